From an optimization exercise on the open Yosys and OpenROAD flow, aimed at small area, a short achievable clock period and few clock cycles per item; shortcuts taken in it are not production practice.
Where RTL was checked, it was by simulation tests only, not by an equivalence proof against the original.
Order is by start time. A run may have started before the one above it ended, and the first run may already hold edits.
The series may have gaps, and a smaller design here may also do less where the tests do not look.
Function not checked in runs 5, 6, 9 to 12, 20, 21 and 25 to 27: the RTL went through the layout flow alone.
Power and IR drop assume default switching activity.

[flow/run.sh]
#!/bin/bash
# synth_recipe.tcl (not shown) runs the flow's synth.tcl, then flattens the netlist and writes it again
# the make line also repeats each setting of config.mk as NAME=value (left out here)
make -C /OpenROAD-flow-scripts/flow DESIGN_CONFIG=/design/flow/config.mk WORK_HOME=/design/flow/orfs CLKGATE_MAP_FILE= SYNTH_SCRIPT=/design/flow/synth_recipe.tcl finish
[flow/config.mk]
export PLATFORM = sky130hd
export DESIGN_NAME = sliding_window_frame_detector_unit
export DESIGN_NICKNAME = sliding_window_frame_detector_unit
export VERILOG_FILES = /design/flow/design.v
export SDC_FILE = /design/flow/constraint.sdc
export NUM_CORES = 4
export LEC_CHECK = 0
export CAP_MARGIN = 20
export CORE_MARGIN = 2
export CORE_UTILIZATION = 40
export SLEW_MARGIN = 20
[flow/constraint.sdc]
create_clock -name core_clock -period 6.0 [get_ports {clk}]
set_input_delay 1.2000 -clock core_clock [delete_from_list [all_inputs] [get_ports {clk}]]
set_output_delay 1.2000 -clock core_clock [all_outputs]
set_load 0.01 [all_outputs]
[flow/design.v]
package swfd_pkg;
    localparam int MAX_WORDS      = 16;
    localparam int RING_DEPTH     = 64;
    localparam int RING_AW        = $clog2(RING_DEPTH);
    localparam int CFG_W          = 5;
    localparam int CNT_W          = $clog2(MAX_WORDS + 1);
    localparam int WIDX_W         = 4;
    localparam int FRAME_OVERHEAD = 9;
    localparam int FRAME_MAX      = FRAME_OVERHEAD + 2 * MAX_WORDS;
    localparam int FS_W           = $clog2(FRAME_MAX + 1);
    localparam int POS_SIZE  = 2;
    localparam int POS_ADDR  = 3;
    localparam int POS_TYPE  = 4;
    localparam int WORD_BASE = 5;
    localparam logic [15:0] CRC_POLY   = 16'h1021;
    localparam logic [15:0] CRC_INIT   = 16'hFFFF;
    localparam logic [7:0]  FRAME_TYPE = 8'h01;
    localparam logic [7:0]  MARKER     = 8'h00;
    localparam logic [7:0]  RING_FILL  = 8'hFF;
    localparam logic [CFG_W-1:0] WORD_COUNT_RESET = 5'd1;
    typedef enum logic [2:0] {
        ST_IDLE,
        ST_SCAN,
        ST_DRAIN,
        ST_DECIDE,
        ST_WLO,
        ST_WHI,
        ST_WGET,
        ST_OUT
    } swfd_state_t;
endpackage
module swfd_ram #(
    parameter int WIDTH = 8,
    parameter int DEPTH = 64
) (
    input  logic                     clk,
    input  logic                     we,
    input  logic [$clog2(DEPTH)-1:0] waddr,
    input  logic [WIDTH-1:0]         wdata,
    input  logic [$clog2(DEPTH)-1:0] raddr,
    output logic [WIDTH-1:0]         rdata
);
    logic [WIDTH-1:0] mem [DEPTH];
    always_ff @(posedge clk)
    begin
        if (we)
        begin
            mem[waddr] <= wdata;
        end
        rdata <= mem[raddr];
    end
endmodule
module swfd_crc_unit (
    input  logic [15:0] crc_in,
    input  logic [7:0]  data_in,
    output logic [15:0] crc_out
);
    logic [15:0] c;
    always_comb
    begin
        c = crc_in ^ {data_in, 8'h00};
        for (int k = 0; k < 8; k++)
        begin
            if (c[15])
            begin
                c = {c[14:0], 1'b0} ^ swfd_pkg::CRC_POLY;
            end
            else
            begin
                c = {c[14:0], 1'b0};
            end
        end
        crc_out = c;
    end
endmodule
module sliding_window_frame_detector_unit (
    input  logic                        clk,
    input  logic                        rst_n,
    input  logic                        in_valid,
    output logic                        in_stall,
    input  logic [7:0]                  rx_byte,
    output logic                        out_valid,
    input  logic                        out_stall,
    output logic                        frame_found,
    output logic [7:0]                  frame_address,
    output logic                        has_word,
    output logic [swfd_pkg::WIDX_W-1:0] word_index,
    output logic [15:0]                 data_word,
    output logic                        last,
    input  logic                        cfg_we,
    input  logic [swfd_pkg::CFG_W-1:0]  cfg_wdata
);
    localparam int AW   = swfd_pkg::RING_AW;
    localparam int FSW  = swfd_pkg::FS_W;
    localparam int CW   = swfd_pkg::CNT_W;
    localparam int WIW  = swfd_pkg::WIDX_W;
    swfd_pkg::swfd_state_t state_reg, state_next;
    logic [swfd_pkg::CFG_W-1:0]      word_count_reg;
    logic [AW-1:0]                   wp_reg, wp_next;
    logic [swfd_pkg::RING_DEPTH-1:0] ring_valid_reg, ring_valid_next;
    logic [AW-1:0]                   start_reg, start_next;
    logic [CW-1:0]                   n_reg, n_next;
    logic [FSW-1:0]                  fsize_reg, fsize_next;
    logic [FSW-1:0]                  issue_reg, issue_next;
    logic [FSW-1:0]                  scan_j_reg, scan_j_next;
    logic                            scan_pend_reg, scan_pend_next;
    logic                            ok_reg, ok_next;
    logic [15:0]                     crc_reg, crc_next;
    logic [15:0]                     rxcrc_reg, rxcrc_next;
    logic [7:0]                      addr_reg, addr_next;
    logic [7:0]                      lo_reg, lo_next;
    logic [WIW-1:0]                  word_i_reg, word_i_next;
    logic                            rd_valid_reg;
    logic                            found_reg, found_next;
    logic [7:0]                      faddr_reg, faddr_next;
    logic                            has_word_reg, has_word_next;
    logic [WIW-1:0]                  widx_reg, widx_next;
    logic [15:0]                     data_reg, data_next;
    logic                            last_reg, last_next;
    logic                            accept;
    logic                            ram_we;
    logic [AW-1:0]                   ram_raddr;
    logic [7:0]                      ram_rdata;
    logic [7:0]                      rd_byte;
    logic [15:0]                     crc_step;
    logic [CW-1:0]                   n_cap;
    logic [FSW-1:0]                  fsize_cap;
    logic [FSW-1:0]                  word_off;
    logic                            match;
    logic                            word_last;
    assign accept = in_valid && !in_stall;
    assign ram_we = accept;
    swfd_ram #(
        .WIDTH (8),
        .DEPTH (swfd_pkg::RING_DEPTH)
    ) u_ring (
        .clk   (clk),
        .we    (ram_we),
        .waddr (wp_reg),
        .wdata (rx_byte),
        .raddr (ram_raddr),
        .rdata (ram_rdata)
    );
    assign rd_byte = rd_valid_reg ? ram_rdata : swfd_pkg::RING_FILL;
    swfd_crc_unit u_crc (
        .crc_in  (crc_reg),
        .data_in (rd_byte),
        .crc_out (crc_step)
    );
    always_comb
    begin
        if (int'(word_count_reg) > swfd_pkg::MAX_WORDS)
        begin
            n_cap = CW'(swfd_pkg::MAX_WORDS);
        end
        else
        begin
            n_cap = CW'(word_count_reg);
        end
        fsize_cap = FSW'(swfd_pkg::FRAME_OVERHEAD) + FSW'({n_cap, 1'b0});
    end
    assign word_off  = FSW'(swfd_pkg::WORD_BASE) + FSW'({word_i_reg, 1'b0});
    assign match     = ok_reg && (crc_reg == rxcrc_reg);
    assign word_last = (CW'(word_i_reg) + CW'(1)) == n_reg;
    always_comb
    begin
        state_next = state_reg;
        unique case (state_reg)
            swfd_pkg::ST_IDLE:
            begin
                if (accept)
                begin
                    state_next = swfd_pkg::ST_SCAN;
                end
            end
            swfd_pkg::ST_SCAN:
            begin
                if (issue_reg == fsize_reg - FSW'(1))
                begin
                    state_next = swfd_pkg::ST_DRAIN;
                end
            end
            swfd_pkg::ST_DRAIN:
            begin
                state_next = swfd_pkg::ST_DECIDE;
            end
            swfd_pkg::ST_DECIDE:
            begin
                if (!match || n_reg == '0)
                begin
                    state_next = swfd_pkg::ST_OUT;
                end
                else
                begin
                    state_next = swfd_pkg::ST_WLO;
                end
            end
            swfd_pkg::ST_WLO:
            begin
                state_next = swfd_pkg::ST_WHI;
            end
            swfd_pkg::ST_WHI:
            begin
                state_next = swfd_pkg::ST_WGET;
            end
            swfd_pkg::ST_WGET:
            begin
                state_next = swfd_pkg::ST_OUT;
            end
            swfd_pkg::ST_OUT:
            begin
                if (!out_stall)
                begin
                    state_next = last_reg ? swfd_pkg::ST_IDLE : swfd_pkg::ST_WLO;
                end
            end
            default:
            begin
                state_next = swfd_pkg::ST_IDLE;
            end
        endcase
    end
    always_comb
    begin
        in_stall  = 1'b1;
        out_valid = 1'b0;
        ram_raddr = start_reg;
        unique case (state_reg)
            swfd_pkg::ST_IDLE:
            begin
                in_stall = 1'b0;
            end
            swfd_pkg::ST_SCAN:
            begin
                ram_raddr = start_reg + AW'(issue_reg);
            end
            swfd_pkg::ST_WLO:
            begin
                ram_raddr = start_reg + AW'(word_off);
            end
            swfd_pkg::ST_WHI:
            begin
                ram_raddr = start_reg + AW'(word_off) + AW'(1);
            end
            swfd_pkg::ST_OUT:
            begin
                out_valid = 1'b1;
            end
            default:
            begin
                in_stall = 1'b1;
            end
        endcase
    end
    always_comb
    begin
        wp_next         = wp_reg;
        ring_valid_next = ring_valid_reg;
        start_next      = start_reg;
        n_next          = n_reg;
        fsize_next      = fsize_reg;
        issue_next      = issue_reg;
        scan_pend_next  = (state_reg == swfd_pkg::ST_SCAN);
        scan_j_next     = issue_reg;
        ok_next         = ok_reg;
        crc_next        = crc_reg;
        rxcrc_next      = rxcrc_reg;
        addr_next       = addr_reg;
        lo_next         = lo_reg;
        word_i_next     = word_i_reg;
        found_next      = found_reg;
        faddr_next      = faddr_reg;
        has_word_next   = has_word_reg;
        widx_next       = widx_reg;
        data_next       = data_reg;
        last_next       = last_reg;
        if (accept)
        begin
            ring_valid_next[wp_reg] = 1'b1;
            wp_next     = wp_reg + AW'(1);
            n_next      = n_cap;
            fsize_next  = fsize_cap;
            start_next  = wp_reg + AW'(1) - AW'(fsize_cap);
            issue_next  = '0;
            ok_next     = 1'b1;
            crc_next    = swfd_pkg::CRC_INIT;
            word_i_next = '0;
        end
        if (state_reg == swfd_pkg::ST_SCAN)
        begin
            issue_next = issue_reg + FSW'(1);
        end
        if (scan_pend_reg)
        begin
            if (scan_j_reg == FSW'(0) || scan_j_reg == FSW'(1) ||
                scan_j_reg == fsize_reg - FSW'(2) || scan_j_reg == fsize_reg - FSW'(1))
            begin
                if (rd_byte != swfd_pkg::MARKER)
                begin
                    ok_next = 1'b0;
                end
            end
            if (scan_j_reg == FSW'(swfd_pkg::POS_SIZE) && rd_byte != 8'(fsize_reg))
            begin
                ok_next = 1'b0;
            end
            if (scan_j_reg == FSW'(swfd_pkg::POS_TYPE) && rd_byte != swfd_pkg::FRAME_TYPE)
            begin
                ok_next = 1'b0;
            end
            if (scan_j_reg == FSW'(swfd_pkg::POS_ADDR))
            begin
                addr_next = rd_byte;
            end
            if (scan_j_reg < fsize_reg - FSW'(4))
            begin
                crc_next = crc_step;
            end
            if (scan_j_reg == fsize_reg - FSW'(4))
            begin
                rxcrc_next[7:0] = rd_byte;
            end
            if (scan_j_reg == fsize_reg - FSW'(3))
            begin
                rxcrc_next[15:8] = rd_byte;
            end
        end
        case (state_reg)
            swfd_pkg::ST_DECIDE:
            begin
                found_next    = match;
                faddr_next    = match ? addr_reg : 8'h00;
                has_word_next = 1'b0;
                widx_next     = '0;
                data_next     = 16'h0000;
                last_next     = 1'b1;
            end
            swfd_pkg::ST_WHI:
            begin
                lo_next = rd_byte;
            end
            swfd_pkg::ST_WGET:
            begin
                found_next    = 1'b1;
                faddr_next    = addr_reg;
                has_word_next = 1'b1;
                widx_next     = word_i_reg;
                data_next     = {rd_byte, lo_reg};
                last_next     = word_last;
            end
            swfd_pkg::ST_OUT:
            begin
                if (!out_stall && !last_reg)
                begin
                    word_i_next = word_i_reg + WIW'(1);
                end
            end
            default:
            begin
                lo_next = lo_reg;
            end
        endcase
    end
    always_ff @(posedge clk or negedge rst_n)
    begin
        if (!rst_n)
        begin
            state_reg      <= swfd_pkg::ST_IDLE;
            word_count_reg <= swfd_pkg::WORD_COUNT_RESET;
            wp_reg         <= '0;
            ring_valid_reg <= '0;
            scan_pend_reg  <= 1'b0;
        end
        else
        begin
            state_reg      <= state_next;
            wp_reg         <= wp_next;
            ring_valid_reg <= ring_valid_next;
            scan_pend_reg  <= scan_pend_next;
            if (cfg_we)
            begin
                word_count_reg <= cfg_wdata;
            end
        end
    end
    always_ff @(posedge clk)
    begin
        rd_valid_reg <= ring_valid_reg[ram_raddr];
        start_reg    <= start_next;
        n_reg        <= n_next;
        fsize_reg    <= fsize_next;
        issue_reg    <= issue_next;
        scan_j_reg   <= scan_j_next;
        ok_reg       <= ok_next;
        crc_reg      <= crc_next;
        rxcrc_reg    <= rxcrc_next;
        addr_reg     <= addr_next;
        lo_reg       <= lo_next;
        word_i_reg   <= word_i_next;
        found_reg    <= found_next;
        faddr_reg    <= faddr_next;
        has_word_reg <= has_word_next;
        widx_reg     <= widx_next;
        data_reg     <= data_next;
        last_reg     <= last_next;
    end
    assign frame_found   = found_reg;
    assign frame_address = faddr_reg;
    assign has_word      = has_word_reg;
    assign word_index    = widx_reg;
    assign data_word     = data_reg;
    assign last          = last_reg;
endmodule
==> impl_metrics.tcl, run 1 <==
set metrics [dict create \
    grt_use_met2 0.322 \
    seq_area_mm2 0.0206 \
    synth_cell_types 77 \
    grt_max_degree 97 \
    cts_buffers 75 \
    largest_reg_flops 512 \
    dp_hpwl_um 48100 \
    synth_seq_cells 710 \
    crit_arrival_ns 5.38 \
    grt_pass1_vias 18900 \
    vias_per_cell 5.83 \
    first_pass_iters 6 \
    fin_skew_ns 0.0245 \
    drv_cap 0 \
    wl_per_cell_um 23.7 \
    cts_tree "built" \
    clockRootBuffer "clkbuf_16" \
    fin_crit_sh 0.815 \
    hold_slack_ns 0.471 \
    yosys-top-cells-area "edfxtp_1 (59%), dfrtp_1 (6.4%), nand2_1 (3.4%)" \
    row_count 100 \
    critPathMaxStageDelay_ns 1.08 \
    grt_pass1_wl_um 119000 \
    worst_pin_slew_ns 1.04 \
    htree_levels 3 \
    groute.usage.overall 0.201 \
    cp.required_ns 6.49 \
    grt_use_met1 0.280 \
    top_usage_layer "met2" \
    p_leak_nw 11.9 \
    n_antenna_cell 0 \
    endpoint "u_ring.rdata[3]$_DFF_P_" \
    die_x_um 279 \
    synth_compound_area_frac 0.111 \
    yosysTopAreaCell "edfxtp_1" \
    synth_comb_area_leader "simple AND/OR/NAND/NOR gates" \
    status "no timing/DRC/antenna violations" \
    synth_fa_ha_area_frac 0.0158 \
    route.detailed.drc 0 \
    stdcell_area_mm2 0.0344 \
    p_per_area_mw_per_mm2 544 \
    synth_edf_count 595 \
    hold_violations 0 \
    worstReg2RegEnd "u_ring.rdata[3]$_DFF_P_" \
    routed_wl_um 78700 \
    slew_headroom 0.304 \
    multi_input_area_mm2 0.00896 \
    dieArea_mm2 0.0780 \
    dp.cells 3181 \
    initial_utilization 0.406 \
    path_max_fanout 96 \
    cts_buffer_depth 3 \
    syn_avg_cell_area_um2 13.3 \
    r2r_start "state_reg[1]$_DFFE_PN0P_" \
    clk_latency_ns 0.64 \
    dpl_cell_area_mm2 0.0317 \
    nets 2344 \
    via_count 19400 \
    hp-class "reg2reg" \
    startpoint "state_reg[1]$_DFFE_PN0P_" \
    clock_sinks 710 \
    crit_slowest_cell "a2111oi_0" \
    drive_gt1_frac 0.0846 \
    nFillCells 6542 \
    clkSlewWorstSetupHoldPaths_ns 0.06 \
    fmax_mhz 205 \
    yosys.area_share.simple 0.114 \
    critPathKind "reg2reg" \
    core_area_mm2 0.0747 \
    ys_seq_area_frac 0.679 \
    port_buffers 50 \
    synth_ff_type "edfxtp_1" \
    netlist.area_leader.share 0.590 \
    cp-start-kind "register" \
    grt_util_met3 0.0318 \
    grt_overflow_total 0 \
    p_total_mw 18.7 \
    rrSetupSlack_ns 1.11 \
    report.final.setup_viol 0 \
    gp_congestion 0.838 \
    first_iter_violations 1923 \
    io_pins 51 \
    fin_cells 3321 \
    postRouteAntennaNets 0 \
    ctsHoldBuffers 0 \
    ys_warn_count 3 \
    area_growth_pct 13.5 \
    antenna_found_initial 0 \
    rsz0062_at_grt "no" \
    syn_nets 2329 \
    endpoint_kind "register" \
    cts_resized 0 \
    vdd_drop_max_v 0.000353 \
    async_reset_ff_frac 0.111 \
    period_minus_slack_ns 4.89 \
    syn_inst 2274 \
    yosys-mux-area-fraction 0.0247 \
    synth_area_mm2 0.0303 \
    cts_setup_buffers 0 \
    worstRegToRegCells 8 \
    die_h_um 279 \
    synthXorXnorAreaFrac 0.0275 \
    setup_tns_ns 0 \
    slew_viol_final 0 \
    path_cells "and2b_4, a311oi_4, nand2_4, a2111oi_0, nor4_1, a221o_1, a22oi_1, o211ai_1" \
]
## cell type report
type	count	share of cell area
Clock buffer	90	0.0574
Inverter	38	0.00422
Timing Repair Buffer	91	0.0231
Sequential cell	710	0.598
Clock inverter	50	0.0217
Tap cell	969	0.0352
Multi-Input combinational cell	1373	0.261
## kinds of logic (layout without fill, tap and decap cells)
| logic type | Yosys count | count (layout) |
|---|---|---|
| simple gates | 726 | 726 |
| fa+ha+maj | 37 | 37 |
| compound gates | 441 | 441 |
| buf+inv | 191 | 269 |
| mux | 74 | 74 |
| flops | 710 | 710 |
| xor+xnor | 95 | 95 |
## cells in the final DEF (no fill, tap or decap), drive strengths merged, types with 8 or more instances in the layout
cell type / n
o21ai: 17
a221oi: 9
nand3: 97
dfxtp: 36
a221o: 17
a32oi: 8
and2: 28
xor2: 28
clkdlybuf4s50: 41
bufinv: 16
a2111oi: 92
a31oi: 18
o221ai: 10
or3: 10
a211oi: 42
and3: 96
edfxtp: 595
clkinv: 29
a21oi: 75
ha: 35
a21boi: 19
o21bai: 64
inv: 39
nand2: 273
buf: 50
nor4: 28
xnor2: 67
a32o: 11
nor2: 116
nor2b: 15
nor3: 28
dfrtp: 78
a22oi: 10
mux2i: 69
clkbuf: 90
a21o: 8
## layer usage
metal / up-vias / wire, um
met3: 121 / 5810
met1: 9690 / 33800
met2: 837 / 36800
met4: 0 / 2260
li1: 8709 / -
met5: - / 0
## critical path, delay by kind of cell, from the launching register on
| family | cells | cell delay, ns |
|---|---|---|
| AOI/OAI and AO/OA | 5 | 2.74 |
| DFF | 1 | 0.73 |
| and+or+nand+nor | 3 | 1.25 |
## through the flow
stage	setup slack (ns)	utilization
final	1.11	0.461
after detailed placement	1.22	0.424
after CTS	1.22	0.460
after global placement	1.33	0.424
after global routing	0.946	0.461
after floorplan	2.41	-
## where the power goes
part | switching (mW) | internal, mW
Sequential | 0.330 | 5.78
Combinational | 4.98 | 2.56
Clock | 1.99 | 3.07
Total | 7.30 | 11.4
## cell usage after synthesis (8+ instances only)
| library cell | count |
|---|---|
| edfxtp_1 | 595 |
| nand2_1 | 271 |
| nor2_1 | 116 |
| nand3_1 | 97 |
| and3_1 | 96 |
| clkbuf_1 | 91 |
| a2111oi_0 | 80 |
| dfrtp_1 | 78 |
| a21oi_1 | 75 |
| mux2i_1 | 69 |
| xnor2_1 | 67 |
| o21bai_1 | 64 |
| a211oi_1 | 42 |
| buf_2 | 37 |
| dfxtp_1 | 36 |
| inv_1 | 36 |
| ha_1 | 35 |
| nor3_1 | 28 |
| nor4_1 | 28 |
| xor2_1 | 28 |
| and2_1 | 27 |
| a21boi_0 | 19 |
| a221o_1 | 17 |
| a31oi_1 | 17 |
| o21ai_0 | 16 |
| nor2b_1 | 15 |
| buf_1 | 13 |
| a2111oi_1 | 12 |
| a32o_1 | 11 |
| a22oi_1 | 10 |
| o221ai_1 | 10 |
| or3_1 | 10 |
| a221oi_1 | 9 |
| a21o_1 | 8 |
| a32oi_1 | 8 |
## worst min path at each step
stage	startpoint	endpoint	cells past startpoint
6_report	ring_valid_reg[46]$_DFFE_PN0P_	ring_valid_reg[46]$_DFFE_PN0P_	1
5_1_grt	ring_valid_reg[25]$_DFFE_PN0P_	ring_valid_reg[25]$_DFFE_PN0P_	1
4_1_cts	ring_valid_reg[10]$_DFFE_PN0P_	ring_valid_reg[10]$_DFFE_PN0P_	1
3_5_place_dp	ring_valid_reg[46]$_DFFE_PN0P_	ring_valid_reg[46]$_DFFE_PN0P_	1
3_3_place_gp	ring_valid_reg[8]$_DFFE_PN0P_	ring_valid_reg[8]$_DFFE_PN0P_	1
2_1_floorplan	ring_valid_reg[33]$_DFFE_PN0P_	ring_valid_reg[33]$_DFFE_PN0P_	1
Testbench counts, summed over its fixed seeds: cycles 614,312, bytes 24,469.
==> inputs of run 2 (changes only) <==
==> flow/design.v (replaced) <==
package swfd_pkg;
    localparam int MAX_WORDS      = 16;
    localparam int RING_DEPTH     = 64;
    localparam int CFG_W          = 5;
    localparam int CNT_W          = $clog2(MAX_WORDS + 1);
    localparam int WIDX_W         = 4;
    localparam int FRAME_OVERHEAD = 9;
    localparam int FRAME_MAX      = FRAME_OVERHEAD + 2 * MAX_WORDS;
    localparam int HIST_DEPTH     = FRAME_MAX - 3;
    localparam int NUM_TRK        = 8;
    localparam int TRK_W          = $clog2(NUM_TRK);
    localparam int REM_W          = 6;
    localparam logic [15:0] CRC_POLY   = 16'h1021;
    localparam logic [15:0] CRC_INIT   = 16'hFFFF;
    localparam logic [7:0]  FRAME_TYPE = 8'h01;
    localparam logic [7:0]  MARKER     = 8'h00;
    localparam logic [CFG_W-1:0] WORD_COUNT_RESET = 5'd1;
    localparam logic [15:0] CRC_00     = 16'h1D0F;
endpackage
module swfd_ram #(
    parameter int WIDTH = 8,
    parameter int DEPTH = 38
) (
    input  logic                    clk,
    input  logic                    we,
    input  logic [WIDTH-1:0]        wdata,
    output logic [DEPTH*WIDTH-1:0]  rdata
);
    logic [WIDTH-1:0] mem [DEPTH];
    always_ff @(posedge clk)
    begin
        if (we)
        begin
            mem[0] <= wdata;
            for (int i = 1; i < DEPTH; i++)
            begin
                mem[i] <= mem[i-1];
            end
        end
    end
    always_comb
    begin
        for (int i = 0; i < DEPTH; i++)
        begin
            rdata[i*WIDTH +: WIDTH] = mem[i];
        end
    end
endmodule
module swfd_crc_unit (
    input  logic [15:0] crc_in,
    input  logic [7:0]  data_in,
    output logic [15:0] crc_out
);
    logic [15:0] c;
    always_comb
    begin
        c = crc_in ^ {data_in, 8'h00};
        for (int k = 0; k < 8; k++)
        begin
            if (c[15])
            begin
                c = {c[14:0], 1'b0} ^ swfd_pkg::CRC_POLY;
            end
            else
            begin
                c = {c[14:0], 1'b0};
            end
        end
        crc_out = c;
    end
endmodule
module sliding_window_frame_detector_unit (
    input  logic                        clk,
    input  logic                        rst_n,
    input  logic                        in_valid,
    output logic                        in_stall,
    input  logic [7:0]                  rx_byte,
    output logic                        out_valid,
    input  logic                        out_stall,
    output logic                        frame_found,
    output logic [7:0]                  frame_address,
    output logic                        has_word,
    output logic [swfd_pkg::WIDX_W-1:0] word_index,
    output logic [15:0]                 data_word,
    output logic                        last,
    input  logic                        cfg_we,
    input  logic [swfd_pkg::CFG_W-1:0]  cfg_wdata
);
    localparam int HD  = swfd_pkg::HIST_DEPTH;
    localparam int NT  = swfd_pkg::NUM_TRK;
    localparam int TW  = swfd_pkg::TRK_W;
    localparam int RW  = swfd_pkg::REM_W;
    localparam int CW  = swfd_pkg::CNT_W;
    localparam int WIW = swfd_pkg::WIDX_W;
    logic [swfd_pkg::CFG_W-1:0] word_count_reg;
    logic [CW-1:0]              n_cap;
    assign n_cap = (word_count_reg > 5'(swfd_pkg::MAX_WORDS)) ? CW'(swfd_pkg::MAX_WORDS)
                                                              : CW'(word_count_reg);
    logic          h_v, t_v;
    logic [7:0]    h_b, t_b;
    logic [CW-1:0] h_n, t_n;
    logic          accept;
    logic          consume;
    assign in_stall = t_v;
    assign accept   = in_valid && !t_v;
    logic [HD*8-1:0] hist_flat;
    logic [7:0]      hist [HD];
    logic [2:0]      vcnt_reg;
    swfd_ram #(
        .WIDTH (8),
        .DEPTH (HD)
    ) u_hist (
        .clk   (clk),
        .we    (consume),
        .wdata (h_b),
        .rdata (hist_flat)
    );
    always_comb
    begin
        for (int i = 0; i < HD; i++)
        begin
            hist[i] = hist_flat[i*8 +: 8];
        end
    end
    logic [7:0]    sz;
    logic          sz_ok;
    logic          hdr;
    logic [15:0]   hdr_crc;
    logic [15:0]   crc_a, crc_b;
    assign sz    = hist[1];
    assign sz_ok = sz[0] && (sz >= 8'(swfd_pkg::FRAME_OVERHEAD)) && (sz <= 8'(swfd_pkg::FRAME_MAX));
    assign hdr   = (vcnt_reg == 3'd4) && (hist[3] == swfd_pkg::MARKER) && (hist[2] == swfd_pkg::MARKER) &&
                   sz_ok && (h_b == swfd_pkg::FRAME_TYPE);
    swfd_crc_unit u_crc_sz (.crc_in(swfd_pkg::CRC_00), .data_in(sz),                   .crc_out(crc_a));
    swfd_crc_unit u_crc_ad (.crc_in(crc_a),  .data_in(hist[0]),              .crc_out(crc_b));
    swfd_crc_unit u_crc_ty (.crc_in(crc_b),  .data_in(swfd_pkg::FRAME_TYPE), .crc_out(hdr_crc));
    logic [NT-1:0]   tv;
    logic [15:0]     tcrc [NT];
    logic [RW-1:0]   trem [NT];
    logic [CW-1:0]   tn   [NT];
    logic [15:0]     tupd [NT];
    logic [NT-1:0]   tchk;
    logic [NT-1:0]   tend;
    logic [TW-1:0]   ptr;
    logic            good;
    for (genvar g = 0; g < NT; g++)
    begin : g_trk
        swfd_crc_unit u_crc (.crc_in(tcrc[g]), .data_in(h_b), .crc_out(tupd[g]));
    end
    always_comb
    begin
        for (int t = 0; t < NT; t++)
        begin
            unique case (trem[t])
                RW'(4):  tchk[t] = (tcrc[t][7:0]  == h_b);
                RW'(3):  tchk[t] = (tcrc[t][15:8] == h_b);
                RW'(2):  tchk[t] = (h_b == swfd_pkg::MARKER);
                RW'(1):  tchk[t] = 1'b0;
                default: tchk[t] = 1'b1;
            endcase
            tend[t] = tv[t] && (trem[t] == RW'(1)) && (tn[t] == h_n);
        end
        good = (|tend) && (h_b == swfd_pkg::MARKER);
    end
    logic            r_v;
    logic            r_good;
    logic            r_hasw;
    logic [WIW-1:0]  r_i;
    logic [WIW-1:0]  r_m;
    logic [7:0]      r_addr;
    logic            r_last;
    logic            r_busy;
    logic            out_take;
    logic [CW-1:0]   sel;
    logic [15:0]     pair;
    logic [15:0]     word;
    assign r_last   = !r_hasw || (r_m == '0);
    assign r_busy   = r_v && !r_last;
    assign out_take = !out_valid || !out_stall;
    assign consume  = h_v && (!r_v || (out_take && r_last));
    assign sel = r_busy ? CW'(r_m) : h_n;
    always_comb
    begin
        pair = '0;
        for (int m = 0; m <= swfd_pkg::MAX_WORDS; m++)
        begin
            if (sel == CW'(m))
            begin
                pair = {hist[2*m+4], hist[2*m+5]};
            end
        end
    end
    assign word = (r_m == '0) ? {hist[4], hist[5]} : pair;
    logic             found_reg;
    logic [7:0]       faddr_reg;
    logic             has_word_reg;
    logic [WIW-1:0]   widx_reg;
    logic [15:0]      data_reg;
    logic             last_reg;
    always_ff @(posedge clk or negedge rst_n)
    begin
        if (!rst_n)
        begin
            word_count_reg <= swfd_pkg::WORD_COUNT_RESET;
            h_v            <= 1'b0;
            t_v            <= 1'b0;
            vcnt_reg       <= '0;
            tv             <= '0;
            ptr            <= '0;
            r_v            <= 1'b0;
            out_valid      <= 1'b0;
        end
        else
        begin
            if (cfg_we)
            begin
                word_count_reg <= cfg_wdata;
            end
            if (t_v)
            begin
                if (consume)
                begin
                    t_v <= 1'b0;
                end
            end
            else if (h_v && !consume)
            begin
                t_v <= accept;
            end
            else
            begin
                h_v <= accept;
            end
            if (consume)
            begin
                if (vcnt_reg != 3'd4)
                begin
                    vcnt_reg <= vcnt_reg + 3'd1;
                end
                for (int t = 0; t < NT; t++)
                begin
                    tv[t] <= tv[t] && tchk[t];
                end
                if (hdr)
                begin
                    tv[ptr] <= 1'b1;
                    ptr     <= ptr + TW'(1);
                end
            end
            if (consume)
            begin
                r_v <= 1'b1;
            end
            else if (out_take && r_last)
            begin
                r_v <= 1'b0;
            end
            if (out_take)
            begin
                out_valid <= r_v;
            end
        end
    end
    always_ff @(posedge clk)
    begin
        if (t_v)
        begin
            if (consume)
            begin
                h_b <= t_b;
                h_n <= t_n;
            end
        end
        else if (h_v && !consume)
        begin
            t_b <= rx_byte;
            t_n <= n_cap;
        end
        else
        begin
            h_b <= rx_byte;
            h_n <= n_cap;
        end
        if (consume)
        begin
            for (int t = 0; t < NT; t++)
            begin
                if (hdr && ptr == TW'(t))
                begin
                    tcrc[t] <= hdr_crc;
                    trem[t] <= RW'(sz - 8'd5);
                    tn[t]   <= CW'((sz - 8'(swfd_pkg::FRAME_OVERHEAD)) >> 1);
                end
                else
                begin
                    if (trem[t] >= RW'(5))
                    begin
                        tcrc[t] <= tupd[t];
                    end
                    trem[t] <= trem[t] - RW'(1);
                end
            end
        end
        if (consume)
        begin
            r_good <= good;
            r_hasw <= good && (h_n != '0);
            r_i    <= '0;
            r_m    <= WIW'(h_n - CW'(1));
            r_addr <= pair[15:8];
        end
        else if (out_take && !r_last)
        begin
            r_i <= r_i + WIW'(1);
            r_m <= r_m - WIW'(1);
        end
        if (out_take && r_v)
        begin
            found_reg    <= r_good;
            faddr_reg    <= r_good ? r_addr : 8'h00;
            has_word_reg <= r_hasw;
            widx_reg     <= r_i;
            data_reg     <= r_hasw ? word : 16'h0000;
            last_reg     <= r_last;
        end
    end
    assign frame_found   = found_reg;
    assign frame_address = faddr_reg;
    assign has_word      = has_word_reg;
    assign word_index    = widx_reg;
    assign data_word     = data_reg;
    assign last          = last_reg;
endmodule
==> run 2 against run 1 <==
  * Synthesized cell count rose by 5.2%
  * Clock skew rose by 0.016 ns
  * Utilization fell by 0.24 points
  * Critical endpoint is now data_reg[12]$_SDFFCE_PN0P_
  * Flip-flop and latch count fell by 92
==> impl_metrics.tcl, run 2 <==
set metrics [dict create \
    cts_buffer_depth 3 \
    dp_hpwl_um 60300 \
    clk_latency_ns 0.63 \
    wl_per_cell_um 25.2 \
    grt_overflow_total 0 \
    groute.usage.overall 0.224 \
    slew_viol_final 0 \
    initial_utilization 0.404 \
    clkSlewWorstSetupHoldPaths_ns 0.06 \
    netlist.area_leader.share 0.590 \
    ctsHoldBuffers 0 \
    path_buf_inv 1 \
    cp.required_ns 6.39 \
    hp-class "reg2reg" \
    status "no timing/DRC/antenna violations" \
    slew_headroom 0.202 \
    drive_gt1_frac 0.0948 \
    io_pins 51 \
    fin_crit_sh 0.722 \
    first_iter_violations 2303 \
    syn_nets 2466 \
    crit_slowest_cell "or4_1" \
    clockRootBuffer "clkbuf_16" \
    syn_inst 2392 \
    grt_max_degree 124 \
    cpMostUsedCell "nand4_1" \
    path_max_fanout 25 \
    rrSetupSlack_ns 1.67 \
    hold_slack_ns 0.425 \
    synth_cell_types 93 \
    cts_tree "built" \
    crit_arrival_ns 4.72 \
    rsz0062_at_grt "no" \
    dieArea_mm2 0.0774 \
    synth_ff_type "edfxtp_1" \
    nets 2530 \
    top_register "u_hist.mem" \
    htree_levels 3 \
    worstRegToRegCells 8 \
    die_x_um 278 \
    report.final.setup_viol 0 \
    synth_edf_count 591 \
    synth_seq_cells 618 \
    core_area_mm2 0.0744 \
    row_count 100 \
    stdcell_area_mm2 0.0341 \
    antenna_found_initial 1 \
    r2r_start "r_m[1]$_DFFE_PP_" \
    yosys-top-cells-area "edfxtp_1 (59%), xnor2_1 (7.7%), xor2_1 (4.8%)" \
    multi_input_area_mm2 0.0111 \
    nFillCells 6620 \
    setup_tns_ns 0 \
    via_count 20300 \
    final_common_cell "edfxtp_1" \
    vias_per_cell 5.82 \
    yosysTopAreaCell "edfxtp_1" \
    clock_sinks 618 \
    fmax_mhz 231 \
    die_h_um 278 \
    cts_resized 0 \
    largest_reg_flops 304 \
    syn_avg_cell_area_um2 12.6 \
    hold_violations 0 \
    yosysMostFrequentCell "edfxtp_1" \
    ys_seq_area_frac 0.612 \
    yosys-top-cells-count "edfxtp_1 (591), xnor2_1 (263), nor2_1 (168)" \
    path_cells "or4_1, buf_4, nand4_1, and2_1, nand4_1, nor4b_1, o211ai_1, o21ba_1" \
    grt_pass1_vias 20000 \
    ys_warn_count 13 \
    dpl_cell_area_mm2 0.0319 \
    cts_buffers 69 \
    critPathKind "reg2reg" \
    route.detailed.drc 0 \
    utilization 0.458 \
    routed_wl_um 87600 \
    period_minus_slack_ns 4.33 \
    endpoint_kind "register" \
    first_pass_iters 9 \
    synth_area_mm2 0.0301 \
    critPathMaxStageDelay_ns 0.89 \
    area_growth_pct 13.4 \
    seq_area_mm2 0.0184 \
    grt_pass1_wl_um 130000 \
    hp-start "u_hist.mem[24][0]$_DFFE_PP_" \
    cp-start-kind "register" \
    worstReg2RegEnd "data_reg[12]$_SDFFCE_PN0P_" \
    hold-path-endpoint "u_hist.mem[25][0]$_DFFE_PP_" \
    fin_skew_ns 0.0403 \
    port_buffers 50 \
    final_cell_mix "edfxtp_1 (591), xnor2_1 (253), nor2_1 (168)" \
    critPathTopFamily "simple AND/OR/NAND/NOR gates" \
    drv_cap 0 \
    worst_pin_slew_ns 1.19 \
    postRouteAntennaNets 0 \
    worstHoldPathCells 0 \
    gp_congestion 0.946 \
    async_reset_ff_frac 0.0372 \
    cts_setup_buffers 0 \
]
## run 2: final cells by class
| class | count | share of cell area |
|---|---|---|
| clock buffer | 84 | 0.0529 |
| timing repair buffer | 111 | 0.0292 |
| multi-input combinational | 1616 | 0.326 |
| antenna | 1 | 0.0000734 |
| inverter | 40 | 0.00462 |
| sequential | 618 | 0.540 |
| clock inverter | 41 | 0.0119 |
| tap | 969 | 0.0355 |
## run 2: cells by family after synthesis
kind of cell	share of synthesized area
compound gates	0.105
xor+xnor	0.125
fa+ha+maj	0.0233
buf+inv	0.0218
flops	0.612
mux	0.0161
simple gates	0.0965
## run 2: worst reg2reg max path, cell delays in order, from the launching register on
cell	delay [ns]
edfxtp_1	0.66
or4_1	0.90
buf_4	0.36
nand4_1	0.18
and2_1	0.58
nand4_1	0.32
nor4b_1	0.70
o211ai_1	0.19
o21ba_1	0.22
## run 2: layer usage
layer / global-route usage / share of wire / up-vias
met4: 0.0934 / 0.043 / 0
li1: - / - / 8983
met5: 0 / 0 / -
met2: 0.377 / 0.49 / 910
met1: 0.292 / 0.40 / 10200
met3: 0.0294 / 0.066 / 203
## run 2: how the worst max path moves through the flow
stage                startpoint                          to  cells past startpoint
2_1_floorplan         out_stall          tn[1][0]$_DFFE_PP_                      5
3_3_place_gp   r_m[1]$_DFFE_PP_  data_reg[12]$_SDFFCE_PN0P_                      8
3_5_place_dp   r_m[1]$_DFFE_PP_  data_reg[12]$_SDFFCE_PN0P_                      8
4_1_cts        r_m[1]$_DFFE_PP_  data_reg[12]$_SDFFCE_PN0P_                      8
5_1_grt        h_b[7]$_DFFE_PP_        tcrc[6][0]$_DFFE_PP_                      7
6_report       r_m[1]$_DFFE_PP_  data_reg[12]$_SDFFCE_PN0P_                      8
## run 2: per-stage QoR
stage                     cells  setup slack, ns
after floorplan            2392            0.745
after global placement     3354             1.83
after detailed placement   3354             1.68
after CTS                  3479             1.69
after global routing       3479             1.44
final                      3480             1.67
Testbench counts for the RTL of run 2, summed over its fixed seeds: cycles 27,796, bytes 24,469.
Power of run 2 is left out: the tool's default activity adds up to more than one toggle a clock period on the data nets, which glitch-free logic cannot reach.
==> inputs of run 3 (changes only) <==
--- a/flow/design.v
+++ b/flow/design.v
@@ -6,10 +6,8 @@
     localparam int WIDX_W         = 4;
     localparam int FRAME_OVERHEAD = 9;
     localparam int FRAME_MAX      = FRAME_OVERHEAD + 2 * MAX_WORDS;
-    localparam int HIST_DEPTH     = FRAME_MAX - 3;
-    localparam int NUM_TRK        = 8;
-    localparam int TRK_W          = $clog2(NUM_TRK);
-    localparam int REM_W          = 6;
+    localparam int HIST_DEPTH     = FRAME_MAX;
+    localparam int POS_W          = 6;
     localparam logic [15:0] CRC_POLY   = 16'h1021;
     localparam logic [15:0] CRC_INIT   = 16'hFFFF;
     localparam logic [7:0]  FRAME_TYPE = 8'h01;
@@ -19,10 +17,11 @@
 endpackage
 module swfd_ram #(
     parameter int WIDTH = 8,
-    parameter int DEPTH = 38
+    parameter int DEPTH = 41
 ) (
     input  logic                    clk,
     input  logic                    we,
+    input  logic                    rot,
     input  logic [WIDTH-1:0]        wdata,
     output logic [DEPTH*WIDTH-1:0]  rdata
 );
@@ -31,7 +30,7 @@
     begin
         if (we)
         begin
-            mem[0] <= wdata;
+            mem[0] <= rot ? mem[DEPTH-1] : wdata;
             for (int i = 1; i < DEPTH; i++)
             begin
                 mem[i] <= mem[i-1];
@@ -87,9 +86,7 @@
     input  logic [swfd_pkg::CFG_W-1:0]  cfg_wdata
 );
     localparam int HD  = swfd_pkg::HIST_DEPTH;
-    localparam int NT  = swfd_pkg::NUM_TRK;
-    localparam int TW  = swfd_pkg::TRK_W;
-    localparam int RW  = swfd_pkg::REM_W;
+    localparam int PW  = swfd_pkg::POS_W;
     localparam int CW  = swfd_pkg::CNT_W;
     localparam int WIW = swfd_pkg::WIDX_W;
     logic [swfd_pkg::CFG_W-1:0] word_count_reg;
@@ -105,13 +102,15 @@
     assign accept   = in_valid && !t_v;
     logic [HD*8-1:0] hist_flat;
     logic [7:0]      hist [HD];
-    logic [2:0]      vcnt_reg;
+    logic [PW-1:0]   vcnt_reg;       
+    logic            scan;
     swfd_ram #(
         .WIDTH (8),
         .DEPTH (HD)
     ) u_hist (
         .clk   (clk),
-        .we    (consume),
+        .we    (consume || scan),
+        .rot   (scan),
         .wdata (h_b),
         .rdata (hist_flat)
     );
@@ -123,44 +122,85 @@
         end
     end
     logic [7:0]    sz;
-    logic          sz_ok;
     logic          hdr;
     logic [15:0]   hdr_crc;
     logic [15:0]   crc_a, crc_b;
-    assign sz    = hist[1];
-    assign sz_ok = sz[0] && (sz >= 8'(swfd_pkg::FRAME_OVERHEAD)) && (sz <= 8'(swfd_pkg::FRAME_MAX));
-    assign hdr   = (vcnt_reg == 3'd4) && (hist[3] == swfd_pkg::MARKER) && (hist[2] == swfd_pkg::MARKER) &&
-                   sz_ok && (h_b == swfd_pkg::FRAME_TYPE);
+    assign sz  = hist[1];
+    assign hdr = (vcnt_reg >= PW'(4)) && (hist[3] == swfd_pkg::MARKER) && (hist[2] == swfd_pkg::MARKER) &&
+                 sz[0] && (sz >= 8'(swfd_pkg::FRAME_OVERHEAD)) && (sz <= 8'(swfd_pkg::FRAME_MAX)) &&
+                 (h_b == swfd_pkg::FRAME_TYPE);
     swfd_crc_unit u_crc_sz (.crc_in(swfd_pkg::CRC_00), .data_in(sz),                   .crc_out(crc_a));
-    swfd_crc_unit u_crc_ad (.crc_in(crc_a),  .data_in(hist[0]),              .crc_out(crc_b));
-    swfd_crc_unit u_crc_ty (.crc_in(crc_b),  .data_in(swfd_pkg::FRAME_TYPE), .crc_out(hdr_crc));
-    logic [NT-1:0]   tv;
-    logic [15:0]     tcrc [NT];
-    logic [RW-1:0]   trem [NT];
-    logic [CW-1:0]   tn   [NT];
-    logic [15:0]     tupd [NT];
-    logic [NT-1:0]   tchk;
-    logic [NT-1:0]   tend;
-    logic [TW-1:0]   ptr;
-    logic            good;
-    for (genvar g = 0; g < NT; g++)
-    begin : g_trk
-        swfd_crc_unit u_crc (.crc_in(tcrc[g]), .data_in(h_b), .crc_out(tupd[g]));
+    swfd_crc_unit u_crc_ad (.crc_in(crc_a),            .data_in(hist[0]),              .crc_out(crc_b));
+    swfd_crc_unit u_crc_ty (.crc_in(crc_b),            .data_in(swfd_pkg::FRAME_TYPE), .crc_out(hdr_crc));
+    logic          tv;
+    logic [15:0]   tcrc;
+    logic [PW-1:0] trem;
+    logic [CW-1:0] tn;
+    logic [15:0]   tupd;
+    logic          tchk;
+    logic          t_open;           
+    logic          trk_good;
+    swfd_crc_unit u_crc_trk (.crc_in(tcrc), .data_in(h_b), .crc_out(tupd));
+    always_comb
+    begin
+        unique case (trem)
+            PW'(4):  tchk = (tcrc[7:0]  == h_b);
+            PW'(3):  tchk = (tcrc[15:8] == h_b);
+            PW'(2):  tchk = (h_b == swfd_pkg::MARKER);
+            PW'(1):  tchk = 1'b0;
+            default: tchk = 1'b1;
+        endcase
     end
+    assign t_open   = tv && tchk;
+    assign trk_good = tv && (trem == PW'(1)) && (tn == h_n) && (h_b == swfd_pkg::MARKER);
+    logic          u_v;
+    logic [PW-1:0] u_rem;
+    logic [PW-1:0] wide_cnt;
+    logic          u_end;
+    logic          evict;
+    logic          trig;
+    assign u_end = u_v && (u_rem == PW'(1));
+    assign evict = hdr && t_open;
+    assign trig  = (h_b == swfd_pkg::MARKER) && (hist[0] == swfd_pkg::MARKER) && !trk_good &&
+                   (u_end || (wide_cnt != '0));
+    logic [15:0]   s_crc;
+    logic [PW-1:0] s_off;
+    logic          s_ok;
+    logic [CW-1:0] s_n;
+    logic [PW:0]   s_idx;            
+    logic [7:0]    s_byte;
+    logic [7:0]    s_f;
+    logic [15:0]   s_upd;
+    logic          s_chk;
+    logic          s_done;
+    assign s_byte = hist[HD-1];
+    assign s_f    = 8'(swfd_pkg::FRAME_OVERHEAD) + 8'({s_n, 1'b0});
+    assign s_idx  = (PW+1)'(s_f) - (PW+1)'(1) - (PW+1)'(s_off);
+    assign s_done = (s_off == '0);
+    swfd_crc_unit u_crc_scan (.crc_in(s_crc), .data_in(s_byte), .crc_out(s_upd));
     always_comb
     begin
-        for (int t = 0; t < NT; t++)
+        s_chk = 1'b1;
+        if (s_idx == (PW+1)'(0) || s_idx == (PW+1)'(1) || s_off == PW'(1) || s_off == PW'(0))
+        begin
+            s_chk = (s_byte == swfd_pkg::MARKER);
+        end
+        if (s_idx == (PW+1)'(2))
+        begin
+            s_chk = (s_byte == s_f);
+        end
+        if (s_idx == (PW+1)'(4))
+        begin
+            s_chk = (s_byte == swfd_pkg::FRAME_TYPE);
+        end
+        if (s_off == PW'(3))
+        begin
+            s_chk = (s_byte == s_crc[7:0]);
+        end
+        if (s_off == PW'(2))
         begin
-            unique case (trem[t])
-                RW'(4):  tchk[t] = (tcrc[t][7:0]  == h_b);
-                RW'(3):  tchk[t] = (tcrc[t][15:8] == h_b);
-                RW'(2):  tchk[t] = (h_b == swfd_pkg::MARKER);
-                RW'(1):  tchk[t] = 1'b0;
-                default: tchk[t] = 1'b1;
-            endcase
-            tend[t] = tv[t] && (trem[t] == RW'(1)) && (tn[t] == h_n);
+            s_chk = (s_byte == s_crc[15:8]);
         end
-        good = (|tend) && (h_b == swfd_pkg::MARKER);
     end
     logic            r_v;
     logic            r_good;
@@ -177,7 +217,7 @@
     assign r_last   = !r_hasw || (r_m == '0);
     assign r_busy   = r_v && !r_last;
     assign out_take = !out_valid || !out_stall;
-    assign consume  = h_v && (!r_v || (out_take && r_last));
+    assign consume  = h_v && (!r_v || (out_take && r_last && !scan));
     assign sel = r_busy ? CW'(r_m) : h_n;
     always_comb
     begin
@@ -205,8 +245,10 @@
             h_v            <= 1'b0;
             t_v            <= 1'b0;
             vcnt_reg       <= '0;
-            tv             <= '0;
-            ptr            <= '0;
+            tv             <= 1'b0;
+            u_v            <= 1'b0;
+            wide_cnt       <= '0;
+            scan           <= 1'b0;
             r_v            <= 1'b0;
             out_valid      <= 1'b0;
         end
@@ -233,31 +275,44 @@
             end
             if (consume)
             begin
-                if (vcnt_reg != 3'd4)
+                if (vcnt_reg != '1)
                 begin
-                    vcnt_reg <= vcnt_reg + 3'd1;
+                    vcnt_reg <= vcnt_reg + PW'(1);
                 end
-                for (int t = 0; t < NT; t++)
+                tv <= hdr || t_open;
+                if (evict && !(u_v && !u_end))
                 begin
-                    tv[t] <= tv[t] && tchk[t];
+                    u_v <= 1'b1;
                 end
-                if (hdr)
+                else if (u_end)
                 begin
-                    tv[ptr] <= 1'b1;
-                    ptr     <= ptr + TW'(1);
+                    u_v <= 1'b0;
                 end
+                if (evict && u_v && !u_end)
+                begin
+                    wide_cnt <= PW'(37);
+                end
+                else if (wide_cnt != '0)
+                begin
+                    wide_cnt <= wide_cnt - PW'(1);
+                end
+                scan <= trig;
+            end
+            else if (scan && s_done)
+            begin
+                scan <= 1'b0;
             end
             if (consume)
             begin
                 r_v <= 1'b1;
             end
-            else if (out_take && r_last)
+            else if (out_take && r_last && !scan)
             begin
                 r_v <= 1'b0;
             end
             if (out_take)
             begin
-                out_valid <= r_v;
+                out_valid <= r_v && !scan;
             end
         end
     end
@@ -283,38 +338,71 @@
         end
         if (consume)
         begin
-            for (int t = 0; t < NT; t++)
+            if (hdr)
             begin
-                if (hdr && ptr == TW'(t))
-                begin
-                    tcrc[t] <= hdr_crc;
-                    trem[t] <= RW'(sz - 8'd5);
-                    tn[t]   <= CW'((sz - 8'(swfd_pkg::FRAME_OVERHEAD)) >> 1);
-                end
-                else
+                tcrc <= hdr_crc;
+                trem <= PW'(sz - 8'd5);
+                tn   <= CW'((sz - 8'(swfd_pkg::FRAME_OVERHEAD)) >> 1);
+            end
+            else
+            begin
+                if (trem >= PW'(5))
                 begin
-                    if (trem[t] >= RW'(5))
-                    begin
-                        tcrc[t] <= tupd[t];
-                    end
-                    trem[t] <= trem[t] - RW'(1);
+                    tcrc <= tupd;
                 end
+                trem <= trem - PW'(1);
+            end
+            if (evict && !(u_v && !u_end))
+            begin
+                u_rem <= trem - PW'(1);
+            end
+            else
+            begin
+                u_rem <= u_rem - PW'(1);
             end
         end
         if (consume)
         begin
-            r_good <= good;
-            r_hasw <= good && (h_n != '0);
+            s_crc <= swfd_pkg::CRC_INIT;
+            s_off <= PW'(HD - 1);
+            s_ok  <= (vcnt_reg >= PW'(CW'(swfd_pkg::FRAME_OVERHEAD - 1) + {h_n, 1'b0}));
+            s_n   <= h_n;
+        end
+        else if (scan)
+        begin
+            if (s_idx[PW] == 1'b0 && s_off >= PW'(4))
+            begin
+                s_crc <= s_upd;
+            end
+            s_ok  <= s_ok && (s_idx[PW] || s_chk);
+            s_off <= s_off - PW'(1);
+        end
+        if (consume)
+        begin
+            r_good <= trk_good;
+            r_hasw <= trk_good && (h_n != '0);
             r_i    <= '0;
             r_m    <= WIW'(h_n - CW'(1));
             r_addr <= pair[15:8];
         end
+        else if (scan)
+        begin
+            if (s_idx == (PW+1)'(3))
+            begin
+                r_addr <= s_byte;
+            end
+            if (s_done)
+            begin
+                r_good <= s_ok && s_chk;
+                r_hasw <= s_ok && s_chk && (s_n != '0);
+            end
+        end
         else if (out_take && !r_last)
         begin
             r_i <= r_i + WIW'(1);
             r_m <= r_m - WIW'(1);
         end
-        if (out_take && r_v)
+        if (out_take && r_v && !scan)
         begin
             found_reg    <= r_good;
             faddr_reg    <= r_good ? r_addr : 8'h00;
==> run 3 against run 2 <==
  * Sequential share of layout area is 3.2 points higher
  * Worst setup slack improved by 0.21 ns
  * Synthesized cell count is 31% lower
  * First-iteration DRC count fell by 26%
  * Critical endpoint is now r_addr[7]$_DFFE_PP_
  * Largest cell class unchanged
==> impl_metrics.tcl, run 3 <==
set metrics [dict create \
    status "no timing/DRC/antenna violations" \
    yosys-top-cells-area "edfxtp_1 (60%), xnor2_1 (4.1%), dfrtp_1 (2.6%)" \
    postRouteAntennaNets 0 \
    fin_crit_sh 0.687 \
    groute.usage.overall 0.204 \
    slew_viol_final 0 \
    syn_nets 1704 \
    dp_hpwl_um 40900 \
    worst_pin_slew_ns 1.05 \
    netlist.area_leader.share 0.600 \
    fin_skew_ns 0.0257 \
    top_register "u_hist.mem" \
    first_pass_iters 6 \
    yosysTopAreaCell "edfxtp_1" \
    dp.cells 2345 \
    syn_avg_cell_area_um2 13.3 \
    worstRegToRegCells 9 \
    yosysMostFrequentCell "edfxtp_1" \
    multi_input_area_mm2 0.00717 \
    cts_tree "built" \
    crit_arrival_ns 4.58 \
    fmax_mhz 243 \
    synth_edf_count 438 \
    io_pins 51 \
    worstReg2RegEnd "r_addr[7]$_DFFE_PP_" \
    grt_max_degree 216 \
    nets 1752 \
    hold_violations 0 \
    largest_reg_flops 328 \
    startpoint "r_m[1]$_DFFE_PP_" \
    core_area_mm2 0.0540 \
    n_antenna_cell 0 \
    routed_wl_um 58400 \
    route.detailed.drc 0 \
    antenna_found_initial 0 \
    grt_overflow_total 0 \
    cp-start-kind "register" \
    ctsHoldBuffers 0 \
    cts_setup_buffers 0 \
    setup_tns_ns 0 \
    synth_seq_cells 488 \
    grt_pass1_wl_um 87600 \
    die_h_um 238 \
    drive_gt1_frac 0.100 \
    fin_cells 2440 \
    drv_cap 0 \
    yosys-top-cells-count "edfxtp_1 (438), nand2_1 (114), xnor2_1 (102)" \
    htree_levels 2 \
    final_cell_mix "edfxtp_1 (438), nand2_1 (114), xnor2_1 (102)" \
    grt_pass1_vias 13600 \
    clock_sinks 488 \
    final_common_cell "edfxtp_1" \
    cts_buffers 50 \
    synth_ff_type "edfxtp_1" \
    dieArea_mm2 0.0567 \
    clockRootBuffer "clkbuf_16" \
    port_buffers 50 \
    wl_per_cell_um 23.9 \
    synth_area_mm2 0.0219 \
    endpoint "r_addr[7]$_DFFE_PP_" \
    report.final.setup_viol 0 \
    synth_cell_types 84 \
    endpoint_kind "register" \
    clk_latency_ns 0.60 \
    syn_inst 1654 \
    cp.required_ns 6.46 \
    nFillCells 4743 \
    ys_seq_area_frac 0.651 \
    r2r_start "r_m[1]$_DFFE_PP_" \
    slew_headroom 0.292 \
    seq_area_mm2 0.0143 \
    critPathKind "reg2reg" \
    area_growth_pct 13.9 \
    hp-class "reg2reg" \
    ys_warn_count 6 \
    rsz0062_at_grt "no" \
    rrSetupSlack_ns 1.88 \
    first_iter_violations 1698 \
    cts_buffer_depth 3 \
    cts_resized 0 \
    utilization 0.462 \
    row_count 85 \
    async_reset_ff_frac 0.0492 \
    path_max_fanout 23 \
    die_x_um 238 \
    via_count 14400 \
    vias_per_cell 5.92 \
    gp_congestion 0.930 \
    clkSlewWorstSetupHoldPaths_ns 0.06 \
    initial_utilization 0.406 \
    period_minus_slack_ns 4.12 \
]
[run 3: critical path: stages (launching register included)]
cell       delay (ns)
edfxtp_1         0.71
nor4_4           0.67
buf_4            0.39
nor2_1           0.10
buf_4            0.23
a31oi_1          0.42
o2111ai_1        0.30
a211oi_1         0.77
o211ai_1         0.22
nand3_1          0.15
[run 3: per-layer routing]
metal | global-route usage | up-vias | wire, um
li1 | - | 6486 | -
met1 | 0.301 | 7146 | 26000
met2 | 0.301 | 701 | 25600
met3 | 0.0475 | 101 | 5360
met4 | 0.0549 | 0 | 1410
met5 | 0 | - | 0
[run 3: layout make-up]
cell class                 instances  area share
sequential                       488       0.572
multi-input combinational       1042       0.287
clock buffer                      54      0.0511
tap                              696      0.0349
timing repair buffer              78      0.0298
clock inverter                    40      0.0190
inverter                          42     0.00631
[run 3: worst min-delay path by stage]
| stage | startpoint | slack (ns) | to | depth (start not counted) |
|---|---|---|---|---|
| 2_1_floorplan | u_hist.mem[38][0]$_DFFE_PP_ | 0.40 | u_hist.mem[39][0]$_DFFE_PP_ | 0 |
| 5_1_grt | u_hist.mem[39][0]$_DFFE_PP_ | 0.42 | u_hist.mem[40][0]$_DFFE_PP_ | 0 |
| 3_5_place_dp | u_hist.mem[38][6]$_DFFE_PP_ | 0.40 | u_hist.mem[39][6]$_DFFE_PP_ | 0 |
| 4_1_cts | u_hist.mem[39][1]$_DFFE_PP_ | 0.42 | u_hist.mem[40][1]$_DFFE_PP_ | 0 |
| 6_report | u_hist.mem[38][2]$_DFFE_PP_ | 0.42 | u_hist.mem[39][2]$_DFFE_PP_ | 0 |
| 3_3_place_gp | u_hist.mem[39][3]$_DFFE_PP_ | 0.40 | u_hist.mem[40][3]$_DFFE_PP_ | 0 |
[run 3: metrics by stage]
stage / setup slack (ns) / cell area [um^2] / hold WS [ns]
floorplan: 1.47 / 21900 / 0.400
finish: 1.88 / 25000 / 0.418
CTS: 1.96 / 24900 / 0.416
global placement: 1.82 / 23200 / 0.401
detailed placement: 1.78 / 23200 / 0.405
global route: 1.66 / 25000 / 0.425
[run 3: cells by family after synthesis]
group	Yosys count	share of synthesized area
adders and majority gates	32	0.0183
muxes	44	0.0216
AOI/OAI and AO/OA	401	0.127
DFF	488	0.651
xor gates and xnor gates	157	0.0627
buffers and inverters	124	0.0243
and+or+nand+nor	408	0.0946
Testbench counts for the RTL of run 3, summed over its fixed seeds: cycles 27,837, bytes 24,469.
Power of run 3 is not shown: the default activity estimate is doubtful for this run.
==> inputs of run 4 (changes only) <==
--- a/flow/config.mk
+++ b/flow/config.mk
@@ -5,7 +5,9 @@
 export SDC_FILE = /design/flow/constraint.sdc
 export NUM_CORES = 4
 export LEC_CHECK = 0
+export ABC_CLOCK_PERIOD_IN_PS = 2500
 export CAP_MARGIN = 20
 export CORE_MARGIN = 2
 export CORE_UTILIZATION = 40
+export SETUP_SLACK_MARGIN = 3.5
 export SLEW_MARGIN = 20
==> run 4 against run 3 <==
  * Still clean on timing, DRC and antenna
  * Die area unchanged
  * Via count increased by 14%
  * First-iteration DRC count rose by 25%
  * Clock skew shrank 0.0051 ns
  * Final cell count rose by 11%
  * Area after synthesis is the same
  * Sequential share of layout area down 8.6 points
  * Routed wire length grew 22%
  * Register-to-register slack improved by 1.0 ns
  * Highest routed layer is now met5
==> impl_metrics.tcl, run 4 <==
set metrics [dict create \
    yosys-top-cells-area "edfxtp_1 (60%), xnor2_1 (4.1%), dfrtp_1 (2.6%)" \
    cts_tree "built" \
    yosys-top-cells-count "edfxtp_1 (438), nand2_1 (114), xnor2_1 (102)" \
    fmax_mhz 324 \
    ys_seq_area_frac 0.651 \
    vias_per_cell 6.07 \
    core_area_mm2 0.0540 \
    fin_crit_sh 0.514 \
    syn_nets 1704 \
    crit_arrival_ns 3.53 \
    route.detailed.drc 0 \
    grt_pass1_vias 15600 \
    dp.cells 2340 \
    setup_tns_ns 0 \
    postRouteAntennaNets 0 \
    grt_max_degree 61 \
    antenna_found_initial 2 \
    report.final.setup_viol 0 \
    ys_warn_count 6 \
    synth_cell_types 84 \
    hp-class "reg2reg" \
    critPathMaxStageDelay_ns 0.51 \
    nFillCells 4333 \
    die_h_um 238 \
    synth_seq_cells 488 \
    grt_pass1_wl_um 100000 \
    cp.required_ns 6.45 \
    clockRootBuffer "clkbuf_16" \
    netlist.area_leader.share 0.600 \
    synth_edf_count 438 \
    cp-start-kind "register" \
    htree_levels 2 \
    endpoint_kind "register" \
    drive_gt1_frac 0.314 \
    path_cells "nor4_4, buf_4, buf_6, nor2_4, buf_6, buf_12, o22ai_4, nor2_1, a31oi_1, o211ai_1, a21oi_2" \
    status "no timing/DRC/antenna violations" \
    cts_buffer_depth 3 \
    dp_hpwl_um 42800 \
    via_count 16400 \
    cpMostUsedCell "buf_6" \
    wl_per_cell_um 26.3 \
    synth_area_mm2 0.0219 \
    drv_cap 0 \
    row_count 85 \
    nets 2024 \
    critPathTopFamily "compound AO/OA/AOI/OAI gates" \
    hold_violations 0 \
    top_register "u_hist.mem" \
    port_buffers 50 \
    clkSlewWorstSetupHoldPaths_ns 0.06 \
    syn_avg_cell_area_um2 13.3 \
    first_pass_iters 8 \
    fin_skew_ns 0.0206 \
    rsz0062_at_grt "yes" \
    dp_slack_ns 1.76 \
    setup_slack_ns 2.92 \
    period_minus_slack_ns 3.08 \
    path_buf_inv 4 \
    io_pins 51 \
    cts_buffers 52 \
    area_growth_pct 34.2 \
    ctsHoldBuffers 0 \
    die_x_um 238 \
    async_reset_ff_frac 0.0492 \
    routed_wl_um 71400 \
    path_max_fanout 9 \
    slew_viol_final 0 \
    worst_pin_slew_ns 0.958 \
    syn_inst 1654 \
    largest_reg_flops 328 \
    first_iter_violations 2124 \
    final_cell_mix "edfxtp_1 (438), buf_4 (168), nand2_1 (98)" \
    clk_latency_ns 0.62 \
    yosysTopAreaCell "edfxtp_1" \
    final_common_cell "edfxtp_1" \
    dieArea_mm2 0.0567 \
    fin_cells 2710 \
    groute.usage.overall 0.235 \
    critPathKind "reg2reg" \
    gp_congestion 0.919 \
    yosysMostFrequentCell "edfxtp_1" \
    slew_headroom 0.356 \
    synth_ff_type "edfxtp_1" \
    n_antenna_cell 0 \
    initial_utilization 0.406 \
    crit_slowest_cell "edfxtp_1" \
    clock_sinks 488 \
    grt_overflow_total 0 \
]
-- run 4: cell counts after synthesis --
No cell type changed its count.
-- run 4: cells by family (layout without fill, tap and decap cells) --
family                     Yosys count  after routing  share of synthesized area
adders and majority gates           32             32                     0.0183
DFF                                488            488                      0.651
muxes                               44             44                     0.0216
buffers and inverters              124            473                     0.0243
xor gates and xnor gates           157            157                     0.0627
and+or+nand+nor                    408            417                     0.0946
AOI/OAI and AO/OA                  401            403                      0.127
-- run 4: stage by stage --
step | instance area, um^2 | util | hold WS, ns
floorplan | 22100 | - | 0.400
global placement | 23300 | 0.431 | 0.402
detailed placement | 23300 | 0.431 | 0.405
CTS | 27500 | 0.508 | 0.418
global route | 29400 | 0.544 | 0.428
finish | 29400 | 0.544 | 0.418
-- run 4: final cells by class --
type,instances,area [um^2],share of cell area
Clock buffer,60,1330,0.0453
Tap cell,696,871,0.0296
Clock inverter,34,298,0.0101
Timing Repair Buffer,333,3710,0.126
Multi-Input combinational cell,1053,8690,0.295
Sequential cell,488,14300,0.485
Timing Repair inverter,4,57.6,0.00196
Inverter,42,184,0.00625
-- run 4: final timing paths --
check                                            start                             to  slack [ns]  depth (start not counted)
setup reg to reg                      r_m[1]$_DFFE_PP_      data_reg[3]$_SDFFCE_PN0P_        2.92                         11
setup / recovery                      r_m[1]$_DFFE_PP_      data_reg[3]$_SDFFCE_PN0P_        2.92                         11
max in group asynchronous                        rst_n  word_count_reg[0]$_DFFE_PN1P_        4.68                          2
min in group asynchronous                        rst_n                 tv$_DFFE_PN0P_        0.98                          2
hold reg to reg            u_hist.mem[38][4]$_DFFE_PP_    u_hist.mem[39][4]$_DFFE_PP_        0.42                          0
hold / removal             u_hist.mem[38][4]$_DFFE_PP_    u_hist.mem[39][4]$_DFFE_PP_        0.42                          0
-- run 4: worst reg2reg max path, stage by stage, from the launching register on --
cell and delay [ns]:
edfxtp_1 0.51, nor4_4 0.38, buf_4 0.17, buf_6 0.11, nor2_4 0.04, buf_6 0.14, buf_12 0.14, o22ai_4 0.37
nor2_1 0.20, a31oi_1 0.35, o211ai_1 0.27, a21oi_2 0.24
-- run 4: per-layer routing --
metal	GRT usage	vias up	wire length, um
met5	0	-	13
met4	0.0892	2	3430
met3	0.0487	228	6900
met2	0.361	974	31600
met1	0.330	8179	29400
li1	-	7060	-
-- run 4: repair_timing --
action / in CTS / in global routing
endpoints found under the hold margin: 0 / 0
gates cloned: 16 / 38
pin swaps: 74 / 76
gates resized for setup: 297 / 164
setup endpoints to repair: 564 / 462
setup buffers: 162 / 59
Power of run 4 is not shown: the default activity estimate is doubtful for this run.
==> inputs of run 5 (changes only) <==
--- a/flow/design.v
+++ b/flow/design.v
@@ -93,24 +93,27 @@
     logic [CW-1:0]              n_cap;
     assign n_cap = (word_count_reg > 5'(swfd_pkg::MAX_WORDS)) ? CW'(swfd_pkg::MAX_WORDS)
                                                               : CW'(word_count_reg);
-    logic          h_v, t_v;
-    logic [7:0]    h_b, t_b;
-    logic [CW-1:0] h_n, t_n;
+    logic          h_v;
+    logic [7:0]    h_b;
+    logic [CW-1:0] h_n;
+    logic          in_stall_reg;
     logic          accept;
+    logic          consume_ok;
     logic          consume;
-    assign in_stall = t_v;
-    assign accept   = in_valid && !t_v;
+    assign in_stall = in_stall_reg;
+    assign accept   = in_valid && !in_stall_reg;
+    assign consume  = h_v && consume_ok;
     logic [HD*8-1:0] hist_flat;
     logic [7:0]      hist [HD];
     logic [PW-1:0]   vcnt_reg;       
-    logic            scan;
+    logic            scanning;
     swfd_ram #(
         .WIDTH (8),
         .DEPTH (HD)
     ) u_hist (
         .clk   (clk),
-        .we    (consume || scan),
-        .rot   (scan),
+        .we    (consume || scanning),
+        .rot   (scanning),
         .wdata (h_b),
         .rdata (hist_flat)
     );
@@ -136,6 +139,7 @@
     logic [15:0]   tcrc;
     logic [PW-1:0] trem;
     logic [CW-1:0] tn;
+    logic [7:0]    taddr;
     logic [15:0]   tupd;
     logic          tchk;
     logic          t_open;           
@@ -157,26 +161,28 @@
     logic [PW-1:0] u_rem;
     logic [PW-1:0] wide_cnt;
     logic          u_end;
+    logic          u_keep;
     logic          evict;
     logic          trig;
-    assign u_end = u_v && (u_rem == PW'(1));
-    assign evict = hdr && t_open;
-    assign trig  = (h_b == swfd_pkg::MARKER) && (hist[0] == swfd_pkg::MARKER) && !trk_good &&
-                   (u_end || (wide_cnt != '0));
+    assign u_end  = u_v && (u_rem == PW'(1));
+    assign u_keep = u_v && !u_end;
+    assign evict  = hdr && t_open;
+    assign trig   = (h_b == swfd_pkg::MARKER) && (hist[0] == swfd_pkg::MARKER) && !trk_good &&
+                    (u_end || (wide_cnt != '0));
     logic [15:0]   s_crc;
     logic [PW-1:0] s_off;
+    logic [PW:0]   s_idx;
+    logic [PW-1:0] s_f;
     logic          s_ok;
-    logic [CW-1:0] s_n;
-    logic [PW:0]   s_idx;            
     logic [7:0]    s_byte;
-    logic [7:0]    s_f;
     logic [15:0]   s_upd;
     logic          s_chk;
     logic          s_done;
+    logic          s_good;
+    logic [PW-1:0] h_f_m1;           
     assign s_byte = hist[HD-1];
-    assign s_f    = 8'(swfd_pkg::FRAME_OVERHEAD) + 8'({s_n, 1'b0});
-    assign s_idx  = (PW+1)'(s_f) - (PW+1)'(1) - (PW+1)'(s_off);
     assign s_done = (s_off == '0);
+    assign h_f_m1 = PW'(swfd_pkg::FRAME_OVERHEAD - 1) + PW'({h_n, 1'b0});
     swfd_crc_unit u_crc_scan (.crc_in(s_crc), .data_in(s_byte), .crc_out(s_upd));
     always_comb
     begin
@@ -187,7 +193,7 @@
         end
         if (s_idx == (PW+1)'(2))
         begin
-            s_chk = (s_byte == s_f);
+            s_chk = (s_byte == 8'(s_f));
         end
         if (s_idx == (PW+1)'(4))
         begin
@@ -202,35 +208,87 @@
             s_chk = (s_byte == s_crc[15:8]);
         end
     end
-    logic            r_v;
-    logic            r_good;
-    logic            r_hasw;
-    logic [WIW-1:0]  r_i;
-    logic [WIW-1:0]  r_m;
-    logic [7:0]      r_addr;
-    logic            r_last;
-    logic            r_busy;
+    assign s_good = s_ok && s_chk;
+    logic            r0_v, r0_sp, r0_good, r0_hasw, r0_last, r0_sh;
+    logic [WIW-1:0]  r0_m, r0_i;
+    logic [7:0]      r0_addr;
+    logic            r1_v, r1_sp, r1_good, r1_hasw, r1_last;
+    logic [WIW-1:0]  r1_m;
+    logic [7:0]      r1_addr;
     logic            out_take;
-    logic [CW-1:0]   sel;
-    logic [15:0]     pair;
+    logic            r0_issue;
+    logic            r0_free;        
+    logic [15:0]     pair0;
     logic [15:0]     word;
-    assign r_last   = !r_hasw || (r_m == '0);
-    assign r_busy   = r_v && !r_last;
-    assign out_take = !out_valid || !out_stall;
-    assign consume  = h_v && (!r_v || (out_take && r_last && !scan));
-    assign sel = r_busy ? CW'(r_m) : h_n;
+    logic            nd_sp, nd_good, nd_hasw, nd_last;
+    logic [WIW-1:0]  nd_m;
+    assign nd_sp   = trig;
+    assign nd_good = trk_good;
+    assign nd_hasw = trk_good && (h_n != '0);
+    assign nd_last = !nd_hasw || (h_n == CW'(1));
+    assign nd_m    = WIW'(h_n - CW'(1));
+    assign scanning   = r0_v && r0_sp;
+    assign consume_ok = !r1_v && !(r0_v && (r0_sp || !r0_last));
+    assign out_take   = !out_valid || !out_stall;
+    assign r0_issue   = out_take && r0_v && !r0_sp;
+    assign r0_free    = !r0_v || (r0_issue && r0_last);
+    assign pair0 = r0_sh ? {hist[5], hist[6]} : {hist[4], hist[5]};
     always_comb
     begin
-        pair = '0;
-        for (int m = 0; m <= swfd_pkg::MAX_WORDS; m++)
+        word = pair0;
+        for (int m = 1; m < swfd_pkg::MAX_WORDS; m++)
         begin
-            if (sel == CW'(m))
+            if (r0_m == WIW'(m))
             begin
-                pair = {hist[2*m+4], hist[2*m+5]};
+                word = {hist[2*m+4], hist[2*m+5]};
             end
         end
     end
-    assign word = (r_m == '0) ? {hist[4], hist[5]} : pair;
+    logic r0_v_n, r0_sp_n, r0_last_n, r1_v_n, h_v_n;
+    always_comb
+    begin
+        r0_v_n    = r0_v;
+        r0_sp_n   = r0_sp;
+        r0_last_n = r0_last;
+        r1_v_n    = r1_v;
+        if (r0_free)
+        begin
+            if (r1_v)
+            begin
+                r0_v_n    = 1'b1;
+                r0_sp_n   = r1_sp;
+                r0_last_n = r1_last;
+                r1_v_n    = 1'b0;
+            end
+            else if (consume)
+            begin
+                r0_v_n    = 1'b1;
+                r0_sp_n   = nd_sp;
+                r0_last_n = nd_last;
+            end
+            else
+            begin
+                r0_v_n    = 1'b0;
+            end
+        end
+        else
+        begin
+            if (consume)
+            begin
+                r1_v_n = 1'b1;
+            end
+            if (r0_issue)
+            begin
+                r0_last_n = (r0_m == WIW'(1));
+            end
+            else if (scanning && s_done)
+            begin
+                r0_sp_n   = 1'b0;
+                r0_last_n = !(s_good && (s_f != PW'(swfd_pkg::FRAME_OVERHEAD))) || (r0_m == '0);
+            end
+        end
+        h_v_n = accept || (h_v && !consume);
+    end
     logic             found_reg;
     logic [7:0]       faddr_reg;
     logic             has_word_reg;
@@ -243,13 +301,13 @@
         begin
             word_count_reg <= swfd_pkg::WORD_COUNT_RESET;
             h_v            <= 1'b0;
-            t_v            <= 1'b0;
+            in_stall_reg   <= 1'b0;
             vcnt_reg       <= '0;
             tv             <= 1'b0;
             u_v            <= 1'b0;
             wide_cnt       <= '0;
-            scan           <= 1'b0;
-            r_v            <= 1'b0;
+            r0_v           <= 1'b0;
+            r1_v           <= 1'b0;
             out_valid      <= 1'b0;
         end
         else
@@ -258,21 +316,10 @@
             begin
                 word_count_reg <= cfg_wdata;
             end
-            if (t_v)
-            begin
-                if (consume)
-                begin
-                    t_v <= 1'b0;
-                end
-            end
-            else if (h_v && !consume)
-            begin
-                t_v <= accept;
-            end
-            else
-            begin
-                h_v <= accept;
-            end
+            h_v          <= h_v_n;
+            in_stall_reg <= h_v_n && !(!r1_v_n && !(r0_v_n && (r0_sp_n || !r0_last_n)));
+            r0_v         <= r0_v_n;
+            r1_v         <= r1_v_n;
             if (consume)
             begin
                 if (vcnt_reg != '1)
@@ -280,7 +327,7 @@
                     vcnt_reg <= vcnt_reg + PW'(1);
                 end
                 tv <= hdr || t_open;
-                if (evict && !(u_v && !u_end))
+                if (evict && !u_keep)
                 begin
                     u_v <= 1'b1;
                 end
@@ -288,7 +335,7 @@
                 begin
                     u_v <= 1'b0;
                 end
-                if (evict && u_v && !u_end)
+                if (evict && u_keep)
                 begin
                     wide_cnt <= PW'(37);
                 end
@@ -296,42 +343,16 @@
                 begin
                     wide_cnt <= wide_cnt - PW'(1);
                 end
-                scan <= trig;
-            end
-            else if (scan && s_done)
-            begin
-                scan <= 1'b0;
-            end
-            if (consume)
-            begin
-                r_v <= 1'b1;
-            end
-            else if (out_take && r_last && !scan)
-            begin
-                r_v <= 1'b0;
             end
             if (out_take)
             begin
-                out_valid <= r_v && !scan;
+                out_valid <= r0_v && !r0_sp;
             end
         end
     end
     always_ff @(posedge clk)
     begin
-        if (t_v)
-        begin
-            if (consume)
-            begin
-                h_b <= t_b;
-                h_n <= t_n;
-            end
-        end
-        else if (h_v && !consume)
-        begin
-            t_b <= rx_byte;
-            t_n <= n_cap;
-        end
-        else
+        if (accept)
         begin
             h_b <= rx_byte;
             h_n <= n_cap;
@@ -340,9 +361,10 @@
         begin
             if (hdr)
             begin
-                tcrc <= hdr_crc;
-                trem <= PW'(sz - 8'd5);
-                tn   <= CW'((sz - 8'(swfd_pkg::FRAME_OVERHEAD)) >> 1);
+                tcrc  <= hdr_crc;
+                trem  <= PW'(sz - 8'd5);
+                tn    <= CW'((sz - 8'(swfd_pkg::FRAME_OVERHEAD)) >> 1);
+                taddr <= hist[0];
             end
             else
             begin
@@ -352,7 +374,7 @@
                 end
                 trem <= trem - PW'(1);
             end
-            if (evict && !(u_v && !u_end))
+            if (evict && !u_keep)
             begin
                 u_rem <= trem - PW'(1);
             end
@@ -365,10 +387,11 @@
         begin
             s_crc <= swfd_pkg::CRC_INIT;
             s_off <= PW'(HD - 1);
-            s_ok  <= (vcnt_reg >= PW'(CW'(swfd_pkg::FRAME_OVERHEAD - 1) + {h_n, 1'b0}));
-            s_n   <= h_n;
+            s_idx <= (PW+1)'(h_f_m1) - (PW+1)'(HD - 1);
+            s_f   <= PW'(h_f_m1) + PW'(1);
+            s_ok  <= (vcnt_reg >= PW'(h_f_m1));
         end
-        else if (scan)
+        else if (scanning)
         begin
             if (s_idx[PW] == 1'b0 && s_off >= PW'(4))
             begin
@@ -376,40 +399,75 @@
             end
             s_ok  <= s_ok && (s_idx[PW] || s_chk);
             s_off <= s_off - PW'(1);
+            s_idx <= s_idx + (PW+1)'(1);
         end
-        if (consume)
+        if (r0_free)
         begin
-            r_good <= trk_good;
-            r_hasw <= trk_good && (h_n != '0);
-            r_i    <= '0;
-            r_m    <= WIW'(h_n - CW'(1));
-            r_addr <= pair[15:8];
+            r0_sh <= 1'b0;
+            r0_i  <= '0;
+            if (r1_v)
+            begin
+                r0_sp   <= r1_sp;
+                r0_good <= r1_good;
+                r0_hasw <= r1_hasw;
+                r0_last <= r1_last;
+                r0_m    <= r1_m;
+                r0_addr <= r1_addr;
+            end
+            else
+            begin
+                r0_sp   <= nd_sp;
+                r0_good <= nd_good;
+                r0_hasw <= nd_hasw;
+                r0_last <= nd_last;
+                r0_m    <= nd_m;
+                r0_addr <= taddr;
+            end
         end
-        else if (scan)
+        else
         begin
-            if (s_idx == (PW+1)'(3))
+            if (consume)
             begin
-                r_addr <= s_byte;
+                r0_sh <= 1'b1;
             end
-            if (s_done)
+            if (r0_issue)
             begin
-                r_good <= s_ok && s_chk;
-                r_hasw <= s_ok && s_chk && (s_n != '0);
+                r0_last <= (r0_m == WIW'(1));
+                r0_m    <= r0_m - WIW'(1);
+                r0_i    <= r0_i + WIW'(1);
+            end
+            else if (scanning)
+            begin
+                if (s_idx == (PW+1)'(3))
+                begin
+                    r0_addr <= s_byte;
+                end
+                if (s_done)
+                begin
+                    r0_sp   <= 1'b0;
+                    r0_good <= s_good;
+                    r0_hasw <= s_good && (s_f != PW'(swfd_pkg::FRAME_OVERHEAD));
+                    r0_last <= !(s_good && (s_f != PW'(swfd_pkg::FRAME_OVERHEAD))) || (r0_m == '0);
+                end
             end
         end
-        else if (out_take && !r_last)
-        begin
-            r_i <= r_i + WIW'(1);
-            r_m <= r_m - WIW'(1);
-        end
-        if (out_take && r_v && !scan)
+        if (consume && !r0_free)
         begin
-            found_reg    <= r_good;
-            faddr_reg    <= r_good ? r_addr : 8'h00;
-            has_word_reg <= r_hasw;
-            widx_reg     <= r_i;
-            data_reg     <= r_hasw ? word : 16'h0000;
-            last_reg     <= r_last;
+            r1_sp   <= nd_sp;
+            r1_good <= nd_good;
+            r1_hasw <= nd_hasw;
+            r1_last <= nd_last;
+            r1_m    <= nd_m;
+            r1_addr <= taddr;
+        end
+        if (r0_issue)
+        begin
+            found_reg    <= r0_good;
+            faddr_reg    <= r0_good ? r0_addr : 8'h00;
+            has_word_reg <= r0_hasw;
+            widx_reg     <= r0_i;
+            data_reg     <= r0_hasw ? word : 16'h0000;
+            last_reg     <= r0_last;
         end
     end
     assign frame_found   = found_reg;
==> run 5 against run 4 <==
  * Critical endpoint is now data_reg[4]$_SDFFCE_PN0P_
  * Flip-flop and latch count is 21 higher
  * Maximum frequency is 21% higher
  * Still clean on timing, DRC and antenna
  * Synthesized cell count is 7.0% lower
  * Die area is 0.44% higher
  * Critical path type unchanged
  * Clock skew is 0.010 ns higher
  * Sequential share of layout area is 8.2 points higher
  * Worst hold slack worse by 0.0038 ns
  * Global-route usage is 6.1 points lower
  * Register-to-register slack better by 0.54 ns
  * Non-clock buffer count is 189 lower
  * Design area is 11% lower
  * Routed wire length is 29% lower
==> impl_metrics.tcl, run 5 <==
set metrics [dict create \
    yosys-top-cells-area "edfxtp_1 (62%), xnor2_1 (4.1%), dfrtp_1 (2.6%)" \
    final_common_cell "edfxtp_1" \
    nets 1718 \
    ctsHoldBuffers 0 \
    die_x_um 239 \
    seq_area_mm2 0.0149 \
    grt_overflow_total 0 \
    nFillCells 4670 \
    setup_tns_ns 0 \
    hold_violations 0 \
    port_buffers 50 \
    syn_nets 1592 \
    cts_buffer_depth 3 \
    io_pins 51 \
    synth_ff_type "edfxtp_1" \
    critPathTopFamily "compound AO/OA/AOI/OAI gates" \
    critPathMaxStageDelay_ns 0.48 \
    worstHoldPathCells 0 \
    largest_reg_flops 328 \
    first_iter_violations 1049 \
    route.detailed.drc 0 \
    antenna_found_initial 0 \
    first_pass_iters 5 \
    clkSlewWorstSetupHoldPaths_ns 0.06 \
    fmax_mhz 393 \
    cts_tree "built" \
    synth_edf_count 458 \
    grt_max_degree 69 \
    status "no timing/DRC/antenna violations" \
    netlist.area_leader.share 0.625 \
    slew_viol_final 0 \
    final_cell_mix "edfxtp_1 (458), nand2_1 (115), xnor2_1 (99)" \
    htree_levels 2 \
    worstReg2RegEnd "data_reg[4]$_SDFFCE_PN0P_" \
    top_register "u_hist.mem" \
    initial_utilization 0.402 \
    clock_sinks 509 \
    routed_wl_um 50500 \
    clockRootBuffer "clkbuf_16" \
    synth_seq_cells 509 \
    wl_per_cell_um 21.0 \
    fin_skew_ns 0.0310 \
    grt_pass1_wl_um 77000 \
    hold-path-endpoint "u_hist.mem[38][4]$_DFFE_PP_" \
    path_cells "inv_2, ha_4, or3b_4, mux2i_1, o211ai_1, o221ai_2, a2111oi_4, o21ai_1, a21oi_1" \
    vias_per_cell 5.49 \
    yosysMostFrequentCell "edfxtp_1" \
    area_growth_pct 19.2 \
    crit_arrival_ns 2.99 \
    cts_buffers 53 \
    endpoint_kind "register" \
    worstRegToRegCells 9 \
    ys_warn_count 6 \
    grt_pass1_vias 13000 \
    rsz0062_at_grt "yes" \
    clk_latency_ns 0.60 \
    drive_gt1_frac 0.202 \
    postRouteAntennaNets 0 \
    n_antenna_cell 0 \
    worst_pin_slew_ns 0.841 \
    yosys-top-cells-count "edfxtp_1 (458), nand2_1 (119), xnor2_1 (103)" \
    slew_headroom 0.439 \
    path_max_fanout 5 \
    synth_cell_types 80 \
    crit_slowest_cell "or3b_4" \
    synth_area_mm2 0.0220 \
    via_count 13200 \
    groute.usage.overall 0.175 \
    rrSetupSlack_ns 3.46 \
    cp.required_ns 6.44 \
    ys_seq_area_frac 0.676 \
    r2r_start "r0_m[1]$_DFFE_PP_" \
    gp_congestion 0.833 \
    die_h_um 239 \
    fin_crit_sh 0.424 \
    syn_avg_cell_area_um2 14.3 \
    async_reset_ff_frac 0.0472 \
    period_minus_slack_ns 2.54 \
    yosysTopAreaCell "edfxtp_1" \
    dieArea_mm2 0.0569 \
    row_count 86 \
    multi_input_area_mm2 0.00741 \
    critPathKind "reg2reg" \
    core_area_mm2 0.0548 \
    report.final.setup_viol 0 \
    cp-start-kind "register" \
    dp_hpwl_um 31000 \
    hp-start "u_hist.mem[37][4]$_DFFE_PP_" \
    syn_inst 1538 \
    path_buf_inv 1 \
    drv_cap 0 \
    hp-class "reg2reg" \
]
[run 5: cell count changes after synthesis, sizes merged, moves of 15 or more]
cell,before,now
o21ai,85,64
nor2,86,70
buf,40,25
a222oi,18,2
edfxtp,438,458
a22oi,34,1
mux2i,18,41
a31oi,22,5
a211oi,22,5
a22o,4,44
a21oi,59,42
[run 5: final cells by class]
| type | instances | area share |
|---|---|---|
| inverter | 36 | 0.00558 |
| timing repair buffer | 144 | 0.0487 |
| sequential | 509 | 0.568 |
| clock buffer | 59 | 0.0525 |
| clock inverter | 38 | 0.00944 |
| tap | 704 | 0.0336 |
| multi-input combinational | 920 | 0.283 |
[run 5: how the worst max path moves through the flow]
| stage | startpoint | end | slack, ns | cells after the start |
|---|---|---|---|---|
| after floorplan | r0_last$_DFFE_PP_ | s_idx[0]$_SDFFCE_PP0P_ | 3.13 | 5 |
| after global placement | r0_m[2]$_DFFE_PP_ | data_reg[2]$_SDFFCE_PN0P_ | 2.44 | 7 |
| after detailed placement | r0_m[0]$_DFFE_PP_ | data_reg[2]$_SDFFCE_PN0P_ | 2.25 | 9 |
| after CTS | out_stall | r0_last$_DFFE_PP_ | 3.47 | 4 |
| after global routing | r0_m[1]$_DFFE_PP_ | data_reg[4]$_SDFFCE_PN0P_ | 3.29 | 9 |
| final | r0_m[1]$_DFFE_PP_ | data_reg[4]$_SDFFCE_PN0P_ | 3.46 | 9 |
[run 5: metal layers]
| layer | track usage | wire length (um) | vias up | part of all wire |
|---|---|---|---|---|
| met5 | 0 | 0 | - | 0 |
| met4 | 0.0578 | 1290 | 0 | 0.026 |
| met3 | 0.0294 | 2940 | 79 | 0.058 |
| met2 | 0.266 | 22800 | 415 | 0.45 |
| met1 | 0.254 | 23600 | 6604 | 0.47 |
| li1 | - | - | 6121 | - |
[run 5: worst reg2reg max path, delay by kind of cell (launching register included)]
kind,cells,cell delay (ns)
simple gates,1,0.48
compound gates,5,1.03
fa+ha+maj,1,0.18
buf+inv,1,0.11
mux,1,0.16
flops,1,0.44
[run 5: repair_timing]
item,in CTS,in global routing
setup buffers,42,30
endpoints found under the hold margin,0,0
pin swaps,28,47
endpoints found under the setup margin,529,298
gates cloned,8,1
resized for setup,143,69
[run 5: logic make-up after synthesis]
family,count (synthesis),share of synthesized area
xor gates and xnor gates,164,0.0673
adders and majority gates,36,0.0205
buffers and inverters,116,0.0227
and+or+nand+nor,337,0.0758
muxes,70,0.0335
DFF,509,0.676
AOI/OAI and AO/OA,306,0.104
[run 5: through the flow]
stage	hold slack [ns]	utilization	cell area, um^2	setup slack (ns)	std cells
floorplan	0.400	-	22100	3.13	1538
global placement	0.403	0.425	23300	2.44	2232
detailed placement	0.405	0.425	23300	2.25	2232
CTS	0.416	0.468	25600	3.47	2379
global route	0.431	0.479	26200	3.29	2410
finish	0.414	0.479	26200	3.46	2410
Power of run 5 is not shown: the default activity estimate is doubtful for this run.
==> inputs of run 6 (changes only) <==
--- a/flow/config.mk
+++ b/flow/config.mk
@@ -5,9 +5,9 @@
 export SDC_FILE = /design/flow/constraint.sdc
 export NUM_CORES = 4
 export LEC_CHECK = 0
-export ABC_CLOCK_PERIOD_IN_PS = 2500
+export ABC_CLOCK_PERIOD_IN_PS = 2200
 export CAP_MARGIN = 20
 export CORE_MARGIN = 2
 export CORE_UTILIZATION = 40
-export SETUP_SLACK_MARGIN = 3.5
+export SETUP_SLACK_MARGIN = 3.8
 export SLEW_MARGIN = 20
==> run 6 against run 5 <==
  * Routed wire length rose by 4.2%
  * Utilization rose by 2.0 points
  * Design area rose by 4.1%
  * Via count rose by 3.3%
  * Area after synthesis did not move
  * Non-clock buffer count rose by 67
  * Clock skew rose by 0.020 ns
  * First-iteration DRC count rose by 3.9%
  * Critical path depth rose by 2
==> impl_metrics.tcl, run 6 <==
set metrics [dict create \
    r2r_start "r0_m[0]$_DFFE_PP_" \
    clockRootBuffer "clkbuf_16" \
    grt_overflow_total 0 \
    syn_inst 1538 \
    crit_slowest_cell "edfxtp_1" \
    path_cells "buf_4, inv_2, ha_4, nor3b_4, buf_6, nand2_1, o211ai_1, o221ai_1, a2111oi_2, o21ai_1, a21oi_1" \
    die_x_um 239 \
    seq_area_mm2 0.0149 \
    critPathMaxStageDelay_ns 0.49 \
    drive_gt1_frac 0.281 \
    io_pins 51 \
    final_cell_mix "edfxtp_1 (458), buf_4 (125), nand2_1 (102)" \
    largest_reg_flops 328 \
    slew_viol_final 0 \
    dp_slack_ns 2.39 \
    postRouteAntennaNets 0 \
    die_h_um 239 \
    clkSlewWorstSetupHoldPaths_ns 0.06 \
    nets 1785 \
    htree_levels 2 \
    hold_violations 0 \
    rsz0062_at_grt "yes" \
    report.final.setup_viol 0 \
    ys_warn_count 6 \
    critPathKind "reg2reg" \
    fmax_mhz 387 \
    dieArea_mm2 0.0569 \
    fin_crit_sh 0.431 \
    vias_per_cell 5.51 \
    dp.cells 2229 \
    grt_max_degree 87 \
    synth_compound_area_frac 0.104 \
    path_max_fanout 15 \
    yosys-mux-area-fraction 0.0335 \
    fin_skew_ns 0.0514 \
    synth_comb_area_leader "compound AO/OA/AOI/OAI gates" \
    worstReg2RegEnd "data_reg[3]$_SDFFCE_PN0P_" \
    ys_seq_area_frac 0.676 \
    yosys-top-cells-count "edfxtp_1 (458), nand2_1 (119), xnor2_1 (103)" \
    yosys-top-cells-area "edfxtp_1 (62%), xnor2_1 (4.1%), dfrtp_1 (2.6%)" \
    startpoint "r0_m[0]$_DFFE_PP_" \
    hold-path-endpoint "u_hist.mem[37][5]$_DFFE_PP_" \
    period_minus_slack_ns 2.59 \
    crit_arrival_ns 3.02 \
    syn_nets 1592 \
    setup_slack_ns 3.41 \
    worstHoldPathCells 0 \
    n_antenna_cell 0 \
    drv_cap 0 \
    rrSetupSlack_ns 3.41 \
    multi_input_area_mm2 0.00774 \
    final_common_cell "edfxtp_1" \
    synth_seq_cells 509 \
    yosysTopAreaCell "edfxtp_1" \
    syn_avg_cell_area_um2 14.3 \
    route.detailed.drc 0 \
    status "no timing/DRC/antenna violations" \
    groute.usage.overall 0.181 \
    netlist.area_leader.share 0.625 \
    cts_buffer_depth 3 \
    top_register "u_hist.mem" \
    gp_congestion 0.830 \
    nFillCells 4560 \
    yosys.area_share.simple 0.0758 \
    worst_pin_slew_ns 0.880 \
    async_reset_ff_frac 0.0472 \
    core_area_mm2 0.0548 \
    cp-start-kind "register" \
    hp-start "u_hist.mem[36][5]$_DFFE_PP_" \
    row_count 86 \
    first_iter_violations 1090 \
    via_count 13700 \
    antenna_found_initial 0 \
    endpoint_kind "register" \
    synth_fa_ha_area_frac 0.0205 \
    synth_cell_types 80 \
    cp.required_ns 6.44 \
    synthXorXnorAreaFrac 0.0673 \
    first_pass_iters 5 \
    clock_sinks 509 \
    ctsHoldBuffers 0 \
    slew_headroom 0.408 \
    dp_hpwl_um 31000 \
    synth_edf_count 458 \
    yosysMostFrequentCell "edfxtp_1" \
    area_growth_pct 24.1 \
    grt_pass1_wl_um 79800 \
    routed_wl_um 52700 \
    synth_area_mm2 0.0220 \
    cts_buffers 53 \
    grt_pass1_vias 13200 \
    wl_per_cell_um 21.3 \
    hp-class "reg2reg" \
    setup_tns_ns 0 \
    clk_latency_ns 0.60 \
    port_buffers 50 \
    fin_cells 2478 \
    synth_ff_type "edfxtp_1" \
    cts_tree "built" \
    initial_utilization 0.402 \
    worstRegToRegCells 11 \
]
==> run 6: cell families (layout without fill, tap and decap cells) <==
kind of cell,count (synthesis),after routing
AOI/OAI and AO/OA,306,307
xor gates and xnor gates,164,164
adders and majority gates,36,36
buffers and inverters,116,345
DFF,509,509
muxes,70,70
and+or+nand+nor,337,343
==> run 6: layout make-up <==
type                            count  share of cell area
Clock buffer                       60              0.0499
Multi-Input combinational cell    920               0.283
Timing Repair Buffer              211              0.0694
Sequential cell                   509               0.545
Clock inverter                     38              0.0145
Tap cell                          704              0.0322
Inverter                           36             0.00554
==> run 6: worst max-delay path, delay by kind of cell, from the launching register on <==
family                   cells  cell delay, ns
adder cells (fa/ha/maj)      1            0.22
buffers and inverters        3            0.47
AO/OA/AOI/OAI                5            0.95
AND/OR/NAND/NOR              2            0.31
flip-flops                   1            0.49
==> run 6: how the worst max path moves through the flow <==
stage / slack (ns) / to
2_1_floorplan: 3.13 / s_idx[0]$_SDFFCE_PP0P_
3_3_place_gp: 2.59 / in_stall_reg$_DFF_PN0_
3_5_place_dp: 2.39 / data_reg[1]$_SDFFCE_PN0P_
4_1_cts: 3.48 / data_reg[6]$_SDFFCE_PN0P_
5_1_grt: 3.30 / data_reg[6]$_SDFFCE_PN0P_
6_report: 3.41 / data_reg[3]$_SDFFCE_PN0P_
==> run 6: layer usage <==
| metal | up-vias | track usage | wire length (um) |
|---|---|---|---|
| met3 | 86 | 0.0297 | 3430 |
| met1 | 6876 | 0.265 | 24000 |
| li1 | 6263 | - | - |
| met5 | - | 0 | 0 |
| met4 | 0 | 0.0460 | 1050 |
| met2 | 436 | 0.281 | 24200 |
==> run 6: what timing repair did <==
item                                    in CTS  in global routing
setup buffers                              104                 33
resized for setup                          286                 74
cloned                                      11                  3
endpoints found under the setup margin     551                304
pin swaps                                   45                 38
==> run 6: metrics by stage <==
step | hold WS, ns | util | instance area, um^2
after global routing | 0.431 | 0.499 | 27300
after detailed placement | 0.405 | 0.426 | 23300
after global placement | 0.406 | 0.426 | 23300
final | 0.418 | 0.499 | 27300
after CTS | 0.418 | 0.486 | 26600
after floorplan | 0.400 | - | 22200
Power of run 6 is not shown: the default activity estimate is doubtful for this run.
==> inputs of run 7 (changes only) <==
--- a/flow/design.v
+++ b/flow/design.v
@@ -96,6 +96,8 @@
     logic          h_v;
     logic [7:0]    h_b;
     logic [CW-1:0] h_n;
+    logic          h_zero;           
+    logic          h_type;           
     logic          in_stall_reg;
     logic          accept;
     logic          consume_ok;
@@ -106,14 +108,18 @@
     logic [HD*8-1:0] hist_flat;
     logic [7:0]      hist [HD];
     logic [PW-1:0]   vcnt_reg;       
-    logic            scanning;
+    logic [3:0]      hz;             
+    logic [1:0]      hsz;            
+    logic            h_size;         
+    logic            scanning;       
+    logic            rotating;       
     swfd_ram #(
         .WIDTH (8),
         .DEPTH (HD)
     ) u_hist (
         .clk   (clk),
-        .we    (consume || scanning),
-        .rot   (scanning),
+        .we    (consume || rotating),
+        .rot   (rotating),
         .wdata (h_b),
         .rdata (hist_flat)
     );
@@ -128,11 +134,10 @@
     logic          hdr;
     logic [15:0]   hdr_crc;
     logic [15:0]   crc_a, crc_b;
-    assign sz  = hist[1];
-    assign hdr = (vcnt_reg >= PW'(4)) && (hist[3] == swfd_pkg::MARKER) && (hist[2] == swfd_pkg::MARKER) &&
-                 sz[0] && (sz >= 8'(swfd_pkg::FRAME_OVERHEAD)) && (sz <= 8'(swfd_pkg::FRAME_MAX)) &&
-                 (h_b == swfd_pkg::FRAME_TYPE);
-    swfd_crc_unit u_crc_sz (.crc_in(swfd_pkg::CRC_00), .data_in(sz),                   .crc_out(crc_a));
+    assign sz     = hist[1];
+    assign h_size = h_b[0] && (h_b >= 8'(swfd_pkg::FRAME_OVERHEAD)) && (h_b <= 8'(swfd_pkg::FRAME_MAX));
+    assign hdr    = (vcnt_reg >= PW'(4)) && hz[3] && hz[2] && hsz[1] && h_type;
+    swfd_crc_unit u_crc_sz (.crc_in(swfd_pkg::CRC_00), .data_in({2'b00, sz[5:1], 1'b1}), .crc_out(crc_a));
     swfd_crc_unit u_crc_ad (.crc_in(crc_a),            .data_in(hist[0]),              .crc_out(crc_b));
     swfd_crc_unit u_crc_ty (.crc_in(crc_b),            .data_in(swfd_pkg::FRAME_TYPE), .crc_out(hdr_crc));
     logic          tv;
@@ -150,13 +155,13 @@
         unique case (trem)
             PW'(4):  tchk = (tcrc[7:0]  == h_b);
             PW'(3):  tchk = (tcrc[15:8] == h_b);
-            PW'(2):  tchk = (h_b == swfd_pkg::MARKER);
+            PW'(2):  tchk = h_zero;
             PW'(1):  tchk = 1'b0;
             default: tchk = 1'b1;
         endcase
     end
     assign t_open   = tv && tchk;
-    assign trk_good = tv && (trem == PW'(1)) && (tn == h_n) && (h_b == swfd_pkg::MARKER);
+    assign trk_good = tv && (trem == PW'(1)) && (tn == h_n) && h_zero;
     logic          u_v;
     logic [PW-1:0] u_rem;
     logic [PW-1:0] wide_cnt;
@@ -167,13 +172,14 @@
     assign u_end  = u_v && (u_rem == PW'(1));
     assign u_keep = u_v && !u_end;
     assign evict  = hdr && t_open;
-    assign trig   = (h_b == swfd_pkg::MARKER) && (hist[0] == swfd_pkg::MARKER) && !trk_good &&
+    assign trig   = h_zero && hz[0] && !trk_good &&
                     (u_end || (wide_cnt != '0));
     logic [15:0]   s_crc;
     logic [PW-1:0] s_off;
     logic [PW:0]   s_idx;
     logic [PW-1:0] s_f;
     logic          s_ok;
+    logic          s_fin;            
     logic [7:0]    s_byte;
     logic [15:0]   s_upd;
     logic          s_chk;
@@ -208,9 +214,10 @@
             s_chk = (s_byte == s_crc[15:8]);
         end
     end
-    assign s_good = s_ok && s_chk;
+    assign s_good = s_ok;
     logic            r0_v, r0_sp, r0_good, r0_hasw, r0_last, r0_sh;
-    logic [WIW-1:0]  r0_m, r0_i;
+    logic [swfd_pkg::MAX_WORDS-1:0] r0_oh;       
+    logic [WIW-1:0]  r0_i;
     logic [7:0]      r0_addr;
     logic            r1_v, r1_sp, r1_good, r1_hasw, r1_last;
     logic [WIW-1:0]  r1_m;
@@ -228,6 +235,7 @@
     assign nd_last = !nd_hasw || (h_n == CW'(1));
     assign nd_m    = WIW'(h_n - CW'(1));
     assign scanning   = r0_v && r0_sp;
+    assign rotating   = scanning && !s_fin;
     assign consume_ok = !r1_v && !(r0_v && (r0_sp || !r0_last));
     assign out_take   = !out_valid || !out_stall;
     assign r0_issue   = out_take && r0_v && !r0_sp;
@@ -235,15 +243,16 @@
     assign pair0 = r0_sh ? {hist[5], hist[6]} : {hist[4], hist[5]};
     always_comb
     begin
-        word = pair0;
+        word = r0_oh[0] ? pair0 : 16'h0000;
         for (int m = 1; m < swfd_pkg::MAX_WORDS; m++)
         begin
-            if (r0_m == WIW'(m))
-            begin
-                word = {hist[2*m+4], hist[2*m+5]};
-            end
+            word = word | (r0_oh[m] ? {hist[2*m+4], hist[2*m+5]} : 16'h0000);
         end
     end
+    function automatic logic [swfd_pkg::MAX_WORDS-1:0] onehot(input logic [WIW-1:0] m);
+        onehot = '0;
+        onehot[m] = 1'b1;
+    endfunction
     logic r0_v_n, r0_sp_n, r0_last_n, r1_v_n, h_v_n;
     always_comb
     begin
@@ -279,12 +288,12 @@
             end
             if (r0_issue)
             begin
-                r0_last_n = (r0_m == WIW'(1));
+                r0_last_n = r0_oh[1];
             end
-            else if (scanning && s_done)
+            else if (scanning && s_fin)
             begin
                 r0_sp_n   = 1'b0;
-                r0_last_n = !(s_good && (s_f != PW'(swfd_pkg::FRAME_OVERHEAD))) || (r0_m == '0);
+                r0_last_n = !(s_good && (s_f != PW'(swfd_pkg::FRAME_OVERHEAD))) || r0_oh[0];
             end
         end
         h_v_n = accept || (h_v && !consume);
@@ -303,6 +312,8 @@
             h_v            <= 1'b0;
             in_stall_reg   <= 1'b0;
             vcnt_reg       <= '0;
+            hz             <= '0;
+            hsz            <= '0;
             tv             <= 1'b0;
             u_v            <= 1'b0;
             wide_cnt       <= '0;
@@ -322,6 +333,8 @@
             r1_v         <= r1_v_n;
             if (consume)
             begin
+                hz  <= {hz[2:0], h_zero};
+                hsz <= {hsz[0], h_size};
                 if (vcnt_reg != '1)
                 begin
                     vcnt_reg <= vcnt_reg + PW'(1);
@@ -354,8 +367,10 @@
     begin
         if (accept)
         begin
-            h_b <= rx_byte;
-            h_n <= n_cap;
+            h_b    <= rx_byte;
+            h_n    <= n_cap;
+            h_zero <= (rx_byte == swfd_pkg::MARKER);
+            h_type <= (rx_byte == swfd_pkg::FRAME_TYPE);
         end
         if (consume)
         begin
@@ -390,8 +405,9 @@
             s_idx <= (PW+1)'(h_f_m1) - (PW+1)'(HD - 1);
             s_f   <= PW'(h_f_m1) + PW'(1);
             s_ok  <= (vcnt_reg >= PW'(h_f_m1));
+            s_fin <= 1'b0;
         end
-        else if (scanning)
+        else if (scanning && !s_fin)
         begin
             if (s_idx[PW] == 1'b0 && s_off >= PW'(4))
             begin
@@ -400,6 +416,7 @@
             s_ok  <= s_ok && (s_idx[PW] || s_chk);
             s_off <= s_off - PW'(1);
             s_idx <= s_idx + (PW+1)'(1);
+            s_fin <= s_done;
         end
         if (r0_free)
         begin
@@ -411,7 +428,7 @@
                 r0_good <= r1_good;
                 r0_hasw <= r1_hasw;
                 r0_last <= r1_last;
-                r0_m    <= r1_m;
+                r0_oh   <= onehot(r1_m);
                 r0_addr <= r1_addr;
             end
             else
@@ -420,7 +437,7 @@
                 r0_good <= nd_good;
                 r0_hasw <= nd_hasw;
                 r0_last <= nd_last;
-                r0_m    <= nd_m;
+                r0_oh   <= onehot(nd_m);
                 r0_addr <= taddr;
             end
         end
@@ -432,22 +449,22 @@
             end
             if (r0_issue)
             begin
-                r0_last <= (r0_m == WIW'(1));
-                r0_m    <= r0_m - WIW'(1);
+                r0_last <= r0_oh[1];
+                r0_oh   <= r0_oh >> 1;
                 r0_i    <= r0_i + WIW'(1);
             end
             else if (scanning)
             begin
-                if (s_idx == (PW+1)'(3))
+                if (s_idx == (PW+1)'(3) && !s_fin)
                 begin
                     r0_addr <= s_byte;
                 end
-                if (s_done)
+                if (s_fin)
                 begin
                     r0_sp   <= 1'b0;
                     r0_good <= s_good;
                     r0_hasw <= s_good && (s_f != PW'(swfd_pkg::FRAME_OVERHEAD));
-                    r0_last <= !(s_good && (s_f != PW'(swfd_pkg::FRAME_OVERHEAD))) || (r0_m == '0);
+                    r0_last <= !(s_good && (s_f != PW'(swfd_pkg::FRAME_OVERHEAD))) || r0_oh[0];
                 end
             end
         end
--- a/flow/config.mk
+++ b/flow/config.mk
@@ -5,9 +5,9 @@
 export SDC_FILE = /design/flow/constraint.sdc
 export NUM_CORES = 4
 export LEC_CHECK = 0
-export ABC_CLOCK_PERIOD_IN_PS = 2200
+export ABC_CLOCK_PERIOD_IN_PS = 2500
 export CAP_MARGIN = 20
 export CORE_MARGIN = 2
 export CORE_UTILIZATION = 40
-export SETUP_SLACK_MARGIN = 3.8
+export SETUP_SLACK_MARGIN = 3.5
 export SLEW_MARGIN = 20
==> run 7 against run 6 <==
  * Worst setup slack better by 0.048 ns
  * Flip-flop and latch count is 21 higher
  * Register-to-register slack better by 0.17 ns
  * Routed wire length is 6.0% lower
  * Critical path depth is 10 lower
  * First-iteration DRC count is 11% higher
  * Count of clock-buffer cells in the layout is 7 higher
  * Final cell count is 8.5% lower
  * Synthesized cell count is 4.5% lower
  * Largest cell class unchanged
==> impl_metrics.tcl, run 7 <==
set metrics [dict create \
    status "no timing/DRC/antenna violations" \
    yosysMostFrequentCell "edfxtp_1" \
    drive_gt1_frac 0.115 \
    synth_edf_count 472 \
    path_cells "buf_2" \
    synth_seq_cells 530 \
    slew_viol_final 0 \
    row_count 85 \
    die_h_um 237 \
    fmax_mhz 394 \
    yosys-top-cells-count "edfxtp_1 (472), nand2_1 (145), a22oi_1 (98)" \
    worstRegToRegCells 6 \
    syn_inst 1469 \
    dieArea_mm2 0.0559 \
    yosys.area_share.simple 0.0721 \
    worst-path-stages 1 \
    syn_avg_cell_area_um2 14.7 \
    crit_arrival_ns 1.34 \
    groute.usage.overall 0.175 \
    hp-start "u_hist.mem[39][5]$_DFFE_PP_" \
    postRouteAntennaNets 0 \
    synth_area_mm2 0.0216 \
    antenna_found_initial 1 \
    hold_violations 0 \
    ctsHoldBuffers 0 \
    critPathKind "reg2out" \
    synth_comb_area_leader "compound AO/OA/AOI/OAI gates" \
    dp_hpwl_um 29700 \
    wl_per_cell_um 21.8 \
    fin_skew_ns 0.0542 \
    netlist.area_leader.share 0.655 \
    clkSlewWorstSetupHoldPaths_ns 0.06 \
    grt_pass1_wl_um 74700 \
    die_x_um 237 \
    worstHoldPathCells 0 \
    cts_buffers 54 \
    first_iter_violations 1207 \
    port_buffers 50 \
    crit_slowest_cell "edfxtp_1" \
    critPathMaxStageDelay_ns 0.50 \
    hold-path-endpoint "u_hist.mem[40][5]$_DFFE_PP_" \
    grt_overflow_total 0 \
    via_count 12500 \
    cts_buffer_depth 3 \
    final_common_cell "edfxtp_1" \
    yosysTopAreaCell "edfxtp_1" \
    syn_nets 1520 \
    drv_cap 0 \
    worst_pin_slew_ns 1.08 \
    yosys-top-cells-area "edfxtp_1 (66%), a22oi_1 (3.4%), dfrtp_1 (3.4%)" \
    initial_utilization 0.404 \
    r2r_start "r0_sp$_SDFFCE_PP0P_" \
    fin_crit_sh 0.423 \
    ys_warn_count 6 \
    slew_headroom 0.281 \
    area_growth_pct 15.2 \
    critPathTopFamily "flip-flops" \
    setup_tns_ns 0 \
    routed_wl_um 49500 \
    report.final.setup_viol 0 \
    hp-class "reg2reg" \
    rrSetupSlack_ns 3.58 \
    async_reset_ff_frac 0.0566 \
    synth_cell_types 66 \
    path_buf_inv 1 \
    grt_pass1_vias 12300 \
    io_pins 51 \
    clk_latency_ns 0.64 \
    top_register "u_hist.mem" \
    cp-start-kind "register" \
    worstReg2RegEnd "r1_addr[7]$_DFFE_PP_" \
    endpoint_kind "primary output" \
    synth_compound_area_frac 0.0860 \
    vias_per_cell 5.49 \
    clockRootBuffer "clkbuf_16" \
    period_minus_slack_ns 2.54 \
    cp.required_ns 4.80 \
    clock_sinks 530 \
    gp_congestion 0.807 \
    first_pass_iters 5 \
    largest_reg_flops 328 \
    cts_tree "built" \
    route.detailed.drc 0 \
    n_antenna_cell 0 \
    ys_seq_area_frac 0.716 \
    nets 1580 \
    synth_ff_type "edfxtp_1" \
    path_max_fanout 1 \
    yosys-mux-area-fraction 0.0221 \
    final_cell_mix "edfxtp_1 (472), nand2_1 (139), a22oi_1 (98)" \
    grt_max_degree 107 \
    synthXorXnorAreaFrac 0.0636 \
    rsz0062_at_grt "yes" \
    synth_fa_ha_area_frac 0.0191 \
    core_area_mm2 0.0536 \
    htree_levels 2 \
]
## run 7: per-layer routing
metal,vias to the layer above,global-route usage,routed length [um],share of wire
li1,5655,-,-,-
met1,6279,0.255,22500,0.45
met2,434,0.266,22400,0.45
met3,88,0.0353,3310,0.067
met4,0,0.0526,1340,0.027
met5,-,0,0,0
## run 7: layout make-up
type                    instances  area, um^2
fillers                      4717       28700
inverters                      39         163
repair inverters                1        8.76
repair buffers                 77         709
multi-input cells             826        5910
flip-flops and latches        530       15500
clock buffers                  67        1410
well taps                     696         871
clock inverters                32         350
## run 7: worst max-delay path by stage
stage / startpoint / slack (ns) / to
floorplan: r0_sp$_SDFFCE_PP0P_ / 3.08 / s_idx[0]$_SDFFCE_PP0P_
global placement: out_stall / 2.52 / r0_last$_DFFE_PP_
detailed placement: out_stall / 2.48 / r0_last$_DFFE_PP_
CTS: out_stall / 3.32 / r0_oh[4]$_DFFE_PP_
global route: faddr_reg[3]$_SDFFCE_PN0P_ / 3.45 / frame_address[3]
finish: faddr_reg[3]$_SDFFCE_PN0P_ / 3.46 / frame_address[3]
## run 7: cell families (layout without fill, tap and decap cells)
logic type / count (synthesis) / count (layout)
AO/OA/AOI/OAI: 266 / 267
adder cells (fa/ha/maj): 33 / 33
AND/OR/NAND/NOR: 324 / 327
XOR/XNOR: 154 / 154
multiplexers: 45 / 45
flip-flops: 530 / 530
buffers and inverters: 117 / 216
## run 7: timing repair
action,4_1_cts,5_1_grt
setup endpoints to repair,508,264
gates cloned,3,3
gates resized for setup,89,19
pin swaps,2,6
setup buffers,4,10
## run 7: through the flow
step	hold WS (ns)	util	cells	cell area [um^2]	worst slack, ns
floorplan	0.400	-	1469	21700	3.08
global placement	0.402	0.426	2149	22800	2.52
detailed placement	0.405	0.426	2149	22800	2.48
CTS	0.368	0.461	2255	24700	3.32
global route	0.391	0.465	2268	24900	3.45
finish	0.372	0.465	2268	24900	3.46
Testbench counts for the RTL of run 7, summed over its fixed seeds: cycles 27,838, bytes 24,469.
Power of run 7 is not shown: the default activity estimate is doubtful for this run.
==> inputs of run 8 (changes only) <==
--- a/flow/config.mk
+++ b/flow/config.mk
@@ -9,5 +9,7 @@
 export CAP_MARGIN = 20
 export CORE_MARGIN = 2
 export CORE_UTILIZATION = 40
+export CTS_CLUSTER_DIAMETER = 120
+export CTS_CLUSTER_SIZE = 24
 export SETUP_SLACK_MARGIN = 3.5
 export SLEW_MARGIN = 20
==> run 8 against run 7 <==
  * Still clean on timing, DRC and antenna
  * Register-to-register slack hardly changed
  * Non-clock buffer count is 1 higher
  * Utilization is 1.9 points lower
  * Clock skew is 0.032 ns lower
  * Largest cell class unchanged
  * Highest routed layer unchanged
==> impl_metrics.tcl, run 8 <==
set metrics [dict create \
    area_growth_pct 10.4 \
    nets 1551 \
    yosysMostFrequentCell "edfxtp_1" \
    critPathTopFamily "flip-flops" \
    drv_cap 0 \
    routed-wl-met3_um 3020 \
    grt_pass1_wl_um 73400 \
    worst_pin_slew_ns 1.13 \
    path_cells "buf_2" \
    report.final.setup_viol 0 \
    critPathMaxStageDelay_ns 0.50 \
    die_x_um 237 \
    dp_hpwl_um 29700 \
    r2r_start "h_b[6]$_DFFE_PP_" \
    drive_gt1_frac 0.0888 \
    fin_cells 2205 \
    grt_pass1_vias 11900 \
    io_pins 51 \
    ys_warn_count 6 \
    dp.cells 2149 \
    hold_slack_ns 0.422 \
    dieArea_mm2 0.0559 \
    largest_reg_flops 328 \
    syn_nets 1520 \
    fmax_mhz 404 \
    synth_edf_count 472 \
    n_antenna_cell 0 \
    htree_levels 1 \
    cts_buffer_depth 3 \
    synth_seq_cells 530 \
    nFillCells 4821 \
    setup_tns_ns 0 \
    yosys-top-cells-count "edfxtp_1 (472), nand2_1 (145), a22oi_1 (98)" \
    antenna_found_initial 5 \
    multi_input_area_mm2 0.00591 \
    wl_met1_um 22300 \
    path_max_fanout 1 \
    grt_max_degree 87 \
    highest_layer "met4" \
    cp-start-kind "register" \
    clock_sinks 530 \
    syn_inst 1469 \
    synth_ff_type "edfxtp_1" \
    cp.required_ns 4.80 \
    netlist.area_leader.share 0.655 \
    final_cell_mix "edfxtp_1 (472), nand2_1 (139), a22oi_1 (98)" \
    rrSetupSlack_ns 3.58 \
    path_buf_inv 1 \
    via_count 12200 \
    port_buffers 50 \
    postRouteAntennaNets 0 \
    vias_per_cell 5.51 \
    top_register "u_hist.mem" \
    syn_avg_cell_area_um2 14.7 \
    first_iter_violations 1270 \
    status "no timing/DRC/antenna violations" \
    groute.usage.overall 0.171 \
    yosysTopAreaCell "edfxtp_1" \
    rsz0062_at_grt "yes" \
    ys_seq_area_frac 0.716 \
    cts_tree "built" \
    fin_crit_sh 0.413 \
    crit_arrival_ns 1.28 \
    async_reset_ff_frac 0.0566 \
    wl_met2_um 22300 \
    synth_cell_types 66 \
    initial_utilization 0.404 \
    hold_violations 0 \
    crit_slowest_cell "edfxtp_1" \
    seq_area_mm2 0.0155 \
    die_h_um 237 \
    fin_skew_ns 0.0219 \
    cts_buffers 26 \
    grt_overflow_total 0 \
    wl_per_cell_um 21.9 \
    final_common_cell "edfxtp_1" \
    critPathKind "reg2out" \
    startpoint "faddr_reg[6]$_SDFFCE_PN0P_" \
    yosys-top-cells-area "edfxtp_1 (66%), a22oi_1 (3.4%), dfrtp_1 (3.4%)" \
    worstRegToRegCells 6 \
    endpoint "frame_address[6]" \
    worstReg2RegEnd "u_rem[2]$_DFFE_PP_" \
    worst-path-stages 1 \
    hp-class "reg2reg" \
    slew_viol_final 0 \
    row_count 85 \
    gp_congestion 0.807 \
    clk_latency_ns 0.59 \
    period_minus_slack_ns 2.48 \
    route.detailed.drc 0 \
    core_area_mm2 0.0536 \
    routed_wl_um 48300 \
    clockRootBuffer "clkbuf_16" \
    first_pass_iters 5 \
    synth_area_mm2 0.0216 \
    endpoint_kind "primary output" \
    slew_headroom 0.248 \
    clkSlewWorstSetupHoldPaths_ns 0.10 \
]
## run 8: cell types whose count changed in the layout (fill, tap and decap cells not counted), moves of 5 or more
cell,previous run,this run
clkdlybuf4s15_1,12,3
clkinv_1,13,0
clkbuf_16,55,26
clkbuf_1,12,7
bufinv_16,5,0
dlygate4sd2_1,11,21
clkinv_2,9,0
## run 8: routing by layer
metal | global-route usage | vias to the layer above
met3 | 0.0244 | 42
met1 | 0.255 | 6121
met4 | 0.0343 | 0
met5 | 0 | -
li1 | - | 5562
met2 | 0.266 | 435
## run 8: worst min path at each step
stage | startpoint | to | slack (ns) | cells past startpoint
after global placement | u_hist.mem[39][0]$_DFFE_PP_ | u_hist.mem[40][0]$_DFFE_PP_ | 0.40 | 0
after detailed placement | u_hist.mem[3][2]$_DFFE_PP_ | u_hist.mem[4][2]$_DFFE_PP_ | 0.40 | 0
after floorplan | u_hist.mem[1][6]$_DFFE_PP_ | u_hist.mem[2][6]$_DFFE_PP_ | 0.40 | 0
after global routing | u_hist.mem[3][5]$_DFFE_PP_ | u_hist.mem[4][5]$_DFFE_PP_ | 0.44 | 0
after CTS | u_hist.mem[1][6]$_DFFE_PP_ | u_hist.mem[2][6]$_DFFE_PP_ | 0.42 | 0
final | u_hist.mem[1][6]$_DFFE_PP_ | u_hist.mem[2][6]$_DFFE_PP_ | 0.42 | 0
## run 8: what timing repair did
item                                    in CTS  in global routing
resized for setup                           75                 23
setup buffers                                4                 11
hold buffers                                 0                  0
endpoints found under the setup margin     505                215
pin swaps                                    2                  5
gates cloned                                 4                  0
## run 8: cells by family (layout without fill, tap and decap cells)
logic type      after synthesis  count (layout)  synth area share
simple gates                324             326            0.0721
mux                          45              45            0.0221
buf+inv                     117             154            0.0212
xor+xnor                    154             154            0.0636
fa+ha+maj                    33              33            0.0191
flops                       530             530             0.716
compound gates              266             267            0.0860
## run 8: area by class of cell
class                           instances  share of cell area
Inverter                               39             0.00681
Clock inverter                          4             0.00189
Tap cell                              696              0.0365
Timing Repair Buffer                   78              0.0304
Sequential cell                       530               0.649
Clock buffer                           33              0.0283
Multi-Input combinational cell        825               0.247
## run 8: stage by stage
stage               setup WS, ns  cell area (um^2)  utilization
CTS                         3.32             23700        0.442
global route                3.48             23900        0.446
detailed placement          2.48             22800        0.426
finish                      3.52             23900        0.446
floorplan                   3.08             21700            -
global placement            2.52             22800        0.426
## run 8: worst reg2reg max path: stages, from the launching register on
cell and delay [ns]:
edfxtp_1 0.51, xor2_1 0.22, nor4_2 0.37, a21oi_1 0.17
o2111ai_4 0.36, nand4_4 0.22, mux2_2 0.32
Power of run 8 is not shown: the default activity estimate is doubtful for this run.
==> inputs of run 9 (changes only) <==
--- a/flow/design.v
+++ b/flow/design.v
@@ -89,10 +89,10 @@
     localparam int PW  = swfd_pkg::POS_W;
     localparam int CW  = swfd_pkg::CNT_W;
     localparam int WIW = swfd_pkg::WIDX_W;
+    localparam int MW  = swfd_pkg::MAX_WORDS;
     logic [swfd_pkg::CFG_W-1:0] word_count_reg;
     logic [CW-1:0]              n_cap;
-    assign n_cap = (word_count_reg > 5'(swfd_pkg::MAX_WORDS)) ? CW'(swfd_pkg::MAX_WORDS)
-                                                              : CW'(word_count_reg);
+    assign n_cap = (word_count_reg > 5'(MW)) ? CW'(MW) : CW'(word_count_reg);
     logic          h_v;
     logic [7:0]    h_b;
     logic [CW-1:0] h_n;
@@ -108,18 +108,14 @@
     logic [HD*8-1:0] hist_flat;
     logic [7:0]      hist [HD];
     logic [PW-1:0]   vcnt_reg;       
-    logic [3:0]      hz;             
-    logic [1:0]      hsz;            
-    logic            h_size;         
-    logic            scanning;       
-    logic            rotating;       
+    logic            replay;         
     swfd_ram #(
         .WIDTH (8),
         .DEPTH (HD)
     ) u_hist (
         .clk   (clk),
-        .we    (consume || rotating),
-        .rot   (rotating),
+        .we    (consume || replay),
+        .rot   (replay),
         .wdata (h_b),
         .rdata (hist_flat)
     );
@@ -130,13 +126,30 @@
             hist[i] = hist_flat[i*8 +: 8];
         end
     end
+    logic [7:0]    cur_b;
+    logic          cur_zero, cur_type, cur_size;
+    logic [CW-1:0] cur_n;
+    logic          step;
+    logic [3:0]    hz;               
+    logic [1:0]    hsz;              
+    logic [CW-1:0] s_n;              
+    logic [PW-1:0] rc;               
+    logic          s_ok;             
+    assign step     = consume || replay;
+    assign cur_b    = replay ? hist[HD-1] : h_b;
+    assign cur_zero = replay ? (hist[HD-1] == swfd_pkg::MARKER) : h_zero;
+    assign cur_type = replay ? (hist[HD-1] == swfd_pkg::FRAME_TYPE) : h_type;
+    assign cur_size = cur_b[0] && (cur_b >= 8'(swfd_pkg::FRAME_OVERHEAD)) && (cur_b <= 8'(swfd_pkg::FRAME_MAX));
+    assign cur_n    = replay ? s_n : h_n;
     logic [7:0]    sz;
+    logic          hdr_pat;
     logic          hdr;
     logic [15:0]   hdr_crc;
     logic [15:0]   crc_a, crc_b;
-    assign sz     = hist[1];
-    assign h_size = h_b[0] && (h_b >= 8'(swfd_pkg::FRAME_OVERHEAD)) && (h_b <= 8'(swfd_pkg::FRAME_MAX));
-    assign hdr    = (vcnt_reg >= PW'(4)) && hz[3] && hz[2] && hsz[1] && h_type;
+    assign sz      = hist[1];
+    assign hdr_pat = hz[3] && hz[2] && hsz[1] && cur_type;
+    assign hdr     = hdr_pat && (replay ? (s_ok && rc == {s_n + CW'(2), 1'b0})
+                                        : (vcnt_reg >= PW'(4)));
     swfd_crc_unit u_crc_sz (.crc_in(swfd_pkg::CRC_00), .data_in({2'b00, sz[5:1], 1'b1}), .crc_out(crc_a));
     swfd_crc_unit u_crc_ad (.crc_in(crc_a),            .data_in(hist[0]),              .crc_out(crc_b));
     swfd_crc_unit u_crc_ty (.crc_in(crc_b),            .data_in(swfd_pkg::FRAME_TYPE), .crc_out(hdr_crc));
@@ -149,82 +162,39 @@
     logic          tchk;
     logic          t_open;           
     logic          trk_good;
-    swfd_crc_unit u_crc_trk (.crc_in(tcrc), .data_in(h_b), .crc_out(tupd));
+    swfd_crc_unit u_crc_trk (.crc_in(tcrc), .data_in(cur_b), .crc_out(tupd));
     always_comb
     begin
         unique case (trem)
-            PW'(4):  tchk = (tcrc[7:0]  == h_b);
-            PW'(3):  tchk = (tcrc[15:8] == h_b);
-            PW'(2):  tchk = h_zero;
+            PW'(4):  tchk = (tcrc[7:0]  == cur_b);
+            PW'(3):  tchk = (tcrc[15:8] == cur_b);
+            PW'(2):  tchk = cur_zero;
             PW'(1):  tchk = 1'b0;
             default: tchk = 1'b1;
         endcase
     end
     assign t_open   = tv && tchk;
-    assign trk_good = tv && (trem == PW'(1)) && (tn == h_n) && h_zero;
+    assign trk_good = tv && (trem == PW'(1)) && (tn == cur_n) && cur_zero;
     logic          u_v;
     logic [PW-1:0] u_rem;
     logic [PW-1:0] wide_cnt;
     logic          u_end;
     logic          u_keep;
-    logic          evict;
     logic          trig;
+    logic          moved;            
     assign u_end  = u_v && (u_rem == PW'(1));
     assign u_keep = u_v && !u_end;
-    assign evict  = hdr && t_open;
-    assign trig   = h_zero && hz[0] && !trk_good &&
-                    (u_end || (wide_cnt != '0));
-    logic [15:0]   s_crc;
-    logic [PW-1:0] s_off;
-    logic [PW:0]   s_idx;
-    logic [PW-1:0] s_f;
-    logic          s_ok;
-    logic          s_fin;            
-    logic [7:0]    s_byte;
-    logic [15:0]   s_upd;
-    logic          s_chk;
-    logic          s_done;
-    logic          s_good;
-    logic [PW-1:0] h_f_m1;           
-    assign s_byte = hist[HD-1];
-    assign s_done = (s_off == '0);
-    assign h_f_m1 = PW'(swfd_pkg::FRAME_OVERHEAD - 1) + PW'({h_n, 1'b0});
-    swfd_crc_unit u_crc_scan (.crc_in(s_crc), .data_in(s_byte), .crc_out(s_upd));
-    always_comb
-    begin
-        s_chk = 1'b1;
-        if (s_idx == (PW+1)'(0) || s_idx == (PW+1)'(1) || s_off == PW'(1) || s_off == PW'(0))
-        begin
-            s_chk = (s_byte == swfd_pkg::MARKER);
-        end
-        if (s_idx == (PW+1)'(2))
-        begin
-            s_chk = (s_byte == 8'(s_f));
-        end
-        if (s_idx == (PW+1)'(4))
-        begin
-            s_chk = (s_byte == swfd_pkg::FRAME_TYPE);
-        end
-        if (s_off == PW'(3))
-        begin
-            s_chk = (s_byte == s_crc[7:0]);
-        end
-        if (s_off == PW'(2))
-        begin
-            s_chk = (s_byte == s_crc[15:8]);
-        end
-    end
-    assign s_good = s_ok;
-    logic            r0_v, r0_sp, r0_good, r0_hasw, r0_last, r0_sh;
-    logic [swfd_pkg::MAX_WORDS-1:0] r0_oh;       
-    logic [WIW-1:0]  r0_i;
-    logic [7:0]      r0_addr;
+    assign trig   = h_zero && hz[0] && !trk_good && (u_end || (wide_cnt != '0));
+    assign moved  = t_open && (hdr || trig);
+    logic            r0_v, r0_sp, r0_good, r0_hasw, r0_last, r0_sh, r0_first;
+    logic [MW-1:0]   r0_oh;          
     logic            r1_v, r1_sp, r1_good, r1_hasw, r1_last;
     logic [WIW-1:0]  r1_m;
-    logic [7:0]      r1_addr;
     logic            out_take;
     logic            r0_issue;
     logic            r0_free;        
+    logic            replay_end;
+    logic            rp_hasw;
     logic [15:0]     pair0;
     logic [15:0]     word;
     logic            nd_sp, nd_good, nd_hasw, nd_last;
@@ -234,8 +204,9 @@
     assign nd_hasw = trk_good && (h_n != '0);
     assign nd_last = !nd_hasw || (h_n == CW'(1));
     assign nd_m    = WIW'(h_n - CW'(1));
-    assign scanning   = r0_v && r0_sp;
-    assign rotating   = scanning && !s_fin;
+    assign replay     = r0_v && r0_sp;
+    assign replay_end = replay && (rc == '0);
+    assign rp_hasw    = trk_good && (s_n != '0);
     assign consume_ok = !r1_v && !(r0_v && (r0_sp || !r0_last));
     assign out_take   = !out_valid || !out_stall;
     assign r0_issue   = out_take && r0_v && !r0_sp;
@@ -244,12 +215,12 @@
     always_comb
     begin
         word = r0_oh[0] ? pair0 : 16'h0000;
-        for (int m = 1; m < swfd_pkg::MAX_WORDS; m++)
+        for (int m = 1; m < MW; m++)
         begin
             word = word | (r0_oh[m] ? {hist[2*m+4], hist[2*m+5]} : 16'h0000);
         end
     end
-    function automatic logic [swfd_pkg::MAX_WORDS-1:0] onehot(input logic [WIW-1:0] m);
+    function automatic logic [MW-1:0] onehot(input logic [WIW-1:0] m);
         onehot = '0;
         onehot[m] = 1'b1;
     endfunction
@@ -290,10 +261,10 @@
             begin
                 r0_last_n = r0_oh[1];
             end
-            else if (scanning && s_fin)
+            else if (replay_end)
             begin
                 r0_sp_n   = 1'b0;
-                r0_last_n = !(s_good && (s_f != PW'(swfd_pkg::FRAME_OVERHEAD))) || r0_oh[0];
+                r0_last_n = !rp_hasw || (s_n == CW'(1));
             end
         end
         h_v_n = accept || (h_v && !consume);
@@ -331,16 +302,19 @@
             in_stall_reg <= h_v_n && !(!r1_v_n && !(r0_v_n && (r0_sp_n || !r0_last_n)));
             r0_v         <= r0_v_n;
             r1_v         <= r1_v_n;
+            if (step)
+            begin
+                hz  <= {hz[2:0], cur_zero};
+                hsz <= {hsz[0], cur_size};
+                tv  <= hdr || (t_open && !(consume && trig));
+            end
             if (consume)
             begin
-                hz  <= {hz[2:0], h_zero};
-                hsz <= {hsz[0], h_size};
                 if (vcnt_reg != '1)
                 begin
                     vcnt_reg <= vcnt_reg + PW'(1);
                 end
-                tv <= hdr || t_open;
-                if (evict && !u_keep)
+                if (moved && !u_keep)
                 begin
                     u_v <= 1'b1;
                 end
@@ -348,7 +322,7 @@
                 begin
                     u_v <= 1'b0;
                 end
-                if (evict && u_keep)
+                if (moved && u_keep)
                 begin
                     wide_cnt <= PW'(37);
                 end
@@ -372,7 +346,7 @@
             h_zero <= (rx_byte == swfd_pkg::MARKER);
             h_type <= (rx_byte == swfd_pkg::FRAME_TYPE);
         end
-        if (consume)
+        if (step)
         begin
             if (hdr)
             begin
@@ -389,7 +363,10 @@
                 end
                 trem <= trem - PW'(1);
             end
-            if (evict && !u_keep)
+        end
+        if (consume)
+        begin
+            if (moved && !u_keep)
             begin
                 u_rem <= trem - PW'(1);
             end
@@ -400,28 +377,18 @@
         end
         if (consume)
         begin
-            s_crc <= swfd_pkg::CRC_INIT;
-            s_off <= PW'(HD - 1);
-            s_idx <= (PW+1)'(h_f_m1) - (PW+1)'(HD - 1);
-            s_f   <= PW'(h_f_m1) + PW'(1);
-            s_ok  <= (vcnt_reg >= PW'(h_f_m1));
-            s_fin <= 1'b0;
-        end
-        else if (scanning && !s_fin)
-        begin
-            if (s_idx[PW] == 1'b0 && s_off >= PW'(4))
-            begin
-                s_crc <= s_upd;
-            end
-            s_ok  <= s_ok && (s_idx[PW] || s_chk);
-            s_off <= s_off - PW'(1);
-            s_idx <= s_idx + (PW+1)'(1);
-            s_fin <= s_done;
+            rc   <= PW'(HD - 1);
+            s_n  <= h_n;
+            s_ok <= (vcnt_reg >= PW'(swfd_pkg::FRAME_OVERHEAD - 1) + PW'({h_n, 1'b0}));
+        end
+        else if (replay)
+        begin
+            rc <= rc - PW'(1);
         end
         if (r0_free)
         begin
-            r0_sh <= 1'b0;
-            r0_i  <= '0;
+            r0_sh    <= 1'b0;
+            r0_first <= 1'b1;
             if (r1_v)
             begin
                 r0_sp   <= r1_sp;
@@ -429,7 +396,6 @@
                 r0_hasw <= r1_hasw;
                 r0_last <= r1_last;
                 r0_oh   <= onehot(r1_m);
-                r0_addr <= r1_addr;
             end
             else
             begin
@@ -438,7 +404,6 @@
                 r0_hasw <= nd_hasw;
                 r0_last <= nd_last;
                 r0_oh   <= onehot(nd_m);
-                r0_addr <= taddr;
             end
         end
         else
@@ -449,23 +414,16 @@
             end
             if (r0_issue)
             begin
-                r0_last <= r0_oh[1];
-                r0_oh   <= r0_oh >> 1;
-                r0_i    <= r0_i + WIW'(1);
-            end
-            else if (scanning)
-            begin
-                if (s_idx == (PW+1)'(3) && !s_fin)
-                begin
-                    r0_addr <= s_byte;
-                end
-                if (s_fin)
-                begin
-                    r0_sp   <= 1'b0;
-                    r0_good <= s_good;
-                    r0_hasw <= s_good && (s_f != PW'(swfd_pkg::FRAME_OVERHEAD));
-                    r0_last <= !(s_good && (s_f != PW'(swfd_pkg::FRAME_OVERHEAD))) || r0_oh[0];
-                end
+                r0_first <= 1'b0;
+                r0_last  <= r0_oh[1];
+                r0_oh    <= r0_oh >> 1;
+            end
+            else if (replay_end)
+            begin
+                r0_sp   <= 1'b0;
+                r0_good <= trk_good;
+                r0_hasw <= rp_hasw;
+                r0_last <= !rp_hasw || (s_n == CW'(1));
             end
         end
         if (consume && !r0_free)
@@ -475,14 +433,13 @@
             r1_hasw <= nd_hasw;
             r1_last <= nd_last;
             r1_m    <= nd_m;
-            r1_addr <= taddr;
         end
         if (r0_issue)
         begin
             found_reg    <= r0_good;
-            faddr_reg    <= r0_good ? r0_addr : 8'h00;
+            faddr_reg    <= r0_good ? taddr : 8'h00;
             has_word_reg <= r0_hasw;
-            widx_reg     <= r0_i;
+            widx_reg     <= r0_first ? '0 : widx_reg + WIW'(1);
             data_reg     <= r0_hasw ? word : 16'h0000;
             last_reg     <= r0_last;
         end
==> run 9 against run 8 <==
  * Global-route usage rose by 0.25 points
  * Still clean on timing, DRC and antenna
  * Utilization up 2.4 points
  * Clock skew about the same
  * Critical path depth increased by 8
  * Die area down 7.5%
  * Highest routed layer unchanged
  * First-iteration DRC count down 17%
  * Flip-flop and latch count down 43
  * Non-clock buffer count increased by 56
  * Design area decreased by 3.4%
  * Final cell count shrank 5.3%
  * Worst hold slack gained 0.0036 ns
  * Worst setup slack worse by 0.24 ns
==> impl_metrics.tcl, run 9 <==
set metrics [dict create \
    status "no timing/DRC/antenna violations" \
    route.detailed.drc 0 \
    cp-start-kind "register" \
    vias_per_cell 5.47 \
    synth_ff_type "edfxtp_1" \
    setup_tns_ns 0 \
    grt_max_degree 79 \
    yosys-top-cells-area "edfxtp_1 (67%), a22oi_1 (3.7%), dfrtp_1 (3.6%)" \
    die_h_um 227 \
    fin_skew_ns 0.0220 \
    io_pins 51 \
    first_pass_iters 5 \
    dp_hpwl_um 27100 \
    htree_levels 1 \
    seq_area_mm2 0.0144 \
    path_cells "buf_6, nor4_4, or4b_4, o31ai_4, buf_12, buf_12, a211oi_2, nor2_2, buf_6" \
    syn_inst 1303 \
    wl_met2_um 21400 \
    multi_input_area_mm2 0.00548 \
    synth_cell_types 79 \
    drv_cap 0 \
    yosysMostFrequentCell "edfxtp_1" \
    hold_slack_ns 0.425 \
    groute.usage.overall 0.173 \
    synth_seq_cells 487 \
    fin_crit_sh 0.453 \
    worst_pin_slew_ns 1.14 \
    yosysTopAreaCell "edfxtp_1" \
    nets 1452 \
    grt_pass1_vias 11200 \
    via_count 11400 \
    ys_seq_area_frac 0.720 \
    clock_sinks 487 \
    synth_edf_count 447 \
    routed_wl_um 45800 \
    initial_utilization 0.406 \
    largest_reg_flops 328 \
    hold_violations 0 \
    cts_tree "built" \
    port_buffers 50 \
    yosys-top-cells-count "edfxtp_1 (447), a22oi_1 (99), nand2_1 (70)" \
    postRouteAntennaNets 0 \
    critPathKind "reg2reg" \
    antenna_found_initial 0 \
    path_max_fanout 8 \
    async_reset_ff_frac 0.0616 \
    grt_overflow_total 0 \
    first_iter_violations 1054 \
    hp-class "reg2reg" \
    crit_slowest_cell "or4b_4" \
    wl_met1_um 20600 \
    wl_per_cell_um 21.9 \
    cts_buffer_depth 3 \
    syn_avg_cell_area_um2 15.3 \
    endpoint_kind "register" \
    synth_area_mm2 0.0200 \
    slew_headroom 0.241 \
    row_count 81 \
    routed-wl-met3_um 2790 \
    drive_gt1_frac 0.160 \
    final_cell_mix "edfxtp_1 (447), a22oi_1 (99), nand2_1 (64)" \
    core_area_mm2 0.0492 \
    n_antenna_cell 0 \
    period_minus_slack_ns 2.72 \
    top_register "u_hist.mem" \
    cts_buffers 24 \
    clockRootBuffer "clkbuf_16" \
    grt_pass1_wl_um 67500 \
    fmax_mhz 368 \
    report.final.setup_viol 0 \
    crit_arrival_ns 2.99 \
    clkSlewWorstSetupHoldPaths_ns 0.10 \
    syn_nets 1349 \
    ys_warn_count 6 \
    final_common_cell "edfxtp_1" \
    gp_congestion 0.860 \
    slew_viol_final 0 \
    die_x_um 227 \
    area_growth_pct 15.5 \
    dieArea_mm2 0.0517 \
    clk_latency_ns 0.58 \
    nFillCells 4278 \
    rsz0062_at_grt "yes" \
    critPathMaxStageDelay_ns 0.53 \
    cp.required_ns 6.28 \
    highest_layer "met4" \
    netlist.area_leader.share 0.672 \
]
[run 9: cell count changes in the layout (fill, tap and decap cells not counted), sizes merged, moves of 18 or more]
cell	change
edfxtp	-25
buf	+44
o21ai	-18
xnor2	-19
dfxtp	-18
nand2	-76
xor2	-21
[run 9: repair_timing]
action / 4_1_cts / 5_1_grt
resized for setup: 96 / 78
endpoints found under the setup margin: 470 / 405
pin swaps: 14 / 24
setup buffers: 38 / 24
hold buffers: 0 / 0
cloned: 5 / 9
[run 9: worst paths after layout]
check	startpoint	cells past startpoint	slack [ns]	endpoint
max	u_hist.mem[40][6]$_DFFE_PP_	9	3.28	tcrc[12]$_DFFE_PP_
min	u_hist.mem[38][6]$_DFFE_PP_	0	0.43	u_hist.mem[39][6]$_DFFE_PP_
max reg2reg	u_hist.mem[40][6]$_DFFE_PP_	9	3.28	tcrc[12]$_DFFE_PP_
min reg2reg	u_hist.mem[38][6]$_DFFE_PP_	0	0.43	u_hist.mem[39][6]$_DFFE_PP_
max in group asynchronous	rst_n	2	4.64	r0_v$_DFF_PN0_
min in group asynchronous	rst_n	2	1.02	vcnt_reg[2]$_DFFE_PN0P_
[run 9: worst max-delay path, delay by kind of cell, from the launching register on]
kind / cells / cell delay, ns
AND/OR/NAND/NOR: 3 / 1.02
flip-flops: 1 / 0.44
buffers and inverters: 4 / 0.60
AO/OA/AOI/OAI: 2 / 0.37
[run 9: per-stage QoR]
stage               cell area, um^2   util  worst slack, ns  cells
finish                        23100  0.469             3.28   2088
global route                  23100  0.469             3.20   2088
CTS                           22500  0.457             3.34   2055
detailed placement            21200  0.431             2.09   1968
global placement              21200  0.431             2.15   1968
floorplan                     20000      -            -1.05   1303
[run 9: cell type report]
class / instances / area share
flip-flops and latches: 487 / 0.623
multi-input cells: 712 / 0.238
inverters: 47 / 0.00830
repair buffers: 134 / 0.0642
well taps: 664 / 0.0360
clock inverters: 3 / 0.00174
clock buffers: 41 / 0.0288
[run 9: logic make-up after synthesis]
group | Yosys count | synth area share
AO/OA/AOI/OAI | 251 | 0.0926
XOR/XNOR | 114 | 0.0500
adder cells (fa/ha/maj) | 28 | 0.0175
buffers and inverters | 106 | 0.0224
flip-flops | 487 | 0.720
multiplexers | 45 | 0.0243
AND/OR/NAND/NOR | 272 | 0.0735
[run 9: metal layers]
layer	up-vias	global-route usage
met3	67	0.0252
met2	374	0.276
met5	-	0
li1	5205	-
met4	0	0.0426
met1	5768	0.250
Power of run 9 is not shown: the default activity estimate is doubtful for this run.
==> inputs of run 10 (changes only) <==
--- a/flow/config.mk
+++ b/flow/config.mk
@@ -9,7 +9,7 @@
 export CAP_MARGIN = 20
 export CORE_MARGIN = 2
 export CORE_UTILIZATION = 40
-export CTS_CLUSTER_DIAMETER = 120
-export CTS_CLUSTER_SIZE = 24
+export CTS_CLUSTER_DIAMETER = 150
+export CTS_CLUSTER_SIZE = 32
 export SETUP_SLACK_MARGIN = 3.5
 export SLEW_MARGIN = 20
==> run 10 against run 9 <==
  * Sequential share of layout area rose by 0.32 points
  * Flip-flop and latch count unchanged
  * Critical path depth fell by 1
  * Utilization decreased by 0.24 points
  * Die area stayed put
  * Count of clock-buffer cells in the layout is 10 lower
  * Design area fell by 0.51%
  * Still clean
  * Clock skew is 0.0031 ns higher
  * Routed wire length increased by 0.10%
==> impl_metrics.tcl, run 10 <==
set metrics [dict create \
    status "no timing/DRC/antenna violations" \
    async_reset_ff_frac 0.0616 \
    vias_per_cell 5.47 \
    fin_crit_sh 0.453 \
    area_growth_pct 14.9 \
    grt_pass1_wl_um 67700 \
    htree_levels 1 \
    first_pass_iters 8 \
    grt_pass1_vias 11200 \
    cp-start-kind "register" \
    path_max_fanout 8 \
    ctsHoldBuffers 0 \
    initial_utilization 0.406 \
    core_area_mm2 0.0492 \
    slew_viol_final 0 \
    critPathTopFamily "simple AND/OR/NAND/NOR gates" \
    multi_input_area_mm2 0.00549 \
    route.detailed.drc 0 \
    cts_buffer_depth 3 \
    synth_ff_type "edfxtp_1" \
    postRouteAntennaNets 0 \
    synth_cell_types 79 \
    cts_buffers 19 \
    yosysTopAreaCell "edfxtp_1" \
    die_h_um 227 \
    ys_seq_area_frac 0.720 \
    synth_edf_count 447 \
    clockRootBuffer "clkbuf_16" \
    routed_wl_um 45800 \
    critPathMaxStageDelay_ns 0.56 \
    fin_skew_ns 0.0251 \
    syn_nets 1349 \
    path_buf_inv 1 \
    nFillCells 4283 \
    synth_area_mm2 0.0200 \
    fin_cells 2086 \
    cts_tree "built" \
    critPathKind "reg2reg" \
    nets 1455 \
    dp.cells 1968 \
    syn_avg_cell_area_um2 15.3 \
    clk_latency_ns 0.57 \
    drive_gt1_frac 0.163 \
    first_iter_violations 1120 \
    period_minus_slack_ns 2.72 \
    clkSlewWorstSetupHoldPaths_ns 0.12 \
    antenna_found_initial 0 \
    final_common_cell "edfxtp_1" \
    syn_inst 1303 \
    worst_pin_slew_ns 1.14 \
    crit_arrival_ns 3.12 \
    clock_sinks 487 \
    row_count 81 \
    hold_violations 0 \
    drv_cap 0 \
    grt_overflow_total 0 \
    cp.required_ns 6.41 \
    seq_area_mm2 0.0144 \
    fmax_mhz 368 \
    rrSetupSlack_ns 3.28 \
    largest_reg_flops 328 \
    wl_per_cell_um 22.0 \
    top_register "u_hist.mem" \
    die_x_um 227 \
    via_count 11400 \
    io_pins 51 \
    path_cells "and3_4, or3_1, a222oi_1, and4_1, nor3_4, nor3b_4, buf_12, mux2i_1" \
    gp_congestion 0.860 \
    synth_seq_cells 487 \
    yosys-top-cells-count "edfxtp_1 (447), a22oi_1 (99), nand2_1 (70)" \
    final_cell_mix "edfxtp_1 (447), a22oi_1 (99), nand2_1 (64)" \
    hp-class "reg2reg" \
    dp_hpwl_um 27100 \
    slew_headroom 0.238 \
    ys_warn_count 6 \
    netlist.area_leader.share 0.672 \
    crit_slowest_cell "dfrtp_4" \
    port_buffers 50 \
    yosysMostFrequentCell "edfxtp_1" \
    endpoint_kind "register" \
    grt_max_degree 79 \
    yosys-top-cells-area "edfxtp_1 (67%), a22oi_1 (3.7%), dfrtp_1 (3.6%)" \
    report.final.setup_viol 0 \
    rsz0062_at_grt "yes" \
    dieArea_mm2 0.0517 \
    n_antenna_cell 0 \
    groute.usage.overall 0.174 \
]
-- run 10: logic make-up after synthesis --
| kind of cell | after synthesis | synth area share |
|---|---|---|
| xor gates and xnor gates | 114 | 0.0500 |
| buffers and inverters | 106 | 0.0224 |
| and+or+nand+nor | 272 | 0.0735 |
| muxes | 45 | 0.0243 |
| AOI/OAI and AO/OA | 251 | 0.0926 |
| adders and majority gates | 28 | 0.0175 |
| DFF | 487 | 0.720 |
-- run 10: timing repair --
item | 4_1_cts | 5_1_grt
cloned | 5 | 6
endpoints found under the setup margin | 471 | 423
pin swaps | 11 | 30
setup buffers | 39 | 34
resized for setup | 92 | 86
-- run 10: metal layers --
| layer | track usage | share of wire | vias up | wire length, um |
|---|---|---|---|---|
| met1 | 0.254 | 0.46 | 5787 | 21000 |
| met2 | 0.276 | 0.47 | 375 | 21300 |
| met4 | 0.0432 | 0.024 | 0 | 1090 |
| met3 | 0.0226 | 0.053 | 51 | 2410 |
| li1 | - | - | 5201 | - |
| met5 | 0 | 0 | - | 0 |
-- run 10: worst register-to-register path, cell delays in order, from the launching register on --
cell and delay, ns:
dfrtp_4 0.56, and3_4 0.20, or3_1 0.36, a222oi_1 0.47, and4_1 0.32, nor3_4 0.09, nor3b_4 0.24, buf_12 0.15
mux2i_1 0.17
-- run 10: layout make-up --
type,instances,area share
clock buffer,31,0.0227
clock inverter,3,0.00158
inverter,47,0.00856
multi-input combinational,711,0.239
sequential,487,0.627
tap,664,0.0362
timing repair buffer,143,0.0655
-- run 10: worst paths after layout --
check / start / end / cells after the start
worst min register to register: u_hist.mem[38][6]$_DFFE_PP_ / u_hist.mem[39][6]$_DFFE_PP_ / 0
worst min-delay path: u_hist.mem[38][6]$_DFFE_PP_ / u_hist.mem[39][6]$_DFFE_PP_ / 0
min in group asynchronous: rst_n / word_count_reg[1]$_DFFE_PN0P_ / 2
max in group asynchronous: rst_n / word_count_reg[0]$_DFFE_PN1P_ / 2
worst max-delay path: r0_v$_DFF_PN0_ / u_rem[5]$_DFFE_PP_ / 8
worst max register to register: r0_v$_DFF_PN0_ / u_rem[5]$_DFFE_PP_ / 8
-- run 10: through the flow --
stage               instance area, um^2  setup slack, ns  hold WS (ns)  setup TNS, ns  utilization
finish                            23000             3.28         0.433              0        0.467
global route                      23000             3.18         0.443              0        0.467
CTS                               22300             3.31         0.434              0        0.454
detailed placement                21200             2.09         0.405              0        0.431
global placement                  21200             2.15         0.401              0        0.431
floorplan                         20000            -1.05         0.400        -235.66            -
Power of run 10 is not shown: the default activity estimate is doubtful for this run.
==> inputs of run 11 (changes only) <==
--- a/flow/design.v
+++ b/flow/design.v
@@ -135,10 +135,13 @@
     logic [CW-1:0] s_n;              
     logic [PW-1:0] rc;               
     logic          s_ok;             
+    logic          rp_zero;          
+    logic          rp_type;          
+    logic          rp_at_type;       
     assign step     = consume || replay;
     assign cur_b    = replay ? hist[HD-1] : h_b;
-    assign cur_zero = replay ? (hist[HD-1] == swfd_pkg::MARKER) : h_zero;
-    assign cur_type = replay ? (hist[HD-1] == swfd_pkg::FRAME_TYPE) : h_type;
+    assign cur_zero = replay ? rp_zero : h_zero;
+    assign cur_type = replay ? rp_type : h_type;
     assign cur_size = cur_b[0] && (cur_b >= 8'(swfd_pkg::FRAME_OVERHEAD)) && (cur_b <= 8'(swfd_pkg::FRAME_MAX));
     assign cur_n    = replay ? s_n : h_n;
     logic [7:0]    sz;
@@ -148,8 +151,7 @@
     logic [15:0]   crc_a, crc_b;
     assign sz      = hist[1];
     assign hdr_pat = hz[3] && hz[2] && hsz[1] && cur_type;
-    assign hdr     = hdr_pat && (replay ? (s_ok && rc == {s_n + CW'(2), 1'b0})
-                                        : (vcnt_reg >= PW'(4)));
+    assign hdr     = hdr_pat && (replay ? (s_ok && rp_at_type) : (vcnt_reg >= PW'(4)));
     swfd_crc_unit u_crc_sz (.crc_in(swfd_pkg::CRC_00), .data_in({2'b00, sz[5:1], 1'b1}), .crc_out(crc_a));
     swfd_crc_unit u_crc_ad (.crc_in(crc_a),            .data_in(hist[0]),              .crc_out(crc_b));
     swfd_crc_unit u_crc_ty (.crc_in(crc_b),            .data_in(swfd_pkg::FRAME_TYPE), .crc_out(hdr_crc));
@@ -174,6 +176,17 @@
         endcase
     end
     assign t_open   = tv && tchk;
+    logic          tchk_h;
+    always_comb
+    begin
+        unique case (trem)
+            PW'(4):  tchk_h = (tcrc[7:0]  == h_b);
+            PW'(3):  tchk_h = (tcrc[15:8] == h_b);
+            PW'(2):  tchk_h = h_zero;
+            PW'(1):  tchk_h = 1'b0;
+            default: tchk_h = 1'b1;
+        endcase
+    end
     assign trk_good = tv && (trem == PW'(1)) && (tn == cur_n) && cur_zero;
     logic          u_v;
     logic [PW-1:0] u_rem;
@@ -185,7 +198,7 @@
     assign u_end  = u_v && (u_rem == PW'(1));
     assign u_keep = u_v && !u_end;
     assign trig   = h_zero && hz[0] && !trk_good && (u_end || (wide_cnt != '0));
-    assign moved  = t_open && (hdr || trig);
+    assign moved  = tv && tchk_h && (hdr || trig);
     logic            r0_v, r0_sp, r0_good, r0_hasw, r0_last, r0_sh, r0_first;
     logic [MW-1:0]   r0_oh;          
     logic            r1_v, r1_sp, r1_good, r1_hasw, r1_last;
@@ -348,6 +361,8 @@
         end
         if (step)
         begin
+            rp_zero <= (hist[HD-2] == swfd_pkg::MARKER);
+            rp_type <= (hist[HD-2] == swfd_pkg::FRAME_TYPE);
             if (hdr)
             begin
                 tcrc  <= hdr_crc;
@@ -378,12 +393,14 @@
         if (consume)
         begin
             rc   <= PW'(HD - 1);
+            rp_at_type <= 1'b0;
             s_n  <= h_n;
             s_ok <= (vcnt_reg >= PW'(swfd_pkg::FRAME_OVERHEAD - 1) + PW'({h_n, 1'b0}));
         end
         else if (replay)
         begin
             rc <= rc - PW'(1);
+            rp_at_type <= (rc == {s_n + CW'(2), 1'b0} + PW'(1));
         end
         if (r0_free)
         begin
--- a/flow/config.mk
+++ b/flow/config.mk
@@ -9,7 +9,7 @@
 export CAP_MARGIN = 20
 export CORE_MARGIN = 2
 export CORE_UTILIZATION = 40
-export CTS_CLUSTER_DIAMETER = 150
-export CTS_CLUSTER_SIZE = 32
+export CTS_CLUSTER_DIAMETER = 120
+export CTS_CLUSTER_SIZE = 24
 export SETUP_SLACK_MARGIN = 3.5
 export SLEW_MARGIN = 20
==> run 11 against run 10 <==
  * Final cell count is 1.8% lower
  * Die area down 0.43%
  * Critical path depth up 1
  * Critical endpoint is now in_stall_reg$_DFF_PN0_
==> impl_metrics.tcl, run 11 <==
set metrics [dict create \
    dp_slack_ns 2.30 \
    cts_buffers 24 \
    ctsHoldBuffers 0 \
    routed_wl_um 44000 \
    largest_reg_flops 328 \
    synth_edf_count 449 \
    clk_latency_ns 0.59 \
    top_usage_layer "met2" \
    path_cells "nor4_4, buf_6, nand3_2, a2111oi_4, o211ai_1, buf_4, o41ai_4, o21ai_1, a21oi_2" \
    first_iter_violations 1154 \
    final_common_cell "edfxtp_1" \
    io_pins 51 \
    period_minus_slack_ns 2.54 \
    htree_levels 1 \
    critPathMaxStageDelay_ns 0.48 \
    slew_headroom 0.243 \
    crit_slowest_cell "edfxtp_1" \
    worst_pin_slew_ns 1.14 \
    synth_ff_type "edfxtp_1" \
    rrSetupSlack_ns 3.46 \
    nets 1413 \
    ys_seq_area_frac 0.727 \
    r2r_start "trem[4]$_DFFE_PP_" \
    cp.required_ns 6.51 \
    fin_crit_sh 0.423 \
    worstReg2RegEnd "in_stall_reg$_DFF_PN0_" \
    via_count 11100 \
    synth_seq_cells 490 \
    grt_use_met1 0.250 \
    first_pass_iters 6 \
    critPathTopFamily "compound AO/OA/AOI/OAI gates" \
    route.detailed.drc 0 \
    grt_pass1_vias 11000 \
    hp-start "u_hist.mem[3][4]$_DFFE_PP_" \
    yosys.area_share.simple 0.0638 \
    row_count 81 \
    status "no timing/DRC/antenna violations" \
    critPathKind "reg2reg" \
    vias_per_cell 5.40 \
    top_register "u_hist.mem" \
    report.final.setup_viol 0 \
    die_h_um 227 \
    dp_hpwl_um 27200 \
    hold-path-endpoint "u_hist.mem[4][4]$_DFFE_PP_" \
    postRouteAntennaNets 0 \
    n_antenna_cell 0 \
    cts_tree "built" \
    fin_skew_ns 0.0241 \
    antenna_found_initial 0 \
    synth_comb_area_leader "compound AO/OA/AOI/OAI gates" \
    dieArea_mm2 0.0515 \
    yosysTopAreaCell "edfxtp_1" \
    worstHoldPathCells 0 \
    cts_buffer_depth 3 \
    area_growth_pct 13.0 \
    syn_inst 1295 \
    path_max_fanout 4 \
    grt_pass1_wl_um 66800 \
    synth_area_mm2 0.0199 \
    groute.usage.overall 0.171 \
    syn_avg_cell_area_um2 15.4 \
    synthXorXnorAreaFrac 0.0559 \
    yosys-top-cells-count "edfxtp_1 (449), a22oi_1 (97), nand2_1 (82)" \
    async_reset_ff_frac 0.0612 \
    rsz0062_at_grt "yes" \
    hp-class "reg2reg" \
    endpoint_kind "register" \
    synth_compound_area_frac 0.0863 \
    grt_use_met2 0.267 \
    wl_per_cell_um 21.5 \
    slew_viol_final 0 \
    clock_sinks 490 \
    syn_nets 1341 \
    crit_arrival_ns 3.05 \
    netlist.area_leader.share 0.678 \
    hold_violations 0 \
    fmax_mhz 394 \
    final_cell_mix "edfxtp_1 (449), a22oi_1 (97), nand2_1 (76)" \
    die_x_um 227 \
    path_buf_inv 2 \
    port_buffers 50 \
    core_area_mm2 0.0491 \
    drive_gt1_frac 0.117 \
    grt_max_degree 82 \
    cp-start-kind "register" \
    gp_congestion 0.815 \
    clkSlewWorstSetupHoldPaths_ns 0.10 \
    worstRegToRegCells 9 \
    clockRootBuffer "clkbuf_16" \
    ys_warn_count 6 \
    grt_util_met3 0.0228 \
    yosys-top-cells-area "edfxtp_1 (68%), a22oi_1 (3.7%), dfrtp_1 (3.6%)" \
    yosys-mux-area-fraction 0.0289 \
    synth_cell_types 62 \
    yosysMostFrequentCell "edfxtp_1" \
    nFillCells 4295 \
    initial_utilization 0.405 \
    synth_fa_ha_area_frac 0.0176 \
    setup_slack_ns 3.46 \
    grt_overflow_total 0 \
    drv_cap 0 \
]
## run 11: cell count changes in the layout (fill, tap and decap cells not counted), moves of 7 or more
| cell | previous run | this run |
|---|---|---|
| o21ai_2 | 10 | 1 |
| a22o_1 | 10 | 0 |
| xnor2_1 | 56 | 73 |
| nand2_1 | 64 | 76 |
| nand3_1 | 19 | 9 |
| buf_4 | 61 | 35 |
| buf_6 | 12 | 5 |
| o21ai_0 | 23 | 36 |
| a21oi_1 | 14 | 24 |
## run 11: cell families (layout without fill, tap and decap cells)
kind of cell | Yosys count | in the layout
AO/OA/AOI/OAI | 238 | 238
XOR/XNOR | 127 | 127
adder cells (fa/ha/maj) | 28 | 28
buffers and inverters | 104 | 193
flip-flops | 490 | 490
multiplexers | 54 | 54
AND/OR/NAND/NOR | 254 | 255
## run 11: worst register-to-register path, cell delays in order (launching register included)
cell and delay [ns]:
edfxtp_1 0.48, nor4_4 0.32, buf_6 0.15, nand3_2 0.10, a2111oi_4 0.34, o211ai_1 0.21
buf_4 0.21, o41ai_4 0.34, o21ai_1 0.15, a21oi_2 0.17
## run 11: final cells by class
class	instances	area [um^2]	area share
clock buffers	42	668	0.0297
clock inverters	2	32.5	0.00145
inverters	50	191	0.00852
multi-input cells	702	5280	0.235
flip-flops and latches	490	14500	0.643
well taps	664	831	0.0370
repair buffers	99	1010	0.0451
## run 11: per-stage QoR
step	cell area [um^2]	hold slack [ns]	TNS [ns]	util	std cells
floorplan	19900	0.400	-181.02	-	1295
global placement	21100	0.402	0	0.430	1964
detailed placement	21100	0.405	0	0.430	1964
CTS	22200	0.419	0	0.452	2034
global route	22500	0.424	0	0.458	2049
finish	22500	0.423	0	0.458	2049
## run 11: worst max path at each step
stage | slack (ns) | depth (start not counted) | endpoint | from
6_report | 3.46 | 9 | in_stall_reg$_DFF_PN0_ | trem[4]$_DFFE_PP_
5_1_grt | 3.35 | 9 | in_stall_reg$_DFF_PN0_ | trem[5]$_DFFE_PP_
4_1_cts | 3.50 | 9 | in_stall_reg$_DFF_PN0_ | trem[4]$_DFFE_PP_
3_5_place_dp | 2.30 | 8 | u_hist.mem[26][6]$_DFFE_PP_ | r0_last$_DFF_P_
3_3_place_gp | 2.40 | 8 | u_hist.mem[26][6]$_DFFE_PP_ | r0_last$_DFF_P_
2_1_floorplan | -0.54 | 5 | rp_type$_DFFE_PP_ | r0_v$_DFF_PN0_
## run 11: layer usage
metal | vias to the layer above | routed length (um) | share of wire
met3 | 76 | 2460 | 0.056
met2 | 331 | 20000 | 0.45
met5 | - | 0 | 0
met1 | 5582 | 20200 | 0.46
met4 | 0 | 1370 | 0.031
li1 | 5079 | - | -
## run 11: repair_timing
item / in CTS / in global routing
pin swaps: 7 / 9
endpoints found under the hold margin: 0 / 0
resized for setup: 86 / 45
setup buffers: 22 / 14
endpoints found under the setup margin: 450 / 240
cloned: 4 / 1
Power of run 11 is not shown: the default activity estimate is doubtful for this run.
==> inputs of run 12 (changes only) <==
--- a/flow/design.v
+++ b/flow/design.v
@@ -460,6 +460,15 @@
             data_reg     <= r0_hasw ? word : 16'h0000;
             last_reg     <= r0_last;
         end
+        else
+        begin
+            found_reg    <= found_reg    & out_valid;
+            faddr_reg    <= faddr_reg    & {8{out_valid}};
+            has_word_reg <= has_word_reg & out_valid;
+            widx_reg     <= widx_reg     & {WIW{out_valid}};
+            data_reg     <= data_reg     & {16{out_valid}};
+            last_reg     <= last_reg     & out_valid;
+        end
     end
     assign frame_found   = found_reg;
     assign frame_address = faddr_reg;
==> run 12 against run 11 <==
  * Design area is 0.35% lower
  * Area after synthesis is 0.52% lower
  * Synthesized cell count is 2.3% higher
  * Clock skew is 0.0013 ns higher
  * Final cell count is 1.3% higher
  * Maximum frequency is 8.3% lower
  * Count of clock-buffer cells in the layout stayed put
  * Critical path type unchanged
  * Largest cell class unchanged
==> impl_metrics.tcl, run 12 <==
set metrics [dict create \
    drive_gt1_frac 0.124 \
    netlist.area_leader.share 0.634 \
    rsz0062_at_grt "yes" \
    clockRootBuffer "clkbuf_16" \
    cts_buffers 24 \
    grt_overflow_total 0 \
    port_buffers 50 \
    final_cell_mix "edfxtp_1 (418), nand2_1 (80), xnor2_1 (75)" \
    hold_slack_ns 0.421 \
    endpoint_kind "register" \
    report.final.setup_viol 0 \
    final_common_cell "edfxtp_1" \
    fmax_mhz 361 \
    antenna_found_initial 0 \
    nets 1439 \
    nFillCells 4339 \
    fin_crit_sh 0.461 \
    largest_reg_flops 328 \
    syn_inst 1325 \
    die_x_um 226 \
    yosysMostFrequentCell "edfxtp_1" \
    yosysTopAreaCell "edfxtp_1" \
    n_antenna_cell 0 \
    area_growth_pct 13.2 \
    cts_tree "built" \
    syn_avg_cell_area_um2 14.9 \
    slew_headroom 0.295 \
    synth_cell_types 67 \
    synth_ff_type "edfxtp_1" \
    path_cells "or4_4, o21ai_2, a21oi_2, a2111oi_4, o2111ai_4, a221oi_4, buf_12, mux2i_1" \
    dp_hpwl_um 28200 \
    htree_levels 1 \
    synth_area_mm2 0.0198 \
    crit_arrival_ns 3.07 \
    first_iter_violations 975 \
    async_reset_ff_frac 0.0612 \
    syn_nets 1370 \
    status "no timing/DRC/antenna violations" \
    routed_wl_um 45100 \
    worst_pin_slew_ns 1.06 \
    route.detailed.drc 0 \
    via_count 11500 \
    stdcell_area_mm2 0.0224 \
    dieArea_mm2 0.0513 \
    hold_violations 0 \
    gp_congestion 0.892 \
    first_pass_iters 6 \
    critPathMaxStageDelay_ns 0.59 \
    postRouteAntennaNets 0 \
    vias_per_cell 5.52 \
    hp-class "reg2reg" \
    slew_viol_final 0 \
    yosys-top-cells-count "edfxtp_1 (418), nand2_1 (83), xnor2_1 (78)" \
    ys_seq_area_frac 0.715 \
    ctsHoldBuffers 0 \
    grt_pass1_wl_um 67900 \
    drv_cap 0 \
    path_max_fanout 6 \
    cp.required_ns 6.30 \
    cts_buffer_depth 3 \
    clkSlewWorstSetupHoldPaths_ns 0.10 \
    synth_seq_cells 490 \
    multi_input_area_mm2 0.00550 \
    grt_pass1_vias 11000 \
    cp-start-kind "register" \
    synth_edf_count 418 \
    clock_sinks 490 \
    critPathKind "reg2reg" \
    ys_warn_count 6 \
    clk_latency_ns 0.59 \
    row_count 81 \
    die_h_um 226 \
    fin_skew_ns 0.0254 \
    wl_per_cell_um 21.7 \
    seq_area_mm2 0.0142 \
    period_minus_slack_ns 2.77 \
    core_area_mm2 0.0488 \
    groute.usage.overall 0.175 \
    crit_slowest_cell "or4_4" \
    grt_max_degree 56 \
    initial_utilization 0.405 \
    io_pins 51 \
    top_register "u_hist.mem" \
    dpl_cell_area_mm2 0.0210 \
    yosys-top-cells-area "edfxtp_1 (63%), dfxtp_1 (4.2%), dfrtp_1 (3.7%)" \
]
run 12: critical path: cells and delay by family, from the launching register on:
family / cells / cell delay [ns]
buf+inv: 1 / 0.16
simple gates: 1 / 0.59
flops: 1 / 0.47
mux: 1 / 0.07
compound gates: 5 / 1.19
run 12: final cells by class:
class                   instances  area share
flip-flops and latches        490       0.632
inverters                      50     0.00911
well taps                     664      0.0371
clock inverters                 2     0.00145
multi-input cells             728       0.246
clock buffers                  42      0.0298
repair buffers                100      0.0445
run 12: repair_timing:
item,in CTS,in global routing
pin swaps,17,8
resized for setup,87,32
setup buffers,26,9
cloned,5,0
endpoints found under the setup margin,446,289
run 12: kinds of logic (layout without fill, tap and decap cells):
| group | Yosys count | in the layout | share of synthesized area |
|---|---|---|---|
| flops | 490 | 490 | 0.715 |
| compound gates | 287 | 287 | 0.108 |
| simple gates | 249 | 250 | 0.0622 |
| xor+xnor | 117 | 117 | 0.0518 |
| buf+inv | 108 | 194 | 0.0207 |
| mux | 47 | 47 | 0.0255 |
| fa+ha+maj | 27 | 27 | 0.0171 |
run 12: per-layer routing:
| layer | share of wire | up-vias | track usage | wire, um |
|---|---|---|---|---|
| met5 | 0 | - | 0 | 0 |
| met2 | 0.47 | 378 | 0.285 | 21400 |
| li1 | - | 5222 | - | - |
| met1 | 0.45 | 5802 | 0.248 | 20100 |
| met4 | 0.024 | 0 | 0.0469 | 1090 |
| met3 | 0.055 | 61 | 0.0227 | 2480 |
run 12: path summary, 6_finish.rpt:
check                                                 to  cells past startpoint  slack [ns]                       start
setup reg to reg                      u_rem[5]$_DFFE_PP_                      8        3.23           trem[4]$_DFFE_PP_
hold / removal                u_hist.mem[2][7]$_DFFE_PP_                      0        0.42  u_hist.mem[1][7]$_DFFE_PP_
hold reg to reg               u_hist.mem[2][7]$_DFFE_PP_                      0        0.42  u_hist.mem[1][7]$_DFFE_PP_
setup / recovery                      u_rem[5]$_DFFE_PP_                      8        3.23           trem[4]$_DFFE_PP_
min in group asynchronous  word_count_reg[4]$_DFFE_PN0P_                      2        1.01                       rst_n
max in group asynchronous  word_count_reg[0]$_DFFE_PN1P_                      2        4.67                       rst_n
run 12: metrics by stage:
step	setup WS [ns]	setup TNS [ns]	util	cells
after global placement	2.15	0	0.430	1992
final	3.23	0	0.458	2076
after global routing	3.13	0	0.458	2076
after floorplan	-0.647	-217.52	-	1325
after detailed placement	1.99	0	0.430	1992
after CTS	3.26	0	0.454	2067
Power of run 12 is not shown: the default activity estimate is doubtful for this run.
==> inputs of run 13 (changes only) <==
--- a/flow/design.v
+++ b/flow/design.v
@@ -158,7 +158,10 @@
     logic          tv;
     logic [15:0]   tcrc;
     logic [PW-1:0] trem;
+    logic [3:0]    t_is;             
     logic [CW-1:0] tn;
+    logic          tn_h, tn_s;       
+    logic [CW-1:0] tn_nx, h_n_nx, s_n_nx;
     logic [7:0]    taddr;
     logic [15:0]   tupd;
     logic          tchk;
@@ -167,27 +170,48 @@
     swfd_crc_unit u_crc_trk (.crc_in(tcrc), .data_in(cur_b), .crc_out(tupd));
     always_comb
     begin
-        unique case (trem)
-            PW'(4):  tchk = (tcrc[7:0]  == cur_b);
-            PW'(3):  tchk = (tcrc[15:8] == cur_b);
-            PW'(2):  tchk = cur_zero;
-            PW'(1):  tchk = 1'b0;
-            default: tchk = 1'b1;
-        endcase
+        if (t_is[3])
+        begin
+            tchk = (tcrc[7:0] == cur_b);
+        end
+        else if (t_is[2])
+        begin
+            tchk = (tcrc[15:8] == cur_b);
+        end
+        else if (t_is[1])
+        begin
+            tchk = cur_zero;
+        end
+        else
+        begin
+            tchk = !t_is[0];
+        end
     end
     assign t_open   = tv && tchk;
     logic          tchk_h;
     always_comb
     begin
-        unique case (trem)
-            PW'(4):  tchk_h = (tcrc[7:0]  == h_b);
-            PW'(3):  tchk_h = (tcrc[15:8] == h_b);
-            PW'(2):  tchk_h = h_zero;
-            PW'(1):  tchk_h = 1'b0;
-            default: tchk_h = 1'b1;
-        endcase
+        if (t_is[3])
+        begin
+            tchk_h = (tcrc[7:0] == h_b);
+        end
+        else if (t_is[2])
+        begin
+            tchk_h = (tcrc[15:8] == h_b);
+        end
+        else if (t_is[1])
+        begin
+            tchk_h = h_zero;
+        end
+        else
+        begin
+            tchk_h = !t_is[0];
+        end
     end
-    assign trk_good = tv && (trem == PW'(1)) && (tn == cur_n) && cur_zero;
+    assign trk_good = tv && t_is[0] && (replay ? tn_s : tn_h) && cur_zero;
+    assign tn_nx  = (step && hdr) ? CW'((sz - 8'(swfd_pkg::FRAME_OVERHEAD)) >> 1) : tn;
+    assign h_n_nx = accept ? n_cap : h_n;
+    assign s_n_nx = consume ? h_n : s_n;
     logic          u_v;
     logic [PW-1:0] u_rem;
     logic [PW-1:0] wide_cnt;
@@ -282,6 +306,39 @@
         end
         h_v_n = accept || (h_v && !consume);
     end
+    logic maybe_good, maybe_trig, busy_n;
+    assign maybe_good = tv && t_is[0] && tn_h && h_zero;
+    assign maybe_trig = h_zero && hz[0] && (u_end || (wide_cnt != '0));
+    always_comb
+    begin
+        if (r0_free)
+        begin
+            if (r1_v)
+            begin
+                busy_n = r1_sp || !r1_last;
+            end
+            else
+            begin
+                busy_n = consume && (maybe_trig || (maybe_good && h_n > CW'(1)));
+            end
+        end
+        else if (r1_v || consume)
+        begin
+            busy_n = 1'b1;
+        end
+        else if (r0_issue)
+        begin
+            busy_n = !r0_oh[1];
+        end
+        else if (replay_end)
+        begin
+            busy_n = tv && t_is[0] && tn_s && s_n > CW'(1);
+        end
+        else
+        begin
+            busy_n = r0_sp || !r0_last;
+        end
+    end
     logic             found_reg;
     logic [7:0]       faddr_reg;
     logic             has_word_reg;
@@ -312,7 +369,7 @@
                 word_count_reg <= cfg_wdata;
             end
             h_v          <= h_v_n;
-            in_stall_reg <= h_v_n && !(!r1_v_n && !(r0_v_n && (r0_sp_n || !r0_last_n)));
+            in_stall_reg <= h_v_n && busy_n;
             r0_v         <= r0_v_n;
             r1_v         <= r1_v_n;
             if (step)
@@ -359,6 +416,8 @@
             h_zero <= (rx_byte == swfd_pkg::MARKER);
             h_type <= (rx_byte == swfd_pkg::FRAME_TYPE);
         end
+        tn_h <= (tn_nx == h_n_nx);
+        tn_s <= (tn_nx == s_n_nx);
         if (step)
         begin
             rp_zero <= (hist[HD-2] == swfd_pkg::MARKER);
@@ -367,16 +426,18 @@
             begin
                 tcrc  <= hdr_crc;
                 trem  <= PW'(sz - 8'd5);
+                t_is  <= {sz[5:1] == 5'd4, 3'b000};
                 tn    <= CW'((sz - 8'(swfd_pkg::FRAME_OVERHEAD)) >> 1);
                 taddr <= hist[0];
             end
             else
             begin
-                if (trem >= PW'(5))
+                if (t_is == '0)
                 begin
                     tcrc <= tupd;
                 end
                 trem <= trem - PW'(1);
+                t_is <= {trem == PW'(5), t_is[3:1]};
             end
         end
         if (consume)
==> flow/flow/run.sh (new file) <==
#!/bin/bash
# The standard layout (standard synthesis included), with plain buffers on the ports
# instead of the delay cells the placer picks by default.
set -euo pipefail
bash standard.sh "BUFFER_PORTS_ARGS=-buffer_cell sky130_fd_sc_hd__buf_4" finish > make_finish.log 2>&1
==> flow/standard.sh (new file) <==
#!/bin/bash
# synth_recipe.tcl (not shown) runs the flow's synth.tcl, then flattens the netlist and writes it again
# the make line also repeats each setting of config.mk as NAME=value (left out here)
make -C /OpenROAD-flow-scripts/flow DESIGN_CONFIG=/design/flow/config.mk WORK_HOME=/design/flow/orfs CLKGATE_MAP_FILE= SYNTH_SCRIPT=/design/flow/synth_recipe.tcl "${@:-finish}"
removed: flow/run.sh
==> run 13 against run 12 <==
  * Highest routed layer unchanged
  * Die area increased by 3.2%
  * Critical path depth shrank 7
  * Critical path type is now reg2out
  * Area after synthesis increased by 3.2%
  * Count of clock-buffer cells in the layout is 1 higher
  * Synthesized cell count increased by 3.5%
  * Via count up 1.4%
  * First-iteration DRC count increased by 16%
  * Largest cell class unchanged
  * Worst hold slack improved by 0.0031 ns
  * Routed wire length grew 2.0%
==> impl_metrics.tcl, run 13 <==
set metrics [dict create \
    route.detailed.drc 0 \
    hp-start "u_hist.mem[38][4]$_DFFE_PN_" \
    dieArea_mm2 0.0529 \
    syn_nets 1415 \
    dp_hpwl_um 29500 \
    yosys-top-cells-area "edfxtp_1 (61%), dfxtp_1 (5.1%), dfrtp_1 (3.6%)" \
    core_area_mm2 0.0503 \
    critPathKind "reg2out" \
    stdcell_area_mm2 0.0224 \
    final_common_cell "edfxtp_1" \
    grt_pass1_vias 11600 \
    cts_buffers 24 \
    worst_pin_slew_ns 1.10 \
    clk_latency_ns 0.58 \
    postRouteAntennaNets 0 \
    synth_comb_area_leader "compound AO/OA/AOI/OAI gates" \
    period_minus_slack_ns 2.42 \
    async_reset_ff_frac 0.0605 \
    groute.usage.overall 0.173 \
    hold_violations 0 \
    critPathMaxStageDelay_ns 0.47 \
    initial_utilization 0.406 \
    routed_wl_um 46000 \
    drive_gt1_frac 0.126 \
    synth_compound_area_frac 0.112 \
    status "no timing/DRC/antenna violations" \
    yosys-mux-area-fraction 0.0270 \
    fin_skew_ns 0.0214 \
    htree_levels 1 \
    die_x_um 230 \
    nets 1449 \
    row_count 82 \
    largest_reg_flops 328 \
    die_h_um 230 \
    final_cell_mix "edfxtp_1 (414), nand2_1 (87), xnor2_1 (78)" \
    slew_headroom 0.264 \
    wl_per_cell_um 22.0 \
    netlist.area_leader.share 0.609 \
    slew_viol_final 0 \
    synthXorXnorAreaFrac 0.0608 \
    vias_per_cell 5.55 \
    synth_ff_type "edfxtp_1" \
    dp_slack_ns 2.64 \
    n_antenna_cell 0 \
    antenna_found_initial 0 \
    yosys.area_share.simple 0.0649 \
    setup_tns_ns 0 \
    r2r_start "vcnt_reg[4]$_DFFE_PN0P_" \
    synth_seq_cells 496 \
    via_count 11600 \
    fin_crit_sh 0.404 \
    nFillCells 4511 \
    yosysTopAreaCell "edfxtp_1" \
    area_growth_pct 9.74 \
    setup_slack_ns 3.58 \
    cp.required_ns 4.80 \
    port_buffers 50 \
    clockRootBuffer "clkbuf_16" \
    grt_pass1_wl_um 70500 \
    drv_cap 0 \
    first_pass_iters 6 \
    path_cells "buf_4" \
    critPathTopFamily "flip-flops" \
    endpoint_kind "primary output" \
    clock_sinks 496 \
    crit_slowest_cell "dfrtp_1" \
    yosys-top-cells-count "edfxtp_1 (414), nand2_1 (87), xnor2_1 (79)" \
    ys_seq_area_frac 0.697 \
    cts_tree "built" \
    top_register "u_hist.mem" \
    synth_fa_ha_area_frac 0.0159 \
    syn_inst 1371 \
    crit_arrival_ns 1.22 \
    multi_input_area_mm2 0.00583 \
    report.final.setup_viol 0 \
    clkSlewWorstSetupHoldPaths_ns 0.10 \
    grt_overflow_total 0 \
    synth_cell_types 86 \
    ctsHoldBuffers 0 \
    dpl_cell_area_mm2 0.0214 \
    first_iter_violations 1135 \
    io_pins 51 \
    cts_buffer_depth 3 \
    rsz0062_at_grt "yes" \
    yosysMostFrequentCell "edfxtp_1" \
    syn_avg_cell_area_um2 14.9 \
    synth_edf_count 414 \
    utilization 0.446 \
    startpoint "out_valid$_DFFE_PN0N_" \
    hp-class "reg2reg" \
    path_max_fanout 5 \
    ys_warn_count 6 \
    grt_max_degree 80 \
    path_buf_inv 1 \
    cp-start-kind "register" \
    synth_area_mm2 0.0204 \
    gp_congestion 0.825 \
    seq_area_mm2 0.0142 \
    fmax_mhz 413 \
]
==> run 13: changes by cell type after synthesis, moves of 7 or more <==
cell | previous run | this run
nor2_1 | 50 | 58
inv_1 | 49 | 42
a32o_1 | 2 | 14
xnor2_2 | 0 | 8
and3_1 | 3 | 10
mux2i_1 | 22 | 10
o21ai_0 | 50 | 41
nand2b_1 | 13 | 6
nand3b_1 | 0 | 7
dfxtp_1 | 42 | 52
==> run 13: logic make-up (layout without fill, tap and decap cells) <==
group / count (synthesis) / count (layout)
flip-flops: 496 / 496
AO/OA/AOI/OAI: 297 / 297
AND/OR/NAND/NOR: 266 / 266
XOR/XNOR: 131 / 131
buffers and inverters: 110 / 162
multiplexers: 45 / 45
adder cells (fa/ha/maj): 26 / 26
==> run 13: per-layer routing <==
layer	up-vias	global-route usage	part of all wire
met5	-	0	0
met4	0	0.0343	0.017
met3	51	0.0202	0.063
met2	371	0.283	0.47
met1	5870	0.249	0.45
li1	5330	-	-
==> run 13: area by class of cell <==
type / instances / share of cell area
well taps: 672 / 0.0375
flip-flops and latches: 496 / 0.635
clock buffers: 43 / 0.0319
repair buffers: 67 / 0.0241
multi-input cells: 765 / 0.260
repair inverters: 2 / 0.000782
inverters: 49 / 0.00977
clock inverters: 1 / 0.000726
==> run 13: final timing paths <==
path | to | slack [ns] | cells after the start
worst max-delay path | out_valid | 3.58 | 1
worst min-delay path | u_hist.mem[39][4]$_DFFE_PN_ | 0.42 | 0
worst max register to register | tv$_DFFE_PN0N_ | 3.62 | 7
worst min register to register | u_hist.mem[39][4]$_DFFE_PN_ | 0.42 | 0
max in group asynchronous | r1_v$_DFFE_PN0P_ | 5.09 | 1
min in group asynchronous | wide_cnt[3]$_DFFE_PN0P_ | 0.57 | 1
==> run 13: repair_timing <==
item                       4_1_cts  5_1_grt
resized for setup               16       12
hold endpoints to repair         0        0
setup endpoints to repair      288      116
cloned                           2        0
setup buffers                    5        6
pin swaps                        2        4
==> run 13: per-stage QoR <==
stage	hold slack, ns	std cells
final	0.424	2095
after global routing	0.432	2095
after CTS	0.425	2089
after detailed placement	0.405	2038
after global placement	0.402	2038
after floorplan	0.400	1371
Testbench counts for the RTL of run 13, summed over its fixed seeds: cycles 27,879, bytes 24,469.
Power of run 13 is not shown: the default activity estimate is doubtful for this run.
==> inputs of run 14 (changes only) <==
==> flow/run.sh (new file) <==
#!/bin/bash
# synth_recipe.tcl (not shown) runs the flow's synth.tcl, then flattens the netlist and writes it again
# the make line also repeats each setting of config.mk as NAME=value (left out here)
make -C /OpenROAD-flow-scripts/flow DESIGN_CONFIG=/design/flow/config.mk WORK_HOME=/design/flow/orfs CLKGATE_MAP_FILE= SYNTH_SCRIPT=/design/flow/synth_recipe.tcl finish
removed: flow/flow/run.sh
removed: flow/standard.sh
==> run 14 against run 13 <==
  * Worst hold slack worse by 0.0097 ns
  * Register-to-register slack hardly changed
  * Maximum frequency is 1.5% lower
  * Synthesized cell count stayed put
  * Clock skew is 0.0021 ns higher
  * Still clean
  * Utilization is 0.51 points higher
  * Via count is 0.84% higher
  * Highest routed layer is now met5
  * Final cell count is 0.57% higher
  * Worst setup slack worse by 0.038 ns
  * First-iteration DRC count is 5.0% higher
  * Design area is 1.1% higher
  * Routed wire length is 1.8% higher
==> impl_metrics.tcl, run 14 <==
set metrics [dict create \
    status "no timing/DRC/antenna violations" \
    htree_levels 1 \
    cts_tree "built" \
    wl_per_cell_um 22.2 \
    critPathKind "reg2out" \
    netlist.area_leader.share 0.609 \
    hold_violations 0 \
    dpl_cell_area_mm2 0.0216 \
    dp_hpwl_um 29500 \
    endpoint_kind "primary output" \
    routed_wl_um 46800 \
    slew_headroom 0.242 \
    setup_tns_ns 0 \
    path_cells "clkdlybuf4s15_1" \
    fin_skew_ns 0.0235 \
    clk_latency_ns 0.58 \
    yosys-top-cells-area "edfxtp_1 (61%), dfxtp_1 (5.1%), dfrtp_1 (3.6%)" \
    route.detailed.drc 0 \
    gp_congestion 0.865 \
    synth_area_mm2 0.0204 \
    report.final.setup_viol 0 \
    ys_warn_count 6 \
    critPathTopFamily "flip-flops" \
    final_cell_mix "edfxtp_1 (414), nand2_1 (83), xnor2_1 (78)" \
    drive_gt1_frac 0.112 \
    nFillCells 4508 \
    cts_buffers 24 \
    cp-start-kind "register" \
    postRouteAntennaNets 0 \
    slew_viol_final 0 \
    clockRootBuffer "clkbuf_16" \
    port_buffers 50 \
    critPathMaxStageDelay_ns 0.45 \
    fin_crit_sh 0.410 \
    final_common_cell "edfxtp_1" \
    synth_ff_type "edfxtp_1" \
    worst_pin_slew_ns 1.14 \
    core_area_mm2 0.0503 \
    path_max_fanout 2 \
    dieArea_mm2 0.0529 \
    dp_slack_ns 2.43 \
    stdcell_area_mm2 0.0227 \
    yosysMostFrequentCell "edfxtp_1" \
    initial_utilization 0.406 \
    syn_inst 1371 \
    setup_slack_ns 3.54 \
    vias_per_cell 5.56 \
    first_pass_iters 5 \
    crit_arrival_ns 1.26 \
    fmax_mhz 406 \
    synthXorXnorAreaFrac 0.0608 \
    groute.usage.overall 0.174 \
    syn_avg_cell_area_um2 14.9 \
    first_iter_violations 1192 \
    synth_compound_area_frac 0.112 \
    clkSlewWorstSetupHoldPaths_ns 0.11 \
    path_buf_inv 1 \
    syn_nets 1415 \
    synth_fa_ha_area_frac 0.0159 \
    rsz0062_at_grt "yes" \
    nets 1461 \
    clock_sinks 496 \
    yosys-top-cells-count "edfxtp_1 (414), nand2_1 (87), xnor2_1 (79)" \
    grt_max_degree 163 \
    grt_pass1_wl_um 70600 \
    antenna_found_initial 1 \
    area_growth_pct 11.0 \
    hp-class "reg2reg" \
    largest_reg_flops 328 \
    n_antenna_cell 0 \
    grt_overflow_total 0 \
    ctsHoldBuffers 0 \
    cts_buffer_depth 3 \
    grt_pass1_vias 11500 \
    top_register "u_hist.mem" \
    crit_slowest_cell "dfrtp_2" \
    yosysTopAreaCell "edfxtp_1" \
    ys_seq_area_frac 0.697 \
    yosys-mux-area-fraction 0.0270 \
    async_reset_ff_frac 0.0605 \
    drv_cap 0 \
    via_count 11700 \
    yosys.area_share.simple 0.0649 \
    synth_comb_area_leader "compound AO/OA/AOI/OAI gates" \
    synth_seq_cells 496 \
    synth_edf_count 414 \
    die_h_um 230 \
    synth_cell_types 86 \
    cp.required_ns 4.80 \
    die_x_um 230 \
    period_minus_slack_ns 2.46 \
    row_count 82 \
    io_pins 51 \
]
==> run 14: cell count changes in the layout (fill, tap and decap cells not counted), moves of 3 or more <==
cell / change
buf_4: -45
dlygate4sd2_1: +29
clkdlybuf4s50_1: +17
dfxtp_2: +9
dfxtp_1: -8
nand2_1: -4
nand2_2: +4
buf_12: +3
==> run 14: repair_timing <==
item | CTS | global route
pin swaps | 3 | 4
gates cloned | 4 | 1
hold endpoints to repair | 0 | 0
setup buffers | 11 | 8
resized for setup | 64 | 18
endpoints found under the setup margin | 376 | 214
==> run 14: metrics by stage <==
| stage | cells | hold WS, ns | util |
|---|---|---|---|
| after floorplan | 1371 | 0.400 | - |
| after global placement | 2039 | 0.401 | 0.429 |
| after detailed placement | 2039 | 0.405 | 0.429 |
| after CTS | 2098 | 0.412 | 0.447 |
| after global routing | 2107 | 0.410 | 0.451 |
| final | 2107 | 0.414 | 0.451 |
==> run 14: final timing paths <==
kind | start | endpoint | slack, ns | cells past startpoint
min | u_hist.mem[3][2]$_DFFE_PN_ | u_hist.mem[4][2]$_DFFE_PN_ | 0.41 | 0
min reg2reg | u_hist.mem[3][2]$_DFFE_PN_ | u_hist.mem[4][2]$_DFFE_PN_ | 0.41 | 0
max | out_valid$_DFFE_PN0N_ | out_valid | 3.54 | 1
min in group asynchronous | rst_n | wide_cnt[3]$_DFFE_PN0P_ | 1.03 | 2
max in group asynchronous | rst_n | word_count_reg[0]$_DFFE_PN1P_ | 4.64 | 2
max reg2reg | vcnt_reg[4]$_DFFE_PN0P_ | tv$_DFFE_PN0N_ | 3.63 | 7
==> run 14: routing by layer <==
| layer | vias to the layer above | global-route usage | wire (um) |
|---|---|---|---|
| met3 | 64 | 0.0211 | 2990 |
| met1 | 5875 | 0.251 | 20800 |
| met2 | 424 | 0.277 | 21900 |
| met4 | 2 | 0.0516 | 1110 |
| met5 | - | 0 | 9 |
| li1 | 5355 | - | - |
==> run 14: cells by family after synthesis <==
group,after synthesis
fa+ha+maj,26
xor+xnor,131
mux,45
flops,496
simple gates,266
buf+inv,110
compound gates,297
==> run 14: area by class of cell <==
class	instances	area, um^2	share of cell area
clock buffers	41	664	0.0293
repair inverters	3	22.5	0.000994
inverters	49	223	0.00983
flip-flops and latches	496	14200	0.628
clock inverters	3	42.5	0.00188
well taps	672	841	0.0371
repair buffers	77	772	0.0341
multi-input cells	766	5860	0.259
Power of run 14 is not shown: the default activity estimate is doubtful for this run.
==> inputs of run 15 (changes only) <==
==> flow/flow/run.sh (new file) <==
#!/bin/bash
# The standard layout (standard synthesis included), with plain buffers on the ports
# instead of the delay cells the placer picks by default.
set -euo pipefail
bash standard.sh "BUFFER_PORTS_ARGS=-buffer_cell sky130_fd_sc_hd__buf_4" finish > make_finish.log 2>&1
==> flow/standard.sh (new file) <==
#!/bin/bash
# synth_recipe.tcl (not shown) runs the flow's synth.tcl, then flattens the netlist and writes it again
# the make line also repeats each setting of config.mk as NAME=value (left out here)
make -C /OpenROAD-flow-scripts/flow DESIGN_CONFIG=/design/flow/config.mk WORK_HOME=/design/flow/orfs CLKGATE_MAP_FILE= SYNTH_SCRIPT=/design/flow/synth_recipe.tcl "${@:-finish}"
--- a/flow/config.mk
+++ b/flow/config.mk
@@ -11,5 +11,5 @@
 export CORE_UTILIZATION = 40
 export CTS_CLUSTER_DIAMETER = 120
 export CTS_CLUSTER_SIZE = 24
-export SETUP_SLACK_MARGIN = 3.5
+export SETUP_SLACK_MARGIN = 3.8
 export SLEW_MARGIN = 20
removed: flow/run.sh
==> run 15 against run 14 <==
  * Clock skew is 0.010 ns lower
  * Worst hold slack better by 0.0050 ns
  * Non-clock buffer count is 94 higher
  * Utilization is 2.4 points higher
  * Highest routed layer is now met4
==> impl_metrics.tcl, run 15 <==
set metrics [dict create \
    grt_pass1_wl_um 72900 \
    syn_inst 1371 \
    fin_skew_ns 0.0135 \
    first_iter_violations 1082 \
    routed_wl_um 48100 \
    wl_per_cell_um 21.9 \
    cts_buffer_depth 3 \
    setup_tns_ns 0 \
    vias_per_cell 5.50 \
    critPathMaxStageDelay_ns 0.49 \
    crit_arrival_ns 1.21 \
    critPathKind "reg2out" \
    synth_area_mm2 0.0204 \
    seq_area_mm2 0.0143 \
    period_minus_slack_ns 2.41 \
    final_common_cell "edfxtp_1" \
    rrSetupSlack_ns 3.69 \
    yosys-top-cells-area "edfxtp_1 (61%), dfxtp_1 (5.1%), dfrtp_1 (3.6%)" \
    yosys-top-cells-count "edfxtp_1 (414), nand2_1 (87), xnor2_1 (79)" \
    dp.cells 2038 \
    worst_pin_slew_ns 1.04 \
    synth_edf_count 414 \
    area_growth_pct 16.9 \
    die_x_um 230 \
    synth_seq_cells 496 \
    drive_gt1_frac 0.226 \
    initial_utilization 0.406 \
    io_pins 51 \
    multi_input_area_mm2 0.00615 \
    hold_violations 0 \
    die_h_um 230 \
    synthXorXnorAreaFrac 0.0608 \
    slew_viol_final 0 \
    critPathTopFamily "flip-flops" \
    dieArea_mm2 0.0529 \
    rsz0062_at_grt "yes" \
    cts_tree "built" \
    core_area_mm2 0.0503 \
    fin_cells 2202 \
    slew_headroom 0.307 \
    clk_latency_ns 0.58 \
    yosysTopAreaCell "edfxtp_1" \
    hold_slack_ns 0.419 \
    synth_ff_type "edfxtp_1" \
    first_pass_iters 5 \
    cp-start-kind "register" \
    hp-class "reg2reg" \
    grt_max_degree 94 \
    n_antenna_cell 0 \
    clockRootBuffer "clkbuf_16" \
    clkSlewWorstSetupHoldPaths_ns 0.10 \
    row_count 82 \
    grt_pass1_vias 11800 \
    synth_comb_area_leader "compound AO/OA/AOI/OAI gates" \
    ctsHoldBuffers 0 \
    final_cell_mix "edfxtp_1 (414), buf_4 (117), nand2_1 (85)" \
    endpoint_kind "primary output" \
    path_cells "buf_6" \
    ys_seq_area_frac 0.697 \
    yosysMostFrequentCell "edfxtp_1" \
    yosys-mux-area-fraction 0.0270 \
    cts_buffers 24 \
    path_buf_inv 1 \
    synth_compound_area_frac 0.112 \
    gp_congestion 0.842 \
    syn_avg_cell_area_um2 14.9 \
    netlist.area_leader.share 0.609 \
    groute.usage.overall 0.179 \
    yosys.area_share.simple 0.0649 \
    port_buffers 50 \
    top_register "u_hist.mem" \
    dp_hpwl_um 29700 \
    report.final.setup_viol 0 \
    drv_cap 0 \
    largest_reg_flops 328 \
    ys_warn_count 6 \
    fin_crit_sh 0.402 \
    postRouteAntennaNets 0 \
    cp.required_ns 4.80 \
    status "no timing/DRC/antenna violations" \
    synth_cell_types 86 \
    path_max_fanout 5 \
    nFillCells 4428 \
    syn_nets 1415 \
    crit_slowest_cell "dfrtp_2" \
    fmax_mhz 414 \
    htree_levels 1 \
    synth_fa_ha_area_frac 0.0159 \
    async_reset_ff_frac 0.0605 \
    clock_sinks 496 \
    grt_overflow_total 0 \
    nets 1556 \
    route.detailed.drc 0 \
    via_count 12100 \
    antenna_found_initial 0 \
]
[run 15: changes by cell type in the layout (fill, tap and decap cells not counted), sizes merged]
| cell | previous run | this run |
|---|---|---|
| clkinv | 3 | 2 |
| bufbuf | 0 | 1 |
| bufinv | 2 | 0 |
| buf | 26 | 170 |
| clkinvlp | 2 | 4 |
| clkdlybuf4s15 | 3 | 0 |
| dlygate4sd2 | 29 | 0 |
| clkdlybuf4s50 | 17 | 0 |
[run 15: final timing paths]
check	to	cells after the start	from
max in group asynchronous	r1_v$_DFFE_PN0P_	1	rst_n
min in group asynchronous	wide_cnt[2]$_DFFE_PN0P_	1	rst_n
worst min-delay path	u_hist.mem[39][3]$_DFFE_PN_	0	u_hist.mem[38][3]$_DFFE_PN_
worst max register to register	u_rem[4]$_DFFE_PP_	9	r0_sp$_SDFFCE_PP0P_
worst max-delay path	out_valid	1	out_valid$_DFFE_PN0N_
worst min register to register	u_hist.mem[39][3]$_DFFE_PN_	0	u_hist.mem[38][3]$_DFFE_PN_
[run 15: cell type report]
| type | count | share of cell area |
|---|---|---|
| clock buffers | 43 | 0.0299 |
| clock inverters | 1 | 0.000681 |
| inverters | 49 | 0.00969 |
| multi-input cells | 766 | 0.258 |
| flip-flops and latches | 496 | 0.598 |
| well taps | 672 | 0.0352 |
| repair buffers | 171 | 0.0675 |
| repair inverters | 4 | 0.00131 |
[run 15: logic make-up after synthesis]
logic type / after synthesis
XOR/XNOR: 131
flip-flops: 496
multiplexers: 45
AO/OA/AOI/OAI: 297
buffers and inverters: 110
adder cells (fa/ha/maj): 26
AND/OR/NAND/NOR: 266
[run 15: metal layers]
layer / wire length [um] / part of all wire / vias to the layer above / global-route usage
met3: 2740 / 0.057 / 62 / 0.0236
met2: 23100 / 0.48 / 386 / 0.290
met4: 1060 / 0.022 / 0 / 0.0494
met1: 21300 / 0.44 / 6116 / 0.254
li1: - / - / 5550 / -
met5: 0 / 0 / - / 0
[run 15: metrics by stage]
stage / cell area (um^2) / utilization / setup WS [ns]
global route: 23900 / 0.475 / 3.56
finish: 23900 / 0.475 / 3.59
global placement: 21500 / 0.427 / 2.89
floorplan: 20500 / - / 3.18
detailed placement: 21500 / 0.427 / 2.88
CTS: 23100 / 0.459 / 3.57
[run 15: what timing repair did]
item | 4_1_cts | 5_1_grt
setup buffers | 46 | 68
pin swaps | 9 | 25
resized for setup | 117 | 44
setup endpoints to repair | 493 | 162
gates cloned | 5 | 1
Power of run 15 is not shown: the default activity estimate is doubtful for this run.
==> inputs of run 16 (changes only) <==
--- a/flow/config.mk
+++ b/flow/config.mk
@@ -11,5 +11,5 @@
 export CORE_UTILIZATION = 40
 export CTS_CLUSTER_DIAMETER = 120
 export CTS_CLUSTER_SIZE = 24
-export SETUP_SLACK_MARGIN = 3.8
+export SETUP_SLACK_MARGIN = 3.3
 export SLEW_MARGIN = 20
==> run 16 against run 15 <==
  * Still clean on timing, DRC and antenna
  * Worst setup slack worse by 0.16 ns
  * Worst hold slack better by 0.0044 ns
  * Area after synthesis unchanged
==> impl_metrics.tcl, run 16 <==
set metrics [dict create \
    status "no timing/DRC/antenna violations" \
    nFillCells 4532 \
    groute.usage.overall 0.172 \
    row_count 82 \
    ctsHoldBuffers 0 \
    critPathKind "reg2reg" \
    htree_levels 1 \
    path_cells "nand2b_1, o21a_2, inv_16, buf_4" \
    yosysTopAreaCell "edfxtp_1" \
    routed_wl_um 45800 \
    clock_sinks 496 \
    area_growth_pct 8.93 \
    port_buffers 50 \
    yosysMostFrequentCell "edfxtp_1" \
    cp-start-kind "register" \
    cts_buffer_depth 3 \
    report.final.setup_viol 0 \
    grt_use_met1 0.248 \
    dp_hpwl_um 29500 \
    cts_buffers 24 \
    slew_viol_final 0 \
    critPathMaxStageDelay_ns 0.71 \
    worst_pin_slew_ns 1.10 \
    path_buf_inv 2 \
    syn_nets 1415 \
    endpoint_kind "register" \
    synth_edf_count 414 \
    path_max_fanout 68 \
    grt_max_degree 80 \
    synth_seq_cells 496 \
    slew_headroom 0.267 \
    crit_arrival_ns 2.77 \
    ys_seq_area_frac 0.697 \
    async_reset_ff_frac 0.0605 \
    syn_avg_cell_area_um2 14.9 \
    first_iter_violations 1150 \
    via_count 11600 \
    seq_area_mm2 0.0142 \
    critPathTopFamily "buffers and inverters" \
    fin_skew_ns 0.0247 \
    die_h_um 230 \
    ys_warn_count 6 \
    first_pass_iters 7 \
    postRouteAntennaNets 0 \
    clockRootBuffer "clkbuf_16" \
    initial_utilization 0.406 \
    final_common_cell "edfxtp_1" \
    yosys-top-cells-count "edfxtp_1 (414), nand2_1 (87), xnor2_1 (79)" \
    hold_violations 0 \
    largest_reg_flops 328 \
    fmax_mhz 389 \
    grt_pass1_wl_um 70500 \
    vias_per_cell 5.57 \
    antenna_found_initial 0 \
    netlist.area_leader.share 0.609 \
    drv_cap 0 \
    wl_per_cell_um 22.0 \
    synth_area_mm2 0.0204 \
    top_register "u_hist.mem" \
    hp-class "reg2reg" \
    dieArea_mm2 0.0529 \
    synth_cell_types 86 \
    grt_overflow_total 0 \
    grt_pass1_vias 11600 \
    grt_use_met2 0.283 \
    drive_gt1_frac 0.117 \
    fin_crit_sh 0.429 \
    synth_ff_type "edfxtp_1" \
    nets 1440 \
    rsz0062_at_grt "yes" \
    utilization 0.443 \
    setup_tns_ns 0 \
    yosys-top-cells-area "edfxtp_1 (61%), dfxtp_1 (5.1%), dfrtp_1 (3.6%)" \
    gp_congestion 0.825 \
    clkSlewWorstSetupHoldPaths_ns 0.10 \
    syn_inst 1371 \
    top_usage_layer "met2" \
    cts_tree "built" \
    period_minus_slack_ns 2.57 \
    cp.required_ns 6.20 \
    route.detailed.drc 0 \
    clk_latency_ns 0.58 \
    crit_slowest_cell "buf_4" \
    multi_input_area_mm2 0.00578 \
    die_x_um 230 \
    io_pins 51 \
    core_area_mm2 0.0503 \
    grt_util_met3 0.0202 \
    final_cell_mix "edfxtp_1 (414), nand2_1 (87), xnor2_1 (79)" \
    n_antenna_cell 0 \
]
==> run 16: changes by cell type in the layout (fill, tap and decap cells not counted), sizes merged <==
cell,delta
clkinvlp,-4
bufbuf,-1
inv,+1
clkinv,+1
a21oi,-1
buf,-112
==> run 16: cell type report <==
cell class,count,area share
Sequential cell,496,0.640
Multi-Input combinational cell,765,0.260
Tap cell,672,0.0378
Clock buffer,43,0.0321
Timing Repair Buffer,58,0.0199
Inverter,49,0.00928
Timing Repair inverter,2,0.000787
Clock inverter,1,0.000731
==> run 16: worst paths after layout <==
kind / from / end / slack, ns / depth (start not counted)
min in group asynchronous: rst_n / wide_cnt[3]$_DFFE_PN0P_ / 0.57 / 1
setup / recovery: r1_v$_DFFE_PN0P_ / u_hist.mem[19][2]$_DFFE_PN_ / 3.43 / 4
max in group asynchronous: rst_n / r0_v$_DFFE_PN0N_ / 5.10 / 1
setup reg to reg: r1_v$_DFFE_PN0P_ / u_hist.mem[19][2]$_DFFE_PN_ / 3.43 / 4
hold / removal: u_hist.mem[38][4]$_DFFE_PN_ / u_hist.mem[39][4]$_DFFE_PN_ / 0.42 / 0
hold reg to reg: u_hist.mem[38][4]$_DFFE_PN_ / u_hist.mem[39][4]$_DFFE_PN_ / 0.42 / 0
==> run 16: per-stage QoR <==
step	cell area, um^2	setup slack [ns]	hold slack [ns]	cells
global route	22200	3.28	0.432	2086
finish	22200	3.43	0.424	2086
global placement	21400	2.75	0.402	2038
floorplan	20400	3.18	0.400	1371
detailed placement	21400	2.64	0.405	2038
CTS	22200	3.29	0.425	2086
==> run 16: layer usage <==
metal  vias to the layer above  wire [um]
met5                         -          0
met4                         0        771
met3                        48       2620
met2                       371      21700
met1                      5887      20700
li1                       5316          -
==> run 16: cell families after synthesis <==
group | after synthesis | synth area share
compound gates | 297 | 0.112
xor+xnor | 131 | 0.0608
fa+ha+maj | 26 | 0.0159
buf+inv | 110 | 0.0228
flops | 496 | 0.697
mux | 45 | 0.0270
simple gates | 266 | 0.0649
==> run 16: what timing repair did <==
action	CTS	global route
setup endpoints to repair	266	86
setup buffers	2	0
resized for setup	10	4
cloned	2	0
Power of run 16 is not shown: the default activity estimate is doubtful for this run.
==> inputs of run 17 (changes only) <==
--- a/flow/design.v
+++ b/flow/design.v
@@ -96,6 +96,7 @@
     logic          h_v;
     logic [7:0]    h_b;
     logic [CW-1:0] h_n;
+    logic [WIW-1:0] h_m;             
     logic          h_zero;           
     logic          h_type;           
     logic          in_stall_reg;
@@ -108,6 +109,7 @@
     logic [HD*8-1:0] hist_flat;
     logic [7:0]      hist [HD];
     logic [PW-1:0]   vcnt_reg;       
+    logic            vcnt4;          
     logic            replay;         
     swfd_ram #(
         .WIDTH (8),
@@ -151,7 +153,7 @@
     logic [15:0]   crc_a, crc_b;
     assign sz      = hist[1];
     assign hdr_pat = hz[3] && hz[2] && hsz[1] && cur_type;
-    assign hdr     = hdr_pat && (replay ? (s_ok && rp_at_type) : (vcnt_reg >= PW'(4)));
+    assign hdr     = hdr_pat && (replay ? (s_ok && rp_at_type) : vcnt4);
     swfd_crc_unit u_crc_sz (.crc_in(swfd_pkg::CRC_00), .data_in({2'b00, sz[5:1], 1'b1}), .crc_out(crc_a));
     swfd_crc_unit u_crc_ad (.crc_in(crc_a),            .data_in(hist[0]),              .crc_out(crc_b));
     swfd_crc_unit u_crc_ty (.crc_in(crc_b),            .data_in(swfd_pkg::FRAME_TYPE), .crc_out(hdr_crc));
@@ -240,8 +242,9 @@
     assign nd_good = trk_good;
     assign nd_hasw = trk_good && (h_n != '0);
     assign nd_last = !nd_hasw || (h_n == CW'(1));
-    assign nd_m    = WIW'(h_n - CW'(1));
-    assign replay     = r0_v && r0_sp;
+    assign nd_m    = h_m;
+    logic replay_reg;
+    assign replay     = replay_reg;
     assign replay_end = replay && (rc == '0);
     assign rp_hasw    = trk_good && (s_n != '0);
     assign consume_ok = !r1_v && !(r0_v && (r0_sp || !r0_last));
@@ -353,6 +356,7 @@
             h_v            <= 1'b0;
             in_stall_reg   <= 1'b0;
             vcnt_reg       <= '0;
+            vcnt4          <= 1'b0;
             hz             <= '0;
             hsz            <= '0;
             tv             <= 1'b0;
@@ -360,6 +364,7 @@
             wide_cnt       <= '0;
             r0_v           <= 1'b0;
             r1_v           <= 1'b0;
+            replay_reg     <= 1'b0;
             out_valid      <= 1'b0;
         end
         else
@@ -372,6 +377,7 @@
             in_stall_reg <= h_v_n && busy_n;
             r0_v         <= r0_v_n;
             r1_v         <= r1_v_n;
+            replay_reg   <= r0_v_n && r0_sp_n;
             if (step)
             begin
                 hz  <= {hz[2:0], cur_zero};
@@ -384,6 +390,10 @@
                 begin
                     vcnt_reg <= vcnt_reg + PW'(1);
                 end
+                if (vcnt_reg == PW'(3))
+                begin
+                    vcnt4 <= 1'b1;
+                end
                 if (moved && !u_keep)
                 begin
                     u_v <= 1'b1;
@@ -413,6 +423,7 @@
         begin
             h_b    <= rx_byte;
             h_n    <= n_cap;
+            h_m    <= WIW'(n_cap - CW'(1));
             h_zero <= (rx_byte == swfd_pkg::MARKER);
             h_type <= (rx_byte == swfd_pkg::FRAME_TYPE);
         end
--- a/flow/config.mk
+++ b/flow/config.mk
@@ -5,11 +5,11 @@
 export SDC_FILE = /design/flow/constraint.sdc
 export NUM_CORES = 4
 export LEC_CHECK = 0
-export ABC_CLOCK_PERIOD_IN_PS = 2500
+export ABC_AREA = 1
 export CAP_MARGIN = 20
 export CORE_MARGIN = 2
 export CORE_UTILIZATION = 40
 export CTS_CLUSTER_DIAMETER = 120
 export CTS_CLUSTER_SIZE = 24
-export SETUP_SLACK_MARGIN = 3.3
+export SETUP_SLACK_MARGIN = 3.5
 export SLEW_MARGIN = 20
==> run 17 against run 16 <==
  * Clock skew grew 0.0032 ns
  * Register-to-register slack gained 0.15 ns
  * Still clean on timing, DRC and antenna
  * Global-route usage grew 1.0 points
  * Critical endpoint is now out_valid
  * Area after synthesis grew 2.9%
  * Worst hold slack worse by 0.010 ns
  * Final cell count rose by 23%
  * Sequential share of layout area is 1.5 points lower
  * Non-clock buffer count up 14
  * Routed wire length increased by 8.4%
  * First-iteration DRC count grew 3.5%
  * Flip-flop and latch count up 6
  * Worst setup slack gained 0.12 ns
  * Largest cell class unchanged
==> impl_metrics.tcl, run 17 <==
set metrics [dict create \
    status "no timing/DRC/antenna violations" \
    cts_buffer_depth 3 \
    io_pins 51 \
    grt_pass1_vias 13200 \
    worst-path-stages 2 \
    critPathMaxStageDelay_ns 0.44 \
    first_pass_iters 5 \
    nFillCells 4823 \
    path_buf_inv 2 \
    grt_overflow_total 0 \
    yosys-top-cells-count "nand2_1 (461), edfxtp_1 (417), inv_1 (151)" \
    synth_cell_types 63 \
    initial_utilization 0.402 \
    slew_viol_final 0 \
    dp_hpwl_um 32600 \
    grt_use_met2 0.299 \
    async_reset_ff_frac 0.0637 \
    first_iter_violations 1190 \
    clockRootBuffer "clkbuf_16" \
    multi_input_area_mm2 0.00585 \
    core_area_mm2 0.0522 \
    slew_headroom 0.308 \
    cp.required_ns 4.80 \
    clk_latency_ns 0.58 \
    htree_levels 1 \
    fin_skew_ns 0.0279 \
    crit_slowest_cell "dfrtp_2" \
    port_buffers 50 \
    fmax_mhz 408 \
    die_x_um 233 \
    final_common_cell "nand2_1" \
    vias_per_cell 5.26 \
    critPathTopFamily "flip-flops" \
    postRouteAntennaNets 0 \
    netlist.area_leader.share 0.596 \
    n_antenna_cell 0 \
    synth_seq_cells 502 \
    groute.usage.overall 0.183 \
    yosysTopAreaCell "edfxtp_1" \
    path_cells "buf_12, buf_6" \
    die_h_um 233 \
    path_max_fanout 2 \
    clkSlewWorstSetupHoldPaths_ns 0.10 \
    route.detailed.drc 0 \
    syn_avg_cell_area_um2 11.6 \
    period_minus_slack_ns 2.45 \
    drv_cap 0 \
    ctsHoldBuffers 0 \
    antenna_found_initial 0 \
    endpoint_kind "primary output" \
    hold_violations 0 \
    crit_arrival_ns 1.25 \
    final_cell_mix "nand2_1 (459), edfxtp_1 (417), inv_1 (147)" \
    largest_reg_flops 328 \
    nets 1902 \
    dieArea_mm2 0.0544 \
    report.final.setup_viol 0 \
    top_register "u_hist.mem" \
    cp-start-kind "register" \
    clock_sinks 502 \
    worstRegToRegCells 8 \
    cts_buffers 24 \
    hp-class "reg2reg" \
    yosysMostFrequentCell "nand2_1" \
    gp_congestion 0.909 \
    rsz0062_at_grt "yes" \
    critPathKind "reg2out" \
    grt_pass1_wl_um 76100 \
    fin_crit_sh 0.408 \
    synth_ff_type "edfxtp_1" \
    via_count 13500 \
    grt_max_degree 105 \
    top_usage_layer "met2" \
    syn_nets 1860 \
    row_count 84 \
    worst_pin_slew_ns 1.04 \
    seq_area_mm2 0.0144 \
    grt_util_met3 0.0171 \
    worstHoldPathCells 0 \
    yosys-top-cells-area "edfxtp_1 (60%), nand2_1 (8.2%), dfxtp_1 (5.0%)" \
    routed_wl_um 49700 \
    drive_gt1_frac 0.0841 \
    area_growth_pct 9.58 \
    ys_warn_count 6 \
    synth_edf_count 417 \
    syn_inst 1819 \
    grt_use_met1 0.261 \
    setup_tns_ns 0 \
    cts_tree "built" \
    synth_area_mm2 0.0210 \
    ys_seq_area_frac 0.684 \
    wl_per_cell_um 19.3 \
]
run 17: cell count changes after synthesis, sizes merged, moves of 11 or more:
cell / before / now
xnor2: 87 / 37
or2: 0 / 11
mux2: 26 / 1
a222oi: 16 / 0
a221oi: 50 / 16
mux2i: 19 / 0
inv: 47 / 157
a21oi: 58 / 33
nand2: 87 / 473
o21ai: 43 / 128
a32o: 14 / 1
nor2: 59 / 81
nand3: 18 / 121
a22o: 61 / 15
run 17: logic make-up (layout without fill, tap and decap cells):
kind of cell,count (synthesis),count (layout),share of synthesized area
XOR/XNOR,84,84,0.0363
flip-flops,502,502,0.684
AND/OR/NAND/NOR,756,760,0.154
AO/OA/AOI/OAI,233,233,0.0694
adder cells (fa/ha/maj),23,23,0.0137
multiplexers,1,1,0.000536
buffers and inverters,220,276,0.0416
run 17: layer usage:
| layer | up-vias | share of wire |
|---|---|---|
| met5 | - | 0 |
| met4 | 0 | 0.025 |
| met3 | 58 | 0.049 |
| met2 | 328 | 0.47 |
| met1 | 6731 | 0.46 |
| li1 | 6384 | - |
run 17: worst register-to-register path, cell delays in order (launching register included):
cell      delay (ns)
edfxtp_1        0.60
xnor2_1         0.50
inv_1           0.13
nand2_1         0.11
nand2_1         0.15
xor2_1          0.19
inv_1           0.11
nor2_1          0.05
o31ai_1         0.35
run 17: path summary, 6_finish.rpt:
path | from | to | slack, ns
min in group asynchronous | rst_n | wide_cnt[0]$_DFFE_PN0P_ | 0.56
worst max register to register | u_hist.mem[1][2]$_DFFE_PN_ | tcrc[7]$_DFFE_PP_ | 3.58
worst max-delay path | out_valid$_DFFE_PN0N_ | out_valid | 3.55
worst min-delay path | u_hist.mem[3][3]$_DFFE_PN_ | u_hist.mem[4][3]$_DFFE_PN_ | 0.41
max in group asynchronous | rst_n | out_valid$_DFFE_PN0N_ | 5.07
worst min register to register | u_hist.mem[3][3]$_DFFE_PN_ | u_hist.mem[4][3]$_DFFE_PN_ | 0.41
run 17: cell type report:
type,instances,area share
clock buffer,43,0.0296
clock inverter,1,0.000706
inverter,159,0.0274
multi-input combinational,1101,0.254
sequential,502,0.625
tap,688,0.0374
timing repair buffer,72,0.0260
timing repair inverter,1,0.000326
run 17: per-stage QoR:
step	cell area [um^2]	worst slack (ns)	util	std cells	hold WS [ns]
6_report	23000	3.55	0.441	2567	0.414
5_1_grt	23000	3.44	0.441	2567	0.424
4_1_cts	23000	3.41	0.440	2564	0.413
3_5_place_dp	22200	2.79	0.424	2512	0.405
3_3_place_gp	22200	2.86	0.424	2512	0.402
2_1_floorplan	21100	2.86	-	1819	0.400
run 17: repair_timing:
| item | in CTS | in global routing |
|---|---|---|
| endpoints found under the setup margin | 273 | 152 |
| setup buffers | 2 | 3 |
| gates cloned | 6 | 0 |
| pin swaps | 2 | 0 |
| gates resized for setup | 11 | 8 |
Testbench counts for the RTL of run 17, summed over its fixed seeds: cycles 27,879, bytes 24,469.
Power of run 17 is not shown: the default activity estimate is doubtful for this run.
==> inputs of run 18 (changes only) <==
--- a/flow/config.mk
+++ b/flow/config.mk
@@ -5,7 +5,7 @@
 export SDC_FILE = /design/flow/constraint.sdc
 export NUM_CORES = 4
 export LEC_CHECK = 0
-export ABC_AREA = 1
+export ABC_CLOCK_PERIOD_IN_PS = 2500
 export CAP_MARGIN = 20
 export CORE_MARGIN = 2
 export CORE_UTILIZATION = 40
==> run 18 against run 17 <==
  * Worst hold slack improved by 0.014 ns
  * Non-clock buffer count decreased by 8
  * Design area is 3.5% lower
  * Critical path depth decreased by 1
  * Synthesized cell count shrank 25%
  * Critical path type unchanged
  * Still clean
  * First-iteration DRC count down 4.5%
  * Routed wire length decreased by 11%
  * Maximum frequency grew 2.6%
  * Area after synthesis fell by 3.7%
  * Largest cell class unchanged
==> impl_metrics.tcl, run 18 <==
set metrics [dict create \
    wl_per_cell_um 21.1 \
    port_buffers 50 \
    grt_util_met3 0.0200 \
    hp-class "reg2reg" \
    first_iter_violations 1136 \
    utilization 0.444 \
    fin_skew_ns 0.0278 \
    worst_pin_slew_ns 1.05 \
    yosys.area_share.simple 0.0650 \
    row_count 82 \
    slew_headroom 0.299 \
    clockRootBuffer "clkbuf_16" \
    endpoint_kind "primary output" \
    ctsHoldBuffers 0 \
    nFillCells 4528 \
    via_count 11400 \
    gp_congestion 0.837 \
    yosys-top-cells-count "edfxtp_1 (417), nand2_1 (110), xnor2_1 (90)" \
    grt_max_degree 86 \
    cp-start-kind "register" \
    die_h_um 229 \
    final_common_cell "edfxtp_1" \
    yosysMostFrequentCell "edfxtp_1" \
    startpoint "out_valid$_DFFE_PN0N_" \
    setup_slack_ns 3.61 \
    routed_wl_um 44000 \
    drv_cap 0 \
    drive_gt1_frac 0.113 \
    synth_ff_type "edfxtp_1" \
    period_minus_slack_ns 2.39 \
    largest_reg_flops 328 \
    critPathKind "reg2out" \
    route.detailed.drc 0 \
    crit_arrival_ns 1.19 \
    clkSlewWorstSetupHoldPaths_ns 0.10 \
    nets 1438 \
    top_usage_layer "met2" \
    synth_edf_count 417 \
    area_growth_pct 9.77 \
    groute.usage.overall 0.166 \
    vias_per_cell 5.45 \
    final_cell_mix "edfxtp_1 (417), nand2_1 (110), xnor2_1 (90)" \
    cts_tree "built" \
    r2r_start "replay_reg$_DFF_PN0_" \
    cts_buffers 25 \
    synthXorXnorAreaFrac 0.0570 \
    path_buf_inv 1 \
    top_register "u_hist.mem" \
    grt_use_met2 0.277 \
    io_pins 51 \
    hold_violations 0 \
    syn_inst 1366 \
    htree_levels 1 \
    fin_cells 2088 \
    synth_seq_cells 502 \
    path_max_fanout 5 \
    async_reset_ff_frac 0.0637 \
    cp.required_ns 4.80 \
    syn_nets 1407 \
    status "no timing/DRC/antenna violations" \
    dpl_cell_area_mm2 0.0213 \
    yosys-top-cells-area "edfxtp_1 (62%), dfxtp_1 (5.2%), xnor2_1 (3.9%)" \
    core_area_mm2 0.0501 \
    multi_input_area_mm2 0.00548 \
    critPathMaxStageDelay_ns 0.44 \
    n_antenna_cell 0 \
    report.final.setup_viol 0 \
    first_pass_iters 5 \
    yosys-mux-area-fraction 0.0337 \
    crit_slowest_cell "dfrtp_1" \
    ys_seq_area_frac 0.711 \
    synth_area_mm2 0.0202 \
    dieArea_mm2 0.0524 \
    synth_fa_ha_area_frac 0.0142 \
    synth_cell_types 67 \
    grt_use_met1 0.233 \
    stdcell_area_mm2 0.0222 \
    clock_sinks 502 \
    cts_buffer_depth 3 \
    syn_avg_cell_area_um2 14.8 \
    dp.cells 2035 \
    yosysTopAreaCell "edfxtp_1" \
    fin_crit_sh 0.398 \
    seq_area_mm2 0.0144 \
    postRouteAntennaNets 0 \
    netlist.area_leader.share 0.619 \
    die_x_um 229 \
    clk_latency_ns 0.59 \
    antenna_found_initial 0 \
    rsz0062_at_grt "yes" \
    fmax_mhz 419 \
    synth_compound_area_frac 0.0978 \
    dp_slack_ns 2.38 \
    path_cells "buf_4" \
    grt_pass1_vias 11500 \
    dp_hpwl_um 27900 \
    slew_viol_final 0 \
    grt_overflow_total 0 \
    hp-start "u_hist.mem[37][4]$_DFFE_PN_" \
    critPathTopFamily "flip-flops" \
    initial_utilization 0.404 \
    synth_comb_area_leader "compound AO/OA/AOI/OAI gates" \
    grt_pass1_wl_um 68100 \
    ys_warn_count 6 \
]
## run 18: cell count changes after synthesis, moves of 44 or more
cell / delta
a22o_1: +44
inv_1: -105
nand2_1: -351
nand3_1: -101
o21ai_0: -53
xnor2_1: +53
## run 18: layout make-up
cell class,instances,area share
Tap cell,672,0.0378
Clock buffer,43,0.0312
Timing Repair inverter,1,0.000338
Multi-Input combinational cell,754,0.247
Inverter,49,0.00918
Sequential cell,502,0.647
Timing Repair Buffer,64,0.0254
Clock inverter,3,0.00186
## run 18: final timing paths
check / slack [ns] / end / depth (start not counted)
setup / recovery: 3.61 / out_valid / 1
hold / removal: 0.43 / u_hist.mem[38][4]$_DFFE_PN_ / 0
max in group asynchronous: 5.07 / r1_v$_DFFE_PN0P_ / 1
hold reg to reg: 0.43 / u_hist.mem[38][4]$_DFFE_PN_ / 0
setup reg to reg: 3.63 / tcrc[7]$_DFFE_PP_ / 7
min in group asynchronous: 0.55 / wide_cnt[1]$_DFFE_PN0P_ / 1
## run 18: per-stage QoR
stage | setup TNS (ns) | hold slack, ns
floorplan | -175.85 | 0.400
global placement | 0 | 0.401
detailed placement | 0 | 0.405
CTS | 0 | 0.428
global route | 0 | 0.438
finish | 0 | 0.428
## run 18: cells by family (layout without fill, tap and decap cells)
logic type               count (synthesis)  after routing
AO/OA/AOI/OAI                          269            269
XOR/XNOR                               131            131
buffers and inverters                  110            160
adder cells (fa/ha/maj)                 23             23
AND/OR/NAND/NOR                        270            270
flip-flops                             502            502
multiplexers                            61             61
## run 18: routing by layer
layer | wire [um] | part of all wire
met4 | 1020 | 0.023
met5 | 0 | 0
met3 | 1820 | 0.041
met2 | 21300 | 0.48
met1 | 19800 | 0.45
## run 18: timing repair
item / in CTS / in global routing
pin swaps: 1 / 2
setup buffers: 3 / 2
resized for setup: 13 / 6
endpoints found under the setup margin: 386 / 336
cloned: 2 / 0
Power of run 18 is not shown: the default activity estimate is doubtful for this run.
==> inputs of run 19 (changes only) <==
--- a/flow/config.mk
+++ b/flow/config.mk
@@ -8,7 +8,7 @@
 export ABC_CLOCK_PERIOD_IN_PS = 2500
 export CAP_MARGIN = 20
 export CORE_MARGIN = 2
-export CORE_UTILIZATION = 40
+export CORE_UTILIZATION = 55
 export CTS_CLUSTER_DIAMETER = 120
 export CTS_CLUSTER_SIZE = 24
 export SETUP_SLACK_MARGIN = 3.5
==> run 19 against run 18 <==
  * Still clean on timing, DRC and antenna
  * Utilization up 16 points
  * Count of clock-buffer cells in the layout down 1
  * Global-route usage up 6.1 points
  * Worst hold slack worse by 0.012 ns
  * Final cell count down 9.5%
  * Via count down 1.1%
  * Area after synthesis unchanged
  * Critical path type is now reg2reg
  * Highest routed layer unchanged
==> impl_metrics.tcl, run 19 <==
set metrics [dict create \
    final_common_cell "edfxtp_1" \
    syn_nets 1407 \
    clockRootBuffer "clkbuf_16" \
    htree_levels 1 \
    fmax_mhz 421 \
    drive_gt1_frac 0.118 \
    dp_hpwl_um 27700 \
    initial_utilization 0.556 \
    hp-class "reg2reg" \
    route.detailed.drc 0 \
    die_h_um 196 \
    period_minus_slack_ns 2.37 \
    gp_congestion 0.854 \
    cp-start-kind "register" \
    drv_cap 0 \
    grt_pass1_wl_um 66400 \
    syn_avg_cell_area_um2 14.8 \
    clk_latency_ns 0.57 \
    rsz0062_at_grt "no" \
    dieArea_mm2 0.0384 \
    async_reset_ff_frac 0.0637 \
    final_cell_mix "edfxtp_1 (417), nand2_1 (110), xnor2_1 (90)" \
    grt_util_met3 0.0296 \
    top_register "u_hist.mem" \
    grt_overflow_total 0 \
    first_pass_iters 6 \
    clock_sinks 502 \
    wl_per_cell_um 22.9 \
    postRouteAntennaNets 0 \
    ys_seq_area_frac 0.711 \
    fin_crit_sh 0.396 \
    syn_inst 1366 \
    worst_pin_slew_ns 1.10 \
    yosys-top-cells-area "edfxtp_1 (62%), dfxtp_1 (5.2%), xnor2_1 (3.9%)" \
    area_growth_pct 9.15 \
    top_usage_layer "met2" \
    cts_buffer_depth 3 \
    grt_max_degree 88 \
    hold_violations 0 \
    vias_per_cell 5.95 \
    grt_use_met2 0.360 \
    nFillCells 2776 \
    synth_ff_type "edfxtp_1" \
    cts_buffers 24 \
    endpoint_kind "register" \
    report.final.setup_viol 0 \
    die_x_um 196 \
    grt_use_met1 0.340 \
    yosys-top-cells-count "edfxtp_1 (417), nand2_1 (110), xnor2_1 (90)" \
    cp.required_ns 6.27 \
    n_antenna_cell 0 \
    synth_cell_types 67 \
    yosysMostFrequentCell "edfxtp_1" \
    largest_reg_flops 328 \
    routed_wl_um 43300 \
    clkSlewWorstSetupHoldPaths_ns 0.10 \
    port_buffers 50 \
    via_count 11300 \
    synth_seq_cells 502 \
    nets 1445 \
    ys_warn_count 6 \
    antenna_found_initial 1 \
    cts_tree "built" \
    setup_tns_ns 0 \
    slew_headroom 0.269 \
    slew_viol_final 0 \
    synth_edf_count 417 \
    crit_arrival_ns 2.65 \
    yosysTopAreaCell "edfxtp_1" \
    io_pins 51 \
    first_iter_violations 938 \
    critPathKind "reg2reg" \
    path_max_fanout 38 \
    row_count 70 \
    status "no timing/DRC/antenna violations" \
    synth_area_mm2 0.0202 \
    grt_pass1_vias 11000 \
    groute.usage.overall 0.227 \
    netlist.area_leader.share 0.619 \
    core_area_mm2 0.0364 \
    fin_skew_ns 0.0187 \
]
[run 19: cell count changes in the layout (fill, tap and decap cells not counted), sizes merged]
cell and change:
buf +7, bufbuf +1, bufinv +1, clkinv +1, clkinvlp -1, inv -3
[run 19: worst max-delay path: stages (launching register included)]
cell        delay, ns
dfrtp_4          0.61
nor2b_2          0.22
o21ai_4          0.11
inv_8            0.20
nor2_4           0.10
clkinvlp_4       0.16
buf_12           0.23
bufbuf_16        0.40
[run 19: what timing repair did]
action	4_1_cts	5_1_grt
pin swaps	2	2
setup buffers	6	4
hold buffers	0	0
gates cloned	2	1
resized for setup	21	14
endpoints found under the setup margin	392	181
[run 19: path summary, 6_finish.rpt]
check / start / endpoint / slack (ns) / depth (start not counted)
worst max register to register: r1_v$_DFFE_PN0P_ / u_hist.mem[29][5]$_DFFE_PN_ / 3.63 / 7
worst min-delay path: u_hist.mem[3][6]$_DFFE_PN_ / u_hist.mem[4][6]$_DFFE_PN_ / 0.42 / 0
min in group asynchronous: rst_n / hz[2]$_DFFE_PN0N_ / 0.56 / 1
max in group asynchronous: rst_n / r1_v$_DFFE_PN0P_ / 5.07 / 1
worst max-delay path: r1_v$_DFFE_PN0P_ / u_hist.mem[29][5]$_DFFE_PN_ / 3.63 / 7
worst min register to register: u_hist.mem[3][6]$_DFFE_PN_ / u_hist.mem[4][6]$_DFFE_PN_ / 0.42 / 0
[run 19: routing by layer]
layer	share of wire	vias to the layer above
met1	0.46	5615
met2	0.46	332
met5	0	-
met4	0.021	0
met3	0.057	50
li1	-	5255
[run 19: through the flow]
step	cell area, um^2	hold WS (ns)	util	std cells	setup slack [ns]
floorplan	20300	0.400	-	1366	-0.545
global placement	21100	0.403	0.579	1833	2.37
detailed placement	21100	0.405	0.579	1833	2.30
CTS	22000	0.418	0.603	1885	3.51
global route	22100	0.436	0.606	1890	3.50
finish	22100	0.416	0.606	1890	3.63
[run 19: final cells by class]
cell class              instances  area (um^2)  area share
clock buffers                  42          668      0.0302
well taps                     468          586      0.0265
clock inverters                 2         20.0    0.000906
flip-flops and latches        502        14400       0.651
inverters                      49          225      0.0102
multi-input cells             754         5500       0.249
repair buffers                 73          704      0.0319
[run 19: kinds of logic after synthesis]
logic type | count (synthesis) | share of synthesized area
XOR/XNOR | 131 | 0.0570
AND/OR/NAND/NOR | 270 | 0.0650
flip-flops | 502 | 0.711
buffers and inverters | 110 | 0.0217
multiplexers | 61 | 0.0337
AO/OA/AOI/OAI | 269 | 0.0978
adder cells (fa/ha/maj) | 23 | 0.0142
Power of run 19 is not shown: the default activity estimate is doubtful for this run.
==> inputs of run 20 (changes only) <==
--- a/flow/design.v
+++ b/flow/design.v
@@ -93,19 +93,20 @@
     logic [swfd_pkg::CFG_W-1:0] word_count_reg;
     logic [CW-1:0]              n_cap;
     assign n_cap = (word_count_reg > 5'(MW)) ? CW'(MW) : CW'(word_count_reg);
-    logic          h_v;
     logic [7:0]    h_b;
     logic [CW-1:0] h_n;
     logic [WIW-1:0] h_m;             
     logic          h_zero;           
     logic          h_type;           
     logic          in_stall_reg;
-    logic          accept;
-    logic          consume_ok;
     logic          consume;
     assign in_stall = in_stall_reg;
-    assign accept   = in_valid && !in_stall_reg;
-    assign consume  = h_v && consume_ok;
+    assign consume  = in_valid && !in_stall_reg;
+    assign h_b      = rx_byte;
+    assign h_n      = n_cap;
+    assign h_m      = WIW'(n_cap - CW'(1));
+    assign h_zero   = (rx_byte == swfd_pkg::MARKER);
+    assign h_type   = (rx_byte == swfd_pkg::FRAME_TYPE);
     logic [HD*8-1:0] hist_flat;
     logic [7:0]      hist [HD];
     logic [PW-1:0]   vcnt_reg;       
@@ -212,7 +213,9 @@
     end
     assign trk_good = tv && t_is[0] && (replay ? tn_s : tn_h) && cur_zero;
     assign tn_nx  = (step && hdr) ? CW'((sz - 8'(swfd_pkg::FRAME_OVERHEAD)) >> 1) : tn;
-    assign h_n_nx = accept ? n_cap : h_n;
+    logic [swfd_pkg::CFG_W-1:0] wc_nx;
+    assign wc_nx  = cfg_we ? cfg_wdata : word_count_reg;
+    assign h_n_nx = (wc_nx > 5'(MW)) ? CW'(MW) : CW'(wc_nx);
     assign s_n_nx = consume ? h_n : s_n;
     logic          u_v;
     logic [PW-1:0] u_rem;
@@ -247,7 +250,6 @@
     assign replay     = replay_reg;
     assign replay_end = replay && (rc == '0);
     assign rp_hasw    = trk_good && (s_n != '0);
-    assign consume_ok = !r1_v && !(r0_v && (r0_sp || !r0_last));
     assign out_take   = !out_valid || !out_stall;
     assign r0_issue   = out_take && r0_v && !r0_sp;
     assign r0_free    = !r0_v || (r0_issue && r0_last);
@@ -264,7 +266,7 @@
         onehot = '0;
         onehot[m] = 1'b1;
     endfunction
-    logic r0_v_n, r0_sp_n, r0_last_n, r1_v_n, h_v_n;
+    logic r0_v_n, r0_sp_n, r0_last_n, r1_v_n;
     always_comb
     begin
         r0_v_n    = r0_v;
@@ -307,7 +309,6 @@
                 r0_last_n = !rp_hasw || (s_n == CW'(1));
             end
         end
-        h_v_n = accept || (h_v && !consume);
     end
     logic maybe_good, maybe_trig, busy_n;
     assign maybe_good = tv && t_is[0] && tn_h && h_zero;
@@ -353,7 +354,6 @@
         if (!rst_n)
         begin
             word_count_reg <= swfd_pkg::WORD_COUNT_RESET;
-            h_v            <= 1'b0;
             in_stall_reg   <= 1'b0;
             vcnt_reg       <= '0;
             vcnt4          <= 1'b0;
@@ -373,8 +373,7 @@
             begin
                 word_count_reg <= cfg_wdata;
             end
-            h_v          <= h_v_n;
-            in_stall_reg <= h_v_n && busy_n;
+            in_stall_reg <= busy_n;
             r0_v         <= r0_v_n;
             r1_v         <= r1_v_n;
             replay_reg   <= r0_v_n && r0_sp_n;
@@ -419,14 +418,6 @@
     end
     always_ff @(posedge clk)
     begin
-        if (accept)
-        begin
-            h_b    <= rx_byte;
-            h_n    <= n_cap;
-            h_m    <= WIW'(n_cap - CW'(1));
-            h_zero <= (rx_byte == swfd_pkg::MARKER);
-            h_type <= (rx_byte == swfd_pkg::FRAME_TYPE);
-        end
         tn_h <= (tn_nx == h_n_nx);
         tn_s <= (tn_nx == s_n_nx);
         if (step)
--- a/flow/config.mk
+++ b/flow/config.mk
@@ -8,7 +8,7 @@
 export ABC_CLOCK_PERIOD_IN_PS = 2500
 export CAP_MARGIN = 20
 export CORE_MARGIN = 2
-export CORE_UTILIZATION = 55
+export CORE_UTILIZATION = 40
 export CTS_CLUSTER_DIAMETER = 120
 export CTS_CLUSTER_SIZE = 24
 export SETUP_SLACK_MARGIN = 3.5
==> run 20 against run 19 <==
  * Worst setup slack got worse by 0.53 ns
  * Clock skew rose by 0.0091 ns
  * Design area rose by 1.1%
  * Flip-flop and latch count fell by 20
  * Largest cell class unchanged
  * Synthesized cell count fell by 4.6%
  * Global-route usage fell by 4.5 points
  * Count of clock-buffer cells in the layout rose by 1
  * Register-to-register slack got worse by 0.13 ns
  * Worst hold slack improved by 0.0096 ns
  * Routed wire length rose by 8.0%
  * Critical path depth rose by 1
  * Highest routed layer unchanged
==> impl_metrics.tcl, run 20 <==
set metrics [dict create \
    fmax_mhz 344 \
    top_register "u_hist.mem" \
    hp-class "reg2reg" \
    nFillCells 4138 \
    p_leak_nw 7.78 \
    highest_layer "met4" \
    yosysTopAreaCell "edfxtp_1" \
    first_iter_violations 1159 \
    antenna_found_initial 0 \
    vdd_drop_max_v 0.000322 \
    postRouteAntennaNets 0 \
    syn_inst 1303 \
    hold_violations 0 \
    status "no timing/DRC/antenna violations" \
    report.final.setup_viol 0 \
    grt_pass1_vias 11100 \
    groute.usage.overall 0.183 \
    netlist.area_leader.share 0.623 \
    period_minus_slack_ns 2.90 \
    path_max_fanout 3 \
    via_count 11400 \
    final_common_cell "edfxtp_1" \
    clkSlewWorstSetupHoldPaths_ns 0.10 \
    syn_avg_cell_area_um2 14.9 \
    final_cell_mix "edfxtp_1 (403), xnor2_1 (84), a22o_1 (72)" \
    cp.required_ns 6.33 \
    fin_crit_sh 0.484 \
    fin_skew_ns 0.0278 \
    cts_buffer_depth 3 \
    p_per_area_mw_per_mm2 519 \
    crit_arrival_ns 3.23 \
    worst_pin_slew_ns 1.13 \
    die_h_um 224 \
    critPathMaxStageDelay_ns 0.55 \
    rsz0062_at_grt "yes" \
    multi_input_area_mm2 0.00558 \
    critPathTopFamily "simple AND/OR/NAND/NOR gates" \
    die_x_um 224 \
    dp.cells 1918 \
    seq_area_mm2 0.0138 \
    clockRootBuffer "clkbuf_16" \
    dieArea_mm2 0.0503 \
    area_growth_pct 15.0 \
    io_pins 51 \
    synth_seq_cells 482 \
    cts_buffers 24 \
    vias_per_cell 5.65 \
    critPathKind "in2reg" \
    clk_latency_ns 0.56 \
    yosys-top-cells-count "edfxtp_1 (403), xnor2_1 (85), nand2_1 (80)" \
    yosysMostFrequentCell "edfxtp_1" \
    path_buf_inv 2 \
    endpoint_kind "register" \
    async_reset_ff_frac 0.0643 \
    port_buffers 50 \
    core_area_mm2 0.0478 \
    gp_congestion 0.849 \
    wl_met1_um 20400 \
    drive_gt1_frac 0.170 \
    grt_pass1_wl_um 69800 \
    wl_per_cell_um 23.3 \
    yosys-top-cells-area "edfxtp_1 (62%), dfxtp_1 (4.9%), dfrtp_1 (3.9%)" \
    ys_warn_count 6 \
    utilization 0.467 \
    routed_wl_um 46800 \
    first_pass_iters 8 \
    slew_headroom 0.247 \
    slew_viol_final 0 \
    routed-wl-met3_um 2990 \
    p_total_mw 11.6 \
    route.detailed.drc 0 \
    synth_area_mm2 0.0194 \
    clock_sinks 482 \
    ys_seq_area_frac 0.713 \
    syn_nets 1346 \
    fin_cells 2012 \
    synth_ff_type "edfxtp_1" \
    path_cells "buf_8, or4_4, nor3_4, buf_6, a311o_1, o2111ai_4, a21oi_4, mux2_4" \
    synth_cell_types 58 \
    cts_tree "built" \
    drv_cap 0 \
    cp-start-kind "input pin" \
    grt_overflow_total 0 \
    wl_met2_um 22500 \
    n_antenna_cell 0 \
    initial_utilization 0.406 \
    dp_hpwl_um 28500 \
    htree_levels 1 \
    crit_slowest_cell "or4_4" \
    largest_reg_flops 328 \
    ctsHoldBuffers 0 \
    nets 1422 \
    synth_edf_count 403 \
    grt_max_degree 85 \
    row_count 80 \
]
==> run 20: final cells by class <==
type                       instances  area share
sequential                       482       0.620
multi-input combinational        718       0.250
timing repair buffer             107      0.0546
tap                              615      0.0345
clock buffer                      43      0.0310
inverter                          46     0.00857
clock inverter                     1     0.00134
==> run 20: final timing paths <==
check / startpoint / end / slack, ns / cells past startpoint
setup / recovery: rx_byte[6] / u_rem[2]$_DFFE_PP_ / 3.10 / 8
hold / removal: u_hist.mem[2][6]$_DFFE_PN_ / u_hist.mem[3][6]$_DFFE_PN_ / 0.43 / 0
setup reg to reg: replay_reg$_DFF_PN0_ / u_rem[2]$_DFFE_PP_ / 3.50 / 7
hold reg to reg: u_hist.mem[2][6]$_DFFE_PN_ / u_hist.mem[3][6]$_DFFE_PN_ / 0.43 / 0
max in group asynchronous: rst_n / replay_reg$_DFF_PN0_ / 5.08 / 1
min in group asynchronous: rst_n / vcnt_reg[4]$_DFFE_PN0P_ / 0.57 / 1
==> run 20: stage by stage <==
step / cell area [um^2] / hold WS, ns / setup TNS [ns] / worst slack (ns)
final: 22300 / 0.425 / 0 / 3.10
after global routing: 22300 / 0.434 / 0 / 3.07
after CTS: 21900 / 0.427 / 0 / 3.16
after detailed placement: 20500 / 0.405 / 0 / 1.68
after global placement: 20500 / 0.402 / 0 / 1.75
after floorplan: 19600 / 0.400 / -393.28 / -1.15
==> run 20: layer usage <==
metal,track usage,vias to the layer above
li1,-,5155
met1,0.258,5742
met2,0.306,406
met3,0.0226,63
met4,0.0363,0
met5,0,-
==> run 20: what timing repair did <==
| item | in CTS | in global routing |
|---|---|---|
| pin swaps | 11 | 9 |
| setup buffers | 21 | 17 |
| endpoints found under the setup margin | 436 | 203 |
| gates resized for setup | 74 | 51 |
| cloned | 10 | 2 |
==> run 20: worst reg2reg max path: stages, from the launching register on <==
cell	delay, ns
dfrtp_4	0.65
nand3b_1	0.23
o31a_1	0.34
buf_4	0.15
nor2_4	0.17
o2111ai_4	0.17
a21oi_4	0.24
mux2_4	0.32
==> run 20: cell families (layout without fill, tap and decap cells) <==
family | after synthesis | after routing | share of synthesized area
flip-flops | 482 | 482 | 0.713
XOR/XNOR | 133 | 133 | 0.0600
adder cells (fa/ha/maj) | 25 | 25 | 0.0161
AND/OR/NAND/NOR | 241 | 242 | 0.0604
AO/OA/AOI/OAI | 262 | 262 | 0.100
multiplexers | 56 | 56 | 0.0305
buffers and inverters | 104 | 197 | 0.0201
==> run 20: power by group <==
| part | leakage, nW | switching, mW | internal, mW |
|---|---|---|---|
| registers | 4.61 | 1.29 | 5.26 |
| clock network | 0.341 | 1.03 | 0.800 |
| logic | 2.83 | 1.80 | 1.40 |
==> inputs of run 21 (changes only) <==
--- a/flow/design.v
+++ b/flow/design.v
@@ -93,20 +93,18 @@
     logic [swfd_pkg::CFG_W-1:0] word_count_reg;
     logic [CW-1:0]              n_cap;
     assign n_cap = (word_count_reg > 5'(MW)) ? CW'(MW) : CW'(word_count_reg);
+    logic          h_v;
     logic [7:0]    h_b;
     logic [CW-1:0] h_n;
-    logic [WIW-1:0] h_m;             
     logic          h_zero;           
     logic          h_type;           
     logic          in_stall_reg;
+    logic          accept;
+    logic          consume_ok;
     logic          consume;
     assign in_stall = in_stall_reg;
-    assign consume  = in_valid && !in_stall_reg;
-    assign h_b      = rx_byte;
-    assign h_n      = n_cap;
-    assign h_m      = WIW'(n_cap - CW'(1));
-    assign h_zero   = (rx_byte == swfd_pkg::MARKER);
-    assign h_type   = (rx_byte == swfd_pkg::FRAME_TYPE);
+    assign accept   = in_valid && !in_stall_reg;
+    assign consume  = h_v && consume_ok;
     logic [HD*8-1:0] hist_flat;
     logic [7:0]      hist [HD];
     logic [PW-1:0]   vcnt_reg;       
@@ -213,9 +211,7 @@
     end
     assign trk_good = tv && t_is[0] && (replay ? tn_s : tn_h) && cur_zero;
     assign tn_nx  = (step && hdr) ? CW'((sz - 8'(swfd_pkg::FRAME_OVERHEAD)) >> 1) : tn;
-    logic [swfd_pkg::CFG_W-1:0] wc_nx;
-    assign wc_nx  = cfg_we ? cfg_wdata : word_count_reg;
-    assign h_n_nx = (wc_nx > 5'(MW)) ? CW'(MW) : CW'(wc_nx);
+    assign h_n_nx = accept ? n_cap : h_n;
     assign s_n_nx = consume ? h_n : s_n;
     logic          u_v;
     logic [PW-1:0] u_rem;
@@ -229,7 +225,7 @@
     assign trig   = h_zero && hz[0] && !trk_good && (u_end || (wide_cnt != '0));
     assign moved  = tv && tchk_h && (hdr || trig);
     logic            r0_v, r0_sp, r0_good, r0_hasw, r0_last, r0_sh, r0_first;
-    logic [MW-1:0]   r0_oh;          
+    logic [WIW-1:0]  r0_m;           
     logic            r1_v, r1_sp, r1_good, r1_hasw, r1_last;
     logic [WIW-1:0]  r1_m;
     logic            out_take;
@@ -245,28 +241,25 @@
     assign nd_good = trk_good;
     assign nd_hasw = trk_good && (h_n != '0);
     assign nd_last = !nd_hasw || (h_n == CW'(1));
-    assign nd_m    = h_m;
+    assign nd_m    = WIW'(h_n - CW'(1));
     logic replay_reg;
     assign replay     = replay_reg;
     assign replay_end = replay && (rc == '0);
     assign rp_hasw    = trk_good && (s_n != '0);
+    assign consume_ok = !r1_v && !(r0_v && (r0_sp || !r0_last));
     assign out_take   = !out_valid || !out_stall;
     assign r0_issue   = out_take && r0_v && !r0_sp;
     assign r0_free    = !r0_v || (r0_issue && r0_last);
     assign pair0 = r0_sh ? {hist[5], hist[6]} : {hist[4], hist[5]};
     always_comb
     begin
-        word = r0_oh[0] ? pair0 : 16'h0000;
+        word = (r0_m == '0) ? pair0 : 16'h0000;
         for (int m = 1; m < MW; m++)
         begin
-            word = word | (r0_oh[m] ? {hist[2*m+4], hist[2*m+5]} : 16'h0000);
+            word = word | ((r0_m == WIW'(m)) ? {hist[2*m+4], hist[2*m+5]} : 16'h0000);
         end
     end
-    function automatic logic [MW-1:0] onehot(input logic [WIW-1:0] m);
-        onehot = '0;
-        onehot[m] = 1'b1;
-    endfunction
-    logic r0_v_n, r0_sp_n, r0_last_n, r1_v_n;
+    logic r0_v_n, r0_sp_n, r0_last_n, r1_v_n, h_v_n;
     always_comb
     begin
         r0_v_n    = r0_v;
@@ -301,7 +294,7 @@
             end
             if (r0_issue)
             begin
-                r0_last_n = r0_oh[1];
+                r0_last_n = (r0_m == WIW'(1));
             end
             else if (replay_end)
             begin
@@ -309,6 +302,7 @@
                 r0_last_n = !rp_hasw || (s_n == CW'(1));
             end
         end
+        h_v_n = accept || (h_v && !consume);
     end
     logic maybe_good, maybe_trig, busy_n;
     assign maybe_good = tv && t_is[0] && tn_h && h_zero;
@@ -332,7 +326,7 @@
         end
         else if (r0_issue)
         begin
-            busy_n = !r0_oh[1];
+            busy_n = (r0_m != WIW'(1));
         end
         else if (replay_end)
         begin
@@ -354,6 +348,7 @@
         if (!rst_n)
         begin
             word_count_reg <= swfd_pkg::WORD_COUNT_RESET;
+            h_v            <= 1'b0;
             in_stall_reg   <= 1'b0;
             vcnt_reg       <= '0;
             vcnt4          <= 1'b0;
@@ -373,7 +368,8 @@
             begin
                 word_count_reg <= cfg_wdata;
             end
-            in_stall_reg <= busy_n;
+            h_v          <= h_v_n;
+            in_stall_reg <= h_v_n && busy_n;
             r0_v         <= r0_v_n;
             r1_v         <= r1_v_n;
             replay_reg   <= r0_v_n && r0_sp_n;
@@ -418,6 +414,13 @@
     end
     always_ff @(posedge clk)
     begin
+        if (accept)
+        begin
+            h_b    <= rx_byte;
+            h_n    <= n_cap;
+            h_zero <= (rx_byte == swfd_pkg::MARKER);
+            h_type <= (rx_byte == swfd_pkg::FRAME_TYPE);
+        end
         tn_h <= (tn_nx == h_n_nx);
         tn_s <= (tn_nx == s_n_nx);
         if (step)
@@ -475,7 +478,7 @@
                 r0_good <= r1_good;
                 r0_hasw <= r1_hasw;
                 r0_last <= r1_last;
-                r0_oh   <= onehot(r1_m);
+                r0_m    <= r1_m;
             end
             else
             begin
@@ -483,7 +486,7 @@
                 r0_good <= nd_good;
                 r0_hasw <= nd_hasw;
                 r0_last <= nd_last;
-                r0_oh   <= onehot(nd_m);
+                r0_m    <= nd_m;
             end
         end
         else
@@ -495,8 +498,8 @@
             if (r0_issue)
             begin
                 r0_first <= 1'b0;
-                r0_last  <= r0_oh[1];
-                r0_oh    <= r0_oh >> 1;
+                r0_last  <= (r0_m == WIW'(1));
+                r0_m     <= r0_m - WIW'(1);
             end
             else if (replay_end)
             begin
==> run 21 against run 20 <==
  * Maximum frequency is 16% higher
  * Synthesized cell count rose by 8.7%
  * Still clean on timing, DRC and antenna
  * Register-to-register slack about the same
  * First-iteration DRC count increased by 21%
  * Die area up 3.7%
  * Largest cell class unchanged
  * Routed wire length increased by 1.1%
==> impl_metrics.tcl, run 21 <==
set metrics [dict create \
    status "no timing/DRC/antenna violations" \
    die_h_um 228 \
    syn_inst 1416 \
    path_max_fanout 17 \
    first_pass_iters 6 \
    htree_levels 1 \
    fin_skew_ns 0.0295 \
    postRouteAntennaNets 0 \
    initial_utilization 0.403 \
    vias_per_cell 5.48 \
    nets 1518 \
    period_minus_slack_ns 2.51 \
    yosysMostFrequentCell "edfxtp_1" \
    via_count 11900 \
    worst_pin_slew_ns 0.830 \
    report.final.setup_viol 0 \
    slew_viol_final 0 \
    core_area_mm2 0.0500 \
    cts_tree "built" \
    cts_buffer_depth 3 \
    dp.cells 2093 \
    clockRootBuffer "clkbuf_16" \
    grt_pass1_vias 11900 \
    setup_slack_ns 3.49 \
    io_pins 51 \
    hp-class "reg2reg" \
    fmax_mhz 399 \
    synth_seq_cells 486 \
    grt_use_met2 0.282 \
    yosys-top-cells-count "edfxtp_1 (401), nand2_1 (101), xnor2_1 (89)" \
    first_iter_violations 1407 \
    crit_slowest_cell "edfxtp_1" \
    path_cells "buf_4, mux2_2, a22o_1, a222oi_1, nand4_1, a22o_1" \
    row_count 82 \
    async_reset_ff_frac 0.0658 \
    synth_edf_count 401 \
    fin_crit_sh 0.418 \
    antenna_found_initial 2 \
    grt_util_met3 0.0230 \
    clock_sinks 486 \
    endpoint_kind "register" \
    area_growth_pct 11.5 \
    yosys-top-cells-area "edfxtp_1 (60%), dfxtp_1 (5.3%), xnor2_1 (3.9%)" \
    cp-start-kind "register" \
    ys_warn_count 6 \
    clkSlewWorstSetupHoldPaths_ns 0.10 \
    yosysTopAreaCell "edfxtp_1" \
    grt_max_degree 88 \
    ys_seq_area_frac 0.690 \
    n_antenna_cell 0 \
    drive_gt1_frac 0.139 \
    crit_arrival_ns 2.98 \
    rsz0062_at_grt "yes" \
    final_common_cell "edfxtp_1" \
    port_buffers 50 \
    syn_avg_cell_area_um2 14.2 \
    largest_reg_flops 328 \
    wl_per_cell_um 21.9 \
    synth_cell_types 75 \
    groute.usage.overall 0.178 \
    hold_slack_ns 0.405 \
    die_x_um 228 \
    cts_buffers 24 \
    synth_ff_type "edfxtp_1" \
    syn_nets 1461 \
    dp_hpwl_um 30100 \
    route.detailed.drc 0 \
    routed_wl_um 47300 \
    dieArea_mm2 0.0522 \
    dp_slack_ns 2.19 \
    critPathKind "reg2reg" \
    drv_cap 0 \
    hold_violations 0 \
    fin_cells 2163 \
    gp_congestion 0.883 \
    slew_headroom 0.445 \
    critPathMaxStageDelay_ns 0.66 \
    netlist.area_leader.share 0.598 \
    clk_latency_ns 0.58 \
    synth_area_mm2 0.0201 \
    top_usage_layer "met2" \
    grt_pass1_wl_um 72400 \
    grt_overflow_total 0 \
    final_cell_mix "edfxtp_1 (401), nand2_1 (99), xnor2_1 (88)" \
    grt_use_met1 0.262 \
    utilization 0.450 \
    cpMostUsedCell "a22o_1" \
    cp.required_ns 6.48 \
]
-- run 21: cell types whose count changed after synthesis, moves of 12 or more --
cell | before | now
a211oi_1 | 1 | 13
a221oi_1 | 49 | 12
a22o_1 | 72 | 42
a22oi_1 | 1 | 19
a32oi_1 | 0 | 14
mux2i_1 | 30 | 52
nand2_1 | 80 | 101
nand3_1 | 17 | 36
nor2_1 | 48 | 66
-- run 21: final cells by class --
type / count / area, um^2
clock inverters: 2 / 25.0
flip-flops and latches: 486 / 13900
inverters: 45 / 191
well taps: 672 / 841
fillers: 4519 / 27500
repair buffers: 92 / 808
clock buffers: 42 / 689
multi-input cells: 822 / 5980
repair inverters: 2 / 12.5
-- run 21: cell families after synthesis --
| kind of cell | synth area share |
|---|---|
| DFF | 0.690 |
| and+or+nand+nor | 0.0770 |
| AOI/OAI and AO/OA | 0.0945 |
| xor gates and xnor gates | 0.0552 |
| buffers and inverters | 0.0218 |
| muxes | 0.0443 |
| adders and majority gates | 0.0168 |
-- run 21: worst max-delay path, delay by kind of cell, from the launching register on --
kind | cells | cell delay, ns
simple gates | 1 | 0.19
mux | 1 | 0.37
buf+inv | 1 | 0.37
flops | 1 | 0.66
compound gates | 3 | 0.81
-- run 21: through the flow --
step           TNS (ns)  area [um^2]
3_5_place_dp          0        21300
5_1_grt               0        22500
2_1_floorplan   -237.16        20200
6_report              0        22500
3_3_place_gp          0        21300
4_1_cts               0        22200
-- run 21: final timing paths --
check | startpoint | to | slack, ns | cells after the start
min | u_hist.mem[38][6]$_DFFE_PN_ | u_hist.mem[39][6]$_DFFE_PN_ | 0.40 | 0
max | r0_m[3]$_DFFE_PP_ | data_reg[1]$_DFF_P_ | 3.49 | 6
min reg2reg | u_hist.mem[38][6]$_DFFE_PN_ | u_hist.mem[39][6]$_DFFE_PN_ | 0.40 | 0
max in group asynchronous | rst_n | word_count_reg[0]$_DFFE_PN1P_ | 5.10 | 1
max reg2reg | r0_m[3]$_DFFE_PP_ | data_reg[1]$_DFF_P_ | 3.49 | 6
min in group asynchronous | rst_n | vcnt_reg[1]$_DFFE_PN0P_ | 0.57 | 1
-- run 21: timing repair --
action,in CTS,in global routing
gates resized for setup,24,37
cloned,3,1
setup endpoints to repair,440,334
setup buffers,10,12
hold buffers,0,0
pin swaps,3,2
-- run 21: per-layer routing --
metal	vias to the layer above	routed length [um]
met5	-	0
met4	0	1150
met3	67	2570
met2	380	21900
met1	5950	21600
li1	5457	-
Power of run 21 is not shown: the default activity estimate is doubtful for this run.
==> inputs of run 22 (changes only) <==
==> flow/design.v: back to that of run 17 <==
--- a/flow/config.mk
+++ b/flow/config.mk
@@ -9,6 +9,7 @@
 export CAP_MARGIN = 20
 export CORE_MARGIN = 2
 export CORE_UTILIZATION = 40
+export CTS_BUF_LIST = sky130_fd_sc_hd__clkbuf_8 sky130_fd_sc_hd__clkbuf_16
 export CTS_CLUSTER_DIAMETER = 120
 export CTS_CLUSTER_SIZE = 24
 export SETUP_SLACK_MARGIN = 3.5
==> run 22 against run 21 <==
  * Routed wire length decreased by 6.9%
  * First-iteration DRC count decreased by 17%
  * Design area decreased by 1.1%
  * Critical path depth decreased by 5
  * Worst hold slack improved by 0.022 ns
  * Critical endpoint is now out_valid
  * Highest routed layer unchanged
==> impl_metrics.tcl, run 22 <==
set metrics [dict create \
    rrSetupSlack_ns 3.63 \
    async_reset_ff_frac 0.0637 \
    via_count 11400 \
    path_buf_inv 1 \
    grt_pass1_wl_um 68100 \
    period_minus_slack_ns 2.38 \
    synth_cell_types 67 \
    synth_seq_cells 502 \
    antenna_found_initial 0 \
    synth_area_mm2 0.0202 \
    yosys-top-cells-count "edfxtp_1 (417), nand2_1 (110), xnor2_1 (90)" \
    hp-class "reg2reg" \
    dp_hpwl_um 27900 \
    critPathTopFamily "flip-flops" \
    drive_gt1_frac 0.113 \
    n_antenna_cell 0 \
    cts_buffer_depth 3 \
    grt_overflow_total 0 \
    nets 1438 \
    clkSlewWorstSetupHoldPaths_ns 0.10 \
    io_pins 51 \
    cp.required_ns 4.80 \
    port_buffers 50 \
    dieArea_mm2 0.0524 \
    yosysMostFrequentCell "edfxtp_1" \
    crit_arrival_ns 1.18 \
    yosys-top-cells-area "edfxtp_1 (62%), dfxtp_1 (5.2%), xnor2_1 (3.9%)" \
    hold_violations 0 \
    fin_crit_sh 0.397 \
    area_growth_pct 9.77 \
    rsz0062_at_grt "yes" \
    synth_ff_type "edfxtp_1" \
    vias_per_cell 5.46 \
    syn_inst 1366 \
    routed_wl_um 44000 \
    ys_warn_count 6 \
    route.detailed.drc 0 \
    syn_nets 1407 \
    fin_skew_ns 0.0257 \
    critPathMaxStageDelay_ns 0.44 \
    drv_cap 0 \
    ys_seq_area_frac 0.711 \
    endpoint_kind "primary output" \
    crit_slowest_cell "dfrtp_1" \
    critPathKind "reg2out" \
    htree_levels 1 \
    first_iter_violations 1161 \
    largest_reg_flops 328 \
    first_pass_iters 7 \
    clockRootBuffer "clkbuf_16" \
    top_register "u_hist.mem" \
    grt_pass1_vias 11500 \
    slew_headroom 0.282 \
    setup_slack_ns 3.62 \
    cts_tree "built" \
    yosysTopAreaCell "edfxtp_1" \
    netlist.area_leader.share 0.619 \
    wl_per_cell_um 21.1 \
    fmax_mhz 420 \
    path_cells "buf_4" \
    grt_max_degree 86 \
    gp_congestion 0.837 \
    row_count 82 \
    status "no timing/DRC/antenna violations" \
    report.final.setup_viol 0 \
    cp-start-kind "register" \
    path_max_fanout 5 \
    clock_sinks 502 \
    worst_pin_slew_ns 1.08 \
    final_cell_mix "edfxtp_1 (417), nand2_1 (110), xnor2_1 (90)" \
    slew_viol_final 0 \
    ctsHoldBuffers 0 \
    cts_buffers 25 \
    core_area_mm2 0.0501 \
    die_h_um 229 \
    postRouteAntennaNets 0 \
    clk_latency_ns 0.58 \
    dp_slack_ns 2.38 \
    synth_edf_count 417 \
    final_common_cell "edfxtp_1" \
    groute.usage.overall 0.166 \
    die_x_um 229 \
    initial_utilization 0.404 \
    syn_avg_cell_area_um2 14.8 \
]
## run 22: changes by cell type in the layout (fill, tap and decap cells not counted), sizes merged, moves of 18 or more
cell | before | now
a221oi | 12 | 49
buf | 91 | 64
clkbuf | 43 | 25
nor2 | 67 | 48
inv | 44 | 67
mux2i | 52 | 28
## run 22: layer usage
| layer | wire, um | GRT usage | share of wire | up-vias |
|---|---|---|---|---|
| li1 | - | - | - | 5253 |
| met1 | 19900 | 0.233 | 0.45 | 5801 |
| met2 | 21300 | 0.277 | 0.48 | 277 |
| met3 | 1830 | 0.0200 | 0.041 | 61 |
| met4 | 1020 | 0.0418 | 0.023 | 0 |
| met5 | 0 | 0 | 0 | - |
## run 22: layout make-up
cell class	count	area, um^2
clock buffer	25	626
clock inverter	21	109
fill	4528	27800
inverter	49	204
multi-input combinational	754	5480
sequential	502	14400
tap	672	841
timing repair buffer	64	564
timing repair inverter	1	7.51
## run 22: kinds of logic after synthesis
logic type / count (synthesis) / synth area share
flip-flops: 502 / 0.711
AND/OR/NAND/NOR: 270 / 0.0650
AO/OA/AOI/OAI: 269 / 0.0978
XOR/XNOR: 131 / 0.0570
buffers and inverters: 110 / 0.0217
multiplexers: 61 / 0.0337
adder cells (fa/ha/maj): 23 / 0.0142
## run 22: path summary, 6_finish.rpt
check	from	end	depth (start not counted)
max	out_valid$_DFFE_PN0N_	out_valid	1
min	u_hist.mem[3][5]$_DFFE_PN_	u_hist.mem[4][5]$_DFFE_PN_	0
min in group asynchronous	rst_n	wide_cnt[1]$_DFFE_PN0P_	1
min reg2reg	u_hist.mem[3][5]$_DFFE_PN_	u_hist.mem[4][5]$_DFFE_PN_	0
max in group asynchronous	rst_n	r1_v$_DFFE_PN0P_	1
max reg2reg	replay_reg$_DFF_PN0_	tcrc[7]$_DFFE_PP_	7
## run 22: through the flow
step	std cells	setup TNS, ns	area [um^2]	utilization	hold slack [ns]
global placement	2035	0	21300	0.426	0.401
finish	2088	0	22200	0.444	0.427
floorplan	1366	-175.85	20300	-	0.400
CTS	2086	0	22200	0.443	0.428
global route	2088	0	22200	0.444	0.438
detailed placement	2035	0	21300	0.426	0.405
## run 22: worst register-to-register path, cell delays in order, from the launching register on
cell,delay (ns)
dfrtp_1,0.37
buf_8,0.25
mux2i_1,0.63
xnor2_1,0.20
xnor2_1,0.37
xnor2_1,0.13
nor2_1,0.10
a21oi_1,0.05
## run 22: what timing repair did
action | 4_1_cts | 5_1_grt
pin swaps | 1 | 2
endpoints found under the setup margin | 386 | 336
gates cloned | 2 | 0
setup buffers | 3 | 2
resized for setup | 13 | 6
Testbench counts for the RTL of run 22, summed over its fixed seeds: cycles 27,879, bytes 24,469.
Power of run 22 is not shown: the default activity estimate is doubtful for this run.
==> inputs of run 23 (changes only) <==
--- a/flow/config.mk
+++ b/flow/config.mk
@@ -5,11 +5,10 @@
 export SDC_FILE = /design/flow/constraint.sdc
 export NUM_CORES = 4
 export LEC_CHECK = 0
-export ABC_CLOCK_PERIOD_IN_PS = 2500
+export ABC_CLOCK_PERIOD_IN_PS = 3500
 export CAP_MARGIN = 20
 export CORE_MARGIN = 2
 export CORE_UTILIZATION = 40
-export CTS_BUF_LIST = sky130_fd_sc_hd__clkbuf_8 sky130_fd_sc_hd__clkbuf_16
 export CTS_CLUSTER_DIAMETER = 120
 export CTS_CLUSTER_SIZE = 24
 export SETUP_SLACK_MARGIN = 3.5
==> run 23 against run 22 <==
  * Still clean
  * Via count is 0.15% lower
  * Routed wire length hardly changed
  * Synthesized cell count stayed put
  * Count of clock-buffer cells in the layout is 18 higher
  * Flip-flop and latch count stayed put
  * Critical path type unchanged
  * Largest cell class unchanged
==> impl_metrics.tcl, run 23 <==
set metrics [dict create \
    utilization 0.444 \
    gp_congestion 0.837 \
    hp-start "u_hist.mem[37][4]$_DFFE_PN_" \
    grt_overflow_total 0 \
    synth_seq_cells 502 \
    final_cell_mix "edfxtp_1 (417), nand2_1 (110), xnor2_1 (90)" \
    netlist.area_leader.share 0.619 \
    cts_tree "built" \
    cp.required_ns 4.80 \
    dp_hpwl_um 27900 \
    htree_levels 1 \
    largest_reg_flops 328 \
    worst_pin_slew_ns 1.05 \
    yosysTopAreaCell "edfxtp_1" \
    fin_cells 2088 \
    hold-path-endpoint "u_hist.mem[38][4]$_DFFE_PN_" \
    ys_seq_area_frac 0.711 \
    worstRegToRegCells 7 \
    drv_cap 0 \
    slew_headroom 0.299 \
    clock_sinks 502 \
    top_register "u_hist.mem" \
    n_antenna_cell 0 \
    clockRootBuffer "clkbuf_16" \
    clk_latency_ns 0.59 \
    port_buffers 50 \
    synth_ff_type "edfxtp_1" \
    die_h_um 229 \
    die_x_um 229 \
    synth_cell_types 67 \
    fmax_mhz 419 \
    io_pins 51 \
    hp-class "reg2reg" \
    grt_max_degree 86 \
    rsz0062_at_grt "yes" \
    path_buf_inv 1 \
    path_max_fanout 5 \
    rrSetupSlack_ns 3.63 \
    clkSlewWorstSetupHoldPaths_ns 0.10 \
    vias_per_cell 5.45 \
    core_area_mm2 0.0501 \
    drive_gt1_frac 0.113 \
    final_common_cell "edfxtp_1" \
    cts_buffers 25 \
    period_minus_slack_ns 2.39 \
    syn_nets 1407 \
    status "no timing/DRC/antenna violations" \
    yosys-top-cells-area "edfxtp_1 (62%), dfxtp_1 (5.2%), xnor2_1 (3.9%)" \
    wl_per_cell_um 21.1 \
    r2r_start "replay_reg$_DFF_PN0_" \
    route.detailed.drc 0 \
    grt_pass1_wl_um 68100 \
    slew_viol_final 0 \
    routed_wl_um 44000 \
    first_iter_violations 1136 \
    report.final.setup_viol 0 \
    area_growth_pct 9.77 \
    dieArea_mm2 0.0524 \
    cp-start-kind "register" \
    grt_pass1_vias 11500 \
    ys_warn_count 6 \
    yosys-top-cells-count "edfxtp_1 (417), nand2_1 (110), xnor2_1 (90)" \
    critPathMaxStageDelay_ns 0.44 \
    critPathTopFamily "flip-flops" \
    hold_violations 0 \
    first_pass_iters 5 \
    nets 1438 \
    worstReg2RegEnd "tcrc[7]$_DFFE_PP_" \
    syn_avg_cell_area_um2 14.8 \
    path_cells "buf_4" \
    endpoint_kind "primary output" \
    row_count 82 \
    worstHoldPathCells 0 \
    antenna_found_initial 0 \
    critPathKind "reg2out" \
    fin_crit_sh 0.398 \
    cts_buffer_depth 3 \
    groute.usage.overall 0.166 \
    async_reset_ff_frac 0.0637 \
    synth_area_mm2 0.0202 \
    synth_edf_count 417 \
    dp.cells 2035 \
    crit_arrival_ns 1.19 \
    fin_skew_ns 0.0278 \
    postRouteAntennaNets 0 \
    initial_utilization 0.404 \
    via_count 11400 \
    yosysMostFrequentCell "edfxtp_1" \
    syn_inst 1366 \
    crit_slowest_cell "dfrtp_1" \
]
-- run 23: cell counts after synthesis --
Identical to the previous run, type by type.
-- run 23: layer usage --
metal / track usage / share of wire
met1: 0.233 / 0.45
met3: 0.0200 / 0.041
met4: 0.0418 / 0.023
met2: 0.277 / 0.48
met5: 0 / 0
-- run 23: worst max path at each step --
stage,depth (start not counted),startpoint,to,slack [ns]
floorplan,6,r0_last$_DFFE_PP_,hsz[1]$_DFFE_PN0N_,-0.55
global placement,7,r1_v$_DFFE_PN0P_,hsz[1]$_DFFE_PN0N_,2.47
detailed placement,7,r1_v$_DFFE_PN0P_,hsz[1]$_DFFE_PN0N_,2.38
CTS,8,r1_v$_DFFE_PN0P_,hsz[1]$_DFFE_PN0N_,3.51
global route,7,replay_reg$_DFF_PN0_,tcrc[7]$_DFFE_PP_,3.48
finish,1,out_valid$_DFFE_PN0N_,out_valid,3.61
-- run 23: cell families after synthesis --
logic type | count (synthesis) | synth area share
fa+ha+maj | 23 | 0.0142
simple gates | 270 | 0.0650
xor+xnor | 131 | 0.0570
buf+inv | 110 | 0.0217
compound gates | 269 | 0.0978
mux | 61 | 0.0337
flops | 502 | 0.711
-- run 23: per-stage QoR --
| step | instance area (um^2) | worst slack [ns] | setup TNS, ns | hold slack (ns) |
|---|---|---|---|---|
| finish | 22200 | 3.61 | 0 | 0.428 |
| global placement | 21300 | 2.47 | 0 | 0.401 |
| global route | 22200 | 3.48 | 0 | 0.438 |
| CTS | 22200 | 3.51 | 0 | 0.428 |
| floorplan | 20300 | -0.545 | -175.85 | 0.400 |
| detailed placement | 21300 | 2.38 | 0 | 0.405 |
-- run 23: area by class of cell --
type                       instances  area [um^2]
clock inverter                     3         41.3
clock buffer                      43          693
multi-input combinational        754         5480
timing repair buffer              64          564
timing repair inverter             1         7.51
tap                              672          841
fill                            4528        27800
inverter                          49          204
sequential                       502        14400
-- run 23: what timing repair did --
action | 4_1_cts | 5_1_grt
cloned | 2 | 0
gates resized for setup | 13 | 6
endpoints found under the setup margin | 386 | 336
hold buffers | 0 | 0
pin swaps | 1 | 2
setup buffers | 3 | 2
Power of run 23 is not shown: the default activity estimate is doubtful for this run.
==> inputs of run 24 (changes only) <==
--- a/flow/config.mk
+++ b/flow/config.mk
@@ -5,7 +5,7 @@
 export SDC_FILE = /design/flow/constraint.sdc
 export NUM_CORES = 4
 export LEC_CHECK = 0
-export ABC_CLOCK_PERIOD_IN_PS = 3500
+export ABC_CLOCK_PERIOD_IN_PS = 2000
 export CAP_MARGIN = 20
 export CORE_MARGIN = 2
 export CORE_UTILIZATION = 40
==> run 24 against run 23 <==
  * First-iteration DRC count is the same
  * Non-clock buffer count is the same
  * Count of clock-buffer cells in the layout is the same
  * Largest cell class unchanged
==> impl_metrics.tcl, run 24 <==
set metrics [dict create \
    status "no timing/DRC/antenna violations" \
    fin_crit_sh 0.398 \
    postRouteAntennaNets 0 \
    critPathTopFamily "flip-flops" \
    clock_sinks 502 \
    top_register "u_hist.mem" \
    crit_slowest_cell "dfrtp_1" \
    gp_congestion 0.837 \
    clkSlewWorstSetupHoldPaths_ns 0.10 \
    io_pins 51 \
    drive_gt1_frac 0.113 \
    fin_cells 2088 \
    synth_edf_count 417 \
    yosys-top-cells-count "edfxtp_1 (417), nand2_1 (110), xnor2_1 (90)" \
    hp-class "reg2reg" \
    rsz0062_at_grt "yes" \
    report.final.setup_viol 0 \
    area_growth_pct 9.77 \
    initial_utilization 0.404 \
    cts_tree "built" \
    first_iter_violations 1136 \
    path_max_fanout 5 \
    netlist.area_leader.share 0.619 \
    path_buf_inv 1 \
    grt_pass1_wl_um 68100 \
    hold_slack_ns 0.428 \
    fin_skew_ns 0.0278 \
    slew_headroom 0.299 \
    wl_per_cell_um 21.1 \
    dp.cells 2035 \
    row_count 82 \
    core_area_mm2 0.0501 \
    path_cells "buf_4" \
    first_pass_iters 5 \
    dp_hpwl_um 27900 \
    grt_overflow_total 0 \
    worst-path-stages 1 \
    syn_inst 1366 \
    async_reset_ff_frac 0.0637 \
    cp-start-kind "register" \
    die_h_um 229 \
    drv_cap 0 \
    cp.required_ns 4.80 \
    largest_reg_flops 328 \
    critPathMaxStageDelay_ns 0.44 \
    via_count 11400 \
    ys_warn_count 6 \
    ctsHoldBuffers 0 \
    port_buffers 50 \
    crit_arrival_ns 1.19 \
    slew_viol_final 0 \
    synth_seq_cells 502 \
    yosys-top-cells-area "edfxtp_1 (62%), dfxtp_1 (5.2%), xnor2_1 (3.9%)" \
    period_minus_slack_ns 2.39 \
    die_x_um 229 \
    route.detailed.drc 0 \
    final_common_cell "edfxtp_1" \
    antenna_found_initial 0 \
    vias_per_cell 5.45 \
    setup_slack_ns 3.61 \
    syn_nets 1407 \
    yosysTopAreaCell "edfxtp_1" \
    synth_cell_types 67 \
    nFillCells 4528 \
    worst_pin_slew_ns 1.05 \
    cts_buffer_depth 3 \
    groute.usage.overall 0.166 \
    worstHoldPathCells 0 \
    yosysMostFrequentCell "edfxtp_1" \
    grt_max_degree 86 \
    synth_ff_type "edfxtp_1" \
    cts_buffers 25 \
    dp_slack_ns 2.38 \
    endpoint_kind "primary output" \
    n_antenna_cell 0 \
    critPathKind "reg2out" \
    synth_area_mm2 0.0202 \
    syn_avg_cell_area_um2 14.8 \
    nets 1438 \
    fmax_mhz 419 \
    hold_violations 0 \
    final_cell_mix "edfxtp_1 (417), nand2_1 (110), xnor2_1 (90)" \
    worstRegToRegCells 7 \
    clockRootBuffer "clkbuf_16" \
    htree_levels 1 \
    dieArea_mm2 0.0524 \
    routed_wl_um 44000 \
    ys_seq_area_frac 0.711 \
    grt_pass1_vias 11500 \
    clk_latency_ns 0.59 \
]
run 24: final timing paths:
path                                              from                          end  slack, ns
max                              out_valid$_DFFE_PN0N_                    out_valid       3.61
min                        u_hist.mem[37][4]$_DFFE_PN_  u_hist.mem[38][4]$_DFFE_PN_       0.43
max reg2reg                       replay_reg$_DFF_PN0_            tcrc[7]$_DFFE_PP_       3.63
min reg2reg                u_hist.mem[37][4]$_DFFE_PN_  u_hist.mem[38][4]$_DFFE_PN_       0.43
max in group asynchronous                        rst_n             r1_v$_DFFE_PN0P_       5.07
min in group asynchronous                        rst_n      wide_cnt[1]$_DFFE_PN0P_       0.55
run 24: layout make-up:
type                    count  area, um^2  share of cell area
well taps                 672         841              0.0378
repair inverters            1        7.51            0.000338
multi-input cells         754        5480               0.247
flip-flops and latches    502       14400               0.647
clock buffers              43         693              0.0312
inverters                  49         204             0.00918
repair buffers             64         564              0.0254
clock inverters             3        41.3             0.00186
run 24: stage by stage:
step / setup TNS, ns / instance area, um^2 / utilization
2_1_floorplan: -175.85 / 20300 / -
5_1_grt: 0 / 22200 / 0.444
4_1_cts: 0 / 22200 / 0.443
6_report: 0 / 22200 / 0.444
3_3_place_gp: 0 / 21300 / 0.426
3_5_place_dp: 0 / 21300 / 0.426
run 24: kinds of logic after synthesis:
| logic type | after synthesis | share of synthesized area |
|---|---|---|
| flip-flops | 502 | 0.711 |
| AND/OR/NAND/NOR | 270 | 0.0650 |
| AO/OA/AOI/OAI | 269 | 0.0978 |
| XOR/XNOR | 131 | 0.0570 |
| buffers and inverters | 110 | 0.0217 |
| multiplexers | 61 | 0.0337 |
| adder cells (fa/ha/maj) | 23 | 0.0142 |
run 24: routing by layer:
layer,part of all wire,wire (um),vias up,track usage
li1,-,-,5247,-
met1,0.45,19800,5771,0.233
met2,0.48,21300,292,0.277
met3,0.041,1820,65,0.0200
met4,0.023,1020,0,0.0418
met5,0,0,-,0
run 24: repair_timing:
| item | CTS | global route |
|---|---|---|
| setup buffers | 3 | 2 |
| hold endpoints to repair | 0 | 0 |
| pin swaps | 1 | 2 |
| cloned | 2 | 0 |
| resized for setup | 13 | 6 |
| setup endpoints to repair | 386 | 336 |
Power of run 24 is not shown: the default activity estimate is doubtful for this run.
==> inputs of run 25 (changes only) <==
--- a/flow/design.v
+++ b/flow/design.v
@@ -99,6 +99,7 @@
     logic [WIW-1:0] h_m;             
     logic          h_zero;           
     logic          h_type;           
+    logic          h_szf;            
     logic          in_stall_reg;
     logic          accept;
     logic          consume_ok;
@@ -139,12 +140,13 @@
     logic          s_ok;             
     logic          rp_zero;          
     logic          rp_type;          
+    logic          rp_szf;           
     logic          rp_at_type;       
     assign step     = consume || replay;
     assign cur_b    = replay ? hist[HD-1] : h_b;
     assign cur_zero = replay ? rp_zero : h_zero;
     assign cur_type = replay ? rp_type : h_type;
-    assign cur_size = cur_b[0] && (cur_b >= 8'(swfd_pkg::FRAME_OVERHEAD)) && (cur_b <= 8'(swfd_pkg::FRAME_MAX));
+    assign cur_size = replay ? rp_szf : h_szf;
     assign cur_n    = replay ? s_n : h_n;
     logic [7:0]    sz;
     logic          hdr_pat;
@@ -211,7 +213,9 @@
         end
     end
     assign trk_good = tv && t_is[0] && (replay ? tn_s : tn_h) && cur_zero;
-    assign tn_nx  = (step && hdr) ? CW'((sz - 8'(swfd_pkg::FRAME_OVERHEAD)) >> 1) : tn;
+    logic [CW-1:0] tn_new;
+    assign tn_new = CW'((sz - 8'(swfd_pkg::FRAME_OVERHEAD)) >> 1);
+    assign tn_nx  = (step && hdr) ? tn_new : tn;
     assign h_n_nx = accept ? n_cap : h_n;
     assign s_n_nx = consume ? h_n : s_n;
     logic          u_v;
@@ -221,9 +225,11 @@
     logic          u_keep;
     logic          trig;
     logic          moved;            
-    assign u_end  = u_v && (u_rem == PW'(1));
+    logic          u_one;            
+    logic          wide;             
+    assign u_end  = u_v && u_one;
     assign u_keep = u_v && !u_end;
-    assign trig   = h_zero && hz[0] && !trk_good && (u_end || (wide_cnt != '0));
+    assign trig   = h_zero && hz[0] && !trk_good && (u_end || wide);
     assign moved  = tv && tchk_h && (hdr || trig);
     logic            r0_v, r0_sp, r0_good, r0_hasw, r0_last, r0_sh, r0_first;
     logic [MW-1:0]   r0_oh;          
@@ -311,7 +317,7 @@
     end
     logic maybe_good, maybe_trig, busy_n;
     assign maybe_good = tv && t_is[0] && tn_h && h_zero;
-    assign maybe_trig = h_zero && hz[0] && (u_end || (wide_cnt != '0));
+    assign maybe_trig = h_zero && hz[0] && (u_end || wide);
     always_comb
     begin
         if (r0_free)
@@ -362,6 +368,7 @@
             tv             <= 1'b0;
             u_v            <= 1'b0;
             wide_cnt       <= '0;
+            wide           <= 1'b0;
             r0_v           <= 1'b0;
             r1_v           <= 1'b0;
             replay_reg     <= 1'b0;
@@ -405,10 +412,12 @@
                 if (moved && u_keep)
                 begin
                     wide_cnt <= PW'(37);
+                    wide     <= 1'b1;
                 end
-                else if (wide_cnt != '0)
+                else if (wide)
                 begin
                     wide_cnt <= wide_cnt - PW'(1);
+                    wide     <= (wide_cnt != PW'(1));
                 end
             end
             if (out_take)
@@ -426,13 +435,16 @@
             h_m    <= WIW'(n_cap - CW'(1));
             h_zero <= (rx_byte == swfd_pkg::MARKER);
             h_type <= (rx_byte == swfd_pkg::FRAME_TYPE);
+            h_szf  <= rx_byte[0] && (rx_byte >= 8'(swfd_pkg::FRAME_OVERHEAD)) && (rx_byte <= 8'(swfd_pkg::FRAME_MAX));
         end
-        tn_h <= (tn_nx == h_n_nx);
-        tn_s <= (tn_nx == s_n_nx);
+        tn_h <= (step && hdr) ? (tn_new == h_n_nx) : (tn == h_n_nx);
+        tn_s <= (step && hdr) ? (tn_new == s_n_nx) : (tn == s_n_nx);
         if (step)
         begin
             rp_zero <= (hist[HD-2] == swfd_pkg::MARKER);
             rp_type <= (hist[HD-2] == swfd_pkg::FRAME_TYPE);
+            rp_szf  <= hist[HD-2][0] && (hist[HD-2] >= 8'(swfd_pkg::FRAME_OVERHEAD)) &&
+                       (hist[HD-2] <= 8'(swfd_pkg::FRAME_MAX));
             if (hdr)
             begin
                 tcrc  <= hdr_crc;
@@ -456,10 +468,12 @@
             if (moved && !u_keep)
             begin
                 u_rem <= trem - PW'(1);
+                u_one <= (trem == PW'(2));
             end
             else
             begin
                 u_rem <= u_rem - PW'(1);
+                u_one <= (u_rem == PW'(2));
             end
         end
         if (consume)
--- a/flow/config.mk
+++ b/flow/config.mk
@@ -5,7 +5,7 @@
 export SDC_FILE = /design/flow/constraint.sdc
 export NUM_CORES = 4
 export LEC_CHECK = 0
-export ABC_CLOCK_PERIOD_IN_PS = 2000
+export ABC_CLOCK_PERIOD_IN_PS = 2500
 export CAP_MARGIN = 20
 export CORE_MARGIN = 2
 export CORE_UTILIZATION = 40
==> run 25 against run 24 <==
  * Design area rose by 0.22%
  * Register-to-register slack got worse by 0.10 ns
  * First-iteration DRC count fell by 1.4%
  * Maximum frequency fell by 3.4%
  * Critical path type is now reg2reg
  * Highest routed layer unchanged
  * Count of clock-buffer cells in the layout rose by 1
  * Via count rose by 0.78%
==> impl_metrics.tcl, run 25 <==
set metrics [dict create \
    status "no timing/DRC/antenna violations" \
    synth_area_mm2 0.0203 \
    report.final.setup_viol 0 \
    ys_warn_count 6 \
    postRouteAntennaNets 0 \
    netlist.area_leader.share 0.622 \
    routed_wl_um 44300 \
    synth_cell_types 64 \
    syn_avg_cell_area_um2 14.8 \
    endpoint_kind "register" \
    period_minus_slack_ns 2.47 \
    grt_use_met1 0.236 \
    n_antenna_cell 0 \
    drive_gt1_frac 0.107 \
    first_pass_iters 6 \
    yosys-top-cells-count "edfxtp_1 (420), nand2_1 (104), xnor2_1 (67), xor2_1 (67), a22o_1 (64)" \
    nets 1443 \
    io_pins 51 \
    synth_ff_type "edfxtp_1" \
    top_usage_layer "met2" \
    final_common_cell "edfxtp_1" \
    ctsHoldBuffers 0 \
    dieArea_mm2 0.0525 \
    port_buffers 50 \
    grt_use_met2 0.273 \
    syn_nets 1410 \
    dpl_cell_area_mm2 0.0213 \
    ys_seq_area_frac 0.715 \
    cp-start-kind "register" \
    clockRootBuffer "clkbuf_16" \
    async_reset_ff_frac 0.0652 \
    clk_latency_ns 0.59 \
    grt_max_degree 84 \
    htree_levels 1 \
    slew_headroom 0.317 \
    worst_pin_slew_ns 1.02 \
    yosysTopAreaCell "edfxtp_1" \
    drv_cap 0 \
    cts_tree "built" \
    largest_reg_flops 328 \
    cts_buffer_depth 3 \
    clkSlewWorstSetupHoldPaths_ns 0.11 \
    fin_skew_ns 0.0344 \
    crit_arrival_ns 2.82 \
    hold_violations 0 \
    fmax_mhz 404 \
    top_register "u_hist.mem" \
    stdcell_area_mm2 0.0223 \
    core_area_mm2 0.0501 \
    yosys-top-cells-area "edfxtp_1 (62%), dfxtp_1 (5.2%), dfrtp_1 (3.9%)" \
    dp.cells 2039 \
    grt_pass1_vias 11300 \
    rrSetupSlack_ns 3.53 \
    cp.required_ns 6.35 \
    die_h_um 229 \
    slew_viol_final 0 \
    syn_inst 1370 \
    path_max_fanout 7 \
    synth_edf_count 420 \
    grt_util_met3 0.0229 \
    critPathKind "reg2reg" \
    dp_hpwl_um 28200 \
    first_iter_violations 1120 \
    via_count 11500 \
    route.detailed.drc 0 \
    hp-class "reg2reg" \
    die_x_um 229 \
    grt_pass1_wl_um 67800 \
    wl_per_cell_um 21.2 \
    yosysMostFrequentCell "edfxtp_1" \
    dp_slack_ns 2.75 \
    gp_congestion 0.856 \
    grt_overflow_total 0 \
    initial_utilization 0.405 \
    synth_seq_cells 506 \
    rsz0062_at_grt "yes" \
    vias_per_cell 5.47 \
    area_growth_pct 9.81 \
    fin_crit_sh 0.412 \
    final_cell_mix "edfxtp_1 (420), nand2_1 (102), xor2_1 (67), xnor2_1 (67), a22o_1 (64)" \
    cts_buffers 25 \
    row_count 82 \
    fin_cells 2094 \
    clock_sinks 506 \
    groute.usage.overall 0.166 \
    setup_slack_ns 3.53 \
    antenna_found_initial 0 \
]
run 25: path summary, 6_finish.rpt:
kind	cells past startpoint	to	from
max	7	u_rem[2]$_DFFE_PP_	h_b[6]$_DFFE_PP_
max in group asynchronous	1	r1_v$_DFFE_PN0P_	rst_n
max reg2reg	7	u_rem[2]$_DFFE_PP_	h_b[6]$_DFFE_PP_
min in group asynchronous	1	wide_cnt[5]$_DFFE_PN0P_	rst_n
min	0	u_hist.mem[38][6]$_DFFE_PN_	u_hist.mem[37][6]$_DFFE_PN_
min reg2reg	0	u_hist.mem[38][6]$_DFFE_PN_	u_hist.mem[37][6]$_DFFE_PN_
run 25: worst max-delay path, cell delays in order, from the launching register on:
cell and delay, ns:
edfxtp_1 0.47, xor2_1 0.21, nor4_2 0.28, nand4_1 0.13, a21oi_1 0.17, a31oi_1 0.12
or3_4 0.51, mux2_4 0.32
run 25: kinds of logic (layout without fill, tap and decap cells):
| kind of cell | after synthesis | count (layout) | synth area share |
|---|---|---|---|
| buffers and inverters | 110 | 162 | 0.0223 |
| XOR/XNOR | 135 | 135 | 0.0587 |
| AND/OR/NAND/NOR | 271 | 271 | 0.0639 |
| AO/OA/AOI/OAI | 270 | 270 | 0.0964 |
| multiplexers | 56 | 56 | 0.0301 |
| adder cells (fa/ha/maj) | 22 | 22 | 0.0136 |
| flip-flops | 506 | 506 | 0.715 |
run 25: stage by stage:
| stage | util | TNS, ns | hold WS (ns) |
|---|---|---|---|
| CTS | 0.444 | 0 | 0.426 |
| detailed placement | 0.426 | 0 | 0.405 |
| finish | 0.445 | 0 | 0.425 |
| floorplan | - | -223.65 | 0.400 |
| global placement | 0.426 | 0 | 0.401 |
| global route | 0.445 | 0 | 0.436 |
run 25: layer usage:
| layer | up-vias | routed length, um |
|---|---|---|
| li1 | 5258 | - |
| met3 | 52 | 2590 |
| met4 | 0 | 689 |
| met1 | 5794 | 19800 |
| met2 | 360 | 21300 |
| met5 | - | 0 |
run 25: area by class of cell:
class                           instances  area, um^2
Multi-Input combinational cell        754        5360
Clock buffer                           44         707
Timing Repair Buffer                   69         637
Tap cell                              672         841
Fill cell                            4540       27800
Sequential cell                       506       14500
Inverter                               47         185
Clock inverter                          2        40.0
run 25: repair_timing:
action | CTS | global route
setup buffers | 2 | 5
endpoints found under the setup margin | 400 | 221
gates cloned | 2 | 0
endpoints found under the hold margin | 0 | 0
resized for setup | 11 | 3
Power of run 25 is not shown: the default activity estimate is doubtful for this run.
==> inputs of run 26 (changes only) <==
--- a/flow/config.mk
+++ b/flow/config.mk
@@ -11,5 +11,5 @@
 export CORE_UTILIZATION = 40
 export CTS_CLUSTER_DIAMETER = 120
 export CTS_CLUSTER_SIZE = 24
-export SETUP_SLACK_MARGIN = 3.5
+export SETUP_SLACK_MARGIN = 3.65
 export SLEW_MARGIN = 20
==> run 26 against run 25 <==
  * Still clean
  * Synthesized cell count is the same
  * Worst hold slack got worse by 0.0039 ns
  * Final cell count increased by 0.96%
  * Critical path depth is 6 lower
  * Area after synthesis did not move
  * Utilization is 0.49 points higher
  * Clock skew down 0.0034 ns
  * Non-clock buffer count is 19 higher
  * Via count rose by 0.51%
  * Design area increased by 1.1%
  * Highest routed layer unchanged
==> impl_metrics.tcl, run 26 <==
set metrics [dict create \
    endpoint_kind "primary output" \
    worstHoldPathCells 0 \
    die_x_um 229 \
    netlist.area_leader.share 0.622 \
    route.detailed.drc 0 \
    n_antenna_cell 0 \
    slew_headroom 0.273 \
    clk_latency_ns 0.58 \
    synth_edf_count 420 \
    drive_gt1_frac 0.134 \
    via_count 11500 \
    top_register "u_hist.mem" \
    critPathMaxStageDelay_ns 0.43 \
    yosys-top-cells-count "edfxtp_1 (420), nand2_1 (104), xnor2_1 (67), xor2_1 (67), a22o_1 (64)" \
    fin_crit_sh 0.390 \
    grt_max_degree 79 \
    async_reset_ff_frac 0.0652 \
    rrSetupSlack_ns 3.74 \
    critPathTopFamily "flip-flops" \
    vias_per_cell 5.45 \
    hold_violations 0 \
    hp-class "reg2reg" \
    cp.required_ns 4.80 \
    yosysMostFrequentCell "edfxtp_1" \
    antenna_found_initial 0 \
    startpoint "out_valid$_DFFE_PN0N_" \
    hold-path-endpoint "u_hist.mem[39][0]$_DFFE_PN_" \
    yosysTopAreaCell "edfxtp_1" \
    crit_arrival_ns 1.14 \
    htree_levels 1 \
    cts_buffers 25 \
    worstReg2RegEnd "u_rem[2]$_DFFE_PP_" \
    hold_slack_ns 0.421 \
    dieArea_mm2 0.0525 \
    clkSlewWorstSetupHoldPaths_ns 0.10 \
    postRouteAntennaNets 0 \
    cts_buffer_depth 3 \
    worst_pin_slew_ns 1.09 \
    first_iter_violations 1213 \
    synth_ff_type "edfxtp_1" \
    row_count 82 \
    period_minus_slack_ns 2.34 \
    ys_seq_area_frac 0.715 \
    first_pass_iters 6 \
    io_pins 51 \
    clock_sinks 506 \
    synth_area_mm2 0.0203 \
    routed_wl_um 44900 \
    path_buf_inv 1 \
    critPathKind "reg2out" \
    fmax_mhz 428 \
    grt_pass1_wl_um 67600 \
    synth_seq_cells 506 \
    cp-start-kind "register" \
    path_cells "buf_6" \
    core_area_mm2 0.0501 \
    dp_hpwl_um 28200 \
    syn_inst 1370 \
    die_h_um 229 \
    syn_nets 1410 \
    status "no timing/DRC/antenna violations" \
    ys_warn_count 6 \
    yosys-top-cells-area "edfxtp_1 (62%), dfxtp_1 (5.2%), dfrtp_1 (3.9%)" \
    port_buffers 50 \
    wl_per_cell_um 21.3 \
    gp_congestion 0.845 \
    synth_cell_types 64 \
    rsz0062_at_grt "yes" \
    final_common_cell "edfxtp_1" \
    clockRootBuffer "clkbuf_16" \
    crit_slowest_cell "dfrtp_1" \
    groute.usage.overall 0.165 \
    syn_avg_cell_area_um2 14.8 \
    cts_tree "built" \
    grt_overflow_total 0 \
    drv_cap 0 \
    nets 1463 \
    fin_skew_ns 0.0310 \
    r2r_start "h_b[6]$_DFFE_PP_" \
    grt_pass1_vias 11300 \
    path_max_fanout 4 \
    hp-start "u_hist.mem[38][0]$_DFFE_PN_" \
    report.final.setup_viol 0 \
    final_cell_mix "edfxtp_1 (420), nand2_1 (101), buf_4 (77)" \
    worstRegToRegCells 6 \
    largest_reg_flops 328 \
    area_growth_pct 11.0 \
    initial_utilization 0.405 \
    slew_viol_final 0 \
]
[run 26: kinds of logic (layout without fill, tap and decap cells)]
kind of cell    Yosys count  count (layout)  synth area share
fa+ha+maj                22              22            0.0136
mux                      56              56            0.0301
compound gates          270             270            0.0964
xor+xnor                135             135            0.0587
buf+inv                 110             182            0.0223
simple gates            271             271            0.0639
flops                   506             506             0.715
[run 26: how the worst max path moves through the flow]
stage | slack (ns) | to | depth (start not counted)
floorplan | -0.66 | rp_szf$_DFFE_PN_ | 7
global placement | 2.90 | u_hist.mem[21][5]$_DFFE_PN_ | 6
detailed placement | 2.84 | u_hist.mem[23][0]$_DFFE_PN_ | 6
CTS | 3.63 | out_valid | 1
global route | 3.61 | out_valid | 1
finish | 3.66 | out_valid | 1
[run 26: through the flow]
stage	cells	setup slack [ns]	util	cell area [um^2]	setup TNS (ns)
finish	2114	3.66	0.450	22500	0
detailed placement	2036	2.84	0.426	21300	0
global route	2114	3.61	0.450	22500	0
floorplan	1370	-0.656	-	20300	-223.65
CTS	2093	3.63	0.444	22200	0
global placement	2036	2.90	0.426	21300	0
[run 26: routing by layer]
layer  part of all wire  track usage  up-vias  wire length (um)
li1                   -            -     5288                 -
met1               0.44        0.230     5806             19900
met2               0.48        0.277      372             21600
met3              0.054       0.0222       57              2440
met4              0.021       0.0377        0               947
met5                  0            0        -                 0
[run 26: layout make-up]
type | instances | area [um^2]
sequential | 506 | 14500
timing repair buffer | 88 | 817
inverter | 47 | 196
fill | 4501 | 27600
clock buffer | 44 | 697
multi-input combinational | 754 | 5400
clock inverter | 2 | 38.8
timing repair inverter | 1 | 7.51
tap | 672 | 841
[run 26: what timing repair did]
item,4_1_cts,5_1_grt
resized for setup,18,22
hold buffers,0,0
setup buffers,9,18
cloned,2,3
pin swaps,2,2
endpoints found under the setup margin,395,366
Power of run 26 is not shown: the default activity estimate is doubtful for this run.
==> inputs of run 27 (changes only) <==
--- a/flow/config.mk
+++ b/flow/config.mk
@@ -11,5 +11,5 @@
 export CORE_UTILIZATION = 40
 export CTS_CLUSTER_DIAMETER = 120
 export CTS_CLUSTER_SIZE = 24
-export SETUP_SLACK_MARGIN = 3.65
+export SETUP_SLACK_MARGIN = 3.75
 export SLEW_MARGIN = 20
==> run 27 against run 26 <==
  * Via count fell by 0.45%
  * Clock skew rose by 0.0010 ns
  * Register-to-register slack worse by 0.09 ns
  * Routed wire length grew 0.85%
  * Count of clock-buffer cells in the layout did not move
  * Critical endpoint is now u_rem[2]$_DFFE_PP_
  * Maximum frequency shrank 0.42%
  * Worst hold slack improved by 0.0046 ns
==> impl_metrics.tcl, run 27 <==
set metrics [dict create \
    status "no timing/DRC/antenna violations" \
    cts_tree "built" \
    ys_seq_area_frac 0.715 \
    worst_pin_slew_ns 1.09 \
    routed_wl_um 45300 \
    synth_seq_cells 506 \
    synth_fa_ha_area_frac 0.0136 \
    final_cell_mix "edfxtp_1 (420), nand2_1 (99), xor2_1 (66)" \
    clkSlewWorstSetupHoldPaths_ns 0.10 \
    drv_cap 0 \
    endpoint_kind "register" \
    vias_per_cell 5.41 \
    fmax_mhz 426 \
    critPathKind "reg2reg" \
    grt_pass1_wl_um 69200 \
    yosys-top-cells-count "edfxtp_1 (420), nand2_1 (104), xnor2_1 (67), xor2_1 (67), a22o_1 (64)" \
    path_cells "xor2_2, nor4_2, nand4_1, a21oi_2, a31oi_4, or3_4, mux2_4" \
    grt_max_degree 73 \
    path_max_fanout 5 \
    antenna_found_initial 0 \
    syn_avg_cell_area_um2 14.8 \
    initial_utilization 0.405 \
    syn_nets 1410 \
    first_pass_iters 6 \
    largest_reg_flops 328 \
    synth_compound_area_frac 0.0964 \
    yosysTopAreaCell "edfxtp_1" \
    setup_slack_ns 3.65 \
    hold_violations 0 \
    ys_warn_count 6 \
    dieArea_mm2 0.0525 \
    wl_per_cell_um 21.4 \
    synth_cell_types 64 \
    synth_ff_type "edfxtp_1" \
    groute.usage.overall 0.170 \
    fin_skew_ns 0.0321 \
    clockRootBuffer "clkbuf_16" \
    io_pins 51 \
    report.final.setup_viol 0 \
    synth_edf_count 420 \
    cts_buffers 25 \
    crit_arrival_ns 2.68 \
    hp-class "reg2reg" \
    crit_slowest_cell "edfxtp_1" \
    via_count 11500 \
    nets 1470 \
    slew_headroom 0.275 \
    top_register "u_hist.mem" \
    drive_gt1_frac 0.164 \
    synthXorXnorAreaFrac 0.0587 \
    gp_congestion 0.839 \
    rsz0062_at_grt "yes" \
    dp_slack_ns 2.56 \
    fin_cells 2122 \
    period_minus_slack_ns 2.35 \
    die_h_um 229 \
    slew_viol_final 0 \
    synth_comb_area_leader "compound AO/OA/AOI/OAI gates" \
    clock_sinks 506 \
    async_reset_ff_frac 0.0652 \
    yosysMostFrequentCell "edfxtp_1" \
    clk_latency_ns 0.58 \
    grt_overflow_total 0 \
    htree_levels 1 \
    dp_hpwl_um 28000 \
    die_x_um 229 \
    dp.cells 2036 \
    cts_buffer_depth 3 \
    netlist.area_leader.share 0.622 \
    critPathMaxStageDelay_ns 0.53 \
    syn_inst 1370 \
    port_buffers 50 \
    yosys.area_share.simple 0.0639 \
    area_growth_pct 12.6 \
    row_count 82 \
    final_common_cell "edfxtp_1" \
    cp-start-kind "register" \
    synth_area_mm2 0.0203 \
    cp.required_ns 6.33 \
    yosys-mux-area-fraction 0.0301 \
    postRouteAntennaNets 0 \
    first_iter_violations 1249 \
    core_area_mm2 0.0501 \
    grt_pass1_vias 11400 \
    fin_crit_sh 0.391 \
    yosys-top-cells-area "edfxtp_1 (62%), dfxtp_1 (5.2%), dfrtp_1 (3.9%)" \
    route.detailed.drc 0 \
]
==> run 27: changes by cell type in the layout (fill, tap and decap cells not counted), sizes merged <==
cell      before  now
clkbuf        47   45
diode          0    1
buf           85   92
inv           45   48
clkinv         2    0
clkinvlp       3    4
==> run 27: final cells by class <==
cell class / count / area, um^2
clock buffer: 44 / 707
timing repair inverter: 3 / 21.3
timing repair buffer: 93 / 976
clock inverter: 2 / 28.8
inverter: 47 / 191
multi-input combinational: 754 / 5530
sequential: 506 / 14500
fill: 4511 / 27200
antenna: 1 / 2.50
tap: 672 / 841
==> run 27: path summary, 6_finish.rpt <==
path / cells after the start / slack, ns / end / from
setup reg to reg: 7 / 3.65 / u_rem[2]$_DFFE_PP_ / h_b[4]$_DFFE_PP_
min in group asynchronous: 1 / 0.56 / vcnt_reg[3]$_DFFE_PN0P_ / rst_n
setup / recovery: 7 / 3.65 / u_rem[2]$_DFFE_PP_ / h_b[4]$_DFFE_PP_
hold / removal: 0 / 0.43 / u_hist.mem[3][3]$_DFFE_PN_ / u_hist.mem[2][3]$_DFFE_PN_
max in group asynchronous: 1 / 5.04 / r1_v$_DFFE_PN0P_ / rst_n
hold reg to reg: 0 / 0.43 / u_hist.mem[3][3]$_DFFE_PN_ / u_hist.mem[2][3]$_DFFE_PN_
==> run 27: cell families (layout without fill, tap and decap cells) <==
group                      after synthesis  after routing
and+or+nand+nor                        271            271
adders and majority gates               22             22
xor gates and xnor gates               135            135
AOI/OAI and AO/OA                      270            270
muxes                                   56             56
other                                    0              1
DFF                                    506            506
buffers and inverters                  110            189
==> run 27: repair_timing <==
| item | 4_1_cts | 5_1_grt |
|---|---|---|
| setup endpoints to repair | 446 | 249 |
| endpoints found under the hold margin | 0 | 0 |
| gates cloned | 6 | 1 |
| resized for setup | 100 | 18 |
| hold buffers | 0 | 0 |
| pin swaps | 5 | 4 |
| setup buffers | 22 | 10 |
==> run 27: per-layer routing <==
layer  global-route usage  vias to the layer above  wire, um
met1                0.245                     5771     20500
met2                0.278                      334     21600
met4               0.0410                        0       978
met3               0.0186                       60      2300
met5                    0                        -         0
li1                     -                     5306         -
==> run 27: through the flow <==
step	hold WS (ns)	setup TNS (ns)	instance area (um^2)	utilization
2_1_floorplan	0.400	-223.65	20300	-
3_3_place_gp	0.400	0	21300	0.426
3_5_place_dp	0.405	0	21300	0.426
4_1_cts	0.425	0	22700	0.453
5_1_grt	0.433	0	22800	0.456
6_report	0.426	0	22800	0.456
==> run 27: critical path: cells and delay by family, from the launching register on <==
kind                      cells  cell delay (ns)
and+or+nand+nor               3             0.78
AOI/OAI and AO/OA             2             0.25
muxes                         1             0.31
DFF                           1             0.53
xor gates and xnor gates      1             0.22
Power of run 27 is not shown: the default activity estimate is doubtful for this run.
==> inputs of run 28 (changes only) <==
==> flow/design.v: back to that of run 17 <==
--- a/flow/config.mk
+++ b/flow/config.mk
@@ -11,5 +11,5 @@
 export CORE_UTILIZATION = 40
 export CTS_CLUSTER_DIAMETER = 120
 export CTS_CLUSTER_SIZE = 24
-export SETUP_SLACK_MARGIN = 3.75
+export SETUP_SLACK_MARGIN = 3.65
 export SLEW_MARGIN = 20
==> run 28 against run 27 <==
  * Still clean
  * Design area down 1.2%
  * Maximum frequency up 0.88%
  * Flip-flop and latch count down 4
  * Area after synthesis down 0.18%
  * Critical path depth down 6
==> impl_metrics.tcl, run 28 <==
set metrics [dict create \
    cts_tree "built" \
    top_usage_layer "met2" \
    final_common_cell "edfxtp_1" \
    synth_cell_types 67 \
    cp-start-kind "register" \
    report.final.setup_viol 0 \
    critPathMaxStageDelay_ns 0.42 \
    grt_pass1_vias 11400 \
    fin_skew_ns 0.0226 \
    drv_cap 0 \
    clock_sinks 502 \
    io_pins 51 \
    yosys-top-cells-count "edfxtp_1 (417), nand2_1 (110), xnor2_1 (90)" \
    area_growth_pct 11.4 \
    nFillCells 4476 \
    wl_per_cell_um 21.1 \
    dieArea_mm2 0.0524 \
    clk_latency_ns 0.58 \
    gp_congestion 0.855 \
    setup_slack_ns 3.67 \
    utilization 0.450 \
    path_buf_inv 1 \
    postRouteAntennaNets 0 \
    slew_viol_final 0 \
    yosysMostFrequentCell "edfxtp_1" \
    grt_util_met3 0.0248 \
    drive_gt1_frac 0.136 \
    syn_nets 1407 \
    ys_warn_count 6 \
    dp_slack_ns 2.43 \
    status "no timing/DRC/antenna violations" \
    endpoint_kind "primary output" \
    slew_headroom 0.284 \
    initial_utilization 0.404 \
    worst_pin_slew_ns 1.07 \
    die_x_um 229 \
    routed_wl_um 44400 \
    route.detailed.drc 0 \
    yosysTopAreaCell "edfxtp_1" \
    yosys-top-cells-area "edfxtp_1 (62%), dfxtp_1 (5.2%), xnor2_1 (3.9%)" \
    syn_avg_cell_area_um2 14.8 \
    first_pass_iters 5 \
    grt_use_met2 0.273 \
    port_buffers 50 \
    hp-class "reg2reg" \
    period_minus_slack_ns 2.33 \
    rsz0062_at_grt "yes" \
    async_reset_ff_frac 0.0637 \
    syn_inst 1366 \
    largest_reg_flops 328 \
    multi_input_area_mm2 0.00556 \
    core_area_mm2 0.0501 \
    top_register "u_hist.mem" \
    ys_seq_area_frac 0.711 \
    synth_seq_cells 502 \
    dp_hpwl_um 27500 \
    die_h_um 229 \
    antenna_found_initial 0 \
    synth_edf_count 417 \
    path_cells "buf_6" \
    critPathTopFamily "flip-flops" \
    synth_area_mm2 0.0202 \
    groute.usage.overall 0.168 \
    hold_violations 0 \
    clkSlewWorstSetupHoldPaths_ns 0.10 \
    seq_area_mm2 0.0144 \
    row_count 82 \
    n_antenna_cell 0 \
    cts_buffer_depth 3 \
    synth_ff_type "edfxtp_1" \
    path_max_fanout 2 \
    htree_levels 1 \
    vias_per_cell 5.44 \
    via_count 11500 \
    clockRootBuffer "clkbuf_16" \
    grt_use_met1 0.239 \
    nets 1460 \
    fmax_mhz 430 \
    fin_crit_sh 0.388 \
    cts_buffers 24 \
    cp.required_ns 4.80 \
    crit_slowest_cell "dfrtp_1" \
    final_cell_mix "edfxtp_1 (417), nand2_1 (110), xnor2_1 (87)" \
    critPathKind "reg2out" \
    first_iter_violations 1256 \
    hold_slack_ns 0.426 \
    netlist.area_leader.share 0.619 \
    crit_arrival_ns 1.13 \
    grt_overflow_total 0 \
    setup_tns_ns 0 \
    grt_pass1_wl_um 68300 \
    grt_max_degree 78 \
]
==> run 28: changes by cell type after synthesis, sizes merged, moves of 6 or more <==
cell	change
xor2	-27
nor3	-6
a21oi	-14
nor2b	+8
nor2	-8
o211ai	+8
nand2	+6
xnor2	+23
==> run 28: per-stage QoR <==
stage          instances  cell area (um^2)
4_1_cts             2098             22300
6_report            2109             22600
2_1_floorplan       1366             20300
3_3_place_gp        2038             21400
5_1_grt             2109             22600
3_5_place_dp        2038             21400
==> run 28: kinds of logic (layout without fill, tap and decap cells) <==
| group | Yosys count | count (layout) | synth area share |
|---|---|---|---|
| muxes | 61 | 61 | 0.0337 |
| adders and majority gates | 23 | 23 | 0.0142 |
| AOI/OAI and AO/OA | 269 | 269 | 0.0978 |
| DFF | 502 | 502 | 0.711 |
| buffers and inverters | 110 | 181 | 0.0217 |
| xor gates and xnor gates | 131 | 131 | 0.0570 |
| and+or+nand+nor | 270 | 270 | 0.0650 |
==> run 28: layer usage <==
metal  share of wire  vias up
met5               0        -
met4           0.021        0
met3           0.059       57
met2            0.47      362
met1            0.45     5768
li1                -     5286
==> run 28: final timing paths <==
kind / end / depth (start not counted) / from / slack, ns
max: out_valid / 1 / out_valid$_DFFE_PN0N_ / 3.67
min: u_hist.mem[37][4]$_DFFE_PN_ / 0 / u_hist.mem[36][4]$_DFFE_PN_ / 0.43
max reg2reg: tn_h$_DFF_P_ / 8 / r0_last$_DFFE_PP_ / 3.72
min reg2reg: u_hist.mem[37][4]$_DFFE_PN_ / 0 / u_hist.mem[36][4]$_DFFE_PN_ / 0.43
max in group asynchronous: r1_v$_DFFE_PN0P_ / 1 / rst_n / 5.06
min in group asynchronous: r0_v$_DFF_PN0_ / 1 / rst_n / 0.58
==> run 28: layout make-up <==
| cell class | instances | share of cell area |
|---|---|---|
| flip-flops and latches | 502 | 0.638 |
| multi-input cells | 754 | 0.247 |
| well taps | 672 | 0.0373 |
| repair buffers | 87 | 0.0362 |
| clock buffers | 44 | 0.0313 |
| inverters | 49 | 0.0102 |
| repair inverters | 1 | 0.000333 |
==> run 28: what timing repair did <==
action                                 in CTS  in global routing
endpoints found under the hold margin       0                  0
setup endpoints to repair                 401                349
hold buffers                                0                  0
cloned                                      4                  0
resized for setup                          25                 23
pin swaps                                   3                  3
setup buffers                              12                 11
Testbench counts for the RTL of run 28, summed over its fixed seeds: cycles 27,879, bytes 24,469.
Power of run 28 is not shown: the default activity estimate is doubtful for this run.
==> inputs of run 29 (changes only) <==
--- a/flow/config.mk
+++ b/flow/config.mk
@@ -11,5 +11,5 @@
 export CORE_UTILIZATION = 40
 export CTS_CLUSTER_DIAMETER = 120
 export CTS_CLUSTER_SIZE = 24
-export SETUP_SLACK_MARGIN = 3.65
+export SETUP_SLACK_MARGIN = 3.7
 export SLEW_MARGIN = 20
==> run 29 against run 28 <==
  * Flip-flop and latch count stayed put
  * Still clean
  * Global-route usage increased by 0.18 points
  * Worst hold slack got worse by 0.0081 ns
  * Highest routed layer unchanged
  * Utilization hardly changed
  * First-iteration DRC count increased by 1.3%
  * Count of clock-buffer cells in the layout is 1 lower
==> impl_metrics.tcl, run 29 <==
set metrics [dict create \
    synth_area_mm2 0.0202 \
    seq_area_mm2 0.0144 \
    drv_cap 0 \
    syn_inst 1366 \
    port_buffers 50 \
    yosys.area_share.simple 0.0650 \
    async_reset_ff_frac 0.0637 \
    via_count 11600 \
    endpoint_kind "primary output" \
    row_count 82 \
    die_h_um 229 \
    synth_ff_type "edfxtp_1" \
    area_growth_pct 11.3 \
    groute.usage.overall 0.170 \
    period_minus_slack_ns 2.33 \
    report.final.setup_viol 0 \
    synth_seq_cells 502 \
    antenna_found_initial 0 \
    synth_cell_types 67 \
    yosys-top-cells-count "edfxtp_1 (417), nand2_1 (110), xnor2_1 (90)" \
    grt_max_degree 74 \
    cts_buffers 24 \
    fin_skew_ns 0.0297 \
    hold_violations 0 \
    clkSlewWorstSetupHoldPaths_ns 0.10 \
    synth_compound_area_frac 0.0978 \
    critPathMaxStageDelay_ns 0.43 \
    first_iter_violations 1272 \
    cp-start-kind "register" \
    ys_warn_count 6 \
    dp_hpwl_um 28000 \
    hp-class "reg2reg" \
    wl_met2_um 21200 \
    syn_nets 1407 \
    yosysTopAreaCell "edfxtp_1" \
    synth_edf_count 417 \
    yosys-top-cells-area "edfxtp_1 (62%), dfxtp_1 (5.2%), xnor2_1 (3.9%)" \
    drive_gt1_frac 0.143 \
    critPathTopFamily "flip-flops" \
    routed_wl_um 45000 \
    cts_tree "built" \
    nFillCells 4464 \
    dpl_cell_area_mm2 0.0214 \
    netlist.area_leader.share 0.619 \
    n_antenna_cell 0 \
    stdcell_area_mm2 0.0225 \
    yosys-mux-area-fraction 0.0337 \
    syn_avg_cell_area_um2 14.8 \
    slew_headroom 0.284 \
    path_max_fanout 2 \
    dieArea_mm2 0.0524 \
    die_x_um 229 \
    crit_slowest_cell "dfrtp_1" \
    route.detailed.drc 0 \
    rsz0062_at_grt "yes" \
    crit_arrival_ns 1.13 \
    postRouteAntennaNets 0 \
    multi_input_area_mm2 0.00561 \
    grt_overflow_total 0 \
    synth_comb_area_leader "compound AO/OA/AOI/OAI gates" \
    gp_congestion 0.828 \
    worst_pin_slew_ns 1.07 \
    clk_latency_ns 0.58 \
    io_pins 51 \
    clock_sinks 502 \
    nets 1457 \
    fin_crit_sh 0.388 \
    path_cells "buf_6" \
    routed-wl-met3_um 2560 \
    synth_fa_ha_area_frac 0.0142 \
    cts_buffer_depth 3 \
    setup_slack_ns 3.67 \
    clockRootBuffer "clkbuf_16" \
    initial_utilization 0.404 \
    first_pass_iters 6 \
    largest_reg_flops 328 \
    wl_met1_um 20400 \
    wl_per_cell_um 21.4 \
    fmax_mhz 430 \
    highest_layer "met4" \
    path_buf_inv 1 \
    core_area_mm2 0.0501 \
    htree_levels 1 \
    slew_viol_final 0 \
    final_common_cell "edfxtp_1" \
    cp.required_ns 4.80 \
    grt_pass1_vias 11600 \
    vias_per_cell 5.52 \
    grt_pass1_wl_um 69800 \
    status "no timing/DRC/antenna violations" \
    yosysMostFrequentCell "edfxtp_1" \
    critPathKind "reg2out" \
    ys_seq_area_frac 0.711 \
    top_register "u_hist.mem" \
    ctsHoldBuffers 0 \
    final_cell_mix "edfxtp_1 (417), nand2_1 (108), xnor2_1 (83)" \
    synthXorXnorAreaFrac 0.0570 \
    dp_slack_ns 2.28 \
]
==> run 29: cell counts after synthesis <==
No cell type changed its count.
==> run 29: cell families (layout without fill, tap and decap cells) <==
kind of cell	count (synthesis)	in the layout
fa+ha+maj	23	23
mux	61	61
compound gates	269	269
flops	502	502
xor+xnor	131	131
buf+inv	110	178
simple gates	270	270
==> run 29: cell type report <==
| cell class | count | share of cell area |
|---|---|---|
| Timing Repair Buffer | 82 | 0.0333 |
| Timing Repair inverter | 3 | 0.000888 |
| Tap cell | 672 | 0.0373 |
| Clock buffer | 43 | 0.0303 |
| Inverter | 49 | 0.00944 |
| Clock inverter | 1 | 0.000722 |
| Sequential cell | 502 | 0.639 |
| Multi-Input combinational cell | 754 | 0.249 |
==> run 29: layer usage <==
layer  vias up  global-route usage
li1       5279                   -
met1      5875               0.246
met2       394               0.276
met3        69              0.0222
met4         0              0.0319
met5         -                   0
==> run 29: metrics by stage <==
step / hold WS, ns / util / TNS [ns] / instances
finish: 0.418 / 0.450 / 0 / 2106
global route: 0.436 / 0.450 / 0 / 2106
CTS: 0.427 / 0.447 / 0 / 2101
detailed placement: 0.405 / 0.427 / 0 / 2039
global placement: 0.402 / 0.427 / 0 / 2039
floorplan: 0.400 / - / -175.85 / 1366
==> run 29: path summary, 6_finish.rpt <==
kind / startpoint / end / slack, ns / cells after the start
max in group asynchronous: rst_n / r1_v$_DFFE_PN0P_ / 5.06 / 1
min in group asynchronous: rst_n / vcnt_reg[1]$_DFFE_PN0P_ / 0.58 / 1
worst min register to register: u_hist.mem[38][5]$_DFFE_PN_ / u_hist.mem[39][5]$_DFFE_PN_ / 0.42 / 0
worst max register to register: replay_reg$_DFF_PN0_ / u_rem[2]$_DFFE_PP_ / 3.74 / 7
worst min-delay path: u_hist.mem[38][5]$_DFFE_PN_ / u_hist.mem[39][5]$_DFFE_PN_ / 0.42 / 0
worst max-delay path: out_valid$_DFFE_PN0N_ / out_valid / 3.67 / 1
==> run 29: repair_timing <==
action	in CTS	in global routing
endpoints found under the setup margin	408	139
setup buffers	14	5
pin swaps	3	0
gates cloned	4	0
gates resized for setup	32	25
Power of run 29 is not shown: the default activity estimate is doubtful for this run.
==> inputs of run 30 (changes only) <==
--- a/flow/config.mk
+++ b/flow/config.mk
@@ -11,5 +11,6 @@
 export CORE_UTILIZATION = 40
 export CTS_CLUSTER_DIAMETER = 120
 export CTS_CLUSTER_SIZE = 24
-export SETUP_SLACK_MARGIN = 3.7
+export PLACE_DENSITY = 0.75
+export SETUP_SLACK_MARGIN = 3.65
 export SLEW_MARGIN = 20
==> run 30 against run 29 <==
  * Flip-flop and latch count unchanged
  * Non-clock buffer count down 6
  * Critical path depth up 6
  * Die area unchanged
  * Critical path type is now reg2reg
  * Critical endpoint is now u_hist.mem[33][2]$_DFFE_PN_
==> impl_metrics.tcl, run 30 <==
set metrics [dict create \
    status "no timing/DRC/antenna violations" \
    first_pass_iters 6 \
    nFillCells 4378 \
    syn_avg_cell_area_um2 14.8 \
    multi_input_area_mm2 0.00558 \
    setup_slack_ns 3.68 \
    synth_cell_types 67 \
    rrSetupSlack_ns 3.68 \
    synth_area_mm2 0.0202 \
    crit_arrival_ns 2.64 \
    endpoint_kind "register" \
    ys_warn_count 6 \
    routed_wl_um 43800 \
    utilization 0.450 \
    grt_max_degree 88 \
    cts_buffer_depth 3 \
    top_register "u_hist.mem" \
    fin_skew_ns 0.0248 \
    setup_tns_ns 0 \
    hp-start "u_hist.mem[1][6]$_DFFE_PN_" \
    nets 1453 \
    largest_reg_flops 328 \
    seq_area_mm2 0.0144 \
    critPathMaxStageDelay_ns 0.43 \
    area_growth_pct 11.3 \
    netlist.area_leader.share 0.619 \
    clk_latency_ns 0.58 \
    drv_cap 0 \
    groute.usage.overall 0.163 \
    clock_sinks 502 \
    route.detailed.drc 0 \
    n_antenna_cell 0 \
    worst_pin_slew_ns 1.17 \
    syn_inst 1366 \
    grt_pass1_vias 11600 \
    cts_buffers 25 \
    postRouteAntennaNets 0 \
    fmax_mhz 431 \
    synth_edf_count 417 \
    yosysMostFrequentCell "edfxtp_1" \
    grt_overflow_total 0 \
    htree_levels 1 \
    dp_hpwl_um 27400 \
    synth_ff_type "edfxtp_1" \
    synth_seq_cells 502 \
    io_pins 51 \
    die_h_um 229 \
    hold_violations 0 \
    clockRootBuffer "clkbuf_16" \
    vias_per_cell 5.61 \
    yosys-top-cells-count "edfxtp_1 (417), nand2_1 (110), xnor2_1 (90)" \
    drive_gt1_frac 0.133 \
    critPathTopFamily "buffers and inverters" \
    rsz0062_at_grt "yes" \
    critPathKind "reg2reg" \
    core_area_mm2 0.0501 \
    port_buffers 50 \
    final_common_cell "edfxtp_1" \
    grt_pass1_wl_um 67500 \
    dieArea_mm2 0.0524 \
    first_iter_violations 1266 \
    startpoint "r0_last$_DFFE_PP_" \
    hp-class "reg2reg" \
    dp_slack_ns 2.07 \
    fin_crit_sh 0.387 \
    cts_tree "built" \
    via_count 11800 \
    path_buf_inv 4 \
    gp_congestion 0.855 \
    yosys-top-cells-area "edfxtp_1 (62%), dfxtp_1 (5.2%), xnor2_1 (3.9%)" \
    antenna_found_initial 0 \
    slew_viol_final 0 \
    syn_nets 1407 \
    period_minus_slack_ns 2.32 \
    crit_slowest_cell "edfxtp_1" \
    initial_utilization 0.404 \
    slew_headroom 0.222 \
    path_max_fanout 30 \
    path_cells "nor2b_4, o21ai_4, clkinv_8, nor2_4, clkinvlp_4, buf_6, bufbuf_16" \
    row_count 82 \
    clkSlewWorstSetupHoldPaths_ns 0.10 \
    wl_per_cell_um 20.8 \
    report.final.setup_viol 0 \
    dpl_cell_area_mm2 0.0213 \
    stdcell_area_mm2 0.0225 \
    die_x_um 229 \
    r2r_start "r0_last$_DFFE_PP_" \
    yosysTopAreaCell "edfxtp_1" \
    cp-start-kind "register" \
    final_cell_mix "edfxtp_1 (417), nand2_1 (110), xnor2_1 (85)" \
    ys_seq_area_frac 0.711 \
    async_reset_ff_frac 0.0637 \
    ctsHoldBuffers 0 \
    cp.required_ns 6.32 \
]
-- run 30: cell count changes in the layout (fill, tap and decap cells not counted), moves of 3 or more --
cell / before / now
dfxtp_1: 42 / 48
dfxtp_2: 10 / 5
buf_16: 1 / 4
buf_4: 70 / 65
-- run 30: cell families (layout without fill, tap and decap cells) --
| kind of cell | Yosys count | in the layout | share of synthesized area |
|---|---|---|---|
| compound gates | 269 | 269 | 0.0978 |
| flops | 502 | 502 | 0.711 |
| fa+ha+maj | 23 | 23 | 0.0142 |
| xor+xnor | 131 | 131 | 0.0570 |
| simple gates | 270 | 270 | 0.0650 |
| buf+inv | 110 | 175 | 0.0217 |
| mux | 61 | 61 | 0.0337 |
-- run 30: final cells by class --
class	instances	area share
sequential	502	0.639
multi-input combinational	754	0.248
tap	672	0.0373
timing repair buffer	76	0.0322
clock buffer	43	0.0308
inverter	49	0.0102
clock inverter	3	0.00161
timing repair inverter	4	0.00117
-- run 30: layer usage --
layer / routed length [um] / track usage
met5: 0 / 0
met2: 21000 / 0.268
met4: 1240 / 0.0532
met1: 18500 / 0.224
met3: 3020 / 0.0233
-- run 30: path summary, 6_finish.rpt --
| check | endpoint | cells past startpoint |
|---|---|---|
| min | u_hist.mem[2][6]$_DFFE_PN_ | 0 |
| min reg2reg | u_hist.mem[2][6]$_DFFE_PN_ | 0 |
| min in group asynchronous | vcnt_reg[1]$_DFFE_PN0P_ | 1 |
| max reg2reg | u_hist.mem[33][2]$_DFFE_PN_ | 7 |
| max in group asynchronous | r1_v$_DFFE_PN0P_ | 1 |
| max | u_hist.mem[33][2]$_DFFE_PN_ | 7 |
-- run 30: repair_timing --
item                       in CTS  in global routing
pin swaps                       4                  1
gates cloned                    5                  2
setup buffers                  11                  6
setup endpoints to repair     422                117
gates resized for setup        27                 24
-- run 30: stage by stage --
| stage | cells | hold slack [ns] |
|---|---|---|
| after floorplan | 1366 | 0.400 |
| after global placement | 2033 | 0.403 |
| after detailed placement | 2033 | 0.405 |
| after CTS | 2095 | 0.422 |
| after global routing | 2103 | 0.432 |
| final | 2103 | 0.426 |
Power of run 30 is not shown: the default activity estimate is doubtful for this run.
==> inputs of run 31 (changes only) <==
--- a/flow/design.v
+++ b/flow/design.v
@@ -96,7 +96,6 @@
     logic          h_v;
     logic [7:0]    h_b;
     logic [CW-1:0] h_n;
-    logic [WIW-1:0] h_m;             
     logic          h_zero;           
     logic          h_type;           
     logic          in_stall_reg;
@@ -242,7 +241,7 @@
     assign nd_good = trk_good;
     assign nd_hasw = trk_good && (h_n != '0);
     assign nd_last = !nd_hasw || (h_n == CW'(1));
-    assign nd_m    = h_m;
+    assign nd_m    = WIW'(h_n - CW'(1));
     logic replay_reg;
     assign replay     = replay_reg;
     assign replay_end = replay && (rc == '0);
@@ -423,7 +422,6 @@
         begin
             h_b    <= rx_byte;
             h_n    <= n_cap;
-            h_m    <= WIW'(n_cap - CW'(1));
             h_zero <= (rx_byte == swfd_pkg::MARKER);
             h_type <= (rx_byte == swfd_pkg::FRAME_TYPE);
         end
--- a/flow/config.mk
+++ b/flow/config.mk
@@ -11,6 +11,5 @@
 export CORE_UTILIZATION = 40
 export CTS_CLUSTER_DIAMETER = 120
 export CTS_CLUSTER_SIZE = 24
-export PLACE_DENSITY = 0.75
 export SETUP_SLACK_MARGIN = 3.65
 export SLEW_MARGIN = 20
==> run 31 against run 30 <==
  * Utilization decreased by 0.13 points
  * Still clean
  * Count of clock-buffer cells in the layout decreased by 1
  * Design area decreased by 0.28%
  * Flip-flop and latch count decreased by 4
  * Critical path type is now reg2out
  * Area after synthesis decreased by 0.14%
  * First-iteration DRC count decreased by 17%
  * Routed wire length increased by 1.6%
  * Worst setup slack got worse by 0.0036 ns
  * Non-clock buffer count increased by 2
==> impl_metrics.tcl, run 31 <==
set metrics [dict create \
    top_register "u_hist.mem" \
    die_h_um 229 \
    cts_buffers 24 \
    fmax_mhz 430 \
    final_common_cell "edfxtp_1" \
    vias_per_cell 5.41 \
    nets 1453 \
    period_minus_slack_ns 2.32 \
    synth_cell_types 70 \
    netlist.area_leader.share 0.613 \
    dpl_cell_area_mm2 0.0213 \
    async_reset_ff_frac 0.0643 \
    htree_levels 1 \
    yosysMostFrequentCell "edfxtp_1" \
    wl_per_cell_um 21.2 \
    worstRegToRegCells 8 \
    cp.required_ns 4.80 \
    port_buffers 50 \
    core_area_mm2 0.0501 \
    path_buf_inv 1 \
    nFillCells 4483 \
    wl_met1_um 20600 \
    multi_input_area_mm2 0.00565 \
    routed_wl_um 44500 \
    stdcell_area_mm2 0.0225 \
    drive_gt1_frac 0.129 \
    cp-start-kind "register" \
    antenna_found_initial 0 \
    rsz0062_at_grt "yes" \
    highest_layer "met4" \
    utilization 0.449 \
    crit_slowest_cell "dfrtp_2" \
    area_growth_pct 11.1 \
    groute.usage.overall 0.166 \
    status "no timing/DRC/antenna violations" \
    route.detailed.drc 0 \
    seq_area_mm2 0.0143 \
    hold_violations 0 \
    postRouteAntennaNets 0 \
    first_iter_violations 1053 \
    clock_sinks 498 \
    io_pins 51 \
    worst_pin_slew_ns 1.15 \
    clockRootBuffer "clkbuf_16" \
    critPathMaxStageDelay_ns 0.44 \
    synth_edf_count 413 \
    drv_cap 0 \
    slew_viol_final 0 \
    synth_area_mm2 0.0202 \
    ctsHoldBuffers 0 \
    initial_utilization 0.404 \
    dp_hpwl_um 27500 \
    rrSetupSlack_ns 3.75 \
    clk_latency_ns 0.58 \
    crit_arrival_ns 1.12 \
    row_count 82 \
    critPathKind "reg2out" \
    via_count 11400 \
    largest_reg_flops 328 \
    path_max_fanout 3 \
    yosys-top-cells-area "edfxtp_1 (61%), dfxtp_1 (5.2%), dfrtp_1 (3.8%)" \
    cts_buffer_depth 3 \
    syn_inst 1366 \
    path_cells "buf_6" \
    syn_nets 1410 \
    die_x_um 229 \
    slew_headroom 0.235 \
    clkSlewWorstSetupHoldPaths_ns 0.10 \
    n_antenna_cell 0 \
    cts_tree "built" \
    final_cell_mix "edfxtp_1 (413), nand2_1 (98), xnor2_1 (81)" \
    endpoint "out_valid" \
    grt_pass1_wl_um 67600 \
    first_pass_iters 6 \
    ys_seq_area_frac 0.706 \
    fin_crit_sh 0.387 \
    startpoint "out_valid$_DFFE_PN0N_" \
    synth_seq_cells 498 \
    setup_tns_ns 0 \
    endpoint_kind "primary output" \
    ys_warn_count 6 \
    worstReg2RegEnd "u_hist.mem[21][1]$_DFFE_PN_" \
    report.final.setup_viol 0 \
    yosysTopAreaCell "edfxtp_1" \
    grt_max_degree 111 \
    grt_pass1_vias 11200 \
    fin_skew_ns 0.0206 \
    hold_slack_ns 0.421 \
    wl_met2_um 20800 \
    worst-path-stages 1 \
    hp-class "reg2reg" \
    grt_overflow_total 0 \
    synth_ff_type "edfxtp_1" \
    routed-wl-met3_um 2310 \
    gp_congestion 0.876 \
    r2r_start "r0_last$_DFFE_PP_" \
    dieArea_mm2 0.0524 \
    critPathTopFamily "flip-flops" \
    syn_avg_cell_area_um2 14.8 \
    yosys-top-cells-count "edfxtp_1 (413), nand2_1 (99), xnor2_1 (84)" \
]
[run 31: repair_timing]
action	CTS	global route
gates resized for setup	30	19
setup buffers	6	8
endpoints found under the setup margin	398	289
pin swaps	2	3
gates cloned	4	3
[run 31: cells by family (layout without fill, tap and decap cells)]
logic type	Yosys count	count (layout)	share of synthesized area
AND/OR/NAND/NOR	271	271	0.0653
buffers and inverters	104	165	0.0210
AO/OA/AOI/OAI	280	280	0.101
adder cells (fa/ha/maj)	26	26	0.0161
XOR/XNOR	130	130	0.0578
multiplexers	57	57	0.0327
flip-flops	498	498	0.706
[run 31: stage by stage]
stage          worst slack, ns  cells
6_report                  3.68   2099
5_1_grt                   3.61   2099
4_1_cts                   3.61   2088
3_5_place_dp              2.35   2034
3_3_place_gp              2.50   2034
2_1_floorplan           -0.693   1366
[run 31: worst register-to-register path, delay by kind of cell, from the launching register on]
kind / cells / cell delay, ns
AOI/OAI and AO/OA: 1 / 0.23
buffers and inverters: 5 / 0.93
DFF: 1 / 0.43
and+or+nand+nor: 2 / 0.43
[run 31: routing by layer]
layer,vias to the layer above,track usage
met5,-,0
met4,0,0.0353
met3,51,0.0191
met2,322,0.267
met1,5697,0.243
li1,5285,-
[run 31: layout make-up]
class	instances	area share
tap	672	0.0374
clock buffer	42	0.0297
timing repair buffer	78	0.0363
sequential	498	0.635
timing repair inverter	1	0.000390
inverter	42	0.00797
clock inverter	2	0.00111
multi-input combinational	764	0.252
[run 31: worst min-delay path by stage]
stage	slack (ns)	cells after the start	from	end
after floorplan	0.40	0	u_hist.mem[1][6]$_DFFE_PN_	u_hist.mem[2][6]$_DFFE_PN_
after global placement	0.40	0	u_hist.mem[3][1]$_DFFE_PN_	u_hist.mem[4][1]$_DFFE_PN_
after detailed placement	0.40	0	u_hist.mem[2][1]$_DFFE_PN_	u_hist.mem[3][1]$_DFFE_PN_
after CTS	0.43	0	u_hist.mem[2][6]$_DFFE_PN_	u_hist.mem[3][6]$_DFFE_PN_
after global routing	0.44	0	u_hist.mem[2][7]$_DFFE_PN_	u_hist.mem[3][7]$_DFFE_PN_
final	0.42	0	u_hist.mem[3][5]$_DFFE_PN_	u_hist.mem[4][5]$_DFFE_PN_
Testbench counts for the RTL of run 31, summed over its fixed seeds: cycles 27,879, bytes 24,469.
Power of run 31 is not shown: the default activity estimate is doubtful for this run.

static timing again, ports no longer ideal:
How much do the figures lean on ideal ports? The routed layouts below were timed once more, with nothing changed but the port constraints.
Step 1, drivers: a clkbuf_16 drives clk and a buf_2 each remaining input, both assumed.
Step 2 moves the port delays by t, midway between the first and last clock arrival at a register: inputs arrive t later, outputs are due t later. That takes back most of the time a late clock gives input paths.
a / b / c = ideal ports / drivers / drivers and shift; a / b = the first two.
run | shift t [ns] | setup slack, ns | clock arrival spread, ns | slew at the worst register clock pin (ns) | pins driven straight from the clock port
run 1 | 0.689 | 1.111 / 1.111 / 1.111 | 0.029 / 0.028 | 0.07 / 0.07 | 1
run 2 | 0.675 | 1.665 / 1.665 / 1.665 | 0.043 / 0.043 | 0.07 / 0.07 | 1
run 3 | 0.647 | 1.877 / 1.877 / 1.765 | 0.026 / 0.026 | 0.07 / 0.07 | 1
run 4 | 0.667 | 2.918 / 2.918 / 2.800 | 0.021 / 0.021 | 0.07 / 0.07 | 1
run 5 | 0.641 | 3.455 / 3.455 / 2.935 | 0.034 / 0.035 | 0.07 / 0.07 | 1
run 6 | 0.633 | 3.414 / 3.414 / 3.374 | 0.052 / 0.051 | 0.07 / 0.07 | 1
run 7 | 0.672 | 3.461 / 3.404 / 2.936 | 0.055 / 0.055 | 0.06 / 0.06 | 1
run 8 | 0.633 | 3.524 / 3.470 / 3.276 | 0.025 / 0.025 | 0.10 / 0.10 | 1
run 9 | 0.621 | 3.284 / 3.284 / 3.077 | 0.027 / 0.027 | 0.10 / 0.10 | 1
run 10 | 0.611 | 3.283 / 3.283 / 3.127 | 0.025 / 0.025 | 0.13 / 0.13 | 1
run 11 | 0.630 | 3.461 / 3.461 / 2.987 | 0.028 / 0.028 | 0.10 / 0.10 | 1
run 12 | 0.631 | 3.232 / 3.232 / 2.985 | 0.025 / 0.026 | 0.10 / 0.10 | 1
run 13 | 0.623 | 3.577 / 3.521 / 3.167 | 0.024 / 0.024 | 0.10 / 0.10 | 1
run 14 | 0.621 | 3.539 / 3.486 / 2.990 | 0.028 / 0.028 | 0.11 / 0.11 | 1
run 15 | 0.631 | 3.587 / 3.531 / 3.165 | 0.016 / 0.016 | 0.10 / 0.10 | 1
run 16 | 0.622 | 3.427 / 3.427 / 3.164 | 0.025 / 0.026 | 0.10 / 0.10 | 1
run 17 | 0.628 | 3.550 / 3.492 / 3.056 | 0.030 / 0.030 | 0.10 / 0.10 | 1
run 18 | 0.629 | 3.612 / 3.555 / 3.067 | 0.029 / 0.029 | 0.11 / 0.11 | 1
run 19 | 0.616 | 3.626 / 3.594 / 3.086 | 0.020 / 0.020 | 0.10 / 0.10 | 1
run 20 | 0.606 | 3.097 / 3.113 / 2.507 | 0.028 / 0.028 | 0.10 / 0.10 | 1
run 21 | 0.619 | 3.495 / 3.495 / 3.119 | 0.033 / 0.032 | 0.10 / 0.10 | 1
run 22 | 0.626 | 3.617 / 3.560 / 3.060 | 0.028 / 0.028 | 0.11 / 0.11 | 1
run 23 | 0.629 | 3.612 / 3.555 / 3.067 | 0.029 / 0.029 | 0.11 / 0.11 | 1
run 24 | 0.629 | 3.612 / 3.555 / 3.067 | 0.029 / 0.029 | 0.11 / 0.11 | 1
run 25 | 0.633 | 3.527 / 3.527 / 3.025 | 0.055 / 0.055 | 0.11 / 0.11 | 1
run 26 | 0.621 | 3.662 / 3.607 / 3.243 | 0.032 / 0.033 | 0.10 / 0.10 | 1
run 27 | 0.618 | 3.653 / 3.623 / 3.369 | 0.032 / 0.032 | 0.11 / 0.11 | 1
run 28 | 0.621 | 3.673 / 3.619 / 3.133 | 0.023 / 0.023 | 0.10 / 0.10 | 1
run 29 | 0.623 | 3.675 / 3.620 / 3.329 | 0.031 / 0.031 | 0.10 / 0.10 | 1
run 30 | 0.617 | 3.679 / 3.631 / 3.187 | 0.025 / 0.025 | 0.10 / 0.10 | 1
run 31 | 0.619 | 3.676 / 3.622 / 3.248 | 0.024 / 0.025 | 0.11 / 0.11 | 1
After both steps setup and hold are still met in every run listed. For run 20, which loses most, drivers alone change the setup slack by +0.016 ns; drivers and shift together by -0.590 ns.
